Context: an optimization exercise on an open-source flow, tuned for small area, a short achievable clock period and few clock cycles. The choices shown serve that exercise and are no tape-out recipe.
Only simulation tests tie the RTL to the original design; equivalence was not proved.
Runs are listed by start time; runs that overlapped did not see each other's results, and the first one shown may already differ from the original design.
The series may have gaps, and a smaller design here may also do less where the tests do not look.

## flow/run.sh

```bash
#!/bin/bash
# synth_recipe.tcl (not shown) runs the flow's synth.tcl, then flattens the netlist and writes it again
# the make line also repeats each setting of config.mk as NAME=value (left out here)
make -C /OpenROAD-flow-scripts/flow DESIGN_CONFIG=/design/flow/config.mk WORK_HOME=/design/flow/orfs CLKGATE_MAP_FILE= SYNTH_SCRIPT=/design/flow/synth_recipe.tcl finish
```

## flow/config.mk

```make
export PLATFORM = sky130hd
export DESIGN_NAME = ntt_pe_core
export DESIGN_NICKNAME = ntt_pe_core
export VERILOG_FILES = /design/flow/design.v
export SDC_FILE = /design/flow/constraint.sdc
export NUM_CORES = 4
export LEC_CHECK = 0
export CAP_MARGIN = 20
export CORE_MARGIN = 2
export CORE_UTILIZATION = 40
export SLEW_MARGIN = 20
```

## flow/constraint.sdc

```tcl
create_clock -name core_clock -period 100.0 [get_ports {clk}]
set_input_delay 20.0000 -clock core_clock [delete_from_list [all_inputs] [get_ports {clk}]]
set_output_delay 20.0000 -clock core_clock [all_outputs]
set_load 0.01 [all_outputs]
```

## flow/design.v

```verilog
module ntt_pe_core #(
  parameter int DATA_SIZE_ARB = 13,
  parameter int RING_SIZE     = 16
) (
  input  logic                         clk,
  input  logic                         reset,
  input  logic                         valid,
  input  logic [DATA_SIZE_ARB-1:0]     din,
  input  logic [DATA_SIZE_ARB-1:0]     q,
  input  logic [DATA_SIZE_ARB-1:0]     twiddle_i,
  output logic [$clog2(RING_SIZE)-1:0] tw_addr,
  output logic                         busy,
  output logic [DATA_SIZE_ARB-1:0]     dout,
  output logic                         dout_valid,
  output logic                         done
);
  localparam int LOG = $clog2(RING_SIZE);
  localparam int W   = DATA_SIZE_ARB;
  localparam int W2  = 2 * DATA_SIZE_ARB;
  localparam logic [LOG-1:0] LAST_IDX = LOG'(RING_SIZE - 1);
  localparam logic [LOG-1:0] LAST_K   = LOG'(RING_SIZE / 2 - 1);
  localparam logic [LOG-1:0] LAST_S   = LOG'(LOG - 1);
  typedef enum logic [1:0] {IDLE, LOAD, COMPUTE, OUTPUT} state_t;
  state_t         state, state_nx;
  logic [LOG-1:0] cnt;
  logic [LOG-1:0] s;
  logic [W-1:0]   mem [RING_SIZE];
  logic [LOG-1:0] half, j, top, bot;
  logic [W2-1:0]  prod;
  logic [W-1:0]   t, a, din_w;
  logic [W:0]     sum, diff, sum_m, diff_m;
  logic           last_bfly;
  function automatic logic [LOG-1:0] bitrev(input logic [LOG-1:0] x);
    for (int b = 0; b < LOG; b++) bitrev[b] = x[LOG-1-b];
  endfunction
  assign din_w = din;
  always_comb begin
    half      = LOG'(1) << s;
    j         = cnt & (half - 1'b1);
    top       = ((cnt >> s) << (s + 1'b1)) + j;
    bot       = top + half;
    last_bfly = (cnt == LAST_K) && (s == LAST_S);
  end
  always_comb begin
    a      = mem[top];
    prod   = W2'(twiddle_i) * W2'(mem[bot]);
    t      = W'(prod % W2'(q));
    sum    = {1'b0, a} + {1'b0, t};
    diff   = {1'b0, a} + {1'b0, q} - {1'b0, t};
    sum_m  = (sum  >= {1'b0, q}) ? sum  - {1'b0, q} : sum;
    diff_m = (diff >= {1'b0, q}) ? diff - {1'b0, q} : diff;
  end
  always_comb begin
    state_nx = state;
    case (state)
      IDLE:    if (valid) state_nx = LOAD;
      LOAD:    if (valid && cnt == LAST_IDX) state_nx = COMPUTE;
      COMPUTE: if (last_bfly) state_nx = OUTPUT;
      OUTPUT:  if (cnt == LAST_IDX) state_nx = IDLE;
      default: state_nx = IDLE;
    endcase
  end
  always_ff @(posedge clk) begin
    if (!reset) begin
      state      <= IDLE;
      cnt        <= '0;
      s          <= '0;
      dout       <= '0;
      dout_valid <= 1'b0;
      done       <= 1'b0;
    end else begin
      state      <= state_nx;
      dout_valid <= 1'b0;
      done       <= 1'b0;
      case (state)
        IDLE, LOAD: begin
          if (valid) begin
            mem[bitrev(cnt)] <= din_w;
            cnt              <= cnt + 1'b1;
          end
        end
        COMPUTE: begin
          mem[top] <= sum_m[W-1:0];
          mem[bot] <= diff_m[W-1:0];
          if (cnt == LAST_K) begin
            cnt <= '0;
            s   <= last_bfly ? '0 : s + 1'b1;
          end else begin
            cnt <= cnt + 1'b1;
          end
        end
        OUTPUT: begin
          dout       <= mem[cnt];
          dout_valid <= 1'b1;
          done       <= (cnt == LAST_IDX);
          cnt        <= cnt + 1'b1;
        end
        default: cnt <= '0;
      endcase
    end
  end
  assign busy    = (state == COMPUTE) || (state == OUTPUT) || dout_valid;
  assign tw_addr = (state == COMPUTE) ? (j << (LAST_S - s)) : '0;
endmodule
```

==> flow_summary.rst, run 1 <==
.. list-table::
   :header-rows: 1

   * - Metric
     - Value
   * - Final Max Tran Viols
     - 0
   * - Total of flip-flops plus latches after synthesis
     - 233
   * - Share of layout cells above drive strength 1
     - 15.3%
   * - Run status
     - timing/DRC/antenna clean
   * - Setup crit end
     - mem[13][3]$_DFFE_PP_
   * - Placeable core area
     - 95200 um2
   * - Area of the multi-input gates
     - 30400 um2
   * - Worst Setup SP
     - twiddle_i[11]
   * - Path type of the worst min-delay path
     - register to register
   * - Sequential Area
     - 6750 um2
   * - Final Net Count
     - 4875
   * - Routability Congestion
     - 0.946
   * - Final TNS setup
     - 0 ns
   * - Antenna diode count
     - 0
   * - Buffer cell driving the clock tree root
     - sky130_fd_sc_hd__clkbuf_16
   * - Clock latency at the later pin of the worst-skew pair
     - 0.56 ns
   * - Top cells by instance count after synthesis
     - sky130_fd_sc_hd__nand2_1 (402), sky130_fd_sc_hd__ha_1 (401), sky130_fd_sc_hd__inv_1 (284), sky130_fd_sc_hd__nor2_1 (260), sky130_fd_sc_hd__mux2i_1 (252)
   * - Yosys cell types
     - 118
   * - DIE AREA
     - 98600 um2
   * - Global-route usage over all layers
     - 24.6%
   * - Width of the die
     - 314 um
   * - Setup-failing EPs final
     - 0
   * - Worst-case headroom to the max-slew limit
     - 30.2%
   * - Portion of the post-synthesis area used by sequential elements
     - 17.5%
   * - Netlist area before placement
     - 38500 um2
   * - Mean number of vias per cell
     - 6.04
   * - # port buffers
     - 61
   * - Number of hold violations in the final report
     - 0
   * - Syn_area_per_cell
     - 9.18 um2
   * - Post-synth EDFFs
     - 208
   * - Global-route wire length before repair
     - 191 mm
   * - Critical path start-end classification
     - input port to register
   * - Worst hold slack
     - 0.504 ns
   * - Final clock period utilization by the worst path
     - 95.0%
   * - TritonCTS buffer count
     - 25
   * - CP most frequent cell
     - sky130_fd_sc_hd__o21a_1
   * - Router iterations before antenna repair
     - 6
   * - Antenna Violating Nets Remaining
     - 0
   * - Post-detail-place hpwl
     - 90.1 mm
   * - Share of the core filled with cells in the final layout
     - 44.9%
   * - Top-area cell type share of the netlist area
     - 16.2%
   * - Most used flip-flop cell after synthesis
     - sky130_fd_sc_hd__edfxtp_1
   * - Library cell with the highest instance count after synthesis
     - sky130_fd_sc_hd__nand2_1
   * - Number of antenna violations at the first check in global routing
     - 1
   * - Clock-pin slew of the registers on the worst-case setup and hold paths
     - 0.06 ns
   * - Data arrival time of the critical path
     - 95.29 ns
   * - Die Y
     - 314 um
   * - Post-detailed-route wirelength per cell
     - 22.1 um
   * - Clock skew
     - 0.0180 ns
   * - Total Wirelength
     - 123 mm
   * - Maximum buffer depth of the clock tree
     - 3
   * - Cell type with the largest total area after synthesis
     - sky130_fd_sc_hd__edfxtp_1
   * - Via count of the first global-routing pass
     - 32900
   * - Required time reported for the critical path endpoint
     - 100.29 ns
   * - Startpoint of the lowest-slack register-to-register path
     - s[0]$_SDFFE_PN0P_
   * - Overall overflow remaining after global route
     - 0
   * - FMAX
     - 10.5 MHz
   * - Net Count, Synth
     - 4773
   * - Detailed Route Iter0 Violations
     - 3208
   * - Initial Util
     - 40.4%
   * - Worst Setup End Kind
     - register
   * - Critical Path Fanout Max
     - 21
   * - Transition at the pin with the smallest max-transition slack
     - 1.04 ns
   * - Maximum number of pins on one net before global-route repair
     - 59
   * - Drt drc
     - 0
   * - Number of H-tree levels
     - 1
   * - Count of maximum capacitance violations
     - 0
   * - Biggest cell delay along the critical path
     - 0.86 ns
   * - Post-route minimum period
     - 95.00 ns
   * - Fill cell count
     - 9120
   * - Number of standard-cell rows in the floorplan
     - 113
   * - I/O pin count
     - 62
   * - Crit Reg-Reg Endpoint
     - mem[13][3]$_DFFE_PP_
   * - Cell with the largest stage delay on the worst path
     - sky130_fd_sc_hd__clkdlybuf4s50_1
   * - TritonCTS clock tree
     - done
   * - Register-to-register setup slack
     - 19.40 ns
   * - Critical path startpoint category
     - input port
   * - Area growth, synth to finish
     - 11.2%
   * - Share of async-settable or async-resettable flops after synthesis
     - 0%
   * - Number of instances in the synthesized netlist
     - 4190
   * - Area contributors post-synth
     - sky130_fd_sc_hd__edfxtp_1 (16%), sky130_fd_sc_hd__ha_1 (13%), sky130_fd_sc_hd__mux4_2 (11%)
   * - Vias post-DR
     - 33700
   * - Sink count of the clock tree
     - 233
   * - R2R depth
     - 376
   * - Count of synthesis-stage warnings from yosys
     - 1
-- metal layers --
| metal | GRT usage [%] | routed length (um) |
|---|---|---|
| met4 | 7.63 | 4440 |
| met3 | 3.09 | 9310 |
| met5 | 0 | 0 |
| met2 | 39.7 | 56000 |
| met1 | 34.3 | 53600 |
-- worst min-delay path by stage --
stage | start | end | slack, ns | depth (start not counted)
2_1_floorplan | s[3]$_SDFFE_PN0P_ | s[3]$_SDFFE_PN0P_ | 0.46 | 2
3_3_place_gp | dout[12]$_SDFFE_PN0P_ | dout[12]$_SDFFE_PN0P_ | 0.48 | 2
3_5_place_dp | dout[6]$_SDFFE_PN0P_ | dout[6]$_SDFFE_PN0P_ | 0.49 | 2
4_1_cts | dout[8]$_SDFFE_PN0P_ | dout[8]$_SDFFE_PN0P_ | 0.51 | 2
5_1_grt | dout[12]$_SDFFE_PN0P_ | dout[12]$_SDFFE_PN0P_ | 0.53 | 2
6_report | dout[6]$_SDFFE_PN0P_ | dout[6]$_SDFFE_PN0P_ | 0.50 | 2
-- sequential cells by signal (all words and copies together) (netlist names) --
| name | count |
|---|---|
| s | 4 |
| state | 2 |
| done | 1 |
| mem | 208 |
| dout | 13 |
| dout_valid | 1 |
| cnt | 4 |
-- stage by stage --
step / area, um2 / std cells / setup WS, ns
3_3_place_gp: 41400 / 5508 / 1.93
2_1_floorplan: 38500 / 4190 / 1.61
3_5_place_dp: 41400 / 5508 / 0.364
5_1_grt: 42700 / 5574 / -0.291
6_report: 42700 / 5574 / 5.00
4_1_cts: 42200 / 5552 / 0.644
-- critical path: cells and delay by family --
family	cells	cell delay, ns
buffers and inverters	24	4.65
xor gates and xnor gates	2	0.34
muxes	10	2.76
and+or+nand+nor	101	18.46
adders and majority gates	35	12.22
AOI/OAI and AO/OA	193	36.63
-- layout make-up --
class	count	share of cell area (%)
clock buffers	35	1.55
multi-input cells	3477	71.1
inverters	285	2.50
clock inverters	9	0.132
well taps	1265	3.70
flip-flops and latches	233	15.8
repair buffers	270	5.25
-- cells in the final DEF, fill, tap and decap left out, drive strengths merged, types with 152 or more instances in the layout --
master	Yosys	final
nand2	404	404
ha	401	401
inv	285	286
nor2	260	260
mux2i	253	253
a21oi	227	227
buf	42	209
edfxtp	208	208
mux4	182	182
o21ai	178	179
nor3	152	152
-- what timing repair did --
action / CTS / global route
gates resized for setup: 0 / 94
hold buffers: 0 / 0
setup buffers: 0 / 19
endpoints found under the setup margin: 0 / 208
-- cells by family after synthesis --
kind of cell	after synthesis	synth area share, %
multiplexers	520	19.8
flip-flops	233	17.5
AND/OR/NAND/NOR	1239	15.8
AO/OA/AOI/OAI	968	17.0
XOR/XNOR	204	4.69
adder cells (fa/ha/maj)	544	20.4
buffers and inverters	482	4.85
Testbench counts, summed over its fixed seeds: cycles 12,472.
Power of run 1 is left out: the tool's default activity adds up to more than one toggle a clock period on the data nets, which glitch-free logic cannot reach.
==> run 2: changes to the inputs <==
--- a/flow/design.v
+++ b/flow/design.v
@@ -43,10 +43,55 @@
   end
+  logic [3:0]   z;
+  logic [13:0]  mu;
+  logic [25:0]  bar_ps;
+  logic [27:0]  bar_q2;
+  logic [14:0]  bar_r0, bar_r;
+  logic [15:0]  bar_r1, bar_r2;
+  always_comb begin
+    bar_ps = (prod << z) >> 12;
+    bar_q2 = bar_ps[13:0] * mu;
+    bar_r0 = prod[14:0] - ({1'b0, bar_q2[27:14]} * {2'b0, qr});
+    bar_r1 = {1'b0, bar_r0} - {3'b0, qr};
+    bar_r2 = {1'b0, bar_r0} - {2'b0, qr, 1'b0};
+    bar_r  = !bar_r2[15] ? bar_r2[14:0] : !bar_r1[15] ? bar_r1[14:0] : bar_r0;
+  end
+  logic [3:0]   dv_cnt;
+  logic [13:0]  dv_r;
+  logic [12:0]  qn;
+  logic [3:0]   zq;
+  logic [W-1:0] qr, tw_r;
+  always_comb begin
+    zq = 4'd0;
+    for (int i = 0; i < 13; i++) if (qr[i]) zq = 4'(12 - i);
+  end
+  assign qn = qr << z;
+  always_ff @(posedge clk) begin
+    tw_r <= twiddle_i;
+    if (state == IDLE && valid) begin
+      qr     <= q;
+      dv_cnt <= 4'd15;
+    end else if (dv_cnt == 4'd15) begin
+      z      <= zq;
+      dv_cnt <= 4'd0;
+      dv_r   <= 14'd8192 - {1'b0, qr << zq};
+      mu     <= 14'd1;
+    end else if (dv_cnt != 4'd13) begin
+      if ({dv_r, 1'b0} >= {2'b0, qn}) begin
+        dv_r <= 14'({dv_r, 1'b0} - {2'b0, qn});
+        mu   <= {mu[12:0], 1'b1};
+      end else begin
+        dv_r <= {dv_r[12:0], 1'b0};
+        mu   <= {mu[12:0], 1'b0};
+      end
+      dv_cnt <= dv_cnt + 4'd1;
+    end
+  end
   always_comb begin
     a      = mem[top];
-    prod   = W2'(twiddle_i) * W2'(mem[bot]);
-    t      = W'(prod % W2'(q));
+    prod   = W2'(tw_r) * W2'(mem[bot]);
+    t      = bar_r[W-1:0];
     sum    = {1'b0, a} + {1'b0, t};
-    diff   = {1'b0, a} + {1'b0, q} - {1'b0, t};
-    sum_m  = (sum  >= {1'b0, q}) ? sum  - {1'b0, q} : sum;
-    diff_m = (diff >= {1'b0, q}) ? diff - {1'b0, q} : diff;
+    diff   = {1'b0, a} + {1'b0, qr} - {1'b0, t};
+    sum_m  = (sum  >= {1'b0, qr}) ? sum  - {1'b0, qr} : sum;
+    diff_m = (diff >= {1'b0, qr}) ? diff - {1'b0, qr} : diff;
   end
@@ -102,3 +147,15 @@
   assign busy    = (state == COMPUTE) || (state == OUTPUT) || dout_valid;
-  assign tw_addr = (state == COMPUTE) ? (j << (LAST_S - s)) : '0;
+  logic [LOG-1:0] cnt_n, s_n, cnt_nn, s_nn, half_nn, j_nn;
+  always_comb begin
+    cnt_n   = (cnt == LAST_K) ? '0 : cnt + 1'b1;
+    s_n     = (cnt == LAST_K) ? s + 1'b1 : s;
+    cnt_nn  = (cnt_n == LAST_K) ? '0 : cnt_n + 1'b1;
+    s_nn    = (cnt_n == LAST_K) ? s_n + 1'b1 : s_n;
+    half_nn = LOG'(1) << s_nn;
+    j_nn    = cnt_nn & (half_nn - 1'b1);
+  end
+  always_ff @(posedge clk) begin
+    if (state == COMPUTE) tw_addr <= j_nn << (LAST_S - s_nn);
+    else tw_addr <= '0;
+  end
 endmodule
==> flow_summary.rst, run 2 <==
.. list-table::
   :header-rows: 1

   * - Metric
     - Value
   * - Clock skew
     - 0.0568 ns (+0.0388 ns)
   * - I/O pin count
     - 62 (unchanged)
   * - Count of maximum capacitance violations
     - 0 (unchanged)
   * - Top flop regs
     - mem (208), dv_r (14), mu (14)
   * - Post-detail-place hpwl
     - 87.2 mm (-3.2%)
   * - Buffers plus inverters on the worst setup path
     - 14 (-42%)
   * - Final clock period utilization by the worst path
     - 31.1% (-64 points)
   * - Max reg flops
     - 208 (unchanged)
   * - Post-synth EDFFs
     - 253 (+22%)
   * - Final TNS setup
     - 0 ns (unchanged)
   * - Clock latency at the later pin of the worst-skew pair
     - 0.62 ns (+0.06 ns)
   * - Router iterations before antenna repair
     - 6 (unchanged)
   * - Run status
     - timing/DRC/antenna clean
   * - Count of synthesis-stage warnings from yosys
     - 1 (unchanged)
   * - Total Wirelength
     - 121 mm (-1.6%)
   * - Via count of the first global-routing pass
     - 31700 (-3.5%)
   * - Overall overflow remaining after global route
     - 0 (unchanged)
   * - Number of instances resized during post-cts repair
     - 0 (unchanged)
   * - Largest delay contributor family on the critical path
     - adder cells
   * - Antenna diode count
     - 0 (unchanged)
   * - Netlist area before placement
     - 40500 um2 (+5.2%)
   * - Critical path startpoint category
     - register
   * - FMAX
     - 32.1 MHz (+200%)
   * - Post-route minimum period
     - 31.15 ns (-63.85 ns)
   * - Mean number of vias per cell
     - 5.68 (-5.9%)
   * - Library cell with the highest instance count after synthesis
     - sky130_fd_sc_hd__inv_1
   * - Required time reported for the critical path endpoint
     - 100.30 ns (about the same)
   * - Clock-pin slew of the registers on the worst-case setup and hold paths
     - 0.06 ns (about the same)
   * - TritonCTS buffer count
     - 39 (+56%)
   * - Biggest cell delay along the critical path
     - 1.14 ns (+0.28 ns)
   * - Vias post-DR
     - 31300 (-6.9%)
   * - Post-CTS setup buffer count
     - 0 (unchanged)
   * - Most common cell after layout, fill and taps aside
     - sky130_fd_sc_hd__inv_1
   * - Top-area cell type share of the netlist area
     - 18.8% (+2.5 points)
   * - Data arrival time of the critical path
     - 31.45 ns (-63.84 ns)
   * - Number of instances in the synthesized netlist
     - 4254 (+1.5%)
   * - Critical path start-end classification
     - register to register
   * - Buffer cell driving the clock tree root
     - sky130_fd_sc_hd__clkbuf_16
   * - Initial Util
     - 40.4% (about the same)
   * - Unrepaired setup endpoints after global routing
     - no
   * - Global-route usage over all layers
     - 23.8% (-0.83 points)
   * - Portion of the post-synthesis area used by sequential elements
     - 21.1% (+3.5 points)
   * - Sequential Area
     - 8520 um2 (+26%)
   * - Register bank with the most flops
     - mem
   * - Path type of the worst min-delay path
     - register to register
   * - Number of standard-cell rows in the floorplan
     - 116 (+2.7%)
   * - Detailed Route Iter0 Violations
     - 3066 (-4.4%)
   * - Maximum number of pins on one net before global-route repair
     - 63 (+6.8%)
   * - Number of antenna violations at the first check in global routing
     - 1 (unchanged)
   * - TritonCTS clock tree
     - done
   * - CP most frequent cell
     - sky130_fd_sc_hd__fa_1
   * - Maximum buffer depth of the clock tree
     - 3 (unchanged)
   * - Leading cell types in the layout, fill and taps excluded
     - sky130_fd_sc_hd__inv_1 (515), sky130_fd_sc_hd__nand2_1 (401), sky130_fd_sc_hd__fa_1 (360)
   * - Final Net Count
     - 4908 (+0.68%)
   * - Most used flip-flop cell after synthesis
     - sky130_fd_sc_hd__edfxtp_1
   * - # port buffers
     - 61 (unchanged)
   * - Area of the multi-input gates
     - 29300 um2 (-3.6%)
   * - Yosys cell types
     - 95 (-19%)
   * - Total of flip-flops plus latches after synthesis
     - 299 (+28%)
   * - Number of H-tree levels
     - 2 (+1)
   * - Area contributors post-synth
     - sky130_fd_sc_hd__edfxtp_1 (19%), sky130_fd_sc_hd__fa_1 (18%), sky130_fd_sc_hd__mux4_2 (9.7%)
   * - Die Y
     - 322 um (+2.6%)
   * - Hold-fix buffers, CTS
     - 0 (unchanged)
   * - Cell type with the largest total area after synthesis
     - sky130_fd_sc_hd__edfxtp_1
   * - Placeable core area
     - 100000 um2 (+5.2%)
   * - Syn_area_per_cell
     - 9.51 um2 (+3.6%)
   * - Net Count, Synth
     - 4972 (+4.2%)
   * - Setup-failing EPs final
     - 0 (unchanged)
   * - Drt drc
     - 0 (unchanged)
   * - Share of async-settable or async-resettable flops after synthesis
     - 0% (unchanged)
   * - Worst Setup End Kind
     - register
   * - Post-detailed-route wirelength per cell
     - 22.0 um (-0.63%)
   * - Critical Path Fanout Max
     - 44 (+110%)
   * - Area growth, synth to finish
     - 8.55%
   * - Fill cell count
     - 9664 (+6.0%)
   * - Transition at the pin with the smallest max-transition slack
     - 1.07 ns (+0.0298 ns)
   * - Global-route wire length before repair
     - 190 mm (-0.97%)
   * - Top cells by instance count after synthesis
     - sky130_fd_sc_hd__inv_1 (515), sky130_fd_sc_hd__nand2_1 (401), sky130_fd_sc_hd__fa_1 (362), sky130_fd_sc_hd__ha_1 (314), sky130_fd_sc_hd__a21oi_1 (309)
   * - Width of the die
     - 322 um (+2.6%)
   * - Sink count of the clock tree
     - 299 (+28%)
   * - Antenna Violating Nets Remaining
     - 0 (unchanged)
   * - Register-to-register setup slack
     - 68.85 ns (+49.45 ns)
   * - Cell with the largest stage delay on the worst path
     - sky130_fd_sc_hd__fa_4
   * - Final Max Tran Viols
     - 0 (unchanged)
   * - Number of hold violations in the final report
     - 0 (unchanged)
   * - DIE AREA
     - 104000 um2 (+5.2%)
   * - Share of layout cells above drive strength 1
     - 10.2% (-5.1 points)
   * - Worst-case headroom to the max-slew limit
     - 27.0% (-3.2 points)
   * - Routability Congestion
     - 0.877 (-7.3%)
[run 2: cell count changes in the layout (fill, tap and decap cells not counted), moves of 107 or more]
cell and delta:
sky130_fd_sc_hd__inv_1 +233, sky130_fd_sc_hd__fa_1 +222, sky130_fd_sc_hd__and2_1 +170, sky130_fd_sc_hd__o21a_1 -110
sky130_fd_sc_hd__buf_4 -107, sky130_fd_sc_hd__nor3_1 -107
[run 2: logic make-up (layout without fill, tap and decap cells)]
logic type	Yosys count	count (layout)	synth area share, %
simple gates	1254	1254	15.2
flops	299	299	21.1
buf+inv	778	743	7.37
mux	347	347	14.1
compound gates	745	745	11.2
xor+xnor	155	155	3.53
fa+ha+maj	676	676	27.6
[run 2: routing by layer]
metal / vias up / part of all wire [%] / GRT usage [%]
met5: - / 0 / 0
met4: 0 / 3.7 / 8.16
met3: 234 / 7.1 / 3.35
met2: 1141 / 47 / 39.0
met1: 15500 / 42 / 32.3
li1: 14400 / - / -
[run 2: worst reg2reg max path, delay by kind of cell, from the launching register on]
kind | cells | cell delay (ns)
adder cells (fa/ha/maj) | 27 | 13.36
AO/OA/AOI/OAI | 37 | 7.15
AND/OR/NAND/NOR | 17 | 3.80
multiplexers | 5 | 3.32
buffers and inverters | 14 | 1.52
XOR/XNOR | 3 | 0.98
flip-flops | 1 | 0.65
[run 2: cell type report]
cell class,count,area share [%]
tap,1298,3.70
multi-input combinational,3177,66.7
timing repair buffer,153,2.96
clock inverter,26,0.584
inverter,520,4.44
clock buffer,44,2.26
sequential,299,19.4
[run 2: metrics by stage]
| step | instances | util [%] | worst slack (ns) | area [um2] | hold slack [ns] |
|---|---|---|---|---|---|
| floorplan | 4254 | - | 72.21 | 40500 | 0.493 |
| global placement | 5446 | 42.6 | 69.50 | 42600 | 0.503 |
| detailed placement | 5446 | 42.6 | 69.08 | 42600 | 0.512 |
| CTS | 5516 | 43.8 | 68.98 | 43900 | 0.525 |
| global route | 5517 | 43.9 | 66.76 | 43900 | 0.536 |
| finish | 5517 | 43.9 | 68.85 | 43900 | 0.522 |
[run 2: worst paths after layout]
path	end	depth (start not counted)	from
max	mem[14][5]$_DFFE_PP_	103	s[0]$_SDFFE_PN0P_
max reg2reg	mem[14][5]$_DFFE_PP_	103	s[0]$_SDFFE_PN0P_
min	dout[6]$_SDFFE_PN0P_	2	dout[6]$_SDFFE_PN0P_
min reg2reg	dout[6]$_SDFFE_PN0P_	2	dout[6]$_SDFFE_PN0P_
Testbench counts for the RTL of run 2, summed over its fixed seeds: cycles 12,472.
Power of run 2 is left out for the same reason.
==> run 3: changes to the inputs <==
==> flow/design.v (replaced) <==
module ntt_pe_core #(
  parameter int DATA_SIZE_ARB = 13,
  parameter int RING_SIZE     = 16
) (
  input  logic                         clk,
  input  logic                         reset,
  input  logic                         valid,
  input  logic [DATA_SIZE_ARB-1:0]     din,
  input  logic [DATA_SIZE_ARB-1:0]     q,
  input  logic [DATA_SIZE_ARB-1:0]     twiddle_i,
  output logic [$clog2(RING_SIZE)-1:0] tw_addr,
  output logic                         busy,
  output logic [DATA_SIZE_ARB-1:0]     dout,
  output logic                         dout_valid,
  output logic                         done
);
  localparam int W = 13;
  logic [W-1:0] qr;      
  function automatic logic [W-1:0] madd(input logic [W-1:0] a, input logic [W-1:0] b,
                                        input logic [W-1:0] m);
    logic [W:0]   s;
    logic [W+1:0] t;
    s = {1'b0, a} + {1'b0, b};
    t = {1'b0, s} - {2'b0, m};
    madd = t[W+1] ? s[W-1:0] : t[W-1:0];
  endfunction
  function automatic logic [W-1:0] msub(input logic [W-1:0] a, input logic [W-1:0] b,
                                        input logic [W-1:0] m);
    logic [W:0] d;
    logic [W:0] e;
    d = {1'b0, a} - {1'b0, b};
    e = d + {1'b0, m};
    msub = d[W] ? e[W-1:0] : d[W-1:0];
  endfunction
  logic [W-1:0] ma, mr, tw_r;
  logic [3:0]   z;
  logic [13:0]  mu;
  logic [25:0]  bp, bps;
  logic [27:0]  bq2;
  logic [14:0]  br0;
  logic [15:0]  br1, br2;
  logic [W-1:0] bres;
  always_comb begin
    bp   = {13'b0, ma} * {13'b0, tw_r};
    bps  = bp >> (4'd12 - z);
    bq2  = {14'b0, bps[13:0]} * {14'b0, mu};
    br0  = bp[14:0] - ({1'b0, bq2[27:14]} * {2'b0, qr});
    br1  = {1'b0, br0} - {3'b0, qr};
    br2  = {1'b0, br0} - {2'b0, qr, 1'b0};
    bres = !br2[15] ? br2[W-1:0] : !br1[15] ? br1[W-1:0] : br0[W-1:0];
  end
  logic [3:0]   cnt_in;    
  logic         acc;
  assign acc = valid && !busy;
  logic [W-1:0] xr;        
  logic [W-1:0] d1 [8];    
  logic         ev;        
  logic [3:0]   xi;        
  logic [2:0]   dv_cnt;
  logic         dv_run;
  logic [13:0]  dv_r;
  logic [14:0]  dv_q;
  logic [3:0]   dv_z;
  logic [W-1:0] dv_qn;
  logic [3:0]   zq;
  logic [14:0]  dv_t1, dv_t2;
  logic [13:0]  dv_r1;
  always_comb begin
    zq = 4'd0;
    for (int i = 0; i < W; i++) if (qr[i]) zq = 4'(12 - i);
    dv_t1 = {dv_r, 1'b0} - {2'b0, dv_qn};
    dv_r1 = dv_t1[14] ? {dv_r[12:0], 1'b0} : dv_t1[13:0];
    dv_t2 = {dv_r1, 1'b0} - {2'b0, dv_qn};
  end
  always_ff @(posedge clk) begin
    if (acc) begin
      xr <= din;
      d1[0] <= xr;
      for (int i = 1; i < 8; i++) d1[i] <= d1[i-1];
    end
    if (acc && cnt_in == 4'd0) qr <= q;
  end
  always_ff @(posedge clk) begin
    if (!reset) begin
      dv_run <= 1'b0;
      dv_cnt <= 3'd0;
    end else if (acc && cnt_in == 4'd0) begin
      dv_run <= 1'b1;
      dv_cnt <= 3'd0;
    end else if (dv_run) begin
      dv_cnt <= dv_cnt + 3'd1;
      if (dv_cnt == 3'd7) dv_run <= 1'b0;
    end
  end
  always_ff @(posedge clk) begin
    if (dv_run) begin
      if (dv_cnt == 3'd0) begin
        dv_z  <= zq;
        dv_qn <= qr << zq;
        dv_r  <= 14'd8192 - {1'b0, qr << zq};
        dv_q  <= 15'd1;
      end else begin
        dv_r <= dv_t2[14] ? {dv_r1[12:0], 1'b0} : dv_t2[13:0];
        dv_q <= {dv_q[12:0], !dv_t1[14], !dv_t2[14]};
        if (dv_cnt == 3'd7) begin
          mu <= {dv_q[12:0], !dv_t1[14]};
          z  <= dv_z;
        end
      end
    end
  end
  logic         e1;        
  logic [2:0]   n1;
  logic [W-1:0] s1, dd1;   
  logic [W-1:0] s4 [4];    
  logic [W-1:0] p2, q2;    
  logic         mv1, mv2;  
  logic [2:0]   nm1, nm2;
  logic [W-1:0] d4 [4];    
  logic [W-1:0] p2d, q2d;  
  assign e1  = ev && xi[3];
  assign n1  = xi[2:0];
  logic [W-1:0] rp [4], rq [4], rpd [4], rqd [4];
  logic [4:0]   tau;       
  logic [4:0]   oc;        
  logic [1:0]   gsel;      
  logic [W-1:0] e0, e1v, e2v, e3v, f0, f1, ua, ub, ox, ox8, f2;
  logic [W-1:0] g1, g3, dq;
  logic [W-1:0] dl8 [8];
  always_comb begin
    s1  = madd(d1[7], xr, qr);
    dd1 = msub(d1[7], xr, qr);
    p2  = madd(s4[3], s1, qr);
    q2  = msub(s4[3], s1, qr);
    p2d = madd(d4[3], mr, qr);
    q2d = msub(d4[3], mr, qr);
    gsel = 2'(tau - 5'd6);
    case (gsel)
      2'd0: begin e0 = rp[0];  e1v = rp[1];  e2v = rp[2];  e3v = rp[3];  end
      2'd1: begin e0 = rpd[0]; e1v = rpd[1]; e2v = rpd[2]; e3v = rpd[3]; end
      2'd2: begin e0 = rq[0];  e1v = rq[1];  e2v = rq[2];  e3v = rq[3];  end
      default: begin e0 = rqd[0]; e1v = rqd[1]; e2v = rqd[2]; e3v = mr; end
    endcase
    f0 = madd(e0, e2v, qr);
    f1 = madd(e1v, e3v, qr);
    f2 = msub(e0, e2v, qr);
    ua = (tau >= 5'd10) ? e0 : f0;
    ub = (tau >= 5'd10) ? mr : f1;
    ox  = madd(ua, ub, qr);
    ox8 = msub(ua, ub, qr);
    case (2'(tau - 5'd8))
      2'd0: begin g1 = rp[1];  g3 = rp[3];  end
      2'd1: begin g1 = rpd[1]; g3 = rpd[3]; end
      2'd2: begin g1 = rq[1];  g3 = rq[3];  end
      default: begin g1 = rqd[1]; g3 = rqd[3]; end
    endcase
    dq = msub(g1, g3, qr);
  end
  function automatic logic [3:0] tw_of(input logic [4:0] t);
    case (t)
      5'd1, 5'd4: tw_of = 4'd2;
      5'd2, 5'd5: tw_of = 4'd4;
      5'd3, 5'd6: tw_of = 4'd6;
      default:    tw_of = 4'd4;
    endcase
  endfunction
  always_ff @(posedge clk) begin
    tw_r <= twiddle_i;
    mr   <= bres;
    if (e1) begin
      for (int i = 1; i < 4; i++) s4[i] <= s4[i-1];
      s4[0] <= s1;
      if (n1 >= 3'd4) begin
        rp[n1[1:0]] <= p2;
        rq[n1[1:0]] <= q2;
      end
    end
    if ((e1 && n1 == 3'd0) || (mv2 && nm2 != 3'd0)) begin
      for (int i = 1; i < 4; i++) d4[i] <= d4[i-1];
      d4[0] <= (e1 && n1 == 3'd0) ? dd1 : mr;
    end
    if (mv2 && nm2 >= 3'd4) begin
      rpd[nm2[1:0]] <= p2d;
      rqd[nm2[1:0]] <= q2d;
    end
    if (e1 && n1 != 3'd0) ma <= dd1;
    else begin
      case (tau)
        5'd2:  ma <= rq[1];
        5'd3:  ma <= rq[2];
        5'd4:  ma <= rq[3];
        5'd5:  ma <= rqd[1];
        5'd6:  ma <= rqd[2];
        5'd7:  ma <= rqd[3];
        5'd8, 5'd9, 5'd10, 5'd11: ma <= dq;
        default: ;
      endcase
    end
    case (tau)
      5'd4: rq[1]  <= mr;
      5'd5: rq[2]  <= mr;
      5'd6: rq[3]  <= mr;
      5'd7: rqd[1] <= mr;
      5'd8: rqd[2] <= mr;
      5'd9: rqd[3] <= mr;
      default: ;
    endcase
    case (tau)
      5'd6: rp[0]  <= f2;
      5'd7: rpd[0] <= f2;
      5'd8: rq[0]  <= f2;
      5'd9: rqd[0] <= f2;
      default: ;
    endcase
    dl8[0] <= ox8;
    for (int i = 1; i < 8; i++) dl8[i] <= dl8[i-1];
    if (oc != 5'd0) dout <= dl8[7];
    else dout <= ox;
  end
  always_ff @(posedge clk) begin
    if (!reset) begin
      cnt_in     <= 4'd0;
      busy       <= 1'b0;
      ev         <= 1'b0;
      xi         <= 4'd0;
      mv1        <= 1'b0;
      mv2        <= 1'b0;
      nm1        <= 3'd0;
      nm2        <= 3'd0;
      tau        <= 5'd0;
      oc         <= 5'd0;
      dout_valid <= 1'b0;
      done       <= 1'b0;
      tw_addr    <= 4'd0;
    end else begin
      ev   <= acc;
      xi   <= cnt_in;
      busy <= acc && cnt_in == 4'd15;
      if (acc) cnt_in <= cnt_in + 4'd1;
      mv1  <= e1 && n1 != 3'd0;
      nm1  <= n1;
      mv2  <= mv1;
      nm2  <= nm1;
      if (acc && cnt_in == 4'd15) tau <= 5'd1;
      else if (tau == 5'd13) tau <= 5'd0;
      else if (tau != 5'd0) tau <= tau + 5'd1;
      if (tau == 5'd13) oc <= 5'd14;
      else if (oc == 5'd21) oc <= 5'd0;
      else if (oc != 5'd0) oc <= oc + 5'd1;
      dout_valid <= (tau >= 5'd6) || (oc != 5'd0);
      done       <= (oc == 5'd21);
      if (acc && cnt_in[3] && cnt_in[2:0] != 3'd0) tw_addr <= {1'b0, cnt_in[2:0]};
      else if (tau >= 5'd1 && tau <= 5'd10) tw_addr <= tw_of(tau);
    end
  end
endmodule
==> flow_summary.rst, run 3 <==
.. list-table::
   :header-rows: 1

   * - Metric
     - Value
   * - Hold-fix buffers, CTS
     - 0 (unchanged)
   * - Sink count of the clock tree
     - 697 (+130%)
   * - Total Wirelength
     - 153 mm (+26%)
   * - Final TNS setup
     - 0 ns (unchanged)
   * - Leading cell types in the layout, fill and taps excluded
     - sky130_fd_sc_hd__inv_1 (719), sky130_fd_sc_hd__ha_1 (571), sky130_fd_sc_hd__edfxtp_1 (517)
   * - Run status
     - timing/DRC/antenna clean
   * - FMAX
     - 46.1 MHz (+44%)
   * - Number of instances resized during post-cts repair
     - 0 (unchanged)
   * - Cell Chain, Critical Path
     - clkdlybuf4s50_1, nand2b_1, inv_4, buf_4
   * - Top-area cell type share of the netlist area
     - 27.0% (+8.3 points)
   * - Detailed Route Iter0 Violations
     - 3124 (+1.9%)
   * - Count of maximum capacitance violations
     - 0 (unchanged)
   * - Transition at the pin with the smallest max-transition slack
     - 1.19 ns (+0.112 ns)
   * - Vias post-DR
     - 41300 (+32%)
   * - TritonCTS clock tree
     - done
   * - Most common cell after layout, fill and taps aside
     - sky130_fd_sc_hd__inv_1
   * - Width of the die
     - 383 um (+19%)
   * - Register-to-register setup slack
     - 78.34 ns (+9.49 ns)
   * - Routability Congestion
     - 0.924 (+5.3%)
   * - Count of synthesis-stage warnings from yosys
     - 5 (+4)
   * - Area of the multi-input gates
     - 34700 um2 (+19%)
   * - Sequential Area
     - 19100 um2 (+120%)
   * - Share of layout cells above drive strength 1
     - 6.53% (-3.7 points)
   * - Buffer cell driving the clock tree root
     - sky130_fd_sc_hd__clkbuf_16
   * - Data arrival time of the critical path
     - 21.96 ns (-9.49 ns)
   * - Number of H-tree levels
     - 3 (+1)
   * - Final worst setup slack
     - 78.32 ns (+9.46 ns)
   * - Post-route minimum period
     - 21.69 ns (-9.46 ns)
   * - Net Count, Synth
     - 6737 (+35%)
   * - Die Y
     - 383 um (+19%)
   * - Post-synth EDFFs
     - 517 (+100%)
   * - Critical Path Fanout Max
     - 78 (+77%)
   * - Router iterations before antenna repair
     - 9 (+3)
   * - Area growth, synth to finish
     - 9.81%
   * - Number of instances in the synthesized netlist
     - 5752 (+35%)
   * - Total of flip-flops plus latches after synthesis
     - 697 (+130%)
   * - Overall overflow remaining after global route
     - 0 (unchanged)
   * - Path type of the worst min-delay path
     - register to register
   * - Portion of the post-synthesis area used by sequential elements
     - 33.3% (+12 points)
   * - Critical path start-end classification
     - input port to register
   * - Placeable core area
     - 143000 um2 (+43%)
   * - Syn_area_per_cell
     - 9.98 um2 (+4.9%)
   * - Clock skew
     - 0.0776 ns (+0.0208 ns)
   * - Antenna Violating Nets Remaining
     - 0 (unchanged)
   * - Most used flip-flop cell after synthesis
     - sky130_fd_sc_hd__edfxtp_1
   * - Number of hold violations in the final report
     - 0 (unchanged)
   * - Top cells by instance count after synthesis
     - sky130_fd_sc_hd__inv_1 (720), sky130_fd_sc_hd__ha_1 (575), sky130_fd_sc_hd__edfxtp_1 (517), sky130_fd_sc_hd__nand2_1 (468), sky130_fd_sc_hd__a21oi_1 (457)
   * - Worst slack, placed
     - 77.59 ns (+8.51 ns)
   * - Netlist area before placement
     - 57400 um2 (+42%)
   * - I/O pin count
     - 62 (unchanged)
   * - Global-route wire length before repair
     - 240 mm (+27%)
   * - Number of standard-cell rows in the floorplan
     - 139 (+20%)
   * - Library cell with the highest instance count after synthesis
     - sky130_fd_sc_hd__inv_1
   * - Initial Util
     - 40.2% (-0.25 points)
   * - Area contributors post-synth
     - sky130_fd_sc_hd__edfxtp_1 (27%), sky130_fd_sc_hd__fa_1 (13%), sky130_fd_sc_hd__ha_1 (13%)
   * - Clock-pin slew of the registers on the worst-case setup and hold paths
     - 0.07 ns (about the same)
   * - Top flop regs
     - d1 (104), dl8 (104)
   * - Cell count after placement
     - 7579 (+39%)
   * - Mean number of vias per cell
     - 5.35 (-5.8%)
   * - Yosys cell types
     - 100 (+5.3%)
   * - Critical path startpoint category
     - input port
   * - TritonCTS buffer count
     - 78 (+100%)
   * - Setup-failing EPs final
     - 0 (unchanged)
   * - Maximum buffer depth of the clock tree
     - 3 (unchanged)
   * - Antenna diode count
     - 0 (unchanged)
   * - Final clock period utilization by the worst path
     - 21.7% (-9.5 points)
   * - Share of async-settable or async-resettable flops after synthesis
     - 0% (unchanged)
   * - Number of antenna violations at the first check in global routing
     - 3 (+2)
   * - Maximum number of pins on one net before global-route repair
     - 79 (+25%)
   * - Final Net Count
     - 6742 (+37%)
   * - Cell type with the largest total area after synthesis
     - sky130_fd_sc_hd__edfxtp_1
   * - Unrepaired setup endpoints after global routing
     - no
   * - Cell with the largest stage delay on the worst path
     - sky130_fd_sc_hd__buf_4
   * - # port buffers
     - 60 (-1.6%)
   * - Fill cell count
     - 13500 (+40%)
   * - Post-detail-place hpwl
     - 118 mm (+35%)
   * - Final cell count without fillers
     - 7725 (+40%)
   * - Post-detailed-route wirelength per cell
     - 19.8 um (-10%)
   * - Worst Setup End Kind
     - register
   * - Worst-case headroom to the max-slew limit
     - 20.1% (-6.9 points)
   * - Drt drc
     - 0 (unchanged)
   * - Global-route usage over all layers
     - 21.0% (-2.8 points)
   * - Final Max Tran Viols
     - 0 (unchanged)
   * - Biggest cell delay along the critical path
     - 0.83 ns (-0.31 ns)
   * - Required time reported for the critical path endpoint
     - 100.27 ns (-0.03 ns)
   * - DIE AREA
     - 147000 um2 (+41%)
   * - Clock latency at the later pin of the worst-skew pair
     - 0.72 ns (+0.10 ns)
   * - Post-CTS setup buffer count
     - 0 (unchanged)
   * - Via count of the first global-routing pass
     - 42300 (+33%)
run 3: cell types whose count changed in the layout (fill, tap and decap cells not counted), moves of 136 or more:
cell | previous run | this run
sky130_fd_sc_hd__dfxtp_1 | 44 | 180
sky130_fd_sc_hd__xnor2_1 | 100 | 266
sky130_fd_sc_hd__a21oi_1 | 307 | 457
sky130_fd_sc_hd__edfxtp_1 | 253 | 517
sky130_fd_sc_hd__ha_1 | 312 | 571
sky130_fd_sc_hd__mux4_2 | 175 | 11
sky130_fd_sc_hd__inv_1 | 515 | 719
run 3: kinds of logic (layout without fill, tap and decap cells):
logic type	count (synthesis)	in the layout	share of synthesized area, %
adders and majority gates	943	943	25.4
xor gates and xnor gates	352	352	5.49
buffers and inverters	960	1030	6.41
DFF	697	697	33.3
and+or+nand+nor	1320	1320	10.8
muxes	288	288	5.41
AOI/OAI and AO/OA	1191	1191	13.2
other	1	1	0.00653
run 3: through the flow:
step                cell area [um2]  hold slack [ns]  utilization, %
floorplan                     57400            0.310               -
CTS                           63000            0.309            44.1
finish                        63000            0.309            44.1
global route                  63000            0.324            44.1
global placement              60300            0.310            42.2
detailed placement            60300            0.312            42.2
run 3: critical path: cells and delay by family:
family	cells	cell delay, ns
AND/OR/NAND/NOR	1	0.14
buffers and inverters	3	1.73
run 3: per-layer routing:
metal	vias to the layer above	share of wire [%]	global-route usage [%]
met5	-	0	0
met4	0	3.7	7.54
met3	250	4.6	2.57
met2	1040	48	36.1
met1	20400	44	27.0
li1	19600	-	-
run 3: cell type report:
cell class              count  share of cell area [%]
flip-flops and latches    697                    30.3
multi-input cells        4095                    55.1
clock buffers             101                    3.48
inverters                 725                    4.33
clock inverters            44                   0.869
well taps                1903                    3.78
repair buffers            160                    2.14
run 3: worst paths after layout:
| path | from | to | depth (start not counted) |
|---|---|---|---|
| hold / removal | dl8[3][12]$_DFF_P_ | dl8[4][12]$_DFF_P_ | 0 |
| setup / recovery | valid | xr[2]$_DFFE_PP_ | 4 |
| setup reg to reg | ma[2]$_DFFE_PP_ | mr[5]$_DFF_P_ | 70 |
| hold reg to reg | dl8[3][12]$_DFF_P_ | dl8[4][12]$_DFF_P_ | 0 |
Testbench counts for the RTL of run 3, summed over its fixed seeds: cycles 3,424.
Power of run 3 is left out for the same reason.
==> run 4: changes to the inputs <==
--- a/flow/design.v
+++ b/flow/design.v
@@ -18,9 +18,17 @@
   logic [W-1:0] qr;      
+  function automatic logic [W+1:0] rca(input logic [W:0] x, input logic [W:0] y, input logic cin);
+    logic c;
+    c = cin;
+    for (int i = 0; i <= W; i++) begin
+      rca[i] = x[i] ^ y[i] ^ c;
+      c      = (x[i] & y[i]) | (c & (x[i] ^ y[i]));
+    end
+    rca[W+1] = c;
+  endfunction
   function automatic logic [W-1:0] madd(input logic [W-1:0] a, input logic [W-1:0] b,
                                         input logic [W-1:0] m);
-    logic [W:0]   s;
-    logic [W+1:0] t;
-    s = {1'b0, a} + {1'b0, b};
-    t = {1'b0, s} - {2'b0, m};
-    madd = t[W+1] ? s[W-1:0] : t[W-1:0];
+    logic [W+1:0] s, t;
+    s = rca({1'b0, a}, {1'b0, b}, 1'b0);
+    t = rca(s[W:0], ~{1'b0, m}, 1'b1);
+    madd = t[W+1] ? t[W-1:0] : s[W-1:0];
   endfunction
@@ -28,7 +36,6 @@
                                         input logic [W-1:0] m);
-    logic [W:0] d;
-    logic [W:0] e;
-    d = {1'b0, a} - {1'b0, b};
-    e = d + {1'b0, m};
-    msub = d[W] ? e[W-1:0] : d[W-1:0];
+    logic [W+1:0] d, e;
+    d = rca({1'b0, a}, ~{1'b0, b}, 1'b1);
+    e = rca(d[W:0], {1'b0, m}, 1'b0);
+    msub = d[W+1] ? d[W-1:0] : e[W-1:0];
   endfunction
@@ -55,2 +62,3 @@
   logic [W-1:0] xr;        
+  logic [W-1:0] q_in;      
   logic [W-1:0] d1 [8];    
@@ -75,4 +83,5 @@
   always_ff @(posedge clk) begin
-    if (acc) begin
-      xr <= din;
+    xr   <= din;
+    q_in <= q;
+    if (ev) begin
       d1[0] <= xr;
@@ -80,3 +89,3 @@
     end
-    if (acc && cnt_in == 4'd0) qr <= q;
+    if (ev && xi == 4'd0) qr <= q_in;
   end
@@ -86,3 +95,3 @@
       dv_cnt <= 3'd0;
-    end else if (acc && cnt_in == 4'd0) begin
+    end else if (ev && xi == 4'd0) begin
       dv_run <= 1'b1;
@@ -114,3 +123,2 @@
   logic [W-1:0] s1, dd1;   
-  logic [W-1:0] s4 [4];    
   logic [W-1:0] p2, q2;    
@@ -118,3 +126,2 @@
   logic [2:0]   nm1, nm2;
-  logic [W-1:0] d4 [4];    
   logic [W-1:0] p2d, q2d;  
@@ -129,2 +136,6 @@
   logic [W-1:0] dl8 [8];
+  logic         e2s, e2d;  
+  logic [W-1:0] xa, xb;
+  assign e2s = e1 && n1[2];
+  assign e2d = mv2 && nm2[2];
   always_comb begin
@@ -132,25 +143,27 @@
     dd1 = msub(d1[7], xr, qr);
-    p2  = madd(s4[3], s1, qr);
-    q2  = msub(s4[3], s1, qr);
-    p2d = madd(d4[3], mr, qr);
-    q2d = msub(d4[3], mr, qr);
     gsel = 2'(tau - 5'd6);
     case (gsel)
-      2'd0: begin e0 = rp[0];  e1v = rp[1];  e2v = rp[2];  e3v = rp[3];  end
-      2'd1: begin e0 = rpd[0]; e1v = rpd[1]; e2v = rpd[2]; e3v = rpd[3]; end
-      2'd2: begin e0 = rq[0];  e1v = rq[1];  e2v = rq[2];  e3v = rq[3];  end
-      default: begin e0 = rqd[0]; e1v = rqd[1]; e2v = rqd[2]; e3v = mr; end
-    endcase
-    f0 = madd(e0, e2v, qr);
+      2'd0: begin e0 = rp[3];  e1v = rp[2];  e2v = rp[1];  e3v = rp[0];  end
+      2'd1: begin e0 = rpd[3]; e1v = rpd[2]; e2v = rpd[1]; e3v = rpd[0]; end
+      2'd2: begin e0 = rq[3];  e1v = rq[2];  e2v = rq[1];  e3v = rq[0];  end
+      default: begin e0 = rqd[3]; e1v = rqd[2]; e2v = rqd[1]; e3v = mr; end
+    endcase
+    xa = e2d ? rpd[3] : e0;
+    xb = e2d ? mr : e2v;
+    f0 = madd(xa, xb, qr);
+    f2 = msub(xa, xb, qr);
     f1 = madd(e1v, e3v, qr);
-    f2 = msub(e0, e2v, qr);
-    ua = (tau >= 5'd10) ? e0 : f0;
-    ub = (tau >= 5'd10) ? mr : f1;
+    ua = e2s ? rp[3] : (tau >= 5'd10) ? e0 : f0;
+    ub = e2s ? s1 : (tau >= 5'd10) ? mr : f1;
     ox  = madd(ua, ub, qr);
     ox8 = msub(ua, ub, qr);
+    p2  = ox;
+    q2  = ox8;
+    p2d = f0;
+    q2d = f2;
     case (2'(tau - 5'd8))
-      2'd0: begin g1 = rp[1];  g3 = rp[3];  end
-      2'd1: begin g1 = rpd[1]; g3 = rpd[3]; end
-      2'd2: begin g1 = rq[1];  g3 = rq[3];  end
-      default: begin g1 = rqd[1]; g3 = rqd[3]; end
+      2'd0: begin g1 = rp[2];  g3 = rp[0];  end
+      2'd1: begin g1 = rpd[2]; g3 = rpd[0]; end
+      2'd2: begin g1 = rq[2];  g3 = rq[0];  end
+      default: begin g1 = rqd[2]; g3 = rqd[0]; end
     endcase
@@ -170,16 +183,16 @@
     if (e1) begin
-      for (int i = 1; i < 4; i++) s4[i] <= s4[i-1];
-      s4[0] <= s1;
-      if (n1 >= 3'd4) begin
-        rp[n1[1:0]] <= p2;
-        rq[n1[1:0]] <= q2;
-      end
-    end
-    if ((e1 && n1 == 3'd0) || (mv2 && nm2 != 3'd0)) begin
-      for (int i = 1; i < 4; i++) d4[i] <= d4[i-1];
-      d4[0] <= (e1 && n1 == 3'd0) ? dd1 : mr;
-    end
-    if (mv2 && nm2 >= 3'd4) begin
-      rpd[nm2[1:0]] <= p2d;
-      rqd[nm2[1:0]] <= q2d;
+      for (int i = 1; i < 4; i++) rp[i] <= rp[i-1];
+      rp[0] <= e2s ? p2 : s1;
+    end
+    if (e2s) begin
+      for (int i = 1; i < 4; i++) rq[i] <= rq[i-1];
+      rq[0] <= q2;
+    end
+    if ((e1 && n1 == 3'd0) || mv2) begin
+      for (int i = 1; i < 4; i++) rpd[i] <= rpd[i-1];
+      rpd[0] <= e2d ? p2d : mv2 ? mr : dd1;
+    end
+    if (e2d) begin
+      for (int i = 1; i < 4; i++) rqd[i] <= rqd[i-1];
+      rqd[0] <= q2d;
     end
@@ -188,8 +201,8 @@
       case (tau)
-        5'd2:  ma <= rq[1];
-        5'd3:  ma <= rq[2];
-        5'd4:  ma <= rq[3];
-        5'd5:  ma <= rqd[1];
-        5'd6:  ma <= rqd[2];
-        5'd7:  ma <= rqd[3];
+        5'd2:  ma <= rq[2];
+        5'd3:  ma <= rq[1];
+        5'd4:  ma <= rq[0];
+        5'd5:  ma <= rqd[2];
+        5'd6:  ma <= rqd[1];
+        5'd7:  ma <= rqd[0];
         5'd8, 5'd9, 5'd10, 5'd11: ma <= dq;
@@ -199,8 +212,8 @@
     case (tau)
-      5'd4: rq[1]  <= mr;
-      5'd5: rq[2]  <= mr;
-      5'd6: rq[3]  <= mr;
-      5'd7: rqd[1] <= mr;
-      5'd8: rqd[2] <= mr;
-      5'd9: rqd[3] <= mr;
+      5'd4: rq[2]  <= mr;
+      5'd5: rq[1]  <= mr;
+      5'd6: rq[0]  <= mr;
+      5'd7: rqd[2] <= mr;
+      5'd8: rqd[1] <= mr;
+      5'd9: rqd[0] <= mr;
       default: ;
@@ -208,6 +221,6 @@
     case (tau)
-      5'd6: rp[0]  <= f2;
-      5'd7: rpd[0] <= f2;
-      5'd8: rq[0]  <= f2;
-      5'd9: rqd[0] <= f2;
+      5'd6: rp[3]  <= f2;
+      5'd7: rpd[3] <= f2;
+      5'd8: rq[3]  <= f2;
+      5'd9: rqd[3] <= f2;
       default: ;
@@ -243,3 +256,3 @@
       nm2  <= nm1;
-      if (acc && cnt_in == 4'd15) tau <= 5'd1;
+      if (ev && xi == 4'd15) tau <= 5'd2;
       else if (tau == 5'd13) tau <= 5'd0;
@@ -251,4 +264,5 @@
       done       <= (oc == 5'd21);
-      if (acc && cnt_in[3] && cnt_in[2:0] != 3'd0) tw_addr <= {1'b0, cnt_in[2:0]};
-      else if (tau >= 5'd1 && tau <= 5'd10) tw_addr <= tw_of(tau);
+      if (ev && xi[3] && xi[2:0] != 3'd7) tw_addr <= 4'(xi[2:0] + 3'd1);
+      else if (ev && xi == 4'd15) tw_addr <= tw_of(5'd1);
+      else if (tau >= 5'd2 && tau <= 5'd10) tw_addr <= tw_of(tau);
     end
==> flow_summary.rst, run 4 <==
.. list-table::
   :header-rows: 1

   * - Metric
     - Value
   * - Run status
     - timing/DRC/antenna clean
   * - Top flop regs
     - d1 (104), dl8 (104)
   * - Cell type with the largest total area after synthesis
     - sky130_fd_sc_hd__edfxtp_1
   * - Number of antenna violations at the first check in global routing
     - 0 (-3)
   * - TritonCTS buffer count
     - 67 (-14%)
   * - Worst Setup End Kind
     - output port
   * - Antenna diode count
     - 0 (unchanged)
   * - Yosys cell types
     - 90 (-10%)
   * - Buffers plus inverters on the worst setup path
     - 1 (-2)
   * - Required time reported for the critical path endpoint
     - 80.00 ns (-20.27 ns)
   * - Maximum number of pins on one net before global-route repair
     - 91 (+15%)
   * - Library cell with the highest instance count after synthesis
     - sky130_fd_sc_hd__inv_1
   * - Post-detailed-route wirelength per cell
     - 21.2 um (+7.2%)
   * - Total Wirelength
     - 134 mm (-12%)
   * - Drt drc
     - 0 (unchanged)
   * - Clock latency at the later pin of the worst-skew pair
     - 0.64 ns (-0.08 ns)
   * - Sink count of the clock tree
     - 603 (-13%)
   * - Biggest cell delay along the critical path
     - 0.55 ns (-0.28 ns)
   * - Global-route usage over all layers
     - 21.6% (+0.65 points)
   * - Number of instances in the synthesized netlist
     - 4708 (-18%)
   * - Critical Path Fanout Max
     - 2 (-97%)
   * - Data arrival time of the critical path
     - 1.53 ns (-20.43 ns)
   * - Top cells by instance count after synthesis
     - sky130_fd_sc_hd__inv_1 (627), sky130_fd_sc_hd__nand2_1 (560), sky130_fd_sc_hd__fa_1 (532), sky130_fd_sc_hd__edfxtp_1 (400), sky130_fd_sc_hd__ha_1 (286)
   * - Path type of the worst min-delay path
     - register to register
   * - Share of layout cells above drive strength 1
     - 6.98% (+0.46 points)
   * - Placeable core area
     - 120000 um2 (-16%)
   * - Most common cell after layout, fill and taps aside
     - sky130_fd_sc_hd__inv_1
   * - Share of async-settable or async-resettable flops after synthesis
     - 0% (unchanged)
   * - Most used flip-flop cell after synthesis
     - sky130_fd_sc_hd__edfxtp_1
   * - Final Net Count
     - 5533 (-18%)
   * - Final Max Tran Viols
     - 0 (unchanged)
   * - Number of instances resized during post-cts repair
     - 0 (unchanged)
   * - Total of flip-flops plus latches after synthesis
     - 603 (-13%)
   * - Clock skew
     - 0.0330 ns (-0.0446 ns)
   * - Die Y
     - 352 um (-7.9%)
   * - Hold-fix buffers, CTS
     - 0 (unchanged)
   * - Cell Chain, Critical Path
     - clkdlybuf4s50_1
   * - Post-route minimum period
     - 21.53 ns (-0.155 ns)
   * - Area contributors post-synth
     - sky130_fd_sc_hd__edfxtp_1 (25%), sky130_fd_sc_hd__fa_1 (22%), sky130_fd_sc_hd__dfxtp_1 (8.4%)
   * - Post-synth EDFFs
     - 400 (-23%)
   * - Antenna Violating Nets Remaining
     - 0 (unchanged)
   * - Number of standard-cell rows in the floorplan
     - 127 (-8.6%)
   * - Clock-pin slew of the registers on the worst-case setup and hold paths
     - 0.06 ns (about the same)
   * - Buffer cell driving the clock tree root
     - sky130_fd_sc_hd__clkbuf_16
   * - Unrepaired setup endpoints after global routing
     - no
   * - Detailed Route Iter0 Violations
     - 3610 (+16%)
   * - Post-detail-place hpwl
     - 100 mm (-15%)
   * - Syn_area_per_cell
     - 10.3 um2 (+3.3%)
   * - Netlist area before placement
     - 48600 um2 (-15%)
   * - Area growth, synth to finish
     - 9.45%
   * - Crit Reg-Reg Endpoint
     - mr[6]$_DFF_P_
   * - Number of hold violations in the final report
     - 0 (unchanged)
   * - Count of synthesis-stage warnings from yosys
     - 7 (+2)
   * - Via count of the first global-routing pass
     - 35400 (-16%)
   * - Width of the die
     - 352 um (-7.9%)
   * - Worst-case headroom to the max-slew limit
     - 23.7% (+3.6 points)
   * - Routability Congestion
     - 0.925 (+0.14%)
   * - Register-to-register setup slack
     - 79.13 ns (+0.79 ns)
   * - Portion of the post-synthesis area used by sequential elements
     - 33.1% (-0.22 points)
   * - End of the worst hold path
     - dl8[5][6]$_DFF_P_
   * - Setup-failing EPs final
     - 0 (unchanged)
   * - Number of H-tree levels
     - 3 (unchanged)
   * - Critical path start-end classification
     - register to output port
   * - Post-CTS setup buffer count
     - 0 (unchanged)
   * - Top-area cell type share of the netlist area
     - 24.7% (-2.3 points)
   * - Leading cell types in the layout, fill and taps excluded
     - sky130_fd_sc_hd__inv_1 (626), sky130_fd_sc_hd__nand2_1 (558), sky130_fd_sc_hd__fa_1 (532)
   * - Worst Hold Depth
     - 0 (unchanged)
   * - Overall overflow remaining after global route
     - 0 (unchanged)
   * - Startpoint of the lowest-slack register-to-register path
     - ma[5]$_DFFE_PP_
   * - Critical path startpoint category
     - register
   * - Final cell count without fillers
     - 6337 (-18%)
   * - Initial Util
     - 40.4% (+0.27 points)
   * - # port buffers
     - 61 (+1.7%)
   * - Transition at the pin with the smallest max-transition slack
     - 1.14 ns (-0.0417 ns)
   * - Mean number of vias per cell
     - 5.42 (+1.4%)
   * - Final TNS setup
     - 0 ns (unchanged)
   * - Largest delay contributor family on the critical path
     - buffers and inverters
   * - I/O pin count
     - 62 (unchanged)
   * - Launch point of the worst hold path
     - dl8[4][6]$_DFF_P_
   * - Final clock period utilization by the worst path
     - 21.5% (-0.16 points)
   * - DIE AREA
     - 124000 um2 (-15%)
   * - TritonCTS clock tree
     - done
   * - Vias post-DR
     - 34400 (-17%)
   * - Maximum buffer depth of the clock tree
     - 3 (unchanged)
   * - Cell with the largest stage delay on the worst path
     - sky130_fd_sc_hd__clkdlybuf4s50_1
   * - Global-route wire length before repair
     - 209 mm (-13%)
   * - Router iterations before antenna repair
     - 9 (unchanged)
   * - Net Count, Synth
     - 5568 (-17%)
   * - Count of maximum capacitance violations
     - 0 (unchanged)
   * - Cell count after placement
     - 6215 (-18%)
   * - R2R depth
     - 68 (-2.9%)
   * - FMAX
     - 46.4 MHz (+0.72%)
==> run 4: logic make-up (layout without fill, tap and decap cells) <==
logic type | Yosys count | in the layout | share of synthesized area (%)
AOI/OAI and AO/OA | 772 | 772 | 10.6
and+or+nand+nor | 1261 | 1261 | 12.1
muxes | 246 | 246 | 5.69
adders and majority gates | 818 | 818 | 29.3
buffers and inverters | 879 | 896 | 6.83
DFF | 603 | 603 | 33.1
xor gates and xnor gates | 129 | 129 | 2.46
==> run 4: area by class of cell <==
class,count,area [um2]
Multi-Input combinational cell,3226,29200
Clock inverter,29,303
Sequential cell,603,16100
Clock buffer,92,1880
Timing Repair Buffer,145,1260
Inverter,630,2360
Fill cell,11400,67000
Tap cell,1612,2020
==> run 4: worst max-delay path by stage <==
stage,from,end,depth (start not counted)
final,tw_addr[3]$_SDFFE_PN0P_,tw_addr[3],1
after global routing,ma[5]$_DFFE_PP_,mr[6]$_DFF_P_,68
after detailed placement,reset,mv1$_SDFF_PN0_,3
after CTS,tw_addr[3]$_SDFFE_PN0P_,tw_addr[3],1
after global placement,reset,mv1$_SDFF_PN0_,3
after floorplan,valid,cnt_in[3]$_SDFFE_PN0P_,4
==> run 4: through the flow <==
stage | worst slack, ns | util (%) | cell area (um2) | hold WS [ns]
after global routing | 77.87 | 44.2 | 53200 | 0.307
after floorplan | 79.27 | - | 48600 | 0.310
after detailed placement | 78.49 | 42.4 | 51000 | 0.312
after global placement | 78.50 | 42.4 | 50900 | 0.310
final | 78.47 | 44.2 | 53200 | 0.309
after CTS | 78.45 | 44.2 | 53100 | 0.308
==> run 4: routing by layer <==
metal	up-vias	global-route usage (%)	share of wire, %
li1	15700	-	-
met1	17000	28.1	41
met2	1319	35.9	47
met3	287	3.60	7.3
met4	0	8.75	4.5
met5	-	0	0
Testbench counts for the RTL of run 4, summed over its fixed seeds: cycles 3,424.
Power of run 4 is left out for the same reason.
==> run 5: changes to the inputs <==
--- a/flow/design.v
+++ b/flow/design.v
@@ -17,3 +17,5 @@
   localparam int W = 13;
-  logic [W-1:0] qr;      
+  logic [W-1:0] q_in;
+  logic [W-1:0] qr;
+  assign qr = q_in;
   function automatic logic [W+1:0] rca(input logic [W:0] x, input logic [W:0] y, input logic cin);
@@ -62,3 +64,2 @@
   logic [W-1:0] xr;        
-  logic [W-1:0] q_in;      
   logic [W-1:0] d1 [8];    
@@ -89,3 +90,2 @@
     end
-    if (ev && xi == 4'd0) qr <= q_in;
   end
@@ -104,16 +104,14 @@
   always_ff @(posedge clk) begin
-    if (dv_run) begin
-      if (dv_cnt == 3'd0) begin
-        dv_z  <= zq;
-        dv_qn <= qr << zq;
-        dv_r  <= 14'd8192 - {1'b0, qr << zq};
-        dv_q  <= 15'd1;
-      end else begin
-        dv_r <= dv_t2[14] ? {dv_r1[12:0], 1'b0} : dv_t2[13:0];
-        dv_q <= {dv_q[12:0], !dv_t1[14], !dv_t2[14]};
-        if (dv_cnt == 3'd7) begin
-          mu <= {dv_q[12:0], !dv_t1[14]};
-          z  <= dv_z;
-        end
-      end
+    dv_z  <= zq;
+    dv_qn <= qr << zq;
+    if (dv_run && dv_cnt == 3'd0) begin
+      dv_r  <= 14'd8192 - {1'b0, dv_qn};
+      dv_q  <= 15'd1;
+    end else begin
+      dv_r <= dv_t2[14] ? {dv_r1[12:0], 1'b0} : dv_t2[13:0];
+      dv_q <= {dv_q[12:0], !dv_t1[14], !dv_t2[14]};
+    end
+    if (dv_run && dv_cnt == 3'd7) begin
+      mu <= {dv_q[12:0], !dv_t1[14]};
+      z  <= dv_z;
     end
@@ -148,3 +146,3 @@
       2'd2: begin e0 = rq[3];  e1v = rq[2];  e2v = rq[1];  e3v = rq[0];  end
-      default: begin e0 = rqd[3]; e1v = rqd[2]; e2v = rqd[1]; e3v = mr; end
+      default: begin e0 = rqd[3]; e1v = rqd[1]; e2v = rqd[0]; e3v = mr; end
     endcase
@@ -189,2 +187,5 @@
       rq[0] <= q2;
+    end else if (tau >= 5'd2 && tau <= 5'd6) begin
+      for (int i = 1; i < 3; i++) rq[i] <= rq[i-1];
+      rq[0] <= mr;
     end
@@ -197,2 +198,5 @@
       rqd[0] <= q2d;
+    end else if (tau >= 5'd5 && tau <= 5'd9) begin
+      for (int i = 1; i < 3; i++) rqd[i] <= rqd[i-1];
+      rqd[0] <= mr;
     end
@@ -201,21 +205,7 @@
       case (tau)
-        5'd2:  ma <= rq[2];
-        5'd3:  ma <= rq[1];
-        5'd4:  ma <= rq[0];
-        5'd5:  ma <= rqd[2];
-        5'd6:  ma <= rqd[1];
-        5'd7:  ma <= rqd[0];
-        5'd8, 5'd9, 5'd10, 5'd11: ma <= dq;
-        default: ;
+        5'd2, 5'd3, 5'd4: ma <= rq[2];
+        5'd5, 5'd6, 5'd7: ma <= rqd[2];
+        default: ma <= dq;
       endcase
     end
-    case (tau)
-      5'd4: rq[2]  <= mr;
-      5'd5: rq[1]  <= mr;
-      5'd6: rq[0]  <= mr;
-      5'd7: rqd[2] <= mr;
-      5'd8: rqd[1] <= mr;
-      5'd9: rqd[0] <= mr;
-      default: ;
-    endcase
     case (tau)
==> flow_summary.rst, run 5 <==
.. list-table::
   :header-rows: 1

   * - Metric
     - Value
   * - Number of hold violations in the final report
     - 0 (unchanged)
   * - Maximum buffer depth of the clock tree
     - 3 (unchanged)
   * - Transition at the pin with the smallest max-transition slack
     - 1.11 ns (-0.0291 ns)
   * - Multiplexer area fraction after synthesis
     - 3.40% (-2.3 points)
   * - Number of instances resized during post-cts repair
     - 0 (unchanged)
   * - Detailed Route Iter0 Violations
     - 3177 (-12%)
   * - Drt drc
     - 0 (unchanged)
   * - Final clock period utilization by the worst path
     - 21.5% (about the same)
   * - Worst Setup End Kind
     - output port
   * - Library cell with the highest instance count after synthesis
     - sky130_fd_sc_hd__inv_1
   * - Total Wirelength
     - 123 mm (-8.4%)
   * - Biggest cell delay along the critical path
     - 0.53 ns (-0.02 ns)
   * - Post-synth EDFFs
     - 330 (-18%)
   * - Unrepaired setup endpoints after global routing
     - no
   * - Post-detailed-route wirelength per cell
     - 20.1 um (-5.2%)
   * - Global-route wire length before repair
     - 193 mm (-7.6%)
   * - Number of antenna violations at the first check in global routing
     - 5 (+5)
   * - Count of maximum capacitance violations
     - 0 (unchanged)
   * - Yosys cell types
     - 90 (unchanged)
   * - DIE AREA
     - 119000 um2 (-4.6%)
   * - Basic-gate share of the synthesized area counting and, or, nand and nor cells
     - 12.8% (+0.76 points)
   * - Placeable core area
     - 115000 um2 (-4.6%)
   * - Number of H-tree levels
     - 3 (unchanged)
   * - Worst hold slack
     - 0.318 ns (+0.00938 ns)
   * - Area growth, synth to finish
     - 9.98%
   * - Most common cell after layout, fill and taps aside
     - sky130_fd_sc_hd__inv_1
   * - Maximum number of pins on one net before global-route repair
     - 90 (-1.1%)
   * - Number of standard-cell rows in the floorplan
     - 124 (-2.4%)
   * - Routability Congestion
     - 0.874 (-5.5%)
   * - Initial Util
     - 40.4% (about the same)
   * - Vias post-DR
     - 32900 (-4.2%)
   * - Largest delay contributor family on the critical path
     - buffers and inverters
   * - Register-to-register setup slack
     - 79.11 ns (-0.02 ns)
   * - Buffers plus inverters on the worst setup path
     - 1 (unchanged)
   * - Most used flip-flop cell after synthesis
     - sky130_fd_sc_hd__edfxtp_1
   * - Width of the die
     - 344 um (-2.3%)
   * - Top cells by instance count after synthesis
     - sky130_fd_sc_hd__inv_1 (608), sky130_fd_sc_hd__nand2_1 (547), sky130_fd_sc_hd__fa_1 (532), sky130_fd_sc_hd__edfxtp_1 (330), sky130_fd_sc_hd__ha_1 (286)
   * - Clock-pin slew of the registers on the worst-case setup and hold paths
     - 0.07 ns (about the same)
   * - Area contributors post-synth
     - sky130_fd_sc_hd__fa_1 (23%), sky130_fd_sc_hd__edfxtp_1 (21%), sky130_fd_sc_hd__dfxtp_1 (11%)
   * - # port buffers
     - 61 (unchanged)
   * - Share of async-settable or async-resettable flops after synthesis
     - 0% (unchanged)
   * - Final TNS setup
     - 0 ns (unchanged)
   * - Leading cell types in the layout, fill and taps excluded
     - sky130_fd_sc_hd__inv_1 (607), sky130_fd_sc_hd__nand2_1 (545), sky130_fd_sc_hd__fa_1 (532)
   * - Portion of the post-synthesis area used by sequential elements
     - 32.6% (-0.47 points)
   * - Post-route minimum period
     - 21.54 ns (+0.00700 ns)
   * - Run status
     - timing/DRC/antenna clean
   * - Top-area cell type share of the netlist area
     - 23.0% (-1.7 points)
   * - Global-route usage over all layers
     - 21.2% (-0.46 points)
   * - Worst slack, placed
     - 78.50 ns (+0.00670 ns)
   * - Final Max Tran Viols
     - 0 (unchanged)
   * - Router iterations before antenna repair
     - 8 (-1)
   * - Largest family of logic cells by synthesized area
     - adder cells
   * - Fill cell count
     - 10800 (-5.4%)
   * - Syn_area_per_cell
     - 10.1 um2 (-1.7%)
   * - Number of instances in the synthesized netlist
     - 4568 (-3.0%)
   * - XOR/XNOR Fraction of Synth Area
     - 2.50% (+0.043 points)
   * - Data arrival time of the critical path
     - 1.54 ns (about the same)
   * - Worst-case headroom to the max-slew limit
     - 25.5% (+1.7 points)
   * - TritonCTS buffer count
     - 68 (+1.5%)
   * - FMAX
     - 46.4 MHz (about the same)
   * - Via count of the first global-routing pass
     - 33000 (-6.8%)
   * - Mean number of vias per cell
     - 5.38 (-0.87%)
   * - Critical Path Fanout Max
     - 2 (unchanged)
   * - Buffer cell driving the clock tree root
     - sky130_fd_sc_hd__clkbuf_16
   * - Total of flip-flops plus latches after synthesis
     - 590 (-2.2%)
   * - Antenna Violating Nets Remaining
     - 0 (unchanged)
   * - Die Y
     - 344 um (-2.3%)
   * - Net Count, Synth
     - 5428 (-2.5%)
   * - Setup-failing EPs final
     - 0 (unchanged)
   * - Post-CTS setup buffer count
     - 0 (unchanged)
   * - Critical path start-end classification
     - register to output port
   * - Hold-fix buffers, CTS
     - 0 (unchanged)
   * - TritonCTS clock tree
     - done
   * - Count of synthesis-stage warnings from yosys
     - 7 (unchanged)
   * - Share of layout cells above drive strength 1
     - 6.40% (-0.58 points)
   * - Sink count of the clock tree
     - 590 (-2.2%)
   * - Cell with the largest stage delay on the worst path
     - sky130_fd_sc_hd__clkdlybuf4s50_1
   * - Netlist area before placement
     - 46300 um2 (-4.6%)
   * - Required time reported for the critical path endpoint
     - 80.00 ns (about the same)
   * - Cell Chain, Critical Path
     - clkdlybuf4s50_1
   * - Final worst setup slack
     - 78.46 ns (-0.00700 ns)
   * - Clock latency at the later pin of the worst-skew pair
     - 0.67 ns (+0.03 ns)
   * - Overall overflow remaining after global route
     - 0 (unchanged)
   * - Adder-Cell Fraction of Synth Area
     - 30.7% (+1.4 points)
   * - Cell type with the largest total area after synthesis
     - sky130_fd_sc_hd__fa_1
   * - Final Net Count
     - 5416 (-2.1%)
   * - Compound-Gate Fraction of Synth Area
     - 11.2% (+0.61 points)
   * - Path type of the worst min-delay path
     - register to register
   * - Clock skew
     - 0.0534 ns (+0.0204 ns)
   * - I/O pin count
     - 62 (unchanged)
   * - Top flop regs
     - d1 (104), dl8 (104)
   * - Critical path startpoint category
     - register
   * - Post-detail-place hpwl
     - 89.0 mm (-11%)
run 5: cell types whose count changed after synthesis, moves of 19 or more:
cell,delta
sky130_fd_sc_hd__o21ai_0,+37
sky130_fd_sc_hd__dfxtp_1,+57
sky130_fd_sc_hd__mux2i_1,-51
sky130_fd_sc_hd__edfxtp_1,-70
sky130_fd_sc_hd__a21o_1,+20
sky130_fd_sc_hd__inv_1,-19
sky130_fd_sc_hd__mux2_2,-41
sky130_fd_sc_hd__and2_1,+26
sky130_fd_sc_hd__clkbuf_1,-32
run 5: path summary, 6_finish.rpt:
path                                               from                end  cells past startpoint
worst max register to register          tw_r[3]$_DFF_P_      mr[1]$_DFF_P_                     78
worst max-delay path            tw_addr[0]$_SDFFE_PN0P_         tw_addr[0]                      1
worst min-delay path                  dl8[6][1]$_DFF_P_  dl8[7][1]$_DFF_P_                      0
worst min register to register        dl8[6][1]$_DFF_P_  dl8[7][1]$_DFF_P_                      0
run 5: metal layers:
layer  global-route usage (%)  share of wire (%)  vias up
met1                     30.1                 44    16300
li1                         -                  -    15200
met3                     3.67                8.0      201
met5                        0                  0        -
met2                     32.8                 45     1198
met4                     6.84                3.0        0
run 5: cells by family (layout without fill, tap and decap cells):
group,count (synthesis),count (layout)
compound gates,797,797
xor+xnor,123,123
fa+ha+maj,818,818
buf+inv,830,870
flops,590,590
mux,144,144
other cells,0,1
simple gates,1266,1266
run 5: cell type report:
| class | instances | area (um2) | share of cell area (%) |
|---|---|---|---|
| antenna | 1 | 2.50 | 0.00491 |
| clock buffer | 85 | 1860 | 3.65 |
| clock inverter | 37 | 467 | 0.916 |
| inverter | 610 | 2290 | 4.49 |
| multi-input combinational | 3148 | 28100 | 55.2 |
| sequential | 590 | 15100 | 29.7 |
| tap | 1512 | 1890 | 3.71 |
| timing repair buffer | 138 | 1190 | 2.34 |
run 5: stage by stage:
| step | utilization [%] | std cells | cell area [um2] |
|---|---|---|---|
| 4_1_cts | 44.4 | 6120 | 50900 |
| 2_1_floorplan | - | 4568 | 46300 |
| 3_5_place_dp | 42.4 | 5998 | 48600 |
| 3_3_place_gp | 42.4 | 5998 | 48600 |
| 6_report | 44.4 | 6121 | 51000 |
| 5_1_grt | 44.4 | 6120 | 50900 |
Testbench counts for the RTL of run 5, summed over its fixed seeds: cycles 3,424.
Power of run 5 is left out for the same reason.
==> run 6: changes to the inputs <==
--- a/flow/design.v
+++ b/flow/design.v
@@ -20,2 +20,3 @@
   assign qr = q_in;
+  logic [W-1:0] qm;
   function automatic logic [W+1:0] rca(input logic [W:0] x, input logic [W:0] y, input logic cin);
@@ -44,17 +45,18 @@
   logic [W-1:0] ma, mr, tw_r;
-  logic [3:0]   z;
   logic [13:0]  mu;
-  logic [25:0]  bp, bps;
+  logic [25:0]  bp;
+  logic [14:0]  bt;
   logic [27:0]  bq2;
-  logic [14:0]  br0;
-  logic [15:0]  br1, br2;
+  ntt_mul13x13  u_m1 (.a(ma), .b(tw_r), .p(bp));
+  ntt_mul14x14  u_m2 (.a(bp[25:12]), .b(mu), .p(bq2));
+  ntt_mul14x13l u_m3 (.a(bq2[27:14]), .b(qm), .p(bt));
+  logic [14:0]  br0, br1;
+  logic [15:0]  bs1, bs2;
   logic [W-1:0] bres;
   always_comb begin
-    bp   = {13'b0, ma} * {13'b0, tw_r};
-    bps  = bp >> (4'd12 - z);
-    bq2  = {14'b0, bps[13:0]} * {14'b0, mu};
-    br0  = bp[14:0] - ({1'b0, bq2[27:14]} * {2'b0, qr});
-    br1  = {1'b0, br0} - {3'b0, qr};
-    br2  = {1'b0, br0} - {2'b0, qr, 1'b0};
-    bres = !br2[15] ? br2[W-1:0] : !br1[15] ? br1[W-1:0] : br0[W-1:0];
+    br0  = bp[14:0] - bt;
+    bs1  = {1'b0, br0} - {2'b0, qm, 1'b0};
+    br1  = bs1[15] ? br0 : bs1[14:0];
+    bs2  = {1'b0, br1} - {3'b0, qm};
+    bres = bs2[15] ? br1[W-1:0] : bs2[W-1:0];
   end
@@ -64,2 +66,3 @@
   logic [W-1:0] xr;        
+  logic [W-1:0] xs;        
   logic [W-1:0] d1 [8];    
@@ -71,4 +74,4 @@
   logic [14:0]  dv_q;
-  logic [3:0]   dv_z;
   logic [W-1:0] dv_qn;
+  assign qm = dv_qn;
   logic [3:0]   zq;
@@ -87,3 +90,3 @@
     if (ev) begin
-      d1[0] <= xr;
+      d1[0] <= xs;
       for (int i = 1; i < 8; i++) d1[i] <= d1[i-1];
@@ -104,3 +107,2 @@
   always_ff @(posedge clk) begin
-    dv_z  <= zq;
     dv_qn <= qr << zq;
@@ -115,3 +117,2 @@
       mu <= {dv_q[12:0], !dv_t1[14]};
-      z  <= dv_z;
     end
@@ -139,4 +140,5 @@
   always_comb begin
-    s1  = madd(d1[7], xr, qr);
-    dd1 = msub(d1[7], xr, qr);
+    xs  = xr << zq;
+    s1  = madd(d1[7], xs, qm);
+    dd1 = msub(d1[7], xs, qm);
     gsel = 2'(tau - 5'd6);
@@ -150,9 +152,9 @@
     xb = e2d ? mr : e2v;
-    f0 = madd(xa, xb, qr);
-    f2 = msub(xa, xb, qr);
-    f1 = madd(e1v, e3v, qr);
+    f0 = madd(xa, xb, qm);
+    f2 = msub(xa, xb, qm);
+    f1 = madd(e1v, e3v, qm);
     ua = e2s ? rp[3] : (tau >= 5'd10) ? e0 : f0;
     ub = e2s ? s1 : (tau >= 5'd10) ? mr : f1;
-    ox  = madd(ua, ub, qr);
-    ox8 = msub(ua, ub, qr);
+    ox  = madd(ua, ub, qm);
+    ox8 = msub(ua, ub, qm);
     p2  = ox;
@@ -167,3 +169,3 @@
     endcase
-    dq = msub(g1, g3, qr);
+    dq = msub(g1, g3, qm);
   end
@@ -219,4 +221,3 @@
     for (int i = 1; i < 8; i++) dl8[i] <= dl8[i-1];
-    if (oc != 5'd0) dout <= dl8[7];
-    else dout <= ox;
+    dout <= ((oc != 5'd0) ? dl8[7] : ox) >> zq;
   end
@@ -260 +261,1118 @@
 endmodule
+module ntt_mul13x13 (input logic [12:0] a, input logic [12:0] b, output logic [25:0] p);
+  logic pp1, pp2, pp3, pp4, pp5, pp6, pp7, pp8, pp9, pp10, pp11, pp12, pp13, pp14, pp15, pp16, pp17, pp18, pp19, pp20, pp21, pp22, pp23, pp24, pp25, pp26, pp27, pp28, pp29, pp30, pp31, pp32, pp33, pp34, pp35, pp36, pp37, pp38, pp39, pp40, pp41, pp42, pp43, pp44, pp45, pp46, pp47, pp48, pp49, pp50, pp51, pp52, pp53, pp54, pp55, pp56, pp57, pp58, pp59, pp60, pp61, pp62, pp63, pp64, pp65, pp66, pp67, pp68, pp69, pp70, pp71, pp72, pp73, pp74, pp75, pp76, pp77, pp78, pp79, pp80, pp81, pp82, pp83, pp84, pp85, pp86, pp87, pp88, pp89, pp90, pp91, pp92, pp93, pp94, pp95, pp96, pp97, pp98, pp99, pp100, pp101, pp102, pp103, pp104, pp105, pp106, pp107, pp108, pp109, pp110, pp111, pp112, pp113, pp114, pp115, pp116, pp117, pp118, pp119, pp120, pp121, pp122, pp123, pp124, pp125, pp126, pp127, pp128, pp129, pp130, pp131, pp132, pp133, pp134, pp135, pp136, pp137, pp138, pp139, pp140, pp141, pp142, pp143, pp144, pp145, pp146, pp147, pp148, pp149, pp150, pp151, pp152, pp153, pp154, pp155, pp156, pp157, pp158, pp159, pp160, pp161, pp162, pp163, pp164, pp165, pp166, pp167, pp168, pp169, s170, c171, s172, c173, s174, c175, s176, c177, s178, c179, s180, c181, s182, c183, s184, c185, s186, c187, s188, c189, s190, c191, s192, c193, s194, c195, s196, c197, s198, c199, s200, c201, s202, c203, s204, c205, s206, c207, s208, c209, s210, c211, s212, c213, s214, c215, s216, c217, s218, c219, s220, c221, s222, c223, s224, c225, s226, c227, s228, c229, s230, c231, s232, c233, s234, c235, s236, c237, s238, c239, s240, c241, s242, c243, s244, c245, s246, c247, s248, c249, s250, c251, s252, c253, s254, c255, s256, c257, s258, c259, s260, c261, s262, c263, s264, c265, s266, c267, s268, c269, s270, c271, s272, c273, s274, c275, s276, c277, s278, c279, s280, c281, s282, c283, s284, c285, s286, c287, s288, c289, s290, c291, s292, c293, s294, c295, s296, c297, s298, c299, s300, c301, s302, c303, s304, c305, s306, c307, s308, c309, s310, c311, s312, c313, s314, c315, s316, c317, s318, c319, s320, c321, s322, c323, s324, c325, s326, c327, s328, c329, s330, c331, s332, c333, s334, c335, s336, c337, s338, c339, s340, c341, s342, c343, s344, c345, s346, c347, s348, c349, s350, c351, s352, c353, s354, c355, s356, c357, s358, c359, s360, c361, s362, c363, s364, c365, s366, c367, s368, c369, s370, c371, s372, c373, s374, c375, s376, c377, s378, c379, s380, c381, s382, c383, s384, c385, s386, c387, s388, c389, s390, c391, s392, c393, s394, c395, s396, c397, s398, c399, s400, c401, s402, c403, s404, c405, s406, c407, s408, c409, s410, c411, s412, c413, s414, c415, s416, c417, s418, c419, s420, c421, s422, c423, s424, c425, s426, c427, s428, c429, s430, c431, s432, c433;
+  assign pp1 = a[0] & b[0];
+  assign pp2 = a[0] & b[1];
+  assign pp3 = a[0] & b[2];
+  assign pp4 = a[0] & b[3];
+  assign pp5 = a[0] & b[4];
+  assign pp6 = a[0] & b[5];
+  assign pp7 = a[0] & b[6];
+  assign pp8 = a[0] & b[7];
+  assign pp9 = a[0] & b[8];
+  assign pp10 = a[0] & b[9];
+  assign pp11 = a[0] & b[10];
+  assign pp12 = a[0] & b[11];
+  assign pp13 = a[0] & b[12];
+  assign pp14 = a[1] & b[0];
+  assign pp15 = a[1] & b[1];
+  assign pp16 = a[1] & b[2];
+  assign pp17 = a[1] & b[3];
+  assign pp18 = a[1] & b[4];
+  assign pp19 = a[1] & b[5];
+  assign pp20 = a[1] & b[6];
+  assign pp21 = a[1] & b[7];
+  assign pp22 = a[1] & b[8];
+  assign pp23 = a[1] & b[9];
+  assign pp24 = a[1] & b[10];
+  assign pp25 = a[1] & b[11];
+  assign pp26 = a[1] & b[12];
+  assign pp27 = a[2] & b[0];
+  assign pp28 = a[2] & b[1];
+  assign pp29 = a[2] & b[2];
+  assign pp30 = a[2] & b[3];
+  assign pp31 = a[2] & b[4];
+  assign pp32 = a[2] & b[5];
+  assign pp33 = a[2] & b[6];
+  assign pp34 = a[2] & b[7];
+  assign pp35 = a[2] & b[8];
+  assign pp36 = a[2] & b[9];
+  assign pp37 = a[2] & b[10];
+  assign pp38 = a[2] & b[11];
+  assign pp39 = a[2] & b[12];
+  assign pp40 = a[3] & b[0];
+  assign pp41 = a[3] & b[1];
+  assign pp42 = a[3] & b[2];
+  assign pp43 = a[3] & b[3];
+  assign pp44 = a[3] & b[4];
+  assign pp45 = a[3] & b[5];
+  assign pp46 = a[3] & b[6];
+  assign pp47 = a[3] & b[7];
+  assign pp48 = a[3] & b[8];
+  assign pp49 = a[3] & b[9];
+  assign pp50 = a[3] & b[10];
+  assign pp51 = a[3] & b[11];
+  assign pp52 = a[3] & b[12];
+  assign pp53 = a[4] & b[0];
+  assign pp54 = a[4] & b[1];
+  assign pp55 = a[4] & b[2];
+  assign pp56 = a[4] & b[3];
+  assign pp57 = a[4] & b[4];
+  assign pp58 = a[4] & b[5];
+  assign pp59 = a[4] & b[6];
+  assign pp60 = a[4] & b[7];
+  assign pp61 = a[4] & b[8];
+  assign pp62 = a[4] & b[9];
+  assign pp63 = a[4] & b[10];
+  assign pp64 = a[4] & b[11];
+  assign pp65 = a[4] & b[12];
+  assign pp66 = a[5] & b[0];
+  assign pp67 = a[5] & b[1];
+  assign pp68 = a[5] & b[2];
+  assign pp69 = a[5] & b[3];
+  assign pp70 = a[5] & b[4];
+  assign pp71 = a[5] & b[5];
+  assign pp72 = a[5] & b[6];
+  assign pp73 = a[5] & b[7];
+  assign pp74 = a[5] & b[8];
+  assign pp75 = a[5] & b[9];
+  assign pp76 = a[5] & b[10];
+  assign pp77 = a[5] & b[11];
+  assign pp78 = a[5] & b[12];
+  assign pp79 = a[6] & b[0];
+  assign pp80 = a[6] & b[1];
+  assign pp81 = a[6] & b[2];
+  assign pp82 = a[6] & b[3];
+  assign pp83 = a[6] & b[4];
+  assign pp84 = a[6] & b[5];
+  assign pp85 = a[6] & b[6];
+  assign pp86 = a[6] & b[7];
+  assign pp87 = a[6] & b[8];
+  assign pp88 = a[6] & b[9];
+  assign pp89 = a[6] & b[10];
+  assign pp90 = a[6] & b[11];
+  assign pp91 = a[6] & b[12];
+  assign pp92 = a[7] & b[0];
+  assign pp93 = a[7] & b[1];
+  assign pp94 = a[7] & b[2];
+  assign pp95 = a[7] & b[3];
+  assign pp96 = a[7] & b[4];
+  assign pp97 = a[7] & b[5];
+  assign pp98 = a[7] & b[6];
+  assign pp99 = a[7] & b[7];
+  assign pp100 = a[7] & b[8];
+  assign pp101 = a[7] & b[9];
+  assign pp102 = a[7] & b[10];
+  assign pp103 = a[7] & b[11];
+  assign pp104 = a[7] & b[12];
+  assign pp105 = a[8] & b[0];
+  assign pp106 = a[8] & b[1];
+  assign pp107 = a[8] & b[2];
+  assign pp108 = a[8] & b[3];
+  assign pp109 = a[8] & b[4];
+  assign pp110 = a[8] & b[5];
+  assign pp111 = a[8] & b[6];
+  assign pp112 = a[8] & b[7];
+  assign pp113 = a[8] & b[8];
+  assign pp114 = a[8] & b[9];
+  assign pp115 = a[8] & b[10];
+  assign pp116 = a[8] & b[11];
+  assign pp117 = a[8] & b[12];
+  assign pp118 = a[9] & b[0];
+  assign pp119 = a[9] & b[1];
+  assign pp120 = a[9] & b[2];
+  assign pp121 = a[9] & b[3];
+  assign pp122 = a[9] & b[4];
+  assign pp123 = a[9] & b[5];
+  assign pp124 = a[9] & b[6];
+  assign pp125 = a[9] & b[7];
+  assign pp126 = a[9] & b[8];
+  assign pp127 = a[9] & b[9];
+  assign pp128 = a[9] & b[10];
+  assign pp129 = a[9] & b[11];
+  assign pp130 = a[9] & b[12];
+  assign pp131 = a[10] & b[0];
+  assign pp132 = a[10] & b[1];
+  assign pp133 = a[10] & b[2];
+  assign pp134 = a[10] & b[3];
+  assign pp135 = a[10] & b[4];
+  assign pp136 = a[10] & b[5];
+  assign pp137 = a[10] & b[6];
+  assign pp138 = a[10] & b[7];
+  assign pp139 = a[10] & b[8];
+  assign pp140 = a[10] & b[9];
+  assign pp141 = a[10] & b[10];
+  assign pp142 = a[10] & b[11];
+  assign pp143 = a[10] & b[12];
+  assign pp144 = a[11] & b[0];
+  assign pp145 = a[11] & b[1];
+  assign pp146 = a[11] & b[2];
+  assign pp147 = a[11] & b[3];
+  assign pp148 = a[11] & b[4];
+  assign pp149 = a[11] & b[5];
+  assign pp150 = a[11] & b[6];
+  assign pp151 = a[11] & b[7];
+  assign pp152 = a[11] & b[8];
+  assign pp153 = a[11] & b[9];
+  assign pp154 = a[11] & b[10];
+  assign pp155 = a[11] & b[11];
+  assign pp156 = a[11] & b[12];
+  assign pp157 = a[12] & b[0];
+  assign pp158 = a[12] & b[1];
+  assign pp159 = a[12] & b[2];
+  assign pp160 = a[12] & b[3];
+  assign pp161 = a[12] & b[4];
+  assign pp162 = a[12] & b[5];
+  assign pp163 = a[12] & b[6];
+  assign pp164 = a[12] & b[7];
+  assign pp165 = a[12] & b[8];
+  assign pp166 = a[12] & b[9];
+  assign pp167 = a[12] & b[10];
+  assign pp168 = a[12] & b[11];
+  assign pp169 = a[12] & b[12];
+  assign s170 = pp10 ^ pp22;
+  assign c171 = pp10 & pp22;
+  assign s172 = pp11 ^ pp23 ^ pp35;
+  assign c173 = (pp11 & pp23) | (pp11 & pp35) | (pp23 & pp35);
+  assign s174 = pp47 ^ pp59;
+  assign c175 = pp47 & pp59;
+  assign s176 = pp12 ^ pp24 ^ pp36;
+  assign c177 = (pp12 & pp24) | (pp12 & pp36) | (pp24 & pp36);
+  assign s178 = pp48 ^ pp60 ^ pp72;
+  assign c179 = (pp48 & pp60) | (pp48 & pp72) | (pp60 & pp72);
+  assign s180 = pp84 ^ pp96;
+  assign c181 = pp84 & pp96;
+  assign s182 = pp13 ^ pp25 ^ pp37;
+  assign c183 = (pp13 & pp25) | (pp13 & pp37) | (pp25 & pp37);
+  assign s184 = pp49 ^ pp61 ^ pp73;
+  assign c185 = (pp49 & pp61) | (pp49 & pp73) | (pp61 & pp73);
+  assign s186 = pp85 ^ pp97 ^ pp109;
+  assign c187 = (pp85 & pp97) | (pp85 & pp109) | (pp97 & pp109);
+  assign s188 = pp121 ^ pp133;
+  assign c189 = pp121 & pp133;
+  assign s190 = pp26 ^ pp38 ^ pp50;
+  assign c191 = (pp26 & pp38) | (pp26 & pp50) | (pp38 & pp50);
+  assign s192 = pp62 ^ pp74 ^ pp86;
+  assign c193 = (pp62 & pp74) | (pp62 & pp86) | (pp74 & pp86);
+  assign s194 = pp98 ^ pp110 ^ pp122;
+  assign c195 = (pp98 & pp110) | (pp98 & pp122) | (pp110 & pp122);
+  assign s196 = pp134 ^ pp146;
+  assign c197 = pp134 & pp146;
+  assign s198 = pp39 ^ pp51 ^ pp63;
+  assign c199 = (pp39 & pp51) | (pp39 & pp63) | (pp51 & pp63);
+  assign s200 = pp75 ^ pp87 ^ pp99;
+  assign c201 = (pp75 & pp87) | (pp75 & pp99) | (pp87 & pp99);
+  assign s202 = pp111 ^ pp123 ^ pp135;
+  assign c203 = (pp111 & pp123) | (pp111 & pp135) | (pp123 & pp135);
+  assign s204 = pp52 ^ pp64 ^ pp76;
+  assign c205 = (pp52 & pp64) | (pp52 & pp76) | (pp64 & pp76);
+  assign s206 = pp88 ^ pp100 ^ pp112;
+  assign c207 = (pp88 & pp100) | (pp88 & pp112) | (pp100 & pp112);
+  assign s208 = pp65 ^ pp77 ^ pp89;
+  assign c209 = (pp65 & pp77) | (pp65 & pp89) | (pp77 & pp89);
+  assign s210 = pp7 ^ pp19;
+  assign c211 = pp7 & pp19;
+  assign s212 = pp8 ^ pp20 ^ pp32;
+  assign c213 = (pp8 & pp20) | (pp8 & pp32) | (pp20 & pp32);
+  assign s214 = pp44 ^ pp56;
+  assign c215 = pp44 & pp56;
+  assign s216 = pp9 ^ pp21 ^ pp33;
+  assign c217 = (pp9 & pp21) | (pp9 & pp33) | (pp21 & pp33);
+  assign s218 = pp45 ^ pp57 ^ pp69;
+  assign c219 = (pp45 & pp57) | (pp45 & pp69) | (pp57 & pp69);
+  assign s220 = pp81 ^ pp93;
+  assign c221 = pp81 & pp93;
+  assign s222 = pp34 ^ pp46 ^ pp58;
+  assign c223 = (pp34 & pp46) | (pp34 & pp58) | (pp46 & pp58);
+  assign s224 = pp70 ^ pp82 ^ pp94;
+  assign c225 = (pp70 & pp82) | (pp70 & pp94) | (pp82 & pp94);
+  assign s226 = pp106 ^ pp118 ^ s170;
+  assign c227 = (pp106 & pp118) | (pp106 & s170) | (pp118 & s170);
+  assign s228 = pp71 ^ pp83 ^ pp95;
+  assign c229 = (pp71 & pp83) | (pp71 & pp95) | (pp83 & pp95);
+  assign s230 = pp107 ^ pp119 ^ pp131;
+  assign c231 = (pp107 & pp119) | (pp107 & pp131) | (pp119 & pp131);
+  assign s232 = c171 ^ s172 ^ s174;
+  assign c233 = (c171 & s172) | (c171 & s174) | (s172 & s174);
+  assign s234 = pp108 ^ pp120 ^ pp132;
+  assign c235 = (pp108 & pp120) | (pp108 & pp132) | (pp120 & pp132);
+  assign s236 = pp144 ^ c173 ^ c175;
+  assign c237 = (pp144 & c173) | (pp144 & c175) | (c173 & c175);
+  assign s238 = s176 ^ s178 ^ s180;
+  assign c239 = (s176 & s178) | (s176 & s180) | (s178 & s180);
+  assign s240 = pp145 ^ pp157 ^ c177;
+  assign c241 = (pp145 & pp157) | (pp145 & c177) | (pp157 & c177);
+  assign s242 = c179 ^ c181 ^ s182;
+  assign c243 = (c179 & c181) | (c179 & s182) | (c181 & s182);
+  assign s244 = s184 ^ s186 ^ s188;
+  assign c245 = (s184 & s186) | (s184 & s188) | (s186 & s188);
+  assign s246 = pp158 ^ c183 ^ c185;
+  assign c247 = (pp158 & c183) | (pp158 & c185) | (c183 & c185);
+  assign s248 = c187 ^ c189 ^ s190;
+  assign c249 = (c187 & c189) | (c187 & s190) | (c189 & s190);
+  assign s250 = s192 ^ s194 ^ s196;
+  assign c251 = (s192 & s194) | (s192 & s196) | (s194 & s196);
+  assign s252 = pp147 ^ pp159 ^ c191;
+  assign c253 = (pp147 & pp159) | (pp147 & c191) | (pp159 & c191);
+  assign s254 = c193 ^ c195 ^ c197;
+  assign c255 = (c193 & c195) | (c193 & c197) | (c195 & c197);
+  assign s256 = s198 ^ s200 ^ s202;
+  assign c257 = (s198 & s200) | (s198 & s202) | (s200 & s202);
+  assign s258 = pp124 ^ pp136 ^ pp148;
+  assign c259 = (pp124 & pp136) | (pp124 & pp148) | (pp136 & pp148);
+  assign s260 = pp160 ^ c199 ^ c201;
+  assign c261 = (pp160 & c199) | (pp160 & c201) | (c199 & c201);
+  assign s262 = c203 ^ s204 ^ s206;
+  assign c263 = (c203 & s204) | (c203 & s206) | (s204 & s206);
+  assign s264 = pp101 ^ pp113 ^ pp125;
+  assign c265 = (pp101 & pp113) | (pp101 & pp125) | (pp113 & pp125);
+  assign s266 = pp137 ^ pp149 ^ pp161;
+  assign c267 = (pp137 & pp149) | (pp137 & pp161) | (pp149 & pp161);
+  assign s268 = c205 ^ c207 ^ s208;
+  assign c269 = (c205 & c207) | (c205 & s208) | (c207 & s208);
+  assign s270 = pp78 ^ pp90 ^ pp102;
+  assign c271 = (pp78 & pp90) | (pp78 & pp102) | (pp90 & pp102);
+  assign s272 = pp114 ^ pp126 ^ pp138;
+  assign c273 = (pp114 & pp126) | (pp114 & pp138) | (pp126 & pp138);
+  assign s274 = pp150 ^ pp162 ^ c209;
+  assign c275 = (pp150 & pp162) | (pp150 & c209) | (pp162 & c209);
+  assign s276 = pp91 ^ pp103 ^ pp115;
+  assign c277 = (pp91 & pp103) | (pp91 & pp115) | (pp103 & pp115);
+  assign s278 = pp127 ^ pp139 ^ pp151;
+  assign c279 = (pp127 & pp139) | (pp127 & pp151) | (pp139 & pp151);
+  assign s280 = pp104 ^ pp116 ^ pp128;
+  assign c281 = (pp104 & pp116) | (pp104 & pp128) | (pp116 & pp128);
+  assign s282 = pp5 ^ pp17;
+  assign c283 = pp5 & pp17;
+  assign s284 = pp6 ^ pp18 ^ pp30;
+  assign c285 = (pp6 & pp18) | (pp6 & pp30) | (pp18 & pp30);
+  assign s286 = pp42 ^ pp54;
+  assign c287 = pp42 & pp54;
+  assign s288 = pp31 ^ pp43 ^ pp55;
+  assign c289 = (pp31 & pp43) | (pp31 & pp55) | (pp43 & pp55);
+  assign s290 = pp67 ^ pp79 ^ s210;
+  assign c291 = (pp67 & pp79) | (pp67 & s210) | (pp79 & s210);
+  assign s292 = pp68 ^ pp80 ^ pp92;
+  assign c293 = (pp68 & pp80) | (pp68 & pp92) | (pp80 & pp92);
+  assign s294 = c211 ^ s212 ^ s214;
+  assign c295 = (c211 & s212) | (c211 & s214) | (s212 & s214);
+  assign s296 = pp105 ^ c213 ^ c215;
+  assign c297 = (pp105 & c213) | (pp105 & c215) | (c213 & c215);
+  assign s298 = s216 ^ s218 ^ s220;
+  assign c299 = (s216 & s218) | (s216 & s220) | (s218 & s220);
+  assign s300 = c217 ^ c219 ^ c221;
+  assign c301 = (c217 & c219) | (c217 & c221) | (c219 & c221);
+  assign s302 = s222 ^ s224 ^ s226;
+  assign c303 = (s222 & s224) | (s222 & s226) | (s224 & s226);
+  assign s304 = c223 ^ c225 ^ c227;
+  assign c305 = (c223 & c225) | (c223 & c227) | (c225 & c227);
+  assign s306 = s228 ^ s230 ^ s232;
+  assign c307 = (s228 & s230) | (s228 & s232) | (s230 & s232);
+  assign s308 = c229 ^ c231 ^ c233;
+  assign c309 = (c229 & c231) | (c229 & c233) | (c231 & c233);
+  assign s310 = s234 ^ s236 ^ s238;
+  assign c311 = (s234 & s236) | (s234 & s238) | (s236 & s238);
+  assign s312 = c235 ^ c237 ^ c239;
+  assign c313 = (c235 & c237) | (c235 & c239) | (c237 & c239);
+  assign s314 = s240 ^ s242 ^ s244;
+  assign c315 = (s240 & s242) | (s240 & s244) | (s242 & s244);
+  assign s316 = c241 ^ c243 ^ c245;
+  assign c317 = (c241 & c243) | (c241 & c245) | (c243 & c245);
+  assign s318 = s246 ^ s248 ^ s250;
+  assign c319 = (s246 & s248) | (s246 & s250) | (s248 & s250);
+  assign s320 = c247 ^ c249 ^ c251;
+  assign c321 = (c247 & c249) | (c247 & c251) | (c249 & c251);
+  assign s322 = s252 ^ s254 ^ s256;
+  assign c323 = (s252 & s254) | (s252 & s256) | (s254 & s256);
+  assign s324 = c253 ^ c255 ^ c257;
+  assign c325 = (c253 & c255) | (c253 & c257) | (c255 & c257);
+  assign s326 = s258 ^ s260 ^ s262;
+  assign c327 = (s258 & s260) | (s258 & s262) | (s260 & s262);
+  assign s328 = c259 ^ c261 ^ c263;
+  assign c329 = (c259 & c261) | (c259 & c263) | (c261 & c263);
+  assign s330 = s264 ^ s266 ^ s268;
+  assign c331 = (s264 & s266) | (s264 & s268) | (s266 & s268);
+  assign s332 = c265 ^ c267 ^ c269;
+  assign c333 = (c265 & c267) | (c265 & c269) | (c267 & c269);
+  assign s334 = s270 ^ s272 ^ s274;
+  assign c335 = (s270 & s272) | (s270 & s274) | (s272 & s274);
+  assign s336 = pp163 ^ c271 ^ c273;
+  assign c337 = (pp163 & c271) | (pp163 & c273) | (c271 & c273);
+  assign s338 = c275 ^ s276 ^ s278;
+  assign c339 = (c275 & s276) | (c275 & s278) | (s276 & s278);
+  assign s340 = pp140 ^ pp152 ^ pp164;
+  assign c341 = (pp140 & pp152) | (pp140 & pp164) | (pp152 & pp164);
+  assign s342 = c277 ^ c279 ^ s280;
+  assign c343 = (c277 & c279) | (c277 & s280) | (c279 & s280);
+  assign s344 = pp117 ^ pp129 ^ pp141;
+  assign c345 = (pp117 & pp129) | (pp117 & pp141) | (pp129 & pp141);
+  assign s346 = pp153 ^ pp165 ^ c281;
+  assign c347 = (pp153 & pp165) | (pp153 & c281) | (pp165 & c281);
+  assign s348 = pp130 ^ pp142 ^ pp154;
+  assign c349 = (pp130 & pp142) | (pp130 & pp154) | (pp142 & pp154);
+  assign s350 = pp4 ^ pp16;
+  assign c351 = pp4 & pp16;
+  assign s352 = pp29 ^ pp41 ^ pp53;
+  assign c353 = (pp29 & pp41) | (pp29 & pp53) | (pp41 & pp53);
+  assign s354 = pp66 ^ c283 ^ s284;
+  assign c355 = (pp66 & c283) | (pp66 & s284) | (c283 & s284);
+  assign s356 = c285 ^ c287 ^ s288;
+  assign c357 = (c285 & c287) | (c285 & s288) | (c287 & s288);
+  assign s358 = c289 ^ c291 ^ s292;
+  assign c359 = (c289 & c291) | (c289 & s292) | (c291 & s292);
+  assign s360 = c293 ^ c295 ^ s296;
+  assign c361 = (c293 & c295) | (c293 & s296) | (c295 & s296);
+  assign s362 = c297 ^ c299 ^ s300;
+  assign c363 = (c297 & c299) | (c297 & s300) | (c299 & s300);
+  assign s364 = c301 ^ c303 ^ s304;
+  assign c365 = (c301 & c303) | (c301 & s304) | (c303 & s304);
+  assign s366 = c305 ^ c307 ^ s308;
+  assign c367 = (c305 & c307) | (c305 & s308) | (c307 & s308);
+  assign s368 = c309 ^ c311 ^ s312;
+  assign c369 = (c309 & c311) | (c309 & s312) | (c311 & s312);
+  assign s370 = c313 ^ c315 ^ s316;
+  assign c371 = (c313 & c315) | (c313 & s316) | (c315 & s316);
+  assign s372 = c317 ^ c319 ^ s320;
+  assign c373 = (c317 & c319) | (c317 & s320) | (c319 & s320);
+  assign s374 = c321 ^ c323 ^ s324;
+  assign c375 = (c321 & c323) | (c321 & s324) | (c323 & s324);
+  assign s376 = c325 ^ c327 ^ s328;
+  assign c377 = (c325 & c327) | (c325 & s328) | (c327 & s328);
+  assign s378 = c329 ^ c331 ^ s332;
+  assign c379 = (c329 & c331) | (c329 & s332) | (c331 & s332);
+  assign s380 = c333 ^ c335 ^ s336;
+  assign c381 = (c333 & c335) | (c333 & s336) | (c335 & s336);
+  assign s382 = c337 ^ c339 ^ s340;
+  assign c383 = (c337 & c339) | (c337 & s340) | (c339 & s340);
+  assign s384 = c341 ^ c343 ^ s344;
+  assign c385 = (c341 & c343) | (c341 & s344) | (c343 & s344);
+  assign s386 = pp166 ^ c345 ^ c347;
+  assign c387 = (pp166 & c345) | (pp166 & c347) | (c345 & c347);
+  assign s388 = pp143 ^ pp155 ^ pp167;
+  assign c389 = (pp143 & pp155) | (pp143 & pp167) | (pp155 & pp167);
+  assign s390 = pp3 ^ pp15;
+  assign c391 = pp3 & pp15;
+  assign s392 = pp28 ^ pp40 ^ s350;
+  assign c393 = (pp28 & pp40) | (pp28 & s350) | (pp40 & s350);
+  assign s394 = s282 ^ c351 ^ s352;
+  assign c395 = (s282 & c351) | (s282 & s352) | (c351 & s352);
+  assign s396 = s286 ^ c353 ^ s354;
+  assign c397 = (s286 & c353) | (s286 & s354) | (c353 & s354);
+  assign s398 = s290 ^ c355 ^ s356;
+  assign c399 = (s290 & c355) | (s290 & s356) | (c355 & s356);
+  assign s400 = s294 ^ c357 ^ s358;
+  assign c401 = (s294 & c357) | (s294 & s358) | (c357 & s358);
+  assign s402 = s298 ^ c359 ^ s360;
+  assign c403 = (s298 & c359) | (s298 & s360) | (c359 & s360);
+  assign s404 = s302 ^ c361 ^ s362;
+  assign c405 = (s302 & c361) | (s302 & s362) | (c361 & s362);
+  assign s406 = s306 ^ c363 ^ s364;
+  assign c407 = (s306 & c363) | (s306 & s364) | (c363 & s364);
+  assign s408 = s310 ^ c365 ^ s366;
+  assign c409 = (s310 & c365) | (s310 & s366) | (c365 & s366);
+  assign s410 = s314 ^ c367 ^ s368;
+  assign c411 = (s314 & c367) | (s314 & s368) | (c367 & s368);
+  assign s412 = s318 ^ c369 ^ s370;
+  assign c413 = (s318 & c369) | (s318 & s370) | (c369 & s370);
+  assign s414 = s322 ^ c371 ^ s372;
+  assign c415 = (s322 & c371) | (s322 & s372) | (c371 & s372);
+  assign s416 = s326 ^ c373 ^ s374;
+  assign c417 = (s326 & c373) | (s326 & s374) | (c373 & s374);
+  assign s418 = s330 ^ c375 ^ s376;
+  assign c419 = (s330 & c375) | (s330 & s376) | (c375 & s376);
+  assign s420 = s334 ^ c377 ^ s378;
+  assign c421 = (s334 & c377) | (s334 & s378) | (c377 & s378);
+  assign s422 = s338 ^ c379 ^ s380;
+  assign c423 = (s338 & c379) | (s338 & s380) | (c379 & s380);
+  assign s424 = s342 ^ c381 ^ s382;
+  assign c425 = (s342 & c381) | (s342 & s382) | (c381 & s382);
+  assign s426 = s346 ^ c383 ^ s384;
+  assign c427 = (s346 & c383) | (s346 & s384) | (c383 & s384);
+  assign s428 = s348 ^ c385 ^ s386;
+  assign c429 = (s348 & c385) | (s348 & s386) | (c385 & s386);
+  assign s430 = c349 ^ c387 ^ s388;
+  assign c431 = (c349 & c387) | (c349 & s388) | (c387 & s388);
+  assign s432 = pp156 ^ pp168 ^ c389;
+  assign c433 = (pp156 & pp168) | (pp156 & c389) | (pp168 & c389);
+  logic [25:0] r0, r1;
+  assign r0 = {1'b0, pp169, c431, c429, c427, c425, c423, c421, c419, c417, c415, c413, c411, c409, c407, c405, c403, c401, c399, c397, c395, c393, c391, pp27, pp2, pp1};
+  assign r1 = {1'b0, c433, s432, s430, s428, s426, s424, s422, s420, s418, s416, s414, s412, s410, s408, s406, s404, s402, s400, s398, s396, s394, s392, s390, pp14, 1'b0};
+  assign p = r0 + r1;
+endmodule
+module ntt_mul14x14 (input logic [13:0] a, input logic [13:0] b, output logic [27:0] p);
+  logic pp1, pp2, pp3, pp4, pp5, pp6, pp7, pp8, pp9, pp10, pp11, pp12, pp13, pp14, pp15, pp16, pp17, pp18, pp19, pp20, pp21, pp22, pp23, pp24, pp25, pp26, pp27, pp28, pp29, pp30, pp31, pp32, pp33, pp34, pp35, pp36, pp37, pp38, pp39, pp40, pp41, pp42, pp43, pp44, pp45, pp46, pp47, pp48, pp49, pp50, pp51, pp52, pp53, pp54, pp55, pp56, pp57, pp58, pp59, pp60, pp61, pp62, pp63, pp64, pp65, pp66, pp67, pp68, pp69, pp70, pp71, pp72, pp73, pp74, pp75, pp76, pp77, pp78, pp79, pp80, pp81, pp82, pp83, pp84, pp85, pp86, pp87, pp88, pp89, pp90, pp91, pp92, pp93, pp94, pp95, pp96, pp97, pp98, pp99, pp100, pp101, pp102, pp103, pp104, pp105, pp106, pp107, pp108, pp109, pp110, pp111, pp112, pp113, pp114, pp115, pp116, pp117, pp118, pp119, pp120, pp121, pp122, pp123, pp124, pp125, pp126, pp127, pp128, pp129, pp130, pp131, pp132, pp133, pp134, pp135, pp136, pp137, pp138, pp139, pp140, pp141, s142, c143, s144, c145, s146, c147, s148, c149, s150, c151, s152, c153, s154, c155, s156, c157, s158, c159, s160, c161, s162, c163, s164, c165, s166, c167, s168, c169, s170, c171, s172, c173, s174, c175, s176, c177, s178, c179, s180, c181, s182, c183, s184, c185, s186, c187, s188, c189, s190, c191, s192, c193, s194, c195, s196, c197, s198, c199, s200, c201, s202, c203, s204, c205, s206, c207, s208, c209, s210, c211, s212, c213, s214, c215, s216, c217, s218, c219, s220, c221, s222, c223, s224, c225, s226, c227, s228, c229, s230, c231, s232, c233, s234, c235, s236, c237, s238, c239, s240, c241, s242, c243, s244, c245, s246, c247, s248, c249, s250, c251, s252, c253, s254, c255, s256, c257, s258, c259, s260, c261, s262, c263, s264, c265, s266, c267, s268, c269, s270, c271, s272, c273, s274, c275, s276, c277, s278, c279, s280, c281, s282, c283, s284, c285, s286, c287, s288, c289, s290, c291, s292, c293, s294, c295, s296, c297, s298, c299, s300, c301, s302, c303, s304, c305, s306, c307, s308, c309, s310, c311, s312, c313, s314, c315, s316, c317, s318, c319, s320, c321, s322, c323, s324, c325, s326, c327, s328, c329, s330, c331, s332, c333, s334, c335, s336, c337, s338, c339, s340, c341, s342, c343, s344, c345, s346, c347, s348, c349, s350, c351, s352, c353, s354, c355, s356, c357, s358, c359, s360, c361, s362, c363, s364, c365, s366, c367, s368, c369, s370, c371;
+  assign pp1 = a[0] & b[10];
+  assign pp2 = a[0] & b[11];
+  assign pp3 = a[0] & b[12];
+  assign pp4 = a[0] & b[13];
+  assign pp5 = a[1] & b[9];
+  assign pp6 = a[1] & b[10];
+  assign pp7 = a[1] & b[11];
+  assign pp8 = a[1] & b[12];
+  assign pp9 = a[1] & b[13];
+  assign pp10 = a[2] & b[8];
+  assign pp11 = a[2] & b[9];
+  assign pp12 = a[2] & b[10];
+  assign pp13 = a[2] & b[11];
+  assign pp14 = a[2] & b[12];
+  assign pp15 = a[2] & b[13];
+  assign pp16 = a[3] & b[7];
+  assign pp17 = a[3] & b[8];
+  assign pp18 = a[3] & b[9];
+  assign pp19 = a[3] & b[10];
+  assign pp20 = a[3] & b[11];
+  assign pp21 = a[3] & b[12];
+  assign pp22 = a[3] & b[13];
+  assign pp23 = a[4] & b[6];
+  assign pp24 = a[4] & b[7];
+  assign pp25 = a[4] & b[8];
+  assign pp26 = a[4] & b[9];
+  assign pp27 = a[4] & b[10];
+  assign pp28 = a[4] & b[11];
+  assign pp29 = a[4] & b[12];
+  assign pp30 = a[4] & b[13];
+  assign pp31 = a[5] & b[5];
+  assign pp32 = a[5] & b[6];
+  assign pp33 = a[5] & b[7];
+  assign pp34 = a[5] & b[8];
+  assign pp35 = a[5] & b[9];
+  assign pp36 = a[5] & b[10];
+  assign pp37 = a[5] & b[11];
+  assign pp38 = a[5] & b[12];
+  assign pp39 = a[5] & b[13];
+  assign pp40 = a[6] & b[4];
+  assign pp41 = a[6] & b[5];
+  assign pp42 = a[6] & b[6];
+  assign pp43 = a[6] & b[7];
+  assign pp44 = a[6] & b[8];
+  assign pp45 = a[6] & b[9];
+  assign pp46 = a[6] & b[10];
+  assign pp47 = a[6] & b[11];
+  assign pp48 = a[6] & b[12];
+  assign pp49 = a[6] & b[13];
+  assign pp50 = a[7] & b[3];
+  assign pp51 = a[7] & b[4];
+  assign pp52 = a[7] & b[5];
+  assign pp53 = a[7] & b[6];
+  assign pp54 = a[7] & b[7];
+  assign pp55 = a[7] & b[8];
+  assign pp56 = a[7] & b[9];
+  assign pp57 = a[7] & b[10];
+  assign pp58 = a[7] & b[11];
+  assign pp59 = a[7] & b[12];
+  assign pp60 = a[7] & b[13];
+  assign pp61 = a[8] & b[2];
+  assign pp62 = a[8] & b[3];
+  assign pp63 = a[8] & b[4];
+  assign pp64 = a[8] & b[5];
+  assign pp65 = a[8] & b[6];
+  assign pp66 = a[8] & b[7];
+  assign pp67 = a[8] & b[8];
+  assign pp68 = a[8] & b[9];
+  assign pp69 = a[8] & b[10];
+  assign pp70 = a[8] & b[11];
+  assign pp71 = a[8] & b[12];
+  assign pp72 = a[8] & b[13];
+  assign pp73 = a[9] & b[1];
+  assign pp74 = a[9] & b[2];
+  assign pp75 = a[9] & b[3];
+  assign pp76 = a[9] & b[4];
+  assign pp77 = a[9] & b[5];
+  assign pp78 = a[9] & b[6];
+  assign pp79 = a[9] & b[7];
+  assign pp80 = a[9] & b[8];
+  assign pp81 = a[9] & b[9];
+  assign pp82 = a[9] & b[10];
+  assign pp83 = a[9] & b[11];
+  assign pp84 = a[9] & b[12];
+  assign pp85 = a[9] & b[13];
+  assign pp86 = a[10] & b[0];
+  assign pp87 = a[10] & b[1];
+  assign pp88 = a[10] & b[2];
+  assign pp89 = a[10] & b[3];
+  assign pp90 = a[10] & b[4];
+  assign pp91 = a[10] & b[5];
+  assign pp92 = a[10] & b[6];
+  assign pp93 = a[10] & b[7];
+  assign pp94 = a[10] & b[8];
+  assign pp95 = a[10] & b[9];
+  assign pp96 = a[10] & b[10];
+  assign pp97 = a[10] & b[11];
+  assign pp98 = a[10] & b[12];
+  assign pp99 = a[10] & b[13];
+  assign pp100 = a[11] & b[0];
+  assign pp101 = a[11] & b[1];
+  assign pp102 = a[11] & b[2];
+  assign pp103 = a[11] & b[3];
+  assign pp104 = a[11] & b[4];
+  assign pp105 = a[11] & b[5];
+  assign pp106 = a[11] & b[6];
+  assign pp107 = a[11] & b[7];
+  assign pp108 = a[11] & b[8];
+  assign pp109 = a[11] & b[9];
+  assign pp110 = a[11] & b[10];
+  assign pp111 = a[11] & b[11];
+  assign pp112 = a[11] & b[12];
+  assign pp113 = a[11] & b[13];
+  assign pp114 = a[12] & b[0];
+  assign pp115 = a[12] & b[1];
+  assign pp116 = a[12] & b[2];
+  assign pp117 = a[12] & b[3];
+  assign pp118 = a[12] & b[4];
+  assign pp119 = a[12] & b[5];
+  assign pp120 = a[12] & b[6];
+  assign pp121 = a[12] & b[7];
+  assign pp122 = a[12] & b[8];
+  assign pp123 = a[12] & b[9];
+  assign pp124 = a[12] & b[10];
+  assign pp125 = a[12] & b[11];
+  assign pp126 = a[12] & b[12];
+  assign pp127 = a[12] & b[13];
+  assign pp128 = a[13] & b[0];
+  assign pp129 = a[13] & b[1];
+  assign pp130 = a[13] & b[2];
+  assign pp131 = a[13] & b[3];
+  assign pp132 = a[13] & b[4];
+  assign pp133 = a[13] & b[5];
+  assign pp134 = a[13] & b[6];
+  assign pp135 = a[13] & b[7];
+  assign pp136 = a[13] & b[8];
+  assign pp137 = a[13] & b[9];
+  assign pp138 = a[13] & b[10];
+  assign pp139 = a[13] & b[11];
+  assign pp140 = a[13] & b[12];
+  assign pp141 = a[13] & b[13];
+  assign s142 = pp4 ^ pp8;
+  assign c143 = pp4 & pp8;
+  assign s144 = pp9 ^ pp14;
+  assign c145 = pp9 & pp14;
+  assign s146 = pp1 ^ pp5 ^ pp10;
+  assign c147 = (pp1 & pp5) | (pp1 & pp10) | (pp5 & pp10);
+  assign s148 = pp2 ^ pp6 ^ pp11;
+  assign c149 = (pp2 & pp6) | (pp2 & pp11) | (pp6 & pp11);
+  assign s150 = pp17 ^ pp24 ^ pp32;
+  assign c151 = (pp17 & pp24) | (pp17 & pp32) | (pp24 & pp32);
+  assign s152 = pp3 ^ pp7 ^ pp12;
+  assign c153 = (pp3 & pp7) | (pp3 & pp12) | (pp7 & pp12);
+  assign s154 = pp18 ^ pp25 ^ pp33;
+  assign c155 = (pp18 & pp25) | (pp18 & pp33) | (pp25 & pp33);
+  assign s156 = pp42 ^ pp52 ^ pp63;
+  assign c157 = (pp42 & pp52) | (pp42 & pp63) | (pp52 & pp63);
+  assign s158 = pp13 ^ pp19 ^ pp26;
+  assign c159 = (pp13 & pp19) | (pp13 & pp26) | (pp19 & pp26);
+  assign s160 = pp34 ^ pp43 ^ pp53;
+  assign c161 = (pp34 & pp43) | (pp34 & pp53) | (pp43 & pp53);
+  assign s162 = pp64 ^ pp76 ^ pp89;
+  assign c163 = (pp64 & pp76) | (pp64 & pp89) | (pp76 & pp89);
+  assign s164 = pp102 ^ pp115;
+  assign c165 = pp102 & pp115;
+  assign s166 = pp20 ^ pp27 ^ pp35;
+  assign c167 = (pp20 & pp27) | (pp20 & pp35) | (pp27 & pp35);
+  assign s168 = pp44 ^ pp54 ^ pp65;
+  assign c169 = (pp44 & pp54) | (pp44 & pp65) | (pp54 & pp65);
+  assign s170 = pp77 ^ pp90 ^ pp103;
+  assign c171 = (pp77 & pp90) | (pp77 & pp103) | (pp90 & pp103);
+  assign s172 = pp116 ^ pp129 ^ c143;
+  assign c173 = (pp116 & pp129) | (pp116 & c143) | (pp129 & c143);
+  assign s174 = pp15 ^ pp21 ^ pp28;
+  assign c175 = (pp15 & pp21) | (pp15 & pp28) | (pp21 & pp28);
+  assign s176 = pp36 ^ pp45 ^ pp55;
+  assign c177 = (pp36 & pp45) | (pp36 & pp55) | (pp45 & pp55);
+  assign s178 = pp66 ^ pp78 ^ pp91;
+  assign c179 = (pp66 & pp78) | (pp66 & pp91) | (pp78 & pp91);
+  assign s180 = pp104 ^ pp117 ^ pp130;
+  assign c181 = (pp104 & pp117) | (pp104 & pp130) | (pp117 & pp130);
+  assign s182 = pp22 ^ pp29 ^ pp37;
+  assign c183 = (pp22 & pp29) | (pp22 & pp37) | (pp29 & pp37);
+  assign s184 = pp46 ^ pp56 ^ pp67;
+  assign c185 = (pp46 & pp56) | (pp46 & pp67) | (pp56 & pp67);
+  assign s186 = pp79 ^ pp92 ^ pp105;
+  assign c187 = (pp79 & pp92) | (pp79 & pp105) | (pp92 & pp105);
+  assign s188 = pp30 ^ pp38 ^ pp47;
+  assign c189 = (pp30 & pp38) | (pp30 & pp47) | (pp38 & pp47);
+  assign s190 = pp57 ^ pp68 ^ pp80;
+  assign c191 = (pp57 & pp68) | (pp57 & pp80) | (pp68 & pp80);
+  assign s192 = pp39 ^ pp48 ^ pp58;
+  assign c193 = (pp39 & pp48) | (pp39 & pp58) | (pp48 & pp58);
+  assign s194 = pp16 ^ pp23 ^ pp31;
+  assign c195 = (pp16 & pp23) | (pp16 & pp31) | (pp23 & pp31);
+  assign s196 = pp40 ^ pp50;
+  assign c197 = pp40 & pp50;
+  assign s198 = pp41 ^ pp51 ^ pp62;
+  assign c199 = (pp41 & pp51) | (pp41 & pp62) | (pp51 & pp62);
+  assign s200 = pp74 ^ pp87 ^ pp100;
+  assign c201 = (pp74 & pp87) | (pp74 & pp100) | (pp87 & pp100);
+  assign s202 = c147 ^ s148;
+  assign c203 = c147 & s148;
+  assign s204 = pp75 ^ pp88 ^ pp101;
+  assign c205 = (pp75 & pp88) | (pp75 & pp101) | (pp88 & pp101);
+  assign s206 = pp114 ^ c149 ^ c151;
+  assign c207 = (pp114 & c149) | (pp114 & c151) | (c149 & c151);
+  assign s208 = s152 ^ s154 ^ s156;
+  assign c209 = (s152 & s154) | (s152 & s156) | (s154 & s156);
+  assign s210 = pp128 ^ s142 ^ c153;
+  assign c211 = (pp128 & s142) | (pp128 & c153) | (s142 & c153);
+  assign s212 = c155 ^ c157 ^ s158;
+  assign c213 = (c155 & c157) | (c155 & s158) | (c157 & s158);
+  assign s214 = s160 ^ s162 ^ s164;
+  assign c215 = (s160 & s162) | (s160 & s164) | (s162 & s164);
+  assign s216 = s144 ^ c159 ^ c161;
+  assign c217 = (s144 & c159) | (s144 & c161) | (c159 & c161);
+  assign s218 = c163 ^ c165 ^ s166;
+  assign c219 = (c163 & c165) | (c163 & s166) | (c165 & s166);
+  assign s220 = s168 ^ s170 ^ s172;
+  assign c221 = (s168 & s170) | (s168 & s172) | (s170 & s172);
+  assign s222 = c145 ^ c167 ^ c169;
+  assign c223 = (c145 & c167) | (c145 & c169) | (c167 & c169);
+  assign s224 = c171 ^ c173 ^ s174;
+  assign c225 = (c171 & c173) | (c171 & s174) | (c173 & s174);
+  assign s226 = s176 ^ s178 ^ s180;
+  assign c227 = (s176 & s178) | (s176 & s180) | (s178 & s180);
+  assign s228 = pp118 ^ pp131 ^ c175;
+  assign c229 = (pp118 & pp131) | (pp118 & c175) | (pp131 & c175);
+  assign s230 = c177 ^ c179 ^ c181;
+  assign c231 = (c177 & c179) | (c177 & c181) | (c179 & c181);
+  assign s232 = s182 ^ s184 ^ s186;
+  assign c233 = (s182 & s184) | (s182 & s186) | (s184 & s186);
+  assign s234 = pp93 ^ pp106 ^ pp119;
+  assign c235 = (pp93 & pp106) | (pp93 & pp119) | (pp106 & pp119);
+  assign s236 = pp132 ^ c183 ^ c185;
+  assign c237 = (pp132 & c183) | (pp132 & c185) | (c183 & c185);
+  assign s238 = c187 ^ s188 ^ s190;
+  assign c239 = (c187 & s188) | (c187 & s190) | (s188 & s190);
+  assign s240 = pp69 ^ pp81 ^ pp94;
+  assign c241 = (pp69 & pp81) | (pp69 & pp94) | (pp81 & pp94);
+  assign s242 = pp107 ^ pp120 ^ pp133;
+  assign c243 = (pp107 & pp120) | (pp107 & pp133) | (pp120 & pp133);
+  assign s244 = c189 ^ c191 ^ s192;
+  assign c245 = (c189 & c191) | (c189 & s192) | (c191 & s192);
+  assign s246 = pp49 ^ pp59 ^ pp70;
+  assign c247 = (pp49 & pp59) | (pp49 & pp70) | (pp59 & pp70);
+  assign s248 = pp82 ^ pp95 ^ pp108;
+  assign c249 = (pp82 & pp95) | (pp82 & pp108) | (pp95 & pp108);
+  assign s250 = pp121 ^ pp134 ^ c193;
+  assign c251 = (pp121 & pp134) | (pp121 & c193) | (pp134 & c193);
+  assign s252 = pp60 ^ pp71 ^ pp83;
+  assign c253 = (pp60 & pp71) | (pp60 & pp83) | (pp71 & pp83);
+  assign s254 = pp96 ^ pp109 ^ pp122;
+  assign c255 = (pp96 & pp109) | (pp96 & pp122) | (pp109 & pp122);
+  assign s256 = pp72 ^ pp84 ^ pp97;
+  assign c257 = (pp72 & pp84) | (pp72 & pp97) | (pp84 & pp97);
+  assign s258 = pp61 ^ pp73 ^ pp86;
+  assign c259 = (pp61 & pp73) | (pp61 & pp86) | (pp73 & pp86);
+  assign s260 = s150 ^ c195 ^ c197;
+  assign c261 = (s150 & c195) | (s150 & c197) | (c195 & c197);
+  assign s262 = s198 ^ s200;
+  assign c263 = s198 & s200;
+  assign s264 = c199 ^ c201 ^ c203;
+  assign c265 = (c199 & c201) | (c199 & c203) | (c201 & c203);
+  assign s266 = s204 ^ s206 ^ s208;
+  assign c267 = (s204 & s206) | (s204 & s208) | (s206 & s208);
+  assign s268 = c205 ^ c207 ^ c209;
+  assign c269 = (c205 & c207) | (c205 & c209) | (c207 & c209);
+  assign s270 = s210 ^ s212 ^ s214;
+  assign c271 = (s210 & s212) | (s210 & s214) | (s212 & s214);
+  assign s272 = c211 ^ c213 ^ c215;
+  assign c273 = (c211 & c213) | (c211 & c215) | (c213 & c215);
+  assign s274 = s216 ^ s218 ^ s220;
+  assign c275 = (s216 & s218) | (s216 & s220) | (s218 & s220);
+  assign s276 = c217 ^ c219 ^ c221;
+  assign c277 = (c217 & c219) | (c217 & c221) | (c219 & c221);
+  assign s278 = s222 ^ s224 ^ s226;
+  assign c279 = (s222 & s224) | (s222 & s226) | (s224 & s226);
+  assign s280 = c223 ^ c225 ^ c227;
+  assign c281 = (c223 & c225) | (c223 & c227) | (c225 & c227);
+  assign s282 = s228 ^ s230 ^ s232;
+  assign c283 = (s228 & s230) | (s228 & s232) | (s230 & s232);
+  assign s284 = c229 ^ c231 ^ c233;
+  assign c285 = (c229 & c231) | (c229 & c233) | (c231 & c233);
+  assign s286 = s234 ^ s236 ^ s238;
+  assign c287 = (s234 & s236) | (s234 & s238) | (s236 & s238);
+  assign s288 = c235 ^ c237 ^ c239;
+  assign c289 = (c235 & c237) | (c235 & c239) | (c237 & c239);
+  assign s290 = s240 ^ s242 ^ s244;
+  assign c291 = (s240 & s242) | (s240 & s244) | (s242 & s244);
+  assign s292 = c241 ^ c243 ^ c245;
+  assign c293 = (c241 & c243) | (c241 & c245) | (c243 & c245);
+  assign s294 = s246 ^ s248 ^ s250;
+  assign c295 = (s246 & s248) | (s246 & s250) | (s248 & s250);
+  assign s296 = pp135 ^ c247 ^ c249;
+  assign c297 = (pp135 & c247) | (pp135 & c249) | (c247 & c249);
+  assign s298 = c251 ^ s252 ^ s254;
+  assign c299 = (c251 & s252) | (c251 & s254) | (s252 & s254);
+  assign s300 = pp110 ^ pp123 ^ pp136;
+  assign c301 = (pp110 & pp123) | (pp110 & pp136) | (pp123 & pp136);
+  assign s302 = c253 ^ c255 ^ s256;
+  assign c303 = (c253 & c255) | (c253 & s256) | (c255 & s256);
+  assign s304 = pp85 ^ pp98 ^ pp111;
+  assign c305 = (pp85 & pp98) | (pp85 & pp111) | (pp98 & pp111);
+  assign s306 = pp124 ^ pp137 ^ c257;
+  assign c307 = (pp124 & pp137) | (pp124 & c257) | (pp137 & c257);
+  assign s308 = pp99 ^ pp112 ^ pp125;
+  assign c309 = (pp99 & pp112) | (pp99 & pp125) | (pp112 & pp125);
+  assign s310 = s146 ^ s194;
+  assign c311 = s146 & s194;
+  assign s312 = s202 ^ c259 ^ s260;
+  assign c313 = (s202 & c259) | (s202 & s260) | (c259 & s260);
+  assign s314 = c261 ^ c263 ^ s264;
+  assign c315 = (c261 & c263) | (c261 & s264) | (c263 & s264);
+  assign s316 = c265 ^ c267 ^ s268;
+  assign c317 = (c265 & c267) | (c265 & s268) | (c267 & s268);
+  assign s318 = c269 ^ c271 ^ s272;
+  assign c319 = (c269 & c271) | (c269 & s272) | (c271 & s272);
+  assign s320 = c273 ^ c275 ^ s276;
+  assign c321 = (c273 & c275) | (c273 & s276) | (c275 & s276);
+  assign s322 = c277 ^ c279 ^ s280;
+  assign c323 = (c277 & c279) | (c277 & s280) | (c279 & s280);
+  assign s324 = c281 ^ c283 ^ s284;
+  assign c325 = (c281 & c283) | (c281 & s284) | (c283 & s284);
+  assign s326 = c285 ^ c287 ^ s288;
+  assign c327 = (c285 & c287) | (c285 & s288) | (c287 & s288);
+  assign s328 = c289 ^ c291 ^ s292;
+  assign c329 = (c289 & c291) | (c289 & s292) | (c291 & s292);
+  assign s330 = c293 ^ c295 ^ s296;
+  assign c331 = (c293 & c295) | (c293 & s296) | (c295 & s296);
+  assign s332 = c297 ^ c299 ^ s300;
+  assign c333 = (c297 & c299) | (c297 & s300) | (c299 & s300);
+  assign s334 = c301 ^ c303 ^ s304;
+  assign c335 = (c301 & c303) | (c301 & s304) | (c303 & s304);
+  assign s336 = pp138 ^ c305 ^ c307;
+  assign c337 = (pp138 & c305) | (pp138 & c307) | (c305 & c307);
+  assign s338 = pp113 ^ pp126 ^ pp139;
+  assign c339 = (pp113 & pp126) | (pp113 & pp139) | (pp126 & pp139);
+  assign s340 = s196 ^ s258;
+  assign c341 = s196 & s258;
+  assign s342 = s262 ^ c311 ^ s312;
+  assign c343 = (s262 & c311) | (s262 & s312) | (c311 & s312);
+  assign s344 = s266 ^ c313 ^ s314;
+  assign c345 = (s266 & c313) | (s266 & s314) | (c313 & s314);
+  assign s346 = s270 ^ c315 ^ s316;
+  assign c347 = (s270 & c315) | (s270 & s316) | (c315 & s316);
+  assign s348 = s274 ^ c317 ^ s318;
+  assign c349 = (s274 & c317) | (s274 & s318) | (c317 & s318);
+  assign s350 = s278 ^ c319 ^ s320;
+  assign c351 = (s278 & c319) | (s278 & s320) | (c319 & s320);
+  assign s352 = s282 ^ c321 ^ s322;
+  assign c353 = (s282 & c321) | (s282 & s322) | (c321 & s322);
+  assign s354 = s286 ^ c323 ^ s324;
+  assign c355 = (s286 & c323) | (s286 & s324) | (c323 & s324);
+  assign s356 = s290 ^ c325 ^ s326;
+  assign c357 = (s290 & c325) | (s290 & s326) | (c325 & s326);
+  assign s358 = s294 ^ c327 ^ s328;
+  assign c359 = (s294 & c327) | (s294 & s328) | (c327 & s328);
+  assign s360 = s298 ^ c329 ^ s330;
+  assign c361 = (s298 & c329) | (s298 & s330) | (c329 & s330);
+  assign s362 = s302 ^ c331 ^ s332;
+  assign c363 = (s302 & c331) | (s302 & s332) | (c331 & s332);
+  assign s364 = s306 ^ c333 ^ s334;
+  assign c365 = (s306 & c333) | (s306 & s334) | (c333 & s334);
+  assign s366 = s308 ^ c335 ^ s336;
+  assign c367 = (s308 & c335) | (s308 & s336) | (c335 & s336);
+  assign s368 = c309 ^ c337 ^ s338;
+  assign c369 = (c309 & c337) | (c309 & s338) | (c337 & s338);
+  assign s370 = pp127 ^ pp140 ^ c339;
+  assign c371 = (pp127 & pp140) | (pp127 & c339) | (pp140 & c339);
+  logic [27:0] r0, r1;
+  assign r0 = {1'b0, pp141, c369, c367, c365, c363, c361, c359, c357, c355, c353, c351, c349, c347, c345, c343, c341, s310, 1'b0, 1'b0, 1'b0, 1'b0, 1'b0, 1'b0, 1'b0, 1'b0, 1'b0, 1'b0};
+  assign r1 = {1'b0, c371, s370, s368, s366, s364, s362, s360, s358, s356, s354, s352, s350, s348, s346, s344, s342, s340, 1'b0, 1'b0, 1'b0, 1'b0, 1'b0, 1'b0, 1'b0, 1'b0, 1'b0, 1'b0};
+  assign p = r0 + r1;
+endmodule
+module ntt_mul14x13l (input logic [13:0] a, input logic [12:0] b, output logic [14:0] p);
+  logic pp1, pp2, pp3, pp4, pp5, pp6, pp7, pp8, pp9, pp10, pp11, pp12, pp13, pp14, pp15, pp16, pp17, pp18, pp19, pp20, pp21, pp22, pp23, pp24, pp25, pp26, pp27, pp28, pp29, pp30, pp31, pp32, pp33, pp34, pp35, pp36, pp37, pp38, pp39, pp40, pp41, pp42, pp43, pp44, pp45, pp46, pp47, pp48, pp49, pp50, pp51, pp52, pp53, pp54, pp55, pp56, pp57, pp58, pp59, pp60, pp61, pp62, pp63, pp64, pp65, pp66, pp67, pp68, pp69, pp70, pp71, pp72, pp73, pp74, pp75, pp76, pp77, pp78, pp79, pp80, pp81, pp82, pp83, pp84, pp85, pp86, pp87, pp88, pp89, pp90, pp91, pp92, pp93, pp94, pp95, pp96, pp97, pp98, pp99, pp100, pp101, pp102, pp103, pp104, pp105, pp106, pp107, pp108, pp109, pp110, pp111, pp112, pp113, pp114, pp115, pp116, s117, c118, s119, c120, s121, c122, s123, c124, s125, c126, s127, c128, s129, c130, s131, c132, s133, c134, s135, c136, s137, c138, s139, c140, s141, c142, s143, c144, s145, c146, s147, c148, s149, c150, s151, c152, s153, c154, s155, c156, s157, c158, s159, c160, s161, c162, s163, c164, s165, c166, s167, c168, s169, c170, s171, c172, s173, c174, s175, c176, s177, c178, s179, c180, s181, c182, s183, c184, s185, c186, s187, c188, s189, c190, s191, c192, s193, c194, s195, c196, s197, c198, s199, c200, s201, c202, s203, c204, s205, c206, s207, c208, s209, c210, s211, c212, s213, c214, s215, c216, s217, c218, s219, c220, s221, c222, s223, c224, s225, c226, s227, c228, s229, c230, s231, c232, s233, c234, s235, c236, s237, c238, s239, c240, s241, c242, s243, c244, s245, c246, s247, c248, s249, c250, s251, c252, s253, c254, s255, c256, s257, c258, s259, c260, s261, c262, s263, c264, s265, c266, s267, c268, s269, c270, s271, c272, s273, c274, s275, c276, s277, c278, s279, c280, s281, c282, s283, c284, s285, c286, s287, c288, s289, c290, s291, c292;
+  assign pp1 = a[0] & b[0];
+  assign pp2 = a[0] & b[1];
+  assign pp3 = a[0] & b[2];
+  assign pp4 = a[0] & b[3];
+  assign pp5 = a[0] & b[4];
+  assign pp6 = a[0] & b[5];
+  assign pp7 = a[0] & b[6];
+  assign pp8 = a[0] & b[7];
+  assign pp9 = a[0] & b[8];
+  assign pp10 = a[0] & b[9];
+  assign pp11 = a[0] & b[10];
+  assign pp12 = a[0] & b[11];
+  assign pp13 = a[0] & b[12];
+  assign pp14 = a[1] & b[0];
+  assign pp15 = a[1] & b[1];
+  assign pp16 = a[1] & b[2];
+  assign pp17 = a[1] & b[3];
+  assign pp18 = a[1] & b[4];
+  assign pp19 = a[1] & b[5];
+  assign pp20 = a[1] & b[6];
+  assign pp21 = a[1] & b[7];
+  assign pp22 = a[1] & b[8];
+  assign pp23 = a[1] & b[9];
+  assign pp24 = a[1] & b[10];
+  assign pp25 = a[1] & b[11];
+  assign pp26 = a[1] & b[12];
+  assign pp27 = a[2] & b[0];
+  assign pp28 = a[2] & b[1];
+  assign pp29 = a[2] & b[2];
+  assign pp30 = a[2] & b[3];
+  assign pp31 = a[2] & b[4];
+  assign pp32 = a[2] & b[5];
+  assign pp33 = a[2] & b[6];
+  assign pp34 = a[2] & b[7];
+  assign pp35 = a[2] & b[8];
+  assign pp36 = a[2] & b[9];
+  assign pp37 = a[2] & b[10];
+  assign pp38 = a[2] & b[11];
+  assign pp39 = a[2] & b[12];
+  assign pp40 = a[3] & b[0];
+  assign pp41 = a[3] & b[1];
+  assign pp42 = a[3] & b[2];
+  assign pp43 = a[3] & b[3];
+  assign pp44 = a[3] & b[4];
+  assign pp45 = a[3] & b[5];
+  assign pp46 = a[3] & b[6];
+  assign pp47 = a[3] & b[7];
+  assign pp48 = a[3] & b[8];
+  assign pp49 = a[3] & b[9];
+  assign pp50 = a[3] & b[10];
+  assign pp51 = a[3] & b[11];
+  assign pp52 = a[4] & b[0];
+  assign pp53 = a[4] & b[1];
+  assign pp54 = a[4] & b[2];
+  assign pp55 = a[4] & b[3];
+  assign pp56 = a[4] & b[4];
+  assign pp57 = a[4] & b[5];
+  assign pp58 = a[4] & b[6];
+  assign pp59 = a[4] & b[7];
+  assign pp60 = a[4] & b[8];
+  assign pp61 = a[4] & b[9];
+  assign pp62 = a[4] & b[10];
+  assign pp63 = a[5] & b[0];
+  assign pp64 = a[5] & b[1];
+  assign pp65 = a[5] & b[2];
+  assign pp66 = a[5] & b[3];
+  assign pp67 = a[5] & b[4];
+  assign pp68 = a[5] & b[5];
+  assign pp69 = a[5] & b[6];
+  assign pp70 = a[5] & b[7];
+  assign pp71 = a[5] & b[8];
+  assign pp72 = a[5] & b[9];
+  assign pp73 = a[6] & b[0];
+  assign pp74 = a[6] & b[1];
+  assign pp75 = a[6] & b[2];
+  assign pp76 = a[6] & b[3];
+  assign pp77 = a[6] & b[4];
+  assign pp78 = a[6] & b[5];
+  assign pp79 = a[6] & b[6];
+  assign pp80 = a[6] & b[7];
+  assign pp81 = a[6] & b[8];
+  assign pp82 = a[7] & b[0];
+  assign pp83 = a[7] & b[1];
+  assign pp84 = a[7] & b[2];
+  assign pp85 = a[7] & b[3];
+  assign pp86 = a[7] & b[4];
+  assign pp87 = a[7] & b[5];
+  assign pp88 = a[7] & b[6];
+  assign pp89 = a[7] & b[7];
+  assign pp90 = a[8] & b[0];
+  assign pp91 = a[8] & b[1];
+  assign pp92 = a[8] & b[2];
+  assign pp93 = a[8] & b[3];
+  assign pp94 = a[8] & b[4];
+  assign pp95 = a[8] & b[5];
+  assign pp96 = a[8] & b[6];
+  assign pp97 = a[9] & b[0];
+  assign pp98 = a[9] & b[1];
+  assign pp99 = a[9] & b[2];
+  assign pp100 = a[9] & b[3];
+  assign pp101 = a[9] & b[4];
+  assign pp102 = a[9] & b[5];
+  assign pp103 = a[10] & b[0];
+  assign pp104 = a[10] & b[1];
+  assign pp105 = a[10] & b[2];
+  assign pp106 = a[10] & b[3];
+  assign pp107 = a[10] & b[4];
+  assign pp108 = a[11] & b[0];
+  assign pp109 = a[11] & b[1];
+  assign pp110 = a[11] & b[2];
+  assign pp111 = a[11] & b[3];
+  assign pp112 = a[12] & b[0];
+  assign pp113 = a[12] & b[1];
+  assign pp114 = a[12] & b[2];
+  assign pp115 = a[13] & b[0];
+  assign pp116 = a[13] & b[1];
+  assign s117 = pp10 ^ pp22;
+  assign c118 = pp10 & pp22;
+  assign s119 = pp11 ^ pp23 ^ pp35;
+  assign c120 = (pp11 & pp23) | (pp11 & pp35) | (pp23 & pp35);
+  assign s121 = pp47 ^ pp58;
+  assign c122 = pp47 & pp58;
+  assign s123 = pp12 ^ pp24 ^ pp36;
+  assign c124 = (pp12 & pp24) | (pp12 & pp36) | (pp24 & pp36);
+  assign s125 = pp48 ^ pp59 ^ pp69;
+  assign c126 = (pp48 & pp59) | (pp48 & pp69) | (pp59 & pp69);
+  assign s127 = pp78 ^ pp86;
+  assign c128 = pp78 & pp86;
+  assign s129 = pp13 ^ pp25 ^ pp37;
+  assign c130 = (pp13 & pp25) | (pp13 & pp37) | (pp25 & pp37);
+  assign s131 = pp49 ^ pp60 ^ pp70;
+  assign c132 = (pp49 & pp60) | (pp49 & pp70) | (pp60 & pp70);
+  assign s133 = pp79 ^ pp87 ^ pp94;
+  assign c134 = (pp79 & pp87) | (pp79 & pp94) | (pp87 & pp94);
+  assign s135 = pp100 ^ pp105;
+  assign c136 = pp100 & pp105;
+  assign s137 = pp26 ^ pp38 ^ pp50;
+  assign c138 = (pp26 & pp38) | (pp26 & pp50) | (pp38 & pp50);
+  assign s139 = pp61 ^ pp71 ^ pp80;
+  assign c140 = (pp61 & pp71) | (pp61 & pp80) | (pp71 & pp80);
+  assign s141 = pp88 ^ pp95 ^ pp101;
+  assign c142 = (pp88 & pp95) | (pp88 & pp101) | (pp95 & pp101);
+  assign s143 = pp106 ^ pp110 ^ pp113;
+  assign c144 = (pp106 & pp110) | (pp106 & pp113) | (pp110 & pp113);
+  assign s145 = pp39 ^ pp51 ^ pp62;
+  assign c146 = (pp39 & pp51) | (pp39 & pp62) | (pp51 & pp62);
+  assign s147 = pp72 ^ pp81 ^ pp89;
+  assign c148 = (pp72 & pp81) | (pp72 & pp89) | (pp81 & pp89);
+  assign s149 = pp96 ^ pp102 ^ pp107;
+  assign c150 = (pp96 & pp102) | (pp96 & pp107) | (pp102 & pp107);
+  assign s151 = pp111 ^ pp114;
+  assign c152 = pp111 & pp114;
+  assign s153 = pp7 ^ pp19;
+  assign c154 = pp7 & pp19;
+  assign s155 = pp8 ^ pp20 ^ pp32;
+  assign c156 = (pp8 & pp20) | (pp8 & pp32) | (pp20 & pp32);
+  assign s157 = pp44 ^ pp55;
+  assign c158 = pp44 & pp55;
+  assign s159 = pp9 ^ pp21 ^ pp33;
+  assign c160 = (pp9 & pp21) | (pp9 & pp33) | (pp21 & pp33);
+  assign s161 = pp45 ^ pp56 ^ pp66;
+  assign c162 = (pp45 & pp56) | (pp45 & pp66) | (pp56 & pp66);
+  assign s163 = pp75 ^ pp83;
+  assign c164 = pp75 & pp83;
+  assign s165 = pp34 ^ pp46 ^ pp57;
+  assign c166 = (pp34 & pp46) | (pp34 & pp57) | (pp46 & pp57);
+  assign s167 = pp67 ^ pp76 ^ pp84;
+  assign c168 = (pp67 & pp76) | (pp67 & pp84) | (pp76 & pp84);
+  assign s169 = pp91 ^ pp97 ^ s117;
+  assign c170 = (pp91 & pp97) | (pp91 & s117) | (pp97 & s117);
+  assign s171 = pp68 ^ pp77 ^ pp85;
+  assign c172 = (pp68 & pp77) | (pp68 & pp85) | (pp77 & pp85);
+  assign s173 = pp92 ^ pp98 ^ pp103;
+  assign c174 = (pp92 & pp98) | (pp92 & pp103) | (pp98 & pp103);
+  assign s175 = c118 ^ s119 ^ s121;
+  assign c176 = (c118 & s119) | (c118 & s121) | (s119 & s121);
+  assign s177 = pp93 ^ pp99 ^ pp104;
+  assign c178 = (pp93 & pp99) | (pp93 & pp104) | (pp99 & pp104);
+  assign s179 = pp108 ^ c120 ^ c122;
+  assign c180 = (pp108 & c120) | (pp108 & c122) | (c120 & c122);
+  assign s181 = s123 ^ s125 ^ s127;
+  assign c182 = (s123 & s125) | (s123 & s127) | (s125 & s127);
+  assign s183 = pp109 ^ pp112 ^ c124;
+  assign c184 = (pp109 & pp112) | (pp109 & c124) | (pp112 & c124);
+  assign s185 = c126 ^ c128 ^ s129;
+  assign c186 = (c126 & c128) | (c126 & s129) | (c128 & s129);
+  assign s187 = s131 ^ s133 ^ s135;
+  assign c188 = (s131 & s133) | (s131 & s135) | (s133 & s135);
+  assign s189 = pp115 ^ c130 ^ c132;
+  assign c190 = (pp115 & c130) | (pp115 & c132) | (c130 & c132);
+  assign s191 = c134 ^ c136 ^ s137;
+  assign c192 = (c134 & c136) | (c134 & s137) | (c136 & s137);
+  assign s193 = s139 ^ s141 ^ s143;
+  assign c194 = (s139 & s141) | (s139 & s143) | (s141 & s143);
+  assign s195 = pp116 ^ c138 ^ c140;
+  assign c196 = (pp116 & c138) | (pp116 & c140) | (c138 & c140);
+  assign s197 = c142 ^ c144 ^ s145;
+  assign c198 = (c142 & c144) | (c142 & s145) | (c144 & s145);
+  assign s199 = s147 ^ s149 ^ s151;
+  assign c200 = (s147 & s149) | (s147 & s151) | (s149 & s151);
+  assign s201 = pp5 ^ pp17;
+  assign c202 = pp5 & pp17;
+  assign s203 = pp6 ^ pp18 ^ pp30;
+  assign c204 = (pp6 & pp18) | (pp6 & pp30) | (pp18 & pp30);
+  assign s205 = pp42 ^ pp53;
+  assign c206 = pp42 & pp53;
+  assign s207 = pp31 ^ pp43 ^ pp54;
+  assign c208 = (pp31 & pp43) | (pp31 & pp54) | (pp43 & pp54);
+  assign s209 = pp64 ^ pp73 ^ s153;
+  assign c210 = (pp64 & pp73) | (pp64 & s153) | (pp73 & s153);
+  assign s211 = pp65 ^ pp74 ^ pp82;
+  assign c212 = (pp65 & pp74) | (pp65 & pp82) | (pp74 & pp82);
+  assign s213 = c154 ^ s155 ^ s157;
+  assign c214 = (c154 & s155) | (c154 & s157) | (s155 & s157);
+  assign s215 = pp90 ^ c156 ^ c158;
+  assign c216 = (pp90 & c156) | (pp90 & c158) | (c156 & c158);
+  assign s217 = s159 ^ s161 ^ s163;
+  assign c218 = (s159 & s161) | (s159 & s163) | (s161 & s163);
+  assign s219 = c160 ^ c162 ^ c164;
+  assign c220 = (c160 & c162) | (c160 & c164) | (c162 & c164);
+  assign s221 = s165 ^ s167 ^ s169;
+  assign c222 = (s165 & s167) | (s165 & s169) | (s167 & s169);
+  assign s223 = c166 ^ c168 ^ c170;
+  assign c224 = (c166 & c168) | (c166 & c170) | (c168 & c170);
+  assign s225 = s171 ^ s173 ^ s175;
+  assign c226 = (s171 & s173) | (s171 & s175) | (s173 & s175);
+  assign s227 = c172 ^ c174 ^ c176;
+  assign c228 = (c172 & c174) | (c172 & c176) | (c174 & c176);
+  assign s229 = s177 ^ s179 ^ s181;
+  assign c230 = (s177 & s179) | (s177 & s181) | (s179 & s181);
+  assign s231 = c178 ^ c180 ^ c182;
+  assign c232 = (c178 & c180) | (c178 & c182) | (c180 & c182);
+  assign s233 = s183 ^ s185 ^ s187;
+  assign c234 = (s183 & s185) | (s183 & s187) | (s185 & s187);
+  assign s235 = c184 ^ c186 ^ c188;
+  assign c236 = (c184 & c186) | (c184 & c188) | (c186 & c188);
+  assign s237 = s189 ^ s191 ^ s193;
+  assign c238 = (s189 & s191) | (s189 & s193) | (s191 & s193);
+  assign s239 = c190 ^ c192 ^ c194;
+  assign c240 = (c190 & c192) | (c190 & c194) | (c192 & c194);
+  assign s241 = s195 ^ s197 ^ s199;
+  assign c242 = (s195 & s197) | (s195 & s199) | (s197 & s199);
+  assign s243 = pp4 ^ pp16;
+  assign c244 = pp4 & pp16;
+  assign s245 = pp29 ^ pp41 ^ pp52;
+  assign c246 = (pp29 & pp41) | (pp29 & pp52) | (pp41 & pp52);
+  assign s247 = pp63 ^ c202 ^ s203;
+  assign c248 = (pp63 & c202) | (pp63 & s203) | (c202 & s203);
+  assign s249 = c204 ^ c206 ^ s207;
+  assign c250 = (c204 & c206) | (c204 & s207) | (c206 & s207);
+  assign s251 = c208 ^ c210 ^ s211;
+  assign c252 = (c208 & c210) | (c208 & s211) | (c210 & s211);
+  assign s253 = c212 ^ c214 ^ s215;
+  assign c254 = (c212 & c214) | (c212 & s215) | (c214 & s215);
+  assign s255 = c216 ^ c218 ^ s219;
+  assign c256 = (c216 & c218) | (c216 & s219) | (c218 & s219);
+  assign s257 = c220 ^ c222 ^ s223;
+  assign c258 = (c220 & c222) | (c220 & s223) | (c222 & s223);
+  assign s259 = c224 ^ c226 ^ s227;
+  assign c260 = (c224 & c226) | (c224 & s227) | (c226 & s227);
+  assign s261 = c228 ^ c230 ^ s231;
+  assign c262 = (c228 & c230) | (c228 & s231) | (c230 & s231);
+  assign s263 = c232 ^ c234 ^ s235;
+  assign c264 = (c232 & c234) | (c232 & s235) | (c234 & s235);
+  assign s265 = c236 ^ c238 ^ s239;
+  assign c266 = (c236 & c238) | (c236 & s239) | (c238 & s239);
+  assign s267 = pp3 ^ pp15;
+  assign c268 = pp3 & pp15;
+  assign s269 = pp28 ^ pp40 ^ s243;
+  assign c270 = (pp28 & pp40) | (pp28 & s243) | (pp40 & s243);
+  assign s271 = s201 ^ c244 ^ s245;
+  assign c272 = (s201 & c244) | (s201 & s245) | (c244 & s245);
+  assign s273 = s205 ^ c246 ^ s247;
+  assign c274 = (s205 & c246) | (s205 & s247) | (c246 & s247);
+  assign s275 = s209 ^ c248 ^ s249;
+  assign c276 = (s209 & c248) | (s209 & s249) | (c248 & s249);
+  assign s277 = s213 ^ c250 ^ s251;
+  assign c278 = (s213 & c250) | (s213 & s251) | (c250 & s251);
+  assign s279 = s217 ^ c252 ^ s253;
+  assign c280 = (s217 & c252) | (s217 & s253) | (c252 & s253);
+  assign s281 = s221 ^ c254 ^ s255;
+  assign c282 = (s221 & c254) | (s221 & s255) | (c254 & s255);
+  assign s283 = s225 ^ c256 ^ s257;
+  assign c284 = (s225 & c256) | (s225 & s257) | (c256 & s257);
+  assign s285 = s229 ^ c258 ^ s259;
+  assign c286 = (s229 & c258) | (s229 & s259) | (c258 & s259);
+  assign s287 = s233 ^ c260 ^ s261;
+  assign c288 = (s233 & c260) | (s233 & s261) | (c260 & s261);
+  assign s289 = s237 ^ c262 ^ s263;
+  assign c290 = (s237 & c262) | (s237 & s263) | (c262 & s263);
+  assign s291 = s241 ^ c264 ^ s265;
+  assign c292 = (s241 & c264) | (s241 & s265) | (c264 & s265);
+  logic [14:0] r0, r1;
+  assign r0 = {c290, c288, c286, c284, c282, c280, c278, c276, c274, c272, c270, c268, pp27, pp2, pp1};
+  assign r1 = {s291, s289, s287, s285, s283, s281, s279, s277, s275, s273, s271, s269, s267, pp14, 1'b0};
+  assign p = r0 + r1;
+endmodule
==> flow_summary.rst, run 6 <==
.. list-table::
   :header-rows: 1

   * - Metric
     - Value
   * - Worst-case headroom to the max-slew limit
     - 27.6% (+2.1 points)
   * - Count of maximum capacitance violations
     - 0 (unchanged)
   * - Total of flip-flops plus latches after synthesis
     - 582 (-1.4%)
   * - Final clock period utilization by the worst path
     - 21.7% (+0.13 points)
   * - Post-CTS setup buffer count
     - 0 (unchanged)
   * - Number of H-tree levels
     - 3 (unchanged)
   * - Required time reported for the critical path endpoint
     - 80.00 ns (about the same)
   * - Cell type with the largest total area after synthesis
     - sky130_fd_sc_hd__fa_1
   * - Unrepaired setup endpoints after global routing
     - no
   * - Final Net Count
     - 4894 (-9.6%)
   * - Syn_area_per_cell
     - 10.3 um2 (+1.3%)
   * - Final TNS setup
     - 0 ns (unchanged)
   * - Post-detailed-route wirelength per cell
     - 20.9 um (+3.7%)
   * - Worst Hold Depth
     - 0 (unchanged)
   * - Portion of the post-synthesis area used by sequential elements
     - 34.8% (+2.2 points)
   * - Final Max Tran Viols
     - 0 (unchanged)
   * - Leading cell types in the layout, fill and taps excluded
     - sky130_fd_sc_hd__inv_1 (575), sky130_fd_sc_hd__fa_1 (498), sky130_fd_sc_hd__nand2_1 (467)
   * - Global-route wire length before repair
     - 182 mm (-5.6%)
   * - Transition at the pin with the smallest max-transition slack
     - 1.08 ns (-0.0309 ns)
   * - Clock skew
     - 0.0451 ns (-0.00830 ns)
   * - Run status
     - timing/DRC/antenna clean
   * - TritonCTS clock tree
     - done
   * - I/O pin count
     - 62 (unchanged)
   * - R2R depth
     - 70 (-10%)
   * - Via count of the first global-routing pass
     - 30600 (-7.2%)
   * - Clock latency at the later pin of the worst-skew pair
     - 0.66 ns (about the same)
   * - Global-route usage over all layers
     - 21.9% (+0.75 points)
   * - # port buffers
     - 61 (unchanged)
   * - Total Wirelength
     - 118 mm (-4.4%)
   * - Net Count, Synth
     - 4877 (-10%)
   * - DIE AREA
     - 110000 um2 (-7.5%)
   * - Number of standard-cell rows in the floorplan
     - 120 (-3.2%)
   * - Area growth, synth to finish
     - 10.8%
   * - Post-detail-place hpwl
     - 84.2 mm (-5.4%)
   * - Number of hold violations in the final report
     - 0 (unchanged)
   * - Top flop regs
     - d1 (104), dl8 (104)
   * - Routability Congestion
     - 0.891 (+1.9%)
   * - Share of async-settable or async-resettable flops after synthesis
     - 0% (unchanged)
   * - Width of the die
     - 331 um (-3.8%)
   * - Sequential Area
     - 14900 um2 (-1.3%)
   * - Placeable core area
     - 107000 um2 (-7.0%)
   * - Clock-pin slew of the registers on the worst-case setup and hold paths
     - 0.06 ns (about the same)
   * - TritonCTS buffer count
     - 68 (unchanged)
   * - Antenna Violating Nets Remaining
     - 0 (unchanged)
   * - Data arrival time of the critical path
     - 1.66 ns (+0.12 ns)
   * - Critical path start-end classification
     - register to output port
   * - Cell Chain, Critical Path
     - clkdlybuf4s50_1
   * - Instance count on the critical path
     - 1 (unchanged)
   * - Number of instances resized during post-cts repair
     - 0 (unchanged)
   * - Drt drc
     - 0 (unchanged)
   * - Maximum number of pins on one net before global-route repair
     - 89 (-1.1%)
   * - Hold-fix buffers, CTS
     - 0 (unchanged)
   * - Die Y
     - 331 um (-3.8%)
   * - Library cell with the highest instance count after synthesis
     - sky130_fd_sc_hd__inv_1
   * - Area contributors post-synth
     - sky130_fd_sc_hd__fa_1 (23%), sky130_fd_sc_hd__edfxtp_1 (23%), sky130_fd_sc_hd__dfxtp_1 (12%)
   * - Critical path startpoint category
     - register
   * - Post-route minimum period
     - 21.66 ns (+0.128 ns)
   * - Number of antenna violations at the first check in global routing
     - 1 (-4)
   * - Buffers plus inverters on the worst setup path
     - 1 (unchanged)
   * - Initial Util
     - 40.2% (-0.25 points)
   * - Number of instances in the synthesized netlist
     - 4168 (-8.8%)
   * - Sink count of the clock tree
     - 582 (-1.4%)
   * - Most common cell after layout, fill and taps aside
     - sky130_fd_sc_hd__inv_1
   * - Critical Path Fanout Max
     - 1 (-1)
   * - Largest delay contributor family on the critical path
     - buffers and inverters
   * - FMAX
     - 46.2 MHz (-0.59%)
   * - Register-to-register setup slack
     - 79.50 ns (+0.39 ns)
   * - Count of synthesis-stage warnings from yosys
     - 7 (unchanged)
   * - Router iterations before antenna repair
     - 11 (+3)
   * - Detailed Route Iter0 Violations
     - 3102 (-2.4%)
   * - Setup-failing EPs final
     - 0 (unchanged)
   * - Cell with the largest stage delay on the worst path
     - sky130_fd_sc_hd__clkdlybuf4s50_1
   * - Yosys cell types
     - 80 (-11%)
   * - Fill cell count
     - 10100 (-6.2%)
   * - Biggest cell delay along the critical path
     - 0.64 ns (+0.11 ns)
   * - Path type of the worst min-delay path
     - register to register
   * - Post-synth EDFFs
     - 326 (-1.2%)
   * - Worst Setup End Kind
     - output port
   * - Top cells by instance count after synthesis
     - sky130_fd_sc_hd__inv_1 (576), sky130_fd_sc_hd__fa_1 (498), sky130_fd_sc_hd__nand2_1 (468), sky130_fd_sc_hd__edfxtp_1 (326), sky130_fd_sc_hd__dfxtp_1 (256)
   * - Buffer cell driving the clock tree root
     - sky130_fd_sc_hd__clkbuf_16
   * - Top-area cell type share of the netlist area
     - 23.3% (+0.30 points)
   * - Area of the multi-input gates
     - 25100 um2 (-11%)
   * - Netlist area before placement
     - 42800 um2 (-7.6%)
   * - Mean number of vias per cell
     - 5.36 (-0.35%)
   * - Vias post-DR
     - 30200 (-8.1%)
   * - Most used flip-flop cell after synthesis
     - sky130_fd_sc_hd__edfxtp_1
   * - Overall overflow remaining after global route
     - 0 (unchanged)
   * - Share of layout cells above drive strength 1
     - 6.98% (+0.58 points)
   * - Maximum buffer depth of the clock tree
     - 3 (unchanged)
## run 6: cell types whose count changed after synthesis, sizes merged, moves of 28 or more
cell   previous run  this run
ha              286       169
nand2           547       468
fa              532       498
mux2i            90       124
inv             609       576
nor3             24        52
## run 6: kinds of logic after synthesis
logic type / Yosys count / share of synthesized area [%]
compound gates: 706 / 10.4
xor+xnor: 120 / 2.55
fa+ha+maj: 667 / 28.2
buf+inv: 769 / 6.78
flops: 582 / 34.8
mux: 197 / 4.91
simple gates: 1127 / 12.3
## run 6: cell type report
type | instances | share of cell area [%]
inverter | 577 | 4.56
clock inverter | 37 | 0.894
tap | 1403 | 3.70
antenna | 2 | 0.0105
sequential | 582 | 31.4
multi-input combinational | 2817 | 52.8
timing repair buffer | 139 | 2.56
clock buffer | 88 | 4.01
## run 6: metal layers
layer  vias up  routed length, um  track usage [%]  part of all wire (%)
met1     15100              51700             31.0                    44
met4         0               3390             6.70                   2.9
li1      13800                  -                -                     -
met5         -                  0                0                     0
met2      1120              53400             34.7                    45
met3       180               9250             3.31                   7.9
## run 6: per-stage QoR
stage	hold slack, ns	cell area [um2]	util (%)	setup WS, ns	cells
floorplan	0.310	42800	-	79.26	4168
global placement	0.310	45100	42.3	78.50	5516
detailed placement	0.312	45100	42.3	78.49	5517
CTS	0.313	47400	44.5	78.23	5642
global route	0.320	47400	44.5	78.12	5643
finish	0.314	47400	44.5	78.34	5645
## run 6: path summary, 6_finish.rpt
path,from,to
max,dout_valid$_SDFF_PN0_,dout_valid
min,dl8[0][7]$_DFF_P_,dl8[1][7]$_DFF_P_
max reg2reg,tw_r[6]$_DFF_P_,mr[1]$_DFF_P_
min reg2reg,dl8[0][7]$_DFF_P_,dl8[1][7]$_DFF_P_
Testbench counts for the RTL of run 6, summed over its fixed seeds: cycles 3,424.
Power of run 6 is left out for the same reason.
==> run 7: changes to the inputs <==
--- a/flow/design.v
+++ b/flow/design.v
@@ -45,3 +45,3 @@
   logic [W-1:0] ma, mr, tw_r;
-  logic [13:0]  mu;
+  logic [12:0]  mu;      
   logic [25:0]  bp;
@@ -50,3 +50,3 @@
   ntt_mul13x13  u_m1 (.a(ma), .b(tw_r), .p(bp));
-  ntt_mul14x14  u_m2 (.a(bp[25:12]), .b(mu), .p(bq2));
+  ntt_mul14x14  u_m2 (.a(bp[25:12]), .b({1'b1, mu}), .p(bq2));
   ntt_mul14x13l u_m3 (.a(bq2[27:14]), .b(qm), .p(bt));
@@ -82,5 +82,5 @@
     for (int i = 0; i < W; i++) if (qr[i]) zq = 4'(12 - i);
-    dv_t1 = {dv_r, 1'b0} - {2'b0, dv_qn};
+    dv_t1 = rca({dv_r, 1'b0}, ~{1'b0, dv_qn}, 1'b1) ^ 15'h4000;   
     dv_r1 = dv_t1[14] ? {dv_r[12:0], 1'b0} : dv_t1[13:0];
-    dv_t2 = {dv_r1, 1'b0} - {2'b0, dv_qn};
+    dv_t2 = rca({dv_r1, 1'b0}, ~{1'b0, dv_qn}, 1'b1) ^ 15'h4000;
   end
@@ -116,3 +116,3 @@
     if (dv_run && dv_cnt == 3'd7) begin
-      mu <= {dv_q[12:0], !dv_t1[14]};
+      mu <= {dv_q[11:0], !dv_t1[14]};
     end
@@ -706,3 +706,3 @@
   assign pp3 = a[0] & b[12];
-  assign pp4 = a[0] & b[13];
+  assign pp4 = a[0];
   assign pp5 = a[1] & b[9];
@@ -711,3 +711,3 @@
   assign pp8 = a[1] & b[12];
-  assign pp9 = a[1] & b[13];
+  assign pp9 = a[1];
   assign pp10 = a[2] & b[8];
@@ -717,3 +717,3 @@
   assign pp14 = a[2] & b[12];
-  assign pp15 = a[2] & b[13];
+  assign pp15 = a[2];
   assign pp16 = a[3] & b[7];
@@ -724,3 +724,3 @@
   assign pp21 = a[3] & b[12];
-  assign pp22 = a[3] & b[13];
+  assign pp22 = a[3];
   assign pp23 = a[4] & b[6];
@@ -732,3 +732,3 @@
   assign pp29 = a[4] & b[12];
-  assign pp30 = a[4] & b[13];
+  assign pp30 = a[4];
   assign pp31 = a[5] & b[5];
@@ -741,3 +741,3 @@
   assign pp38 = a[5] & b[12];
-  assign pp39 = a[5] & b[13];
+  assign pp39 = a[5];
   assign pp40 = a[6] & b[4];
@@ -751,3 +751,3 @@
   assign pp48 = a[6] & b[12];
-  assign pp49 = a[6] & b[13];
+  assign pp49 = a[6];
   assign pp50 = a[7] & b[3];
@@ -762,3 +762,3 @@
   assign pp59 = a[7] & b[12];
-  assign pp60 = a[7] & b[13];
+  assign pp60 = a[7];
   assign pp61 = a[8] & b[2];
@@ -774,3 +774,3 @@
   assign pp71 = a[8] & b[12];
-  assign pp72 = a[8] & b[13];
+  assign pp72 = a[8];
   assign pp73 = a[9] & b[1];
@@ -787,3 +787,3 @@
   assign pp84 = a[9] & b[12];
-  assign pp85 = a[9] & b[13];
+  assign pp85 = a[9];
   assign pp86 = a[10] & b[0];
@@ -801,3 +801,3 @@
   assign pp98 = a[10] & b[12];
-  assign pp99 = a[10] & b[13];
+  assign pp99 = a[10];
   assign pp100 = a[11] & b[0];
@@ -815,3 +815,3 @@
   assign pp112 = a[11] & b[12];
-  assign pp113 = a[11] & b[13];
+  assign pp113 = a[11];
   assign pp114 = a[12] & b[0];
@@ -829,3 +829,3 @@
   assign pp126 = a[12] & b[12];
-  assign pp127 = a[12] & b[13];
+  assign pp127 = a[12];
   assign pp128 = a[13] & b[0];
@@ -843,3 +843,3 @@
   assign pp140 = a[13] & b[12];
-  assign pp141 = a[13] & b[13];
+  assign pp141 = a[13];
   assign s142 = pp4 ^ pp8;
--- a/flow/config.mk
+++ b/flow/config.mk
@@ -10,2 +10,4 @@
 export CORE_UTILIZATION = 40
+export CTS_BUF_LIST = sky130_fd_sc_hd__clkbuf_8
+export CTS_CLUSTER_SIZE = 30
 export SLEW_MARGIN = 20
==> flow_summary.rst, run 7 <==
.. list-table::
   :header-rows: 1

   * - Metric
     - Value
   * - Worst Hold Depth
     - 0 (unchanged)
   * - Number of instances in the synthesized netlist
     - 4041 (-3.0%)
   * - R2R depth
     - 71 (+1.4%)
   * - Run status
     - timing/DRC/antenna clean
   * - Data arrival time of the critical path
     - 1.62 ns (-0.04 ns)
   * - Vias post-DR
     - 29500 (-2.5%)
   * - Router iterations before antenna repair
     - 7 (-4)
   * - Number of H-tree levels
     - 3 (unchanged)
   * - Net Count, Synth
     - 4749 (-2.6%)
   * - Overall overflow remaining after global route
     - 0 (unchanged)
   * - End of the worst hold path
     - dl8[7][2]$_DFF_P_
   * - Netlist area before placement
     - 42300 um2 (-1.1%)
   * - Number of instances resized during post-cts repair
     - 0 (unchanged)
   * - TritonCTS buffer count
     - 96 (+41%)
   * - Critical path startpoint category
     - register
   * - FMAX
     - 46.2 MHz (+0.20%)
   * - Final instance area
     - 46600 um2 (-1.8%)
   * - Most common cell after layout, fill and taps aside
     - sky130_fd_sc_hd__inv_1
   * - Share of layout cells above drive strength 1
     - 7.88% (+0.90 points)
   * - Transition at the pin with the smallest max-transition slack
     - 1.18 ns (+0.0920 ns)
   * - Cell Chain, Critical Path
     - clkdlybuf4s50_1
   * - Die Y
     - 329 um (-0.55%)
   * - Startpoint of the lowest-slack register-to-register path
     - tw_r[8]$_DFF_P_
   * - Count of synthesis-stage warnings from yosys
     - 7 (unchanged)
   * - Cell type with the largest total area after synthesis
     - sky130_fd_sc_hd__fa_1
   * - Critical path start-end classification
     - register to output port
   * - Biggest cell delay along the critical path
     - 0.54 ns (-0.10 ns)
   * - Path type of the worst min-delay path
     - register to register
   * - Top-area cell type share of the netlist area
     - 24.6% (+1.3 points)
   * - Share of async-settable or async-resettable flops after synthesis
     - 0% (unchanged)
   * - Post-synth EDFFs
     - 325 (-0.31%)
   * - Register-to-register setup slack
     - 79.35 ns (-0.15 ns)
   * - Total Wirelength
     - 116 mm (-1.3%)
   * - Leading cell types in the layout, fill and taps excluded
     - sky130_fd_sc_hd__inv_1 (598), sky130_fd_sc_hd__fa_1 (520), sky130_fd_sc_hd__nand2_1 (442)
   * - Clock latency at the later pin of the worst-skew pair
     - 0.77 ns (+0.11 ns)
   * - Most used flip-flop cell after synthesis
     - sky130_fd_sc_hd__edfxtp_1
   * - Library cell with the highest instance count after synthesis
     - sky130_fd_sc_hd__inv_1
   * - Sink count of the clock tree
     - 579 (-0.52%)
   * - Initial Util
     - 40.3% (+0.12 points)
   * - Detailed Route Iter0 Violations
     - 2703 (-13%)
   * - Area growth, synth to finish
     - 10.0%
   * - TritonCTS clock tree
     - done
   * - Post-detail-place hpwl
     - 83.6 mm (-0.78%)
   * - Worst Setup End Kind
     - output port
   * - Final TNS setup
     - 0 ns (unchanged)
   * - Buffers plus inverters on the worst setup path
     - 1 (unchanged)
   * - Post-detailed-route wirelength per cell
     - 21.0 um (+0.58%)
   * - Total of flip-flops plus latches after synthesis
     - 579 (-0.52%)
   * - Final Net Count
     - 4781 (-2.3%)
   * - Global-route wire length before repair
     - 180 mm (-1.3%)
   * - Buffer cell driving the clock tree root
     - sky130_fd_sc_hd__clkbuf_8
   * - Drt drc
     - 0 (unchanged)
   * - Post-CTS setup buffer count
     - 0 (unchanged)
   * - Width of the die
     - 329 um (-0.55%)
   * - Area contributors post-synth
     - sky130_fd_sc_hd__fa_1 (25%), sky130_fd_sc_hd__edfxtp_1 (23%), sky130_fd_sc_hd__dfxtp_1 (12%)
   * - Portion of the post-synthesis area used by sequential elements
     - 35.1% (+0.22 points)
   * - Count of maximum capacitance violations
     - 0 (unchanged)
   * - Maximum number of pins on one net before global-route repair
     - 79 (-11%)
   * - Via count of the first global-routing pass
     - 30300 (-1.0%)
   * - Fill cell count
     - 10100 (-0.32%)
   * - Launch point of the worst hold path
     - dl8[6][2]$_DFF_P_
   * - Required time reported for the critical path endpoint
     - 80.00 ns (about the same)
   * - Yosys cell types
     - 79 (-1.3%)
   * - Critical Path Fanout Max
     - 2 (+1)
   * - Unrepaired setup endpoints after global routing
     - no
   * - Largest delay contributor family on the critical path
     - buffers and inverters
   * - Global-route usage over all layers
     - 21.8% (-0.12 points)
   * - Post-placement cell area
     - 44500 um2 (-1.2%)
   * - Clock-pin slew of the registers on the worst-case setup and hold paths
     - 0.06 ns (about the same)
   * - Maximum buffer depth of the clock tree
     - 3 (unchanged)
   * - Top cells by instance count after synthesis
     - sky130_fd_sc_hd__inv_1 (570), sky130_fd_sc_hd__fa_1 (520), sky130_fd_sc_hd__nand2_1 (444), sky130_fd_sc_hd__edfxtp_1 (325), sky130_fd_sc_hd__and2_1 (256)
   * - Hold-fix buffers, CTS
     - 0 (unchanged)
   * - Number of standard-cell rows in the floorplan
     - 119 (-0.83%)
   * - Instance count on the critical path
     - 1 (unchanged)
   * - Cell with the largest stage delay on the worst path
     - sky130_fd_sc_hd__clkdlybuf4s50_1
   * - Clock skew
     - 0.0625 ns (+0.0174 ns)
   * - Placeable core area
     - 105000 um2 (-1.4%)
   * - Mean number of vias per cell
     - 5.32 (-0.68%)
   * - Syn_area_per_cell
     - 10.5 um2 (+2.0%)
   * - # port buffers
     - 61 (unchanged)
   * - Final Max Tran Viols
     - 0 (unchanged)
   * - Final clock period utilization by the worst path
     - 21.6% (-0.042 points)
   * - Antenna Violating Nets Remaining
     - 0 (unchanged)
   * - Top flop regs
     - d1 (104), dl8 (104)
   * - Number of antenna violations at the first check in global routing
     - 3 (+2)
   * - Number of hold violations in the final report
     - 0 (unchanged)
   * - I/O pin count
     - 62 (unchanged)
   * - Crit Reg-Reg Endpoint
     - mr[1]$_DFF_P_
   * - Post-route minimum period
     - 21.62 ns (-0.0423 ns)
   * - Setup-failing EPs final
     - 0 (unchanged)
   * - Routability Congestion
     - 0.888 (-0.31%)
   * - DIE AREA
     - 108000 um2 (-1.1%)
   * - Worst-case headroom to the max-slew limit
     - 21.5% (-6.1 points)
-- run 7: area by class of cell --
class                   instances  area [um2]  area share [%]
multi-input cells            2695       24700            53.0
clock inverters                66         536            1.15
flip-flops and latches        579       14800            31.9
diodes                          2        5.00          0.0107
inverters                     572        2150            4.61
well taps                    1391        1740            3.74
clock buffers                 108        1490            3.19
repair buffers                129        1120            2.41
-- run 7: cells by family after synthesis --
logic type	synth area share, %
AND/OR/NAND/NOR	12.2
adder cells (fa/ha/maj)	28.9
flip-flops	35.1
multiplexers	4.85
AO/OA/AOI/OAI	9.80
buffers and inverters	6.84
XOR/XNOR	2.31
-- run 7: metal layers --
| layer | track usage (%) | routed length, um |
|---|---|---|
| met1 | 28.1 | 47700 |
| met4 | 9.72 | 5800 |
| met5 | 0 | 27 |
| met2 | 36.3 | 55400 |
| met3 | 3.34 | 7300 |
-- run 7: per-stage QoR --
stage	instances	hold slack [ns]	setup WS (ns)	utilization, %
5_1_grt	5542	0.314	78.16	44.3
2_1_floorplan	4041	0.310	79.27	-
6_report	5542	0.316	78.38	44.3
3_5_place_dp	5366	0.312	78.52	42.4
3_3_place_gp	5366	0.310	78.54	42.4
4_1_cts	5540	0.300	78.28	44.3
-- run 7: worst max path at each step --
stage,start,end,slack [ns]
after floorplan,valid,cnt_in[3]$_SDFFE_PN0P_,79.27
after global placement,reset,tau[2]$_SDFFE_PP0P_,78.54
after detailed placement,reset,mv1$_SDFF_PN0_,78.52
after CTS,dout_valid$_SDFF_PN0_,dout_valid,78.28
after global routing,ma[7]$_DFF_P_,mr[1]$_DFF_P_,78.16
final,tw_addr[3]$_SDFFE_PN0P_,tw_addr[3],78.38
Testbench counts for the RTL of run 7, summed over its fixed seeds: cycles 3,424.
Power of run 7 is left out for the same reason.
==> run 8: changes to the inputs <==
--- a/flow/config.mk
+++ b/flow/config.mk
@@ -10,4 +10,2 @@
 export CORE_UTILIZATION = 40
-export CTS_BUF_LIST = sky130_fd_sc_hd__clkbuf_8
-export CTS_CLUSTER_SIZE = 30
 export SLEW_MARGIN = 20
==> flow_summary.rst, run 8 <==
.. list-table::
   :header-rows: 1

   * - Metric
     - Value
   * - Post-CTS setup buffer count
     - 0 (unchanged)
   * - Leading cell types in the layout, fill and taps excluded
     - sky130_fd_sc_hd__inv_1 (569), sky130_fd_sc_hd__fa_1 (520), sky130_fd_sc_hd__nand2_1 (442)
   * - Maximum number of pins on one net before global-route repair
     - 79 (unchanged)
   * - Drt drc
     - 0 (unchanged)
   * - Net Count, Synth
     - 4749 (unchanged)
   * - Clock skew
     - 0.0551 ns (-0.00742 ns)
   * - Post-synth EDFFs
     - 325 (unchanged)
   * - Final Max Tran Viols
     - 0 (unchanged)
   * - Initial Util
     - 40.3% (unchanged)
   * - TritonCTS clock tree
     - done
   * - Biggest cell delay along the critical path
     - 0.55 ns (about the same)
   * - Worst hold slack
     - 0.300 ns (-0.0167 ns)
   * - Total Wirelength
     - 116 mm (-0.46%)
   * - Startpoint of the lowest-slack register-to-register path
     - tw_r[8]$_DFF_P_
   * - Unrepaired setup endpoints after global routing
     - no
   * - Fill cell count
     - 10000 (-0.80%)
   * - Count of maximum capacitance violations
     - 0 (unchanged)
   * - Overall overflow remaining after global route
     - 0 (unchanged)
   * - Final Net Count
     - 4755 (-0.54%)
   * - Detailed Route Iter0 Violations
     - 2564 (-5.1%)
   * - Portion of the post-synthesis area used by sequential elements
     - 35.1% (unchanged)
   * - Largest delay contributor family on the critical path
     - buffers and inverters
   * - Maximum buffer depth of the clock tree
     - 3 (unchanged)
   * - Cell count after placement
     - 5366 (unchanged)
   * - Post-placement cell area
     - 44500 um2 (unchanged)
   * - Critical path startpoint category
     - register
   * - Count of synthesis-stage warnings from yosys
     - 7 (unchanged)
   * - # port buffers
     - 61 (unchanged)
   * - Global-route wire length before repair
     - 179 mm (-0.35%)
   * - Post-detailed-route wirelength per cell
     - 21.1 um (+0.36%)
   * - Most common cell after layout, fill and taps aside
     - sky130_fd_sc_hd__inv_1
   * - Critical Path Fanout Max
     - 2 (unchanged)
   * - Buffers plus inverters on the worst setup path
     - 1 (unchanged)
   * - Post-detail-place hpwl
     - 83.6 mm (unchanged)
   * - Antenna Violating Nets Remaining
     - 0 (unchanged)
   * - Hold-fix buffers, CTS
     - 0 (unchanged)
   * - Number of instances resized during post-cts repair
     - 0 (unchanged)
   * - FMAX
     - 46.4 MHz (+0.38%)
   * - Final instance area
     - 47100 um2 (+1.1%)
   * - Largest family of logic cells by synthesized area
     - adder cells
   * - Cell type with the largest total area after synthesis
     - sky130_fd_sc_hd__fa_1
   * - Number of H-tree levels
     - 3 (unchanged)
   * - Critical path start-end classification
     - register to output port
   * - I/O pin count
     - 62 (unchanged)
   * - Vias post-DR
     - 29400 (-0.26%)
   * - DIE AREA
     - 108000 um2 (unchanged)
   * - Syn_area_per_cell
     - 10.5 um2 (unchanged)
   * - Area growth, synth to finish
     - 11.2%
   * - Netlist area before placement
     - 42300 um2 (unchanged)
   * - Via count of the first global-routing pass
     - 30100 (-0.65%)
   * - Final cell count without fillers
     - 5497 (-0.81%)
   * - Most used flip-flop cell after synthesis
     - sky130_fd_sc_hd__edfxtp_1
   * - Final clock period utilization by the worst path
     - 21.5% (-0.082 points)
   * - Adder-Cell Fraction of Synth Area
     - 28.9% (unchanged)
   * - Yosys cell types
     - 79 (unchanged)
   * - Worst-case headroom to the max-slew limit
     - 22.2% (+0.66 points)
   * - Setup-failing EPs final
     - 0 (unchanged)
   * - XOR/XNOR Fraction of Synth Area
     - 2.31% (unchanged)
   * - Routability Congestion
     - 0.888 (unchanged)
   * - Area contributors post-synth
     - sky130_fd_sc_hd__fa_1 (25%), sky130_fd_sc_hd__edfxtp_1 (23%), sky130_fd_sc_hd__dfxtp_1 (12%)
   * - Multiplexer area fraction after synthesis
     - 4.85% (unchanged)
   * - Compound-Gate Fraction of Synth Area
     - 9.80% (unchanged)
   * - Buffer cell driving the clock tree root
     - sky130_fd_sc_hd__clkbuf_16
   * - Number of instances in the synthesized netlist
     - 4041 (unchanged)
   * - Top cells by instance count after synthesis
     - sky130_fd_sc_hd__inv_1 (570), sky130_fd_sc_hd__fa_1 (520), sky130_fd_sc_hd__nand2_1 (444), sky130_fd_sc_hd__edfxtp_1 (325), sky130_fd_sc_hd__and2_1 (256)
   * - Crit Reg-Reg Endpoint
     - mr[1]$_DFF_P_
   * - Total of flip-flops plus latches after synthesis
     - 579 (unchanged)
   * - Global-route usage over all layers
     - 21.7% (-0.060 points)
   * - Library cell with the highest instance count after synthesis
     - sky130_fd_sc_hd__inv_1
   * - Final TNS setup
     - 0 ns (unchanged)
   * - Router iterations before antenna repair
     - 7 (unchanged)
   * - Clock-pin slew of the registers on the worst-case setup and hold paths
     - 0.06 ns (about the same)
   * - TritonCTS buffer count
     - 70 (-27%)
   * - Basic-gate share of the synthesized area counting and, or, nand and nor cells
     - 12.2% (unchanged)
   * - Register-to-register setup slack
     - 79.35 ns (about the same)
   * - Worst Hold Depth
     - 0 (unchanged)
   * - Top flop regs
     - d1 (104), dl8 (104)
   * - Die Y
     - 329 um (unchanged)
   * - Launch point of the worst hold path
     - dl8[3][7]$_DFF_P_
   * - End of the worst hold path
     - dl8[4][7]$_DFF_P_
   * - Mean number of vias per cell
     - 5.35 (+0.56%)
   * - Cell with the largest stage delay on the worst path
     - sky130_fd_sc_hd__clkdlybuf4s50_1
   * - Path type of the worst min-delay path
     - register to register
   * - Width of the die
     - 329 um (unchanged)
   * - Number of antenna violations at the first check in global routing
     - 5 (+2)
   * - Worst Setup End Kind
     - output port
   * - Share of layout cells above drive strength 1
     - 7.43% (-0.45 points)
   * - Data arrival time of the critical path
     - 1.54 ns (-0.08 ns)
   * - R2R depth
     - 71 (unchanged)
   * - Number of hold violations in the final report
     - 0 (unchanged)
   * - Run status
     - timing/DRC/antenna clean
   * - Placeable core area
     - 105000 um2 (unchanged)
   * - Top-area cell type share of the netlist area
     - 24.6% (unchanged)
   * - Clock latency at the later pin of the worst-skew pair
     - 0.67 ns (-0.10 ns)
   * - Cell Chain, Critical Path
     - clkdlybuf4s50_1
   * - Transition at the pin with the smallest max-transition slack
     - 1.17 ns (-0.00988 ns)
   * - Required time reported for the critical path endpoint
     - 80.00 ns (about the same)
   * - Post-route minimum period
     - 21.54 ns (-0.0825 ns)
   * - Sink count of the clock tree
     - 579 (unchanged)
   * - Number of standard-cell rows in the floorplan
     - 119 (unchanged)
   * - Share of async-settable or async-resettable flops after synthesis
     - 0% (unchanged)
[run 8: changes by cell type in the layout (fill, tap and decap cells not counted), sizes merged]
cell / change
inv: -33
clkbuf: -11
bufinv: -2
clkinv: +1
clkinvlp: +1
diode: -1
[run 8: cells by family after synthesis]
kind of cell | Yosys count
XOR/XNOR | 102
buffers and inverters | 767
AND/OR/NAND/NOR | 1093
adder cells (fa/ha/maj) | 667
flip-flops | 579
AO/OA/AOI/OAI | 646
multiplexers | 187
[run 8: layout make-up]
class | count | area [um2] | share of cell area (%)
Tap cell | 1391 | 1740 | 3.70
Clock inverter | 33 | 444 | 0.943
Multi-Input combinational cell | 2695 | 24700 | 52.4
Inverter | 572 | 2150 | 4.56
Timing Repair Buffer | 129 | 1120 | 2.38
Clock buffer | 97 | 2100 | 4.46
Sequential cell | 579 | 14800 | 31.5
Antenna cell | 1 | 2.50 | 0.00531
[run 8: worst max path at each step]
stage	depth (start not counted)	end	slack (ns)	from
2_1_floorplan	4	cnt_in[3]$_SDFFE_PN0P_	79.27	valid
5_1_grt	71	mr[1]$_DFF_P_	78.19	ma[7]$_DFF_P_
3_3_place_gp	4	tau[2]$_SDFFE_PP0P_	78.54	reset
3_5_place_dp	3	mv1$_SDFF_PN0_	78.52	reset
6_report	1	tw_addr[2]	78.46	tw_addr[2]$_SDFFE_PN0P_
4_1_cts	1	dout_valid	78.39	dout_valid$_SDFF_PN0_
[run 8: layer usage]
layer / part of all wire (%) / GRT usage (%) / vias to the layer above
met5: 0.023 / 0 / -
met4: 4.8 / 9.71 / 4
met3: 7.0 / 3.52 / 262
met2: 48 / 36.1 / 1077
met1: 40 / 28.0 / 14700
li1: - / - / 13300
[run 8: per-stage QoR]
step / util, % / worst slack (ns)
3_5_place_dp: 42.4 / 78.52
3_3_place_gp: 42.4 / 78.54
4_1_cts: 44.8 / 78.39
2_1_floorplan: - / 79.27
6_report: 44.8 / 78.46
5_1_grt: 44.8 / 78.19
Power of run 8 is left out for the same reason.
==> run 9: changes to the inputs <==
--- a/flow/config.mk
+++ b/flow/config.mk
@@ -10,2 +10,4 @@
 export CORE_UTILIZATION = 40
+export CTS_BUF_LIST = sky130_fd_sc_hd__clkbuf_4
+export CTS_CLUSTER_SIZE = 20
 export SLEW_MARGIN = 20
==> flow_summary.rst, run 9 <==
.. list-table::
   :header-rows: 1

   * - Metric
     - Value
   * - Final Net Count
     - 4843 (+1.9%)
   * - Post-placement cell area
     - 44500 um2 (unchanged)
   * - Sink count of the clock tree
     - 579 (unchanged)
   * - Cell with the largest stage delay on the worst path
     - sky130_fd_sc_hd__clkdlybuf4s50_1
   * - Number of standard-cell rows in the floorplan
     - 119 (unchanged)
   * - Unrepaired setup endpoints after global routing
     - no
   * - Critical path start-end classification
     - register to output port
   * - Largest delay contributor family on the critical path
     - buffers and inverters
   * - Path type of the worst min-delay path
     - register to register
   * - Post-detailed-route wirelength per cell
     - 20.6 um (-2.2%)
   * - Die Y
     - 329 um (unchanged)
   * - Share of the core filled with cells in the final layout
     - 44.4% (-0.44 points)
   * - Number of hold violations in the final report
     - 0 (unchanged)
   * - Total Wirelength
     - 116 mm (+0.57%)
   * - Cell type with the largest total area after synthesis
     - sky130_fd_sc_hd__fa_1
   * - Maximum number of pins on one net before global-route repair
     - 79 (unchanged)
   * - Post-synth EDFFs
     - 325 (unchanged)
   * - Final instance area
     - 46600 um2 (-0.97%)
   * - Share of layout cells above drive strength 1
     - 10.3% (+2.9 points)
   * - Initial Util
     - 40.3% (unchanged)
   * - Most used flip-flop cell after synthesis
     - sky130_fd_sc_hd__edfxtp_1
   * - Area growth, synth to finish
     - 10.2%
   * - # port buffers
     - 61 (unchanged)
   * - Number of instances in the synthesized netlist
     - 4041 (unchanged)
   * - Final Max Tran Viols
     - 0 (unchanged)
   * - I/O pin count
     - 62 (unchanged)
   * - Transition at the pin with the smallest max-transition slack
     - 1.14 ns (-0.0298 ns)
   * - Vias post-DR
     - 29900 (+1.6%)
   * - Cell Chain, Critical Path
     - clkdlybuf4s50_1
   * - Router iterations before antenna repair
     - 9 (+2)
   * - Hold-fix buffers, CTS
     - 0 (unchanged)
   * - Number of H-tree levels
     - 4 (+1)
   * - Routability Congestion
     - 0.888 (unchanged)
   * - Clock latency at the later pin of the worst-skew pair
     - 1.10 ns (+0.43 ns)
   * - Top-area cell type share of the netlist area
     - 24.6% (unchanged)
   * - Buffer cell driving the clock tree root
     - sky130_fd_sc_hd__clkbuf_4
   * - Mean number of vias per cell
     - 5.28 (-1.2%)
   * - Via count of the first global-routing pass
     - 30800 (+2.5%)
   * - Post-CTS setup buffer count
     - 0 (unchanged)
   * - Number of antenna violations at the first check in global routing
     - 4 (-1)
   * - Net Count, Synth
     - 4749 (unchanged)
   * - Portion of the post-synthesis area used by sequential elements
     - 35.1% (unchanged)
   * - Worst-case headroom to the max-slew limit
     - 24.2% (+2.0 points)
   * - Biggest cell delay along the critical path
     - 0.54 ns (about the same)
   * - Drt drc
     - 0 (unchanged)
   * - Syn_area_per_cell
     - 10.5 um2 (unchanged)
   * - Setup-failing EPs final
     - 0 (unchanged)
   * - Clock skew
     - 0.142 ns (+0.0870 ns)
   * - Maximum buffer depth of the clock tree
     - 3 (unchanged)
   * - Post-route minimum period
     - 21.90 ns (+0.361 ns)
   * - TritonCTS buffer count
     - 158 (+130%)
   * - Placeable core area
     - 105000 um2 (unchanged)
   * - Final clock period utilization by the worst path
     - 21.9% (+0.36 points)
   * - Area contributors post-synth
     - sky130_fd_sc_hd__fa_1 (25%), sky130_fd_sc_hd__edfxtp_1 (23%), sky130_fd_sc_hd__dfxtp_1 (12%)
   * - Number of instances resized during post-cts repair
     - 0 (unchanged)
   * - Global-route wire length before repair
     - 180 mm (+0.67%)
   * - Post-detail-place hpwl
     - 83.6 mm (unchanged)
   * - DIE AREA
     - 108000 um2 (unchanged)
   * - Library cell with the highest instance count after synthesis
     - sky130_fd_sc_hd__inv_1
   * - Detailed Route Iter0 Violations
     - 2590 (+1.0%)
   * - Antenna Violating Nets Remaining
     - 0 (unchanged)
   * - Count of maximum capacitance violations
     - 0 (unchanged)
   * - Width of the die
     - 329 um (unchanged)
   * - Critical path startpoint category
     - register
   * - Clock-pin slew of the registers on the worst-case setup and hold paths
     - 0.06 ns (about the same)
   * - Count of synthesis-stage warnings from yosys
     - 7 (unchanged)
   * - Final TNS setup
     - 0 ns (unchanged)
   * - TritonCTS clock tree
     - done
   * - Top flop regs
     - d1 (104), dl8 (104)
   * - Global-route usage over all layers
     - 21.9% (+0.18 points)
   * - Buffers plus inverters on the worst setup path
     - 1 (unchanged)
   * - Required time reported for the critical path endpoint
     - 80.00 ns (about the same)
   * - Yosys cell types
     - 79 (unchanged)
   * - Total of flip-flops plus latches after synthesis
     - 579 (unchanged)
   * - Run status
     - timing/DRC/antenna clean
   * - Data arrival time of the critical path
     - 1.90 ns (+0.36 ns)
   * - Share of async-settable or async-resettable flops after synthesis
     - 0% (unchanged)
   * - Overall overflow remaining after global route
     - 0 (unchanged)
   * - Worst Setup End Kind
     - output port
   * - Critical Path Fanout Max
     - 2 (unchanged)
   * - Top cells by instance count after synthesis
     - sky130_fd_sc_hd__inv_1 (570), sky130_fd_sc_hd__fa_1 (520), sky130_fd_sc_hd__nand2_1 (444), sky130_fd_sc_hd__edfxtp_1 (325), sky130_fd_sc_hd__and2_1 (256)
   * - Leading cell types in the layout, fill and taps excluded
     - sky130_fd_sc_hd__inv_1 (569), sky130_fd_sc_hd__fa_1 (520), sky130_fd_sc_hd__nand2_1 (442)
   * - Most common cell after layout, fill and taps aside
     - sky130_fd_sc_hd__inv_1
   * - Netlist area before placement
     - 42300 um2 (unchanged)
   * - FMAX
     - 45.7 MHz (-1.6%)
[run 9: cell count changes in the layout (fill, tap and decap cells not counted), moves of 4 or more]
cell | before | now
sky130_fd_sc_hd__clkbuf_1 | 11 | 0
sky130_fd_sc_hd__clkbuf_16 | 79 | 0
sky130_fd_sc_hd__clkbuf_4 | 1 | 219
sky130_fd_sc_hd__clkbuf_8 | 5 | 0
sky130_fd_sc_hd__clkinv_1 | 5 | 37
sky130_fd_sc_hd__clkinv_16 | 4 | 0
sky130_fd_sc_hd__diode_2 | 1 | 5
sky130_fd_sc_hd__inv_6 | 0 | 5
[run 9: layer usage]
metal  up-vias  global-route usage [%]  wire (um)
met5         -                       0         13
met4         2                    10.7       5480
met3       260                    3.69       7500
met2      1057                    36.1      55700
met1     14900                    28.1      47600
li1      13600                       -          -
[run 9: cells by family after synthesis]
kind of cell               Yosys count  share of synthesized area, %
adders and majority gates          667                          28.9
DFF                                579                          35.1
and+or+nand+nor                   1093                          12.2
AOI/OAI and AO/OA                  646                          9.80
xor gates and xnor gates           102                          2.31
buffers and inverters              767                          6.84
muxes                              187                          4.85
[run 9: worst paths after layout]
path                                         startpoint                 to  slack [ns]  depth (start not counted)
worst max-delay path            tw_addr[3]$_SDFFE_PN0P_         tw_addr[3]       78.10                          1
worst min-delay path                  dl8[0][7]$_DFF_P_  dl8[1][7]$_DFF_P_        0.31                          0
worst max register to register          tw_r[8]$_DFF_P_      mr[2]$_DFF_P_       79.30                         71
worst min register to register        dl8[0][7]$_DFF_P_  dl8[1][7]$_DFF_P_        0.31                          0
[run 9: through the flow]
step	hold WS, ns	instances	setup slack [ns]
floorplan	0.310	4041	79.27
global placement	0.310	5366	78.54
detailed placement	0.312	5366	78.52
CTS	0.314	5650	77.98
global route	0.313	5655	77.98
finish	0.309	5655	78.10
[run 9: final cells by class]
type	count	area, um2
antenna	5	12.5
clock buffer	219	1640
clock inverter	65	432
fill	10200	58500
inverter	572	2150
multi-input combinational	2695	24700
sequential	579	14800
tap	1391	1740
timing repair buffer	129	1120
Power of run 9 is left out for the same reason.
==> run 10: changes to the inputs <==
--- a/flow/config.mk
+++ b/flow/config.mk
@@ -9,5 +9,5 @@
 export CORE_MARGIN = 2
-export CORE_UTILIZATION = 40
-export CTS_BUF_LIST = sky130_fd_sc_hd__clkbuf_4
-export CTS_CLUSTER_SIZE = 20
+export CORE_UTILIZATION = 60
+export CTS_BUF_LIST = sky130_fd_sc_hd__clkbuf_8
+export CTS_CLUSTER_SIZE = 30
 export SLEW_MARGIN = 20
==> flow_summary.rst, run 10 <==
.. list-table::
   :header-rows: 1

   * - Metric
     - Value
   * - Global-route wire length before repair
     - 182 mm (+0.87%)
   * - Library cell with the highest instance count after synthesis
     - sky130_fd_sc_hd__inv_1
   * - Cell type with the largest total area after synthesis
     - sky130_fd_sc_hd__fa_1
   * - Share of the core filled with cells in the final layout
     - 65.5% (+21 points)
   * - TritonCTS clock tree
     - done
   * - Net Count, Synth
     - 4749 (unchanged)
   * - Sink count of the clock tree
     - 579 (unchanged)
   * - FMAX
     - 46.3 MHz (+1.4%)
   * - Run status
     - timing/DRC/antenna clean
   * - Post-synth EDFFs
     - 325 (unchanged)
   * - TritonCTS buffer count
     - 95 (-40%)
   * - Cell Chain, Critical Path
     - clkdlybuf4s50_1
   * - Yosys cell types
     - 79 (unchanged)
   * - Final worst setup slack
     - 78.40 ns (+0.305 ns)
   * - Area growth, synth to finish
     - 8.19%
   * - Worst slack, placed
     - 78.53 ns (+0.00460 ns)
   * - Clock skew
     - 0.0432 ns (-0.0989 ns)
   * - Post-CTS setup buffer count
     - 0 (unchanged)
   * - Netlist area before placement
     - 42300 um2 (unchanged)
   * - Global-route usage over all layers
     - 32.7% (+11 points)
   * - Syn_area_per_cell
     - 10.5 um2 (unchanged)
   * - Data arrival time of the critical path
     - 1.60 ns (-0.30 ns)
   * - XOR/XNOR Fraction of Synth Area
     - 2.31% (unchanged)
   * - Final Net Count
     - 4774 (-1.4%)
   * - Transition at the pin with the smallest max-transition slack
     - 1.14 ns (+0.00616 ns)
   * - Top-area cell type share of the netlist area
     - 24.6% (unchanged)
   * - Number of hold violations in the final report
     - 0 (unchanged)
   * - Hold-fix buffers, CTS
     - 0 (unchanged)
   * - Number of instances resized during post-cts repair
     - 0 (unchanged)
   * - Maximum number of pins on one net before global-route repair
     - 80 (+1.3%)
   * - Most common cell after layout, fill and taps aside
     - sky130_fd_sc_hd__inv_1
   * - Final clock period utilization by the worst path
     - 21.6% (-0.30 points)
   * - Adder-Cell Fraction of Synth Area
     - 28.9% (unchanged)
   * - Number of standard-cell rows in the floorplan
     - 97 (-18%)
   * - Biggest cell delay along the critical path
     - 0.55 ns (about the same)
   * - Buffers plus inverters on the worst setup path
     - 1 (unchanged)
   * - Unrepaired setup endpoints after global routing
     - no
   * - Post-route minimum period
     - 21.60 ns (-0.305 ns)
   * - Worst-case headroom to the max-slew limit
     - 23.3% (-0.85 points)
   * - Number of instances in the synthesized netlist
     - 4041 (unchanged)
   * - Largest delay contributor family on the critical path
     - buffers and inverters
   * - Mean number of vias per cell
     - 5.92 (+12%)
   * - Area contributors post-synth
     - sky130_fd_sc_hd__fa_1 (25%), sky130_fd_sc_hd__edfxtp_1 (23%), sky130_fd_sc_hd__dfxtp_1 (12%)
   * - Number of antenna violations at the first check in global routing
     - 6 (+2)
   * - Largest family of logic cells by synthesized area
     - adder cells
   * - Router iterations before antenna repair
     - 10 (+1)
   * - Post-detailed-route wirelength per cell
     - 22.8 um (+11%)
   * - Final Max Tran Viols
     - 0 (unchanged)
   * - Portion of the post-synthesis area used by sequential elements
     - 35.1% (unchanged)
   * - Routability Congestion
     - 0.953 (+7.3%)
   * - Overall overflow remaining after global route
     - 0 (unchanged)
   * - Die Y
     - 270 um (-18%)
   * - Worst hold slack
     - 0.313 ns (+0.00440 ns)
   * - Leading cell types in the layout, fill and taps excluded
     - sky130_fd_sc_hd__inv_1 (609), sky130_fd_sc_hd__fa_1 (519), sky130_fd_sc_hd__nand2_1 (442)
   * - Required time reported for the critical path endpoint
     - 80.00 ns (about the same)
   * - Setup-failing EPs final
     - 0 (unchanged)
   * - Top flop regs
     - d1 (104), dl8 (104)
   * - Critical path start-end classification
     - register to output port
   * - DIE AREA
     - 72700 um2 (-33%)
   * - Total Wirelength
     - 116 mm (-0.34%)
   * - Path type of the worst min-delay path
     - register to register
   * - Final TNS setup
     - 0 ns (unchanged)
   * - Vias post-DR
     - 30100 (+0.64%)
   * - Number of H-tree levels
     - 3 (-1)
   * - Via count of the first global-routing pass
     - 31700 (+2.9%)
   * - Most used flip-flop cell after synthesis
     - sky130_fd_sc_hd__edfxtp_1
   * - Count of synthesis-stage warnings from yosys
     - 7 (unchanged)
   * - Buffer cell driving the clock tree root
     - sky130_fd_sc_hd__clkbuf_8
   * - Clock latency at the later pin of the worst-skew pair
     - 0.72 ns (-0.38 ns)
   * - Post-detail-place hpwl
     - 84.4 mm (+1.0%)
   * - Multiplexer area fraction after synthesis
     - 4.85% (unchanged)
   * - Critical path startpoint category
     - register
   * - Critical Path Fanout Max
     - 2 (unchanged)
   * - I/O pin count
     - 62 (unchanged)
   * - Placeable core area
     - 69900 um2 (-33%)
   * - Antenna Violating Nets Remaining
     - 0 (unchanged)
   * - Share of layout cells above drive strength 1
     - 7.44% (-2.8 points)
   * - Maximum buffer depth of the clock tree
     - 3 (unchanged)
   * - Clock-pin slew of the registers on the worst-case setup and hold paths
     - 0.07 ns (about the same)
   * - Width of the die
     - 270 um (-18%)
   * - Count of maximum capacitance violations
     - 0 (unchanged)
   * - # port buffers
     - 61 (unchanged)
   * - Top cells by instance count after synthesis
     - sky130_fd_sc_hd__inv_1 (570), sky130_fd_sc_hd__fa_1 (520), sky130_fd_sc_hd__nand2_1 (444), sky130_fd_sc_hd__edfxtp_1 (325), sky130_fd_sc_hd__and2_1 (256)
   * - Drt drc
     - 0 (unchanged)
   * - Compound-Gate Fraction of Synth Area
     - 9.80% (unchanged)
   * - Detailed Route Iter0 Violations
     - 3107 (+20%)
   * - Basic-gate share of the synthesized area counting and, or, nand and nor cells
     - 12.2% (unchanged)
   * - Worst Setup End Kind
     - output port
   * - Cell with the largest stage delay on the worst path
     - sky130_fd_sc_hd__clkdlybuf4s50_1
   * - Share of async-settable or async-resettable flops after synthesis
     - 0% (unchanged)
   * - Initial Util
     - 60.6% (+20 points)
   * - Total of flip-flops plus latches after synthesis
     - 579 (unchanged)
run 10: layout make-up:
type,instances,area [um2]
Sequential cell,579,14800
Multi-Input combinational cell,2695,24700
Clock inverter,68,425
Fill cell,5683,24100
Antenna cell,1,2.50
Inverter,572,2150
Clock buffer,105,1450
Tap cell,940,1180
Timing Repair Buffer,123,1080
run 10: path summary, 6_finish.rpt:
check,cells after the start,from,slack (ns),endpoint
max,1,tw_addr[3]$_SDFFE_PN0P_,78.40,tw_addr[3]
min,0,dl8[1][4]$_DFF_P_,0.31,dl8[2][4]$_DFF_P_
max reg2reg,69,ma[8]$_DFF_P_,78.97,mr[12]$_DFF_P_
min reg2reg,0,dl8[1][4]$_DFF_P_,0.31,dl8[2][4]$_DFF_P_
run 10: routing by layer:
layer  vias up  global-route usage (%)  wire length [um]
li1      13400                       -                 -
met1     15000                    40.8             44100
met2      1394                    54.7             56600
met3       352                    5.37              8630
met4         2                    18.0              6670
met5         -                       0                10
run 10: kinds of logic (layout without fill, tap and decap cells):
group	Yosys count	after routing
AND/OR/NAND/NOR	1093	1093
AO/OA/AOI/OAI	646	646
other	0	1
buffers and inverters	767	868
flip-flops	579	579
XOR/XNOR	102	102
adder cells (fa/ha/maj)	667	667
multiplexers	187	187
run 10: stage by stage:
step	instances	cell area, um2
floorplan	4041	42300
CTS	5080	45800
global route	5083	45800
global placement	4907	43900
finish	5083	45800
detailed placement	4907	43900
Power of run 10 is left out for the same reason.
==> run 11: changes to the inputs <==
==> flow/flow/run.sh (new file) <==
#!/bin/bash
# The standard layout, with a plain buffer (buf_2) on every port instead of the
# delay-cell buffer that buffer_ports picks by itself.
set -euo pipefail
export BUFFER_PORTS_ARGS="-buffer_cell sky130_fd_sc_hd__buf_2"
bash standard.sh > standard_flow.log 2>&1
==> flow/standard.sh (new file) <==
#!/bin/bash
# synth_recipe.tcl (not shown) runs the flow's synth.tcl, then flattens the netlist and writes it again
# the make line also repeats each setting of config.mk as NAME=value (left out here)
make -C /OpenROAD-flow-scripts/flow DESIGN_CONFIG=/design/flow/config.mk WORK_HOME=/design/flow/orfs CLKGATE_MAP_FILE= SYNTH_SCRIPT=/design/flow/synth_recipe.tcl "${@:-finish}"
--- a/flow/config.mk
+++ b/flow/config.mk
@@ -9,3 +9,3 @@
 export CORE_MARGIN = 2
-export CORE_UTILIZATION = 60
+export CORE_UTILIZATION = 65
 export CTS_BUF_LIST = sky130_fd_sc_hd__clkbuf_8
removed: flow/run.sh
==> flow_summary.rst, run 11 <==
.. list-table::
   :header-rows: 1

   * - Metric
     - Value
   * - # port buffers
     - 61 (unchanged)
   * - Most common cell after layout, fill and taps aside
     - sky130_fd_sc_hd__inv_1
   * - Cell with the largest stage delay on the worst path
     - sky130_fd_sc_hd__dfxtp_1
   * - Syn_area_per_cell
     - 10.5 um2 (unchanged)
   * - Buffers plus inverters on the worst setup path
     - 1 (unchanged)
   * - Post-CTS setup buffer count
     - 0 (unchanged)
   * - Overall overflow remaining after global route
     - 0 (unchanged)
   * - Worst hold slack
     - 0.309 ns (-0.00444 ns)
   * - Final TNS setup
     - 0 ns (unchanged)
   * - Met2 track demand over resource in global routing
     - 57.5% (+2.8 points)
   * - Unrepaired setup endpoints after global routing
     - no
   * - Area contributors post-synth
     - sky130_fd_sc_hd__fa_1 (25%), sky130_fd_sc_hd__edfxtp_1 (23%), sky130_fd_sc_hd__dfxtp_1 (12%)
   * - Worst Setup End Kind
     - output port
   * - Final Max Tran Viols
     - 0 (unchanged)
   * - Leading cell types in the layout, fill and taps excluded
     - sky130_fd_sc_hd__inv_1 (594), sky130_fd_sc_hd__fa_1 (519), sky130_fd_sc_hd__nand2_1 (442)
   * - Library cell with the highest instance count after synthesis
     - sky130_fd_sc_hd__inv_1
   * - Number of hold violations in the final report
     - 0 (unchanged)
   * - Critical path start-end classification
     - register to output port
   * - Top-area cell type share of the netlist area
     - 24.6% (unchanged)
   * - Number of standard-cell rows in the floorplan
     - 93 (-4.1%)
   * - Post-route minimum period
     - 21.18 ns (-0.416 ns)
   * - Antenna Violating Nets Remaining
     - 0 (unchanged)
   * - Area growth, synth to finish
     - 7.63%
   * - Number of instances in the synthesized netlist
     - 4041 (unchanged)
   * - Via count of the first global-routing pass
     - 31900 (+0.62%)
   * - Router iterations before antenna repair
     - 9 (-1)
   * - Most used flip-flop cell after synthesis
     - sky130_fd_sc_hd__edfxtp_1
   * - Cell count after placement
     - 4820 (-1.8%)
   * - Sequential Area
     - 14800 um2 (about the same)
   * - Net Count, Synth
     - 4749 (unchanged)
   * - Critical path startpoint category
     - register
   * - Required time reported for the critical path endpoint
     - 80.00 ns (about the same)
   * - I/O pin count
     - 62 (unchanged)
   * - Initial Util
     - 65.7% (+5.1 points)
   * - Post-detail-place hpwl
     - 83.2 mm (-1.4%)
   * - Transition at the pin with the smallest max-transition slack
     - 1.18 ns (+0.0329 ns)
   * - TritonCTS buffer count
     - 95 (unchanged)
   * - Clock latency at the later pin of the worst-skew pair
     - 0.71 ns (about the same)
   * - Number of H-tree levels
     - 3 (unchanged)
   * - Total Wirelength
     - 115 mm (-1.3%)
   * - Biggest cell delay along the critical path
     - 0.34 ns (-0.21 ns)
   * - Buffer cell driving the clock tree root
     - sky130_fd_sc_hd__clkbuf_8
   * - Portion of the post-synthesis area used by sequential elements
     - 35.1% (unchanged)
   * - Routability Congestion
     - 0.955 (+0.22%)
   * - Setup-failing EPs final
     - 0 (unchanged)
   * - Mean number of vias per cell
     - 6.08 (+2.7%)
   * - Yosys cell types
     - 79 (unchanged)
   * - Maximum buffer depth of the clock tree
     - 3 (unchanged)
   * - Area of the multi-input gates
     - 24700 um2 (about the same)
   * - Count of synthesis-stage warnings from yosys
     - 7 (unchanged)
   * - Top cells by instance count after synthesis
     - sky130_fd_sc_hd__inv_1 (570), sky130_fd_sc_hd__fa_1 (520), sky130_fd_sc_hd__nand2_1 (444), sky130_fd_sc_hd__edfxtp_1 (325), sky130_fd_sc_hd__and2_1 (256)
   * - Number of instances resized during post-cts repair
     - 0 (unchanged)
   * - Cell Chain, Critical Path
     - buf_2
   * - Width of the die
     - 259 um (-3.9%)
   * - Critical Path Fanout Max
     - 2 (unchanged)
   * - Detailed Route Iter0 Violations
     - 3088 (-0.61%)
   * - Count of maximum capacitance violations
     - 0 (unchanged)
   * - Drt drc
     - 0 (unchanged)
   * - DIE AREA
     - 67200 um2 (-7.6%)
   * - Launch point of the worst hold path
     - dl8[5][5]$_DFF_P_
   * - FMAX
     - 47.2 MHz (+2.0%)
   * - Total of flip-flops plus latches after synthesis
     - 579 (unchanged)
   * - Post-synth EDFFs
     - 325 (unchanged)
   * - Run status
     - timing/DRC/antenna clean
   * - Final Net Count
     - 4770 (-0.084%)
   * - Number of antenna violations at the first check in global routing
     - 4 (-2)
   * - Hold-fix buffers, CTS
     - 0 (unchanged)
   * - Vias post-DR
     - 30400 (+1.0%)
   * - Netlist area before placement
     - 42300 um2 (unchanged)
   * - Cell type with the largest total area after synthesis
     - sky130_fd_sc_hd__fa_1
   * - Die Y
     - 259 um (-3.9%)
   * - Path type of the worst min-delay path
     - register to register
   * - Startpoint of the lowest-slack register-to-register path
     - ma[2]$_DFF_P_
   * - Most used routing layer in global routing
     - met2
   * - Worst-case headroom to the max-slew limit
     - 21.4% (-1.9 points)
   * - Clock skew
     - 0.0536 ns (+0.0104 ns)
   * - Final cell count without fillers
     - 5000 (-1.6%)
   * - Top flop regs
     - d1 (104), dl8 (104)
   * - Sink count of the clock tree
     - 579 (unchanged)
   * - Final clock period utilization by the worst path
     - 21.2% (-0.42 points)
   * - Maximum number of pins on one net before global-route repair
     - 74 (-7.5%)
   * - Global-route wire length before repair
     - 178 mm (-1.8%)
   * - Placeable core area
     - 64500 um2 (-7.8%)
   * - Share of layout cells above drive strength 1
     - 9.39% (+2.0 points)
   * - Met1 global-route usage
     - 42.9% (+2.2 points)
   * - Fill cell count
     - 4786 (-16%)
   * - Share of async-settable or async-resettable flops after synthesis
     - 0% (unchanged)
   * - Worst Setup SP
     - tw_addr[2]$_SDFFE_PN0P_
   * - Global-route usage over all layers
     - 35.0% (+2.3 points)
   * - Clock-pin slew of the registers on the worst-case setup and hold paths
     - 0.06 ns (about the same)
   * - Data arrival time of the critical path
     - 1.18 ns (-0.42 ns)
   * - Largest delay contributor family on the critical path
     - flip-flops
   * - TritonCTS clock tree
     - done
   * - Met3 track demand over resource
     - 6.53% (+1.2 points)
   * - Post-detailed-route wirelength per cell
     - 22.9 um (+0.37%)
-- run 11: cell counts after synthesis --
Identical to the previous run, type by type.
-- run 11: cell families (layout without fill, tap and decap cells) --
kind of cell               after synthesis  after routing  share of synthesized area [%]
xor gates and xnor gates               102            102                           2.31
and+or+nand+nor                       1093           1093                           12.2
DFF                                    579            579                           35.1
other                                    0              2                              0
buffers and inverters                  767            869                           6.84
AOI/OAI and AO/OA                      646            646                           9.80
adders and majority gates              667            667                           28.9
muxes                                  187            187                           4.85
-- run 11: per-stage QoR --
| stage | area, um2 | setup WS, ns | util [%] |
|---|---|---|---|
| CTS | 45500 | 78.78 | 70.6 |
| global route | 45600 | 77.51 | 70.7 |
| floorplan | 42300 | 79.27 | - |
| global placement | 43500 | 79.07 | 67.4 |
| finish | 45600 | 78.82 | 70.7 |
| detailed placement | 43500 | 78.98 | 67.4 |
-- run 11: area by class of cell --
type | instances | share of cell area, %
antenna | 2 | 0.0110
clock inverter | 60 | 0.945
inverter | 572 | 4.71
clock buffer | 118 | 3.56
tap | 855 | 2.35
multi-input combinational | 2695 | 54.2
sequential | 579 | 32.6
timing repair buffer | 119 | 1.63
-- run 11: path summary, 6_finish.rpt --
kind / end / slack, ns / cells past startpoint
setup reg to reg: mr[2]$_DFF_P_ / 78.87 / 70
hold / removal: dl8[6][5]$_DFF_P_ / 0.31 / 0
hold reg to reg: dl8[6][5]$_DFF_P_ / 0.31 / 0
setup / recovery: tw_addr[2] / 78.82 / 1
-- run 11: metal layers --
layer | routed length, um | share of wire, % | vias up
li1 | - | - | 13400
met4 | 8140 | 7.1 | 0
met1 | 41800 | 37 | 15000
met3 | 9680 | 8.5 | 417
met5 | 0 | 0 | -
met2 | 54900 | 48 | 1545
Power of run 11 is left out for the same reason.
==> run 12: changes to the inputs <==
--- a/flow/design.v
+++ b/flow/design.v
@@ -141,4 +141,2 @@
     xs  = xr << zq;
-    s1  = madd(d1[7], xs, qm);
-    dd1 = msub(d1[7], xs, qm);
     gsel = 2'(tau - 5'd6);
@@ -150,7 +148,8 @@
     endcase
-    xa = e2d ? rpd[3] : e0;
-    xb = e2d ? mr : e2v;
+    xa = e2d ? rpd[3] : (tau == 5'd11) ? rqd[2] : e0;
+    xb = e2d ? mr : (tau == 5'd11) ? rqd[0] : e2v;
     f0 = madd(xa, xb, qm);
     f2 = msub(xa, xb, qm);
-    f1 = madd(e1v, e3v, qm);
+    f1 = madd(e1 ? d1[7] : e1v, e1 ? xs : e3v, qm);
+    s1 = f1;
     ua = e2s ? rp[3] : (tau >= 5'd10) ? e0 : f0;
@@ -166,6 +165,6 @@
       2'd1: begin g1 = rpd[2]; g3 = rpd[0]; end
-      2'd2: begin g1 = rq[2];  g3 = rq[0];  end
-      default: begin g1 = rqd[2]; g3 = rqd[0]; end
+      default: begin g1 = rq[2];  g3 = rq[0];  end
     endcase
-    dq = msub(g1, g3, qm);
+    dq  = msub(e1 ? d1[7] : g1, e1 ? xs : g3, qm);
+    dd1 = dq;
   end
@@ -209,2 +208,3 @@
         5'd5, 5'd6, 5'd7: ma <= rqd[2];
+        5'd11: ma <= f2;
         default: ma <= dq;
==> flow/run.sh (new file) <==
#!/bin/bash
# synth_recipe.tcl (not shown) runs the flow's synth.tcl, then flattens the netlist and writes it again
# the make line also repeats each setting of config.mk as NAME=value (left out here)
make -C /OpenROAD-flow-scripts/flow DESIGN_CONFIG=/design/flow/config.mk WORK_HOME=/design/flow/orfs CLKGATE_MAP_FILE= SYNTH_SCRIPT=/design/flow/synth_recipe.tcl finish
--- a/flow/config.mk
+++ b/flow/config.mk
@@ -9,3 +9,3 @@
 export CORE_MARGIN = 2
-export CORE_UTILIZATION = 65
+export CORE_UTILIZATION = 60
 export CTS_BUF_LIST = sky130_fd_sc_hd__clkbuf_8
removed: flow/flow/run.sh
removed: flow/standard.sh
==> flow_summary.rst, run 12 <==
.. list-table::
   :header-rows: 1

   * - Metric
     - Value
   * - Run status
     - timing/DRC/antenna clean
   * - Vias post-DR
     - 29400 (-3.2%)
   * - Biggest cell delay along the critical path
     - 0.59 ns (+0.25 ns)
   * - Yosys cell types
     - 79 (unchanged)
   * - Number of antenna violations at the first check in global routing
     - 4 (unchanged)
   * - Area contributors post-synth
     - sky130_fd_sc_hd__edfxtp_1 (24%), sky130_fd_sc_hd__fa_1 (23%), sky130_fd_sc_hd__dfxtp_1 (12%)
   * - Antenna Violating Nets Remaining
     - 0 (unchanged)
   * - Buffers plus inverters on the worst setup path
     - 1 (unchanged)
   * - Post-detail-place hpwl
     - 84.9 mm (+1.9%)
   * - Setup-failing EPs final
     - 0 (unchanged)
   * - Final clock period utilization by the worst path
     - 21.8% (+0.61 points)
   * - Clock skew
     - 0.0375 ns (-0.0161 ns)
   * - Largest delay contributor family on the critical path
     - buffers and inverters
   * - Cell Chain, Critical Path
     - clkdlybuf4s50_1
   * - Most used flip-flop cell after synthesis
     - sky130_fd_sc_hd__edfxtp_1
   * - Final TNS setup
     - 0 ns (unchanged)
   * - R2R depth
     - 72 (+2.9%)
   * - FMAX
     - 45.9 MHz (-2.8%)
   * - Maximum number of pins on one net before global-route repair
     - 57 (-23%)
   * - Via count of the first global-routing pass
     - 30300 (-5.0%)
   * - Detailed Route Iter0 Violations
     - 3296 (+6.7%)
   * - Hold-fix buffers, CTS
     - 0 (unchanged)
   * - Total Wirelength
     - 117 mm (+2.1%)
   * - Post-CTS setup buffer count
     - 0 (unchanged)
   * - Critical path startpoint category
     - register
   * - TritonCTS clock tree
     - done
   * - Count of synthesis-stage warnings from yosys
     - 7 (unchanged)
   * - Share of async-settable or async-resettable flops after synthesis
     - 0% (unchanged)
   * - Mean number of vias per cell
     - 5.99 (-1.4%)
   * - Maximum buffer depth of the clock tree
     - 3 (unchanged)
   * - Buffer cell driving the clock tree root
     - sky130_fd_sc_hd__clkbuf_8
   * - Net Count, Synth
     - 4569 (-3.8%)
   * - Width of the die
     - 265 um (+2.3%)
   * - Critical Path Fanout Max
     - 2 (unchanged)
   * - Number of standard-cell rows in the floorplan
     - 95 (+2.2%)
   * - Top cells by instance count after synthesis
     - sky130_fd_sc_hd__inv_1 (522), sky130_fd_sc_hd__fa_1 (473), sky130_fd_sc_hd__nand2_1 (434), sky130_fd_sc_hd__edfxtp_1 (325), sky130_fd_sc_hd__and2_1 (273)
   * - Top-area cell type share of the netlist area
     - 23.8% (-0.76 points)
   * - Instance count on the critical path
     - 1 (unchanged)
   * - Clock-pin slew of the registers on the worst-case setup and hold paths
     - 0.07 ns (about the same)
   * - Clock latency at the later pin of the worst-skew pair
     - 0.72 ns (about the same)
   * - Most common cell after layout, fill and taps aside
     - sky130_fd_sc_hd__inv_1
   * - Number of instances in the synthesized netlist
     - 3913 (-3.2%)
   * - DIE AREA
     - 70400 um2 (+4.7%)
   * - Worst-case headroom to the max-slew limit
     - 21.3% (-0.083 points)
   * - Worst Hold Depth
     - 0 (unchanged)
   * - Cell with the largest stage delay on the worst path
     - sky130_fd_sc_hd__clkdlybuf4s50_1
   * - Cell type with the largest total area after synthesis
     - sky130_fd_sc_hd__edfxtp_1
   * - Register-to-register setup slack
     - 79.45 ns (+0.58 ns)
   * - Netlist area before placement
     - 41000 um2 (-3.3%)
   * - Leading cell types in the layout, fill and taps excluded
     - sky130_fd_sc_hd__inv_1 (540), sky130_fd_sc_hd__fa_1 (473), sky130_fd_sc_hd__nand2_1 (431)
   * - # port buffers
     - 61 (unchanged)
   * - TritonCTS buffer count
     - 97 (+2.1%)
   * - Library cell with the highest instance count after synthesis
     - sky130_fd_sc_hd__inv_1
   * - Routability Congestion
     - 0.964 (+0.92%)
   * - Total of flip-flops plus latches after synthesis
     - 579 (unchanged)
   * - I/O pin count
     - 62 (unchanged)
   * - Sink count of the clock tree
     - 579 (unchanged)
   * - Required time reported for the critical path endpoint
     - 80.00 ns (about the same)
   * - Post-detailed-route wirelength per cell
     - 23.8 um (+4.0%)
   * - Data arrival time of the critical path
     - 1.79 ns (+0.61 ns)
   * - Syn_area_per_cell
     - 10.5 um2 (about the same)
   * - Final Max Tran Viols
     - 0 (unchanged)
   * - Transition at the pin with the smallest max-transition slack
     - 1.18 ns (+0.00522 ns)
   * - Portion of the post-synthesis area used by sequential elements
     - 36.2% (+1.2 points)
   * - Placeable core area
     - 67400 um2 (+4.5%)
   * - Initial Util
     - 60.8% (-4.9 points)
   * - Router iterations before antenna repair
     - 9 (unchanged)
   * - Path type of the worst min-delay path
     - register to register
   * - Count of maximum capacitance violations
     - 0 (unchanged)
   * - Drt drc
     - 0 (unchanged)
   * - Number of H-tree levels
     - 3 (unchanged)
   * - Die Y
     - 265 um (+2.3%)
   * - Number of hold violations in the final report
     - 0 (unchanged)
   * - Post-synth EDFFs
     - 325 (unchanged)
   * - Global-route wire length before repair
     - 179 mm (+0.28%)
   * - Worst Setup End Kind
     - output port
   * - Top flop regs
     - d1 (104), dl8 (104)
   * - Critical path start-end classification
     - register to output port
   * - Global-route usage over all layers
     - 34.0% (-1.0 points)
   * - Share of layout cells above drive strength 1
     - 8.03% (-1.4 points)
   * - Area growth, synth to finish
     - 9.27%
   * - Final Net Count
     - 4606 (-3.4%)
   * - Post-route minimum period
     - 21.79 ns (+0.606 ns)
   * - Number of instances resized during post-cts repair
     - 0 (unchanged)
   * - Unrepaired setup endpoints after global routing
     - no
   * - Overall overflow remaining after global route
     - 0 (unchanged)
-- run 12: metal layers --
metal	vias to the layer above	wire, um	GRT usage, %
met5	-	0	0
met4	0	4410	12.5
met3	265	12300	8.29
met2	1520	51800	51.1
met1	14600	48500	48.0
li1	13000	-	-
-- run 12: layout make-up --
| class | instances | area (um2) |
|---|---|---|
| multi-input combinational | 2619 | 23500 |
| fill | 5337 | 22600 |
| sequential | 579 | 14800 |
| inverter | 522 | 1960 |
| clock buffer | 111 | 1530 |
| timing repair buffer | 131 | 1140 |
| tap | 873 | 1090 |
| clock inverter | 71 | 701 |
| antenna | 3 | 7.51 |
-- run 12: cells by family (layout without fill, tap and decap cells) --
logic type	count (synthesis)	after routing	synth area share, %
AO/OA/AOI/OAI	643	643	9.99
XOR/XNOR	112	112	2.47
adder cells (fa/ha/maj)	614	614	27.4
buffers and inverters	715	835	6.59
flip-flops	579	579	36.2
multiplexers	189	189	4.98
other	0	3	0
AND/OR/NAND/NOR	1061	1061	12.3
-- run 12: final timing paths --
check | from | endpoint
hold reg to reg | dl8[3][4]$_DFF_P_ | dl8[4][4]$_DFF_P_
setup reg to reg | tw_r[4]$_DFF_P_ | mr[1]$_DFF_P_
hold / removal | dl8[3][4]$_DFF_P_ | dl8[4][4]$_DFF_P_
setup / recovery | busy$_SDFF_PN0_ | busy
-- run 12: through the flow --
stage	utilization (%)	instance area, um2	worst slack (ns)	cells	hold WS (ns)
6_report	66.4	44800	78.21	4909	0.317
5_1_grt	66.4	44800	78.12	4907	0.307
4_1_cts	66.4	44700	78.16	4906	0.312
3_5_place_dp	63.1	42500	78.35	4724	0.312
3_3_place_gp	63.1	42500	78.40	4724	0.310
2_1_floorplan	-	41000	79.27	3913	0.310
Testbench counts for the RTL of run 12, summed over its fixed seeds: cycles 3,424.
Power of run 12 is left out for the same reason.
==> run 13: changes to the inputs <==
--- a/flow/design.v
+++ b/flow/design.v
@@ -52,4 +52,4 @@
   ntt_mul14x13l u_m3 (.a(bq2[27:14]), .b(qm), .p(bt));
-  logic [14:0]  br0, br1;
-  logic [15:0]  bs1, bs2;
+  logic [14:0]  br0;
+  logic [15:0]  br1, br2;
   logic [W-1:0] bres;
@@ -57,6 +57,5 @@
     br0  = bp[14:0] - bt;
-    bs1  = {1'b0, br0} - {2'b0, qm, 1'b0};
-    br1  = bs1[15] ? br0 : bs1[14:0];
-    bs2  = {1'b0, br1} - {3'b0, qm};
-    bres = bs2[15] ? br1[W-1:0] : bs2[W-1:0];
+    br1  = {1'b0, br0} - {3'b0, qm};
+    br2  = {1'b0, br0} - {2'b0, qm, 1'b0};
+    bres = !br2[15] ? br2[W-1:0] : !br1[15] ? br1[W-1:0] : br0[W-1:0];
   end
@@ -702,377 +701,350 @@
 module ntt_mul14x14 (input logic [13:0] a, input logic [13:0] b, output logic [27:0] p);
-  logic pp1, pp2, pp3, pp4, pp5, pp6, pp7, pp8, pp9, pp10, pp11, pp12, pp13, pp14, pp15, pp16, pp17, pp18, pp19, pp20, pp21, pp22, pp23, pp24, pp25, pp26, pp27, pp28, pp29, pp30, pp31, pp32, pp33, pp34, pp35, pp36, pp37, pp38, pp39, pp40, pp41, pp42, pp43, pp44, pp45, pp46, pp47, pp48, pp49, pp50, pp51, pp52, pp53, pp54, pp55, pp56, pp57, pp58, pp59, pp60, pp61, pp62, pp63, pp64, pp65, pp66, pp67, pp68, pp69, pp70, pp71, pp72, pp73, pp74, pp75, pp76, pp77, pp78, pp79, pp80, pp81, pp82, pp83, pp84, pp85, pp86, pp87, pp88, pp89, pp90, pp91, pp92, pp93, pp94, pp95, pp96, pp97, pp98, pp99, pp100, pp101, pp102, pp103, pp104, pp105, pp106, pp107, pp108, pp109, pp110, pp111, pp112, pp113, pp114, pp115, pp116, pp117, pp118, pp119, pp120, pp121, pp122, pp123, pp124, pp125, pp126, pp127, pp128, pp129, pp130, pp131, pp132, pp133, pp134, pp135, pp136, pp137, pp138, pp139, pp140, pp141, s142, c143, s144, c145, s146, c147, s148, c149, s150, c151, s152, c153, s154, c155, s156, c157, s158, c159, s160, c161, s162, c163, s164, c165, s166, c167, s168, c169, s170, c171, s172, c173, s174, c175, s176, c177, s178, c179, s180, c181, s182, c183, s184, c185, s186, c187, s188, c189, s190, c191, s192, c193, s194, c195, s196, c197, s198, c199, s200, c201, s202, c203, s204, c205, s206, c207, s208, c209, s210, c211, s212, c213, s214, c215, s216, c217, s218, c219, s220, c221, s222, c223, s224, c225, s226, c227, s228, c229, s230, c231, s232, c233, s234, c235, s236, c237, s238, c239, s240, c241, s242, c243, s244, c245, s246, c247, s248, c249, s250, c251, s252, c253, s254, c255, s256, c257, s258, c259, s260, c261, s262, c263, s264, c265, s266, c267, s268, c269, s270, c271, s272, c273, s274, c275, s276, c277, s278, c279, s280, c281, s282, c283, s284, c285, s286, c287, s288, c289, s290, c291, s292, c293, s294, c295, s296, c297, s298, c299, s300, c301, s302, c303, s304, c305, s306, c307, s308, c309, s310, c311, s312, c313, s314, c315, s316, c317, s318, c319, s320, c321, s322, c323, s324, c325, s326, c327, s328, c329, s330, c331, s332, c333, s334, c335, s336, c337, s338, c339, s340, c341, s342, c343, s344, c345, s346, c347, s348, c349, s350, c351, s352, c353, s354, c355, s356, c357, s358, c359, s360, c361, s362, c363, s364, c365, s366, c367, s368, c369, s370, c371;
-  assign pp1 = a[0] & b[10];
-  assign pp2 = a[0] & b[11];
-  assign pp3 = a[0] & b[12];
-  assign pp4 = a[0];
-  assign pp5 = a[1] & b[9];
-  assign pp6 = a[1] & b[10];
-  assign pp7 = a[1] & b[11];
-  assign pp8 = a[1] & b[12];
-  assign pp9 = a[1];
-  assign pp10 = a[2] & b[8];
-  assign pp11 = a[2] & b[9];
-  assign pp12 = a[2] & b[10];
-  assign pp13 = a[2] & b[11];
-  assign pp14 = a[2] & b[12];
-  assign pp15 = a[2];
-  assign pp16 = a[3] & b[7];
-  assign pp17 = a[3] & b[8];
-  assign pp18 = a[3] & b[9];
-  assign pp19 = a[3] & b[10];
-  assign pp20 = a[3] & b[11];
-  assign pp21 = a[3] & b[12];
-  assign pp22 = a[3];
-  assign pp23 = a[4] & b[6];
-  assign pp24 = a[4] & b[7];
-  assign pp25 = a[4] & b[8];
-  assign pp26 = a[4] & b[9];
-  assign pp27 = a[4] & b[10];
-  assign pp28 = a[4] & b[11];
-  assign pp29 = a[4] & b[12];
-  assign pp30 = a[4];
-  assign pp31 = a[5] & b[5];
-  assign pp32 = a[5] & b[6];
-  assign pp33 = a[5] & b[7];
-  assign pp34 = a[5] & b[8];
-  assign pp35 = a[5] & b[9];
-  assign pp36 = a[5] & b[10];
-  assign pp37 = a[5] & b[11];
-  assign pp38 = a[5] & b[12];
-  assign pp39 = a[5];
-  assign pp40 = a[6] & b[4];
-  assign pp41 = a[6] & b[5];
-  assign pp42 = a[6] & b[6];
-  assign pp43 = a[6] & b[7];
-  assign pp44 = a[6] & b[8];
-  assign pp45 = a[6] & b[9];
-  assign pp46 = a[6] & b[10];
-  assign pp47 = a[6] & b[11];
-  assign pp48 = a[6] & b[12];
-  assign pp49 = a[6];
-  assign pp50 = a[7] & b[3];
-  assign pp51 = a[7] & b[4];
-  assign pp52 = a[7] & b[5];
-  assign pp53 = a[7] & b[6];
-  assign pp54 = a[7] & b[7];
-  assign pp55 = a[7] & b[8];
-  assign pp56 = a[7] & b[9];
-  assign pp57 = a[7] & b[10];
-  assign pp58 = a[7] & b[11];
-  assign pp59 = a[7] & b[12];
-  assign pp60 = a[7];
-  assign pp61 = a[8] & b[2];
-  assign pp62 = a[8] & b[3];
-  assign pp63 = a[8] & b[4];
-  assign pp64 = a[8] & b[5];
-  assign pp65 = a[8] & b[6];
-  assign pp66 = a[8] & b[7];
-  assign pp67 = a[8] & b[8];
-  assign pp68 = a[8] & b[9];
-  assign pp69 = a[8] & b[10];
-  assign pp70 = a[8] & b[11];
-  assign pp71 = a[8] & b[12];
-  assign pp72 = a[8];
-  assign pp73 = a[9] & b[1];
-  assign pp74 = a[9] & b[2];
-  assign pp75 = a[9] & b[3];
-  assign pp76 = a[9] & b[4];
-  assign pp77 = a[9] & b[5];
-  assign pp78 = a[9] & b[6];
-  assign pp79 = a[9] & b[7];
-  assign pp80 = a[9] & b[8];
-  assign pp81 = a[9] & b[9];
-  assign pp82 = a[9] & b[10];
-  assign pp83 = a[9] & b[11];
-  assign pp84 = a[9] & b[12];
-  assign pp85 = a[9];
-  assign pp86 = a[10] & b[0];
-  assign pp87 = a[10] & b[1];
-  assign pp88 = a[10] & b[2];
-  assign pp89 = a[10] & b[3];
-  assign pp90 = a[10] & b[4];
-  assign pp91 = a[10] & b[5];
-  assign pp92 = a[10] & b[6];
-  assign pp93 = a[10] & b[7];
-  assign pp94 = a[10] & b[8];
-  assign pp95 = a[10] & b[9];
-  assign pp96 = a[10] & b[10];
-  assign pp97 = a[10] & b[11];
-  assign pp98 = a[10] & b[12];
-  assign pp99 = a[10];
-  assign pp100 = a[11] & b[0];
-  assign pp101 = a[11] & b[1];
-  assign pp102 = a[11] & b[2];
-  assign pp103 = a[11] & b[3];
-  assign pp104 = a[11] & b[4];
-  assign pp105 = a[11] & b[5];
-  assign pp106 = a[11] & b[6];
-  assign pp107 = a[11] & b[7];
-  assign pp108 = a[11] & b[8];
-  assign pp109 = a[11] & b[9];
-  assign pp110 = a[11] & b[10];
-  assign pp111 = a[11] & b[11];
-  assign pp112 = a[11] & b[12];
-  assign pp113 = a[11];
-  assign pp114 = a[12] & b[0];
-  assign pp115 = a[12] & b[1];
-  assign pp116 = a[12] & b[2];
-  assign pp117 = a[12] & b[3];
-  assign pp118 = a[12] & b[4];
-  assign pp119 = a[12] & b[5];
-  assign pp120 = a[12] & b[6];
-  assign pp121 = a[12] & b[7];
-  assign pp122 = a[12] & b[8];
-  assign pp123 = a[12] & b[9];
-  assign pp124 = a[12] & b[10];
-  assign pp125 = a[12] & b[11];
-  assign pp126 = a[12] & b[12];
-  assign pp127 = a[12];
-  assign pp128 = a[13] & b[0];
-  assign pp129 = a[13] & b[1];
-  assign pp130 = a[13] & b[2];
-  assign pp131 = a[13] & b[3];
-  assign pp132 = a[13] & b[4];
-  assign pp133 = a[13] & b[5];
-  assign pp134 = a[13] & b[6];
-  assign pp135 = a[13] & b[7];
-  assign pp136 = a[13] & b[8];
-  assign pp137 = a[13] & b[9];
-  assign pp138 = a[13] & b[10];
-  assign pp139 = a[13] & b[11];
-  assign pp140 = a[13] & b[12];
-  assign pp141 = a[13];
-  assign s142 = pp4 ^ pp8;
-  assign c143 = pp4 & pp8;
-  assign s144 = pp9 ^ pp14;
-  assign c145 = pp9 & pp14;
-  assign s146 = pp1 ^ pp5 ^ pp10;
-  assign c147 = (pp1 & pp5) | (pp1 & pp10) | (pp5 & pp10);
-  assign s148 = pp2 ^ pp6 ^ pp11;
-  assign c149 = (pp2 & pp6) | (pp2 & pp11) | (pp6 & pp11);
-  assign s150 = pp17 ^ pp24 ^ pp32;
-  assign c151 = (pp17 & pp24) | (pp17 & pp32) | (pp24 & pp32);
-  assign s152 = pp3 ^ pp7 ^ pp12;
-  assign c153 = (pp3 & pp7) | (pp3 & pp12) | (pp7 & pp12);
-  assign s154 = pp18 ^ pp25 ^ pp33;
-  assign c155 = (pp18 & pp25) | (pp18 & pp33) | (pp25 & pp33);
-  assign s156 = pp42 ^ pp52 ^ pp63;
-  assign c157 = (pp42 & pp52) | (pp42 & pp63) | (pp52 & pp63);
-  assign s158 = pp13 ^ pp19 ^ pp26;
-  assign c159 = (pp13 & pp19) | (pp13 & pp26) | (pp19 & pp26);
-  assign s160 = pp34 ^ pp43 ^ pp53;
-  assign c161 = (pp34 & pp43) | (pp34 & pp53) | (pp43 & pp53);
-  assign s162 = pp64 ^ pp76 ^ pp89;
-  assign c163 = (pp64 & pp76) | (pp64 & pp89) | (pp76 & pp89);
-  assign s164 = pp102 ^ pp115;
-  assign c165 = pp102 & pp115;
-  assign s166 = pp20 ^ pp27 ^ pp35;
-  assign c167 = (pp20 & pp27) | (pp20 & pp35) | (pp27 & pp35);
-  assign s168 = pp44 ^ pp54 ^ pp65;
-  assign c169 = (pp44 & pp54) | (pp44 & pp65) | (pp54 & pp65);
-  assign s170 = pp77 ^ pp90 ^ pp103;
-  assign c171 = (pp77 & pp90) | (pp77 & pp103) | (pp90 & pp103);
-  assign s172 = pp116 ^ pp129 ^ c143;
-  assign c173 = (pp116 & pp129) | (pp116 & c143) | (pp129 & c143);
-  assign s174 = pp15 ^ pp21 ^ pp28;
-  assign c175 = (pp15 & pp21) | (pp15 & pp28) | (pp21 & pp28);
-  assign s176 = pp36 ^ pp45 ^ pp55;
-  assign c177 = (pp36 & pp45) | (pp36 & pp55) | (pp45 & pp55);
-  assign s178 = pp66 ^ pp78 ^ pp91;
-  assign c179 = (pp66 & pp78) | (pp66 & pp91) | (pp78 & pp91);
-  assign s180 = pp104 ^ pp117 ^ pp130;
-  assign c181 = (pp104 & pp117) | (pp104 & pp130) | (pp117 & pp130);
-  assign s182 = pp22 ^ pp29 ^ pp37;
-  assign c183 = (pp22 & pp29) | (pp22 & pp37) | (pp29 & pp37);
-  assign s184 = pp46 ^ pp56 ^ pp67;
-  assign c185 = (pp46 & pp56) | (pp46 & pp67) | (pp56 & pp67);
-  assign s186 = pp79 ^ pp92 ^ pp105;
-  assign c187 = (pp79 & pp92) | (pp79 & pp105) | (pp92 & pp105);
-  assign s188 = pp30 ^ pp38 ^ pp47;
-  assign c189 = (pp30 & pp38) | (pp30 & pp47) | (pp38 & pp47);
-  assign s190 = pp57 ^ pp68 ^ pp80;
-  assign c191 = (pp57 & pp68) | (pp57 & pp80) | (pp68 & pp80);
-  assign s192 = pp39 ^ pp48 ^ pp58;
-  assign c193 = (pp39 & pp48) | (pp39 & pp58) | (pp48 & pp58);
-  assign s194 = pp16 ^ pp23 ^ pp31;
-  assign c195 = (pp16 & pp23) | (pp16 & pp31) | (pp23 & pp31);
-  assign s196 = pp40 ^ pp50;
-  assign c197 = pp40 & pp50;
-  assign s198 = pp41 ^ pp51 ^ pp62;
-  assign c199 = (pp41 & pp51) | (pp41 & pp62) | (pp51 & pp62);
-  assign s200 = pp74 ^ pp87 ^ pp100;
-  assign c201 = (pp74 & pp87) | (pp74 & pp100) | (pp87 & pp100);
-  assign s202 = c147 ^ s148;
-  assign c203 = c147 & s148;
-  assign s204 = pp75 ^ pp88 ^ pp101;
-  assign c205 = (pp75 & pp88) | (pp75 & pp101) | (pp88 & pp101);
-  assign s206 = pp114 ^ c149 ^ c151;
-  assign c207 = (pp114 & c149) | (pp114 & c151) | (c149 & c151);
-  assign s208 = s152 ^ s154 ^ s156;
-  assign c209 = (s152 & s154) | (s152 & s156) | (s154 & s156);
-  assign s210 = pp128 ^ s142 ^ c153;
-  assign c211 = (pp128 & s142) | (pp128 & c153) | (s142 & c153);
-  assign s212 = c155 ^ c157 ^ s158;
-  assign c213 = (c155 & c157) | (c155 & s158) | (c157 & s158);
-  assign s214 = s160 ^ s162 ^ s164;
-  assign c215 = (s160 & s162) | (s160 & s164) | (s162 & s164);
-  assign s216 = s144 ^ c159 ^ c161;
-  assign c217 = (s144 & c159) | (s144 & c161) | (c159 & c161);
-  assign s218 = c163 ^ c165 ^ s166;
-  assign c219 = (c163 & c165) | (c163 & s166) | (c165 & s166);
-  assign s220 = s168 ^ s170 ^ s172;
-  assign c221 = (s168 & s170) | (s168 & s172) | (s170 & s172);
-  assign s222 = c145 ^ c167 ^ c169;
-  assign c223 = (c145 & c167) | (c145 & c169) | (c167 & c169);
-  assign s224 = c171 ^ c173 ^ s174;
-  assign c225 = (c171 & c173) | (c171 & s174) | (c173 & s174);
-  assign s226 = s176 ^ s178 ^ s180;
-  assign c227 = (s176 & s178) | (s176 & s180) | (s178 & s180);
-  assign s228 = pp118 ^ pp131 ^ c175;
-  assign c229 = (pp118 & pp131) | (pp118 & c175) | (pp131 & c175);
-  assign s230 = c177 ^ c179 ^ c181;
-  assign c231 = (c177 & c179) | (c177 & c181) | (c179 & c181);
-  assign s232 = s182 ^ s184 ^ s186;
-  assign c233 = (s182 & s184) | (s182 & s186) | (s184 & s186);
-  assign s234 = pp93 ^ pp106 ^ pp119;
-  assign c235 = (pp93 & pp106) | (pp93 & pp119) | (pp106 & pp119);
-  assign s236 = pp132 ^ c183 ^ c185;
-  assign c237 = (pp132 & c183) | (pp132 & c185) | (c183 & c185);
-  assign s238 = c187 ^ s188 ^ s190;
-  assign c239 = (c187 & s188) | (c187 & s190) | (s188 & s190);
-  assign s240 = pp69 ^ pp81 ^ pp94;
-  assign c241 = (pp69 & pp81) | (pp69 & pp94) | (pp81 & pp94);
-  assign s242 = pp107 ^ pp120 ^ pp133;
-  assign c243 = (pp107 & pp120) | (pp107 & pp133) | (pp120 & pp133);
-  assign s244 = c189 ^ c191 ^ s192;
-  assign c245 = (c189 & c191) | (c189 & s192) | (c191 & s192);
-  assign s246 = pp49 ^ pp59 ^ pp70;
-  assign c247 = (pp49 & pp59) | (pp49 & pp70) | (pp59 & pp70);
-  assign s248 = pp82 ^ pp95 ^ pp108;
-  assign c249 = (pp82 & pp95) | (pp82 & pp108) | (pp95 & pp108);
-  assign s250 = pp121 ^ pp134 ^ c193;
-  assign c251 = (pp121 & pp134) | (pp121 & c193) | (pp134 & c193);
-  assign s252 = pp60 ^ pp71 ^ pp83;
-  assign c253 = (pp60 & pp71) | (pp60 & pp83) | (pp71 & pp83);
-  assign s254 = pp96 ^ pp109 ^ pp122;
-  assign c255 = (pp96 & pp109) | (pp96 & pp122) | (pp109 & pp122);
-  assign s256 = pp72 ^ pp84 ^ pp97;
-  assign c257 = (pp72 & pp84) | (pp72 & pp97) | (pp84 & pp97);
-  assign s258 = pp61 ^ pp73 ^ pp86;
-  assign c259 = (pp61 & pp73) | (pp61 & pp86) | (pp73 & pp86);
-  assign s260 = s150 ^ c195 ^ c197;
-  assign c261 = (s150 & c195) | (s150 & c197) | (c195 & c197);
-  assign s262 = s198 ^ s200;
-  assign c263 = s198 & s200;
-  assign s264 = c199 ^ c201 ^ c203;
-  assign c265 = (c199 & c201) | (c199 & c203) | (c201 & c203);
-  assign s266 = s204 ^ s206 ^ s208;
-  assign c267 = (s204 & s206) | (s204 & s208) | (s206 & s208);
-  assign s268 = c205 ^ c207 ^ c209;
-  assign c269 = (c205 & c207) | (c205 & c209) | (c207 & c209);
-  assign s270 = s210 ^ s212 ^ s214;
-  assign c271 = (s210 & s212) | (s210 & s214) | (s212 & s214);
-  assign s272 = c211 ^ c213 ^ c215;
-  assign c273 = (c211 & c213) | (c211 & c215) | (c213 & c215);
-  assign s274 = s216 ^ s218 ^ s220;
-  assign c275 = (s216 & s218) | (s216 & s220) | (s218 & s220);
-  assign s276 = c217 ^ c219 ^ c221;
-  assign c277 = (c217 & c219) | (c217 & c221) | (c219 & c221);
-  assign s278 = s222 ^ s224 ^ s226;
-  assign c279 = (s222 & s224) | (s222 & s226) | (s224 & s226);
-  assign s280 = c223 ^ c225 ^ c227;
-  assign c281 = (c223 & c225) | (c223 & c227) | (c225 & c227);
-  assign s282 = s228 ^ s230 ^ s232;
-  assign c283 = (s228 & s230) | (s228 & s232) | (s230 & s232);
-  assign s284 = c229 ^ c231 ^ c233;
-  assign c285 = (c229 & c231) | (c229 & c233) | (c231 & c233);
-  assign s286 = s234 ^ s236 ^ s238;
-  assign c287 = (s234 & s236) | (s234 & s238) | (s236 & s238);
-  assign s288 = c235 ^ c237 ^ c239;
-  assign c289 = (c235 & c237) | (c235 & c239) | (c237 & c239);
-  assign s290 = s240 ^ s242 ^ s244;
-  assign c291 = (s240 & s242) | (s240 & s244) | (s242 & s244);
-  assign s292 = c241 ^ c243 ^ c245;
-  assign c293 = (c241 & c243) | (c241 & c245) | (c243 & c245);
-  assign s294 = s246 ^ s248 ^ s250;
-  assign c295 = (s246 & s248) | (s246 & s250) | (s248 & s250);
-  assign s296 = pp135 ^ c247 ^ c249;
-  assign c297 = (pp135 & c247) | (pp135 & c249) | (c247 & c249);
-  assign s298 = c251 ^ s252 ^ s254;
-  assign c299 = (c251 & s252) | (c251 & s254) | (s252 & s254);
-  assign s300 = pp110 ^ pp123 ^ pp136;
-  assign c301 = (pp110 & pp123) | (pp110 & pp136) | (pp123 & pp136);
-  assign s302 = c253 ^ c255 ^ s256;
-  assign c303 = (c253 & c255) | (c253 & s256) | (c255 & s256);
-  assign s304 = pp85 ^ pp98 ^ pp111;
-  assign c305 = (pp85 & pp98) | (pp85 & pp111) | (pp98 & pp111);
-  assign s306 = pp124 ^ pp137 ^ c257;
-  assign c307 = (pp124 & pp137) | (pp124 & c257) | (pp137 & c257);
-  assign s308 = pp99 ^ pp112 ^ pp125;
-  assign c309 = (pp99 & pp112) | (pp99 & pp125) | (pp112 & pp125);
-  assign s310 = s146 ^ s194;
-  assign c311 = s146 & s194;
-  assign s312 = s202 ^ c259 ^ s260;
-  assign c313 = (s202 & c259) | (s202 & s260) | (c259 & s260);
-  assign s314 = c261 ^ c263 ^ s264;
-  assign c315 = (c261 & c263) | (c261 & s264) | (c263 & s264);
-  assign s316 = c265 ^ c267 ^ s268;
-  assign c317 = (c265 & c267) | (c265 & s268) | (c267 & s268);
-  assign s318 = c269 ^ c271 ^ s272;
-  assign c319 = (c269 & c271) | (c269 & s272) | (c271 & s272);
-  assign s320 = c273 ^ c275 ^ s276;
-  assign c321 = (c273 & c275) | (c273 & s276) | (c275 & s276);
-  assign s322 = c277 ^ c279 ^ s280;
-  assign c323 = (c277 & c279) | (c277 & s280) | (c279 & s280);
-  assign s324 = c281 ^ c283 ^ s284;
-  assign c325 = (c281 & c283) | (c281 & s284) | (c283 & s284);
-  assign s326 = c285 ^ c287 ^ s288;
-  assign c327 = (c285 & c287) | (c285 & s288) | (c287 & s288);
-  assign s328 = c289 ^ c291 ^ s292;
-  assign c329 = (c289 & c291) | (c289 & s292) | (c291 & s292);
-  assign s330 = c293 ^ c295 ^ s296;
-  assign c331 = (c293 & c295) | (c293 & s296) | (c295 & s296);
-  assign s332 = c297 ^ c299 ^ s300;
-  assign c333 = (c297 & c299) | (c297 & s300) | (c299 & s300);
-  assign s334 = c301 ^ c303 ^ s304;
-  assign c335 = (c301 & c303) | (c301 & s304) | (c303 & s304);
-  assign s336 = pp138 ^ c305 ^ c307;
-  assign c337 = (pp138 & c305) | (pp138 & c307) | (c305 & c307);
-  assign s338 = pp113 ^ pp126 ^ pp139;
-  assign c339 = (pp113 & pp126) | (pp113 & pp139) | (pp126 & pp139);
-  assign s340 = s196 ^ s258;
-  assign c341 = s196 & s258;
-  assign s342 = s262 ^ c311 ^ s312;
-  assign c343 = (s262 & c311) | (s262 & s312) | (c311 & s312);
-  assign s344 = s266 ^ c313 ^ s314;
-  assign c345 = (s266 & c313) | (s266 & s314) | (c313 & s314);
-  assign s346 = s270 ^ c315 ^ s316;
-  assign c347 = (s270 & c315) | (s270 & s316) | (c315 & s316);
-  assign s348 = s274 ^ c317 ^ s318;
-  assign c349 = (s274 & c317) | (s274 & s318) | (c317 & s318);
-  assign s350 = s278 ^ c319 ^ s320;
-  assign c351 = (s278 & c319) | (s278 & s320) | (c319 & s320);
-  assign s352 = s282 ^ c321 ^ s322;
-  assign c353 = (s282 & c321) | (s282 & s322) | (c321 & s322);
-  assign s354 = s286 ^ c323 ^ s324;
-  assign c355 = (s286 & c323) | (s286 & s324) | (c323 & s324);
-  assign s356 = s290 ^ c325 ^ s326;
-  assign c357 = (s290 & c325) | (s290 & s326) | (c325 & s326);
-  assign s358 = s294 ^ c327 ^ s328;
-  assign c359 = (s294 & c327) | (s294 & s328) | (c327 & s328);
-  assign s360 = s298 ^ c329 ^ s330;
-  assign c361 = (s298 & c329) | (s298 & s330) | (c329 & s330);
-  assign s362 = s302 ^ c331 ^ s332;
-  assign c363 = (s302 & c331) | (s302 & s332) | (c331 & s332);
-  assign s364 = s306 ^ c333 ^ s334;
-  assign c365 = (s306 & c333) | (s306 & s334) | (c333 & s334);
-  assign s366 = s308 ^ c335 ^ s336;
-  assign c367 = (s308 & c335) | (s308 & s336) | (c335 & s336);
-  assign s368 = c309 ^ c337 ^ s338;
-  assign c369 = (c309 & c337) | (c309 & s338) | (c337 & s338);
-  assign s370 = pp127 ^ pp140 ^ c339;
-  assign c371 = (pp127 & pp140) | (pp127 & c339) | (pp140 & c339);
+  logic pp1, pp2, pp3, pp4, pp5, pp6, pp7, pp8, pp9, pp10, pp11, pp12, pp13, pp14, pp15, pp16, pp17, pp18, pp19, pp20, pp21, pp22, pp23, pp24, pp25, pp26, pp27, pp28, pp29, pp30, pp31, pp32, pp33, pp34, pp35, pp36, pp37, pp38, pp39, pp40, pp41, pp42, pp43, pp44, pp45, pp46, pp47, pp48, pp49, pp50, pp51, pp52, pp53, pp54, pp55, pp56, pp57, pp58, pp59, pp60, pp61, pp62, pp63, pp64, pp65, pp66, pp67, pp68, pp69, pp70, pp71, pp72, pp73, pp74, pp75, pp76, pp77, pp78, pp79, pp80, pp81, pp82, pp83, pp84, pp85, pp86, pp87, pp88, pp89, pp90, pp91, pp92, pp93, pp94, pp95, pp96, pp97, pp98, pp99, pp100, pp101, pp102, pp103, pp104, pp105, pp106, pp107, pp108, pp109, pp110, pp111, pp112, pp113, pp114, pp115, pp116, pp117, pp118, pp119, pp120, pp121, pp122, pp123, pp124, pp125, pp126, pp127, pp128, pp129, pp130, s131, c132, s133, c134, s135, c136, s137, c138, s139, c140, s141, c142, s143, c144, s145, c146, s147, c148, s149, c150, s151, c152, s153, c154, s155, c156, s157, c158, s159, c160, s161, c162, s163, c164, s165, c166, s167, c168, s169, c170, s171, c172, s173, c174, s175, c176, s177, c178, s179, c180, s181, c182, s183, c184, s185, c186, s187, c188, s189, c190, s191, c192, s193, c194, s195, c196, s197, c198, s199, c200, s201, c202, s203, c204, s205, c206, s207, c208, s209, c210, s211, c212, s213, c214, s215, c216, s217, c218, s219, c220, s221, c222, s223, c224, s225, c226, s227, c228, s229, c230, s231, c232, s233, c234, s235, c236, s237, c238, s239, c240, s241, c242, s243, c244, s245, c246, s247, c248, s249, c250, s251, c252, s253, c254, s255, c256, s257, c258, s259, c260, s261, c262, s263, c264, s265, c266, s267, c268, s269, c270, s271, c272, s273, c274, s275, c276, s277, c278, s279, c280, s281, c282, s283, c284, s285, c286, s287, c288, s289, c290, s291, c292, s293, c294, s295, c296, s297, c298, s299, c300, s301, c302, s303, c304, s305, c306, s307, c308, s309, c310, s311, c312, s313, c314, s315, c316, s317, c318, s319, c320, s321, c322, s323, c324, s325, c326, s327, c328, s329, c330, s331, c332, s333, c334, s335, c336, s337, c338, s339, c340, s341, c342, s343, c344;
+  assign pp1 = a[0] & b[11];
+  assign pp2 = a[0] & b[12];
+  assign pp3 = a[0];
+  assign pp4 = a[1] & b[10];
+  assign pp5 = a[1] & b[11];
+  assign pp6 = a[1] & b[12];
+  assign pp7 = a[1];
+  assign pp8 = a[2] & b[9];
+  assign pp9 = a[2] & b[10];
+  assign pp10 = a[2] & b[11];
+  assign pp11 = a[2] & b[12];
+  assign pp12 = a[2];
+  assign pp13 = a[3] & b[8];
+  assign pp14 = a[3] & b[9];
+  assign pp15 = a[3] & b[10];
+  assign pp16 = a[3] & b[11];
+  assign pp17 = a[3] & b[12];
+  assign pp18 = a[3];
+  assign pp19 = a[4] & b[7];
+  assign pp20 = a[4] & b[8];
+  assign pp21 = a[4] & b[9];
+  assign pp22 = a[4] & b[10];
+  assign pp23 = a[4] & b[11];
+  assign pp24 = a[4] & b[12];
+  assign pp25 = a[4];
+  assign pp26 = a[5] & b[6];
+  assign pp27 = a[5] & b[7];
+  assign pp28 = a[5] & b[8];
+  assign pp29 = a[5] & b[9];
+  assign pp30 = a[5] & b[10];
+  assign pp31 = a[5] & b[11];
+  assign pp32 = a[5] & b[12];
+  assign pp33 = a[5];
+  assign pp34 = a[6] & b[5];
+  assign pp35 = a[6] & b[6];
+  assign pp36 = a[6] & b[7];
+  assign pp37 = a[6] & b[8];
+  assign pp38 = a[6] & b[9];
+  assign pp39 = a[6] & b[10];
+  assign pp40 = a[6] & b[11];
+  assign pp41 = a[6] & b[12];
+  assign pp42 = a[6];
+  assign pp43 = a[7] & b[4];
+  assign pp44 = a[7] & b[5];
+  assign pp45 = a[7] & b[6];
+  assign pp46 = a[7] & b[7];
+  assign pp47 = a[7] & b[8];
+  assign pp48 = a[7] & b[9];
+  assign pp49 = a[7] & b[10];
+  assign pp50 = a[7] & b[11];
+  assign pp51 = a[7] & b[12];
+  assign pp52 = a[7];
+  assign pp53 = a[8] & b[3];
+  assign pp54 = a[8] & b[4];
+  assign pp55 = a[8] & b[5];
+  assign pp56 = a[8] & b[6];
+  assign pp57 = a[8] & b[7];
+  assign pp58 = a[8] & b[8];
+  assign pp59 = a[8] & b[9];
+  assign pp60 = a[8] & b[10];
+  assign pp61 = a[8] & b[11];
+  assign pp62 = a[8] & b[12];
+  assign pp63 = a[8];
+  assign pp64 = a[9] & b[2];
+  assign pp65 = a[9] & b[3];
+  assign pp66 = a[9] & b[4];
+  assign pp67 = a[9] & b[5];
+  assign pp68 = a[9] & b[6];
+  assign pp69 = a[9] & b[7];
+  assign pp70 = a[9] & b[8];
+  assign pp71 = a[9] & b[9];
+  assign pp72 = a[9] & b[10];
+  assign pp73 = a[9] & b[11];
+  assign pp74 = a[9] & b[12];
+  assign pp75 = a[9];
+  assign pp76 = a[10] & b[1];
+  assign pp77 = a[10] & b[2];
+  assign pp78 = a[10] & b[3];
+  assign pp79 = a[10] & b[4];
+  assign pp80 = a[10] & b[5];
+  assign pp81 = a[10] & b[6];
+  assign pp82 = a[10] & b[7];
+  assign pp83 = a[10] & b[8];
+  assign pp84 = a[10] & b[9];
+  assign pp85 = a[10] & b[10];
+  assign pp86 = a[10] & b[11];
+  assign pp87 = a[10] & b[12];
+  assign pp88 = a[10];
+  assign pp89 = a[11] & b[0];
+  assign pp90 = a[11] & b[1];
+  assign pp91 = a[11] & b[2];
+  assign pp92 = a[11] & b[3];
+  assign pp93 = a[11] & b[4];
+  assign pp94 = a[11] & b[5];
+  assign pp95 = a[11] & b[6];
+  assign pp96 = a[11] & b[7];
+  assign pp97 = a[11] & b[8];
+  assign pp98 = a[11] & b[9];
+  assign pp99 = a[11] & b[10];
+  assign pp100 = a[11] & b[11];
+  assign pp101 = a[11] & b[12];
+  assign pp102 = a[11];
+  assign pp103 = a[12] & b[0];
+  assign pp104 = a[12] & b[1];
+  assign pp105 = a[12] & b[2];
+  assign pp106 = a[12] & b[3];
+  assign pp107 = a[12] & b[4];
+  assign pp108 = a[12] & b[5];
+  assign pp109 = a[12] & b[6];
+  assign pp110 = a[12] & b[7];
+  assign pp111 = a[12] & b[8];
+  assign pp112 = a[12] & b[9];
+  assign pp113 = a[12] & b[10];
+  assign pp114 = a[12] & b[11];
+  assign pp115 = a[12] & b[12];
+  assign pp116 = a[12];
+  assign pp117 = a[13] & b[0];
+  assign pp118 = a[13] & b[1];
+  assign pp119 = a[13] & b[2];
+  assign pp120 = a[13] & b[3];
+  assign pp121 = a[13] & b[4];
+  assign pp122 = a[13] & b[5];
+  assign pp123 = a[13] & b[6];
+  assign pp124 = a[13] & b[7];
+  assign pp125 = a[13] & b[8];
+  assign pp126 = a[13] & b[9];
+  assign pp127 = a[13] & b[10];
+  assign pp128 = a[13] & b[11];
+  assign pp129 = a[13] & b[12];
+  assign pp130 = a[13];
+  assign s131 = pp3 ^ pp6;
+  assign c132 = pp3 & pp6;
+  assign s133 = pp7 ^ pp11;
+  assign c134 = pp7 & pp11;
+  assign s135 = pp1 ^ pp4 ^ pp8;
+  assign c136 = (pp1 & pp4) | (pp1 & pp8) | (pp4 & pp8);
+  assign s137 = pp13 ^ pp19;
+  assign c138 = pp13 & pp19;
+  assign s139 = pp2 ^ pp5 ^ pp9;
+  assign c140 = (pp2 & pp5) | (pp2 & pp9) | (pp5 & pp9);
+  assign s141 = pp14 ^ pp20 ^ pp27;
+  assign c142 = (pp14 & pp20) | (pp14 & pp27) | (pp20 & pp27);
+  assign s143 = pp35 ^ pp44 ^ pp54;
+  assign c144 = (pp35 & pp44) | (pp35 & pp54) | (pp44 & pp54);
+  assign s145 = pp10 ^ pp15 ^ pp21;
+  assign c146 = (pp10 & pp15) | (pp10 & pp21) | (pp15 & pp21);
+  assign s147 = pp28 ^ pp36 ^ pp45;
+  assign c148 = (pp28 & pp36) | (pp28 & pp45) | (pp36 & pp45);
+  assign s149 = pp55 ^ pp66 ^ pp78;
+  assign c150 = (pp55 & pp66) | (pp55 & pp78) | (pp66 & pp78);
+  assign s151 = pp91 ^ pp104;
+  assign c152 = pp91 & pp104;
+  assign s153 = pp16 ^ pp22 ^ pp29;
+  assign c154 = (pp16 & pp22) | (pp16 & pp29) | (pp22 & pp29);
+  assign s155 = pp37 ^ pp46 ^ pp56;
+  assign c156 = (pp37 & pp46) | (pp37 & pp56) | (pp46 & pp56);
+  assign s157 = pp67 ^ pp79 ^ pp92;
+  assign c158 = (pp67 & pp79) | (pp67 & pp92) | (pp79 & pp92);
+  assign s159 = pp105 ^ pp118 ^ c132;
+  assign c160 = (pp105 & pp118) | (pp105 & c132) | (pp118 & c132);
+  assign s161 = pp12 ^ pp17 ^ pp23;
+  assign c162 = (pp12 & pp17) | (pp12 & pp23) | (pp17 & pp23);
+  assign s163 = pp30 ^ pp38 ^ pp47;
+  assign c164 = (pp30 & pp38) | (pp30 & pp47) | (pp38 & pp47);
+  assign s165 = pp57 ^ pp68 ^ pp80;
+  assign c166 = (pp57 & pp68) | (pp57 & pp80) | (pp68 & pp80);
+  assign s167 = pp93 ^ pp106 ^ pp119;
+  assign c168 = (pp93 & pp106) | (pp93 & pp119) | (pp106 & pp119);
+  assign s169 = pp18 ^ pp24 ^ pp31;
+  assign c170 = (pp18 & pp24) | (pp18 & pp31) | (pp24 & pp31);
+  assign s171 = pp39 ^ pp48 ^ pp58;
+  assign c172 = (pp39 & pp48) | (pp39 & pp58) | (pp48 & pp58);
+  assign s173 = pp69 ^ pp81 ^ pp94;
+  assign c174 = (pp69 & pp81) | (pp69 & pp94) | (pp81 & pp94);
+  assign s175 = pp25 ^ pp32 ^ pp40;
+  assign c176 = (pp25 & pp32) | (pp25 & pp40) | (pp32 & pp40);
+  assign s177 = pp49 ^ pp59 ^ pp70;
+  assign c178 = (pp49 & pp59) | (pp49 & pp70) | (pp59 & pp70);
+  assign s179 = pp33 ^ pp41 ^ pp50;
+  assign c180 = (pp33 & pp41) | (pp33 & pp50) | (pp41 & pp50);
+  assign s181 = pp26 ^ pp34 ^ pp43;
+  assign c182 = (pp26 & pp34) | (pp26 & pp43) | (pp34 & pp43);
+  assign s183 = pp53 ^ pp64;
+  assign c184 = pp53 & pp64;
+  assign s185 = pp65 ^ pp77 ^ pp90;
+  assign c186 = (pp65 & pp77) | (pp65 & pp90) | (pp77 & pp90);
+  assign s187 = pp103 ^ c136 ^ c138;
+  assign c188 = (pp103 & c136) | (pp103 & c138) | (c136 & c138);
+  assign s189 = s139 ^ s141;
+  assign c190 = s139 & s141;
+  assign s191 = pp117 ^ s131 ^ c140;
+  assign c192 = (pp117 & s131) | (pp117 & c140) | (s131 & c140);
+  assign s193 = c142 ^ c144 ^ s145;
+  assign c194 = (c142 & c144) | (c142 & s145) | (c144 & s145);
+  assign s195 = s147 ^ s149 ^ s151;
+  assign c196 = (s147 & s149) | (s147 & s151) | (s149 & s151);
+  assign s197 = s133 ^ c146 ^ c148;
+  assign c198 = (s133 & c146) | (s133 & c148) | (c146 & c148);
+  assign s199 = c150 ^ c152 ^ s153;
+  assign c200 = (c150 & c152) | (c150 & s153) | (c152 & s153);
+  assign s201 = s155 ^ s157 ^ s159;
+  assign c202 = (s155 & s157) | (s155 & s159) | (s157 & s159);
+  assign s203 = c134 ^ c154 ^ c156;
+  assign c204 = (c134 & c154) | (c134 & c156) | (c154 & c156);
+  assign s205 = c158 ^ c160 ^ s161;
+  assign c206 = (c158 & c160) | (c158 & s161) | (c160 & s161);
+  assign s207 = s163 ^ s165 ^ s167;
+  assign c208 = (s163 & s165) | (s163 & s167) | (s165 & s167);
+  assign s209 = pp107 ^ pp120 ^ c162;
+  assign c210 = (pp107 & pp120) | (pp107 & c162) | (pp120 & c162);
+  assign s211 = c164 ^ c166 ^ c168;
+  assign c212 = (c164 & c166) | (c164 & c168) | (c166 & c168);
+  assign s213 = s169 ^ s171 ^ s173;
+  assign c214 = (s169 & s171) | (s169 & s173) | (s171 & s173);
+  assign s215 = pp82 ^ pp95 ^ pp108;
+  assign c216 = (pp82 & pp95) | (pp82 & pp108) | (pp95 & pp108);
+  assign s217 = pp121 ^ c170 ^ c172;
+  assign c218 = (pp121 & c170) | (pp121 & c172) | (c170 & c172);
+  assign s219 = c174 ^ s175 ^ s177;
+  assign c220 = (c174 & s175) | (c174 & s177) | (s175 & s177);
+  assign s221 = pp60 ^ pp71 ^ pp83;
+  assign c222 = (pp60 & pp71) | (pp60 & pp83) | (pp71 & pp83);
+  assign s223 = pp96 ^ pp109 ^ pp122;
+  assign c224 = (pp96 & pp109) | (pp96 & pp122) | (pp109 & pp122);
+  assign s225 = c176 ^ c178 ^ s179;
+  assign c226 = (c176 & c178) | (c176 & s179) | (c178 & s179);
+  assign s227 = pp42 ^ pp51 ^ pp61;
+  assign c228 = (pp42 & pp51) | (pp42 & pp61) | (pp51 & pp61);
+  assign s229 = pp72 ^ pp84 ^ pp97;
+  assign c230 = (pp72 & pp84) | (pp72 & pp97) | (pp84 & pp97);
+  assign s231 = pp110 ^ pp123 ^ c180;
+  assign c232 = (pp110 & pp123) | (pp110 & c180) | (pp123 & c180);
+  assign s233 = pp52 ^ pp62 ^ pp73;
+  assign c234 = (pp52 & pp62) | (pp52 & pp73) | (pp62 & pp73);
+  assign s235 = pp85 ^ pp98 ^ pp111;
+  assign c236 = (pp85 & pp98) | (pp85 & pp111) | (pp98 & pp111);
+  assign s237 = pp63 ^ pp74 ^ pp86;
+  assign c238 = (pp63 & pp74) | (pp63 & pp86) | (pp74 & pp86);
+  assign s239 = pp76 ^ pp89 ^ s135;
+  assign c240 = (pp76 & pp89) | (pp76 & s135) | (pp89 & s135);
+  assign s241 = s143 ^ c182 ^ c184;
+  assign c242 = (s143 & c182) | (s143 & c184) | (c182 & c184);
+  assign s243 = s185 ^ s187;
+  assign c244 = s185 & s187;
+  assign s245 = c186 ^ c188 ^ c190;
+  assign c246 = (c186 & c188) | (c186 & c190) | (c188 & c190);
+  assign s247 = s191 ^ s193 ^ s195;
+  assign c248 = (s191 & s193) | (s191 & s195) | (s193 & s195);
+  assign s249 = c192 ^ c194 ^ c196;
+  assign c250 = (c192 & c194) | (c192 & c196) | (c194 & c196);
+  assign s251 = s197 ^ s199 ^ s201;
+  assign c252 = (s197 & s199) | (s197 & s201) | (s199 & s201);
+  assign s253 = c198 ^ c200 ^ c202;
+  assign c254 = (c198 & c200) | (c198 & c202) | (c200 & c202);
+  assign s255 = s203 ^ s205 ^ s207;
+  assign c256 = (s203 & s205) | (s203 & s207) | (s205 & s207);
+  assign s257 = c204 ^ c206 ^ c208;
+  assign c258 = (c204 & c206) | (c204 & c208) | (c206 & c208);
+  assign s259 = s209 ^ s211 ^ s213;
+  assign c260 = (s209 & s211) | (s209 & s213) | (s211 & s213);
+  assign s261 = c210 ^ c212 ^ c214;
+  assign c262 = (c210 & c212) | (c210 & c214) | (c212 & c214);
+  assign s263 = s215 ^ s217 ^ s219;
+  assign c264 = (s215 & s217) | (s215 & s219) | (s217 & s219);
+  assign s265 = c216 ^ c218 ^ c220;
+  assign c266 = (c216 & c218) | (c216 & c220) | (c218 & c220);
+  assign s267 = s221 ^ s223 ^ s225;
+  assign c268 = (s221 & s223) | (s221 & s225) | (s223 & s225);
+  assign s269 = c222 ^ c224 ^ c226;
+  assign c270 = (c222 & c224) | (c222 & c226) | (c224 & c226);
+  assign s271 = s227 ^ s229 ^ s231;
+  assign c272 = (s227 & s229) | (s227 & s231) | (s229 & s231);
+  assign s273 = pp124 ^ c228 ^ c230;
+  assign c274 = (pp124 & c228) | (pp124 & c230) | (c228 & c230);
+  assign s275 = c232 ^ s233 ^ s235;
+  assign c276 = (c232 & s233) | (c232 & s235) | (s233 & s235);
+  assign s277 = pp99 ^ pp112 ^ pp125;
+  assign c278 = (pp99 & pp112) | (pp99 & pp125) | (pp112 & pp125);
+  assign s279 = c234 ^ c236 ^ s237;
+  assign c280 = (c234 & c236) | (c234 & s237) | (c236 & s237);
+  assign s281 = pp75 ^ pp87 ^ pp100;
+  assign c282 = (pp75 & pp87) | (pp75 & pp100) | (pp87 & pp100);
+  assign s283 = pp113 ^ pp126 ^ c238;
+  assign c284 = (pp113 & pp126) | (pp113 & c238) | (pp126 & c238);
+  assign s285 = pp88 ^ pp101 ^ pp114;
+  assign c286 = (pp88 & pp101) | (pp88 & pp114) | (pp101 & pp114);
+  assign s287 = s137 ^ s181;
+  assign c288 = s137 & s181;
+  assign s289 = s189 ^ c240 ^ s241;
+  assign c290 = (s189 & c240) | (s189 & s241) | (c240 & s241);
+  assign s291 = c242 ^ c244 ^ s245;
+  assign c292 = (c242 & c244) | (c242 & s245) | (c244 & s245);
+  assign s293 = c246 ^ c248 ^ s249;
+  assign c294 = (c246 & c248) | (c246 & s249) | (c248 & s249);
+  assign s295 = c250 ^ c252 ^ s253;
+  assign c296 = (c250 & c252) | (c250 & s253) | (c252 & s253);
+  assign s297 = c254 ^ c256 ^ s257;
+  assign c298 = (c254 & c256) | (c254 & s257) | (c256 & s257);
+  assign s299 = c258 ^ c260 ^ s261;
+  assign c300 = (c258 & c260) | (c258 & s261) | (c260 & s261);
+  assign s301 = c262 ^ c264 ^ s265;
+  assign c302 = (c262 & c264) | (c262 & s265) | (c264 & s265);
+  assign s303 = c266 ^ c268 ^ s269;
+  assign c304 = (c266 & c268) | (c266 & s269) | (c268 & s269);
+  assign s305 = c270 ^ c272 ^ s273;
+  assign c306 = (c270 & c272) | (c270 & s273) | (c272 & s273);
+  assign s307 = c274 ^ c276 ^ s277;
+  assign c308 = (c274 & c276) | (c274 & s277) | (c276 & s277);
+  assign s309 = c278 ^ c280 ^ s281;
+  assign c310 = (c278 & c280) | (c278 & s281) | (c280 & s281);
+  assign s311 = pp127 ^ c282 ^ c284;
+  assign c312 = (pp127 & c282) | (pp127 & c284) | (c282 & c284);
+  assign s313 = pp102 ^ pp115 ^ pp128;
+  assign c314 = (pp102 & pp115) | (pp102 & pp128) | (pp115 & pp128);
+  assign s315 = s183 ^ s239;
+  assign c316 = s183 & s239;
+  assign s317 = s243 ^ c288 ^ s289;
+  assign c318 = (s243 & c288) | (s243 & s289) | (c288 & s289);
+  assign s319 = s247 ^ c290 ^ s291;
+  assign c320 = (s247 & c290) | (s247 & s291) | (c290 & s291);
+  assign s321 = s251 ^ c292 ^ s293;
+  assign c322 = (s251 & c292) | (s251 & s293) | (c292 & s293);
+  assign s323 = s255 ^ c294 ^ s295;
+  assign c324 = (s255 & c294) | (s255 & s295) | (c294 & s295);
+  assign s325 = s259 ^ c296 ^ s297;
+  assign c326 = (s259 & c296) | (s259 & s297) | (c296 & s297);
+  assign s327 = s263 ^ c298 ^ s299;
+  assign c328 = (s263 & c298) | (s263 & s299) | (c298 & s299);
+  assign s329 = s267 ^ c300 ^ s301;
+  assign c330 = (s267 & c300) | (s267 & s301) | (c300 & s301);
+  assign s331 = s271 ^ c302 ^ s303;
+  assign c332 = (s271 & c302) | (s271 & s303) | (c302 & s303);
+  assign s333 = s275 ^ c304 ^ s305;
+  assign c334 = (s275 & c304) | (s275 & s305) | (c304 & s305);
+  assign s335 = s279 ^ c306 ^ s307;
+  assign c336 = (s279 & c306) | (s279 & s307) | (c306 & s307);
+  assign s337 = s283 ^ c308 ^ s309;
+  assign c338 = (s283 & c308) | (s283 & s309) | (c308 & s309);
+  assign s339 = s285 ^ c310 ^ s311;
+  assign c340 = (s285 & c310) | (s285 & s311) | (c310 & s311);
+  assign s341 = c286 ^ c312 ^ s313;
+  assign c342 = (c286 & c312) | (c286 & s313) | (c312 & s313);
+  assign s343 = pp116 ^ pp129 ^ c314;
+  assign c344 = (pp116 & pp129) | (pp116 & c314) | (pp129 & c314);
   logic [27:0] r0, r1;
-  assign r0 = {1'b0, pp141, c369, c367, c365, c363, c361, c359, c357, c355, c353, c351, c349, c347, c345, c343, c341, s310, 1'b0, 1'b0, 1'b0, 1'b0, 1'b0, 1'b0, 1'b0, 1'b0, 1'b0, 1'b0};
-  assign r1 = {1'b0, c371, s370, s368, s366, s364, s362, s360, s358, s356, s354, s352, s350, s348, s346, s344, s342, s340, 1'b0, 1'b0, 1'b0, 1'b0, 1'b0, 1'b0, 1'b0, 1'b0, 1'b0, 1'b0};
+  assign r0 = {1'b0, pp130, c342, c340, c338, c336, c334, c332, c330, c328, c326, c324, c322, c320, c318, c316, s287, 1'b0, 1'b0, 1'b0, 1'b0, 1'b0, 1'b0, 1'b0, 1'b0, 1'b0, 1'b0, 1'b0};
+  assign r1 = {1'b0, c344, s343, s341, s339, s337, s335, s333, s331, s329, s327, s325, s323, s321, s319, s317, s315, 1'b0, 1'b0, 1'b0, 1'b0, 1'b0, 1'b0, 1'b0, 1'b0, 1'b0, 1'b0, 1'b0};
   assign p = r0 + r1;
==> flow/flow/run.sh (new file) <==
#!/bin/bash
# The standard layout, with a plain buffer (buf_2) on every port instead of the
# delay-cell buffer that buffer_ports picks by itself.
set -euo pipefail
export BUFFER_PORTS_ARGS="-buffer_cell sky130_fd_sc_hd__buf_2"
bash standard.sh > standard_flow.log 2>&1
==> flow/standard.sh (new file) <==
#!/bin/bash
# synth_recipe.tcl (not shown) runs the flow's synth.tcl, then flattens the netlist and writes it again
# the make line also repeats each setting of config.mk as NAME=value (left out here)
make -C /OpenROAD-flow-scripts/flow DESIGN_CONFIG=/design/flow/config.mk WORK_HOME=/design/flow/orfs CLKGATE_MAP_FILE= SYNTH_SCRIPT=/design/flow/synth_recipe.tcl "${@:-finish}"
--- a/flow/config.mk
+++ b/flow/config.mk
@@ -9,3 +9,3 @@
 export CORE_MARGIN = 2
-export CORE_UTILIZATION = 60
+export CORE_UTILIZATION = 65
 export CTS_BUF_LIST = sky130_fd_sc_hd__clkbuf_8
removed: flow/run.sh
==> flow_summary.rst, run 13 <==
.. list-table::
   :header-rows: 1

   * - Metric
     - Value
   * - Buffer cell driving the clock tree root
     - sky130_fd_sc_hd__clkbuf_8
   * - Count of synthesis-stage warnings from yosys
     - 7 (unchanged)
   * - Detailed Route Iter0 Violations
     - 3031 (-8.0%)
   * - Fill cell count
     - 4586 (-14%)
   * - Number of H-tree levels
     - 3 (unchanged)
   * - Die Y
     - 254 um (-4.1%)
   * - Most common cell after layout, fill and taps aside
     - sky130_fd_sc_hd__inv_1
   * - Data arrival time of the critical path
     - 1.20 ns (-0.59 ns)
   * - Maximum number of pins on one net before global-route repair
     - 76 (+33%)
   * - Biggest cell delay along the critical path
     - 0.34 ns (-0.25 ns)
   * - Cell type with the largest total area after synthesis
     - sky130_fd_sc_hd__edfxtp_1
   * - Leading cell types in the layout, fill and taps excluded
     - sky130_fd_sc_hd__inv_1 (564), sky130_fd_sc_hd__fa_1 (464), sky130_fd_sc_hd__nand2_1 (446)
   * - Vias post-DR
     - 29800 (+1.3%)
   * - Total of flip-flops plus latches after synthesis
     - 579 (unchanged)
   * - Sink count of the clock tree
     - 579 (unchanged)
   * - I/O pin count
     - 62 (unchanged)
   * - DIE AREA
     - 64700 um2 (-8.0%)
   * - FMAX
     - 47.2 MHz (+2.8%)
   * - Antenna Violating Nets Remaining
     - 0 (unchanged)
   * - Buffers plus inverters on the worst setup path
     - 1 (unchanged)
   * - Portion of the post-synthesis area used by sequential elements
     - 36.4% (+0.16 points)
   * - Area contributors post-synth
     - sky130_fd_sc_hd__edfxtp_1 (24%), sky130_fd_sc_hd__fa_1 (23%), sky130_fd_sc_hd__dfxtp_1 (12%)
   * - Library cell with the highest instance count after synthesis
     - sky130_fd_sc_hd__inv_1
   * - Final Net Count
     - 4614 (+0.17%)
   * - Hold-fix buffers, CTS
     - 0 (unchanged)
   * - Worst-case headroom to the max-slew limit
     - 21.4% (+0.12 points)
   * - Syn_area_per_cell
     - 10.3 um2 (-1.2%)
   * - Worst Setup SP
     - done$_SDFF_PN0_
   * - Placeable core area
     - 61800 um2 (-8.3%)
   * - Cell Chain, Critical Path
     - buf_2
   * - Top cells by instance count after synthesis
     - sky130_fd_sc_hd__inv_1 (545), sky130_fd_sc_hd__fa_1 (464), sky130_fd_sc_hd__nand2_1 (449), sky130_fd_sc_hd__edfxtp_1 (325), sky130_fd_sc_hd__and2_1 (257)
   * - Required time reported for the critical path endpoint
     - 80.00 ns (about the same)
   * - Largest delay contributor family on the critical path
     - flip-flops
   * - Count of maximum capacitance violations
     - 0 (unchanged)
   * - Share of async-settable or async-resettable flops after synthesis
     - 0% (unchanged)
   * - Clock-pin slew of the registers on the worst-case setup and hold paths
     - 0.06 ns (about the same)
   * - Overall overflow remaining after global route
     - 0 (unchanged)
   * - Final TNS setup
     - 0 ns (unchanged)
   * - Post-route minimum period
     - 21.20 ns (-0.584 ns)
   * - Path type of the worst min-delay path
     - register to register
   * - Post-CTS setup buffer count
     - 0 (unchanged)
   * - Routability Congestion
     - 0.942 (-2.3%)
   * - Global-route wire length before repair
     - 179 mm (about the same)
   * - Run status
     - timing/DRC/antenna clean
   * - Post-detail-place hpwl
     - 85.0 mm (+0.19%)
   * - Router iterations before antenna repair
     - 11 (+2)
   * - Most used flip-flop cell after synthesis
     - sky130_fd_sc_hd__edfxtp_1
   * - Sequential Area
     - 14800 um2 (unchanged)
   * - Global-route usage over all layers
     - 36.9% (+2.9 points)
   * - Yosys cell types
     - 78 (-1.3%)
   * - Final clock period utilization by the worst path
     - 21.2% (-0.58 points)
   * - Setup-failing EPs final
     - 0 (unchanged)
   * - # port buffers
     - 61 (unchanged)
   * - TritonCTS clock tree
     - done
   * - Final Max Tran Viols
     - 0 (unchanged)
   * - Share of layout cells above drive strength 1
     - 9.02% (+0.98 points)
   * - Maximum buffer depth of the clock tree
     - 3 (unchanged)
   * - Top flop regs
     - d1 (104), dl8 (104)
   * - Critical path startpoint category
     - register
   * - Critical path start-end classification
     - register to output port
   * - Critical Path Fanout Max
     - 1 (-1)
   * - Number of hold violations in the final report
     - 0 (unchanged)
   * - Number of standard-cell rows in the floorplan
     - 91 (-4.2%)
   * - Via count of the first global-routing pass
     - 31400 (+3.6%)
   * - Number of antenna violations at the first check in global routing
     - 2 (-2)
   * - Number of instances in the synthesized netlist
     - 3941 (+0.72%)
   * - Post-detailed-route wirelength per cell
     - 23.5 um (-1.5%)
   * - Area growth, synth to finish
     - 8.18%
   * - Post-synth EDFFs
     - 325 (unchanged)
   * - Clock skew
     - 0.0357 ns (-0.00172 ns)
   * - TritonCTS buffer count
     - 93 (-4.1%)
   * - Transition at the pin with the smallest max-transition slack
     - 1.18 ns (-0.00187 ns)
   * - Width of the die
     - 254 um (-4.1%)
   * - Top-area cell type share of the netlist area
     - 23.9% (+0.11 points)
   * - Worst Setup End Kind
     - output port
   * - Net Count, Synth
     - 4588 (+0.42%)
   * - Unrepaired setup endpoints after global routing
     - no
   * - Area of the multi-input gates
     - 23200 um2 (-1.1%)
   * - Launch point of the worst hold path
     - dl8[6][12]$_DFF_P_
   * - Cell with the largest stage delay on the worst path
     - sky130_fd_sc_hd__dfxtp_1
   * - Clock latency at the later pin of the worst-skew pair
     - 0.73 ns (about the same)
   * - Mean number of vias per cell
     - 6.10 (+1.8%)
   * - Initial Util
     - 65.9% (+5.2 points)
   * - Netlist area before placement
     - 40800 um2 (-0.45%)
   * - Drt drc
     - 0 (unchanged)
   * - Startpoint of the lowest-slack register-to-register path
     - q_in[11]$_DFF_P_
   * - Total Wirelength
     - 115 mm (-1.9%)
   * - Number of instances resized during post-cts repair
     - 0 (unchanged)
-- run 13: changes by cell type after synthesis, sizes merged, moves of 5 or more --
cell | before | now
mux2 | 59 | 39
xor2 | 33 | 39
or3b | 6 | 0
nand2 | 434 | 452
nand4 | 6 | 11
fa | 473 | 464
and2 | 273 | 258
a31oi | 19 | 14
xnor2 | 77 | 72
nor3b | 10 | 2
mux2i | 127 | 153
inv | 522 | 546
o21ai | 203 | 223
-- run 13: routing by layer --
layer | up-vias | share of wire [%] | global-route usage (%)
li1 | 13100 | - | -
met3 | 404 | 9.6 | 8.45
met2 | 1572 | 46 | 59.0
met5 | - | 0.010 | 0
met4 | 2 | 5.9 | 20.0
met1 | 14800 | 38 | 46.9
-- run 13: area by class of cell --
type / instances / area share, %
clock buffers: 114 / 3.56
well taps: 837 / 2.37
flip-flops and latches: 579 / 33.7
inverters: 547 / 4.66
repair buffers: 124 / 1.79
multi-input cells: 2622 / 52.6
clock inverters: 62 / 1.30
diodes: 3 / 0.0170
-- run 13: worst paths after layout --
path | end | slack (ns) | depth (start not counted)
setup / recovery | done | 78.80 | 1
hold / removal | dl8[7][12]$_DFF_P_ | 0.32 | 0
setup reg to reg | dout[1]$_DFF_P_ | 81.39 | 50
hold reg to reg | dl8[7][12]$_DFF_P_ | 0.32 | 0
-- run 13: metrics by stage --
| step | worst slack (ns) | std cells | hold WS (ns) | instance area (um2) | utilization [%] |
|---|---|---|---|---|---|
| 6_report | 78.80 | 4888 | 0.323 | 44100 | 71.3 |
| 2_1_floorplan | 79.27 | 3941 | 0.310 | 40800 | - |
| 5_1_grt | 78.74 | 4887 | 0.326 | 44100 | 71.3 |
| 3_5_place_dp | 79.03 | 4709 | 0.312 | 41900 | 67.9 |
| 4_1_cts | 78.74 | 4885 | 0.325 | 44100 | 71.3 |
| 3_3_place_gp | 79.10 | 4708 | 0.310 | 41900 | 67.8 |
-- run 13: cell families after synthesis --
logic type      count (synthesis)  share of synthesized area (%)
fa+ha+maj                     605                           27.1
mux                           192                           4.83
simple gates                 1057                           12.1
buf+inv                       740                           6.86
xor+xnor                      112                           2.55
flops                         579                           36.4
compound gates                656                           10.1
Testbench counts for the RTL of run 13, summed over its fixed seeds: cycles 3,424.
Power of run 13 is left out for the same reason.
==> run 14: changes to the inputs <==
==> flow/design.v: back to that of run 12 <==
==> flow_summary.rst, run 14 <==
.. list-table::
   :header-rows: 1

   * - Metric
     - Value
   * - Overall overflow remaining after global route
     - 0 (unchanged)
   * - Top-area cell type share of the netlist area
     - 23.8% (-0.11 points)
   * - Final TNS setup
     - 0 ns (unchanged)
   * - FMAX
     - 47.3 MHz (+0.20%)
   * - Yosys cell types
     - 79 (+1.3%)
   * - Maximum buffer depth of the clock tree
     - 3 (unchanged)
   * - Clock-pin slew of the registers on the worst-case setup and hold paths
     - 0.07 ns (about the same)
   * - Clock latency at the later pin of the worst-skew pair
     - 0.71 ns (-0.02 ns)
   * - Global-route usage over all layers
     - 36.7% (-0.21 points)
   * - Post-synth EDFFs
     - 325 (unchanged)
   * - Routability Congestion
     - 0.975 (+3.5%)
   * - Sink count of the clock tree
     - 579 (unchanged)
   * - Critical path start-end classification
     - register to output port
   * - Post-route minimum period
     - 21.16 ns (-0.0432 ns)
   * - Share of layout cells above drive strength 1
     - 9.36% (+0.34 points)
   * - Netlist area before placement
     - 41000 um2 (+0.45%)
   * - Width of the die
     - 255 um (+0.22%)
   * - Path type of the worst min-delay path
     - register to register
   * - Most common cell after layout, fill and taps aside
     - sky130_fd_sc_hd__inv_1
   * - Hold-fix buffers, CTS
     - 0 (unchanged)
   * - Buffers plus inverters on the worst setup path
     - 1 (unchanged)
   * - Number of instances in the synthesized netlist
     - 3913 (-0.71%)
   * - Transition at the pin with the smallest max-transition slack
     - 1.17 ns (-0.00699 ns)
   * - Most used flip-flop cell after synthesis
     - sky130_fd_sc_hd__edfxtp_1
   * - Biggest cell delay along the critical path
     - 0.33 ns (about the same)
   * - Initial Util
     - 65.3% (-0.66 points)
   * - Required time reported for the critical path endpoint
     - 80.00 ns (about the same)
   * - TritonCTS clock tree
     - done
   * - Critical path startpoint category
     - register
   * - Top flop regs
     - d1 (104), dl8 (104)
   * - Cell with the largest stage delay on the worst path
     - sky130_fd_sc_hd__dfxtp_1
   * - Cell type with the largest total area after synthesis
     - sky130_fd_sc_hd__edfxtp_1
   * - Share of async-settable or async-resettable flops after synthesis
     - 0% (unchanged)
   * - Number of antenna violations at the first check in global routing
     - 1 (-1)
   * - Area of the multi-input gates
     - 23500 um2 (+1.2%)
   * - Number of H-tree levels
     - 3 (unchanged)
   * - Sequential Area
     - 14800 um2 (unchanged)
   * - Global-route wire length before repair
     - 177 mm (-1.3%)
   * - Largest delay contributor family on the critical path
     - flip-flops
   * - Final clock period utilization by the worst path
     - 21.2% (-0.043 points)
   * - Portion of the post-synthesis area used by sequential elements
     - 36.2% (-0.16 points)
   * - Run status
     - timing/DRC/antenna clean
   * - I/O pin count
     - 62 (unchanged)
   * - Mean number of vias per cell
     - 6.11 (+0.19%)
   * - Number of standard-cell rows in the floorplan
     - 92 (+1.1%)
   * - Number of instances resized during post-cts repair
     - 0 (unchanged)
   * - Total Wirelength
     - 116 mm (+1.3%)
   * - Area contributors post-synth
     - sky130_fd_sc_hd__edfxtp_1 (24%), sky130_fd_sc_hd__fa_1 (23%), sky130_fd_sc_hd__dfxtp_1 (12%)
   * - Total of flip-flops plus latches after synthesis
     - 579 (unchanged)
   * - Final Max Tran Viols
     - 0 (unchanged)
   * - Worst-case headroom to the max-slew limit
     - 21.9% (+0.47 points)
   * - Data arrival time of the critical path
     - 1.16 ns (-0.04 ns)
   * - Leading cell types in the layout, fill and taps excluded
     - sky130_fd_sc_hd__inv_1 (547), sky130_fd_sc_hd__fa_1 (473), sky130_fd_sc_hd__nand2_1 (431)
   * - Top cells by instance count after synthesis
     - sky130_fd_sc_hd__inv_1 (522), sky130_fd_sc_hd__fa_1 (473), sky130_fd_sc_hd__nand2_1 (434), sky130_fd_sc_hd__edfxtp_1 (325), sky130_fd_sc_hd__and2_1 (273)
   * - Clock skew
     - 0.0391 ns (+0.00341 ns)
   * - Via count of the first global-routing pass
     - 30300 (-3.4%)
   * - Die Y
     - 255 um (+0.22%)
   * - TritonCTS buffer count
     - 93 (unchanged)
   * - Vias post-DR
     - 29800 (-0.040%)
   * - Cell Chain, Critical Path
     - buf_2
   * - Placeable core area
     - 62700 um2 (+1.5%)
   * - # port buffers
     - 61 (unchanged)
   * - Antenna Violating Nets Remaining
     - 0 (unchanged)
   * - Worst Setup End Kind
     - output port
   * - Post-detail-place hpwl
     - 85.0 mm (about the same)
   * - Count of synthesis-stage warnings from yosys
     - 7 (unchanged)
   * - Library cell with the highest instance count after synthesis
     - sky130_fd_sc_hd__inv_1
   * - Number of hold violations in the final report
     - 0 (unchanged)
   * - Final Net Count
     - 4607 (-0.15%)
   * - Post-CTS setup buffer count
     - 0 (unchanged)
   * - Area growth, synth to finish
     - 7.87%
   * - Critical Path Fanout Max
     - 2 (+1)
   * - Buffer cell driving the clock tree root
     - sky130_fd_sc_hd__clkbuf_8
   * - Detailed Route Iter0 Violations
     - 3700 (+22%)
   * - Count of maximum capacitance violations
     - 0 (unchanged)
   * - Syn_area_per_cell
     - 10.5 um2 (+1.2%)
   * - Router iterations before antenna repair
     - 10 (-1)
   * - Maximum number of pins on one net before global-route repair
     - 76 (unchanged)
   * - DIE AREA
     - 65000 um2 (+0.44%)
   * - Fill cell count
     - 4679 (+2.0%)
   * - Unrepaired setup endpoints after global routing
     - no
   * - Drt drc
     - 0 (unchanged)
   * - Net Count, Synth
     - 4569 (-0.41%)
   * - Setup-failing EPs final
     - 0 (unchanged)
   * - Post-detailed-route wirelength per cell
     - 23.8 um (+1.5%)
[run 14: stage by stage]
step           setup slack [ns]  std cells  area (um2)  hold WS [ns]  util [%]
3_5_place_dp              78.90       4701       42200         0.312      67.3
3_3_place_gp              78.94       4701       42200         0.310      67.3
2_1_floorplan             79.27       3913       41000         0.310         -
6_report                  78.84       4877       44200         0.321      70.4
4_1_cts                   78.81       4874       44200         0.319      70.4
5_1_grt                   78.48       4876       44200         0.327      70.4
[run 14: logic make-up (layout without fill, tap and decap cells)]
kind of cell | after synthesis | in the layout | synth area share (%)
adder cells (fa/ha/maj) | 614 | 614 | 27.4
buffers and inverters | 715 | 831 | 6.59
AO/OA/AOI/OAI | 643 | 643 | 9.99
flip-flops | 579 | 579 | 36.2
multiplexers | 189 | 189 | 4.98
AND/OR/NAND/NOR | 1061 | 1061 | 12.3
XOR/XNOR | 112 | 112 | 2.47
other | 0 | 2 | 0
[run 14: area by class of cell]
class	instances	share of cell area (%)
flip-flops and latches	579	33.6
inverters	522	4.44
multi-input cells	2619	53.2
clock inverters	60	0.855
diodes	2	0.0113
well taps	846	2.40
clock buffers	113	3.52
repair buffers	136	1.97
[run 14: per-layer routing]
| metal | up-vias | GRT usage, % | part of all wire, % |
|---|---|---|---|
| li1 | 13000 | - | - |
| met1 | 14600 | 49.1 | 38 |
| met2 | 1808 | 56.6 | 45 |
| met3 | 350 | 9.91 | 12 |
| met4 | 0 | 16.0 | 4.8 |
| met5 | - | 0 | 0 |
[run 14: final timing paths]
kind                                start  depth (start not counted)  slack [ns]                end
hold reg to reg         dl8[6][4]$_DFF_P_                          0        0.32  dl8[7][4]$_DFF_P_
hold / removal          dl8[6][4]$_DFF_P_                          0        0.32  dl8[7][4]$_DFF_P_
setup reg to reg          tw_r[4]$_DFF_P_                         74       79.66      mr[5]$_DFF_P_
setup / recovery  tw_addr[3]$_SDFFE_PN0P_                          1       78.84         tw_addr[3]
[run 14: worst register-to-register path, delay by kind of cell, from the launching register on]
| kind | cells | cell delay (ns) |
|---|---|---|
| xor gates and xnor gates | 11 | 3.09 |
| buffers and inverters | 8 | 0.50 |
| adders and majority gates | 19 | 8.45 |
| and+or+nand+nor | 8 | 2.17 |
| AOI/OAI and AO/OA | 26 | 4.59 |
| muxes | 2 | 0.75 |
| DFF | 1 | 0.69 |
Testbench counts for the RTL of run 14, summed over its fixed seeds: cycles 3,424.
Power of run 14 is left out for the same reason.
==> run 15: changes to the inputs <==
--- a/flow/design.v
+++ b/flow/design.v
@@ -52,4 +52,4 @@
   ntt_mul14x13l u_m3 (.a(bq2[27:14]), .b(qm), .p(bt));
-  logic [14:0]  br0, br1;
-  logic [15:0]  bs1, bs2;
+  logic [14:0]  br0;
+  logic [15:0]  br1, br2;
   logic [W-1:0] bres;
@@ -57,6 +57,5 @@
     br0  = bp[14:0] - bt;
-    bs1  = {1'b0, br0} - {2'b0, qm, 1'b0};
-    br1  = bs1[15] ? br0 : bs1[14:0];
-    bs2  = {1'b0, br1} - {3'b0, qm};
-    bres = bs2[15] ? br1[W-1:0] : bs2[W-1:0];
+    br1  = {1'b0, br0} - {3'b0, qm};
+    br2  = {1'b0, br0} - {2'b0, qm, 1'b0};
+    bres = !br2[15] ? br2[W-1:0] : !br1[15] ? br1[W-1:0] : br0[W-1:0];
   end
@@ -64,3 +63,2 @@
   logic         acc;
-  assign acc = valid && !busy;
   logic [W-1:0] xr;        
@@ -70,2 +68,3 @@
   logic [3:0]   xi;        
+  assign acc = valid && !(ev && xi == 4'd15);
   logic [2:0]   dv_cnt;
@@ -702,377 +701,350 @@
 module ntt_mul14x14 (input logic [13:0] a, input logic [13:0] b, output logic [27:0] p);
-  logic pp1, pp2, pp3, pp4, pp5, pp6, pp7, pp8, pp9, pp10, pp11, pp12, pp13, pp14, pp15, pp16, pp17, pp18, pp19, pp20, pp21, pp22, pp23, pp24, pp25, pp26, pp27, pp28, pp29, pp30, pp31, pp32, pp33, pp34, pp35, pp36, pp37, pp38, pp39, pp40, pp41, pp42, pp43, pp44, pp45, pp46, pp47, pp48, pp49, pp50, pp51, pp52, pp53, pp54, pp55, pp56, pp57, pp58, pp59, pp60, pp61, pp62, pp63, pp64, pp65, pp66, pp67, pp68, pp69, pp70, pp71, pp72, pp73, pp74, pp75, pp76, pp77, pp78, pp79, pp80, pp81, pp82, pp83, pp84, pp85, pp86, pp87, pp88, pp89, pp90, pp91, pp92, pp93, pp94, pp95, pp96, pp97, pp98, pp99, pp100, pp101, pp102, pp103, pp104, pp105, pp106, pp107, pp108, pp109, pp110, pp111, pp112, pp113, pp114, pp115, pp116, pp117, pp118, pp119, pp120, pp121, pp122, pp123, pp124, pp125, pp126, pp127, pp128, pp129, pp130, pp131, pp132, pp133, pp134, pp135, pp136, pp137, pp138, pp139, pp140, pp141, s142, c143, s144, c145, s146, c147, s148, c149, s150, c151, s152, c153, s154, c155, s156, c157, s158, c159, s160, c161, s162, c163, s164, c165, s166, c167, s168, c169, s170, c171, s172, c173, s174, c175, s176, c177, s178, c179, s180, c181, s182, c183, s184, c185, s186, c187, s188, c189, s190, c191, s192, c193, s194, c195, s196, c197, s198, c199, s200, c201, s202, c203, s204, c205, s206, c207, s208, c209, s210, c211, s212, c213, s214, c215, s216, c217, s218, c219, s220, c221, s222, c223, s224, c225, s226, c227, s228, c229, s230, c231, s232, c233, s234, c235, s236, c237, s238, c239, s240, c241, s242, c243, s244, c245, s246, c247, s248, c249, s250, c251, s252, c253, s254, c255, s256, c257, s258, c259, s260, c261, s262, c263, s264, c265, s266, c267, s268, c269, s270, c271, s272, c273, s274, c275, s276, c277, s278, c279, s280, c281, s282, c283, s284, c285, s286, c287, s288, c289, s290, c291, s292, c293, s294, c295, s296, c297, s298, c299, s300, c301, s302, c303, s304, c305, s306, c307, s308, c309, s310, c311, s312, c313, s314, c315, s316, c317, s318, c319, s320, c321, s322, c323, s324, c325, s326, c327, s328, c329, s330, c331, s332, c333, s334, c335, s336, c337, s338, c339, s340, c341, s342, c343, s344, c345, s346, c347, s348, c349, s350, c351, s352, c353, s354, c355, s356, c357, s358, c359, s360, c361, s362, c363, s364, c365, s366, c367, s368, c369, s370, c371;
-  assign pp1 = a[0] & b[10];
-  assign pp2 = a[0] & b[11];
-  assign pp3 = a[0] & b[12];
-  assign pp4 = a[0];
-  assign pp5 = a[1] & b[9];
-  assign pp6 = a[1] & b[10];
-  assign pp7 = a[1] & b[11];
-  assign pp8 = a[1] & b[12];
-  assign pp9 = a[1];
-  assign pp10 = a[2] & b[8];
-  assign pp11 = a[2] & b[9];
-  assign pp12 = a[2] & b[10];
-  assign pp13 = a[2] & b[11];
-  assign pp14 = a[2] & b[12];
-  assign pp15 = a[2];
-  assign pp16 = a[3] & b[7];
-  assign pp17 = a[3] & b[8];
-  assign pp18 = a[3] & b[9];
-  assign pp19 = a[3] & b[10];
-  assign pp20 = a[3] & b[11];
-  assign pp21 = a[3] & b[12];
-  assign pp22 = a[3];
-  assign pp23 = a[4] & b[6];
-  assign pp24 = a[4] & b[7];
-  assign pp25 = a[4] & b[8];
-  assign pp26 = a[4] & b[9];
-  assign pp27 = a[4] & b[10];
-  assign pp28 = a[4] & b[11];
-  assign pp29 = a[4] & b[12];
-  assign pp30 = a[4];
-  assign pp31 = a[5] & b[5];
-  assign pp32 = a[5] & b[6];
-  assign pp33 = a[5] & b[7];
-  assign pp34 = a[5] & b[8];
-  assign pp35 = a[5] & b[9];
-  assign pp36 = a[5] & b[10];
-  assign pp37 = a[5] & b[11];
-  assign pp38 = a[5] & b[12];
-  assign pp39 = a[5];
-  assign pp40 = a[6] & b[4];
-  assign pp41 = a[6] & b[5];
-  assign pp42 = a[6] & b[6];
-  assign pp43 = a[6] & b[7];
-  assign pp44 = a[6] & b[8];
-  assign pp45 = a[6] & b[9];
-  assign pp46 = a[6] & b[10];
-  assign pp47 = a[6] & b[11];
-  assign pp48 = a[6] & b[12];
-  assign pp49 = a[6];
-  assign pp50 = a[7] & b[3];
-  assign pp51 = a[7] & b[4];
-  assign pp52 = a[7] & b[5];
-  assign pp53 = a[7] & b[6];
-  assign pp54 = a[7] & b[7];
-  assign pp55 = a[7] & b[8];
-  assign pp56 = a[7] & b[9];
-  assign pp57 = a[7] & b[10];
-  assign pp58 = a[7] & b[11];
-  assign pp59 = a[7] & b[12];
-  assign pp60 = a[7];
-  assign pp61 = a[8] & b[2];
-  assign pp62 = a[8] & b[3];
-  assign pp63 = a[8] & b[4];
-  assign pp64 = a[8] & b[5];
-  assign pp65 = a[8] & b[6];
-  assign pp66 = a[8] & b[7];
-  assign pp67 = a[8] & b[8];
-  assign pp68 = a[8] & b[9];
-  assign pp69 = a[8] & b[10];
-  assign pp70 = a[8] & b[11];
-  assign pp71 = a[8] & b[12];
-  assign pp72 = a[8];
-  assign pp73 = a[9] & b[1];
-  assign pp74 = a[9] & b[2];
-  assign pp75 = a[9] & b[3];
-  assign pp76 = a[9] & b[4];
-  assign pp77 = a[9] & b[5];
-  assign pp78 = a[9] & b[6];
-  assign pp79 = a[9] & b[7];
-  assign pp80 = a[9] & b[8];
-  assign pp81 = a[9] & b[9];
-  assign pp82 = a[9] & b[10];
-  assign pp83 = a[9] & b[11];
-  assign pp84 = a[9] & b[12];
-  assign pp85 = a[9];
-  assign pp86 = a[10] & b[0];
-  assign pp87 = a[10] & b[1];
-  assign pp88 = a[10] & b[2];
-  assign pp89 = a[10] & b[3];
-  assign pp90 = a[10] & b[4];
-  assign pp91 = a[10] & b[5];
-  assign pp92 = a[10] & b[6];
-  assign pp93 = a[10] & b[7];
-  assign pp94 = a[10] & b[8];
-  assign pp95 = a[10] & b[9];
-  assign pp96 = a[10] & b[10];
-  assign pp97 = a[10] & b[11];
-  assign pp98 = a[10] & b[12];
-  assign pp99 = a[10];
-  assign pp100 = a[11] & b[0];
-  assign pp101 = a[11] & b[1];
-  assign pp102 = a[11] & b[2];
-  assign pp103 = a[11] & b[3];
-  assign pp104 = a[11] & b[4];
-  assign pp105 = a[11] & b[5];
-  assign pp106 = a[11] & b[6];
-  assign pp107 = a[11] & b[7];
-  assign pp108 = a[11] & b[8];
-  assign pp109 = a[11] & b[9];
-  assign pp110 = a[11] & b[10];
-  assign pp111 = a[11] & b[11];
-  assign pp112 = a[11] & b[12];
-  assign pp113 = a[11];
-  assign pp114 = a[12] & b[0];
-  assign pp115 = a[12] & b[1];
-  assign pp116 = a[12] & b[2];
-  assign pp117 = a[12] & b[3];
-  assign pp118 = a[12] & b[4];
-  assign pp119 = a[12] & b[5];
-  assign pp120 = a[12] & b[6];
-  assign pp121 = a[12] & b[7];
-  assign pp122 = a[12] & b[8];
-  assign pp123 = a[12] & b[9];
-  assign pp124 = a[12] & b[10];
-  assign pp125 = a[12] & b[11];
-  assign pp126 = a[12] & b[12];
-  assign pp127 = a[12];
-  assign pp128 = a[13] & b[0];
-  assign pp129 = a[13] & b[1];
-  assign pp130 = a[13] & b[2];
-  assign pp131 = a[13] & b[3];
-  assign pp132 = a[13] & b[4];
-  assign pp133 = a[13] & b[5];
-  assign pp134 = a[13] & b[6];
-  assign pp135 = a[13] & b[7];
-  assign pp136 = a[13] & b[8];
-  assign pp137 = a[13] & b[9];
-  assign pp138 = a[13] & b[10];
-  assign pp139 = a[13] & b[11];
-  assign pp140 = a[13] & b[12];
-  assign pp141 = a[13];
-  assign s142 = pp4 ^ pp8;
-  assign c143 = pp4 & pp8;
-  assign s144 = pp9 ^ pp14;
-  assign c145 = pp9 & pp14;
-  assign s146 = pp1 ^ pp5 ^ pp10;
-  assign c147 = (pp1 & pp5) | (pp1 & pp10) | (pp5 & pp10);
-  assign s148 = pp2 ^ pp6 ^ pp11;
-  assign c149 = (pp2 & pp6) | (pp2 & pp11) | (pp6 & pp11);
-  assign s150 = pp17 ^ pp24 ^ pp32;
-  assign c151 = (pp17 & pp24) | (pp17 & pp32) | (pp24 & pp32);
-  assign s152 = pp3 ^ pp7 ^ pp12;
-  assign c153 = (pp3 & pp7) | (pp3 & pp12) | (pp7 & pp12);
-  assign s154 = pp18 ^ pp25 ^ pp33;
-  assign c155 = (pp18 & pp25) | (pp18 & pp33) | (pp25 & pp33);
-  assign s156 = pp42 ^ pp52 ^ pp63;
-  assign c157 = (pp42 & pp52) | (pp42 & pp63) | (pp52 & pp63);
-  assign s158 = pp13 ^ pp19 ^ pp26;
-  assign c159 = (pp13 & pp19) | (pp13 & pp26) | (pp19 & pp26);
-  assign s160 = pp34 ^ pp43 ^ pp53;
-  assign c161 = (pp34 & pp43) | (pp34 & pp53) | (pp43 & pp53);
-  assign s162 = pp64 ^ pp76 ^ pp89;
-  assign c163 = (pp64 & pp76) | (pp64 & pp89) | (pp76 & pp89);
-  assign s164 = pp102 ^ pp115;
-  assign c165 = pp102 & pp115;
-  assign s166 = pp20 ^ pp27 ^ pp35;
-  assign c167 = (pp20 & pp27) | (pp20 & pp35) | (pp27 & pp35);
-  assign s168 = pp44 ^ pp54 ^ pp65;
-  assign c169 = (pp44 & pp54) | (pp44 & pp65) | (pp54 & pp65);
-  assign s170 = pp77 ^ pp90 ^ pp103;
-  assign c171 = (pp77 & pp90) | (pp77 & pp103) | (pp90 & pp103);
-  assign s172 = pp116 ^ pp129 ^ c143;
-  assign c173 = (pp116 & pp129) | (pp116 & c143) | (pp129 & c143);
-  assign s174 = pp15 ^ pp21 ^ pp28;
-  assign c175 = (pp15 & pp21) | (pp15 & pp28) | (pp21 & pp28);
-  assign s176 = pp36 ^ pp45 ^ pp55;
-  assign c177 = (pp36 & pp45) | (pp36 & pp55) | (pp45 & pp55);
-  assign s178 = pp66 ^ pp78 ^ pp91;
-  assign c179 = (pp66 & pp78) | (pp66 & pp91) | (pp78 & pp91);
-  assign s180 = pp104 ^ pp117 ^ pp130;
-  assign c181 = (pp104 & pp117) | (pp104 & pp130) | (pp117 & pp130);
-  assign s182 = pp22 ^ pp29 ^ pp37;
-  assign c183 = (pp22 & pp29) | (pp22 & pp37) | (pp29 & pp37);
-  assign s184 = pp46 ^ pp56 ^ pp67;
-  assign c185 = (pp46 & pp56) | (pp46 & pp67) | (pp56 & pp67);
-  assign s186 = pp79 ^ pp92 ^ pp105;
-  assign c187 = (pp79 & pp92) | (pp79 & pp105) | (pp92 & pp105);
-  assign s188 = pp30 ^ pp38 ^ pp47;
-  assign c189 = (pp30 & pp38) | (pp30 & pp47) | (pp38 & pp47);
-  assign s190 = pp57 ^ pp68 ^ pp80;
-  assign c191 = (pp57 & pp68) | (pp57 & pp80) | (pp68 & pp80);
-  assign s192 = pp39 ^ pp48 ^ pp58;
-  assign c193 = (pp39 & pp48) | (pp39 & pp58) | (pp48 & pp58);
-  assign s194 = pp16 ^ pp23 ^ pp31;
-  assign c195 = (pp16 & pp23) | (pp16 & pp31) | (pp23 & pp31);
-  assign s196 = pp40 ^ pp50;
-  assign c197 = pp40 & pp50;
-  assign s198 = pp41 ^ pp51 ^ pp62;
-  assign c199 = (pp41 & pp51) | (pp41 & pp62) | (pp51 & pp62);
-  assign s200 = pp74 ^ pp87 ^ pp100;
-  assign c201 = (pp74 & pp87) | (pp74 & pp100) | (pp87 & pp100);
-  assign s202 = c147 ^ s148;
-  assign c203 = c147 & s148;
-  assign s204 = pp75 ^ pp88 ^ pp101;
-  assign c205 = (pp75 & pp88) | (pp75 & pp101) | (pp88 & pp101);
-  assign s206 = pp114 ^ c149 ^ c151;
-  assign c207 = (pp114 & c149) | (pp114 & c151) | (c149 & c151);
-  assign s208 = s152 ^ s154 ^ s156;
-  assign c209 = (s152 & s154) | (s152 & s156) | (s154 & s156);
-  assign s210 = pp128 ^ s142 ^ c153;
-  assign c211 = (pp128 & s142) | (pp128 & c153) | (s142 & c153);
-  assign s212 = c155 ^ c157 ^ s158;
-  assign c213 = (c155 & c157) | (c155 & s158) | (c157 & s158);
-  assign s214 = s160 ^ s162 ^ s164;
-  assign c215 = (s160 & s162) | (s160 & s164) | (s162 & s164);
-  assign s216 = s144 ^ c159 ^ c161;
-  assign c217 = (s144 & c159) | (s144 & c161) | (c159 & c161);
-  assign s218 = c163 ^ c165 ^ s166;
-  assign c219 = (c163 & c165) | (c163 & s166) | (c165 & s166);
-  assign s220 = s168 ^ s170 ^ s172;
-  assign c221 = (s168 & s170) | (s168 & s172) | (s170 & s172);
-  assign s222 = c145 ^ c167 ^ c169;
-  assign c223 = (c145 & c167) | (c145 & c169) | (c167 & c169);
-  assign s224 = c171 ^ c173 ^ s174;
-  assign c225 = (c171 & c173) | (c171 & s174) | (c173 & s174);
-  assign s226 = s176 ^ s178 ^ s180;
-  assign c227 = (s176 & s178) | (s176 & s180) | (s178 & s180);
-  assign s228 = pp118 ^ pp131 ^ c175;
-  assign c229 = (pp118 & pp131) | (pp118 & c175) | (pp131 & c175);
-  assign s230 = c177 ^ c179 ^ c181;
-  assign c231 = (c177 & c179) | (c177 & c181) | (c179 & c181);
-  assign s232 = s182 ^ s184 ^ s186;
-  assign c233 = (s182 & s184) | (s182 & s186) | (s184 & s186);
-  assign s234 = pp93 ^ pp106 ^ pp119;
-  assign c235 = (pp93 & pp106) | (pp93 & pp119) | (pp106 & pp119);
-  assign s236 = pp132 ^ c183 ^ c185;
-  assign c237 = (pp132 & c183) | (pp132 & c185) | (c183 & c185);
-  assign s238 = c187 ^ s188 ^ s190;
-  assign c239 = (c187 & s188) | (c187 & s190) | (s188 & s190);
-  assign s240 = pp69 ^ pp81 ^ pp94;
-  assign c241 = (pp69 & pp81) | (pp69 & pp94) | (pp81 & pp94);
-  assign s242 = pp107 ^ pp120 ^ pp133;
-  assign c243 = (pp107 & pp120) | (pp107 & pp133) | (pp120 & pp133);
-  assign s244 = c189 ^ c191 ^ s192;
-  assign c245 = (c189 & c191) | (c189 & s192) | (c191 & s192);
-  assign s246 = pp49 ^ pp59 ^ pp70;
-  assign c247 = (pp49 & pp59) | (pp49 & pp70) | (pp59 & pp70);
-  assign s248 = pp82 ^ pp95 ^ pp108;
-  assign c249 = (pp82 & pp95) | (pp82 & pp108) | (pp95 & pp108);
-  assign s250 = pp121 ^ pp134 ^ c193;
-  assign c251 = (pp121 & pp134) | (pp121 & c193) | (pp134 & c193);
-  assign s252 = pp60 ^ pp71 ^ pp83;
-  assign c253 = (pp60 & pp71) | (pp60 & pp83) | (pp71 & pp83);
-  assign s254 = pp96 ^ pp109 ^ pp122;
-  assign c255 = (pp96 & pp109) | (pp96 & pp122) | (pp109 & pp122);
-  assign s256 = pp72 ^ pp84 ^ pp97;
-  assign c257 = (pp72 & pp84) | (pp72 & pp97) | (pp84 & pp97);
-  assign s258 = pp61 ^ pp73 ^ pp86;
-  assign c259 = (pp61 & pp73) | (pp61 & pp86) | (pp73 & pp86);
-  assign s260 = s150 ^ c195 ^ c197;
-  assign c261 = (s150 & c195) | (s150 & c197) | (c195 & c197);
-  assign s262 = s198 ^ s200;
-  assign c263 = s198 & s200;
-  assign s264 = c199 ^ c201 ^ c203;
-  assign c265 = (c199 & c201) | (c199 & c203) | (c201 & c203);
-  assign s266 = s204 ^ s206 ^ s208;
-  assign c267 = (s204 & s206) | (s204 & s208) | (s206 & s208);
-  assign s268 = c205 ^ c207 ^ c209;
-  assign c269 = (c205 & c207) | (c205 & c209) | (c207 & c209);
-  assign s270 = s210 ^ s212 ^ s214;
-  assign c271 = (s210 & s212) | (s210 & s214) | (s212 & s214);
-  assign s272 = c211 ^ c213 ^ c215;
-  assign c273 = (c211 & c213) | (c211 & c215) | (c213 & c215);
-  assign s274 = s216 ^ s218 ^ s220;
-  assign c275 = (s216 & s218) | (s216 & s220) | (s218 & s220);
-  assign s276 = c217 ^ c219 ^ c221;
-  assign c277 = (c217 & c219) | (c217 & c221) | (c219 & c221);
-  assign s278 = s222 ^ s224 ^ s226;
-  assign c279 = (s222 & s224) | (s222 & s226) | (s224 & s226);
-  assign s280 = c223 ^ c225 ^ c227;
-  assign c281 = (c223 & c225) | (c223 & c227) | (c225 & c227);
-  assign s282 = s228 ^ s230 ^ s232;
-  assign c283 = (s228 & s230) | (s228 & s232) | (s230 & s232);
-  assign s284 = c229 ^ c231 ^ c233;
-  assign c285 = (c229 & c231) | (c229 & c233) | (c231 & c233);
-  assign s286 = s234 ^ s236 ^ s238;
-  assign c287 = (s234 & s236) | (s234 & s238) | (s236 & s238);
-  assign s288 = c235 ^ c237 ^ c239;
-  assign c289 = (c235 & c237) | (c235 & c239) | (c237 & c239);
-  assign s290 = s240 ^ s242 ^ s244;
-  assign c291 = (s240 & s242) | (s240 & s244) | (s242 & s244);
-  assign s292 = c241 ^ c243 ^ c245;
-  assign c293 = (c241 & c243) | (c241 & c245) | (c243 & c245);
-  assign s294 = s246 ^ s248 ^ s250;
-  assign c295 = (s246 & s248) | (s246 & s250) | (s248 & s250);
-  assign s296 = pp135 ^ c247 ^ c249;
-  assign c297 = (pp135 & c247) | (pp135 & c249) | (c247 & c249);
-  assign s298 = c251 ^ s252 ^ s254;
-  assign c299 = (c251 & s252) | (c251 & s254) | (s252 & s254);
-  assign s300 = pp110 ^ pp123 ^ pp136;
-  assign c301 = (pp110 & pp123) | (pp110 & pp136) | (pp123 & pp136);
-  assign s302 = c253 ^ c255 ^ s256;
-  assign c303 = (c253 & c255) | (c253 & s256) | (c255 & s256);
-  assign s304 = pp85 ^ pp98 ^ pp111;
-  assign c305 = (pp85 & pp98) | (pp85 & pp111) | (pp98 & pp111);
-  assign s306 = pp124 ^ pp137 ^ c257;
-  assign c307 = (pp124 & pp137) | (pp124 & c257) | (pp137 & c257);
-  assign s308 = pp99 ^ pp112 ^ pp125;
-  assign c309 = (pp99 & pp112) | (pp99 & pp125) | (pp112 & pp125);
-  assign s310 = s146 ^ s194;
-  assign c311 = s146 & s194;
-  assign s312 = s202 ^ c259 ^ s260;
-  assign c313 = (s202 & c259) | (s202 & s260) | (c259 & s260);
-  assign s314 = c261 ^ c263 ^ s264;
-  assign c315 = (c261 & c263) | (c261 & s264) | (c263 & s264);
-  assign s316 = c265 ^ c267 ^ s268;
-  assign c317 = (c265 & c267) | (c265 & s268) | (c267 & s268);
-  assign s318 = c269 ^ c271 ^ s272;
-  assign c319 = (c269 & c271) | (c269 & s272) | (c271 & s272);
-  assign s320 = c273 ^ c275 ^ s276;
-  assign c321 = (c273 & c275) | (c273 & s276) | (c275 & s276);
-  assign s322 = c277 ^ c279 ^ s280;
-  assign c323 = (c277 & c279) | (c277 & s280) | (c279 & s280);
-  assign s324 = c281 ^ c283 ^ s284;
-  assign c325 = (c281 & c283) | (c281 & s284) | (c283 & s284);
-  assign s326 = c285 ^ c287 ^ s288;
-  assign c327 = (c285 & c287) | (c285 & s288) | (c287 & s288);
-  assign s328 = c289 ^ c291 ^ s292;
-  assign c329 = (c289 & c291) | (c289 & s292) | (c291 & s292);
-  assign s330 = c293 ^ c295 ^ s296;
-  assign c331 = (c293 & c295) | (c293 & s296) | (c295 & s296);
-  assign s332 = c297 ^ c299 ^ s300;
-  assign c333 = (c297 & c299) | (c297 & s300) | (c299 & s300);
-  assign s334 = c301 ^ c303 ^ s304;
-  assign c335 = (c301 & c303) | (c301 & s304) | (c303 & s304);
-  assign s336 = pp138 ^ c305 ^ c307;
-  assign c337 = (pp138 & c305) | (pp138 & c307) | (c305 & c307);
-  assign s338 = pp113 ^ pp126 ^ pp139;
-  assign c339 = (pp113 & pp126) | (pp113 & pp139) | (pp126 & pp139);
-  assign s340 = s196 ^ s258;
-  assign c341 = s196 & s258;
-  assign s342 = s262 ^ c311 ^ s312;
-  assign c343 = (s262 & c311) | (s262 & s312) | (c311 & s312);
-  assign s344 = s266 ^ c313 ^ s314;
-  assign c345 = (s266 & c313) | (s266 & s314) | (c313 & s314);
-  assign s346 = s270 ^ c315 ^ s316;
-  assign c347 = (s270 & c315) | (s270 & s316) | (c315 & s316);
-  assign s348 = s274 ^ c317 ^ s318;
-  assign c349 = (s274 & c317) | (s274 & s318) | (c317 & s318);
-  assign s350 = s278 ^ c319 ^ s320;
-  assign c351 = (s278 & c319) | (s278 & s320) | (c319 & s320);
-  assign s352 = s282 ^ c321 ^ s322;
-  assign c353 = (s282 & c321) | (s282 & s322) | (c321 & s322);
-  assign s354 = s286 ^ c323 ^ s324;
-  assign c355 = (s286 & c323) | (s286 & s324) | (c323 & s324);
-  assign s356 = s290 ^ c325 ^ s326;
-  assign c357 = (s290 & c325) | (s290 & s326) | (c325 & s326);
-  assign s358 = s294 ^ c327 ^ s328;
-  assign c359 = (s294 & c327) | (s294 & s328) | (c327 & s328);
-  assign s360 = s298 ^ c329 ^ s330;
-  assign c361 = (s298 & c329) | (s298 & s330) | (c329 & s330);
-  assign s362 = s302 ^ c331 ^ s332;
-  assign c363 = (s302 & c331) | (s302 & s332) | (c331 & s332);
-  assign s364 = s306 ^ c333 ^ s334;
-  assign c365 = (s306 & c333) | (s306 & s334) | (c333 & s334);
-  assign s366 = s308 ^ c335 ^ s336;
-  assign c367 = (s308 & c335) | (s308 & s336) | (c335 & s336);
-  assign s368 = c309 ^ c337 ^ s338;
-  assign c369 = (c309 & c337) | (c309 & s338) | (c337 & s338);
-  assign s370 = pp127 ^ pp140 ^ c339;
-  assign c371 = (pp127 & pp140) | (pp127 & c339) | (pp140 & c339);
+  logic pp1, pp2, pp3, pp4, pp5, pp6, pp7, pp8, pp9, pp10, pp11, pp12, pp13, pp14, pp15, pp16, pp17, pp18, pp19, pp20, pp21, pp22, pp23, pp24, pp25, pp26, pp27, pp28, pp29, pp30, pp31, pp32, pp33, pp34, pp35, pp36, pp37, pp38, pp39, pp40, pp41, pp42, pp43, pp44, pp45, pp46, pp47, pp48, pp49, pp50, pp51, pp52, pp53, pp54, pp55, pp56, pp57, pp58, pp59, pp60, pp61, pp62, pp63, pp64, pp65, pp66, pp67, pp68, pp69, pp70, pp71, pp72, pp73, pp74, pp75, pp76, pp77, pp78, pp79, pp80, pp81, pp82, pp83, pp84, pp85, pp86, pp87, pp88, pp89, pp90, pp91, pp92, pp93, pp94, pp95, pp96, pp97, pp98, pp99, pp100, pp101, pp102, pp103, pp104, pp105, pp106, pp107, pp108, pp109, pp110, pp111, pp112, pp113, pp114, pp115, pp116, pp117, pp118, pp119, pp120, pp121, pp122, pp123, pp124, pp125, pp126, pp127, pp128, pp129, pp130, s131, c132, s133, c134, s135, c136, s137, c138, s139, c140, s141, c142, s143, c144, s145, c146, s147, c148, s149, c150, s151, c152, s153, c154, s155, c156, s157, c158, s159, c160, s161, c162, s163, c164, s165, c166, s167, c168, s169, c170, s171, c172, s173, c174, s175, c176, s177, c178, s179, c180, s181, c182, s183, c184, s185, c186, s187, c188, s189, c190, s191, c192, s193, c194, s195, c196, s197, c198, s199, c200, s201, c202, s203, c204, s205, c206, s207, c208, s209, c210, s211, c212, s213, c214, s215, c216, s217, c218, s219, c220, s221, c222, s223, c224, s225, c226, s227, c228, s229, c230, s231, c232, s233, c234, s235, c236, s237, c238, s239, c240, s241, c242, s243, c244, s245, c246, s247, c248, s249, c250, s251, c252, s253, c254, s255, c256, s257, c258, s259, c260, s261, c262, s263, c264, s265, c266, s267, c268, s269, c270, s271, c272, s273, c274, s275, c276, s277, c278, s279, c280, s281, c282, s283, c284, s285, c286, s287, c288, s289, c290, s291, c292, s293, c294, s295, c296, s297, c298, s299, c300, s301, c302, s303, c304, s305, c306, s307, c308, s309, c310, s311, c312, s313, c314, s315, c316, s317, c318, s319, c320, s321, c322, s323, c324, s325, c326, s327, c328, s329, c330, s331, c332, s333, c334, s335, c336, s337, c338, s339, c340, s341, c342, s343, c344;
+  assign pp1 = a[0] & b[11];
+  assign pp2 = a[0] & b[12];
+  assign pp3 = a[0];
+  assign pp4 = a[1] & b[10];
+  assign pp5 = a[1] & b[11];
+  assign pp6 = a[1] & b[12];
+  assign pp7 = a[1];
+  assign pp8 = a[2] & b[9];
+  assign pp9 = a[2] & b[10];
+  assign pp10 = a[2] & b[11];
+  assign pp11 = a[2] & b[12];
+  assign pp12 = a[2];
+  assign pp13 = a[3] & b[8];
+  assign pp14 = a[3] & b[9];
+  assign pp15 = a[3] & b[10];
+  assign pp16 = a[3] & b[11];
+  assign pp17 = a[3] & b[12];
+  assign pp18 = a[3];
+  assign pp19 = a[4] & b[7];
+  assign pp20 = a[4] & b[8];
+  assign pp21 = a[4] & b[9];
+  assign pp22 = a[4] & b[10];
+  assign pp23 = a[4] & b[11];
+  assign pp24 = a[4] & b[12];
+  assign pp25 = a[4];
+  assign pp26 = a[5] & b[6];
+  assign pp27 = a[5] & b[7];
+  assign pp28 = a[5] & b[8];
+  assign pp29 = a[5] & b[9];
+  assign pp30 = a[5] & b[10];
+  assign pp31 = a[5] & b[11];
+  assign pp32 = a[5] & b[12];
+  assign pp33 = a[5];
+  assign pp34 = a[6] & b[5];
+  assign pp35 = a[6] & b[6];
+  assign pp36 = a[6] & b[7];
+  assign pp37 = a[6] & b[8];
+  assign pp38 = a[6] & b[9];
+  assign pp39 = a[6] & b[10];
+  assign pp40 = a[6] & b[11];
+  assign pp41 = a[6] & b[12];
+  assign pp42 = a[6];
+  assign pp43 = a[7] & b[4];
+  assign pp44 = a[7] & b[5];
+  assign pp45 = a[7] & b[6];
+  assign pp46 = a[7] & b[7];
+  assign pp47 = a[7] & b[8];
+  assign pp48 = a[7] & b[9];
+  assign pp49 = a[7] & b[10];
+  assign pp50 = a[7] & b[11];
+  assign pp51 = a[7] & b[12];
+  assign pp52 = a[7];
+  assign pp53 = a[8] & b[3];
+  assign pp54 = a[8] & b[4];
+  assign pp55 = a[8] & b[5];
+  assign pp56 = a[8] & b[6];
+  assign pp57 = a[8] & b[7];
+  assign pp58 = a[8] & b[8];
+  assign pp59 = a[8] & b[9];
+  assign pp60 = a[8] & b[10];
+  assign pp61 = a[8] & b[11];
+  assign pp62 = a[8] & b[12];
+  assign pp63 = a[8];
+  assign pp64 = a[9] & b[2];
+  assign pp65 = a[9] & b[3];
+  assign pp66 = a[9] & b[4];
+  assign pp67 = a[9] & b[5];
+  assign pp68 = a[9] & b[6];
+  assign pp69 = a[9] & b[7];
+  assign pp70 = a[9] & b[8];
+  assign pp71 = a[9] & b[9];
+  assign pp72 = a[9] & b[10];
+  assign pp73 = a[9] & b[11];
+  assign pp74 = a[9] & b[12];
+  assign pp75 = a[9];
+  assign pp76 = a[10] & b[1];
+  assign pp77 = a[10] & b[2];
+  assign pp78 = a[10] & b[3];
+  assign pp79 = a[10] & b[4];
+  assign pp80 = a[10] & b[5];
+  assign pp81 = a[10] & b[6];
+  assign pp82 = a[10] & b[7];
+  assign pp83 = a[10] & b[8];
+  assign pp84 = a[10] & b[9];
+  assign pp85 = a[10] & b[10];
+  assign pp86 = a[10] & b[11];
+  assign pp87 = a[10] & b[12];
+  assign pp88 = a[10];
+  assign pp89 = a[11] & b[0];
+  assign pp90 = a[11] & b[1];
+  assign pp91 = a[11] & b[2];
+  assign pp92 = a[11] & b[3];
+  assign pp93 = a[11] & b[4];
+  assign pp94 = a[11] & b[5];
+  assign pp95 = a[11] & b[6];
+  assign pp96 = a[11] & b[7];
+  assign pp97 = a[11] & b[8];
+  assign pp98 = a[11] & b[9];
+  assign pp99 = a[11] & b[10];
+  assign pp100 = a[11] & b[11];
+  assign pp101 = a[11] & b[12];
+  assign pp102 = a[11];
+  assign pp103 = a[12] & b[0];
+  assign pp104 = a[12] & b[1];
+  assign pp105 = a[12] & b[2];
+  assign pp106 = a[12] & b[3];
+  assign pp107 = a[12] & b[4];
+  assign pp108 = a[12] & b[5];
+  assign pp109 = a[12] & b[6];
+  assign pp110 = a[12] & b[7];
+  assign pp111 = a[12] & b[8];
+  assign pp112 = a[12] & b[9];
+  assign pp113 = a[12] & b[10];
+  assign pp114 = a[12] & b[11];
+  assign pp115 = a[12] & b[12];
+  assign pp116 = a[12];
+  assign pp117 = a[13] & b[0];
+  assign pp118 = a[13] & b[1];
+  assign pp119 = a[13] & b[2];
+  assign pp120 = a[13] & b[3];
+  assign pp121 = a[13] & b[4];
+  assign pp122 = a[13] & b[5];
+  assign pp123 = a[13] & b[6];
+  assign pp124 = a[13] & b[7];
+  assign pp125 = a[13] & b[8];
+  assign pp126 = a[13] & b[9];
+  assign pp127 = a[13] & b[10];
+  assign pp128 = a[13] & b[11];
+  assign pp129 = a[13] & b[12];
+  assign pp130 = a[13];
+  assign s131 = pp3 ^ pp6;
+  assign c132 = pp3 & pp6;
+  assign s133 = pp7 ^ pp11;
+  assign c134 = pp7 & pp11;
+  assign s135 = pp1 ^ pp4 ^ pp8;
+  assign c136 = (pp1 & pp4) | (pp1 & pp8) | (pp4 & pp8);
+  assign s137 = pp13 ^ pp19;
+  assign c138 = pp13 & pp19;
+  assign s139 = pp2 ^ pp5 ^ pp9;
+  assign c140 = (pp2 & pp5) | (pp2 & pp9) | (pp5 & pp9);
+  assign s141 = pp14 ^ pp20 ^ pp27;
+  assign c142 = (pp14 & pp20) | (pp14 & pp27) | (pp20 & pp27);
+  assign s143 = pp35 ^ pp44 ^ pp54;
+  assign c144 = (pp35 & pp44) | (pp35 & pp54) | (pp44 & pp54);
+  assign s145 = pp10 ^ pp15 ^ pp21;
+  assign c146 = (pp10 & pp15) | (pp10 & pp21) | (pp15 & pp21);
+  assign s147 = pp28 ^ pp36 ^ pp45;
+  assign c148 = (pp28 & pp36) | (pp28 & pp45) | (pp36 & pp45);
+  assign s149 = pp55 ^ pp66 ^ pp78;
+  assign c150 = (pp55 & pp66) | (pp55 & pp78) | (pp66 & pp78);
+  assign s151 = pp91 ^ pp104;
+  assign c152 = pp91 & pp104;
+  assign s153 = pp16 ^ pp22 ^ pp29;
+  assign c154 = (pp16 & pp22) | (pp16 & pp29) | (pp22 & pp29);
+  assign s155 = pp37 ^ pp46 ^ pp56;
+  assign c156 = (pp37 & pp46) | (pp37 & pp56) | (pp46 & pp56);
+  assign s157 = pp67 ^ pp79 ^ pp92;
+  assign c158 = (pp67 & pp79) | (pp67 & pp92) | (pp79 & pp92);
+  assign s159 = pp105 ^ pp118 ^ c132;
+  assign c160 = (pp105 & pp118) | (pp105 & c132) | (pp118 & c132);
+  assign s161 = pp12 ^ pp17 ^ pp23;
+  assign c162 = (pp12 & pp17) | (pp12 & pp23) | (pp17 & pp23);
+  assign s163 = pp30 ^ pp38 ^ pp47;
+  assign c164 = (pp30 & pp38) | (pp30 & pp47) | (pp38 & pp47);
+  assign s165 = pp57 ^ pp68 ^ pp80;
+  assign c166 = (pp57 & pp68) | (pp57 & pp80) | (pp68 & pp80);
+  assign s167 = pp93 ^ pp106 ^ pp119;
+  assign c168 = (pp93 & pp106) | (pp93 & pp119) | (pp106 & pp119);
+  assign s169 = pp18 ^ pp24 ^ pp31;
+  assign c170 = (pp18 & pp24) | (pp18 & pp31) | (pp24 & pp31);
+  assign s171 = pp39 ^ pp48 ^ pp58;
+  assign c172 = (pp39 & pp48) | (pp39 & pp58) | (pp48 & pp58);
+  assign s173 = pp69 ^ pp81 ^ pp94;
+  assign c174 = (pp69 & pp81) | (pp69 & pp94) | (pp81 & pp94);
+  assign s175 = pp25 ^ pp32 ^ pp40;
+  assign c176 = (pp25 & pp32) | (pp25 & pp40) | (pp32 & pp40);
+  assign s177 = pp49 ^ pp59 ^ pp70;
+  assign c178 = (pp49 & pp59) | (pp49 & pp70) | (pp59 & pp70);
+  assign s179 = pp33 ^ pp41 ^ pp50;
+  assign c180 = (pp33 & pp41) | (pp33 & pp50) | (pp41 & pp50);
+  assign s181 = pp26 ^ pp34 ^ pp43;
+  assign c182 = (pp26 & pp34) | (pp26 & pp43) | (pp34 & pp43);
+  assign s183 = pp53 ^ pp64;
+  assign c184 = pp53 & pp64;
+  assign s185 = pp65 ^ pp77 ^ pp90;
+  assign c186 = (pp65 & pp77) | (pp65 & pp90) | (pp77 & pp90);
+  assign s187 = pp103 ^ c136 ^ c138;
+  assign c188 = (pp103 & c136) | (pp103 & c138) | (c136 & c138);
+  assign s189 = s139 ^ s141;
+  assign c190 = s139 & s141;
+  assign s191 = pp117 ^ s131 ^ c140;
+  assign c192 = (pp117 & s131) | (pp117 & c140) | (s131 & c140);
+  assign s193 = c142 ^ c144 ^ s145;
+  assign c194 = (c142 & c144) | (c142 & s145) | (c144 & s145);
+  assign s195 = s147 ^ s149 ^ s151;
+  assign c196 = (s147 & s149) | (s147 & s151) | (s149 & s151);
+  assign s197 = s133 ^ c146 ^ c148;
+  assign c198 = (s133 & c146) | (s133 & c148) | (c146 & c148);
+  assign s199 = c150 ^ c152 ^ s153;
+  assign c200 = (c150 & c152) | (c150 & s153) | (c152 & s153);
+  assign s201 = s155 ^ s157 ^ s159;
+  assign c202 = (s155 & s157) | (s155 & s159) | (s157 & s159);
+  assign s203 = c134 ^ c154 ^ c156;
+  assign c204 = (c134 & c154) | (c134 & c156) | (c154 & c156);
+  assign s205 = c158 ^ c160 ^ s161;
+  assign c206 = (c158 & c160) | (c158 & s161) | (c160 & s161);
+  assign s207 = s163 ^ s165 ^ s167;
+  assign c208 = (s163 & s165) | (s163 & s167) | (s165 & s167);
+  assign s209 = pp107 ^ pp120 ^ c162;
+  assign c210 = (pp107 & pp120) | (pp107 & c162) | (pp120 & c162);
+  assign s211 = c164 ^ c166 ^ c168;
+  assign c212 = (c164 & c166) | (c164 & c168) | (c166 & c168);
+  assign s213 = s169 ^ s171 ^ s173;
+  assign c214 = (s169 & s171) | (s169 & s173) | (s171 & s173);
+  assign s215 = pp82 ^ pp95 ^ pp108;
+  assign c216 = (pp82 & pp95) | (pp82 & pp108) | (pp95 & pp108);
+  assign s217 = pp121 ^ c170 ^ c172;
+  assign c218 = (pp121 & c170) | (pp121 & c172) | (c170 & c172);
+  assign s219 = c174 ^ s175 ^ s177;
+  assign c220 = (c174 & s175) | (c174 & s177) | (s175 & s177);
+  assign s221 = pp60 ^ pp71 ^ pp83;
+  assign c222 = (pp60 & pp71) | (pp60 & pp83) | (pp71 & pp83);
+  assign s223 = pp96 ^ pp109 ^ pp122;
+  assign c224 = (pp96 & pp109) | (pp96 & pp122) | (pp109 & pp122);
+  assign s225 = c176 ^ c178 ^ s179;
+  assign c226 = (c176 & c178) | (c176 & s179) | (c178 & s179);
+  assign s227 = pp42 ^ pp51 ^ pp61;
+  assign c228 = (pp42 & pp51) | (pp42 & pp61) | (pp51 & pp61);
+  assign s229 = pp72 ^ pp84 ^ pp97;
+  assign c230 = (pp72 & pp84) | (pp72 & pp97) | (pp84 & pp97);
+  assign s231 = pp110 ^ pp123 ^ c180;
+  assign c232 = (pp110 & pp123) | (pp110 & c180) | (pp123 & c180);
+  assign s233 = pp52 ^ pp62 ^ pp73;
+  assign c234 = (pp52 & pp62) | (pp52 & pp73) | (pp62 & pp73);
+  assign s235 = pp85 ^ pp98 ^ pp111;
+  assign c236 = (pp85 & pp98) | (pp85 & pp111) | (pp98 & pp111);
+  assign s237 = pp63 ^ pp74 ^ pp86;
+  assign c238 = (pp63 & pp74) | (pp63 & pp86) | (pp74 & pp86);
+  assign s239 = pp76 ^ pp89 ^ s135;
+  assign c240 = (pp76 & pp89) | (pp76 & s135) | (pp89 & s135);
+  assign s241 = s143 ^ c182 ^ c184;
+  assign c242 = (s143 & c182) | (s143 & c184) | (c182 & c184);
+  assign s243 = s185 ^ s187;
+  assign c244 = s185 & s187;
+  assign s245 = c186 ^ c188 ^ c190;
+  assign c246 = (c186 & c188) | (c186 & c190) | (c188 & c190);
+  assign s247 = s191 ^ s193 ^ s195;
+  assign c248 = (s191 & s193) | (s191 & s195) | (s193 & s195);
+  assign s249 = c192 ^ c194 ^ c196;
+  assign c250 = (c192 & c194) | (c192 & c196) | (c194 & c196);
+  assign s251 = s197 ^ s199 ^ s201;
+  assign c252 = (s197 & s199) | (s197 & s201) | (s199 & s201);
+  assign s253 = c198 ^ c200 ^ c202;
+  assign c254 = (c198 & c200) | (c198 & c202) | (c200 & c202);
+  assign s255 = s203 ^ s205 ^ s207;
+  assign c256 = (s203 & s205) | (s203 & s207) | (s205 & s207);
+  assign s257 = c204 ^ c206 ^ c208;
+  assign c258 = (c204 & c206) | (c204 & c208) | (c206 & c208);
+  assign s259 = s209 ^ s211 ^ s213;
+  assign c260 = (s209 & s211) | (s209 & s213) | (s211 & s213);
+  assign s261 = c210 ^ c212 ^ c214;
+  assign c262 = (c210 & c212) | (c210 & c214) | (c212 & c214);
+  assign s263 = s215 ^ s217 ^ s219;
+  assign c264 = (s215 & s217) | (s215 & s219) | (s217 & s219);
+  assign s265 = c216 ^ c218 ^ c220;
+  assign c266 = (c216 & c218) | (c216 & c220) | (c218 & c220);
+  assign s267 = s221 ^ s223 ^ s225;
+  assign c268 = (s221 & s223) | (s221 & s225) | (s223 & s225);
+  assign s269 = c222 ^ c224 ^ c226;
+  assign c270 = (c222 & c224) | (c222 & c226) | (c224 & c226);
+  assign s271 = s227 ^ s229 ^ s231;
+  assign c272 = (s227 & s229) | (s227 & s231) | (s229 & s231);
+  assign s273 = pp124 ^ c228 ^ c230;
+  assign c274 = (pp124 & c228) | (pp124 & c230) | (c228 & c230);
+  assign s275 = c232 ^ s233 ^ s235;
+  assign c276 = (c232 & s233) | (c232 & s235) | (s233 & s235);
+  assign s277 = pp99 ^ pp112 ^ pp125;
+  assign c278 = (pp99 & pp112) | (pp99 & pp125) | (pp112 & pp125);
+  assign s279 = c234 ^ c236 ^ s237;
+  assign c280 = (c234 & c236) | (c234 & s237) | (c236 & s237);
+  assign s281 = pp75 ^ pp87 ^ pp100;
+  assign c282 = (pp75 & pp87) | (pp75 & pp100) | (pp87 & pp100);
+  assign s283 = pp113 ^ pp126 ^ c238;
+  assign c284 = (pp113 & pp126) | (pp113 & c238) | (pp126 & c238);
+  assign s285 = pp88 ^ pp101 ^ pp114;
+  assign c286 = (pp88 & pp101) | (pp88 & pp114) | (pp101 & pp114);
+  assign s287 = s137 ^ s181;
+  assign c288 = s137 & s181;
+  assign s289 = s189 ^ c240 ^ s241;
+  assign c290 = (s189 & c240) | (s189 & s241) | (c240 & s241);
+  assign s291 = c242 ^ c244 ^ s245;
+  assign c292 = (c242 & c244) | (c242 & s245) | (c244 & s245);
+  assign s293 = c246 ^ c248 ^ s249;
+  assign c294 = (c246 & c248) | (c246 & s249) | (c248 & s249);
+  assign s295 = c250 ^ c252 ^ s253;
+  assign c296 = (c250 & c252) | (c250 & s253) | (c252 & s253);
+  assign s297 = c254 ^ c256 ^ s257;
+  assign c298 = (c254 & c256) | (c254 & s257) | (c256 & s257);
+  assign s299 = c258 ^ c260 ^ s261;
+  assign c300 = (c258 & c260) | (c258 & s261) | (c260 & s261);
+  assign s301 = c262 ^ c264 ^ s265;
+  assign c302 = (c262 & c264) | (c262 & s265) | (c264 & s265);
+  assign s303 = c266 ^ c268 ^ s269;
+  assign c304 = (c266 & c268) | (c266 & s269) | (c268 & s269);
+  assign s305 = c270 ^ c272 ^ s273;
+  assign c306 = (c270 & c272) | (c270 & s273) | (c272 & s273);
+  assign s307 = c274 ^ c276 ^ s277;
+  assign c308 = (c274 & c276) | (c274 & s277) | (c276 & s277);
+  assign s309 = c278 ^ c280 ^ s281;
+  assign c310 = (c278 & c280) | (c278 & s281) | (c280 & s281);
+  assign s311 = pp127 ^ c282 ^ c284;
+  assign c312 = (pp127 & c282) | (pp127 & c284) | (c282 & c284);
+  assign s313 = pp102 ^ pp115 ^ pp128;
+  assign c314 = (pp102 & pp115) | (pp102 & pp128) | (pp115 & pp128);
+  assign s315 = s183 ^ s239;
+  assign c316 = s183 & s239;
+  assign s317 = s243 ^ c288 ^ s289;
+  assign c318 = (s243 & c288) | (s243 & s289) | (c288 & s289);
+  assign s319 = s247 ^ c290 ^ s291;
+  assign c320 = (s247 & c290) | (s247 & s291) | (c290 & s291);
+  assign s321 = s251 ^ c292 ^ s293;
+  assign c322 = (s251 & c292) | (s251 & s293) | (c292 & s293);
+  assign s323 = s255 ^ c294 ^ s295;
+  assign c324 = (s255 & c294) | (s255 & s295) | (c294 & s295);
+  assign s325 = s259 ^ c296 ^ s297;
+  assign c326 = (s259 & c296) | (s259 & s297) | (c296 & s297);
+  assign s327 = s263 ^ c298 ^ s299;
+  assign c328 = (s263 & c298) | (s263 & s299) | (c298 & s299);
+  assign s329 = s267 ^ c300 ^ s301;
+  assign c330 = (s267 & c300) | (s267 & s301) | (c300 & s301);
+  assign s331 = s271 ^ c302 ^ s303;
+  assign c332 = (s271 & c302) | (s271 & s303) | (c302 & s303);
+  assign s333 = s275 ^ c304 ^ s305;
+  assign c334 = (s275 & c304) | (s275 & s305) | (c304 & s305);
+  assign s335 = s279 ^ c306 ^ s307;
+  assign c336 = (s279 & c306) | (s279 & s307) | (c306 & s307);
+  assign s337 = s283 ^ c308 ^ s309;
+  assign c338 = (s283 & c308) | (s283 & s309) | (c308 & s309);
+  assign s339 = s285 ^ c310 ^ s311;
+  assign c340 = (s285 & c310) | (s285 & s311) | (c310 & s311);
+  assign s341 = c286 ^ c312 ^ s313;
+  assign c342 = (c286 & c312) | (c286 & s313) | (c312 & s313);
+  assign s343 = pp116 ^ pp129 ^ c314;
+  assign c344 = (pp116 & pp129) | (pp116 & c314) | (pp129 & c314);
   logic [27:0] r0, r1;
-  assign r0 = {1'b0, pp141, c369, c367, c365, c363, c361, c359, c357, c355, c353, c351, c349, c347, c345, c343, c341, s310, 1'b0, 1'b0, 1'b0, 1'b0, 1'b0, 1'b0, 1'b0, 1'b0, 1'b0, 1'b0};
-  assign r1 = {1'b0, c371, s370, s368, s366, s364, s362, s360, s358, s356, s354, s352, s350, s348, s346, s344, s342, s340, 1'b0, 1'b0, 1'b0, 1'b0, 1'b0, 1'b0, 1'b0, 1'b0, 1'b0, 1'b0};
+  assign r0 = {1'b0, pp130, c342, c340, c338, c336, c334, c332, c330, c328, c326, c324, c322, c320, c318, c316, s287, 1'b0, 1'b0, 1'b0, 1'b0, 1'b0, 1'b0, 1'b0, 1'b0, 1'b0, 1'b0, 1'b0};
+  assign r1 = {1'b0, c344, s343, s341, s339, s337, s335, s333, s331, s329, s327, s325, s323, s321, s319, s317, s315, 1'b0, 1'b0, 1'b0, 1'b0, 1'b0, 1'b0, 1'b0, 1'b0, 1'b0, 1'b0, 1'b0};
   assign p = r0 + r1;
==> flow_summary.rst, run 15 <==
.. list-table::
   :header-rows: 1

   * - Metric
     - Value
   * - Met2 track demand over resource in global routing
     - 61.5% (+4.9 points)
   * - Most used routing layer in global routing
     - met2
   * - Number of H-tree levels
     - 3 (unchanged)
   * - Overall overflow remaining after global route
     - 0 (unchanged)
   * - Post-route minimum period
     - 21.19 ns (+0.0297 ns)
   * - Maximum buffer depth of the clock tree
     - 3 (unchanged)
   * - Initial Util
     - 66.0% (+0.70 points)
   * - Placeable core area
     - 61800 um2 (-1.5%)
   * - Setup-failing EPs final
     - 0 (unchanged)
   * - Startpoint of the lowest-slack register-to-register path
     - tau[1]$_SDFFE_PN0P_
   * - Global-route usage over all layers
     - 37.3% (+0.65 points)
   * - Count of synthesis-stage warnings from yosys
     - 7 (unchanged)
   * - Met1 global-route usage
     - 45.8% (-3.3 points)
   * - Cell Chain, Critical Path
     - buf_2
   * - Cell type with the largest total area after synthesis
     - sky130_fd_sc_hd__edfxtp_1
   * - Number of standard-cell rows in the floorplan
     - 91 (-1.1%)
   * - Number of instances resized during post-cts repair
     - 0 (unchanged)
   * - Worst Setup SP
     - dout[10]$_SDFF_PP0_
   * - Vias post-DR
     - 30200 (+1.2%)
   * - Total of flip-flops plus latches after synthesis
     - 579 (unchanged)
   * - TritonCTS clock tree
     - done
   * - Yosys cell types
     - 89 (+13%)
   * - Unrepaired setup endpoints after global routing
     - no
   * - # port buffers
     - 61 (unchanged)
   * - Largest delay contributor family on the critical path
     - flip-flops
   * - Hold-fix buffers, CTS
     - 0 (unchanged)
   * - Post-CTS setup buffer count
     - 0 (unchanged)
   * - Routability Congestion
     - 0.959 (-1.6%)
   * - I/O pin count
     - 62 (unchanged)
   * - Share of layout cells above drive strength 1
     - 9.08% (-0.28 points)
   * - Biggest cell delay along the critical path
     - 0.32 ns (about the same)
   * - Critical path startpoint category
     - register
   * - Most used flip-flop cell after synthesis
     - sky130_fd_sc_hd__edfxtp_1
   * - Critical Path Fanout Max
     - 1 (-1)
   * - Buffers plus inverters on the worst setup path
     - 1 (unchanged)
   * - Via count of the first global-routing pass
     - 31500 (+3.9%)
   * - Global-route wire length before repair
     - 181 mm (+2.2%)
   * - Clock-pin slew of the registers on the worst-case setup and hold paths
     - 0.06 ns (about the same)
   * - Final TNS setup
     - 0 ns (unchanged)
   * - Instance count on the critical path
     - 1 (unchanged)
   * - Cell with the largest stage delay on the worst path
     - sky130_fd_sc_hd__dfxtp_1
   * - Met3 track demand over resource
     - 7.61% (-2.3 points)
   * - Worst Hold Depth
     - 0 (unchanged)
   * - Syn_area_per_cell
     - 10.4 um2 (-1.0%)
   * - Post-detail-place hpwl
     - 83.1 mm (-2.3%)
   * - Detailed Route Iter0 Violations
     - 3517 (-4.9%)
   * - Area of the multi-input gates
     - 23200 um2 (-1.1%)
   * - Library cell with the highest instance count after synthesis
     - sky130_fd_sc_hd__inv_1
   * - Netlist area before placement
     - 40800 um2 (-0.40%)
   * - Drt drc
     - 0 (unchanged)
   * - Post-synth EDFFs
     - 325 (unchanged)
   * - TritonCTS buffer count
     - 97 (+4.3%)
   * - Transition at the pin with the smallest max-transition slack
     - 1.17 ns (-0.00461 ns)
   * - Count of maximum capacitance violations
     - 0 (unchanged)
   * - Setup crit end
     - dout[10]
   * - Data arrival time of the critical path
     - 1.19 ns (+0.03 ns)
   * - Final Max Tran Viols
     - 0 (unchanged)
   * - Antenna Violating Nets Remaining
     - 0 (unchanged)
   * - Critical path start-end classification
     - register to output port
   * - Top-area cell type share of the netlist area
     - 23.9% (+0.095 points)
   * - Worst hold slack
     - 0.306 ns (-0.0148 ns)
   * - Most common cell after layout, fill and taps aside
     - sky130_fd_sc_hd__inv_1
   * - Top cells by instance count after synthesis
     - sky130_fd_sc_hd__inv_1 (535), sky130_fd_sc_hd__fa_1 (464), sky130_fd_sc_hd__nand2_1 (451), sky130_fd_sc_hd__edfxtp_1 (325), sky130_fd_sc_hd__dfxtp_1 (254)
   * - Run status
     - timing/DRC/antenna clean
   * - Area contributors post-synth
     - sky130_fd_sc_hd__edfxtp_1 (24%), sky130_fd_sc_hd__fa_1 (23%), sky130_fd_sc_hd__dfxtp_1 (12%)
   * - Share of async-settable or async-resettable flops after synthesis
     - 0% (unchanged)
   * - Number of hold violations in the final report
     - 0 (unchanged)
   * - DIE AREA
     - 64800 um2 (-0.39%)
   * - FMAX
     - 47.2 MHz (-0.14%)
   * - Required time reported for the critical path endpoint
     - 80.00 ns (about the same)
   * - Sink count of the clock tree
     - 579 (unchanged)
   * - Clock latency at the later pin of the worst-skew pair
     - 0.74 ns (+0.03 ns)
   * - Net Count, Synth
     - 4585 (+0.35%)
   * - Width of the die
     - 255 um (-0.19%)
   * - Final clock period utilization by the worst path
     - 21.2% (+0.030 points)
   * - Post-detailed-route wirelength per cell
     - 23.8 um (about the same)
   * - Die Y
     - 255 um (-0.19%)
   * - Number of antenna violations at the first check in global routing
     - 3 (+2)
   * - Router iterations before antenna repair
     - 10 (unchanged)
   * - Top flop regs
     - d1 (104), dl8 (104)
   * - Sequential Area
     - 14800 um2 (unchanged)
   * - Clock skew
     - 0.0547 ns (+0.0156 ns)
   * - Worst-case headroom to the max-slew limit
     - 22.2% (+0.31 points)
   * - Portion of the post-synthesis area used by sequential elements
     - 36.4% (+0.14 points)
   * - Maximum number of pins on one net before global-route repair
     - 80 (+5.3%)
   * - Fill cell count
     - 4601 (-1.7%)
   * - Mean number of vias per cell
     - 6.16 (+0.87%)
   * - Worst Setup End Kind
     - output port
   * - Area growth, synth to finish
     - 8.07%
   * - Path type of the worst min-delay path
     - register to register
   * - Crit Reg-Reg Endpoint
     - dout[1]$_DFF_P_
   * - Final Net Count
     - 4615 (+0.17%)
   * - Number of instances in the synthesized netlist
     - 3938 (+0.64%)
   * - Leading cell types in the layout, fill and taps excluded
     - sky130_fd_sc_hd__inv_1 (557), sky130_fd_sc_hd__fa_1 (464), sky130_fd_sc_hd__nand2_1 (447)
   * - Total Wirelength
     - 117 mm (+0.36%)
   * - R2R depth
     - 54 (-27%)
   * - Register-to-register setup slack
     - 81.46 ns (+1.80 ns)
   * - Buffer cell driving the clock tree root
     - sky130_fd_sc_hd__clkbuf_8
## run 15: kinds of logic after synthesis
group / after synthesis / synth area share (%)
simple gates: 1081 / 12.5
flops: 579 / 36.4
fa+ha+maj: 605 / 27.1
compound gates: 654 / 10.1
xor+xnor: 101 / 2.36
mux: 186 / 4.70
buf+inv: 732 / 6.81
## run 15: area by class of cell
type	instances	area share [%]
multi-input cells	2627	52.7
flip-flops and latches	579	33.7
diodes	2	0.0114
repair buffers	125	1.78
clock inverters	71	1.32
clock buffers	113	3.53
well taps	837	2.38
inverters	538	4.58
## run 15: worst min path at each step
stage | startpoint | endpoint | slack (ns)
after floorplan | dl8[0][0]$_DFF_P_ | dl8[1][0]$_DFF_P_ | 0.31
after global placement | dl8[2][4]$_DFF_P_ | dl8[3][4]$_DFF_P_ | 0.31
after detailed placement | dl8[3][6]$_DFF_P_ | dl8[4][6]$_DFF_P_ | 0.31
after CTS | dl8[4][6]$_DFF_P_ | dl8[5][6]$_DFF_P_ | 0.31
after global routing | dl8[6][5]$_DFF_P_ | dl8[7][5]$_DFF_P_ | 0.32
final | dl8[4][6]$_DFF_P_ | dl8[5][6]$_DFF_P_ | 0.31
## run 15: metal layers
layer | share of wire [%] | vias up
met5 | 0 | -
met4 | 6.8 | 0
met3 | 8.8 | 432
met2 | 48 | 1684
met1 | 37 | 14900
li1 | - | 13100
## run 15: metrics by stage
stage                     utilization [%]  setup slack (ns)  cell area [um2]  instances
final                                71.3             78.81            44100       4892
after global routing                 71.3             78.75            44100       4891
after global placement               67.8             79.25            41900       4706
after CTS                            71.3             78.76            44100       4890
after detailed placement             67.8             79.25            41900       4706
after floorplan                         -             79.42            40800       3938
Testbench counts for the RTL of run 15, summed over its fixed seeds: cycles 3,424.
Power of run 15 is left out for the same reason.
==> run 16: changes to the inputs <==
--- a/flow/design.v
+++ b/flow/design.v
@@ -52,4 +52,4 @@
   ntt_mul14x13l u_m3 (.a(bq2[27:14]), .b(qm), .p(bt));
-  logic [14:0]  br0;
-  logic [15:0]  br1, br2;
+  logic [14:0]  br0, br1;
+  logic [15:0]  bs1, bs2;
   logic [W-1:0] bres;
@@ -57,5 +57,6 @@
     br0  = bp[14:0] - bt;
-    br1  = {1'b0, br0} - {3'b0, qm};
-    br2  = {1'b0, br0} - {2'b0, qm, 1'b0};
-    bres = !br2[15] ? br2[W-1:0] : !br1[15] ? br1[W-1:0] : br0[W-1:0];
+    bs1  = {1'b0, br0} - {2'b0, qm, 1'b0};
+    br1  = bs1[15] ? br0 : bs1[14:0];
+    bs2  = {1'b0, br1} - {3'b0, qm};
+    bres = bs2[15] ? br1[W-1:0] : bs2[W-1:0];
   end
@@ -701,350 +702,377 @@
 module ntt_mul14x14 (input logic [13:0] a, input logic [13:0] b, output logic [27:0] p);
-  logic pp1, pp2, pp3, pp4, pp5, pp6, pp7, pp8, pp9, pp10, pp11, pp12, pp13, pp14, pp15, pp16, pp17, pp18, pp19, pp20, pp21, pp22, pp23, pp24, pp25, pp26, pp27, pp28, pp29, pp30, pp31, pp32, pp33, pp34, pp35, pp36, pp37, pp38, pp39, pp40, pp41, pp42, pp43, pp44, pp45, pp46, pp47, pp48, pp49, pp50, pp51, pp52, pp53, pp54, pp55, pp56, pp57, pp58, pp59, pp60, pp61, pp62, pp63, pp64, pp65, pp66, pp67, pp68, pp69, pp70, pp71, pp72, pp73, pp74, pp75, pp76, pp77, pp78, pp79, pp80, pp81, pp82, pp83, pp84, pp85, pp86, pp87, pp88, pp89, pp90, pp91, pp92, pp93, pp94, pp95, pp96, pp97, pp98, pp99, pp100, pp101, pp102, pp103, pp104, pp105, pp106, pp107, pp108, pp109, pp110, pp111, pp112, pp113, pp114, pp115, pp116, pp117, pp118, pp119, pp120, pp121, pp122, pp123, pp124, pp125, pp126, pp127, pp128, pp129, pp130, s131, c132, s133, c134, s135, c136, s137, c138, s139, c140, s141, c142, s143, c144, s145, c146, s147, c148, s149, c150, s151, c152, s153, c154, s155, c156, s157, c158, s159, c160, s161, c162, s163, c164, s165, c166, s167, c168, s169, c170, s171, c172, s173, c174, s175, c176, s177, c178, s179, c180, s181, c182, s183, c184, s185, c186, s187, c188, s189, c190, s191, c192, s193, c194, s195, c196, s197, c198, s199, c200, s201, c202, s203, c204, s205, c206, s207, c208, s209, c210, s211, c212, s213, c214, s215, c216, s217, c218, s219, c220, s221, c222, s223, c224, s225, c226, s227, c228, s229, c230, s231, c232, s233, c234, s235, c236, s237, c238, s239, c240, s241, c242, s243, c244, s245, c246, s247, c248, s249, c250, s251, c252, s253, c254, s255, c256, s257, c258, s259, c260, s261, c262, s263, c264, s265, c266, s267, c268, s269, c270, s271, c272, s273, c274, s275, c276, s277, c278, s279, c280, s281, c282, s283, c284, s285, c286, s287, c288, s289, c290, s291, c292, s293, c294, s295, c296, s297, c298, s299, c300, s301, c302, s303, c304, s305, c306, s307, c308, s309, c310, s311, c312, s313, c314, s315, c316, s317, c318, s319, c320, s321, c322, s323, c324, s325, c326, s327, c328, s329, c330, s331, c332, s333, c334, s335, c336, s337, c338, s339, c340, s341, c342, s343, c344;
-  assign pp1 = a[0] & b[11];
-  assign pp2 = a[0] & b[12];
-  assign pp3 = a[0];
-  assign pp4 = a[1] & b[10];
-  assign pp5 = a[1] & b[11];
-  assign pp6 = a[1] & b[12];
-  assign pp7 = a[1];
-  assign pp8 = a[2] & b[9];
-  assign pp9 = a[2] & b[10];
-  assign pp10 = a[2] & b[11];
-  assign pp11 = a[2] & b[12];
-  assign pp12 = a[2];
-  assign pp13 = a[3] & b[8];
-  assign pp14 = a[3] & b[9];
-  assign pp15 = a[3] & b[10];
-  assign pp16 = a[3] & b[11];
-  assign pp17 = a[3] & b[12];
-  assign pp18 = a[3];
-  assign pp19 = a[4] & b[7];
-  assign pp20 = a[4] & b[8];
-  assign pp21 = a[4] & b[9];
-  assign pp22 = a[4] & b[10];
-  assign pp23 = a[4] & b[11];
-  assign pp24 = a[4] & b[12];
-  assign pp25 = a[4];
-  assign pp26 = a[5] & b[6];
-  assign pp27 = a[5] & b[7];
-  assign pp28 = a[5] & b[8];
-  assign pp29 = a[5] & b[9];
-  assign pp30 = a[5] & b[10];
-  assign pp31 = a[5] & b[11];
-  assign pp32 = a[5] & b[12];
-  assign pp33 = a[5];
-  assign pp34 = a[6] & b[5];
-  assign pp35 = a[6] & b[6];
-  assign pp36 = a[6] & b[7];
-  assign pp37 = a[6] & b[8];
-  assign pp38 = a[6] & b[9];
-  assign pp39 = a[6] & b[10];
-  assign pp40 = a[6] & b[11];
-  assign pp41 = a[6] & b[12];
-  assign pp42 = a[6];
-  assign pp43 = a[7] & b[4];
-  assign pp44 = a[7] & b[5];
-  assign pp45 = a[7] & b[6];
-  assign pp46 = a[7] & b[7];
-  assign pp47 = a[7] & b[8];
-  assign pp48 = a[7] & b[9];
-  assign pp49 = a[7] & b[10];
-  assign pp50 = a[7] & b[11];
-  assign pp51 = a[7] & b[12];
-  assign pp52 = a[7];
-  assign pp53 = a[8] & b[3];
-  assign pp54 = a[8] & b[4];
-  assign pp55 = a[8] & b[5];
-  assign pp56 = a[8] & b[6];
-  assign pp57 = a[8] & b[7];
-  assign pp58 = a[8] & b[8];
-  assign pp59 = a[8] & b[9];
-  assign pp60 = a[8] & b[10];
-  assign pp61 = a[8] & b[11];
-  assign pp62 = a[8] & b[12];
-  assign pp63 = a[8];
-  assign pp64 = a[9] & b[2];
-  assign pp65 = a[9] & b[3];
-  assign pp66 = a[9] & b[4];
-  assign pp67 = a[9] & b[5];
-  assign pp68 = a[9] & b[6];
-  assign pp69 = a[9] & b[7];
-  assign pp70 = a[9] & b[8];
-  assign pp71 = a[9] & b[9];
-  assign pp72 = a[9] & b[10];
-  assign pp73 = a[9] & b[11];
-  assign pp74 = a[9] & b[12];
-  assign pp75 = a[9];
-  assign pp76 = a[10] & b[1];
-  assign pp77 = a[10] & b[2];
-  assign pp78 = a[10] & b[3];
-  assign pp79 = a[10] & b[4];
-  assign pp80 = a[10] & b[5];
-  assign pp81 = a[10] & b[6];
-  assign pp82 = a[10] & b[7];
-  assign pp83 = a[10] & b[8];
-  assign pp84 = a[10] & b[9];
-  assign pp85 = a[10] & b[10];
-  assign pp86 = a[10] & b[11];
-  assign pp87 = a[10] & b[12];
-  assign pp88 = a[10];
-  assign pp89 = a[11] & b[0];
-  assign pp90 = a[11] & b[1];
-  assign pp91 = a[11] & b[2];
-  assign pp92 = a[11] & b[3];
-  assign pp93 = a[11] & b[4];
-  assign pp94 = a[11] & b[5];
-  assign pp95 = a[11] & b[6];
-  assign pp96 = a[11] & b[7];
-  assign pp97 = a[11] & b[8];
-  assign pp98 = a[11] & b[9];
-  assign pp99 = a[11] & b[10];
-  assign pp100 = a[11] & b[11];
-  assign pp101 = a[11] & b[12];
-  assign pp102 = a[11];
-  assign pp103 = a[12] & b[0];
-  assign pp104 = a[12] & b[1];
-  assign pp105 = a[12] & b[2];
-  assign pp106 = a[12] & b[3];
-  assign pp107 = a[12] & b[4];
-  assign pp108 = a[12] & b[5];
-  assign pp109 = a[12] & b[6];
-  assign pp110 = a[12] & b[7];
-  assign pp111 = a[12] & b[8];
-  assign pp112 = a[12] & b[9];
-  assign pp113 = a[12] & b[10];
-  assign pp114 = a[12] & b[11];
-  assign pp115 = a[12] & b[12];
-  assign pp116 = a[12];
-  assign pp117 = a[13] & b[0];
-  assign pp118 = a[13] & b[1];
-  assign pp119 = a[13] & b[2];
-  assign pp120 = a[13] & b[3];
-  assign pp121 = a[13] & b[4];
-  assign pp122 = a[13] & b[5];
-  assign pp123 = a[13] & b[6];
-  assign pp124 = a[13] & b[7];
-  assign pp125 = a[13] & b[8];
-  assign pp126 = a[13] & b[9];
-  assign pp127 = a[13] & b[10];
-  assign pp128 = a[13] & b[11];
-  assign pp129 = a[13] & b[12];
-  assign pp130 = a[13];
-  assign s131 = pp3 ^ pp6;
-  assign c132 = pp3 & pp6;
-  assign s133 = pp7 ^ pp11;
-  assign c134 = pp7 & pp11;
-  assign s135 = pp1 ^ pp4 ^ pp8;
-  assign c136 = (pp1 & pp4) | (pp1 & pp8) | (pp4 & pp8);
-  assign s137 = pp13 ^ pp19;
-  assign c138 = pp13 & pp19;
-  assign s139 = pp2 ^ pp5 ^ pp9;
-  assign c140 = (pp2 & pp5) | (pp2 & pp9) | (pp5 & pp9);
-  assign s141 = pp14 ^ pp20 ^ pp27;
-  assign c142 = (pp14 & pp20) | (pp14 & pp27) | (pp20 & pp27);
-  assign s143 = pp35 ^ pp44 ^ pp54;
-  assign c144 = (pp35 & pp44) | (pp35 & pp54) | (pp44 & pp54);
-  assign s145 = pp10 ^ pp15 ^ pp21;
-  assign c146 = (pp10 & pp15) | (pp10 & pp21) | (pp15 & pp21);
-  assign s147 = pp28 ^ pp36 ^ pp45;
-  assign c148 = (pp28 & pp36) | (pp28 & pp45) | (pp36 & pp45);
-  assign s149 = pp55 ^ pp66 ^ pp78;
-  assign c150 = (pp55 & pp66) | (pp55 & pp78) | (pp66 & pp78);
-  assign s151 = pp91 ^ pp104;
-  assign c152 = pp91 & pp104;
-  assign s153 = pp16 ^ pp22 ^ pp29;
-  assign c154 = (pp16 & pp22) | (pp16 & pp29) | (pp22 & pp29);
-  assign s155 = pp37 ^ pp46 ^ pp56;
-  assign c156 = (pp37 & pp46) | (pp37 & pp56) | (pp46 & pp56);
-  assign s157 = pp67 ^ pp79 ^ pp92;
-  assign c158 = (pp67 & pp79) | (pp67 & pp92) | (pp79 & pp92);
-  assign s159 = pp105 ^ pp118 ^ c132;
-  assign c160 = (pp105 & pp118) | (pp105 & c132) | (pp118 & c132);
-  assign s161 = pp12 ^ pp17 ^ pp23;
-  assign c162 = (pp12 & pp17) | (pp12 & pp23) | (pp17 & pp23);
-  assign s163 = pp30 ^ pp38 ^ pp47;
-  assign c164 = (pp30 & pp38) | (pp30 & pp47) | (pp38 & pp47);
-  assign s165 = pp57 ^ pp68 ^ pp80;
-  assign c166 = (pp57 & pp68) | (pp57 & pp80) | (pp68 & pp80);
-  assign s167 = pp93 ^ pp106 ^ pp119;
-  assign c168 = (pp93 & pp106) | (pp93 & pp119) | (pp106 & pp119);
-  assign s169 = pp18 ^ pp24 ^ pp31;
-  assign c170 = (pp18 & pp24) | (pp18 & pp31) | (pp24 & pp31);
-  assign s171 = pp39 ^ pp48 ^ pp58;
-  assign c172 = (pp39 & pp48) | (pp39 & pp58) | (pp48 & pp58);
-  assign s173 = pp69 ^ pp81 ^ pp94;
-  assign c174 = (pp69 & pp81) | (pp69 & pp94) | (pp81 & pp94);
-  assign s175 = pp25 ^ pp32 ^ pp40;
-  assign c176 = (pp25 & pp32) | (pp25 & pp40) | (pp32 & pp40);
-  assign s177 = pp49 ^ pp59 ^ pp70;
-  assign c178 = (pp49 & pp59) | (pp49 & pp70) | (pp59 & pp70);
-  assign s179 = pp33 ^ pp41 ^ pp50;
-  assign c180 = (pp33 & pp41) | (pp33 & pp50) | (pp41 & pp50);
-  assign s181 = pp26 ^ pp34 ^ pp43;
-  assign c182 = (pp26 & pp34) | (pp26 & pp43) | (pp34 & pp43);
-  assign s183 = pp53 ^ pp64;
-  assign c184 = pp53 & pp64;
-  assign s185 = pp65 ^ pp77 ^ pp90;
-  assign c186 = (pp65 & pp77) | (pp65 & pp90) | (pp77 & pp90);
-  assign s187 = pp103 ^ c136 ^ c138;
-  assign c188 = (pp103 & c136) | (pp103 & c138) | (c136 & c138);
-  assign s189 = s139 ^ s141;
-  assign c190 = s139 & s141;
-  assign s191 = pp117 ^ s131 ^ c140;
-  assign c192 = (pp117 & s131) | (pp117 & c140) | (s131 & c140);
-  assign s193 = c142 ^ c144 ^ s145;
-  assign c194 = (c142 & c144) | (c142 & s145) | (c144 & s145);
-  assign s195 = s147 ^ s149 ^ s151;
-  assign c196 = (s147 & s149) | (s147 & s151) | (s149 & s151);
-  assign s197 = s133 ^ c146 ^ c148;
-  assign c198 = (s133 & c146) | (s133 & c148) | (c146 & c148);
-  assign s199 = c150 ^ c152 ^ s153;
-  assign c200 = (c150 & c152) | (c150 & s153) | (c152 & s153);
-  assign s201 = s155 ^ s157 ^ s159;
-  assign c202 = (s155 & s157) | (s155 & s159) | (s157 & s159);
-  assign s203 = c134 ^ c154 ^ c156;
-  assign c204 = (c134 & c154) | (c134 & c156) | (c154 & c156);
-  assign s205 = c158 ^ c160 ^ s161;
-  assign c206 = (c158 & c160) | (c158 & s161) | (c160 & s161);
-  assign s207 = s163 ^ s165 ^ s167;
-  assign c208 = (s163 & s165) | (s163 & s167) | (s165 & s167);
-  assign s209 = pp107 ^ pp120 ^ c162;
-  assign c210 = (pp107 & pp120) | (pp107 & c162) | (pp120 & c162);
-  assign s211 = c164 ^ c166 ^ c168;
-  assign c212 = (c164 & c166) | (c164 & c168) | (c166 & c168);
-  assign s213 = s169 ^ s171 ^ s173;
-  assign c214 = (s169 & s171) | (s169 & s173) | (s171 & s173);
-  assign s215 = pp82 ^ pp95 ^ pp108;
-  assign c216 = (pp82 & pp95) | (pp82 & pp108) | (pp95 & pp108);
-  assign s217 = pp121 ^ c170 ^ c172;
-  assign c218 = (pp121 & c170) | (pp121 & c172) | (c170 & c172);
-  assign s219 = c174 ^ s175 ^ s177;
-  assign c220 = (c174 & s175) | (c174 & s177) | (s175 & s177);
-  assign s221 = pp60 ^ pp71 ^ pp83;
-  assign c222 = (pp60 & pp71) | (pp60 & pp83) | (pp71 & pp83);
-  assign s223 = pp96 ^ pp109 ^ pp122;
-  assign c224 = (pp96 & pp109) | (pp96 & pp122) | (pp109 & pp122);
-  assign s225 = c176 ^ c178 ^ s179;
-  assign c226 = (c176 & c178) | (c176 & s179) | (c178 & s179);
-  assign s227 = pp42 ^ pp51 ^ pp61;
-  assign c228 = (pp42 & pp51) | (pp42 & pp61) | (pp51 & pp61);
-  assign s229 = pp72 ^ pp84 ^ pp97;
-  assign c230 = (pp72 & pp84) | (pp72 & pp97) | (pp84 & pp97);
-  assign s231 = pp110 ^ pp123 ^ c180;
-  assign c232 = (pp110 & pp123) | (pp110 & c180) | (pp123 & c180);
-  assign s233 = pp52 ^ pp62 ^ pp73;
-  assign c234 = (pp52 & pp62) | (pp52 & pp73) | (pp62 & pp73);
-  assign s235 = pp85 ^ pp98 ^ pp111;
-  assign c236 = (pp85 & pp98) | (pp85 & pp111) | (pp98 & pp111);
-  assign s237 = pp63 ^ pp74 ^ pp86;
-  assign c238 = (pp63 & pp74) | (pp63 & pp86) | (pp74 & pp86);
-  assign s239 = pp76 ^ pp89 ^ s135;
-  assign c240 = (pp76 & pp89) | (pp76 & s135) | (pp89 & s135);
-  assign s241 = s143 ^ c182 ^ c184;
-  assign c242 = (s143 & c182) | (s143 & c184) | (c182 & c184);
-  assign s243 = s185 ^ s187;
-  assign c244 = s185 & s187;
-  assign s245 = c186 ^ c188 ^ c190;
-  assign c246 = (c186 & c188) | (c186 & c190) | (c188 & c190);
-  assign s247 = s191 ^ s193 ^ s195;
-  assign c248 = (s191 & s193) | (s191 & s195) | (s193 & s195);
-  assign s249 = c192 ^ c194 ^ c196;
-  assign c250 = (c192 & c194) | (c192 & c196) | (c194 & c196);
-  assign s251 = s197 ^ s199 ^ s201;
-  assign c252 = (s197 & s199) | (s197 & s201) | (s199 & s201);
-  assign s253 = c198 ^ c200 ^ c202;
-  assign c254 = (c198 & c200) | (c198 & c202) | (c200 & c202);
-  assign s255 = s203 ^ s205 ^ s207;
-  assign c256 = (s203 & s205) | (s203 & s207) | (s205 & s207);
-  assign s257 = c204 ^ c206 ^ c208;
-  assign c258 = (c204 & c206) | (c204 & c208) | (c206 & c208);
-  assign s259 = s209 ^ s211 ^ s213;
-  assign c260 = (s209 & s211) | (s209 & s213) | (s211 & s213);
-  assign s261 = c210 ^ c212 ^ c214;
-  assign c262 = (c210 & c212) | (c210 & c214) | (c212 & c214);
-  assign s263 = s215 ^ s217 ^ s219;
-  assign c264 = (s215 & s217) | (s215 & s219) | (s217 & s219);
-  assign s265 = c216 ^ c218 ^ c220;
-  assign c266 = (c216 & c218) | (c216 & c220) | (c218 & c220);
-  assign s267 = s221 ^ s223 ^ s225;
-  assign c268 = (s221 & s223) | (s221 & s225) | (s223 & s225);
-  assign s269 = c222 ^ c224 ^ c226;
-  assign c270 = (c222 & c224) | (c222 & c226) | (c224 & c226);
-  assign s271 = s227 ^ s229 ^ s231;
-  assign c272 = (s227 & s229) | (s227 & s231) | (s229 & s231);
-  assign s273 = pp124 ^ c228 ^ c230;
-  assign c274 = (pp124 & c228) | (pp124 & c230) | (c228 & c230);
-  assign s275 = c232 ^ s233 ^ s235;
-  assign c276 = (c232 & s233) | (c232 & s235) | (s233 & s235);
-  assign s277 = pp99 ^ pp112 ^ pp125;
-  assign c278 = (pp99 & pp112) | (pp99 & pp125) | (pp112 & pp125);
-  assign s279 = c234 ^ c236 ^ s237;
-  assign c280 = (c234 & c236) | (c234 & s237) | (c236 & s237);
-  assign s281 = pp75 ^ pp87 ^ pp100;
-  assign c282 = (pp75 & pp87) | (pp75 & pp100) | (pp87 & pp100);
-  assign s283 = pp113 ^ pp126 ^ c238;
-  assign c284 = (pp113 & pp126) | (pp113 & c238) | (pp126 & c238);
-  assign s285 = pp88 ^ pp101 ^ pp114;
-  assign c286 = (pp88 & pp101) | (pp88 & pp114) | (pp101 & pp114);
-  assign s287 = s137 ^ s181;
-  assign c288 = s137 & s181;
-  assign s289 = s189 ^ c240 ^ s241;
-  assign c290 = (s189 & c240) | (s189 & s241) | (c240 & s241);
-  assign s291 = c242 ^ c244 ^ s245;
-  assign c292 = (c242 & c244) | (c242 & s245) | (c244 & s245);
-  assign s293 = c246 ^ c248 ^ s249;
-  assign c294 = (c246 & c248) | (c246 & s249) | (c248 & s249);
-  assign s295 = c250 ^ c252 ^ s253;
-  assign c296 = (c250 & c252) | (c250 & s253) | (c252 & s253);
-  assign s297 = c254 ^ c256 ^ s257;
-  assign c298 = (c254 & c256) | (c254 & s257) | (c256 & s257);
-  assign s299 = c258 ^ c260 ^ s261;
-  assign c300 = (c258 & c260) | (c258 & s261) | (c260 & s261);
-  assign s301 = c262 ^ c264 ^ s265;
-  assign c302 = (c262 & c264) | (c262 & s265) | (c264 & s265);
-  assign s303 = c266 ^ c268 ^ s269;
-  assign c304 = (c266 & c268) | (c266 & s269) | (c268 & s269);
-  assign s305 = c270 ^ c272 ^ s273;
-  assign c306 = (c270 & c272) | (c270 & s273) | (c272 & s273);
-  assign s307 = c274 ^ c276 ^ s277;
-  assign c308 = (c274 & c276) | (c274 & s277) | (c276 & s277);
-  assign s309 = c278 ^ c280 ^ s281;
-  assign c310 = (c278 & c280) | (c278 & s281) | (c280 & s281);
-  assign s311 = pp127 ^ c282 ^ c284;
-  assign c312 = (pp127 & c282) | (pp127 & c284) | (c282 & c284);
-  assign s313 = pp102 ^ pp115 ^ pp128;
-  assign c314 = (pp102 & pp115) | (pp102 & pp128) | (pp115 & pp128);
-  assign s315 = s183 ^ s239;
-  assign c316 = s183 & s239;
-  assign s317 = s243 ^ c288 ^ s289;
-  assign c318 = (s243 & c288) | (s243 & s289) | (c288 & s289);
-  assign s319 = s247 ^ c290 ^ s291;
-  assign c320 = (s247 & c290) | (s247 & s291) | (c290 & s291);
-  assign s321 = s251 ^ c292 ^ s293;
-  assign c322 = (s251 & c292) | (s251 & s293) | (c292 & s293);
-  assign s323 = s255 ^ c294 ^ s295;
-  assign c324 = (s255 & c294) | (s255 & s295) | (c294 & s295);
-  assign s325 = s259 ^ c296 ^ s297;
-  assign c326 = (s259 & c296) | (s259 & s297) | (c296 & s297);
-  assign s327 = s263 ^ c298 ^ s299;
-  assign c328 = (s263 & c298) | (s263 & s299) | (c298 & s299);
-  assign s329 = s267 ^ c300 ^ s301;
-  assign c330 = (s267 & c300) | (s267 & s301) | (c300 & s301);
-  assign s331 = s271 ^ c302 ^ s303;
-  assign c332 = (s271 & c302) | (s271 & s303) | (c302 & s303);
-  assign s333 = s275 ^ c304 ^ s305;
-  assign c334 = (s275 & c304) | (s275 & s305) | (c304 & s305);
-  assign s335 = s279 ^ c306 ^ s307;
-  assign c336 = (s279 & c306) | (s279 & s307) | (c306 & s307);
-  assign s337 = s283 ^ c308 ^ s309;
-  assign c338 = (s283 & c308) | (s283 & s309) | (c308 & s309);
-  assign s339 = s285 ^ c310 ^ s311;
-  assign c340 = (s285 & c310) | (s285 & s311) | (c310 & s311);
-  assign s341 = c286 ^ c312 ^ s313;
-  assign c342 = (c286 & c312) | (c286 & s313) | (c312 & s313);
-  assign s343 = pp116 ^ pp129 ^ c314;
-  assign c344 = (pp116 & pp129) | (pp116 & c314) | (pp129 & c314);
+  logic pp1, pp2, pp3, pp4, pp5, pp6, pp7, pp8, pp9, pp10, pp11, pp12, pp13, pp14, pp15, pp16, pp17, pp18, pp19, pp20, pp21, pp22, pp23, pp24, pp25, pp26, pp27, pp28, pp29, pp30, pp31, pp32, pp33, pp34, pp35, pp36, pp37, pp38, pp39, pp40, pp41, pp42, pp43, pp44, pp45, pp46, pp47, pp48, pp49, pp50, pp51, pp52, pp53, pp54, pp55, pp56, pp57, pp58, pp59, pp60, pp61, pp62, pp63, pp64, pp65, pp66, pp67, pp68, pp69, pp70, pp71, pp72, pp73, pp74, pp75, pp76, pp77, pp78, pp79, pp80, pp81, pp82, pp83, pp84, pp85, pp86, pp87, pp88, pp89, pp90, pp91, pp92, pp93, pp94, pp95, pp96, pp97, pp98, pp99, pp100, pp101, pp102, pp103, pp104, pp105, pp106, pp107, pp108, pp109, pp110, pp111, pp112, pp113, pp114, pp115, pp116, pp117, pp118, pp119, pp120, pp121, pp122, pp123, pp124, pp125, pp126, pp127, pp128, pp129, pp130, pp131, pp132, pp133, pp134, pp135, pp136, pp137, pp138, pp139, pp140, pp141, s142, c143, s144, c145, s146, c147, s148, c149, s150, c151, s152, c153, s154, c155, s156, c157, s158, c159, s160, c161, s162, c163, s164, c165, s166, c167, s168, c169, s170, c171, s172, c173, s174, c175, s176, c177, s178, c179, s180, c181, s182, c183, s184, c185, s186, c187, s188, c189, s190, c191, s192, c193, s194, c195, s196, c197, s198, c199, s200, c201, s202, c203, s204, c205, s206, c207, s208, c209, s210, c211, s212, c213, s214, c215, s216, c217, s218, c219, s220, c221, s222, c223, s224, c225, s226, c227, s228, c229, s230, c231, s232, c233, s234, c235, s236, c237, s238, c239, s240, c241, s242, c243, s244, c245, s246, c247, s248, c249, s250, c251, s252, c253, s254, c255, s256, c257, s258, c259, s260, c261, s262, c263, s264, c265, s266, c267, s268, c269, s270, c271, s272, c273, s274, c275, s276, c277, s278, c279, s280, c281, s282, c283, s284, c285, s286, c287, s288, c289, s290, c291, s292, c293, s294, c295, s296, c297, s298, c299, s300, c301, s302, c303, s304, c305, s306, c307, s308, c309, s310, c311, s312, c313, s314, c315, s316, c317, s318, c319, s320, c321, s322, c323, s324, c325, s326, c327, s328, c329, s330, c331, s332, c333, s334, c335, s336, c337, s338, c339, s340, c341, s342, c343, s344, c345, s346, c347, s348, c349, s350, c351, s352, c353, s354, c355, s356, c357, s358, c359, s360, c361, s362, c363, s364, c365, s366, c367, s368, c369, s370, c371;
+  assign pp1 = a[0] & b[10];
+  assign pp2 = a[0] & b[11];
+  assign pp3 = a[0] & b[12];
+  assign pp4 = a[0];
+  assign pp5 = a[1] & b[9];
+  assign pp6 = a[1] & b[10];
+  assign pp7 = a[1] & b[11];
+  assign pp8 = a[1] & b[12];
+  assign pp9 = a[1];
+  assign pp10 = a[2] & b[8];
+  assign pp11 = a[2] & b[9];
+  assign pp12 = a[2] & b[10];
+  assign pp13 = a[2] & b[11];
+  assign pp14 = a[2] & b[12];
+  assign pp15 = a[2];
+  assign pp16 = a[3] & b[7];
+  assign pp17 = a[3] & b[8];
+  assign pp18 = a[3] & b[9];
+  assign pp19 = a[3] & b[10];
+  assign pp20 = a[3] & b[11];
+  assign pp21 = a[3] & b[12];
+  assign pp22 = a[3];
+  assign pp23 = a[4] & b[6];
+  assign pp24 = a[4] & b[7];
+  assign pp25 = a[4] & b[8];
+  assign pp26 = a[4] & b[9];
+  assign pp27 = a[4] & b[10];
+  assign pp28 = a[4] & b[11];
+  assign pp29 = a[4] & b[12];
+  assign pp30 = a[4];
+  assign pp31 = a[5] & b[5];
+  assign pp32 = a[5] & b[6];
+  assign pp33 = a[5] & b[7];
+  assign pp34 = a[5] & b[8];
+  assign pp35 = a[5] & b[9];
+  assign pp36 = a[5] & b[10];
+  assign pp37 = a[5] & b[11];
+  assign pp38 = a[5] & b[12];
+  assign pp39 = a[5];
+  assign pp40 = a[6] & b[4];
+  assign pp41 = a[6] & b[5];
+  assign pp42 = a[6] & b[6];
+  assign pp43 = a[6] & b[7];
+  assign pp44 = a[6] & b[8];
+  assign pp45 = a[6] & b[9];
+  assign pp46 = a[6] & b[10];
+  assign pp47 = a[6] & b[11];
+  assign pp48 = a[6] & b[12];
+  assign pp49 = a[6];
+  assign pp50 = a[7] & b[3];
+  assign pp51 = a[7] & b[4];
+  assign pp52 = a[7] & b[5];
+  assign pp53 = a[7] & b[6];
+  assign pp54 = a[7] & b[7];
+  assign pp55 = a[7] & b[8];
+  assign pp56 = a[7] & b[9];
+  assign pp57 = a[7] & b[10];
+  assign pp58 = a[7] & b[11];
+  assign pp59 = a[7] & b[12];
+  assign pp60 = a[7];
+  assign pp61 = a[8] & b[2];
+  assign pp62 = a[8] & b[3];
+  assign pp63 = a[8] & b[4];
+  assign pp64 = a[8] & b[5];
+  assign pp65 = a[8] & b[6];
+  assign pp66 = a[8] & b[7];
+  assign pp67 = a[8] & b[8];
+  assign pp68 = a[8] & b[9];
+  assign pp69 = a[8] & b[10];
+  assign pp70 = a[8] & b[11];
+  assign pp71 = a[8] & b[12];
+  assign pp72 = a[8];
+  assign pp73 = a[9] & b[1];
+  assign pp74 = a[9] & b[2];
+  assign pp75 = a[9] & b[3];
+  assign pp76 = a[9] & b[4];
+  assign pp77 = a[9] & b[5];
+  assign pp78 = a[9] & b[6];
+  assign pp79 = a[9] & b[7];
+  assign pp80 = a[9] & b[8];
+  assign pp81 = a[9] & b[9];
+  assign pp82 = a[9] & b[10];
+  assign pp83 = a[9] & b[11];
+  assign pp84 = a[9] & b[12];
+  assign pp85 = a[9];
+  assign pp86 = a[10] & b[0];
+  assign pp87 = a[10] & b[1];
+  assign pp88 = a[10] & b[2];
+  assign pp89 = a[10] & b[3];
+  assign pp90 = a[10] & b[4];
+  assign pp91 = a[10] & b[5];
+  assign pp92 = a[10] & b[6];
+  assign pp93 = a[10] & b[7];
+  assign pp94 = a[10] & b[8];
+  assign pp95 = a[10] & b[9];
+  assign pp96 = a[10] & b[10];
+  assign pp97 = a[10] & b[11];
+  assign pp98 = a[10] & b[12];
+  assign pp99 = a[10];
+  assign pp100 = a[11] & b[0];
+  assign pp101 = a[11] & b[1];
+  assign pp102 = a[11] & b[2];
+  assign pp103 = a[11] & b[3];
+  assign pp104 = a[11] & b[4];
+  assign pp105 = a[11] & b[5];
+  assign pp106 = a[11] & b[6];
+  assign pp107 = a[11] & b[7];
+  assign pp108 = a[11] & b[8];
+  assign pp109 = a[11] & b[9];
+  assign pp110 = a[11] & b[10];
+  assign pp111 = a[11] & b[11];
+  assign pp112 = a[11] & b[12];
+  assign pp113 = a[11];
+  assign pp114 = a[12] & b[0];
+  assign pp115 = a[12] & b[1];
+  assign pp116 = a[12] & b[2];
+  assign pp117 = a[12] & b[3];
+  assign pp118 = a[12] & b[4];
+  assign pp119 = a[12] & b[5];
+  assign pp120 = a[12] & b[6];
+  assign pp121 = a[12] & b[7];
+  assign pp122 = a[12] & b[8];
+  assign pp123 = a[12] & b[9];
+  assign pp124 = a[12] & b[10];
+  assign pp125 = a[12] & b[11];
+  assign pp126 = a[12] & b[12];
+  assign pp127 = a[12];
+  assign pp128 = a[13] & b[0];
+  assign pp129 = a[13] & b[1];
+  assign pp130 = a[13] & b[2];
+  assign pp131 = a[13] & b[3];
+  assign pp132 = a[13] & b[4];
+  assign pp133 = a[13] & b[5];
+  assign pp134 = a[13] & b[6];
+  assign pp135 = a[13] & b[7];
+  assign pp136 = a[13] & b[8];
+  assign pp137 = a[13] & b[9];
+  assign pp138 = a[13] & b[10];
+  assign pp139 = a[13] & b[11];
+  assign pp140 = a[13] & b[12];
+  assign pp141 = a[13];
+  assign s142 = pp4 ^ pp8;
+  assign c143 = pp4 & pp8;
+  assign s144 = pp9 ^ pp14;
+  assign c145 = pp9 & pp14;
+  assign s146 = pp1 ^ pp5 ^ pp10;
+  assign c147 = (pp1 & pp5) | (pp1 & pp10) | (pp5 & pp10);
+  assign s148 = pp2 ^ pp6 ^ pp11;
+  assign c149 = (pp2 & pp6) | (pp2 & pp11) | (pp6 & pp11);
+  assign s150 = pp17 ^ pp24 ^ pp32;
+  assign c151 = (pp17 & pp24) | (pp17 & pp32) | (pp24 & pp32);
+  assign s152 = pp3 ^ pp7 ^ pp12;
+  assign c153 = (pp3 & pp7) | (pp3 & pp12) | (pp7 & pp12);
+  assign s154 = pp18 ^ pp25 ^ pp33;
+  assign c155 = (pp18 & pp25) | (pp18 & pp33) | (pp25 & pp33);
+  assign s156 = pp42 ^ pp52 ^ pp63;
+  assign c157 = (pp42 & pp52) | (pp42 & pp63) | (pp52 & pp63);
+  assign s158 = pp13 ^ pp19 ^ pp26;
+  assign c159 = (pp13 & pp19) | (pp13 & pp26) | (pp19 & pp26);
+  assign s160 = pp34 ^ pp43 ^ pp53;
+  assign c161 = (pp34 & pp43) | (pp34 & pp53) | (pp43 & pp53);
+  assign s162 = pp64 ^ pp76 ^ pp89;
+  assign c163 = (pp64 & pp76) | (pp64 & pp89) | (pp76 & pp89);
+  assign s164 = pp102 ^ pp115;
+  assign c165 = pp102 & pp115;
+  assign s166 = pp20 ^ pp27 ^ pp35;
+  assign c167 = (pp20 & pp27) | (pp20 & pp35) | (pp27 & pp35);
+  assign s168 = pp44 ^ pp54 ^ pp65;
+  assign c169 = (pp44 & pp54) | (pp44 & pp65) | (pp54 & pp65);
+  assign s170 = pp77 ^ pp90 ^ pp103;
+  assign c171 = (pp77 & pp90) | (pp77 & pp103) | (pp90 & pp103);
+  assign s172 = pp116 ^ pp129 ^ c143;
+  assign c173 = (pp116 & pp129) | (pp116 & c143) | (pp129 & c143);
+  assign s174 = pp15 ^ pp21 ^ pp28;
+  assign c175 = (pp15 & pp21) | (pp15 & pp28) | (pp21 & pp28);
+  assign s176 = pp36 ^ pp45 ^ pp55;
+  assign c177 = (pp36 & pp45) | (pp36 & pp55) | (pp45 & pp55);
+  assign s178 = pp66 ^ pp78 ^ pp91;
+  assign c179 = (pp66 & pp78) | (pp66 & pp91) | (pp78 & pp91);
+  assign s180 = pp104 ^ pp117 ^ pp130;
+  assign c181 = (pp104 & pp117) | (pp104 & pp130) | (pp117 & pp130);
+  assign s182 = pp22 ^ pp29 ^ pp37;
+  assign c183 = (pp22 & pp29) | (pp22 & pp37) | (pp29 & pp37);
+  assign s184 = pp46 ^ pp56 ^ pp67;
+  assign c185 = (pp46 & pp56) | (pp46 & pp67) | (pp56 & pp67);
+  assign s186 = pp79 ^ pp92 ^ pp105;
+  assign c187 = (pp79 & pp92) | (pp79 & pp105) | (pp92 & pp105);
+  assign s188 = pp30 ^ pp38 ^ pp47;
+  assign c189 = (pp30 & pp38) | (pp30 & pp47) | (pp38 & pp47);
+  assign s190 = pp57 ^ pp68 ^ pp80;
+  assign c191 = (pp57 & pp68) | (pp57 & pp80) | (pp68 & pp80);
+  assign s192 = pp39 ^ pp48 ^ pp58;
+  assign c193 = (pp39 & pp48) | (pp39 & pp58) | (pp48 & pp58);
+  assign s194 = pp16 ^ pp23 ^ pp31;
+  assign c195 = (pp16 & pp23) | (pp16 & pp31) | (pp23 & pp31);
+  assign s196 = pp40 ^ pp50;
+  assign c197 = pp40 & pp50;
+  assign s198 = pp41 ^ pp51 ^ pp62;
+  assign c199 = (pp41 & pp51) | (pp41 & pp62) | (pp51 & pp62);
+  assign s200 = pp74 ^ pp87 ^ pp100;
+  assign c201 = (pp74 & pp87) | (pp74 & pp100) | (pp87 & pp100);
+  assign s202 = c147 ^ s148;
+  assign c203 = c147 & s148;
+  assign s204 = pp75 ^ pp88 ^ pp101;
+  assign c205 = (pp75 & pp88) | (pp75 & pp101) | (pp88 & pp101);
+  assign s206 = pp114 ^ c149 ^ c151;
+  assign c207 = (pp114 & c149) | (pp114 & c151) | (c149 & c151);
+  assign s208 = s152 ^ s154 ^ s156;
+  assign c209 = (s152 & s154) | (s152 & s156) | (s154 & s156);
+  assign s210 = pp128 ^ s142 ^ c153;
+  assign c211 = (pp128 & s142) | (pp128 & c153) | (s142 & c153);
+  assign s212 = c155 ^ c157 ^ s158;
+  assign c213 = (c155 & c157) | (c155 & s158) | (c157 & s158);
+  assign s214 = s160 ^ s162 ^ s164;
+  assign c215 = (s160 & s162) | (s160 & s164) | (s162 & s164);
+  assign s216 = s144 ^ c159 ^ c161;
+  assign c217 = (s144 & c159) | (s144 & c161) | (c159 & c161);
+  assign s218 = c163 ^ c165 ^ s166;
+  assign c219 = (c163 & c165) | (c163 & s166) | (c165 & s166);
+  assign s220 = s168 ^ s170 ^ s172;
+  assign c221 = (s168 & s170) | (s168 & s172) | (s170 & s172);
+  assign s222 = c145 ^ c167 ^ c169;
+  assign c223 = (c145 & c167) | (c145 & c169) | (c167 & c169);
+  assign s224 = c171 ^ c173 ^ s174;
+  assign c225 = (c171 & c173) | (c171 & s174) | (c173 & s174);
+  assign s226 = s176 ^ s178 ^ s180;
+  assign c227 = (s176 & s178) | (s176 & s180) | (s178 & s180);
+  assign s228 = pp118 ^ pp131 ^ c175;
+  assign c229 = (pp118 & pp131) | (pp118 & c175) | (pp131 & c175);
+  assign s230 = c177 ^ c179 ^ c181;
+  assign c231 = (c177 & c179) | (c177 & c181) | (c179 & c181);
+  assign s232 = s182 ^ s184 ^ s186;
+  assign c233 = (s182 & s184) | (s182 & s186) | (s184 & s186);
+  assign s234 = pp93 ^ pp106 ^ pp119;
+  assign c235 = (pp93 & pp106) | (pp93 & pp119) | (pp106 & pp119);
+  assign s236 = pp132 ^ c183 ^ c185;
+  assign c237 = (pp132 & c183) | (pp132 & c185) | (c183 & c185);
+  assign s238 = c187 ^ s188 ^ s190;
+  assign c239 = (c187 & s188) | (c187 & s190) | (s188 & s190);
+  assign s240 = pp69 ^ pp81 ^ pp94;
+  assign c241 = (pp69 & pp81) | (pp69 & pp94) | (pp81 & pp94);
+  assign s242 = pp107 ^ pp120 ^ pp133;
+  assign c243 = (pp107 & pp120) | (pp107 & pp133) | (pp120 & pp133);
+  assign s244 = c189 ^ c191 ^ s192;
+  assign c245 = (c189 & c191) | (c189 & s192) | (c191 & s192);
+  assign s246 = pp49 ^ pp59 ^ pp70;
+  assign c247 = (pp49 & pp59) | (pp49 & pp70) | (pp59 & pp70);
+  assign s248 = pp82 ^ pp95 ^ pp108;
+  assign c249 = (pp82 & pp95) | (pp82 & pp108) | (pp95 & pp108);
+  assign s250 = pp121 ^ pp134 ^ c193;
+  assign c251 = (pp121 & pp134) | (pp121 & c193) | (pp134 & c193);
+  assign s252 = pp60 ^ pp71 ^ pp83;
+  assign c253 = (pp60 & pp71) | (pp60 & pp83) | (pp71 & pp83);
+  assign s254 = pp96 ^ pp109 ^ pp122;
+  assign c255 = (pp96 & pp109) | (pp96 & pp122) | (pp109 & pp122);
+  assign s256 = pp72 ^ pp84 ^ pp97;
+  assign c257 = (pp72 & pp84) | (pp72 & pp97) | (pp84 & pp97);
+  assign s258 = pp61 ^ pp73 ^ pp86;
+  assign c259 = (pp61 & pp73) | (pp61 & pp86) | (pp73 & pp86);
+  assign s260 = s150 ^ c195 ^ c197;
+  assign c261 = (s150 & c195) | (s150 & c197) | (c195 & c197);
+  assign s262 = s198 ^ s200;
+  assign c263 = s198 & s200;
+  assign s264 = c199 ^ c201 ^ c203;
+  assign c265 = (c199 & c201) | (c199 & c203) | (c201 & c203);
+  assign s266 = s204 ^ s206 ^ s208;
+  assign c267 = (s204 & s206) | (s204 & s208) | (s206 & s208);
+  assign s268 = c205 ^ c207 ^ c209;
+  assign c269 = (c205 & c207) | (c205 & c209) | (c207 & c209);
+  assign s270 = s210 ^ s212 ^ s214;
+  assign c271 = (s210 & s212) | (s210 & s214) | (s212 & s214);
+  assign s272 = c211 ^ c213 ^ c215;
+  assign c273 = (c211 & c213) | (c211 & c215) | (c213 & c215);
+  assign s274 = s216 ^ s218 ^ s220;
+  assign c275 = (s216 & s218) | (s216 & s220) | (s218 & s220);
+  assign s276 = c217 ^ c219 ^ c221;
+  assign c277 = (c217 & c219) | (c217 & c221) | (c219 & c221);
+  assign s278 = s222 ^ s224 ^ s226;
+  assign c279 = (s222 & s224) | (s222 & s226) | (s224 & s226);
+  assign s280 = c223 ^ c225 ^ c227;
+  assign c281 = (c223 & c225) | (c223 & c227) | (c225 & c227);
+  assign s282 = s228 ^ s230 ^ s232;
+  assign c283 = (s228 & s230) | (s228 & s232) | (s230 & s232);
+  assign s284 = c229 ^ c231 ^ c233;
+  assign c285 = (c229 & c231) | (c229 & c233) | (c231 & c233);
+  assign s286 = s234 ^ s236 ^ s238;
+  assign c287 = (s234 & s236) | (s234 & s238) | (s236 & s238);
+  assign s288 = c235 ^ c237 ^ c239;
+  assign c289 = (c235 & c237) | (c235 & c239) | (c237 & c239);
+  assign s290 = s240 ^ s242 ^ s244;
+  assign c291 = (s240 & s242) | (s240 & s244) | (s242 & s244);
+  assign s292 = c241 ^ c243 ^ c245;
+  assign c293 = (c241 & c243) | (c241 & c245) | (c243 & c245);
+  assign s294 = s246 ^ s248 ^ s250;
+  assign c295 = (s246 & s248) | (s246 & s250) | (s248 & s250);
+  assign s296 = pp135 ^ c247 ^ c249;
+  assign c297 = (pp135 & c247) | (pp135 & c249) | (c247 & c249);
+  assign s298 = c251 ^ s252 ^ s254;
+  assign c299 = (c251 & s252) | (c251 & s254) | (s252 & s254);
+  assign s300 = pp110 ^ pp123 ^ pp136;
+  assign c301 = (pp110 & pp123) | (pp110 & pp136) | (pp123 & pp136);
+  assign s302 = c253 ^ c255 ^ s256;
+  assign c303 = (c253 & c255) | (c253 & s256) | (c255 & s256);
+  assign s304 = pp85 ^ pp98 ^ pp111;
+  assign c305 = (pp85 & pp98) | (pp85 & pp111) | (pp98 & pp111);
+  assign s306 = pp124 ^ pp137 ^ c257;
+  assign c307 = (pp124 & pp137) | (pp124 & c257) | (pp137 & c257);
+  assign s308 = pp99 ^ pp112 ^ pp125;
+  assign c309 = (pp99 & pp112) | (pp99 & pp125) | (pp112 & pp125);
+  assign s310 = s146 ^ s194;
+  assign c311 = s146 & s194;
+  assign s312 = s202 ^ c259 ^ s260;
+  assign c313 = (s202 & c259) | (s202 & s260) | (c259 & s260);
+  assign s314 = c261 ^ c263 ^ s264;
+  assign c315 = (c261 & c263) | (c261 & s264) | (c263 & s264);
+  assign s316 = c265 ^ c267 ^ s268;
+  assign c317 = (c265 & c267) | (c265 & s268) | (c267 & s268);
+  assign s318 = c269 ^ c271 ^ s272;
+  assign c319 = (c269 & c271) | (c269 & s272) | (c271 & s272);
+  assign s320 = c273 ^ c275 ^ s276;
+  assign c321 = (c273 & c275) | (c273 & s276) | (c275 & s276);
+  assign s322 = c277 ^ c279 ^ s280;
+  assign c323 = (c277 & c279) | (c277 & s280) | (c279 & s280);
+  assign s324 = c281 ^ c283 ^ s284;
+  assign c325 = (c281 & c283) | (c281 & s284) | (c283 & s284);
+  assign s326 = c285 ^ c287 ^ s288;
+  assign c327 = (c285 & c287) | (c285 & s288) | (c287 & s288);
+  assign s328 = c289 ^ c291 ^ s292;
+  assign c329 = (c289 & c291) | (c289 & s292) | (c291 & s292);
+  assign s330 = c293 ^ c295 ^ s296;
+  assign c331 = (c293 & c295) | (c293 & s296) | (c295 & s296);
+  assign s332 = c297 ^ c299 ^ s300;
+  assign c333 = (c297 & c299) | (c297 & s300) | (c299 & s300);
+  assign s334 = c301 ^ c303 ^ s304;
+  assign c335 = (c301 & c303) | (c301 & s304) | (c303 & s304);
+  assign s336 = pp138 ^ c305 ^ c307;
+  assign c337 = (pp138 & c305) | (pp138 & c307) | (c305 & c307);
+  assign s338 = pp113 ^ pp126 ^ pp139;
+  assign c339 = (pp113 & pp126) | (pp113 & pp139) | (pp126 & pp139);
+  assign s340 = s196 ^ s258;
+  assign c341 = s196 & s258;
+  assign s342 = s262 ^ c311 ^ s312;
+  assign c343 = (s262 & c311) | (s262 & s312) | (c311 & s312);
+  assign s344 = s266 ^ c313 ^ s314;
+  assign c345 = (s266 & c313) | (s266 & s314) | (c313 & s314);
+  assign s346 = s270 ^ c315 ^ s316;
+  assign c347 = (s270 & c315) | (s270 & s316) | (c315 & s316);
+  assign s348 = s274 ^ c317 ^ s318;
+  assign c349 = (s274 & c317) | (s274 & s318) | (c317 & s318);
+  assign s350 = s278 ^ c319 ^ s320;
+  assign c351 = (s278 & c319) | (s278 & s320) | (c319 & s320);
+  assign s352 = s282 ^ c321 ^ s322;
+  assign c353 = (s282 & c321) | (s282 & s322) | (c321 & s322);
+  assign s354 = s286 ^ c323 ^ s324;
+  assign c355 = (s286 & c323) | (s286 & s324) | (c323 & s324);
+  assign s356 = s290 ^ c325 ^ s326;
+  assign c357 = (s290 & c325) | (s290 & s326) | (c325 & s326);
+  assign s358 = s294 ^ c327 ^ s328;
+  assign c359 = (s294 & c327) | (s294 & s328) | (c327 & s328);
+  assign s360 = s298 ^ c329 ^ s330;
+  assign c361 = (s298 & c329) | (s298 & s330) | (c329 & s330);
+  assign s362 = s302 ^ c331 ^ s332;
+  assign c363 = (s302 & c331) | (s302 & s332) | (c331 & s332);
+  assign s364 = s306 ^ c333 ^ s334;
+  assign c365 = (s306 & c333) | (s306 & s334) | (c333 & s334);
+  assign s366 = s308 ^ c335 ^ s336;
+  assign c367 = (s308 & c335) | (s308 & s336) | (c335 & s336);
+  assign s368 = c309 ^ c337 ^ s338;
+  assign c369 = (c309 & c337) | (c309 & s338) | (c337 & s338);
+  assign s370 = pp127 ^ pp140 ^ c339;
+  assign c371 = (pp127 & pp140) | (pp127 & c339) | (pp140 & c339);
   logic [27:0] r0, r1;
-  assign r0 = {1'b0, pp130, c342, c340, c338, c336, c334, c332, c330, c328, c326, c324, c322, c320, c318, c316, s287, 1'b0, 1'b0, 1'b0, 1'b0, 1'b0, 1'b0, 1'b0, 1'b0, 1'b0, 1'b0, 1'b0};
-  assign r1 = {1'b0, c344, s343, s341, s339, s337, s335, s333, s331, s329, s327, s325, s323, s321, s319, s317, s315, 1'b0, 1'b0, 1'b0, 1'b0, 1'b0, 1'b0, 1'b0, 1'b0, 1'b0, 1'b0, 1'b0};
+  assign r0 = {1'b0, pp141, c369, c367, c365, c363, c361, c359, c357, c355, c353, c351, c349, c347, c345, c343, c341, s310, 1'b0, 1'b0, 1'b0, 1'b0, 1'b0, 1'b0, 1'b0, 1'b0, 1'b0, 1'b0};
+  assign r1 = {1'b0, c371, s370, s368, s366, s364, s362, s360, s358, s356, s354, s352, s350, s348, s346, s344, s342, s340, 1'b0, 1'b0, 1'b0, 1'b0, 1'b0, 1'b0, 1'b0, 1'b0, 1'b0, 1'b0};
   assign p = r0 + r1;
==> flow_summary.rst, run 16 <==
.. list-table::
   :header-rows: 1

   * - Metric
     - Value
   * - # port buffers
     - 61 (unchanged)
   * - TritonCTS buffer count
     - 96 (-1.0%)
   * - Number of standard-cell rows in the floorplan
     - 92 (+1.1%)
   * - Global-route usage over all layers
     - 36.9% (-0.38 points)
   * - Clock latency at the later pin of the worst-skew pair
     - 0.76 ns (+0.02 ns)
   * - Share of the core filled with cells in the final layout
     - 71.1% (-0.23 points)
   * - Maximum number of pins on one net before global-route repair
     - 80 (unchanged)
   * - Clock-pin slew of the registers on the worst-case setup and hold paths
     - 0.07 ns (about the same)
   * - Post-CTS setup buffer count
     - 0 (unchanged)
   * - FMAX
     - 47.2 MHz (about the same)
   * - Width of the die
     - 255 um (+0.35%)
   * - Most used flip-flop cell after synthesis
     - sky130_fd_sc_hd__edfxtp_1
   * - Router iterations before antenna repair
     - 20 (+10)
   * - TritonCTS clock tree
     - done
   * - Final Net Count
     - 4649 (+0.74%)
   * - Initial Util
     - 65.5% (-0.49 points)
   * - Critical Path Fanout Max
     - 1 (unchanged)
   * - Post-detailed-route wirelength per cell
     - 24.0 um (+0.53%)
   * - Number of hold violations in the final report
     - 0 (unchanged)
   * - Largest delay contributor family on the critical path
     - flip-flops
   * - Netlist area before placement
     - 41100 um2 (+0.71%)
   * - Area growth, synth to finish
     - 8.53%
   * - Die Y
     - 255 um (+0.35%)
   * - Setup-failing EPs final
     - 0 (unchanged)
   * - Buffer cell driving the clock tree root
     - sky130_fd_sc_hd__clkbuf_8
   * - Yosys cell types
     - 80 (-10%)
   * - Overall overflow remaining after global route
     - 0 (unchanged)
   * - Library cell with the highest instance count after synthesis
     - sky130_fd_sc_hd__inv_1
   * - Worst-case headroom to the max-slew limit
     - 24.5% (+2.2 points)
   * - Buffers plus inverters on the worst setup path
     - 1 (unchanged)
   * - Fill cell count
     - 4730 (+2.8%)
   * - Cell count after placement
     - 4741 (+0.74%)
   * - Cell Chain, Critical Path
     - buf_2
   * - Number of H-tree levels
     - 3 (unchanged)
   * - Final clock period utilization by the worst path
     - 21.2% (about the same)
   * - Final TNS setup
     - 0 ns (unchanged)
   * - Total of flip-flops plus latches after synthesis
     - 579 (unchanged)
   * - Worst Setup End Kind
     - output port
   * - Share of async-settable or async-resettable flops after synthesis
     - 0% (unchanged)
   * - Via count of the first global-routing pass
     - 31200 (-1.0%)
   * - Maximum buffer depth of the clock tree
     - 3 (unchanged)
   * - Unrepaired setup endpoints after global routing
     - no
   * - Share of layout cells above drive strength 1
     - 9.98% (+0.90 points)
   * - Detailed Route Iter0 Violations
     - 3636 (+3.4%)
   * - Transition at the pin with the smallest max-transition slack
     - 1.13 ns (-0.0364 ns)
   * - Syn_area_per_cell
     - 10.4 um2 (+0.43%)
   * - Portion of the post-synthesis area used by sequential elements
     - 36.1% (-0.26 points)
   * - Net Count, Synth
     - 4605 (+0.44%)
   * - Hold-fix buffers, CTS
     - 0 (unchanged)
   * - Routability Congestion
     - 0.943 (-1.6%)
   * - Top cells by instance count after synthesis
     - sky130_fd_sc_hd__inv_1 (524), sky130_fd_sc_hd__fa_1 (473), sky130_fd_sc_hd__nand2_1 (449), sky130_fd_sc_hd__edfxtp_1 (325), sky130_fd_sc_hd__and2_1 (275)
   * - Most common cell after layout, fill and taps aside
     - sky130_fd_sc_hd__inv_1
   * - Run status
     - timing/DRC/antenna clean
   * - Cell type with the largest total area after synthesis
     - sky130_fd_sc_hd__edfxtp_1
   * - DIE AREA
     - 65200 um2 (+0.70%)
   * - Path type of the worst min-delay path
     - register to register
   * - Number of instances in the synthesized netlist
     - 3949 (+0.28%)
   * - Final cell count without fillers
     - 4927 (+0.72%)
   * - Count of synthesis-stage warnings from yosys
     - 7 (unchanged)
   * - Biggest cell delay along the critical path
     - 0.32 ns (about the same)
   * - Vias post-DR
     - 30100 (-0.0099%)
   * - Total Wirelength
     - 118 mm (+1.2%)
   * - Clock skew
     - 0.0516 ns (-0.00316 ns)
   * - Post-placement cell area
     - 42400 um2 (+1.0%)
   * - Antenna Violating Nets Remaining
     - 0 (unchanged)
   * - Final instance area
     - 44600 um2 (+1.1%)
   * - Data arrival time of the critical path
     - 1.20 ns (about the same)
   * - Area contributors post-synth
     - sky130_fd_sc_hd__edfxtp_1 (24%), sky130_fd_sc_hd__fa_1 (23%), sky130_fd_sc_hd__dfxtp_1 (12%)
   * - Count of maximum capacitance violations
     - 0 (unchanged)
   * - Number of antenna violations at the first check in global routing
     - 2 (-1)
   * - Critical path startpoint category
     - register
   * - Drt drc
     - 0 (unchanged)
   * - Cell with the largest stage delay on the worst path
     - sky130_fd_sc_hd__dfxtp_1
   * - Post-route minimum period
     - 21.20 ns (+0.0154 ns)
   * - Global-route wire length before repair
     - 182 mm (+0.98%)
   * - Number of instances resized during post-cts repair
     - 0 (unchanged)
   * - Top-area cell type share of the netlist area
     - 23.8% (-0.17 points)
   * - Required time reported for the critical path endpoint
     - 80.00 ns (about the same)
   * - Mean number of vias per cell
     - 6.12 (-0.72%)
   * - Placeable core area
     - 62700 um2 (+1.5%)
   * - I/O pin count
     - 62 (unchanged)
   * - Post-synth EDFFs
     - 325 (unchanged)
   * - Leading cell types in the layout, fill and taps excluded
     - sky130_fd_sc_hd__inv_1 (542), sky130_fd_sc_hd__fa_1 (473), sky130_fd_sc_hd__nand2_1 (446)
   * - Critical path start-end classification
     - register to output port
   * - Sink count of the clock tree
     - 579 (unchanged)
   * - Top flop regs
     - d1 (104), dl8 (104)
   * - Post-detail-place hpwl
     - 85.7 mm (+3.1%)
   * - Final Max Tran Viols
     - 0 (unchanged)
run 16: path summary, 6_finish.rpt:
kind                       from                  to  slack, ns  cells past startpoint
max reg2reg       ma[2]$_DFF_P_       mr[7]$_DFF_P_      79.87                     77
min reg2reg  dl8[2][12]$_DFF_P_  dl8[3][12]$_DFF_P_       0.30                      0
min          dl8[2][12]$_DFF_P_  dl8[3][12]$_DFF_P_       0.30                      0
max             dout[4]$_DFF_P_             dout[4]      78.80                      1
run 16: cell type report:
cell class | instances | area [um2] | area share (%)
clock inverters | 62 | 546 | 1.22
multi-input cells | 2654 | 23600 | 53.0
well taps | 846 | 1060 | 2.37
repair buffers | 138 | 896 | 2.01
flip-flops and latches | 579 | 14800 | 33.3
diodes | 4 | 10.0 | 0.0224
clock buffers | 120 | 1650 | 3.70
inverters | 524 | 1970 | 4.41
run 16: layer usage:
layer,routed length [um],GRT usage (%),part of all wire (%)
met1,46300,50.1,39
met2,51500,55.4,44
met3,14000,10.2,12
met4,6280,17.7,5.3
met5,13,0,0.011
run 16: cell families after synthesis:
family	after synthesis	share of synthesized area [%]
buffers and inverters	716	6.59
muxes	183	4.93
AOI/OAI and AO/OA	651	9.97
and+or+nand+nor	1100	12.6
DFF	579	36.1
xor gates and xnor gates	106	2.47
adders and majority gates	614	27.3
run 16: per-stage QoR:
step / hold WS (ns) / worst slack, ns
finish: 0.300 / 78.80
floorplan: 0.310 / 79.28
global route: 0.311 / 78.69
CTS: 0.307 / 78.77
detailed placement: 0.312 / 78.92
global placement: 0.310 / 78.95
Testbench counts for the RTL of run 16, summed over its fixed seeds: cycles 3,424.
Power of run 16 is left out for the same reason.
==> run 17: changes to the inputs <==
==> flow/design.v: back to that of run 15 <==
--- a/flow/config.mk
+++ b/flow/config.mk
@@ -9,3 +9,3 @@
 export CORE_MARGIN = 2
-export CORE_UTILIZATION = 65
+export CORE_UTILIZATION = 72
 export CTS_BUF_LIST = sky130_fd_sc_hd__clkbuf_8
==> flow_summary.rst, run 17 <==
.. list-table::
   :header-rows: 1

   * - Metric
     - Value
   * - Setup-failing EPs final
     - 0 (unchanged)
   * - Largest delay contributor family on the critical path
     - flip-flops
   * - Run status
     - timing/DRC/antenna clean
   * - Clock skew
     - 0.0337 ns (-0.0179 ns)
   * - Unrepaired setup endpoints after global routing
     - no
   * - Post-synth EDFFs
     - 325 (unchanged)
   * - Post-route minimum period
     - 21.20 ns (-0.00400 ns)
   * - Final Max Tran Viols
     - 0 (unchanged)
   * - R2R depth
     - 49 (-36%)
   * - Most used routing layer in global routing
     - met2
   * - Placeable core area
     - 56200 um2 (-10%)
   * - Total Wirelength
     - 115 mm (-2.6%)
   * - Global-route usage over all layers
     - 40.1% (+3.2 points)
   * - FMAX
     - 47.2 MHz (about the same)
   * - Post-detail-place hpwl
     - 82.1 mm (-4.2%)
   * - Number of instances resized during post-cts repair
     - 0 (unchanged)
   * - Final clock period utilization by the worst path
     - 21.2% (about the same)
   * - Leading cell types in the layout, fill and taps excluded
     - sky130_fd_sc_hd__inv_1 (567), sky130_fd_sc_hd__fa_1 (464), sky130_fd_sc_hd__nand2_1 (448)
   * - Share of async-settable or async-resettable flops after synthesis
     - 0% (unchanged)
   * - Worst Setup End Kind
     - output port
   * - Netlist area before placement
     - 40800 um2 (-0.71%)
   * - Sequential Area
     - 14800 um2 (unchanged)
   * - Top-area cell type share of the netlist area
     - 23.9% (+0.17 points)
   * - Data arrival time of the critical path
     - 1.20 ns (about the same)
   * - Number of instances in the synthesized netlist
     - 3938 (-0.28%)
   * - Library cell with the highest instance count after synthesis
     - sky130_fd_sc_hd__inv_1
   * - Hold-fix buffers, CTS
     - 0 (unchanged)
   * - Area of the multi-input gates
     - 23200 um2 (-1.6%)
   * - Post-CTS setup buffer count
     - 0 (unchanged)
   * - Maximum buffer depth of the clock tree
     - 3 (unchanged)
   * - Critical path start-end classification
     - register to output port
   * - Area growth, synth to finish
     - 7.47%
   * - Path type of the worst min-delay path
     - register to register
   * - Number of hold violations in the final report
     - 0 (unchanged)
   * - Register-to-register setup slack
     - 81.43 ns (+1.56 ns)
   * - Share of the core filled with cells in the final layout
     - 78.1% (+7.0 points)
   * - Drt drc
     - 0 (unchanged)
   * - Area contributors post-synth
     - sky130_fd_sc_hd__edfxtp_1 (24%), sky130_fd_sc_hd__fa_1 (23%), sky130_fd_sc_hd__dfxtp_1 (12%)
   * - Share of layout cells above drive strength 1
     - 8.61% (-1.4 points)
   * - Width of the die
     - 242 um (-5.2%)
   * - Final Net Count
     - 4611 (-0.82%)
   * - Vias post-DR
     - 30500 (+1.2%)
   * - Number of antenna violations at the first check in global routing
     - 3 (+1)
   * - Mean number of vias per cell
     - 6.35 (+3.8%)
   * - Top cells by instance count after synthesis
     - sky130_fd_sc_hd__inv_1 (535), sky130_fd_sc_hd__fa_1 (464), sky130_fd_sc_hd__nand2_1 (451), sky130_fd_sc_hd__edfxtp_1 (325), sky130_fd_sc_hd__dfxtp_1 (254)
   * - Die Y
     - 242 um (-5.2%)
   * - Final worst setup slack
     - 78.80 ns (+0.00400 ns)
   * - Most common cell after layout, fill and taps aside
     - sky130_fd_sc_hd__inv_1
   * - Maximum number of pins on one net before global-route repair
     - 76 (-5.0%)
   * - Overall overflow remaining after global route
     - 0 (unchanged)
   * - XOR/XNOR Fraction of Synth Area
     - 2.36% (-0.11 points)
   * - Multiplexer area fraction after synthesis
     - 4.70% (-0.23 points)
   * - Largest family of logic cells by synthesized area
     - adder cells
   * - Buffers plus inverters on the worst setup path
     - 1 (unchanged)
   * - Net Count, Synth
     - 4585 (-0.43%)
   * - Final TNS setup
     - 0 ns (unchanged)
   * - Sink count of the clock tree
     - 579 (unchanged)
   * - Top flop regs
     - d1 (104), dl8 (104)
   * - Routability Congestion
     - 0.965 (+2.3%)
   * - DIE AREA
     - 58600 um2 (-10%)
   * - Critical path startpoint category
     - register
   * - Post-placement cell area
     - 41800 um2 (-1.3%)
   * - Yosys cell types
     - 89 (+11%)
   * - Cell type with the largest total area after synthesis
     - sky130_fd_sc_hd__edfxtp_1
   * - Worst-case headroom to the max-slew limit
     - 22.1% (-2.4 points)
   * - Post-detailed-route wirelength per cell
     - 23.9 um (-0.10%)
   * - Via count of the first global-routing pass
     - 32200 (+3.4%)
   * - Detailed Route Iter0 Violations
     - 3725 (+2.4%)
   * - Initial Util
     - 72.6% (+7.1 points)
   * - Required time reported for the critical path endpoint
     - 80.00 ns (about the same)
   * - Clock-pin slew of the registers on the worst-case setup and hold paths
     - 0.06 ns (about the same)
   * - Number of H-tree levels
     - 3 (unchanged)
   * - Instance count on the critical path
     - 1 (unchanged)
   * - Transition at the pin with the smallest max-transition slack
     - 1.17 ns (+0.0354 ns)
   * - I/O pin count
     - 62 (unchanged)
   * - Final instance area
     - 43800 um2 (-1.7%)
   * - Count of maximum capacitance violations
     - 0 (unchanged)
   * - Critical Path Fanout Max
     - 2 (+1)
   * - Met3 track demand over resource
     - 8.95% (-1.2 points)
   * - Compound-Gate Fraction of Synth Area
     - 10.1% (+0.18 points)
   * - Clock latency at the later pin of the worst-skew pair
     - 0.73 ns (-0.03 ns)
   * - Antenna Violating Nets Remaining
     - 0 (unchanged)
   * - Number of standard-cell rows in the floorplan
     - 87 (-5.4%)
   * - Worst Hold Depth
     - 0 (unchanged)
   * - Worst slack, placed
     - 79.24 ns (+0.328 ns)
   * - Count of synthesis-stage warnings from yosys
     - 7 (unchanged)
   * - Total of flip-flops plus latches after synthesis
     - 579 (unchanged)
   * - TritonCTS clock tree
     - done
   * - Router iterations before antenna repair
     - 10 (-50%)
   * - Portion of the post-synthesis area used by sequential elements
     - 36.4% (+0.26 points)
   * - Syn_area_per_cell
     - 10.4 um2 (-0.43%)
   * - Most used flip-flop cell after synthesis
     - sky130_fd_sc_hd__edfxtp_1
   * - Met1 global-route usage
     - 48.4% (-1.7 points)
   * - Adder-Cell Fraction of Synth Area
     - 27.1% (-0.25 points)
   * - Met2 track demand over resource in global routing
     - 64.7% (+9.4 points)
   * - Fill cell count
     - 3665 (-23%)
   * - Cell Chain, Critical Path
     - buf_2
   * - Global-route wire length before repair
     - 179 mm (-1.8%)
   * - TritonCTS buffer count
     - 94 (-2.1%)
   * - Basic-gate share of the synthesized area counting and, or, nand and nor cells
     - 12.5% (-0.073 points)
   * - Biggest cell delay along the critical path
     - 0.34 ns (+0.02 ns)
   * - # port buffers
     - 61 (unchanged)
   * - Buffer cell driving the clock tree root
     - sky130_fd_sc_hd__clkbuf_8
   * - Cell with the largest stage delay on the worst path
     - sky130_fd_sc_hd__dfxtp_1
## run 17: cells by family after synthesis
group	Yosys count
AND/OR/NAND/NOR	1081
buffers and inverters	732
AO/OA/AOI/OAI	654
adder cells (fa/ha/maj)	605
flip-flops	579
multiplexers	186
XOR/XNOR	101
## run 17: final cells by class
cell class / instances / share of cell area, %
Antenna cell: 4 / 0.0228
Clock buffer: 111 / 3.48
Clock inverter: 63 / 1.08
Inverter: 538 / 4.61
Multi-Input combinational cell: 2627 / 53.0
Sequential cell: 579 / 33.9
Tap cell: 756 / 2.16
Timing Repair Buffer: 124 / 1.78
## run 17: worst reg2reg max path, delay by kind of cell (launching register included)
family / cells / cell delay, ns
flip-flops: 1 / 0.40
adder cells (fa/ha/maj): 28 / 12.35
multiplexers: 1 / 0.30
AO/OA/AOI/OAI: 8 / 1.64
buffers and inverters: 4 / 0.45
AND/OR/NAND/NOR: 8 / 3.26
## run 17: layer usage
metal	wire, um	share of wire (%)
met3	12100	11
met1	40000	35
met2	53800	47
met4	9070	7.9
met5	0	0
## run 17: final timing paths
| check | to | startpoint |
|---|---|---|
| max | tw_addr[2] | tw_addr[2]$_SDFFE_PN0P_ |
| min | dl8[2][2]$_DFF_P_ | dl8[1][2]$_DFF_P_ |
| max reg2reg | dout[1]$_DFF_P_ | q_in[12]$_DFF_P_ |
| min reg2reg | dl8[2][2]$_DFF_P_ | dl8[1][2]$_DFF_P_ |
## run 17: stage by stage
step / hold WS (ns) / cells
after floorplan: 0.310 / 3938
after global placement: 0.310 / 4624
after detailed placement: 0.312 / 4624
after CTS: 0.306 / 4798
after global routing: 0.321 / 4799
final: 0.307 / 4802
Testbench counts for the RTL of run 17, summed over its fixed seeds: cycles 3,424.
Power of run 17 is left out for the same reason.

port drivers added, routing unchanged:
How much do the figures lean on ideal ports? The routed layouts below were timed once more, with nothing changed but the port constraints.
Step 1: set_driving_cell puts a clkbuf_16 on clk and a buf_2 on each other input, an assumption about the parent block.
Step 2, shift: input delay + t, output delay - t, t = (earliest + latest rising clock arrival at the registers) / 2. This alone moves slack from input paths to output paths.
Slacks: ideal / step 1 / step 2; pairs: ideal / step 1.
run	t, ns	setup WS [ns]	worst setup path after step 2	clock arrival spread, ns
run 1	0.605	4.998 / 4.995 / 4.390	input to register	0.018 / 0.018
run 2	0.653	68.850 / 68.850 / 68.850	register to register	0.057 / 0.057
run 3	0.762	78.315 / 78.292 / 77.606	input to register	0.078 / 0.078
run 4	0.694	78.470 / 78.399 / 78.438	input to register	0.033 / 0.033
run 5	0.709	78.463 / 78.394 / 78.493	input to register	0.054 / 0.053
run 6	0.705	78.335 / 78.266 / 78.516	input to register	0.046 / 0.045
run 7	0.809	78.377 / 78.307 / 78.550	input to register	0.063 / 0.062
run 8	0.712	78.460 / 78.387 / 78.564	input to register	0.060 / 0.060
run 9	1.095	78.099 / 78.030 / 78.502	input to register	0.145 / 0.145
run 10	0.764	78.404 / 78.340 / 78.521	input to register	0.043 / 0.043
run 11	0.744	78.820 / 78.762 / 78.872	register to register	0.053 / 0.054
run 12	0.768	78.214 / 78.148 / 78.325	input to register	0.038 / 0.037
run 13	0.783	78.798 / 78.731 / 79.055	input to register	0.038 / 0.038
run 14	0.754	78.841 / 78.776 / 78.893	input to register	0.039 / 0.039
run 15	0.780	78.811 / 78.745 / 79.193	input to register	0.055 / 0.055
run 16	0.794	78.796 / 78.730 / 78.895	input to register	0.057 / 0.057
run 17	0.773	78.800 / 78.738 / 79.229	input to register	0.036 / 0.036
After both steps setup and hold are still met in every run listed. For run 3, which loses most, drivers alone change the setup slack by -0.023 ns; drivers and shift together by -0.709 ns.
